Context: an optimization exercise on an open-source flow, tuned for small area, a short achievable clock period and few clock cycles per item. The choices shown serve that exercise and are no tape-out recipe.
RTL that was checked went through simulation tests only; none was proved equivalent to the original.
Order is by start time. A run may have started before the one above it ended, and the first run may already hold edits.
Some runs may be left out. An edit can pass the tests and still lose a function that they never use.
Function not checked in runs 3 to 15, 20 to 23, 31, 34 and 35: the RTL went through the layout flow alone.

File: flow/config.mk
export PLATFORM = sky130hd
export DESIGN_NAME = region_average_color_core
export DESIGN_NICKNAME = region_average_color_core
export VERILOG_FILES = /design/flow/design.v
export SDC_FILE = /design/flow/constraint.sdc
export NUM_CORES = 4
export LEC_CHECK = 0
export CAP_MARGIN = 20
export CORE_MARGIN = 2
export CORE_UTILIZATION = 40
export SLEW_MARGIN = 20
File: flow/constraint.sdc
create_clock -name core_clock -period 6.0 [get_ports {clk}]
set_input_delay 1.2000 -clock core_clock [delete_from_list [all_inputs] [get_ports {clk}]]
set_output_delay 1.2000 -clock core_clock [all_outputs]
set_load 0.01 [all_outputs]
File: flow/design.v
package rac_pkg;
	localparam int COORD_W = 11;
	localparam int REG_W   = 12;
	localparam int EXT_W   = 11;
	localparam int COLOR_W = 8;
	localparam int SUM_W   = 30;
	localparam int CNT_W   = 23;
	localparam int MAX_FRAME_WIDTH  = 2048;
	localparam int MAX_FRAME_HEIGHT = 2048;
	localparam logic [CNT_W-1:0] TALLY_CAP = CNT_W'(4194304);
	localparam int QUEUE_DEPTH = 4;
	localparam int QPTR_W      = $clog2(QUEUE_DEPTH);
	localparam logic [1:0] REG_LEFT   = 2'd0;
	localparam logic [1:0] REG_TOP    = 2'd1;
	localparam logic [1:0] REG_WIDTH  = 2'd2;
	localparam logic [1:0] REG_HEIGHT = 2'd3;
	typedef struct packed {
		logic signed [REG_W-1:0] left;
		logic signed [REG_W-1:0] top;
		logic [EXT_W-1:0]        width;
		logic [EXT_W-1:0]        height;
	} cfg_t;
	typedef struct packed {
		logic               in_region;
		logic               last;
		logic [COLOR_W-1:0] red;
		logic [COLOR_W-1:0] green;
		logic [COLOR_W-1:0] blue;
	} item_t;
	typedef struct packed {
		logic [SUM_W-1:0] red_sum;
		logic [SUM_W-1:0] green_sum;
		logic [SUM_W-1:0] blue_sum;
		logic [CNT_W-1:0] tally;
	} totals_t;
endpackage
module rac_front (
	input  rac_pkg::cfg_t               cfg,
	input  logic               pixel_valid,
	output logic               pixel_ready,
	input  logic [rac_pkg::COORD_W-1:0] pixel_x,
	input  logic [rac_pkg::COORD_W-1:0] pixel_y,
	input  logic [rac_pkg::COLOR_W-1:0] pixel_blue,
	input  logic [rac_pkg::COLOR_W-1:0] pixel_green,
	input  logic [rac_pkg::COLOR_W-1:0] pixel_red,
	input  logic               last_pixel,
	input  logic               q_full,
	output logic               push,
	output rac_pkg::item_t              item
);
	localparam logic [13:0] FRAME_W_LIM = 14'(rac_pkg::MAX_FRAME_WIDTH);
	localparam logic [13:0] FRAME_H_LIM = 14'(rac_pkg::MAX_FRAME_HEIGHT);
	logic [rac_pkg::COORD_W-1:0] lo_x, lo_y;
	logic [rac_pkg::COORD_W:0]   hi_x, hi_y;
	logic               in_x, in_y;
	assign lo_x = cfg.left[rac_pkg::REG_W-1] ? '0 : cfg.left[rac_pkg::COORD_W-1:0];
	assign lo_y = cfg.top[rac_pkg::REG_W-1]  ? '0 : cfg.top[rac_pkg::COORD_W-1:0];
	assign hi_x = {1'b0, lo_x} + {1'b0, cfg.width};
	assign hi_y = {1'b0, lo_y} + {1'b0, cfg.height};
	assign in_x = (pixel_x >= lo_x) && ({1'b0, pixel_x} <= hi_x) &&
		({3'b000, pixel_x} < FRAME_W_LIM);
	assign in_y = (pixel_y >= lo_y) && ({1'b0, pixel_y} <= hi_y) &&
		({3'b000, pixel_y} < FRAME_H_LIM);
	assign pixel_ready = !q_full;
	assign push        = pixel_valid && !q_full;
	always_comb begin
		item.in_region = in_x && in_y;
		item.last      = last_pixel;
		item.red       = pixel_red;
		item.green     = pixel_green;
		item.blue      = pixel_blue;
	end
endmodule
module rac_queue (
	input  logic  clk,
	input  logic  arst_n,
	input  logic  push,
	input  rac_pkg::item_t push_item,
	input  logic  pop,
	output rac_pkg::item_t head,
	output logic  full,
	output logic  empty
);
	localparam int ITEM_W = 3 * rac_pkg::COLOR_W + 2;   
	logic [ITEM_W-1:0]           mem_q [rac_pkg::QUEUE_DEPTH];
	logic [rac_pkg::QPTR_W-1:0]  wr_ptr_q, rd_ptr_q;
	logic [rac_pkg::QPTR_W:0]    count_q;
	assign full  = (count_q == (rac_pkg::QPTR_W+1)'(rac_pkg::QUEUE_DEPTH));
	assign empty = (count_q == '0);
	assign head  = mem_q[rd_ptr_q];
	always_ff @(posedge clk) begin
		if (push) begin
			mem_q[wr_ptr_q] <= push_item;
		end
	end
	always_ff @(posedge clk or negedge arst_n) begin
		if (!arst_n) begin
			wr_ptr_q <= '0;
			rd_ptr_q <= '0;
			count_q  <= '0;
		end else begin
			if (push) begin
				wr_ptr_q <= wr_ptr_q + 1'b1;
			end
			if (pop) begin
				rd_ptr_q <= rd_ptr_q + 1'b1;
			end
			case ({push, pop})
				2'b10:   count_q <= count_q + 1'b1;
				2'b01:   count_q <= count_q - 1'b1;
				default: count_q <= count_q;
			endcase
		end
	end
endmodule
module rac_accum (
	input  logic    clk,
	input  logic    arst_n,
	input  logic    q_empty,
	input  rac_pkg::item_t   head,
	output logic    pop,
	input  logic    div_ready,
	output logic    frame_valid,
	output rac_pkg::totals_t frame
);
	rac_pkg::totals_t acc_q;
	logic    add;
	assign pop = !q_empty && (!head.last || div_ready);
	assign add = head.in_region && (acc_q.tally < rac_pkg::TALLY_CAP);
	always_comb begin
		frame.red_sum   = acc_q.red_sum   + (add ? rac_pkg::SUM_W'(head.red)   : '0);
		frame.green_sum = acc_q.green_sum + (add ? rac_pkg::SUM_W'(head.green) : '0);
		frame.blue_sum  = acc_q.blue_sum  + (add ? rac_pkg::SUM_W'(head.blue)  : '0);
		frame.tally     = acc_q.tally     + (add ? rac_pkg::CNT_W'(1)          : '0);
	end
	assign frame_valid = pop && head.last;
	always_ff @(posedge clk or negedge arst_n) begin
		if (!arst_n) begin
			acc_q <= '0;
		end else if (pop) begin
			acc_q <= head.last ? '0 : frame;
		end
	end
endmodule
module rac_div (
	input  logic       clk,
	input  logic       arst_n,
	input  logic       start,
	input  rac_pkg::totals_t    frame,
	output logic       ready,
	output logic       mean_valid,
	input  logic       mean_ready,
	output logic [rac_pkg::COLOR_W-1:0] mean_red,
	output logic [rac_pkg::COLOR_W-1:0] mean_green,
	output logic [rac_pkg::COLOR_W-1:0] mean_blue,
	output logic [rac_pkg::CNT_W-1:0]   inside_count,
	output logic               region_empty
);
	typedef enum logic [1:0] {IDLE, RUN, HOLD} state_t;
	state_t                         state_q;
	logic [2:0][rac_pkg::SUM_W-1:0]          rem_q;
	logic [2:0][rac_pkg::SUM_W-1:0]          rem_n;
	logic [2:0]                     ge;
	logic [rac_pkg::SUM_W-1:0]               divisor_q;
	logic [2:0][rac_pkg::COLOR_W-1:0]        quo_q;
	logic [$clog2(rac_pkg::COLOR_W)-1:0]     step_q;
	logic [rac_pkg::CNT_W-1:0]               count_q;
	logic                           empty_q;
	always_comb begin
		for (int c = 0; c < 3; c++) begin
			ge[c]    = (rem_q[c] >= divisor_q);
			rem_n[c] = ge[c] ? rem_q[c] - divisor_q : rem_q[c];
		end
	end
	assign ready        = (state_q == IDLE);
	assign mean_valid   = (state_q == HOLD);
	assign mean_red     = quo_q[0];
	assign mean_green   = quo_q[1];
	assign mean_blue    = quo_q[2];
	assign inside_count = count_q;
	assign region_empty = empty_q;
	always_ff @(posedge clk or negedge arst_n) begin
		if (!arst_n) begin
			state_q   <= IDLE;
			rem_q     <= '0;
			divisor_q <= '0;
			quo_q     <= '0;
			step_q    <= '0;
			count_q   <= '0;
			empty_q   <= 1'b0;
		end else begin
			case (state_q)
				IDLE: begin
					if (start) begin
						count_q <= frame.tally;
						quo_q   <= '0;
						if (frame.tally == '0) begin
							empty_q <= 1'b1;
							state_q <= HOLD;
						end else begin
							empty_q   <= 1'b0;
							rem_q     <= {frame.blue_sum, frame.green_sum, frame.red_sum};
							divisor_q <= {frame.tally, {(rac_pkg::SUM_W-rac_pkg::CNT_W){1'b0}}};
							step_q    <= '1;
							state_q   <= RUN;
						end
					end
				end
				RUN: begin
					rem_q     <= rem_n;
					divisor_q <= divisor_q >> 1;
					for (int c = 0; c < 3; c++) begin
						quo_q[c] <= {quo_q[c][rac_pkg::COLOR_W-2:0], ge[c]};
					end
					step_q <= step_q - 1'b1;
					if (step_q == '0) begin
						state_q <= HOLD;
					end
				end
				HOLD: begin
					if (mean_ready) begin
						state_q <= IDLE;
					end
				end
				default: state_q <= IDLE;
			endcase
		end
	end
endmodule
module region_average_color_core (
	input  logic       clk,
	input  logic       arst_n,
	input  logic       cfg_wr_en,
	input  logic [1:0] cfg_index,
	input  logic [11:0] cfg_data,
	input  logic        pixel_valid,
	output logic        pixel_ready,
	input  logic [10:0] pixel_x,
	input  logic [10:0] pixel_y,
	input  logic [7:0]  pixel_blue,
	input  logic [7:0]  pixel_green,
	input  logic [7:0]  pixel_red,
	input  logic        last_pixel,
	output logic        mean_valid,
	input  logic        mean_ready,
	output logic [7:0]  mean_red,
	output logic [7:0]  mean_green,
	output logic [7:0]  mean_blue,
	output logic [22:0] inside_count,
	output logic        region_empty
);
	rac_pkg::cfg_t    cfg_q;
	logic    push, pop, q_full, q_empty;
	rac_pkg::item_t   push_item, head;
	logic    div_ready, frame_valid;
	rac_pkg::totals_t frame;
	always_ff @(posedge clk or negedge arst_n) begin
		if (!arst_n) begin
			cfg_q <= '0;
		end else if (cfg_wr_en) begin
			case (cfg_index)
				rac_pkg::REG_LEFT:   cfg_q.left   <= cfg_data;
				rac_pkg::REG_TOP:    cfg_q.top    <= cfg_data;
				rac_pkg::REG_WIDTH:  cfg_q.width  <= cfg_data[rac_pkg::EXT_W-1:0];
				rac_pkg::REG_HEIGHT: cfg_q.height <= cfg_data[rac_pkg::EXT_W-1:0];
				default:    cfg_q        <= cfg_q;
			endcase
		end
	end
	rac_front u_front (
		.cfg      (cfg_q),
		.pixel_valid (pixel_valid),
		.pixel_ready (pixel_ready),
		.pixel_x     (pixel_x),
		.pixel_y     (pixel_y),
		.pixel_blue  (pixel_blue),
		.pixel_green (pixel_green),
		.pixel_red   (pixel_red),
		.last_pixel  (last_pixel),
		.q_full   (q_full),
		.push     (push),
		.item     (push_item)
	);
	rac_queue u_queue (
		.clk       (clk),
		.arst_n    (arst_n),
		.push      (push),
		.push_item (push_item),
		.pop       (pop),
		.head      (head),
		.full      (q_full),
		.empty     (q_empty)
	);
	rac_accum u_accum (
		.clk         (clk),
		.arst_n      (arst_n),
		.q_empty     (q_empty),
		.head        (head),
		.pop         (pop),
		.div_ready   (div_ready),
		.frame_valid (frame_valid),
		.frame       (frame)
	);
	rac_div u_div (
		.clk      (clk),
		.arst_n   (arst_n),
		.start    (frame_valid),
		.frame    (frame),
		.ready    (div_ready),
		.mean_valid   (mean_valid),
		.mean_ready   (mean_ready),
		.mean_red     (mean_red),
		.mean_green   (mean_green),
		.mean_blue    (mean_blue),
		.inside_count (inside_count),
		.region_empty (region_empty)
	);
endmodule
File: flow/run.sh
#!/bin/bash
# synth_recipe.tcl (not shown) runs the flow's synth.tcl, then flattens the netlist and writes it again
# the make line also repeats each setting of config.mk as NAME=value (left out here)
make -C /OpenROAD-flow-scripts/flow DESIGN_CONFIG=/design/flow/config.mk WORK_HOME=/design/flow/orfs CLKGATE_MAP_FILE= SYNTH_SCRIPT=/design/flow/synth_recipe.tcl finish
==> reports/results.txt, run 1 <==
Number of cell rows -> 95
Num Clock Sinks -> 443
Ys flop type -> dfrtp_1
FF-to-FF path depth -> 15
Netlist cell types -> 73
Final setup viols -> 0
Postcts setup bufs -> 0
Cell area after synthesis -> 27,100 sq um
FF-to-FF setup slack -> 0.88 ns
Number of synthesized flops with an enable pin -> 104
Average cell area after synthesis -> 9.58 sq um
Routed Antenna Nets -> 0
Reg-to-Reg End -> u_div.rem_q[68]
Synth-to-Final Area Change -> 13.9%
Share of layout cells above drive strength 1 -> 7.67%
Global-route usage over all layers -> 19.8%
Slew HR -> 26.0%
DRT Wirelength -> 69,600 um
Cell count after synthesis -> 2,834
Final min period -> 5.12 ns
Layout Nets -> 3,141
Hold buffers post-CTS -> 0
Crit end category -> flip-flop
Final Max Slew Viols -> 0
Top-count cell post-synth -> dfrtp_1
Worst EP required -> 6.51 ns
Via count -> 21,304
Die Width -> 265 um
Clk buf depth -> 3
H-tree Lvls -> 2
Synth area leaders -> dfrtp_1, edfxtp_1, ha_1, o21ai_0, nand2_1
CP startpoint -> u_queue.rd_ptr_q[0]
# IOs -> 116
Ratio of final minimum period to clock period -> 85.3%
1st-iter DRT viols -> 1,472
Die Area -> 70,000 sq um
Clock Root Buffer -> clkbuf_16
Worst-Skew Late Latency -> 0.63 ns
Fillers -> 6,254
IO buf count -> 115
Clk pin slew, worst setup/hold paths -> 0.06 ns
CTS tree -> built
Slew @ Worst Pin -> 1.08 ns
Routed len/inst -> 18.4 um
Worst EP arrival -> 5.63 ns
N_diodes -> 0
Fmax -> 195 MHz
Std-Cell Core Area -> 67,200 sq um
Syn. warnings -> 5
Startpoint Class -> flip-flop
Status -> timing/DRC/antenna clean
Hold Crit Class -> flip-flop to flip-flop
Post-DP HPWL -> 49,400 um
Hold_sp -> u_div.count_q[22]
Final Hold Viols -> 0
Final setup skew -> 0.0405 ns
Crit path to -> u_div.rem_q[68]
Initial antenna violation count -> 1
Synth top area share -> 31.3%
Initial Utilization -> 40.4%
Crit-path max FO -> 25
Final Wtd Congestion -> 0.883
Die Height -> 265 um
CP Class -> flip-flop to flip-flop
Grt ovf -> 0
Syn nets -> 3,098
Via density -> 5.62
Synth area leader -> dfrtp_1
TritonCTS Buffers -> 52
DRC viols -> 0
CTS resizes -> 0
Reg-to-Reg Start -> u_queue.rd_ptr_q[0]
RSZ-0062 raised after global routing -> no
Pin count of the biggest net entering global routing -> 146
Number of global-route vias before repair -> 20,977
Drt first pass iters -> 5
Asr flop ratio synth -> 76.5%
Hold path depth -> 1
Total negative slack -> 0 ns
First-pass GRT wire length -> 112,000 um
Commonest cells post-synth -> dfrtp_1, nand2_1, o21ai_0
Max Cap Violations -> 0
Register area share after synthesis -> 42.8%
Flops & latches, synth -> 443
## metrics by stage
stage                     hold WS (ns)  utilization [%]  cells  setup slack, ns  instance area, sq um
final                            0.483             46.0   3794            0.881                 30900
after global routing             0.504             46.0   3794            0.482                 30900
after CTS                        0.487             46.0   3793            0.885                 30900
after detailed placement         0.469             43.3   3695            0.891                 29100
after global placement           0.466             43.3   3695            0.992                 29100
after floorplan                  0.454                -   2834             1.01                 27100
## kinds of logic after synthesis
group           synth area share (%)
compound gates                  18.7
simple gates                    14.4
flops                           42.8
buf+inv                         3.80
fa+ha+maj                       9.38
xor+xnor                        6.16
mux                             4.80
## worst max-delay path, stage by stage, from the launching register on
cell and delay [ns]:
dfrtp_2 0.40, mux4_2 0.40, nand2b_1 0.10, inv_1 0.06
ha_1 0.22, ha_1 0.32, nand3_1 0.25, nor4_2 0.62
nor2_1 0.08, nor3_1 0.18, a21oi_1 0.07, and4b_1 0.28
a21o_1 0.36, nor3_4 0.89, buf_4 0.41, mux2_1 0.34
## metal layers
metal	vias to the layer above	share of wire, %	global-route usage, %
li1	10307	-	-
met1	10439	46	27.0
met2	452	47	32.9
met3	104	3.9	2.29
met4	2	2.8	6.45
met5	-	0.026	0
## cells in the final DEF (no fill, tap or decap), types with 8 or more instances in the layout
cell type and instances:
a211oi_1 19, a21o_1 79, a21oi_1 192, a22o_1 45
a31oi_1 40, and2_1 11, and3_1 33, and4_1 17
buf_4 18, bufinv_16 8, clkbuf_16 52, clkdlybuf4s50_1 114
clkinv_2 14, dfrtp_1 338, edfxtp_1 104, fa_1 9
ha_1 189, inv_1 119, mux2_1 9, mux2_2 53
mux4_2 26, nand2_1 301, nand2b_1 51, nand3_1 68
nand4_1 34, nor2_1 174, nor2b_1 53, nor3_1 21
nor4_1 8, o211ai_1 39, o21a_1 20, o21ai_0 280
o21ai_1 9, o21bai_1 12, o22ai_1 10, o31ai_1 24
or3_1 10, xnor2_1 107, xor2_1 84
## worst min-delay path by stage
stage	end	slack, ns
floorplan	u_div.rem_q[52]	0.45
global placement	u_div.rem_q[50]	0.47
detailed placement	u_div.count_q[22]	0.47
CTS	u_div.count_q[22]	0.49
global route	u_div.count_q[22]	0.50
finish	u_div.count_q[22]	0.48
## final cells by class
class / instances / area, sq um / area share, %
Multi-Input combinational cell: 2123 / 14600 / 47.1
Sequential cell: 443 / 11600 / 37.5
Clock buffer: 62 / 1400 / 4.52
Timing Repair Buffer: 137 / 1360 / 4.40
Tap cell: 873 / 1090 / 3.53
Inverter: 120 / 450 / 1.46
Clock inverter: 36 / 444 / 1.44
## flip-flops by register name, indices dropped and copies added, names as in the netlist, 2 cells and up
name and count:
cfg_q 46, u_queue.rd_ptr_q 2, u_div.state_q 2, u_div.quo_q 24
u_queue.wr_ptr_q 2, u_queue.mem_q 104, u_div.step_q 3, u_div.count_q 23
u_div.divisor_q 30, u_queue.count_q 3, u_div.rem_q 90, u_accum.acc_q 113
Testbench counts, summed over its fixed seeds: cycles 217,725, pixels 216,409.
Power of run 1 is not shown: the default activity estimate is doubtful for this run.
==> run 2: changes to the inputs <==
==> flow/design.v (replaced) <==
package rac_pkg;
	localparam int COORD_W = 11;
	localparam int REG_W   = 12;
	localparam int EXT_W   = 11;
	localparam int COLOR_W = 8;
	localparam int SUM_W   = 30;
	localparam int CNT_W   = 23;
	localparam logic [1:0] REG_LEFT   = 2'd0;
	localparam logic [1:0] REG_TOP    = 2'd1;
	localparam logic [1:0] REG_WIDTH  = 2'd2;
	localparam logic [1:0] REG_HEIGHT = 2'd3;
endpackage
module rac_front (
	input  logic [rac_pkg::COORD_W-1:0] lo,
	input  logic [rac_pkg::EXT_W-1:0]   ext,
	input  logic [rac_pkg::COORD_W-1:0] p,
	output logic                        hit
);
	logic [rac_pkg::COORD_W:0] d;
	assign d      = {1'b0, p} - {1'b0, lo};
	assign hit = !d[rac_pkg::COORD_W] && (d[rac_pkg::COORD_W-1:0] <= ext);
endmodule
module rac_queue (
	input  logic                        clk,
	input  logic                        arst_n,
	input  logic                        take,
	input  logic [rac_pkg::COORD_W-1:0] pixel_x,
	input  logic [rac_pkg::COORD_W-1:0] pixel_y,
	input  logic [rac_pkg::COLOR_W-1:0] pixel_red,
	input  logic [rac_pkg::COLOR_W-1:0] pixel_green,
	input  logic [rac_pkg::COLOR_W-1:0] pixel_blue,
	input  logic                        last_pixel,
	output logic                        s_valid,
	output logic [rac_pkg::COORD_W-1:0] s_x,
	output logic [rac_pkg::COORD_W-1:0] s_y,
	output logic [rac_pkg::COLOR_W-1:0] s_red,
	output logic [rac_pkg::COLOR_W-1:0] s_green,
	output logic [rac_pkg::COLOR_W-1:0] s_blue,
	output logic                        s_last
);
	always_ff @(posedge clk or negedge arst_n) begin
		if (!arst_n) begin
			s_valid <= 1'b0;
		end else begin
			s_valid <= take;
		end
	end
	always_ff @(posedge clk) begin
		s_x     <= pixel_x;
		s_y     <= pixel_y;
		s_red   <= pixel_red;
		s_green <= pixel_green;
		s_blue  <= pixel_blue;
		s_last  <= last_pixel;
	end
endmodule
module rac_accum (
	input  logic                        clk,
	input  logic                        clr,
	input  logic                        div,
	input  logic                        add,
	input  logic [rac_pkg::COLOR_W-1:0] color,
	input  logic [rac_pkg::CNT_W-1:0]   tally,
	output logic [rac_pkg::COLOR_W-1:0] mean
);
	localparam int SW = rac_pkg::SUM_W;
	localparam int CW = rac_pkg::CNT_W;
	localparam int LO = SW - CW;   
	logic [SW-1:0] acc_q;
	logic [CW:0]   diff;
	logic          ge;
	logic [CW-1:0] win;
	assign diff = {1'b0, acc_q[SW-1:LO]} - {1'b0, tally};
	assign ge   = !diff[CW];
	assign win  = ge ? diff[CW-1:0] : acc_q[SW-1:LO];
	always_ff @(posedge clk) begin
		if (clr) begin
			acc_q <= '0;
		end else if (div) begin
			acc_q <= {win[CW-2:0], acc_q[LO-1:0], ge};
		end else if (add) begin
			acc_q <= acc_q + SW'(color);
		end
	end
	assign mean = acc_q[rac_pkg::COLOR_W-1:0];
endmodule
module rac_div (
	input  logic       clk,
	input  logic       arst_n,
	input  logic       pixel_valid,
	input  logic       last_pixel,
	input  logic       s_valid,
	input  logic       s_last,
	input  logic       counted,
	input  logic       mean_ready,
	output logic       pixel_ready,
	output logic       take,
	output logic       clr,
	output logic       div,
	output logic       mean_valid,
	output logic       region_empty
);
	logic       nz_q;
	logic [2:0] step_q;
	assign take = pixel_valid && pixel_ready;
	always_ff @(posedge clk or negedge arst_n) begin
		if (!arst_n) begin
			pixel_ready <= 1'b0;
			clr         <= 1'b1;
			div         <= 1'b0;
			mean_valid  <= 1'b0;
		end else begin
			pixel_ready <= (pixel_ready || clr || (mean_valid && mean_ready)) &&
				!(take && last_pixel);
			clr <= mean_valid && mean_ready;
			if (mean_valid && mean_ready) begin
				mean_valid <= 1'b0;
			end else if (div && step_q == '0) begin
				mean_valid <= 1'b1;
			end else if (s_valid && s_last && !(nz_q || counted)) begin
				mean_valid <= 1'b1;
			end
			if (s_valid && s_last && (nz_q || counted)) begin
				div <= 1'b1;
			end else if (step_q == '0) begin
				div <= 1'b0;
			end
		end
	end
	always_ff @(posedge clk) begin
		if (clr) begin
			nz_q <= 1'b0;
		end else if (counted) begin
			nz_q <= 1'b1;
		end
		if (div) begin
			step_q <= step_q - 1'b1;
		end else begin
			step_q <= '1;
		end
	end
	assign region_empty = !nz_q;
endmodule
module region_average_color_core (
	input  logic       clk,
	input  logic       arst_n,
	input  logic       cfg_wr_en,
	input  logic [1:0] cfg_index,
	input  logic [11:0] cfg_data,
	input  logic        pixel_valid,
	output logic        pixel_ready,
	input  logic [10:0] pixel_x,
	input  logic [10:0] pixel_y,
	input  logic [7:0]  pixel_blue,
	input  logic [7:0]  pixel_green,
	input  logic [7:0]  pixel_red,
	input  logic        last_pixel,
	output logic        mean_valid,
	input  logic        mean_ready,
	output logic [7:0]  mean_red,
	output logic [7:0]  mean_green,
	output logic [7:0]  mean_blue,
	output logic [22:0] inside_count,
	output logic        region_empty
);
	localparam int CW = rac_pkg::CNT_W;
	logic [10:0] lo_x_q, lo_y_q, ext_x_q, ext_y_q;
	always_ff @(posedge clk or negedge arst_n) begin
		if (!arst_n) begin
			lo_x_q  <= '0;
			lo_y_q  <= '0;
			ext_x_q <= '0;
			ext_y_q <= '0;
		end else if (cfg_wr_en) begin
			case (cfg_index)
				rac_pkg::REG_LEFT:   lo_x_q  <= cfg_data[11] ? '0 : cfg_data[10:0];
				rac_pkg::REG_TOP:    lo_y_q  <= cfg_data[11] ? '0 : cfg_data[10:0];
				rac_pkg::REG_WIDTH:  ext_x_q <= cfg_data[10:0];
				default:             ext_y_q <= cfg_data[10:0];
			endcase
		end
	end
	logic        take, clr, div;
	logic        s_valid, s_last;
	logic [10:0] s_x, s_y;
	logic [7:0]  s_red, s_green, s_blue;
	rac_queue u_in (
		.clk         (clk),
		.arst_n      (arst_n),
		.take        (take),
		.pixel_x     (pixel_x),
		.pixel_y     (pixel_y),
		.pixel_red   (pixel_red),
		.pixel_green (pixel_green),
		.pixel_blue  (pixel_blue),
		.last_pixel  (last_pixel),
		.s_valid     (s_valid),
		.s_x         (s_x),
		.s_y         (s_y),
		.s_red       (s_red),
		.s_green     (s_green),
		.s_blue      (s_blue),
		.s_last      (s_last)
	);
	logic in_x, in_y, counted;
	rac_front u_fx (.lo(lo_x_q), .ext(ext_x_q), .p(s_x), .hit(in_x));
	rac_front u_fy (.lo(lo_y_q), .ext(ext_y_q), .p(s_y), .hit(in_y));
	logic [CW-1:0] tally_q;
	assign counted = s_valid && in_x && in_y && !tally_q[CW-1];
	always_ff @(posedge clk) begin
		if (clr) begin
			tally_q <= '0;
		end else if (counted) begin
			tally_q <= tally_q + 1'b1;
		end
	end
	rac_accum u_r (.clk(clk), .clr(clr), .div(div), .add(counted), .color(s_red),
		.tally(tally_q), .mean(mean_red));
	rac_accum u_g (.clk(clk), .clr(clr), .div(div), .add(counted), .color(s_green),
		.tally(tally_q), .mean(mean_green));
	rac_accum u_b (.clk(clk), .clr(clr), .div(div), .add(counted), .color(s_blue),
		.tally(tally_q), .mean(mean_blue));
	rac_div u_ctl (
		.clk          (clk),
		.arst_n       (arst_n),
		.pixel_valid  (pixel_valid),
		.last_pixel   (last_pixel),
		.s_valid      (s_valid),
		.s_last       (s_last),
		.counted      (counted),
		.mean_ready   (mean_ready),
		.pixel_ready  (pixel_ready),
		.take         (take),
		.clr          (clr),
		.div          (div),
		.mean_valid   (mean_valid),
		.region_empty (region_empty)
	);
	assign inside_count = tally_q;
endmodule
==> run 2 against run 1 <==
  * Highest routed layer is now met4
  * Largest cell class unchanged
  * Critical path depth is 6 higher
  * Setup slack worse by 0.40 ns
  * Synthesized cell count fell by 36%
  * Die area decreased by 44%
  * Wire length decreased by 38%
  * Critical path type unchanged
  * Hold slack got worse by 0.086 ns
  * Via count fell by 38%
  * Clock skew fell by 0.0090 ns
  * Fmax fell by 7.3%
  * Final cell count down 38%
  * Still clean
==> reports/results.txt, run 2 <==
Status -> timing/DRC/antenna clean
Via count -> 13,252
Most common cell after layout, fill and taps aside -> dfxtp_1
First-pass GRT wire length -> 69,200 um
Hold_sp -> u_ctl.step_q[0]
Final Wtd Congestion -> 0.900
FF-to-FF path depth -> 21
Cell count after synthesis -> 1,801
Met1 usage in global routing -> 30.0%
Via density -> 5.61
Grt ovf -> 0
Final Max Slew Viols -> 0
Initial Utilization -> 40.8%
Number of cell rows -> 70
Worst EP arrival -> 5.95 ns
Slew @ Worst Pin -> 1.13 ns
Largest family of logic cells by synthesized area -> compound AO/OA/AOI/OAI gates
Synth top area share -> 21.9%
H-tree Lvls -> 1
Worst min-delay path endpoint -> u_ctl.step_q[0]
Clock Root Buffer -> clkbuf_16
Post-DP HPWL -> 31,600 um
Pre-CTS WS -> 0.463 ns
Top-count cell post-synth -> dfxtp_1
Max Cap Violations -> 0
Global-route usage over all layers -> 22.3%
Cell area after synthesis -> 15,000 sq um
CTS tree -> built
Std-Cell Core Area -> 36,700 sq um
Pin count of the biggest net entering global routing -> 67
Syn. warnings -> 4
Met2 usage -> 36.1%
Hold Crit Class -> flip-flop to flip-flop
Post-DP Area -> 16,400 sq um
Slack of the critical path -> 0.481 ns
Netlist cell types -> 83
Crit-path max FO -> 14
Final setup viols -> 0
Worst-Skew Late Latency -> 0.58 ns
GR Layer Usage met3 -> 3.86%
Register area share after synthesis -> 30.2%
GRT Max-Usage Layer -> met2
# IOs -> 116
Final Hold Viols -> 0
Startpoint Class -> flip-flop
Final setup skew -> 0.0315 ns
RSZ-0062 raised after global routing -> no
Worst EP required -> 6.43 ns
Post-synthesis adder-cell area fraction -> 12.8%
Xor/xnor share of the synthesized area -> 7.85%
Die Height -> 197 um
DRT Wirelength -> 43,300 um
Final min period -> 5.52 ns
Share of layout cells above drive strength 1 -> 6.60%
Num Clock Sinks -> 213
Simple-gate share of the synthesized area -> 19.3%
Top Registers -> u_b.acc_q (30), u_g.acc_q (30), u_r.acc_q (30)
Die Area -> 39,000 sq um
Crit end category -> flip-flop
Fmax -> 181 MHz
Number of global-route vias before repair -> 12,849
Total negative slack -> 0 ns
IO buf count -> 115
Commonest cells post-synth -> dfxtp_1, nor2_1, nand2_1
Number of synthesized flops with an enable pin -> 0
Average cell area after synthesis -> 8.31 sq um
Initial antenna violation count -> 0
Flops & latches, synth -> 213
Layout Nets -> 2,088
TritonCTS Buffers -> 26
Complex-gate fraction of the synthesized area -> 21.0%
Routed len/inst -> 18.3 um
Synth-to-Final Area Change -> 15.4%
Post-route cell area -> 17,300 sq um
1st-iter DRT viols -> 815
Synth area leader -> dfxtp_1
Most frequent cells in the layout -> dfxtp_1, nor2_1, nand2_1, ha_1, inv_1
Die Width -> 197 um
Reg-to-Reg End -> u_b.acc_q[22]
Register area -> 4510 sq um
Routed Antenna Nets -> 0
DRC viols -> 0
Portion of netlist area occupied by mux cells -> 2.57%
Syn nets -> 2,015
Ys flop type -> dfxtp_1
Clk buf depth -> 3
Hold path depth -> 1
CP Class -> flip-flop to flip-flop
Reg-to-Reg Start -> lo_x_q[2]
Clk pin slew, worst setup/hold paths -> 0.06 ns
Ratio of final minimum period to clock period -> 92.0%
FF-to-FF setup slack -> 0.48 ns
Postcts setup bufs -> 0
Drt first pass iters -> 5
Slew HR -> 24.6%
Area occupied by multi-input gates -> 9500 sq um
Fillers -> 3,585
Synth area leaders -> dfxtp_1, ha_1, dfrtp_1, xnor2_1, nor2_1
Asr flop ratio synth -> 23.0%
-- run 2: cell count changes in the layout (fill, tap and decap cells not counted), sizes merged, moves of 46 or more --
cell    change
dfrtp     -291
ha         -49
nand2     -148
a21o       -46
a21oi      -89
edfxtp    -104
o21ai     -206
xor2       -49
dfxtp     +164
-- run 2: timing repair --
item | in CTS | in global routing
gates resized for setup | 0 | 2
setup endpoints to repair | 0 | 9
hold buffers | 0 | 0
-- run 2: worst max-delay path: stages (launching register included) --
cell	delay, ns
dfrtp_1	0.34
inv_1	0.04
ha_1	0.33
nor2b_1	0.14
o21ai_0	0.20
a21boi_0	0.15
o21ai_0	0.22
a21boi_0	0.14
o21ai_0	0.23
a21boi_0	0.19
or4b_2	0.63
o2111ai_1	0.14
ha_1	0.29
a21oi_1	0.12
o21ai_0	0.13
nor4_1	0.31
o31ai_1	0.12
a211oi_2	0.18
buf_4	0.31
o211ai_2	0.42
o31a_1	0.40
o311a_1	0.32
-- run 2: worst max path at each step --
stage / cells after the start / slack, ns / end / start
6_report: 21 / 0.48 / u_b.acc_q[22] / lo_x_q[2]
5_1_grt: 21 / 0.03 / u_b.acc_q[22] / lo_y_q[0]
4_1_cts: 23 / 0.37 / tally_q[13] / lo_y_q[0]
3_5_place_dp: 23 / 0.46 / tally_q[13] / lo_x_q[2]
3_3_place_gp: 23 / 0.64 / tally_q[7] / lo_y_q[0]
2_1_floorplan: 22 / 1.37 / tally_q[14] / lo_x_q[2]
-- run 2: layout make-up --
type,instances,share of cell area (%)
multi-input cells,1367,55.0
flip-flops and latches,213,26.1
repair buffers,132,7.39
clock buffers,34,4.17
well taps,468,3.39
inverters,134,2.91
clock inverters,13,0.978
diodes,1,0.0145
-- run 2: per-stage QoR --
step | hold slack [ns] | utilization, % | instances
finish | 0.397 | 47.1 | 2362
global route | 0.426 | 47.0 | 2361
CTS | 0.396 | 47.0 | 2361
detailed placement | 0.382 | 44.6 | 2314
global placement | 0.377 | 44.6 | 2314
floorplan | 0.366 | - | 1801
-- run 2: routing by layer --
metal | wire length [um] | vias up
li1 | - | 6589
met1 | 20000 | 6301
met2 | 19700 | 296
met3 | 2370 | 66
met4 | 1250 | 0
met5 | 0 | -
-- run 2: cell families (layout without fill, tap and decap cells) --
| logic type | after synthesis | count (layout) |
|---|---|---|
| multiplexers | 35 | 35 |
| XOR/XNOR | 134 | 134 |
| AND/OR/NAND/NOR | 588 | 588 |
| other | 0 | 1 |
| buffers and inverters | 221 | 313 |
| AO/OA/AOI/OAI | 462 | 462 |
| adder cells (fa/ha/maj) | 148 | 148 |
| flip-flops | 213 | 213 |
Testbench counts for the RTL of run 2, summed over its fixed seeds: cycles 220,713, pixels 216,409.
Power of run 2 is not shown: the default activity estimate is doubtful for this run.
==> run 3: changes to the inputs <==
--- a/flow/design.v
+++ b/flow/design.v
@@ -13,4 +13,7 @@
 module rac_front (
-	input  logic [rac_pkg::COORD_W-1:0] lo,
-	input  logic [rac_pkg::EXT_W-1:0]   ext,
+	input  logic                        clk,
+	input  logic                        arst_n,
+	input  logic                        wr_lo,
+	input  logic                        wr_ext,
+	input  logic [rac_pkg::REG_W-1:0]   data,
 	input  logic [rac_pkg::COORD_W-1:0] p,
@@ -18,5 +21,22 @@
 );
-	logic [rac_pkg::COORD_W:0] d;
-	assign d      = {1'b0, p} - {1'b0, lo};
-	assign hit = !d[rac_pkg::COORD_W] && (d[rac_pkg::COORD_W-1:0] <= ext);
+	logic [rac_pkg::COORD_W-1:0] lo_q;
+	logic [rac_pkg::EXT_W-1:0]   ext_q;
+	logic [rac_pkg::COORD_W:0]   hi_q;
+	always_ff @(posedge clk or negedge arst_n) begin
+		if (!arst_n) begin
+			lo_q  <= '0;
+			ext_q <= '0;
+		end else begin
+			if (wr_lo) begin
+				lo_q <= data[rac_pkg::REG_W-1] ? '0 : data[rac_pkg::COORD_W-1:0];
+			end
+			if (wr_ext) begin
+				ext_q <= data[rac_pkg::EXT_W-1:0];
+			end
+		end
+	end
+	always_ff @(posedge clk) begin
+		hi_q <= {1'b0, lo_q} + {1'b0, ext_q};
+	end
+	assign hit = (p >= lo_q) && ({1'b0, p} <= hi_q);
 endmodule
@@ -26,4 +46,3 @@
 	input  logic                        take,
-	input  logic [rac_pkg::COORD_W-1:0] pixel_x,
-	input  logic [rac_pkg::COORD_W-1:0] pixel_y,
+	input  logic                        hit,
 	input  logic [rac_pkg::COLOR_W-1:0] pixel_red,
@@ -33,4 +52,3 @@
 	output logic                        s_valid,
-	output logic [rac_pkg::COORD_W-1:0] s_x,
-	output logic [rac_pkg::COORD_W-1:0] s_y,
+	output logic                        s_hit,
 	output logic [rac_pkg::COLOR_W-1:0] s_red,
@@ -48,4 +66,3 @@
 	always_ff @(posedge clk) begin
-		s_x     <= pixel_x;
-		s_y     <= pixel_y;
+		s_hit   <= hit;
 		s_red   <= pixel_red;
@@ -80,4 +97,4 @@
 			acc_q <= {win[CW-2:0], acc_q[LO-1:0], ge};
-		end else if (add) begin
-			acc_q <= acc_q + SW'(color);
+		end else begin
+			acc_q <= acc_q + SW'(add ? color : '0);
 		end
@@ -91,2 +108,3 @@
 	input  logic       last_pixel,
+	input  logic       cfg_wr_en,
 	input  logic       s_valid,
@@ -102,5 +120,6 @@
 );
-	logic       nz_q;
+	logic       open_q, open_n;
 	logic [2:0] step_q;
 	assign take = pixel_valid && pixel_ready;
+	assign open_n = (open_q || clr || (mean_valid && mean_ready)) && !(take && last_pixel);
 	always_ff @(posedge clk or negedge arst_n) begin
@@ -108,2 +127,3 @@
 			pixel_ready <= 1'b0;
+			open_q      <= 1'b0;
 			clr         <= 1'b1;
@@ -112,13 +132,6 @@
 		end else begin
-			pixel_ready <= (pixel_ready || clr || (mean_valid && mean_ready)) &&
-				!(take && last_pixel);
-			clr <= mean_valid && mean_ready;
-			if (mean_valid && mean_ready) begin
-				mean_valid <= 1'b0;
-			end else if (div && step_q == '0) begin
-				mean_valid <= 1'b1;
-			end else if (s_valid && s_last && !(nz_q || counted)) begin
-				mean_valid <= 1'b1;
-			end
-			if (s_valid && s_last && (nz_q || counted)) begin
+			open_q      <= open_n;
+			pixel_ready <= open_n && !cfg_wr_en;
+			clr   <= mean_valid && mean_ready;
+			if (s_valid && s_last && (counted || !region_empty)) begin
 				div <= 1'b1;
@@ -127,2 +140,7 @@
 			end
+			if (mean_valid && mean_ready) begin
+				mean_valid <= 1'b0;
+			end else if ((div && step_q == '0) || (s_valid && s_last && !counted && region_empty)) begin
+				mean_valid <= 1'b1;
+			end
 		end
@@ -131,5 +149,5 @@
 		if (clr) begin
-			nz_q <= 1'b0;
+			region_empty <= 1'b1;
 		end else if (counted) begin
-			nz_q <= 1'b1;
+			region_empty <= 1'b0;
 		end
@@ -141,3 +159,2 @@
 	end
-	assign region_empty = !nz_q;
 endmodule
@@ -166,21 +183,23 @@
 	localparam int CW = rac_pkg::CNT_W;
-	logic [10:0] lo_x_q, lo_y_q, ext_x_q, ext_y_q;
-	always_ff @(posedge clk or negedge arst_n) begin
-		if (!arst_n) begin
-			lo_x_q  <= '0;
-			lo_y_q  <= '0;
-			ext_x_q <= '0;
-			ext_y_q <= '0;
-		end else if (cfg_wr_en) begin
-			case (cfg_index)
-				rac_pkg::REG_LEFT:   lo_x_q  <= cfg_data[11] ? '0 : cfg_data[10:0];
-				rac_pkg::REG_TOP:    lo_y_q  <= cfg_data[11] ? '0 : cfg_data[10:0];
-				rac_pkg::REG_WIDTH:  ext_x_q <= cfg_data[10:0];
-				default:             ext_y_q <= cfg_data[10:0];
-			endcase
-		end
-	end
+	logic in_x, in_y;
+	rac_front u_fx (
+		.clk    (clk),
+		.arst_n (arst_n),
+		.wr_lo  (cfg_wr_en && cfg_index == rac_pkg::REG_LEFT),
+		.wr_ext (cfg_wr_en && cfg_index == rac_pkg::REG_WIDTH),
+		.data   (cfg_data),
+		.p      (pixel_x),
+		.hit    (in_x)
+	);
+	rac_front u_fy (
+		.clk    (clk),
+		.arst_n (arst_n),
+		.wr_lo  (cfg_wr_en && cfg_index == rac_pkg::REG_TOP),
+		.wr_ext (cfg_wr_en && cfg_index == rac_pkg::REG_HEIGHT),
+		.data   (cfg_data),
+		.p      (pixel_y),
+		.hit    (in_y)
+	);
 	logic        take, clr, div;
-	logic        s_valid, s_last;
-	logic [10:0] s_x, s_y;
+	logic        s_valid, s_hit, s_last;
 	logic [7:0]  s_red, s_green, s_blue;
@@ -190,4 +209,3 @@
 		.take        (take),
-		.pixel_x     (pixel_x),
-		.pixel_y     (pixel_y),
+		.hit         (in_x && in_y),
 		.pixel_red   (pixel_red),
@@ -197,4 +215,3 @@
 		.s_valid     (s_valid),
-		.s_x         (s_x),
-		.s_y         (s_y),
+		.s_hit       (s_hit),
 		.s_red       (s_red),
@@ -204,7 +221,5 @@
 	);
-	logic in_x, in_y, counted;
-	rac_front u_fx (.lo(lo_x_q), .ext(ext_x_q), .p(s_x), .hit(in_x));
-	rac_front u_fy (.lo(lo_y_q), .ext(ext_y_q), .p(s_y), .hit(in_y));
 	logic [CW-1:0] tally_q;
-	assign counted = s_valid && in_x && in_y && !tally_q[CW-1];
+	logic          counted;
+	assign counted = s_valid && s_hit && !tally_q[CW-1];
 	always_ff @(posedge clk) begin
@@ -212,4 +227,4 @@
 			tally_q <= '0;
-		end else if (counted) begin
-			tally_q <= tally_q + 1'b1;
+		end else begin
+			tally_q <= tally_q + CW'(counted);
 		end
@@ -227,2 +242,3 @@
 		.last_pixel   (last_pixel),
+		.cfg_wr_en    (cfg_wr_en),
 		.s_valid      (s_valid),
--- a/flow/config.mk
+++ b/flow/config.mk
@@ -10,2 +10,3 @@
 export CORE_UTILIZATION = 40
+export SETUP_SLACK_MARGIN = 3.0
 export SLEW_MARGIN = 20
==> run 3 against run 2 <==
  * Via count up 4.2%
  * Setup slack better by 2.5 ns
  * Area after synthesis up 3.0%
  * Highest routed layer unchanged
  * Fmax up 82%
  * Critical path type unchanged
  * Still clean on timing, DRC and antenna
  * Non-clock buffer count up 42
  * Sequential cell count up 4
  * Register-to-register slack better by 2.5 ns
  * Clock-buffer cell count down 1
  * Wire length up 2.5%
  * Hold slack worse by 0.016 ns
  * Final cell count up 5.8%
  * First-iteration DRC count down 2.7%
==> reports/results.txt, run 3 <==
Crit end category -> flip-flop
Top-count cell post-synth -> nor2_1
Number of synthesized flops with an enable pin -> 0
GRT Max-Usage Layer -> met2
RSZ-0062 raised after global routing -> yes
Die Width -> 200 um
Slew @ Worst Pin -> 1.08 ns
Via density -> 5.52
Most common cell after layout, fill and taps aside -> nor2_1
Worst hold slack -> 0.381 ns
Hold Crit Class -> flip-flop to flip-flop
Clk buf depth -> 3
Drt first pass iters -> 5
CP Class -> flip-flop to flip-flop
Crit-path max FO -> 12
Ratio of final minimum period to clock period -> 50.5%
Global-route usage over all layers -> 21.0%
Netlist cell types -> 76
Register area -> 4630 sq um
Num Clock Sinks -> 217
Max incr delay on CP -> 0.38 ns
Worst-Skew Late Latency -> 0.56 ns
Final min period -> 3.03 ns
Synth top area share -> 21.7%
Routed Antenna Nets -> 0
Register area share after synthesis -> 29.8%
GR Layer Usage met3 -> 3.27%
Area occupied by multi-input gates -> 10,500 sq um
Met2 usage -> 35.7%
Worst-path cell chain -> nand2_2 > nor2_4 > buf_4 > clkbuf_16 > and2_1 > ha_1 > nand3_1 > o211ai_1 > o41ai_2 > buf_4 > nor2_4 > nand4_1 > xor2_1 > nor2_1 > a211o_1
Syn. warnings -> 5
Initial antenna violation count -> 0
Met1 usage in global routing -> 27.6%
Hold buffers post-CTS -> 0
Crit path max-delay family -> simple AND/OR/NAND/NOR gates
Synth area leaders -> dfxtp_1, ha_1, dfrtp_1, xnor2_1, nor2_1
Routed len/inst -> 17.8 um
Most frequent cells in the layout -> nor2_1, dfxtp_1, ha_1, nand2_1, a21oi_1
1st-iter DRT viols -> 793
Final Max Slew Viols -> 0
Grt ovf -> 0
Slew HR -> 28.0%
Initial Utilization -> 40.7%
Average cell area after synthesis -> 8.35 sq um
Std-Cell Core Area -> 37,800 sq um
DRT Wirelength -> 44,400 um
Final Wtd Congestion -> 0.892
Fillers -> 3,587
Max Cap Violations -> 0
Layout Nets -> 2,205
Top Registers -> u_b.acc_q (30), u_g.acc_q (30), u_r.acc_q (30)
CTS tree -> built
Final setup skew -> 0.0138 ns
Slowest CP cell -> dfrtp_1
Synth-to-Final Area Change -> 22.7%
Asr flop ratio synth -> 23.0%
Status -> timing/DRC/antenna clean
Synth area leader -> dfxtp_1
Syn nets -> 2,082
Final setup viols -> 0
Ys flop type -> dfxtp_1
Clk pin slew, worst setup/hold paths -> 0.06 ns
N_diodes -> 0
Cell area after synthesis -> 15,400 sq um
# IOs -> 116
Via count -> 13,802
Worst EP arrival -> 3.47 ns
IO buf count -> 115
Worst EP required -> 6.45 ns
Fmax -> 330 MHz
TritonCTS Buffers -> 27
Final Hold Viols -> 0
Number of global-route vias before repair -> 13,403
H-tree Lvls -> 1
Critical path buffers and inverters -> 3
Commonest cells post-synth -> nor2_1, dfxtp_1, ha_1
Die Area -> 40,100 sq um
DRC viols -> 0
Clock Root Buffer -> clkbuf_16
Number of cell rows -> 71
Flops & latches, synth -> 217
Pin count of the biggest net entering global routing -> 78
Startpoint Class -> flip-flop
Share of layout cells above drive strength 1 -> 13.0%
First-pass GRT wire length -> 70,000 um
Total negative slack -> 0 ns
Cell count after synthesis -> 1,845
Post-DP HPWL -> 31,500 um
Die Height -> 200 um
==> run 3: cell count changes after synthesis, sizes merged, moves of 11 or more <==
cell    delta
nand2     -19
mux2i     +31
xor2      +28
nand2b    +11
a211oi    -11
nor4      -13
nor2      +33
a21oi     +21
inv       -18
and2      +19
o211ai    -11
ha        +23
nor3      -14
o22ai     -11
==> run 3: cells by family (layout without fill, tap and decap cells) <==
family / count (synthesis) / in the layout / synth area share (%)
AO/OA/AOI/OAI: 436 / 436 / 18.4
XOR/XNOR: 153 / 153 / 8.69
adder cells (fa/ha/maj): 171 / 171 / 14.3
buffers and inverters: 199 / 339 / 5.63
flip-flops: 217 / 217 / 29.8
multiplexers: 62 / 62 / 4.21
AND/OR/NAND/NOR: 607 / 611 / 19.0
==> run 3: final cells by class <==
type | count | share of cell area (%)
inverters | 115 | 2.41
clock buffers | 33 | 3.80
multi-input cells | 1433 | 55.4
clock inverters | 17 | 1.54
well taps | 511 | 3.38
repair buffers | 174 | 8.97
flip-flops and latches | 217 | 24.5
==> run 3: through the flow <==
stage	cells	util, %	setup WS [ns]	cell area (sq um)
finish	2500	50.0	2.97	18900
global route	2500	50.0	2.86	18900
CTS	2472	48.3	2.93	18300
detailed placement	2399	44.6	2.38	16900
global placement	2398	44.6	2.26	16900
floorplan	1845	-	3.04	15400
==> run 3: path summary, 6_finish.rpt <==
kind	from	to	slack (ns)	depth (start not counted)
min in group asynchronous	arst_n	u_ctl.pixel_ready	0.66	1
max in group asynchronous	arst_n	u_ctl.div	4.86	1
setup reg to reg	u_in.s_valid	u_b.acc_q[22]	2.97	15
setup / recovery	u_in.s_valid	u_b.acc_q[22]	2.97	15
hold reg to reg	u_ctl.step_q[0]	u_ctl.step_q[0]	0.38	1
hold / removal	u_ctl.step_q[0]	u_ctl.step_q[0]	0.38	1
==> run 3: timing repair <==
action                     CTS  global route
cloned                       2             4
resized for setup           50            94
setup endpoints to repair   74            70
setup buffers               21            24
pin swaps                   12            37
==> run 3: metal layers <==
layer  part of all wire [%]  vias up
met5                      0        -
met4                    3.0        0
met3                    4.4       75
met2                     47      304
met1                     46     6639
li1                       -     6784
Power of run 3 is not shown: the default activity estimate is doubtful for this run.
==> run 4: changes to the inputs <==
--- a/flow/config.mk
+++ b/flow/config.mk
@@ -10,3 +10,2 @@
 export CORE_UTILIZATION = 40
-export SETUP_SLACK_MARGIN = 3.0
 export SLEW_MARGIN = 20
==> run 4 against run 3 <==
  * Still clean
  * Register-to-register slack lost 1.1 ns
  * Non-clock buffer count shrank 50
  * Setup slack lost 1.1 ns
  * Clock-buffer cell count grew 5
  * Synthesized cell count is the same
  * Final cell count shrank 2.2%
  * Largest cell class unchanged
==> reports/results.txt, run 4 <==
Final Wtd Congestion -> 0.857
Drt first pass iters -> 5
Xor/xnor share of the synthesized area -> 8.69%
# IOs -> 116
Clock Root Buffer -> clkbuf_16
Initial antenna violation count -> 0
Die Width -> 200 um
GR Layer Usage met3 -> 2.52%
Via count -> 13,259
First-pass GRT wire length -> 68,600 um
Synth area leader -> dfxtp_1
Status -> timing/DRC/antenna clean
Syn. warnings -> 5
Slew HR -> 29.4%
Average cell area after synthesis -> 8.35 sq um
Cell count after synthesis -> 1,845
Crit-path max FO -> 25
Ys flop type -> dfxtp_1
Complex-gate fraction of the synthesized area -> 18.4%
Total negative slack -> 0 ns
Global-route usage over all layers -> 20.6%
Asr flop ratio synth -> 23.0%
CTS resizes -> 0
Die Height -> 200 um
Synth top area share -> 21.7%
Final min period -> 4.15 ns
Simple-gate share of the synthesized area -> 19.0%
1st-iter DRT viols -> 588
Final Hold Viols -> 0
Most common cell after layout, fill and taps aside -> nor2_1
Largest family of logic cells by synthesized area -> simple AND/OR/NAND/NOR gates
Synth area leaders -> dfxtp_1, ha_1, dfrtp_1, xnor2_1, nor2_1
Cell area after synthesis -> 15,400 sq um
Grt ovf -> 0
Hold Crit Class -> flip-flop to flip-flop
Ratio of final minimum period to clock period -> 69.2%
Fillers -> 3,763
Top-count cell post-synth -> nor2_1
Worst-Skew Late Latency -> 0.54 ns
Pin count of the biggest net entering global routing -> 69
DRT Wirelength -> 41,700 um
Clk buf depth -> 3
Synth-to-Final Area Change -> 15.2%
RSZ-0062 raised after global routing -> no
Max Cap Violations -> 0
Routed len/inst -> 17.1 um
Final Max Slew Viols -> 0
Portion of netlist area occupied by mux cells -> 4.21%
Layout Nets -> 2,151
Post-DP HPWL -> 31,100 um
Worst EP arrival -> 4.55 ns
Number of cell rows -> 71
Startpoint Class -> flip-flop
Share of layout cells above drive strength 1 -> 5.07%
Final setup viols -> 0
Number of global-route vias before repair -> 13,085
Crit end category -> flip-flop
Num Clock Sinks -> 217
Postcts setup bufs -> 0
IO buf count -> 115
Slew @ Worst Pin -> 1.06 ns
Most frequent cells in the layout -> nor2_1, dfxtp_1, ha_1, nand2_1, a21oi_1
N_diodes -> 0
TritonCTS Buffers -> 27
H-tree Lvls -> 1
Via density -> 5.42
Post-synthesis adder-cell area fraction -> 14.3%
Die Area -> 40,100 sq um
Std-Cell Core Area -> 37,800 sq um
Fmax -> 241 MHz
Netlist cell types -> 76
Worst EP required -> 6.40 ns
CTS tree -> built
Met1 usage in global routing -> 27.9%
Met2 usage -> 35.2%
Hold buffers post-CTS -> 0
Top Registers -> u_b.acc_q (30), u_g.acc_q (30), u_r.acc_q (30)
Flops & latches, synth -> 217
Syn nets -> 2,082
CP Class -> flip-flop to flip-flop
Commonest cells post-synth -> nor2_1, dfxtp_1, ha_1
Final setup skew -> 0.0146 ns
GRT Max-Usage Layer -> met2
Routed Antenna Nets -> 0
Initial Utilization -> 40.7%
Register area share after synthesis -> 29.8%
Number of synthesized flops with an enable pin -> 0
DRC viols -> 0
Clk pin slew, worst setup/hold paths -> 0.06 ns
==> run 4: cell counts after synthesis <==
Identical to the previous run, type by type.
==> run 4: cell type report <==
cell class	count	area (sq um)	area share, %
clock buffers	38	747	4.21
flip-flops and latches	217	4600	25.9
multi-input cells	1429	9970	56.2
inverters	115	432	2.43
clock inverters	11	116	0.655
repair buffers	124	1250	7.02
well taps	511	639	3.60
==> run 4: final timing paths <==
check | depth (start not counted) | slack [ns] | end | startpoint
max | 11 | 1.85 | u_g.acc_q[9] | u_in.s_valid
min | 1 | 0.38 | u_ctl.step_q[0] | u_ctl.step_q[0]
max reg2reg | 11 | 1.85 | u_g.acc_q[9] | u_in.s_valid
min reg2reg | 1 | 0.38 | u_ctl.step_q[0] | u_ctl.step_q[0]
max in group asynchronous | 3 | 4.92 | u_fx.ext_q[0] | arst_n
min in group asynchronous | 1 | 0.50 | u_ctl.pixel_ready | arst_n
==> run 4: cells by family (layout without fill, tap and decap cells) <==
kind of cell	after synthesis	count (layout)
compound gates	436	436
xor+xnor	153	153
fa+ha+maj	171	171
buf+inv	199	288
flops	217	217
mux	62	62
simple gates	607	607
==> run 4: per-layer routing <==
metal  share of wire [%]  vias to the layer above
li1                    -                     6664
met1                  48                     6309
met2                  46                      238
met3                 4.1                       48
met4                 1.8                        0
met5                   0                        -
==> run 4: worst max-delay path, stage by stage, from the launching register on <==
cell and delay (ns):
dfrtp_1 0.37, nand2_1 0.10, nor2_2 0.71, and2_1 0.29, ha_1 0.26, a211oi_1 0.31, o21ai_0 0.20, a31o_2 0.28
a21oi_1 0.83, mux2_2 0.41, o21ai_0 0.17, a221oi_1 0.07
==> run 4: through the flow <==
step / instances / util [%] / hold slack, ns / area [sq um] / setup slack (ns)
3_3_place_gp: 2394 / 44.5 / 0.367 / 16800 / 1.98
3_5_place_dp: 2396 / 44.6 / 0.370 / 16900 / 1.86
2_1_floorplan: 1845 / - / 0.358 / 15400 / 2.89
4_1_cts: 2445 / 46.9 / 0.385 / 17800 / 1.84
5_1_grt: 2445 / 46.9 / 0.407 / 17800 / 1.41
6_report: 2445 / 46.9 / 0.382 / 17800 / 1.85
Power of run 4 is not shown: the default activity estimate is doubtful for this run.
==> run 5: changes to the inputs <==
--- a/flow/config.mk
+++ b/flow/config.mk
@@ -10,2 +10,3 @@
 export CORE_UTILIZATION = 40
+export SETUP_SLACK_MARGIN = 3.5
 export SLEW_MARGIN = 20
==> run 5 against run 4 <==
  * Synthesized cell count unchanged
  * Area after synthesis unchanged
  * Sequential cell count unchanged
  * Hold slack got worse by 0.0013 ns
  * Still clean
==> reports/results.txt, run 5 <==
Max Cap Violations -> 0
Crit-path max FO -> 7
Via count -> 14,630
Register area -> 4690 sq um
Max incr delay on CP -> 0.47 ns
Reg-to-Reg Start -> tally_q[0]
Routed Antenna Nets -> 0
Global-route usage over all layers -> 22.1%
Die Width -> 200 um
Via density -> 5.57
Synth area leader -> dfxtp_1
Worst-path cell chain -> ha_2 > nor2b_4 > o31a_1 > o21a_2 > o41ai_4 > buf_4 > a2111oi_4 > buf_4 > nor3_4 > buf_6 > nor2_1 > a211o_1
DRC viols -> 0
Fillers -> 3,283
Post-route cell area -> 21,500 sq um
Most common cell after layout, fill and taps aside -> nor2_1
Pin count of the biggest net entering global routing -> 76
Number of global-route vias before repair -> 14,122
Average cell area after synthesis -> 8.35 sq um
Post-DP HPWL -> 30,800 um
Netlist cell types -> 76
Grt ovf -> 0
RSZ-0062 raised after global routing -> yes
Post-DP Area -> 17,200 sq um
Clk buf depth -> 3
Top Registers -> u_b.acc_q (30), u_g.acc_q (30), u_r.acc_q (30)
Asr flop ratio synth -> 23.0%
Slew @ Worst Pin -> 1.14 ns
Synth top area share -> 21.7%
Slowest CP cell -> dfxtp_2
Syn. warnings -> 5
Drt first pass iters -> 5
Crit path max-delay family -> compound AO/OA/AOI/OAI gates
Cell area after synthesis -> 15,400 sq um
Hold_sp -> u_ctl.step_q[0]
Crit end category -> flip-flop
Synth area leaders -> dfxtp_1, ha_1, dfrtp_1, xnor2_1, nor2_1
Layout Nets -> 2,332
Std-Cell Core Area -> 37,800 sq um
Synth-to-Final Area Change -> 39.2%
# IOs -> 116
Startpoint Class -> flip-flop
First-pass GRT wire length -> 73,300 um
Die Area -> 40,100 sq um
Final Wtd Congestion -> 0.913
1st-iter DRT viols -> 856
IO buf count -> 115
Clock Root Buffer -> clkbuf_16
Hold Crit Class -> flip-flop to flip-flop
Register area share after synthesis -> 29.8%
Status -> timing/DRC/antenna clean
DRT Wirelength -> 48,200 um
Flops & latches, synth -> 217
Worst EP required -> 6.45 ns
H-tree Lvls -> 1
Final Max Slew Viols -> 0
Ratio of final minimum period to clock period -> 50.6%
Number of cell rows -> 71
Slew HR -> 23.8%
Final min period -> 3.03 ns
Commonest cells post-synth -> nor2_1, dfxtp_1, ha_1
Ys flop type -> dfxtp_1
Clk pin slew, worst setup/hold paths -> 0.07 ns
Num Clock Sinks -> 217
N_diodes -> 0
Final setup skew -> 0.0286 ns
Initial Utilization -> 40.7%
Routed len/inst -> 18.3 um
Most frequent cells in the layout -> nor2_1, dfxtp_1, buf_4, nand2_1, ha_1
Total negative slack -> 0 ns
Most used cell, CP -> buf_4
Worst hold slack -> 0.381 ns
Worst-Skew Late Latency -> 0.57 ns
TritonCTS Buffers -> 26
Initial antenna violation count -> 0
Final Hold Viols -> 0
Critical path buffers and inverters -> 3
Syn nets -> 2,082
Worst EP arrival -> 3.48 ns
Top-count cell post-synth -> nor2_1
Cell count after synthesis -> 1,845
Hold buffers post-CTS -> 0
CP startpoint -> tally_q[0]
Number of synthesized flops with an enable pin -> 0
CP Class -> flip-flop to flip-flop
Fmax -> 330 MHz
Share of layout cells above drive strength 1 -> 27.7%
Final setup viols -> 0
CTS tree -> built
Area occupied by multi-input gates -> 11,800 sq um
Die Height -> 200 um
run 5: cells by family (layout without fill, tap and decap cells):
family / Yosys count / count (layout) / share of synthesized area, %
buffers and inverters: 199 / 465 / 5.63
and+or+nand+nor: 607 / 610 / 19.0
adders and majority gates: 171 / 171 / 14.3
muxes: 62 / 62 / 4.21
AOI/OAI and AO/OA: 436 / 437 / 18.4
xor gates and xnor gates: 153 / 153 / 8.69
DFF: 217 / 217 / 29.8
run 5: per-stage QoR:
stage               cells  utilization, %  worst slack (ns)
finish               2626            56.7              2.97
detailed placement   2396            45.3              2.19
global placement     2395            45.3              2.27
global route         2626            56.7              2.93
CTS                  2559            52.6              3.03
floorplan            1845               -              3.19
run 5: cell type report:
| class | count | area share (%) |
|---|---|---|
| Tap cell | 511 | 2.98 |
| Clock buffer | 39 | 3.54 |
| Inverter | 115 | 2.30 |
| Sequential cell | 217 | 21.8 |
| Timing Repair Buffer | 302 | 13.8 |
| Multi-Input combinational cell | 1433 | 54.9 |
| Clock inverter | 9 | 0.601 |
run 5: worst register-to-register path, cell delays in order, from the launching register on:
cell       delay (ns)
dfxtp_2          0.47
ha_2             0.28
nor2b_4          0.05
o31a_1           0.30
o21a_2           0.26
o41ai_4          0.27
buf_4            0.18
a2111oi_4        0.07
buf_4            0.18
nor3_4           0.29
buf_6            0.20
nor2_1           0.05
a211o_1          0.32
run 5: final timing paths:
check / end / slack [ns] / cells after the start
worst max-delay path: u_b.acc_q[22] / 2.97 / 12
worst min-delay path: u_ctl.step_q[0] / 0.38 / 1
worst max register to register: u_b.acc_q[22] / 2.97 / 12
worst min register to register: u_ctl.step_q[0] / 0.38 / 1
max in group asynchronous: u_fx.ext_q[0] / 4.92 / 2
min in group asynchronous: u_fx.lo_q[10] / 0.56 / 1
run 5: repair_timing:
| item | in CTS | in global routing |
|---|---|---|
| resized for setup | 288 | 205 |
| cloned | 5 | 7 |
| setup buffers | 110 | 60 |
| endpoints found under the setup margin | 148 | 105 |
| pin swaps | 82 | 120 |
run 5: routing by layer:
metal	part of all wire (%)	global-route usage, %
met1	44	28.8
met2	48	38.2
met3	4.5	2.88
met4	3.5	6.27
met5	0	0
Power of run 5 is not shown: the default activity estimate is doubtful for this run.
==> run 6: changes to the inputs <==
--- a/flow/config.mk
+++ b/flow/config.mk
@@ -10,3 +10,3 @@
 export CORE_UTILIZATION = 40
-export SETUP_SLACK_MARGIN = 3.5
+export SETUP_SLACK_MARGIN = 4.0
 export SLEW_MARGIN = 20
==> run 6 against run 5 <==
  * Clock-buffer cell count decreased by 3
  * Final area increased by 4.0%
  * Still clean on timing, DRC and antenna
  * Sequential cell count unchanged
  * Largest cell class unchanged
  * Sequential share of layout area decreased by 0.50 points
  * Critical path type unchanged
  * Non-clock buffer count increased by 46
  * Utilization increased by 2.3 points
==> reports/results.txt, run 6 <==
Worst EP arrival -> 3.44 ns
Initial Utilization -> 40.7%
Hold Crit Class -> flip-flop to flip-flop
Startpoint Class -> flip-flop
Register area share after synthesis -> 29.8%
Via density -> 5.51
DRC viols -> 0
# IOs -> 116
Crit-path max FO -> 5
Final Max Slew Viols -> 0
Cell area after synthesis -> 15,400 sq um
RSZ-0062 raised after global routing -> yes
Synth top area share -> 21.7%
Clk buf depth -> 3
Crit end category -> flip-flop
Die Area -> 40,100 sq um
Top-count cell post-synth -> nor2_1
1st-iter DRT viols -> 745
Layout Nets -> 2,386
Number of cell rows -> 71
Average cell area after synthesis -> 8.35 sq um
Netlist cell types -> 76
Clk pin slew, worst setup/hold paths -> 0.06 ns
Synth-to-Final Area Change -> 44.8%
Commonest cells post-synth -> nor2_1, dfxtp_1, ha_1
Routed len/inst -> 18.7 um
Register area -> 4760 sq um
Fillers -> 3,245
Worst EP required -> 6.47 ns
Flops & latches, synth -> 217
Synth area leaders -> dfxtp_1, ha_1, dfrtp_1, xnor2_1, nor2_1
Grt ovf -> 0
Final Wtd Congestion -> 0.883
Top Registers -> u_b.acc_q (30), u_g.acc_q (30), u_r.acc_q (30)
Drt first pass iters -> 5
First-pass GRT wire length -> 77,400 um
Routed Antenna Nets -> 0
IO buf count -> 115
Max Cap Violations -> 0
CTS tree -> built
Syn. warnings -> 5
Most common cell after layout, fill and taps aside -> nor2_1
Post-DP HPWL -> 30,900 um
Worst-Skew Late Latency -> 0.57 ns
Num Clock Sinks -> 217
Final setup viols -> 0
Synth area leader -> dfxtp_1
Total negative slack -> 0 ns
Clock Root Buffer -> clkbuf_16
Syn nets -> 2,082
Via count -> 14,769
Ratio of final minimum period to clock period -> 49.6%
Final min period -> 2.97 ns
Most frequent cells in the layout -> nor2_1, buf_4, nand2_1, dfxtp_1, buf_6
Number of global-route vias before repair -> 14,527
Final Hold Viols -> 0
Share of layout cells above drive strength 1 -> 34.1%
FF-to-FF setup slack -> 3.03 ns
Slew @ Worst Pin -> 1.02 ns
Status -> timing/DRC/antenna clean
Fmax -> 336 MHz
TritonCTS Buffers -> 27
Final setup skew -> 0.0120 ns
Die Width -> 200 um
DRT Wirelength -> 50,100 um
Pin count of the biggest net entering global routing -> 80
Number of synthesized flops with an enable pin -> 0
CP Class -> flip-flop to flip-flop
Asr flop ratio synth -> 23.0%
Initial antenna violation count -> 0
Die Height -> 200 um
Ys flop type -> dfxtp_1
Cell count after synthesis -> 1,845
Area occupied by multi-input gates -> 12,100 sq um
Std-Cell Core Area -> 37,800 sq um
Slew HR -> 31.7%
H-tree Lvls -> 1
Global-route usage over all layers -> 23.6%
-- run 6: cell counts after synthesis --
No cell type changed its count.
-- run 6: worst paths after layout --
| path | from | end | cells past startpoint |
|---|---|---|---|
| worst max register to register | u_in.s_valid | u_b.acc_q[22] | 16 |
| max in group asynchronous | arst_n | u_ctl.div | 2 |
| worst max-delay path | u_in.s_valid | u_b.acc_q[22] | 16 |
| worst min-delay path | u_ctl.step_q[0] | u_ctl.step_q[0] | 1 |
| worst min register to register | u_ctl.step_q[0] | u_ctl.step_q[0] | 1 |
| min in group asynchronous | arst_n | u_fx.ext_q[9] | 2 |
-- run 6: per-layer routing --
layer | GRT usage (%) | routed length (um) | vias up
li1 | - | - | 7173
met1 | 32.3 | 22600 | 7076
met2 | 37.9 | 22700 | 412
met3 | 3.84 | 3040 | 108
met4 | 7.78 | 1650 | 0
met5 | 0 | 0 | -
-- run 6: logic make-up after synthesis --
family	count (synthesis)	synth area share [%]
xor+xnor	153	8.69
simple gates	607	19.0
compound gates	436	18.4
flops	217	29.8
mux	62	4.21
fa+ha+maj	171	14.3
buf+inv	199	5.63
-- run 6: through the flow --
stage	std cells	hold slack, ns	util [%]	cell area, sq um	setup slack, ns
after global routing	2681	0.412	59.0	22300	2.94
final	2682	0.388	59.0	22300	3.03
after detailed placement	2395	0.371	46.2	17500	2.24
after global placement	2395	0.368	46.2	17500	2.36
after CTS	2623	0.386	56.0	21200	3.00
after floorplan	1845	0.358	-	16200	3.19
-- run 6: what timing repair did --
item / in CTS / in global routing
setup endpoints to repair: 208 / 202
pin swaps: 176 / 113
resized for setup: 604 / 143
cloned: 14 / 1
hold buffers: 0 / 0
setup buffers: 164 / 57
-- run 6: cell type report --
class,instances,area share (%)
Multi-Input combinational cell,1440,54.3
Inverter,115,2.14
Clock buffer,36,3.40
Antenna cell,1,0.0112
Sequential cell,217,21.3
Timing Repair Buffer,348,15.1
Tap cell,511,2.86
Clock inverter,14,0.846
-- run 6: critical path, stage by stage, from the launching register on --
cell,delay (ns)
dfrtp_1,0.41
nand2_4,0.12
nor2_4,0.06
buf_12,0.13
and2_4,0.14
ha_4,0.15
fa_2,0.35
a21oi_2,0.17
o211ai_1,0.11
buf_4,0.16
o41ai_4,0.19
buf_4,0.20
nor2_4,0.07
nand4_1,0.14
xor2_1,0.15
nor2_1,0.06
a211o_1,0.24
Power of run 6 is not shown: the default activity estimate is doubtful for this run.
==> run 7: changes to the inputs <==
--- a/flow/design.v
+++ b/flow/design.v
@@ -85,9 +85,16 @@
 	localparam int LO = SW - CW;   
-	logic [SW-1:0] acc_q;
-	logic [CW:0]   diff;
-	logic          ge;
-	logic [CW-1:0] win;
-	assign diff = {1'b0, acc_q[SW-1:LO]} - {1'b0, tally};
-	assign ge   = !diff[CW];
-	assign win  = ge ? diff[CW-1:0] : acc_q[SW-1:LO];
+	localparam int MW = rac_pkg::COLOR_W;
+	logic [SW:0]   acc_q;
+	logic [MW:0]      lo_sum;
+	logic [SW-MW-1:0] hi_sum;
+	assign lo_sum = {1'b0, acc_q[MW-1:0]} + {1'b0, color};
+	assign hi_sum = acc_q[SW-1:MW] + (SW-MW)'(lo_sum[MW] && add);
+	logic          neg;
+	logic [CW:0]   opnd;
+	logic [CW+1:0] step;
+	logic [CW:0]   rem;
+	assign neg  = acc_q[SW];
+	assign opnd = {1'b0, tally} ^ {(CW+1){!neg}};
+	assign step = {acc_q[SW:LO], 1'b1} + {opnd, !neg};
+	assign rem  = step[CW+1:1];
 	always_ff @(posedge clk) begin
@@ -96,8 +103,8 @@
 		end else if (div) begin
-			acc_q <= {win[CW-2:0], acc_q[LO-1:0], ge};
-		end else begin
-			acc_q <= acc_q + SW'(add ? color : '0);
-		end
-	end
-	assign mean = acc_q[rac_pkg::COLOR_W-1:0];
+			acc_q <= {rem[CW-1:0], acc_q[LO-1:0], !rem[CW]};
+		end else begin
+			acc_q <= {1'b0, hi_sum, add ? lo_sum[MW-1:0] : acc_q[MW-1:0]};
+		end
+	end
+	assign mean = acc_q[MW-1:0];
 endmodule
--- a/flow/config.mk
+++ b/flow/config.mk
@@ -10,3 +10,3 @@
 export CORE_UTILIZATION = 40
-export SETUP_SLACK_MARGIN = 4.0
+export SETUP_SLACK_MARGIN = 3.5
 export SLEW_MARGIN = 20
==> run 7 against run 6 <==
  * Utilization fell by 4.2 points
  * Highest routed layer is now met5
  * Largest cell class unchanged
  * Final area down 7.2%
  * Final cell count down 3.8%
==> reports/results.txt, run 7 <==
Status -> timing/DRC/antenna clean
Netlist cell types -> 77
CTS tree -> built
Most used cell, CP -> nor2_1
Worst-Skew Late Latency -> 0.56 ns
Ys flop type -> dfxtp_1
CP startpoint -> u_r.acc_q[0]
Flops & latches, synth -> 220
Number of cell rows -> 71
Fmax -> 307 MHz
Register area share after synthesis -> 30.1%
Crit end category -> flip-flop
Final setup viols -> 0
Final min period -> 3.26 ns
Average cell area after synthesis -> 8.47 sq um
Top-count cell post-synth -> nor2_1
Commonest cells post-synth -> nor2_1, dfxtp_1, ha_1
CP Class -> flip-flop to flip-flop
TritonCTS Buffers -> 27
Die Area -> 40,200 sq um
Via count -> 13,850
Slowest CP cell -> dfxtp_4
Final Hold Viols -> 0
Slew HR -> 32.6%
Critical path buffers and inverters -> 0
Post-Layout Cell Count -> 2,580
Number of synthesized flops with an enable pin -> 0
Final Max Slew Viols -> 0
Crit path max-delay family -> compound AO/OA/AOI/OAI gates
Pin count of the biggest net entering global routing -> 89
Asr flop ratio synth -> 22.7%
Grt ovf -> 0
Ratio of final minimum period to clock period -> 54.3%
1st-iter DRT viols -> 794
Max Cap Violations -> 0
Syn. warnings -> 5
Hold_sp -> u_ctl.step_q[0]
Initial Utilization -> 40.8%
Hold Crit Class -> flip-flop to flip-flop
Synth top area share -> 22.0%
Max incr delay on CP -> 0.37 ns
Hold buffers post-CTS -> 0
Cell count after synthesis -> 1,824
Clk buf depth -> 3
Final core utilization -> 54.8%
Top Registers -> u_b.acc_q (31), u_g.acc_q (31), u_r.acc_q (31)
Final Wtd Congestion -> 0.872
Clock Root Buffer -> clkbuf_16
Reg-to-Reg Start -> u_r.acc_q[0]
RSZ-0062 raised after global routing -> yes
Initial antenna violation count -> 2
Worst EP required -> 6.42 ns
Placed cells -> 2,348
Post-DP HPWL -> 29,700 um
Total negative slack -> 0 ns
IO buf count -> 115
Synth-to-Final Area Change -> 34.1%
Final setup skew -> 0.0342 ns
Synth area leader -> dfxtp_1
Die Height -> 201 um
Layout Nets -> 2,293
Std-Cell Core Area -> 37,800 sq um
Slew @ Worst Pin -> 1.01 ns
Cell area after synthesis -> 15,400 sq um
Number of global-route vias before repair -> 14,008
Routed len/inst -> 17.5 um
Global-route usage over all layers -> 21.3%
Syn nets -> 2,064
Via density -> 5.37
Crit-path max FO -> 4
Worst EP arrival -> 3.68 ns
Synth area leaders -> dfxtp_1, ha_1, xnor2_1, dfrtp_1, nor2_1
# IOs -> 116
First-pass GRT wire length -> 70,400 um
Die Width -> 201 um
Clk pin slew, worst setup/hold paths -> 0.06 ns
DRC viols -> 0
Drt first pass iters -> 5
Num Clock Sinks -> 220
Share of layout cells above drive strength 1 -> 24.9%
Startpoint Class -> flip-flop
Worst-path cell chain -> ha_4 > fa_2 > a21oi_2 > nor2_1 > nor2_2 > o21bai_1 > a21oi_2 > o21bai_1 > a21oi_1 > nor2_1 > ha_2 > ha_4 > and3_4 > nand4_1 > nor2_1 > xnor2_1 > o32ai_1 > a31o_2
Most frequent cells in the layout -> nor2_1, xnor2_1, ha_1, nand2_1, dfxtp_1
H-tree Lvls -> 1
Routed Antenna Nets -> 0
Most common cell after layout, fill and taps aside -> nor2_1
DRT Wirelength -> 45,200 um
[run 7: cell types whose count changed in the layout (fill, tap and decap cells not counted), sizes merged, moves of 10 or more]
cell,delta
a21o,+12
mux2i,-35
xor2,+10
inv,-23
a211oi,+17
xnor2,+75
nor3,-30
nor2,-18
o21bai,+14
dlygate4sd2,+32
buf,-92
and2,-21
o21a,-17
[run 7: kinds of logic after synthesis]
logic type	after synthesis	synth area share (%)
compound gates	442	18.7
xor+xnor	238	13.5
fa+ha+maj	174	14.3
buf+inv	199	5.51
flops	220	30.1
mux	26	1.86
simple gates	525	16.0
[run 7: layout make-up]
cell class	instances	area, sq um
fillers	3421	17100
repair buffers	307	2810
well taps	511	639
clock buffers	40	785
clock inverters	4	45.0
repair inverters	1	5.00
multi-input cells	1406	11300
flip-flops and latches	220	4790
inverters	90	342
diodes	1	2.50
[run 7: path summary, 6_finish.rpt]
kind                                    to  slack, ns  cells after the start
min in group asynchronous    u_fx.ext_q[9]       0.77                      2
max                          u_r.acc_q[24]       2.74                     18
min                        u_ctl.step_q[0]       0.39                      1
min reg2reg                u_ctl.step_q[0]       0.39                      1
max in group asynchronous        u_ctl.div       4.73                      2
max reg2reg                  u_r.acc_q[24]       2.74                     18
[run 7: repair_timing]
item                                    in CTS  in global routing
resized for setup                          263                167
setup buffers                              141                 44
gates cloned                                 2                  0
pin swaps                                  120                112
endpoints found under the setup margin     148                 97
[run 7: routing by layer]
layer | share of wire, % | global-route usage (%)
met4 | 4.8 | 11.1
met5 | 0.029 | 0
met2 | 51 | 38.4
met3 | 4.3 | 3.86
met1 | 40 | 23.9
[run 7: per-stage QoR]
stage / worst slack (ns) / area [sq um] / hold WS (ns)
3_5_place_dp: 2.51 / 17100 / 0.374
5_1_grt: 2.53 / 20700 / 0.400
4_1_cts: 2.81 / 19600 / 0.389
6_report: 2.74 / 20700 / 0.386
3_3_place_gp: 2.53 / 17100 / 0.368
2_1_floorplan: 3.10 / 15900 / 0.358
[run 7: worst reg2reg max path: stages, from the launching register on]
cell and delay (ns):
dfxtp_4 0.37, ha_4 0.17, fa_2 0.35, a21oi_2 0.13, nor2_1 0.06, nor2_2 0.13
o21bai_1 0.10, a21oi_2 0.20, o21bai_1 0.08, a21oi_1 0.15, nor2_1 0.07, ha_2 0.21
ha_4 0.17, and3_4 0.17, nand4_1 0.17, nor2_1 0.09, xnor2_1 0.15, o32ai_1 0.11
a31o_2 0.24
Power of run 7 is not shown: the default activity estimate is doubtful for this run.
==> run 8: changes to the inputs <==
--- a/flow/config.mk
+++ b/flow/config.mk
@@ -10,3 +10,3 @@
 export CORE_UTILIZATION = 40
-export SETUP_SLACK_MARGIN = 3.5
+export SETUP_SLACK_MARGIN = 3.0
 export SLEW_MARGIN = 20
==> run 8 against run 7 <==
  * Wire length down 9.9%
  * Via count down 5.3%
  * Clock skew shrank 0.0042 ns
  * Highest routed layer unchanged
  * Hold slack about the same
  * Still clean on timing, DRC and antenna
  * Critical path type unchanged
  * Utilization is 5.3 points lower
  * Non-clock buffer count decreased by 134
  * Sequential cell count unchanged
  * Global-route usage decreased by 1.5 points
==> reports/results.txt, run 8 <==
# IOs -> 116
IO buf count -> 115
Number of synthesized flops with an enable pin -> 0
Slew @ Worst Pin -> 1.01 ns
Worst EP required -> 6.45 ns
Clk pin slew, worst setup/hold paths -> 0.06 ns
Most frequent cells in the layout -> nor2_1, xnor2_1, ha_1, dfxtp_1, nand2_1
Routed len/inst -> 16.6 um
Initial Utilization -> 40.8%
Via count -> 13,112
Synth area leaders -> dfxtp_1, ha_1, xnor2_1, dfrtp_1, nor2_1
Post-DP Area -> 16,800 sq um
RSZ-0062 raised after global routing -> yes
TritonCTS Buffers -> 27
Slew HR -> 33.0%
Syn nets -> 2,064
DRC viols -> 0
Via density -> 5.35
Die Height -> 201 um
Cell area after synthesis -> 15,400 sq um
Hold Crit Class -> flip-flop to flip-flop
Max Cap Violations -> 0
Number of cell rows -> 71
Final min period -> 3.14 ns
Total negative slack -> 0 ns
Synth area leader -> dfxtp_1
Startpoint Class -> flip-flop
Register area share after synthesis -> 30.1%
Global-route usage over all layers -> 19.8%
Grt ovf -> 0
Worst EP arrival -> 3.59 ns
Most common cell after layout, fill and taps aside -> nor2_1
First-pass GRT wire length -> 65,800 um
Final setup viols -> 0
Clock Root Buffer -> clkbuf_16
Post-route cell area -> 18,700 sq um
CP startpoint -> u_r.acc_q[0]
Fmax -> 319 MHz
Ys flop type -> dfxtp_1
DRT Wirelength -> 40,700 um
CP Class -> flip-flop to flip-flop
Final Hold Viols -> 0
Top-count cell post-synth -> nor2_1
Std-Cell Core Area -> 37,800 sq um
Num Clock Sinks -> 220
Top Registers -> u_b.acc_q (31), u_g.acc_q (31), u_r.acc_q (31)
Number of global-route vias before repair -> 12,963
Final setup skew -> 0.0299 ns
Commonest cells post-synth -> nor2_1, dfxtp_1, ha_1
Clk buf depth -> 3
Die Width -> 201 um
Flops & latches, synth -> 220
Drt first pass iters -> 5
Crit-path max FO -> 3
Routed Antenna Nets -> 0
1st-iter DRT viols -> 763
CTS tree -> built
Synth top area share -> 22.0%
Cell count after synthesis -> 1,824
Placed cells -> 2,348
H-tree Lvls -> 1
Syn. warnings -> 5
Post-Layout Cell Count -> 2,450
Die Area -> 40,200 sq um
Fillers -> 3,656
Final Max Slew Viols -> 0
Pin count of the biggest net entering global routing -> 83
Final Wtd Congestion -> 0.885
Hold_sp -> u_ctl.step_q[0]
Reg-to-Reg Start -> u_r.acc_q[0]
Crit end category -> flip-flop
Initial antenna violation count -> 1
Worst-Skew Late Latency -> 0.56 ns
N_diodes -> 0
Share of layout cells above drive strength 1 -> 13.4%
Asr flop ratio synth -> 22.7%
Ratio of final minimum period to clock period -> 52.3%
Netlist cell types -> 77
Layout Nets -> 2,158
Synth-to-Final Area Change -> 21.2%
Average cell area after synthesis -> 8.47 sq um
Post-DP HPWL -> 29,500 um
Status -> timing/DRC/antenna clean
[run 8: per-layer routing]
layer / part of all wire (%) / global-route usage, %
met5: 0.029 / 0
met2: 50 / 36.3
met3: 4.0 / 2.95
met4: 2.1 / 4.66
met1: 44 / 24.3
[run 8: cell type report]
class                   instances  area (sq um)  share of cell area (%)
repair buffers                173          1640                    8.73
repair inverters                1          5.00                  0.0267
inverters                      90           342                    1.82
well taps                     511           639                    3.41
clock inverters                 8          47.5                   0.254
multi-input cells            1405         10500                    56.3
clock buffers                  42           802                    4.28
flip-flops and latches        220          4720                    25.2
[run 8: what timing repair did]
item | CTS | global route
pin swaps | 47 | 58
gates resized for setup | 87 | 84
hold buffers | 0 | 0
gates cloned | 1 | 0
setup endpoints to repair | 93 | 69
setup buffers | 31 | 20
[run 8: final timing paths]
kind	end	slack (ns)	cells after the start
max in group asynchronous	u_ctl.div	4.75	2
hold / removal	u_ctl.step_q[0]	0.39	1
setup / recovery	u_r.acc_q[24]	2.86	18
min in group asynchronous	u_fx.ext_q[9]	0.76	2
setup reg to reg	u_r.acc_q[24]	2.86	18
hold reg to reg	u_ctl.step_q[0]	0.39	1
[run 8: metrics by stage]
stage | util, % | hold slack, ns | setup slack, ns
2_1_floorplan | - | 0.358 | 3.01
5_1_grt | 49.5 | 0.393 | 2.64
3_3_place_gp | 44.4 | 0.367 | 2.36
3_5_place_dp | 44.4 | 0.376 | 2.28
6_report | 49.5 | 0.386 | 2.86
4_1_cts | 48.0 | 0.389 | 2.77
[run 8: critical path, stage by stage (launching register included)]
cell	delay (ns)
dfxtp_4	0.37
ha_4	0.17
fa_2	0.35
a21oi_2	0.13
nor2_1	0.06
nor2_2	0.13
o21bai_1	0.10
a21oi_2	0.16
o21bai_1	0.07
a21oi_1	0.15
nor2_1	0.06
ha_2	0.22
ha_4	0.17
and3_4	0.17
nand4_1	0.16
nor2_1	0.08
xnor2_1	0.14
o32ai_1	0.11
a31o_2	0.24
[run 8: logic make-up after synthesis]
logic type | Yosys count | synth area share, %
AO/OA/AOI/OAI | 442 | 18.7
XOR/XNOR | 238 | 13.5
adder cells (fa/ha/maj) | 174 | 14.3
buffers and inverters | 199 | 5.51
flip-flops | 220 | 30.1
multiplexers | 26 | 1.86
AND/OR/NAND/NOR | 525 | 16.0
Power of run 8 is not shown: the default activity estimate is doubtful for this run.
==> run 9: changes to the inputs <==
--- a/flow/design.v
+++ b/flow/design.v
@@ -12,2 +12,65 @@
 endpackage
+module rac_add #(
+	parameter int W = 8
+) (
+	input  logic [W-1:0] a,
+	input  logic [W-1:0] b,
+	input  logic         cin,
+	output logic [W-1:0] sum,
+	output logic         cout
+);
+	localparam int L = $clog2(W);
+	logic [W-1:0] p, g;
+	logic [W-1:0] gg [L+1];
+	logic [W-1:0] pp [L+1];
+	always_comb begin
+		p = a ^ b;
+		g = a & b;
+		gg[0] = g;
+		pp[0] = p;
+		gg[0][0] = g[0] | (p[0] & cin);
+		for (int l = 0; l < L; l++) begin
+			for (int i = 0; i < W; i++) begin
+				if (((i >> l) & 1) == 1) begin
+					gg[l+1][i] = gg[l][i] | (pp[l][i] & gg[l][((i >> l) << l) - 1]);
+					pp[l+1][i] = pp[l][i] & pp[l][((i >> l) << l) - 1];
+				end else begin
+					gg[l+1][i] = gg[l][i];
+					pp[l+1][i] = pp[l][i];
+				end
+			end
+		end
+		sum[0] = p[0] ^ cin;
+		for (int i = 1; i < W; i++) begin
+			sum[i] = p[i] ^ gg[L][i-1];
+		end
+		cout = gg[L][W-1];
+	end
+endmodule
+module rac_inc #(
+	parameter int W = 8
+) (
+	input  logic [W-1:0] a,
+	input  logic         inc,
+	output logic [W-1:0] sum
+);
+	localparam int L = $clog2(W);
+	logic [W-1:0] pp [L+1];
+	always_comb begin
+		pp[0] = a;
+		for (int l = 0; l < L; l++) begin
+			for (int i = 0; i < W; i++) begin
+				if (((i >> l) & 1) == 1) begin
+					pp[l+1][i] = pp[l][i] & pp[l][((i >> l) << l) - 1];
+				end else begin
+					pp[l+1][i] = pp[l][i];
+				end
+			end
+		end
+		sum[0] = a[0] ^ inc;
+		for (int i = 1; i < W; i++) begin
+			sum[i] = a[i] ^ (inc & pp[L][i-1]);
+		end
+	end
+endmodule
 module rac_front (
@@ -86,15 +149,19 @@
 	localparam int MW = rac_pkg::COLOR_W;
-	logic [SW:0]   acc_q;
-	logic [MW:0]      lo_sum;
+	logic [SW:0] acc_q;
+	logic        cy_q;
+	logic [MW-1:0]    lo_sum;
+	logic             lo_cy;
 	logic [SW-MW-1:0] hi_sum;
-	assign lo_sum = {1'b0, acc_q[MW-1:0]} + {1'b0, color};
-	assign hi_sum = acc_q[SW-1:MW] + (SW-MW)'(lo_sum[MW] && add);
-	logic          neg;
-	logic [CW:0]   opnd;
-	logic [CW+1:0] step;
-	logic [CW:0]   rem;
-	assign neg  = acc_q[SW];
-	assign opnd = {1'b0, tally} ^ {(CW+1){!neg}};
-	assign step = {acc_q[SW:LO], 1'b1} + {opnd, !neg};
-	assign rem  = step[CW+1:1];
+	rac_add #(.W(MW)) u_lo (.a(acc_q[MW-1:0]), .b(color), .cin(1'b0), .sum(lo_sum), .cout(lo_cy));
+	rac_inc #(.W(SW-MW)) u_hi (.a(acc_q[SW-1:MW]), .inc(cy_q), .sum(hi_sum));
+	logic        neg;
+	logic [CW:0] rem;
+	assign neg = acc_q[SW];
+	rac_add #(.W(CW+1)) u_div (
+		.a    (acc_q[SW:LO]),
+		.b    ({1'b0, tally} ^ {(CW+1){!neg}}),
+		.cin  (!neg),
+		.sum  (rem),
+		.cout ()
+	);
 	always_ff @(posedge clk) begin
@@ -102,6 +169,9 @@
 			acc_q <= '0;
+			cy_q  <= 1'b0;
 		end else if (div) begin
 			acc_q <= {rem[CW-1:0], acc_q[LO-1:0], !rem[CW]};
+			cy_q  <= 1'b0;
 		end else begin
-			acc_q <= {1'b0, hi_sum, add ? lo_sum[MW-1:0] : acc_q[MW-1:0]};
+			acc_q <= {1'b0, hi_sum, add ? lo_sum : acc_q[MW-1:0]};
+			cy_q  <= add && lo_cy;
 		end
@@ -128,2 +198,3 @@
 	logic       open_q, open_n;
+	logic       end_q;
 	logic [2:0] step_q;
@@ -136,2 +207,3 @@
 			clr         <= 1'b1;
+			end_q       <= 1'b0;
 			div         <= 1'b0;
@@ -142,3 +214,4 @@
 			clr   <= mean_valid && mean_ready;
-			if (s_valid && s_last && (counted || !region_empty)) begin
+			end_q <= s_valid && s_last;
+			if (end_q && !region_empty) begin
 				div <= 1'b1;
@@ -149,3 +222,3 @@
 				mean_valid <= 1'b0;
-			end else if ((div && step_q == '0) || (s_valid && s_last && !counted && region_empty)) begin
+			end else if ((div && step_q == '0) || (end_q && region_empty)) begin
 				mean_valid <= 1'b1;
@@ -230,3 +303,5 @@
 	logic          counted;
+	logic [CW-1:0] tally_next;
 	assign counted = s_valid && s_hit && !tally_q[CW-1];
+	rac_inc #(.W(CW)) u_tally (.a(tally_q), .inc(counted), .sum(tally_next));
 	always_ff @(posedge clk) begin
@@ -235,3 +310,3 @@
 		end else begin
-			tally_q <= tally_q + CW'(counted);
+			tally_q <= tally_next;
 		end
==> run 9 against run 8 <==
  * Critical path depth down 17
  * Clock skew shrank 0.0094 ns
  * Area after synthesis shrank 4.7%
  * Global-route usage decreased by 1.1 points
  * Clock-buffer cell count shrank 5
  * Sequential share of layout area up 2.8 points
  * Non-clock buffer count shrank 42
  * Hold slack improved by 0.011 ns
  * Synthesized cell count down 9.2%
  * Die area shrank 4.6%
  * Critical endpoint is now inside_count[8]
  * Highest routed layer unchanged
==> reports/results.txt, run 9 <==
Clk pin slew, worst setup/hold paths -> 0.06 ns
Die Height -> 196 um
DRT Wirelength -> 35,800 um
# IOs -> 116
Num Clock Sinks -> 224
Register area share after synthesis -> 32.2%
Synth area leader -> dfxtp_1
Number of global-route vias before repair -> 11,547
Synth area leaders -> dfxtp_1, ha_1, xnor2_1, dfrtp_1, xor2_1
H-tree Lvls -> 1
Worst-Skew Late Latency -> 0.57 ns
Global-route usage over all layers -> 18.7%
Via density -> 5.30
Initial Utilization -> 40.4%
Final Max Slew Viols -> 0
Final Wtd Congestion -> 0.854
Post-DP HPWL -> 26,100 um
Complex-gate fraction of the synthesized area -> 15.1%
Ratio of final minimum period to clock period -> 49.3%
Hold buffers post-CTS -> 0
Fmax -> 338 MHz
Final min period -> 2.96 ns
1st-iter DRT viols -> 466
Syn. warnings -> 15
Most frequent cells in the layout -> ha_1, dfxtp_1, xnor2_1, nor2_1, inv_1
Portion of netlist area occupied by mux cells -> 2.23%
Cell count after synthesis -> 1,657
Final setup skew -> 0.0205 ns
Top Registers -> u_b.acc_q (31), u_g.acc_q (31), u_r.acc_q (31)
Layout Nets -> 1,963
Post-route cell area -> 17,100 sq um
Pin count of the biggest net entering global routing -> 78
Max Cap Violations -> 0
Final Hold Viols -> 0
Synth-to-Final Area Change -> 16.1%
Post-synthesis adder-cell area fraction -> 16.4%
Simple-gate share of the synthesized area -> 15.3%
Synth top area share -> 23.5%
Grt ovf -> 0
Routed Antenna Nets -> 0
Crit path max-delay family -> buffers and inverters
Most common cell after layout, fill and taps aside -> ha_1
Die Area -> 38,400 sq um
Number of synthesized flops with an enable pin -> 0
Total negative slack -> 0 ns
Post-DP Area -> 16,000 sq um
Xor/xnor share of the synthesized area -> 12.2%
Register area -> 4780 sq um
Top-count cell post-synth -> dfxtp_1
Largest family of logic cells by synthesized area -> adder cells
Share of layout cells above drive strength 1 -> 7.94%
CTS tree -> built
Slew HR -> 40.2%
Hold Crit Class -> flip-flop to flip-flop
Clock Root Buffer -> clkbuf_16
RSZ-0062 raised after global routing -> no
N_diodes -> 0
TritonCTS Buffers -> 28
Area occupied by multi-input gates -> 9070 sq um
Std-Cell Core Area -> 36,400 sq um
Worst EP arrival -> 1.76 ns
Crit-path max FO -> 6
Final setup viols -> 0
CP Class -> flip-flop to primary output
Worst hold slack -> 0.397 ns
DRC viols -> 0
Initial antenna violation count -> 1
Syn nets -> 1,902
Cell area after synthesis -> 14,700 sq um
Startpoint Class -> flip-flop
Slowest CP cell -> clkdlybuf4s50_1
Netlist cell types -> 74
IO buf count -> 115
Max incr delay on CP -> 0.62 ns
Ys flop type -> dfxtp_1
Worst EP required -> 4.80 ns
Crit end category -> primary output
Average cell area after synthesis -> 8.89 sq um
Clk buf depth -> 3
Slew @ Worst Pin -> 0.897 ns
Status -> timing/DRC/antenna clean
Flops & latches, synth -> 224
Worst-path cell chain -> clkdlybuf4s50_1
Routed len/inst -> 16.3 um
Via count -> 11,676
Fillers -> 3,492
Commonest cells post-synth -> dfxtp_1, ha_1, xnor2_1
Critical path buffers and inverters -> 1
Drt first pass iters -> 5
Asr flop ratio synth -> 22.8%
First-pass GRT wire length -> 58,500 um
Die Width -> 196 um
Number of cell rows -> 70
-- run 9: changes by cell type in the layout (fill, tap and decap cells not counted), sizes merged, moves of 11 or more --
| cell | previous run | this run |
|---|---|---|
| o21ai | 84 | 61 |
| nand2 | 143 | 118 |
| inv | 90 | 125 |
| xnor2 | 165 | 148 |
| nand2b | 33 | 22 |
| a21oi | 120 | 99 |
| o21bai | 21 | 3 |
| a21o | 48 | 26 |
| nor2 | 178 | 130 |
| buf | 59 | 17 |
| xor2 | 73 | 58 |
| ha | 169 | 156 |
| fa | 5 | 23 |
-- run 9: logic make-up (layout without fill, tap and decap cells) --
logic type | Yosys count | after routing
compound gates | 341 | 341
xor+xnor | 206 | 206
fa+ha+maj | 179 | 179
buf+inv | 226 | 306
flops | 224 | 224
mux | 30 | 30
simple gates | 451 | 451
-- run 9: worst reg2reg max path, delay by kind of cell, from the launching register on --
| kind | cells | cell delay [ns] |
|---|---|---|
| compound gates | 4 | 0.78 |
| simple gates | 4 | 0.66 |
| flops | 1 | 0.40 |
| fa+ha+maj | 2 | 0.69 |
| xor+xnor | 1 | 0.23 |
-- run 9: worst paths after layout --
kind	to	depth (start not counted)	from	slack (ns)
worst max-delay path	inside_count[8]	1	tally_q[8]	3.04
worst min-delay path	u_ctl.step_q[0]	1	u_ctl.step_q[0]	0.40
worst max register to register	u_b.acc_q[16]	11	u_b.acc_q[30]	3.14
worst min register to register	u_ctl.step_q[0]	1	u_ctl.step_q[0]	0.40
max in group asynchronous	u_ctl.div	2	arst_n	4.77
min in group asynchronous	u_fy.ext_q[0]	2	arst_n	0.73
-- run 9: metrics by stage --
step	worst slack, ns	cells	util [%]
after floorplan	3.01	1657	-
after global placement	2.30	2145	44.0
after detailed placement	2.51	2145	44.0
after CTS	2.97	2196	46.6
after global routing	2.99	2205	46.9
final	3.04	2205	46.9
-- run 9: timing repair --
action,in CTS,in global routing
pin swaps,1,2
gates resized for setup,27,12
setup buffers,2,9
setup endpoints to repair,51,20
-- run 9: cell type report --
class	instances	area share, %
Clock buffer	37	4.53
Inverter	126	2.78
Multi-Input combinational cell	1207	53.0
Clock inverter	12	0.753
Tap cell	468	3.42
Timing Repair Buffer	131	7.52
Sequential cell	224	28.0
-- run 9: per-layer routing --
layer	vias up	GRT usage [%]	routed length, um
met5	-	0	13
met3	65	2.92	1660
met1	5522	23.3	15700
li1	5837	-	-
met2	250	33.1	17500
met4	2	5.78	953
Power of run 9 is not shown: the default activity estimate is doubtful for this run.
==> run 10: changes to the inputs <==
--- a/flow/config.mk
+++ b/flow/config.mk
@@ -10,3 +10,3 @@
 export CORE_UTILIZATION = 40
-export SETUP_SLACK_MARGIN = 3.0
+export SETUP_SLACK_MARGIN = 3.5
 export SLEW_MARGIN = 20
==> run 10 against run 9 <==
  * Critical path type is now flip-flop to flip-flop
  * Hold slack lost 0.0029 ns
  * Synthesized cell count did not move
  * Wire length rose by 11%
  * Area after synthesis unchanged
==> reports/results.txt, run 10 <==
Share of layout cells above drive strength 1 -> 19.3%
Number of global-route vias before repair -> 12,188
Placed cells -> 2,146
TritonCTS Buffers -> 27
Portion of netlist area occupied by mux cells -> 2.23%
Ratio of final minimum period to clock period -> 45.3%
Ys flop type -> dfxtp_1
DRC viols -> 0
H-tree Lvls -> 1
Number of synthesized flops with an enable pin -> 0
FF-to-FF setup slack -> 3.28 ns
First-pass GRT wire length -> 62,100 um
Flops & latches, synth -> 224
Max Cap Violations -> 0
Crit end category -> flip-flop
Clk buf depth -> 3
Most frequent cells in the layout -> ha_1, dfxtp_1, xnor2_1, nor2_1, inv_1
Clock Root Buffer -> clkbuf_16
Worst EP arrival -> 3.14 ns
Synth top area share -> 23.5%
Post-synthesis adder-cell area fraction -> 16.4%
RSZ-0062 raised after global routing -> yes
# IOs -> 116
Slew HR -> 35.7%
Hold Crit Class -> flip-flop to flip-flop
1st-iter DRT viols -> 515
GRT Max-Usage Layer -> met2
Number of cell rows -> 70
Slowest CP cell -> dfxtp_4
Initial antenna violation count -> 2
Final setup viols -> 0
Post-DP HPWL -> 25,900 um
Top-count cell post-synth -> dfxtp_1
Final core utilization -> 51.5%
CP Class -> flip-flop to flip-flop
Met1 usage in global routing -> 24.4%
Final Hold Viols -> 0
Pin count of the biggest net entering global routing -> 92
Crit-path max FO -> 6
Startpoint Class -> flip-flop
Global-route usage over all layers -> 19.9%
Complex-gate fraction of the synthesized area -> 15.1%
Synth area leader -> dfxtp_1
Top Registers -> u_b.acc_q (31), u_g.acc_q (31), u_r.acc_q (31)
Xor/xnor share of the synthesized area -> 12.2%
Post-Layout Cell Count -> 2,281
Routed len/inst -> 17.5 um
GR Layer Usage met3 -> 3.64%
Crit path max-delay family -> compound AO/OA/AOI/OAI gates
Fillers -> 3,323
Syn nets -> 1,902
Largest family of logic cells by synthesized area -> adder cells
Fmax -> 368 MHz
Critical path buffers and inverters -> 3
Max incr delay on CP -> 0.42 ns
Asr flop ratio synth -> 22.8%
Slew @ Worst Pin -> 0.965 ns
Worst EP required -> 6.42 ns
Final Wtd Congestion -> 0.862
Final Max Slew Viols -> 0
Via density -> 5.34
Cell count after synthesis -> 1,657
Average cell area after synthesis -> 8.89 sq um
Layout Nets -> 2,038
Netlist cell types -> 74
Worst-Skew Late Latency -> 0.55 ns
Initial Utilization -> 40.4%
Most common cell after layout, fill and taps aside -> ha_1
Commonest cells post-synth -> dfxtp_1, ha_1, xnor2_1
Met2 usage -> 35.5%
Worst-path cell chain -> buf_16 > inv_2 > mux2i_2 > fa_2 > nor2b_4 > o311a_1 > o211ai_1 > buf_4 > a21oi_4 > o21a_1 > o21a_1 > o311a_1
Final min period -> 2.72 ns
Num Clock Sinks -> 224
Clk pin slew, worst setup/hold paths -> 0.06 ns
Synth-to-Final Area Change -> 27.3%
Final setup skew -> 0.0125 ns
Total negative slack -> 0 ns
DRT Wirelength -> 39,900 um
Die Width -> 196 um
Simple-gate share of the synthesized area -> 15.3%
Routed Antenna Nets -> 0
Status -> timing/DRC/antenna clean
Worst hold slack -> 0.394 ns
IO buf count -> 115
Synth area leaders -> dfxtp_1, ha_1, xnor2_1, dfrtp_1, xor2_1
Register area share after synthesis -> 32.2%
Drt first pass iters -> 4
Cell area after synthesis -> 14,700 sq um
Die Area -> 38,400 sq um
Grt ovf -> 0
Die Height -> 196 um
Std-Cell Core Area -> 36,400 sq um
CTS tree -> built
Via count -> 12,175
Syn. warnings -> 15
run 10: cell counts after synthesis:
No cell type changed its count.
run 10: path summary, 6_finish.rpt:
check                           startpoint              end  cells past startpoint
max in group asynchronous           arst_n        u_ctl.div                      2
max reg2reg                  u_b.acc_q[30]    u_b.acc_q[30]                     12
max                          u_b.acc_q[30]    u_b.acc_q[30]                     12
min in group asynchronous           arst_n    u_fy.ext_q[0]                      2
min reg2reg                u_ctl.step_q[0]  u_ctl.step_q[0]                      1
min                        u_ctl.step_q[0]  u_ctl.step_q[0]                      1
run 10: per-layer routing:
layer	share of wire (%)	up-vias
li1	-	5998
met1	43	5842
met2	49	264
met3	4.8	71
met4	3.0	0
met5	0	-
run 10: through the flow:
stage | area, sq um | setup WS [ns]
6_report | 18800 | 3.28
5_1_grt | 18800 | 3.16
4_1_cts | 17900 | 3.30
3_5_place_dp | 16100 | 2.51
3_3_place_gp | 16100 | 2.59
2_1_floorplan | 14900 | 3.43
run 10: layout make-up:
class	instances	area, sq um	area share, %
Timing Repair inverter	1	8.76	0.0467
Inverter	126	487	2.60
Antenna cell	1	2.50	0.0133
Clock inverter	11	129	0.687
Timing Repair Buffer	205	1960	10.5
Tap cell	468	586	3.12
Clock buffer	37	783	4.18
Sequential cell	224	4870	26.0
Multi-Input combinational cell	1208	9930	52.9
run 10: worst reg2reg max path, cell delays in order (launching register included):
cell      delay (ns)
dfxtp_4         0.42
buf_16          0.16
inv_2           0.04
mux2i_2         0.18
fa_2            0.27
nor2b_4         0.05
o311a_1         0.32
o211ai_1        0.19
buf_4           0.18
a21oi_4         0.06
o21a_1          0.22
o21a_1          0.22
o311a_1         0.30
run 10: cells by family after synthesis:
logic type               after synthesis
adder cells (fa/ha/maj)              179
AND/OR/NAND/NOR                      451
XOR/XNOR                             206
multiplexers                          30
buffers and inverters                226
flip-flops                           224
AO/OA/AOI/OAI                        341
run 10: what timing repair did:
action | CTS | global route
gates resized for setup | 200 | 117
hold buffers | 0 | 0
endpoints found under the hold margin | 0 | 0
gates cloned | 2 | 3
setup buffers | 51 | 30
setup endpoints to repair | 129 | 66
pin swaps | 71 | 88
Power of run 10 is not shown: the default activity estimate is doubtful for this run.
==> run 11: changes to the inputs <==
--- a/flow/config.mk
+++ b/flow/config.mk
@@ -10,3 +10,4 @@
 export CORE_UTILIZATION = 40
-export SETUP_SLACK_MARGIN = 3.5
+export CTS_BUF_LIST = sky130_fd_sc_hd__clkbuf_4 sky130_fd_sc_hd__clkbuf_8
+export SETUP_SLACK_MARGIN = 3.0
 export SLEW_MARGIN = 20
==> run 11 against run 10 <==
  * Sequential share of layout area up 1.9 points
  * Fmax down 7.0%
  * Final cell count is 1.8% lower
  * Wire length shrank 9.7%
  * Clock-buffer cell count up 26
  * Setup slack got worse by 0.20 ns
  * Largest cell class unchanged
  * Sequential cell count unchanged
==> reports/results.txt, run 11 <==
Slowest CP cell -> fa_1
Final setup skew -> 0.0306 ns
Final Max Slew Viols -> 0
Initial antenna violation count -> 1
Share of layout cells above drive strength 1 -> 10.1%
Via density -> 5.24
Max layer used -> met5
N_diodes -> 0
Worst-Skew Late Latency -> 0.58 ns
TritonCTS Buffers -> 43
Slew HR -> 39.1%
RSZ-0062 raised after global routing -> yes
Via count -> 11,727
Cell count after synthesis -> 1,657
DRT Wirelength -> 36,100 um
Netlist cell types -> 74
Crit path max-delay family -> compound AO/OA/AOI/OAI gates
Max Cap Violations -> 0
Clk pin slew, worst setup/hold paths -> 0.06 ns
Post-Layout Cell Count -> 2,239
Grt ovf -> 0
Ys flop type -> dfxtp_1
Worst EP required -> 6.47 ns
Die Width -> 196 um
Hold Crit Class -> flip-flop to flip-flop
Most common cell after layout, fill and taps aside -> ha_1
Post-synthesis adder-cell area fraction -> 16.4%
Largest family of logic cells by synthesized area -> adder cells
Num Clock Sinks -> 224
Startpoint Class -> flip-flop
Register area share after synthesis -> 32.2%
Total negative slack -> 0 ns
Clk buf depth -> 3
CP startpoint -> u_r.acc_q[30]
Post-DP HPWL -> 26,100 um
Xor/xnor share of the synthesized area -> 12.2%
Routed Antenna Nets -> 0
Asr flop ratio synth -> 22.8%
Final min period -> 2.92 ns
# IOs -> 116
Fmax -> 342 MHz
Synth area leader -> dfxtp_1
Hold buffers post-CTS -> 0
Top-count cell post-synth -> dfxtp_1
Crit end category -> flip-flop
Most frequent cells in the layout -> ha_1, dfxtp_1, xnor2_1, nor2_1, inv_1
Syn nets -> 1,902
Commonest cells post-synth -> dfxtp_1, ha_1, xnor2_1
Hold path depth -> 1
Top Registers -> u_b.acc_q (31), u_g.acc_q (31), u_r.acc_q (31)
IO buf count -> 115
Max incr delay on CP -> 0.45 ns
Number of global-route vias before repair -> 11,693
Cell area after synthesis -> 14,700 sq um
H-tree Lvls -> 2
Simple-gate share of the synthesized area -> 15.3%
DRC viols -> 0
Reg-to-Reg End -> u_r.acc_q[0]
Die Height -> 196 um
Global-route usage over all layers -> 18.9%
Critical path buffers and inverters -> 1
Ratio of final minimum period to clock period -> 48.7%
Worst-path cell chain -> buf_8 > xor2_1 > fa_1 > nand2b_1 > a21o_1 > a31oi_4 > a311oi_2 > nor3b_2 > a31oi_1 > a221oi_1
Number of cell rows -> 70
Synth-to-Final Area Change -> 16.8%
Status -> timing/DRC/antenna clean
CP Class -> flip-flop to flip-flop
Final Wtd Congestion -> 0.854
Final setup viols -> 0
Reg-to-Reg Start -> u_r.acc_q[30]
Worst EP arrival -> 3.40 ns
Syn. warnings -> 15
Crit path to -> u_r.acc_q[0]
Synth area leaders -> dfxtp_1, ha_1, xnor2_1, dfrtp_1, xor2_1
Final Hold Viols -> 0
Pin count of the biggest net entering global routing -> 78
First-pass GRT wire length -> 58,800 um
Number of synthesized flops with an enable pin -> 0
Met1 wire length -> 16,000 um
Portion of netlist area occupied by mux cells -> 2.23%
Layout Nets -> 1,986
Crit-path max FO -> 23
Complex-gate fraction of the synthesized area -> 15.1%
Flops & latches, synth -> 224
FF-to-FF path depth -> 10
Slew @ Worst Pin -> 0.914 ns
Std-Cell Core Area -> 36,400 sq um
Placed cells -> 2,145
Routed len/inst -> 16.1 um
CTS tree -> built
Synth top area share -> 23.5%
1st-iter DRT viols -> 487
FF-to-FF setup slack -> 3.08 ns
Initial Utilization -> 40.4%
Die Area -> 38,400 sq um
Clock Root Buffer -> clkbuf_8
Drt first pass iters -> 5
Detail Route met3 WL -> 1700 um
Routed length on met2 -> 17,400 um
Critical path depth -> 10
Average cell area after synthesis -> 8.89 sq um
==> run 11: per-layer routing <==
metal | track usage [%] | vias up
met3 | 3.61 | 66
li1 | - | 5893
met1 | 22.9 | 5521
met5 | 0 | -
met4 | 6.71 | 2
met2 | 33.2 | 245
==> run 11: kinds of logic (layout without fill, tap and decap cells) <==
group / after synthesis / count (layout)
compound gates: 341 / 341
xor+xnor: 206 / 206
fa+ha+maj: 179 / 179
buf+inv: 226 / 340
flops: 224 / 224
mux: 30 / 30
simple gates: 451 / 451
==> run 11: cell type report <==
cell class              instances  area, sq um
clock inverters                12          149
multi-input cells            1207         9070
repair buffers                139         1350
flip-flops and latches        224         4790
inverters                     126          475
fillers                      3507        19200
clock buffers                  63          792
well taps                     468          586
==> run 11: worst min path at each step <==
| stage | from | end | slack (ns) |
|---|---|---|---|
| 2_1_floorplan | u_ctl.step_q[0] | u_ctl.step_q[0] | 0.37 |
| 3_3_place_gp | u_ctl.step_q[0] | u_ctl.step_q[0] | 0.38 |
| 3_5_place_dp | u_ctl.step_q[0] | u_ctl.step_q[0] | 0.38 |
| 4_1_cts | u_ctl.step_q[0] | u_ctl.step_q[0] | 0.39 |
| 5_1_grt | u_ctl.step_q[0] | u_ctl.step_q[0] | 0.41 |
| 6_report | u_ctl.step_q[0] | u_ctl.step_q[0] | 0.40 |
==> run 11: per-stage QoR <==
step                      instance area [sq um]  hold slack [ns]  util (%)  setup slack [ns]
after floorplan                           14700            0.366         -              3.01
after global placement                    16000            0.375      44.0              2.30
after detailed placement                  16000            0.378      44.0              2.51
after CTS                                 17000            0.393      46.7              2.97
after global routing                      17200            0.413      47.2              2.90
final                                     17200            0.400      47.2              3.08
==> run 11: timing repair <==
item / CTS / global route
setup buffers: 1 / 18
gates resized for setup: 30 / 12
setup endpoints to repair: 54 / 19
gates cloned: 0 / 0
pin swaps: 2 / 2
Power of run 11 is not shown: the default activity estimate is doubtful for this run.
==> run 12: changes to the inputs <==
--- a/flow/config.mk
+++ b/flow/config.mk
@@ -9,3 +9,3 @@
 export CORE_MARGIN = 2
-export CORE_UTILIZATION = 40
+export CORE_UTILIZATION = 60
 export CTS_BUF_LIST = sky130_fd_sc_hd__clkbuf_4 sky130_fd_sc_hd__clkbuf_8
==> run 12 against run 11 <==
  * Synthesized cell count unchanged
  * Clock-buffer cell count unchanged
  * Sequential share of layout area is 0.55 points higher
  * Final area down 2.0%
  * Fmax decreased by 2.1%
  * Still clean
  * Area after synthesis unchanged
  * Critical path depth is 2 lower
  * Clock skew decreased by 0.0056 ns
  * Utilization increased by 23 points
==> reports/results.txt, run 12 <==
Routed Antenna Nets -> 0
DRT Wirelength -> 35,200 um
Startpoint Class -> primary input
Worst-path cell chain -> clkdlybuf4s50_1 > ha_1 > a21o_1 > a21o_1 > a21oi_1 > a21oi_1 > o21ai_0 > and4_1
Drt first pass iters -> 4
1st-iter DRT viols -> 692
Top Registers -> u_b.acc_q (31), u_g.acc_q (31), u_r.acc_q (31)
Syn nets -> 1,902
CP startpoint -> pixel_y[5]
Num Clock Sinks -> 224
Reg-to-Reg Start -> u_b.acc_q[30]
First-pass GRT wire length -> 57,700 um
Die Height -> 161 um
Status -> timing/DRC/antenna clean
Slack of the critical path -> 3.01 ns
Die Area -> 25,800 sq um
Pin count of the biggest net entering global routing -> 77
Max Cap Violations -> 0
Clock Root Buffer -> clkbuf_8
Number of global-route vias before repair -> 11,775
RSZ-0062 raised after global routing -> yes
Synth area leaders -> dfxtp_1, ha_1, xnor2_1, dfrtp_1, xor2_1
Final Max Slew Viols -> 0
TritonCTS Buffers -> 41
Synth top area share -> 23.5%
Share of layout cells above drive strength 1 -> 9.06%
Average cell area after synthesis -> 8.89 sq um
Global-route usage over all layers -> 27.6%
Initial Utilization -> 60.9%
Most common cell after layout, fill and taps aside -> ha_1
Max incr delay on CP -> 0.55 ns
Final min period -> 2.99 ns
# IOs -> 116
Worst EP required -> 6.47 ns
Top-count cell post-synth -> dfxtp_1
Clk buf depth -> 3
Synth area leader -> dfxtp_1
Layout Nets -> 1,973
CTS tree -> built
N_diodes -> 0
Cell count after synthesis -> 1,657
Worst EP arrival -> 3.45 ns
Routed len/inst -> 16.9 um
Ratio of final minimum period to clock period -> 49.8%
Via density -> 5.61
Final setup viols -> 0
Hold_sp -> u_ctl.step_q[0]
Final Wtd Congestion -> 0.857
Flops & latches, synth -> 224
Hold Crit Class -> flip-flop to flip-flop
Grt ovf -> 0
Crit-path max FO -> 2
Post-DP HPWL -> 25,500 um
Worst-Skew Late Latency -> 0.54 ns
Die Width -> 161 um
Ys flop type -> dfxtp_1
DRC viols -> 0
Number of synthesized flops with an enable pin -> 0
Fillers -> 2,012
Asr flop ratio synth -> 22.8%
Via count -> 11,653
Cell area after synthesis -> 14,700 sq um
Total negative slack -> 0 ns
Initial antenna violation count -> 0
Most frequent cells in the layout -> ha_1, dfxtp_1, xnor2_1, nor2_1, inv_1
Slew @ Worst Pin -> 0.936 ns
Pre-CTS WS -> 2.49 ns
Commonest cells post-synth -> dfxtp_1, ha_1, xnor2_1
Final Hold Viols -> 0
Syn. warnings -> 15
Fmax -> 335 MHz
Slew HR -> 37.4%
Slowest CP cell -> o21ai_0
Std-Cell Core Area -> 24,200 sq um
Crit end category -> flip-flop
Number of cell rows -> 57
H-tree Lvls -> 2
Synth-to-Final Area Change -> 14.5%
Register area share after synthesis -> 32.2%
IO buf count -> 115
Netlist cell types -> 74
Final setup skew -> 0.0250 ns
CP Class -> primary input to flip-flop
Clk pin slew, worst setup/hold paths -> 0.06 ns
run 12: what timing repair did:
action | in CTS | in global routing
resized for setup | 23 | 14
hold endpoints to repair | 0 | 0
hold buffers | 0 | 0
setup buffers | 0 | 7
gates cloned | 0 | 0
pin swaps | 0 | 2
endpoints found under the setup margin | 48 | 22
run 12: critical path, delay by kind of cell:
kind,cells,cell delay (ns)
AOI/OAI and AO/OA,5,1.18
adders and majority gates,1,0.33
buffers and inverters,1,0.45
and+or+nand+nor,1,0.29
run 12: kinds of logic (layout without fill, tap and decap cells):
group                      Yosys count  after routing  share of synthesized area (%)
adders and majority gates          179            179                           16.4
buffers and inverters              226            324                           6.54
xor gates and xnor gates           206            206                           12.2
DFF                                224            224                           32.2
AOI/OAI and AO/OA                  341            341                           15.1
muxes                               30             30                           2.23
and+or+nand+nor                    451            451                           15.3
run 12: final timing paths:
path	cells after the start	to	slack, ns
max in group asynchronous	2	u_ctl.div	4.72
worst max-delay path	8	u_in.s_hit	3.01
worst min-delay path	1	u_ctl.step_q[0]	0.40
worst max register to register	10	u_b.acc_q[0]	3.14
min in group asynchronous	2	u_fy.lo_q[3]	0.77
worst min register to register	1	u_ctl.step_q[0]	0.40
run 12: layout make-up:
class / count / area, sq um / share of cell area [%]
multi-input combinational: 1207 / 9080 / 53.8
sequential: 224 / 4780 / 28.4
timing repair buffer: 128 / 1250 / 7.44
clock buffer: 63 / 805 / 4.77
inverter: 126 / 475 / 2.82
tap: 324 / 405 / 2.40
clock inverter: 7 / 62.6 / 0.371
run 12: per-stage QoR:
step	instances	hold slack, ns	cell area, sq um	util [%]
5_1_grt	2079	0.407	16900	69.8
6_report	2079	0.396	16900	69.8
4_1_cts	2072	0.393	16800	69.3
3_5_place_dp	2002	0.379	15800	65.5
2_1_floorplan	1657	0.366	14700	-
3_3_place_gp	2002	0.377	15800	65.5
run 12: metal layers:
layer  GRT usage, %  up-vias  share of wire [%]
met5              0        -                  0
met3           3.85       79                3.7
li1               -     5865                  -
met2           49.5      210                 50
met1           33.0     5499                 43
met4           11.8        0                4.0
Power of run 12 is not shown: the default activity estimate is doubtful for this run.
==> run 13: changes to the inputs <==
--- a/flow/design.v
+++ b/flow/design.v
@@ -142,3 +142,4 @@
 	input  logic [rac_pkg::COLOR_W-1:0] color,
-	input  logic [rac_pkg::CNT_W-1:0]   tally,
+	input  logic [rac_pkg::SUM_W:0]     div_in,
+	output logic [rac_pkg::SUM_W:0]     acc,
 	output logic [rac_pkg::COLOR_W-1:0] mean
@@ -146,4 +147,2 @@
 	localparam int SW = rac_pkg::SUM_W;
-	localparam int CW = rac_pkg::CNT_W;
-	localparam int LO = SW - CW;   
 	localparam int MW = rac_pkg::COLOR_W;
@@ -156,12 +155,2 @@
 	rac_inc #(.W(SW-MW)) u_hi (.a(acc_q[SW-1:MW]), .inc(cy_q), .sum(hi_sum));
-	logic        neg;
-	logic [CW:0] rem;
-	assign neg = acc_q[SW];
-	rac_add #(.W(CW+1)) u_div (
-		.a    (acc_q[SW:LO]),
-		.b    ({1'b0, tally} ^ {(CW+1){!neg}}),
-		.cin  (!neg),
-		.sum  (rem),
-		.cout ()
-	);
 	always_ff @(posedge clk) begin
@@ -171,3 +160,3 @@
 		end else if (div) begin
-			acc_q <= {rem[CW-1:0], acc_q[LO-1:0], !rem[CW]};
+			acc_q <= div_in;
 			cy_q  <= 1'b0;
@@ -178,4 +167,25 @@
 	end
+	assign acc  = acc_q;
 	assign mean = acc_q[MW-1:0];
 endmodule
+module rac_step (
+	input  logic [rac_pkg::SUM_W:0]   acc,
+	input  logic [rac_pkg::CNT_W-1:0] tally,
+	output logic [rac_pkg::SUM_W:0]   next
+);
+	localparam int SW = rac_pkg::SUM_W;
+	localparam int CW = rac_pkg::CNT_W;
+	localparam int LO = SW - CW;   
+	logic        neg;
+	logic [CW:0] rem;
+	assign neg = acc[SW];
+	rac_add #(.W(CW+1)) u_add (
+		.a    (acc[SW:LO]),
+		.b    ({1'b0, tally} ^ {(CW+1){!neg}}),
+		.cin  (!neg),
+		.sum  (rem),
+		.cout ()
+	);
+	assign next = {rem[CW-1:0], acc[LO-1:0], !rem[CW]};
+endmodule
 module rac_div (
@@ -199,3 +209,3 @@
 	logic       end_q;
-	logic [2:0] step_q;
+	logic [4:0] step_q;
 	assign take = pixel_valid && pixel_ready;
@@ -236,3 +246,3 @@
 		end else begin
-			step_q <= '1;
+			step_q <= 5'd23;
 		end
@@ -313,8 +323,11 @@
 	end
+	localparam int SW = rac_pkg::SUM_W;
+	logic [SW:0] acc_r, acc_g, acc_b, step_b;
+	rac_step u_step (.acc(acc_b), .tally(tally_q), .next(step_b));
 	rac_accum u_r (.clk(clk), .clr(clr), .div(div), .add(counted), .color(s_red),
-		.tally(tally_q), .mean(mean_red));
+		.div_in(step_b), .acc(acc_r), .mean(mean_red));
 	rac_accum u_g (.clk(clk), .clr(clr), .div(div), .add(counted), .color(s_green),
-		.tally(tally_q), .mean(mean_green));
+		.div_in(acc_r), .acc(acc_g), .mean(mean_green));
 	rac_accum u_b (.clk(clk), .clr(clr), .div(div), .add(counted), .color(s_blue),
-		.tally(tally_q), .mean(mean_blue));
+		.div_in(acc_g), .acc(acc_b), .mean(mean_blue));
 	rac_div u_ctl (
--- a/flow/config.mk
+++ b/flow/config.mk
@@ -9,4 +9,3 @@
 export CORE_MARGIN = 2
-export CORE_UTILIZATION = 60
-export CTS_BUF_LIST = sky130_fd_sc_hd__clkbuf_4 sky130_fd_sc_hd__clkbuf_8
+export CORE_UTILIZATION = 40
 export SETUP_SLACK_MARGIN = 3.0
==> run 13 against run 12 <==
  * Still clean
  * Register-to-register slack better by 0.06 ns
  * Via count down 17%
  * Final cell count down 8.7%
  * Sequential cell count up 2
  * Hold slack better by 0.013 ns
  * Area after synthesis down 14%
  * Die area up 28%
  * Clock-buffer cell count down 21
  * Highest routed layer unchanged
==> reports/results.txt, run 13 <==
Status -> timing/DRC/antenna clean
H-tree Lvls -> 1
Number of cell rows -> 65
Synth area leader -> dfxtp_1
Number of global-route vias before repair -> 9,548
Clk pin slew, worst setup/hold paths -> 0.06 ns
Initial antenna violation count -> 0
Crit end category -> flip-flop
Synth area leaders -> dfxtp_1, ha_1, dfrtp_1, xnor2_1, nor2_1
Flops & latches, synth -> 226
Commonest cells post-synth -> dfxtp_1, nor2_1, ha_1
Hold Crit Class -> flip-flop to flip-flop
IO buf count -> 115
Slowest CP cell -> clkdlybuf4s50_1
Most used cell, CP -> a21o_1
# IOs -> 116
Die Area -> 33,200 sq um
Startpoint Class -> primary input
Max incr delay on CP -> 0.46 ns
Syn nets -> 1,597
Routed Antenna Nets -> 0
Drt first pass iters -> 5
Final Max Slew Viols -> 0
Via count -> 9,682
Worst EP required -> 6.39 ns
Ratio of final minimum period to clock period -> 48.9%
TritonCTS Buffers -> 27
FF-to-FF setup slack -> 3.20 ns
Clock Root Buffer -> clkbuf_16
Complex-gate fraction of the synthesized area -> 13.4%
Final Hold Viols -> 0
Register area share after synthesis -> 37.7%
Largest family of logic cells by synthesized area -> simple AND/OR/NAND/NOR gates
CTS tree -> built
Most common cell after layout, fill and taps aside -> dfxtp_1
Slew HR -> 32.3%
Post-synthesis adder-cell area fraction -> 13.6%
Final Wtd Congestion -> 0.868
Worst-Skew Late Latency -> 0.55 ns
Fmax -> 341 MHz
Portion of netlist area occupied by mux cells -> 2.91%
Hold path depth -> 1
DRC viols -> 0
Simple-gate share of the synthesized area -> 16.6%
Slew @ Worst Pin -> 1.01 ns
Global-route usage over all layers -> 17.5%
Cell count after synthesis -> 1,402
Grt ovf -> 0
Final min period -> 2.93 ns
Reg-to-Reg Start -> u_b.acc_q[30]
N_diodes -> 0
Worst min-delay path endpoint -> u_ctl.step_q[0]
Hold buffers post-CTS -> 0
Worst EP arrival -> 3.33 ns
Max Cap Violations -> 0
RSZ-0062 raised after global routing -> no
Crit path max-delay family -> compound AO/OA/AOI/OAI gates
Synth-to-Final Area Change -> 18.1%
Std-Cell Core Area -> 31,400 sq um
CP Class -> primary input to flip-flop
Top-count cell post-synth -> dfxtp_1
Average cell area after synthesis -> 9.05 sq um
Number of synthesized flops with an enable pin -> 0
Ys flop type -> dfxtp_1
Final setup skew -> 0.0339 ns
Pin count of the biggest net entering global routing -> 80
Xor/xnor share of the synthesized area -> 9.73%
Cell area after synthesis -> 12,700 sq um
Die Width -> 182 um
Initial Utilization -> 40.4%
Die Height -> 182 um
Routed len/inst -> 15.2 um
Total negative slack -> 0 ns
Num Clock Sinks -> 226
Share of layout cells above drive strength 1 -> 7.02%
1st-iter DRT viols -> 443
FF-to-FF path depth -> 10
Syn. warnings -> 15
First-pass GRT wire length -> 48,300 um
Clk buf depth -> 3
Synth top area share -> 27.6%
Asr flop ratio synth -> 22.6%
Netlist cell types -> 66
Crit-path max FO -> 2
Critical path buffers and inverters -> 2
Top Registers -> u_b.acc_q (31), u_g.acc_q (31), u_r.acc_q (31)
Final setup viols -> 0
DRT Wirelength -> 28,900 um
Via density -> 5.10
Most frequent cells in the layout -> dfxtp_1, nor2_1, ha_1, clkdlybuf4s50_1, nand2_1
Post-DP HPWL -> 21,400 um
Worst-path cell chain -> clkdlybuf4s50_1 > inv_1 > ha_1 > nand2b_1 > a21o_1 > a21o_1 > a211oi_1 > o21ai_0 > a211oi_2 > nor4_2
CP startpoint -> pixel_x[0]
Layout Nets -> 1,670
Reg-to-Reg End -> u_r.acc_q[0]
Hold_sp -> u_ctl.step_q[0]
-- run 13: cell count changes after synthesis, sizes merged, moves of 15 or more --
cell   previous run  this run
nand2           118       101
ha              156       114
xnor2           148        92
inv             125        96
nor2            130       147
buf              51        36
-- run 13: logic make-up after synthesis --
logic type | Yosys count
AND/OR/NAND/NOR | 424
AO/OA/AOI/OAI | 272
flip-flops | 226
buffers and inverters | 176
XOR/XNOR | 141
adder cells (fa/ha/maj) | 129
multiplexers | 34
-- run 13: final cells by class --
cell class | count | area, sq um
Multi-Input combinational cell | 1000 | 7170
Clock buffer | 42 | 842
Timing Repair Buffer | 123 | 1220
Clock inverter | 8 | 96.3
Tap cell | 402 | 503
Inverter | 97 | 364
Sequential cell | 226 | 4790
Fill cell | 3005 | 16400
-- run 13: repair_timing --
item | CTS | global route
gates resized for setup | 3 | 4
endpoints found under the setup margin | 13 | 6
setup buffers | 0 | 3
-- run 13: worst max-delay path by stage --
stage               endpoint  slack [ns]  cells after the start
3_3_place_gp      u_in.s_hit        2.48                     10
2_1_floorplan  u_r.acc_q[30]        3.00                     11
4_1_cts           u_in.s_hit        3.00                     10
3_5_place_dp      u_in.s_hit        2.48                     10
5_1_grt         u_r.acc_q[0]        3.01                     10
6_report          u_in.s_hit        3.07                     10
-- run 13: per-layer routing --
layer / wire, um / global-route usage (%) / vias up / part of all wire (%)
li1: - / - / 4927 / -
met1: 14100 / 23.9 / 4545 / 49
met2: 13100 / 29.3 / 164 / 45
met3: 985 / 2.43 / 46 / 3.4
met4: 684 / 4.52 / 0 / 2.4
met5: 0 / 0 / - / 0
-- run 13: through the flow --
stage	utilization [%]	instance area (sq um)	cells	setup WS (ns)	hold WS [ns]
3_5_place_dp	44.5	14000	1845	2.48	0.393
2_1_floorplan	-	12700	1402	3.00	0.379
3_3_place_gp	44.5	14000	1845	2.48	0.393
4_1_cts	47.6	14900	1895	3.00	0.408
5_1_grt	47.7	15000	1898	3.01	0.420
6_report	47.7	15000	1898	3.07	0.409
Power of run 13 is not shown: the default activity estimate is doubtful for this run.
==> run 14: changes to the inputs <==
--- a/flow/config.mk
+++ b/flow/config.mk
@@ -10,3 +10,3 @@
 export CORE_UTILIZATION = 40
-export SETUP_SLACK_MARGIN = 3.0
+export SETUP_SLACK_MARGIN = 3.3
 export SLEW_MARGIN = 20
==> run 14 against run 13 <==
  * Register-to-register slack gained 0.17 ns
  * Highest routed layer unchanged
  * Global-route usage grew 0.093 points
  * Wire length grew 2.1%
  * Non-clock buffer count grew 13
  * Synthesized cell count is the same
  * Setup slack gained 0.26 ns
  * Critical endpoint is now inside_count[14]
==> reports/results.txt, run 14 <==
1st-iter DRT viols -> 450
Reg-to-Reg End -> u_r.acc_q[17]
Register area share after synthesis -> 37.7%
Post-route cell area -> 15,400 sq um
Crit-path max FO -> 5
Top-count cell post-synth -> dfxtp_1
Slowest CP cell -> clkdlybuf4s50_1
Num Clock Sinks -> 226
N_diodes -> 0
CP startpoint -> tally_q[14]
Synth top area share -> 27.6%
Routed len/inst -> 15.5 um
Via density -> 5.13
Initial antenna violation count -> 0
Number of global-route vias before repair -> 9,473
Average cell area after synthesis -> 9.05 sq um
Layout Nets -> 1,683
Routed Antenna Nets -> 0
Ratio of final minimum period to clock period -> 44.5%
First-pass GRT wire length -> 48,500 um
Total negative slack -> 0 ns
Hold buffers post-CTS -> 0
Worst EP arrival -> 1.47 ns
Pin count of the biggest net entering global routing -> 97
H-tree Lvls -> 1
DRC viols -> 0
TritonCTS Buffers -> 27
Global-route usage over all layers -> 17.6%
GRT Max-Usage Layer -> met2
Synth area leaders -> dfxtp_1, ha_1, dfrtp_1, xnor2_1, nor2_1
Worst-Skew Late Latency -> 0.54 ns
Slew HR -> 34.5%
Clk buf depth -> 3
Std-Cell Core Area -> 31,400 sq um
Crit path max-delay family -> buffers and inverters
GR Layer Usage met3 -> 2.29%
Status -> timing/DRC/antenna clean
Critical path buffers and inverters -> 1
Top Registers -> u_b.acc_q (31), u_g.acc_q (31), u_r.acc_q (31)
RSZ-0062 raised after global routing -> yes
Critical path depth -> 1
Die Area -> 33,200 sq um
Slew @ Worst Pin -> 0.982 ns
Post-DP Area -> 14,000 sq um
Clock Root Buffer -> clkbuf_16
Worst-path cell chain -> clkdlybuf4s50_1
Area occupied by multi-input gates -> 7410 sq um
Post-DP HPWL -> 21,000 um
Final Wtd Congestion -> 0.821
Met2 usage -> 29.1%
DRT Wirelength -> 29,500 um
Met1 usage in global routing -> 24.6%
Crit path to -> inside_count[14]
Via count -> 9,797
Share of layout cells above drive strength 1 -> 12.0%
Die Width -> 182 um
Hold Crit Class -> flip-flop to flip-flop
Worst EP required -> 4.80 ns
Startpoint Class -> flip-flop
Ys flop type -> dfxtp_1
Asr flop ratio synth -> 22.6%
Syn. warnings -> 15
Die Height -> 182 um
FF-to-FF setup slack -> 3.37 ns
Final min period -> 2.67 ns
IO buf count -> 115
Fillers -> 2,919
Most common cell after layout, fill and taps aside -> nor2_1
Register area -> 4840 sq um
# IOs -> 116
Drt first pass iters -> 4
Grt ovf -> 0
Reg-to-Reg Start -> u_b.acc_q[30]
Final setup viols -> 0
Commonest cells post-synth -> dfxtp_1, nor2_1, ha_1
Synth area leader -> dfxtp_1
Final setup skew -> 0.0219 ns
FF-to-FF path depth -> 12
Number of synthesized flops with an enable pin -> 0
Final Hold Viols -> 0
Syn nets -> 1,597
Fmax -> 374 MHz
CP Class -> flip-flop to primary output
Max incr delay on CP -> 0.55 ns
Synth-to-Final Area Change -> 21.1%
Final Max Slew Viols -> 0
Max Cap Violations -> 0
Clk pin slew, worst setup/hold paths -> 0.06 ns
Cell area after synthesis -> 12,700 sq um
Most frequent cells in the layout -> nor2_1, dfxtp_1, ha_1, nand2_1, inv_1
Number of cell rows -> 65
Flops & latches, synth -> 226
Initial Utilization -> 40.4%
Netlist cell types -> 66
Crit end category -> primary output
Cell count after synthesis -> 1,402
CTS tree -> built
-- run 14: stage by stage --
stage                     hold WS, ns  cells  worst slack (ns)  util [%]
after global routing            0.427   1909              3.23      48.9
after floorplan                 0.379   1402              3.32         -
after global placement          0.395   1845              2.48      44.5
after detailed placement        0.400   1845              2.50      44.5
after CTS                       0.414   1897              3.28      47.8
final                           0.407   1909              3.33      48.9
-- run 14: worst min path at each step --
stage / start / endpoint / slack (ns) / depth (start not counted)
after CTS: u_ctl.step_q[0] / u_ctl.step_q[0] / 0.41 / 1
after global routing: u_ctl.step_q[0] / u_ctl.step_q[0] / 0.43 / 1
after global placement: u_ctl.step_q[0] / u_ctl.step_q[0] / 0.39 / 1
after detailed placement: u_ctl.step_q[0] / u_ctl.step_q[0] / 0.40 / 1
after floorplan: u_ctl.step_q[0] / u_ctl.step_q[0] / 0.38 / 1
final: u_ctl.step_q[0] / u_ctl.step_q[0] / 0.41 / 1
-- run 14: area by class of cell --
type                    instances  area share, %
clock buffers                  41           5.00
multi-input cells            1000           48.3
repair buffers                136           8.86
inverters                      97           2.37
flip-flops and latches        226           31.5
well taps                     402           3.28
clock inverters                 7          0.741
-- run 14: logic make-up after synthesis --
| logic type | count (synthesis) | synth area share (%) |
|---|---|---|
| compound gates | 272 | 13.4 |
| xor+xnor | 141 | 9.73 |
| fa+ha+maj | 129 | 13.6 |
| buf+inv | 176 | 6.00 |
| flops | 226 | 37.7 |
| mux | 34 | 2.91 |
| simple gates | 424 | 16.6 |
-- run 14: metal layers --
metal	wire, um	vias to the layer above
met4	579	0
met3	1030	39
met2	13600	151
met1	14300	4643
li1	-	4964
met5	0	-
-- run 14: what timing repair did --
action,in CTS,in global routing
pin swaps,11,43
setup endpoints to repair,62,31
setup buffers,3,11
gates resized for setup,85,60
cloned,1,1
Power of run 14 is not shown: the default activity estimate is doubtful for this run.
==> run 15: changes to the inputs <==
==> flow/flow/run.sh (new file) <==
#!/bin/bash
# The standard layout (standard.sh, ORFS from synthesis to finish) with one
# change: the buffer placed on each input and output port is the plain
# sky130_fd_sc_hd__buf_1 instead of the delay cell buffer_ports picks by
# default. make's full output goes to standard.log; ORFS's per-step logs stay
# under orfs/logs/.
set -uo pipefail
export BUFFER_PORTS_ARGS="-buffer_cell sky130_fd_sc_hd__buf_1"
bash standard.sh > standard.log 2>&1
==> flow/standard.sh (new file) <==
#!/bin/bash
# synth_recipe.tcl (not shown) runs the flow's synth.tcl, then flattens the netlist and writes it again
# the make line also repeats each setting of config.mk as NAME=value (left out here)
make -C /OpenROAD-flow-scripts/flow DESIGN_CONFIG=/design/flow/config.mk WORK_HOME=/design/flow/orfs CLKGATE_MAP_FILE= SYNTH_SCRIPT=/design/flow/synth_recipe.tcl "${@:-finish}"
--- a/flow/config.mk
+++ b/flow/config.mk
@@ -10,3 +10,3 @@
 export CORE_UTILIZATION = 40
-export SETUP_SLACK_MARGIN = 3.3
+export SETUP_SLACK_MARGIN = 3.0
 export SLEW_MARGIN = 20
removed: flow/run.sh
==> run 15 against run 14 <==
  * Utilization down 3.8 points
  * Clock skew down 0.012 ns
  * Setup slack worse by 0.16 ns
  * Still clean on timing, DRC and antenna
  * Sequential share of layout area up 2.3 points
  * Global-route usage down 0.27 points
  * Highest routed layer unchanged
  * Hold slack better by 0.010 ns
  * Register-to-register slack worse by 0.21 ns
  * Final cell count down 0.73%
==> reports/results.txt, run 15 <==
Hold path depth -> 1
Reg-to-Reg End -> u_r.acc_q[0]
Global-route usage over all layers -> 17.4%
Startpoint Class -> flip-flop
Register area share after synthesis -> 37.7%
Die Area -> 33,200 sq um
Max layer used -> met4
Max Cap Violations -> 0
Routed Antenna Nets -> 0
Number of synthesized flops with an enable pin -> 0
Register area -> 4790 sq um
Worst EP required -> 6.43 ns
Top Registers -> u_b.acc_q (31), u_g.acc_q (31), u_r.acc_q (31)
TritonCTS Buffers -> 27
Max incr delay on CP -> 0.41 ns
Commonest cells post-synth -> dfxtp_1, nor2_1, ha_1
Hold buffers post-CTS -> 0
Asr flop ratio synth -> 22.6%
Pin count of the biggest net entering global routing -> 80
Worst-path cell chain -> buf_12 > xor2_1 > fa_1 > nand2b_1 > a211oi_2 > nor2_1 > o21ai_2 > a41oi_2 > o211a_1 > a221oi_1
Worst-Skew Late Latency -> 0.53 ns
Die Height -> 182 um
Top-count cell post-synth -> dfxtp_1
Status -> timing/DRC/antenna clean
FF-to-FF path depth -> 10
Netlist cell types -> 66
Initial antenna violation count -> 0
Post-DP HPWL -> 21,100 um
Clk buf depth -> 3
Postcts setup bufs -> 0
Most frequent cells in the layout -> dfxtp_1, nor2_1, ha_1, buf_1, nand2_1
Syn nets -> 1,597
Layout Nets -> 1,668
Routed length on met2 -> 13,800 um
Clock Root Buffer -> clkbuf_16
Grt ovf -> 0
Slew @ Worst Pin -> 0.802 ns
# IOs -> 116
N_diodes -> 0
CTS tree -> built
Most common cell after layout, fill and taps aside -> dfxtp_1
Crit end category -> flip-flop
Area occupied by multi-input gates -> 7160 sq um
Final setup skew -> 0.0101 ns
Slowest CP cell -> fa_1
Ratio of final minimum period to clock period -> 47.3%
Met1 wire length -> 13,200 um
Total negative slack -> 0 ns
Final setup viols -> 0
Slew HR -> 46.5%
Via count -> 9,728
Synth top area share -> 27.6%
Initial Utilization -> 40.4%
RSZ-0062 raised after global routing -> no
Reg-to-Reg Start -> u_b.acc_q[30]
FF-to-FF setup slack -> 3.16 ns
First-pass GRT wire length -> 47,900 um
DRT Wirelength -> 28,500 um
Final min period -> 2.84 ns
Worst min-delay path endpoint -> u_b.acc_q[30]
Hold_sp -> u_g.acc_q[30]
Detail Route met3 WL -> 1050 um
Cell area after synthesis -> 12,700 sq um
Fillers -> 3,105
DRC viols -> 0
Ys flop type -> dfxtp_1
Routed len/inst -> 15.1 um
Std-Cell Core Area -> 31,400 sq um
Final Hold Viols -> 0
Drt first pass iters -> 5
H-tree Lvls -> 1
Synth area leaders -> dfxtp_1, ha_1, dfrtp_1, xnor2_1, nor2_1
Crit-path max FO -> 23
Num Clock Sinks -> 226
Flops & latches, synth -> 226
Synth area leader -> dfxtp_1
Worst EP arrival -> 3.26 ns
Average cell area after synthesis -> 9.05 sq um
Number of global-route vias before repair -> 9,516
Number of cell rows -> 65
CP Class -> flip-flop to flip-flop
Clk pin slew, worst setup/hold paths -> 0.06 ns
Final Wtd Congestion -> 0.811
Via density -> 5.13
Fmax -> 353 MHz
Final Max Slew Viols -> 0
Cell count after synthesis -> 1,402
Hold Crit Class -> flip-flop to flip-flop
Syn. warnings -> 15
1st-iter DRT viols -> 433
Die Width -> 182 um
Synth-to-Final Area Change -> 11.8%
IO buf count -> 115
Share of layout cells above drive strength 1 -> 6.43%
run 15: cell counts after synthesis:
Identical to the previous run, type by type.
run 15: final cells by class:
| cell class | count | area share [%] |
|---|---|---|
| clock inverters | 9 | 0.521 |
| flip-flops and latches | 226 | 33.8 |
| repair buffers | 121 | 3.60 |
| well taps | 402 | 3.55 |
| clock buffers | 40 | 5.53 |
| inverters | 97 | 2.57 |
| multi-input cells | 1000 | 50.5 |
run 15: repair_timing:
item | in CTS | in global routing
hold endpoints to repair | 0 | 0
cloned | 0 | 0
gates resized for setup | 2 | 3
endpoints found under the setup margin | 4 | 6
pin swaps | 0 | 1
run 15: worst max path at each step:
stage | startpoint | slack (ns) | endpoint | cells past startpoint
6_report | u_b.acc_q[30] | 3.16 | u_r.acc_q[0] | 10
2_1_floorplan | u_b.acc_q[30] | 3.00 | u_r.acc_q[30] | 11
3_5_place_dp | pixel_x[0] | 2.85 | u_in.s_hit | 10
4_1_cts | u_b.acc_q[30] | 3.01 | u_r.acc_q[0] | 10
5_1_grt | u_b.acc_q[30] | 3.01 | u_r.acc_q[0] | 10
3_3_place_gp | pixel_x[0] | 2.82 | u_in.s_hit | 10
run 15: routing by layer:
layer,global-route usage [%],up-vias
li1,-,4927
met5,0,-
met3,2.65,43
met1,22.5,4625
met2,30.5,133
met4,3.84,0
run 15: metrics by stage:
step | setup slack (ns) | hold WS, ns | instances | util [%] | area [sq um]
global route | 3.01 | 0.438 | 1895 | 45.2 | 14200
finish | 3.16 | 0.418 | 1895 | 45.2 | 14200
CTS | 3.01 | 0.418 | 1894 | 45.0 | 14100
floorplan | 3.00 | 0.379 | 1402 | - | 12700
detailed placement | 2.85 | 0.404 | 1845 | 42.3 | 13300
global placement | 2.82 | 0.393 | 1845 | 42.3 | 13300
run 15: cells by family after synthesis:
family / after synthesis / synth area share (%)
xor gates and xnor gates: 141 / 9.73
adders and majority gates: 129 / 13.6
and+or+nand+nor: 424 / 16.6
AOI/OAI and AO/OA: 272 / 13.4
DFF: 226 / 37.7
buffers and inverters: 176 / 6.00
muxes: 34 / 2.91
run 15: worst max-delay path: cells and delay by family, from the launching register on:
family          cells  cell delay [ns]
buf+inv             1             0.17
fa+ha+maj           1             0.41
simple gates        2             0.37
flops               1             0.33
compound gates      5             1.26
xor+xnor            1             0.18
Power of run 15 is not shown: the default activity estimate is doubtful for this run.
==> run 16: changes to the inputs <==
--- a/flow/design.v
+++ b/flow/design.v
@@ -84,5 +84,5 @@
 );
+	localparam int W = rac_pkg::COORD_W + 1;
 	logic [rac_pkg::COORD_W-1:0] lo_q;
 	logic [rac_pkg::EXT_W-1:0]   ext_q;
-	logic [rac_pkg::COORD_W:0]   hi_q;
 	always_ff @(posedge clk or negedge arst_n) begin
@@ -100,6 +100,12 @@
 	end
-	always_ff @(posedge clk) begin
-		hi_q <= {1'b0, lo_q} + {1'b0, ext_q};
-	end
-	assign hit = (p >= lo_q) && ({1'b0, p} <= hi_q);
+	logic [W-1:0] a, b, c, sv, cv;
+	logic [W:0]   t;
+	assign a  = {1'b0, lo_q};
+	assign b  = {1'b0, ext_q};
+	assign c  = ~{1'b0, p};
+	assign sv = a ^ b ^ c;
+	assign cv = {(a[W-2:0] & b[W-2:0]) | (a[W-2:0] & c[W-2:0]) | (b[W-2:0] & c[W-2:0]), 1'b1};
+	assign t  = {1'b0, sv} + {1'b0, cv};
+	assign hit = (p >= lo_q) &&
+		(t[W] ^ ((a[W-1] & b[W-1]) | (a[W-1] & c[W-1]) | (b[W-1] & c[W-1])));
 endmodule
@@ -195,3 +201,2 @@
 	input  logic       last_pixel,
-	input  logic       cfg_wr_en,
 	input  logic       s_valid,
@@ -222,3 +227,3 @@
 			open_q      <= open_n;
-			pixel_ready <= open_n && !cfg_wr_en;
+			pixel_ready <= open_n;
 			clr   <= mean_valid && mean_ready;
@@ -337,3 +342,2 @@
 		.last_pixel   (last_pixel),
-		.cfg_wr_en    (cfg_wr_en),
 		.s_valid      (s_valid),
==> flow/run.sh (new file) <==
#!/bin/bash
# synth_recipe.tcl (not shown) runs the flow's synth.tcl, then flattens the netlist and writes it again
# the make line also repeats each setting of config.mk as NAME=value (left out here)
make -C /OpenROAD-flow-scripts/flow DESIGN_CONFIG=/design/flow/config.mk WORK_HOME=/design/flow/orfs CLKGATE_MAP_FILE= SYNTH_SCRIPT=/design/flow/synth_recipe.tcl finish
--- a/flow/config.mk
+++ b/flow/config.mk
@@ -10,3 +10,3 @@
 export CORE_UTILIZATION = 40
-export SETUP_SLACK_MARGIN = 3.0
+export SETUP_SLACK_MARGIN = 3.3
 export SLEW_MARGIN = 20
removed: flow/flow/run.sh
removed: flow/standard.sh
==> run 16 against run 15 <==
  * Utilization increased by 3.7 points
  * Synthesized cell count decreased by 4.7%
  * Still clean
  * Via count decreased by 6.8%
  * Largest cell class unchanged
  * Sequential share of layout area decreased by 4.0 points
  * Critical path type is now flip-flop to primary output
  * Critical path depth decreased by 9
  * Fmax increased by 6.3%
  * First-iteration DRC count increased by 2.1%
  * Non-clock buffer count increased by 13
  * Die area decreased by 4.8%
  * Clock-buffer cell count decreased by 3
  * Final area increased by 2.3%
  * Final cell count decreased by 3.6%
==> reports/results.txt, run 16 <==
Status -> timing/DRC/antenna clean
Initial antenna violation count -> 1
1st-iter DRT viols -> 442
Synth area leader -> dfxtp_1
Syn nets -> 1,547
Critical path buffers and inverters -> 1
Synth-to-Final Area Change -> 20.2%
Clk pin slew, worst setup/hold paths -> 0.06 ns
Hold Crit Class -> flip-flop to flip-flop
Crit path max-delay family -> buffers and inverters
Worst-Skew Late Latency -> 0.52 ns
Num Clock Sinks -> 201
Most frequent cells in the layout -> nor2_1, dfxtp_1, inv_1, nand2_1, ha_1
DRT Wirelength -> 27,500 um
Detail Route met3 WL -> 1340 um
Syn. warnings -> 15
Fmax -> 375 MHz
Commonest cells post-synth -> dfxtp_1, inv_1, nor2_1
Top Registers -> u_b.acc_q (31), u_g.acc_q (31), u_r.acc_q (31)
Total negative slack -> 0 ns
Via density -> 4.96
Die Width -> 178 um
Initial Utilization -> 40.7%
Startpoint Class -> flip-flop
Final setup viols -> 0
Asr flop ratio synth -> 24.9%
Slew @ Worst Pin -> 0.905 ns
Slowest CP cell -> clkdlybuf4s50_1
# IOs -> 116
Routed length on met2 -> 12,300 um
Number of global-route vias before repair -> 8,799
H-tree Lvls -> 1
CP Class -> flip-flop to primary output
Max incr delay on CP -> 0.55 ns
CTS tree -> built
Final Hold Viols -> 0
Die Area -> 31,600 sq um
Fillers -> 2,863
TritonCTS Buffers -> 24
RSZ-0062 raised after global routing -> yes
Final setup skew -> 0.0117 ns
Netlist cell types -> 65
Final min period -> 2.67 ns
First-pass GRT wire length -> 44,700 um
Synth top area share -> 25.1%
Share of layout cells above drive strength 1 -> 12.0%
Global-route usage over all layers -> 17.4%
Routed len/inst -> 15.1 um
Pin count of the biggest net entering global routing -> 78
Cell count after synthesis -> 1,336
Via count -> 9,063
Worst-path cell chain -> clkdlybuf4s50_1
Register area share after synthesis -> 35.4%
Number of synthesized flops with an enable pin -> 0
Max layer used -> met5
Post-DP HPWL -> 19,700 um
Ys flop type -> dfxtp_1
Final Wtd Congestion -> 0.815
Cell area after synthesis -> 12,100 sq um
Clock Root Buffer -> clkbuf_16
Synth area leaders -> dfxtp_1, ha_1, dfrtp_1, xnor2_1, fa_1
Routed Antenna Nets -> 0
Top-count cell post-synth -> dfxtp_1
Flops & latches, synth -> 201
Hold buffers post-CTS -> 0
IO buf count -> 115
Number of cell rows -> 63
Max Cap Violations -> 0
Met1 wire length -> 13,200 um
Clk buf depth -> 3
Most common cell after layout, fill and taps aside -> nor2_1
Die Height -> 178 um
Grt ovf -> 0
Worst EP required -> 4.80 ns
Drt first pass iters -> 4
Crit-path max FO -> 5
Ratio of final minimum period to clock period -> 44.4%
Final Max Slew Viols -> 0
DRC viols -> 0
Std-Cell Core Area -> 29,600 sq um
Worst EP arrival -> 1.47 ns
Layout Nets -> 1,629
Average cell area after synthesis -> 9.03 sq um
N_diodes -> 0
Crit end category -> primary output
Slew HR -> 39.7%
==> run 16: cell types whose count changed after synthesis, moves of 14 or more <==
cell      delta
xor2_1      -15
fa_1        +20
inv_1       +36
a211oi_1    -14
nor2_1      -16
dfxtp_1     -24
==> run 16: cell type report <==
class / count / area, sq um / share of cell area (%)
sequential: 201 / 4320 / 29.8
multi-input combinational: 925 / 7060 / 48.7
tap: 390 / 488 / 3.37
clock buffer: 37 / 731 / 5.04
inverter: 132 / 502 / 3.46
timing repair buffer: 134 / 1290 / 8.89
clock inverter: 7 / 110 / 0.759
==> run 16: what timing repair did <==
action                     CTS  global route
gates resized for setup     96            68
pin swaps                   12            32
setup buffers                0            13
setup endpoints to repair   60            28
==> run 16: path summary, 6_finish.rpt <==
kind / startpoint / to / slack, ns / cells past startpoint
max in group asynchronous: arst_n / u_ctl.div / 4.67 / 2
min in group asynchronous: arst_n / u_fy.lo_q[8] / 0.79 / 2
hold / removal: u_ctl.step_q[0] / u_ctl.step_q[0] / 0.41 / 1
setup / recovery: u_b.acc_q[7] / mean_blue[7] / 3.33 / 1
setup reg to reg: u_b.acc_q[30] / u_r.acc_q[0] / 3.36 / 12
hold reg to reg: u_ctl.step_q[0] / u_ctl.step_q[0] / 0.41 / 1
==> run 16: per-layer routing <==
metal  GRT usage (%)  vias up
li1                -     4593
met4            4.13        2
met1            24.4     4272
met2            28.2      155
met5               0        -
met3            2.72       41
==> run 16: logic make-up (layout without fill, tap and decap cells) <==
kind of cell               after synthesis  after routing  share of synthesized area, %
and+or+nand+nor                        392            392                          16.0
AOI/OAI and AO/OA                      235            235                          12.0
buffers and inverters                  210            310                          7.65
DFF                                    201            201                          35.4
adders and majority gates              145            145                          17.2
xor gates and xnor gates               123            123                          8.93
muxes                                   30             30                          2.72
==> run 16: stage by stage <==
step           cells  hold WS, ns  instance area (sq um)  util [%]  setup slack (ns)
2_1_floorplan   1336        0.380                  12100         -              3.11
3_3_place_gp    1768        0.394                  13300      44.9              2.39
3_5_place_dp    1768        0.398                  13300      44.9              2.36
4_1_cts         1812        0.414                  14200      47.8              3.19
5_1_grt         1826        0.446                  14500      48.9              3.23
6_report        1826        0.412                  14500      48.9              3.33
Testbench counts for the RTL of run 16, summed over its fixed seeds: cycles 226,313, pixels 216,409.
Power of run 16 is not shown: the default activity estimate is doubtful for this run.
==> run 17: changes to the inputs <==
--- a/flow/config.mk
+++ b/flow/config.mk
@@ -10,3 +10,3 @@
 export CORE_UTILIZATION = 40
-export SETUP_SLACK_MARGIN = 3.3
+export SETUP_SLACK_MARGIN = 3.6
 export SLEW_MARGIN = 20
==> run 17 against run 16 <==
  * Still clean
  * Sequential share of layout area is 0.37 points lower
  * Fmax is 3.1% higher
  * Clock-buffer cell count is 2 higher
  * First-iteration DRC count is 24% higher
  * Synthesized cell count stayed put
  * Global-route usage is 0.20 points higher
  * Hold slack hardly changed
  * Utilization is 1.2 points higher
  * Critical path depth is 7 higher
==> reports/results.txt, run 17 <==
Number of global-route vias before repair -> 8,889
Routed len/inst -> 15.1 um
Final setup skew -> 0.0107 ns
Detail Route met3 WL -> 1220 um
Cell count after synthesis -> 1,336
Hold buffers post-CTS -> 0
1st-iter DRT viols -> 549
IO buf count -> 115
FF-to-FF setup slack -> 3.44 ns
Via density -> 4.93
Netlist cell types -> 65
Status -> timing/DRC/antenna clean
Synth-to-Final Area Change -> 23.1%
Startpoint Class -> primary input
Most common cell after layout, fill and taps aside -> nor2_1
Crit end category -> flip-flop
Crit path to -> u_in.s_hit
Crit-path max FO -> 3
CP Class -> primary input to flip-flop
Max layer used -> met4
Ys flop type -> dfxtp_1
Met1 wire length -> 13,500 um
First-pass GRT wire length -> 45,200 um
Total negative slack -> 0 ns
Post-synthesis adder-cell area fraction -> 17.2%
Most frequent cells in the layout -> nor2_1, inv_1, nand2_1, ha_1, dfxtp_1
Xor/xnor share of the synthesized area -> 8.93%
Final min period -> 2.59 ns
Syn nets -> 1,547
# IOs -> 116
Synth area leaders -> dfxtp_1, ha_1, dfrtp_1, xnor2_1, fa_1
DRT Wirelength -> 27,800 um
Number of cell rows -> 63
Std-Cell Core Area -> 29,600 sq um
Num Clock Sinks -> 201
Die Width -> 178 um
Worst EP required -> 6.43 ns
Worst hold slack -> 0.413 ns
N_diodes -> 0
Final Max Slew Viols -> 0
Via count -> 9,087
Top-count cell post-synth -> dfxtp_1
Complex-gate fraction of the synthesized area -> 12.0%
Layout Nets -> 1,645
Die Height -> 178 um
Top Registers -> u_b.acc_q (31), u_g.acc_q (31), u_r.acc_q (31)
Fmax -> 386 MHz
Final Hold Viols -> 0
Simple-gate share of the synthesized area -> 16.0%
Cell area after synthesis -> 12,100 sq um
Routed Antenna Nets -> 0
Clock Root Buffer -> clkbuf_16
Routed length on met2 -> 12,600 um
Reg-to-Reg End -> u_r.acc_q[28]
CP startpoint -> pixel_y[8]
Commonest cells post-synth -> dfxtp_1, inv_1, nor2_1
Worst-Skew Late Latency -> 0.52 ns
Syn. warnings -> 15
FF-to-FF path depth -> 13
Clk buf depth -> 3
RSZ-0062 raised after global routing -> yes
Final setup viols -> 0
Pin count of the biggest net entering global routing -> 79
Max incr delay on CP -> 0.56 ns
Clk pin slew, worst setup/hold paths -> 0.06 ns
Portion of netlist area occupied by mux cells -> 2.72%
Flops & latches, synth -> 201
Die Area -> 31,600 sq um
Final Wtd Congestion -> 0.813
CTS tree -> built
Reg-to-Reg Start -> u_b.acc_q[30]
Global-route usage over all layers -> 17.6%
Slew @ Worst Pin -> 0.684 ns
Largest family of logic cells by synthesized area -> adder cells
DRC viols -> 0
TritonCTS Buffers -> 26
Hold Crit Class -> flip-flop to flip-flop
Worst-path cell chain -> clkdlybuf4s15_1 > fa_1 > inv_1 > ha_1 > nand3_1 > o311ai_2 > a21oi_1 > nor4_1
Initial antenna violation count -> 1
H-tree Lvls -> 1
Drt first pass iters -> 6
Ratio of final minimum period to clock period -> 43.1%
Register area share after synthesis -> 35.4%
Slew HR -> 54.4%
Average cell area after synthesis -> 9.03 sq um
Max Cap Violations -> 0
Post-DP HPWL -> 19,300 um
Number of synthesized flops with an enable pin -> 0
Asr flop ratio synth -> 24.9%
Initial Utilization -> 40.7%
Slowest CP cell -> fa_1
Synth area leader -> dfxtp_1
Worst EP arrival -> 3.02 ns
Synth top area share -> 25.1%
Share of layout cells above drive strength 1 -> 18.4%
Grt ovf -> 0
==> run 17: per-layer routing <==
layer / vias up / GRT usage (%)
li1: 4631 / -
met4: 0 / 3.76
met1: 4285 / 24.6
met5: - / 0
met2: 143 / 28.8
met3: 28 / 2.68
==> run 17: worst min path at each step <==
stage                          from         endpoint  depth (start not counted)
CTS                 u_ctl.step_q[0]  u_ctl.step_q[0]                          1
floorplan           u_ctl.step_q[0]  u_ctl.step_q[0]                          1
global route        u_ctl.step_q[0]  u_ctl.step_q[0]                          1
finish              u_ctl.step_q[0]  u_ctl.step_q[0]                          1
global placement    u_ctl.step_q[0]  u_ctl.step_q[0]                          1
detailed placement  u_ctl.step_q[0]  u_ctl.step_q[0]                          1
==> run 17: area by class of cell <==
class                           count  area, sq um
Clock buffer                       39          771
Clock inverter                      9          148
Fill cell                        2774        14800
Inverter                          132          502
Multi-Input combinational cell    926         7220
Sequential cell                   201         4370
Tap cell                          390          488
Timing Repair Buffer              147         1350
==> run 17: per-stage QoR <==
stage                     utilization (%)  cell area, sq um  setup slack, ns  instances
final                                50.1             14900             3.41       1844
after global placement               45.1             13400             2.41       1768
after floorplan                         -             12100             3.11       1336
after CTS                            49.6             14700             3.37       1837
after global routing                 50.1             14900             3.27       1844
after detailed placement             45.1             13400             2.39       1768
==> run 17: logic make-up (layout without fill, tap and decap cells) <==
| logic type | Yosys count | in the layout |
|---|---|---|
| compound gates | 235 | 235 |
| mux | 30 | 30 |
| xor+xnor | 123 | 123 |
| flops | 201 | 201 |
| simple gates | 392 | 393 |
| fa+ha+maj | 145 | 145 |
| buf+inv | 210 | 327 |
==> run 17: what timing repair did <==
| item | CTS | global route |
|---|---|---|
| cloned | 0 | 1 |
| setup buffers | 21 | 6 |
| hold endpoints to repair | 0 | 0 |
| resized for setup | 229 | 89 |
| endpoints found under the setup margin | 81 | 68 |
| pin swaps | 43 | 41 |
==> run 17: critical path, delay by kind of cell <==
family | cells | cell delay (ns)
buf+inv | 2 | 0.28
simple gates | 2 | 0.33
fa+ha+maj | 2 | 0.86
compound gates | 2 | 0.36
Power of run 17 is not shown: the default activity estimate is doubtful for this run.
==> run 18: changes to the inputs <==
==> flow/flow/run.sh (new file) <==
#!/bin/bash
# The standard layout (standard.sh, ORFS from synthesis to finish) with one
# change: the buffer placed on each input and output port is the plain
# sky130_fd_sc_hd__buf_1 instead of the delay cell buffer_ports picks by
# default. make's full output goes to standard.log; ORFS's per-step logs stay
# under orfs/logs/.
set -uo pipefail
export BUFFER_PORTS_ARGS="-buffer_cell sky130_fd_sc_hd__buf_1"
bash standard.sh > standard.log 2>&1
==> flow/standard.sh (new file) <==
#!/bin/bash
# synth_recipe.tcl (not shown) runs the flow's synth.tcl, then flattens the netlist and writes it again
# the make line also repeats each setting of config.mk as NAME=value (left out here)
make -C /OpenROAD-flow-scripts/flow DESIGN_CONFIG=/design/flow/config.mk WORK_HOME=/design/flow/orfs CLKGATE_MAP_FILE= SYNTH_SCRIPT=/design/flow/synth_recipe.tcl "${@:-finish}"
removed: flow/run.sh
==> run 18 against run 17 <==
  * Largest cell class unchanged
  * Via count increased by 1.3%
  * Fmax decreased by 0.49%
  * Die area unchanged
  * Utilization decreased by 1.9 points
  * Synthesized cell count unchanged
  * Sequential share of layout area increased by 0.76 points
  * Setup slack got worse by 0.013 ns
  * First-iteration DRC count decreased by 27%
==> reports/results.txt, run 18 <==
First-pass GRT wire length -> 45,600 um
Slew @ Worst Pin -> 0.816 ns
Critical path buffers and inverters -> 3
Num Clock Sinks -> 201
Die Height -> 178 um
Post-synthesis adder-cell area fraction -> 17.2%
Number of global-route vias before repair -> 8,947
Most used cell, CP -> buf_4
Layout Nets -> 1,653
Cell count after synthesis -> 1,336
Synth area leader -> dfxtp_1
Via density -> 4.97
Most frequent cells in the layout -> dfxtp_1, inv_1, nor2_1, buf_1, nand2_1
Routed Antenna Nets -> 0
Worst-Skew Late Latency -> 0.53 ns
Drt first pass iters -> 5
Global-route usage over all layers -> 17.9%
Flops & latches, synth -> 201
Number of synthesized flops with an enable pin -> 0
Hold buffers post-CTS -> 0
Die Width -> 178 um
H-tree Lvls -> 1
Most common cell after layout, fill and taps aside -> dfxtp_1
CTS tree -> built
Register area share after synthesis -> 35.4%
Met2 usage -> 29.0%
Ratio of final minimum period to clock period -> 43.3%
Final min period -> 2.60 ns
Worst-path cell chain -> buf_4 > xnor2_2 > ha_1 > o211ai_1 > buf_4 > a211oi_4 > buf_4 > o21ai_2 > nand2_2 > a221oi_4 > o21ai_2 > o31a_1
Top Registers -> u_b.acc_q (31), u_g.acc_q (31), u_r.acc_q (31)
Simple-gate share of the synthesized area -> 16.0%
Via count -> 9,201
Largest family of logic cells by synthesized area -> adder cells
Netlist cell types -> 65
Std-Cell Core Area -> 29,600 sq um
Hold Crit Class -> flip-flop to flip-flop
GRT Max-Usage Layer -> met2
Final setup viols -> 0
Fmax -> 385 MHz
Met1 usage in global routing -> 25.0%
Final Wtd Congestion -> 0.799
Crit-path max FO -> 7
1st-iter DRT viols -> 402
CP startpoint -> u_b.acc_q[30]
Clk pin slew, worst setup/hold paths -> 0.06 ns
RSZ-0062 raised after global routing -> yes
Reg-to-Reg Start -> u_b.acc_q[30]
Crit path max-delay family -> compound AO/OA/AOI/OAI gates
Pin count of the biggest net entering global routing -> 110
Asr flop ratio synth -> 24.9%
Die Area -> 31,600 sq um
Startpoint Class -> flip-flop
Slowest CP cell -> dfxtp_4
Initial antenna violation count -> 1
Synth area leaders -> dfxtp_1, ha_1, dfrtp_1, xnor2_1, fa_1
Max Cap Violations -> 0
Routed len/inst -> 15.5 um
Crit end category -> flip-flop
Number of cell rows -> 63
Synth top area share -> 25.1%
Final setup skew -> 0.0149 ns
Top-count cell post-synth -> dfxtp_1
Worst EP required -> 6.41 ns
Initial Utilization -> 40.7%
Post-DP HPWL -> 19,800 um
TritonCTS Buffers -> 25
DRC viols -> 0
Cell area after synthesis -> 12,100 sq um
Commonest cells post-synth -> dfxtp_1, inv_1, nor2_1
Grt ovf -> 0
Worst EP arrival -> 3.01 ns
Synth-to-Final Area Change -> 18.4%
GR Layer Usage met3 -> 2.72%
Clock Root Buffer -> clkbuf_16
Syn. warnings -> 15
Clk buf depth -> 3
Status -> timing/DRC/antenna clean
Xor/xnor share of the synthesized area -> 8.93%
Hold_sp -> u_ctl.step_q[0]
Complex-gate fraction of the synthesized area -> 12.0%
Syn nets -> 1,547
Max incr delay on CP -> 0.40 ns
Share of layout cells above drive strength 1 -> 15.1%
DRT Wirelength -> 28,600 um
Final Max Slew Viols -> 0
IO buf count -> 115
Portion of netlist area occupied by mux cells -> 2.72%
Ys flop type -> dfxtp_1
Final Hold Viols -> 0
Slew HR -> 45.6%
# IOs -> 116
Average cell area after synthesis -> 9.03 sq um
Total negative slack -> 0 ns
CP Class -> flip-flop to flip-flop
## run 18: cells by family (layout without fill, tap and decap cells)
group / count (synthesis) / count (layout)
other: 0 / 1
flip-flops: 201 / 201
buffers and inverters: 210 / 334
adder cells (fa/ha/maj): 145 / 145
AO/OA/AOI/OAI: 235 / 235
XOR/XNOR: 123 / 123
AND/OR/NAND/NOR: 392 / 393
multiplexers: 30 / 30
## run 18: per-stage QoR
step	area [sq um]	cells	utilization, %	hold slack [ns]	setup slack, ns
5_1_grt	14300	1851	48.2	0.426	3.29
3_3_place_gp	12600	1768	42.6	0.395	2.82
2_1_floorplan	12100	1336	-	0.380	3.11
3_5_place_dp	12600	1768	42.6	0.399	2.77
6_report	14300	1852	48.2	0.408	3.40
4_1_cts	13700	1830	46.2	0.413	3.42
## run 18: area by class of cell
cell class	count	area (sq um)
antenna	1	2.50
sequential	201	4310
clock inverter	6	38.8
fill	2847	15400
multi-input combinational	926	7350
tap	390	488
inverter	132	504
timing repair buffer	156	825
clock buffer	40	753
## run 18: layer usage
layer,wire (um),up-vias
li1,-,4634
met1,13900,4366
met2,12900,166
met3,1250,35
met4,552,0
met5,0,-
## run 18: timing repair
item                                    in CTS  in global routing
endpoints found under the setup margin      43                 42
gates resized for setup                     44                 86
pin swaps                                   21                 41
gates cloned                                 1                  1
setup buffers                               15                 20
## run 18: worst paths after layout
check,cells past startpoint,end,slack [ns]
min in group asynchronous,2,u_ctl.div,0.81
min,1,u_ctl.step_q[0],0.41
max in group asynchronous,2,u_ctl.div,4.68
max,12,u_r.acc_q[0],3.40
min reg2reg,1,u_ctl.step_q[0],0.41
max reg2reg,12,u_r.acc_q[0],3.40
## run 18: worst reg2reg max path, stage by stage (launching register included)
cell	delay [ns]
dfxtp_4	0.40
buf_4	0.16
xnor2_2	0.19
ha_1	0.26
o211ai_1	0.12
buf_4	0.17
a211oi_4	0.05
buf_4	0.15
o21ai_2	0.17
nand2_2	0.13
a221oi_4	0.36
o21ai_2	0.12
o31a_1	0.23
Power of run 18 is not shown: the default activity estimate is doubtful for this run.
==> run 19: changes to the inputs <==
--- a/flow/config.mk
+++ b/flow/config.mk
@@ -10,3 +10,3 @@
 export CORE_UTILIZATION = 40
-export SETUP_SLACK_MARGIN = 3.6
+export SETUP_SLACK_MARGIN = 3.3
 export SLEW_MARGIN = 20
==> run 19 against run 18 <==
  * Via count fell by 1.2%
  * Final cell count down 1.7%
  * Die area is the same
  * First-iteration DRC count is 9.0% higher
  * Critical endpoint is now u_in.s_hit
  * Highest routed layer is now met5
  * Setup slack got worse by 0.099 ns
  * Clock-buffer cell count decreased by 8
  * Sequential cell count did not move
==> reports/results.txt, run 19 <==
Total negative slack -> 0 ns
Xor/xnor share of the synthesized area -> 8.93%
Std-Cell Core Area -> 29,600 sq um
Die Height -> 178 um
Syn. warnings -> 15
Worst-path cell chain -> buf_6 > inv_2 > fa_1 > ha_1 > nor2b_4 > o21a_1 > o21a_1 > o2111ai_2 > a21boi_1 > o21ai_1 > nor4_1
Status -> timing/DRC/antenna clean
Die Width -> 178 um
Most used cell, CP -> o21a_1
Max Cap Violations -> 0
Final Wtd Congestion -> 0.801
Slowest CP cell -> fa_1
Clk buf depth -> 3
Synth area leader -> dfxtp_1
CP Class -> primary input to flip-flop
Cell count after synthesis -> 1,336
TritonCTS Buffers -> 24
Fillers -> 2,915
Register area share after synthesis -> 35.4%
Share of layout cells above drive strength 1 -> 8.87%
CTS tree -> built
Grt ovf -> 0
Crit-path max FO -> 2
Startpoint Class -> primary input
Largest family of logic cells by synthesized area -> adder cells
Commonest cells post-synth -> dfxtp_1, inv_1, nor2_1
Fmax -> 370 MHz
Ratio of final minimum period to clock period -> 45.0%
Asr flop ratio synth -> 24.9%
Final min period -> 2.70 ns
Final setup skew -> 0.00855 ns
Synth top area share -> 25.1%
Global-route usage over all layers -> 17.2%
IO buf count -> 115
Ys flop type -> dfxtp_1
Post-DP HPWL -> 19,600 um
Netlist cell types -> 65
Slew @ Worst Pin -> 1.02 ns
Hold Crit Class -> flip-flop to flip-flop
Number of synthesized flops with an enable pin -> 0
Drt first pass iters -> 5
Top Registers -> u_b.acc_q (31), u_g.acc_q (31), u_r.acc_q (31)
Routed Antenna Nets -> 0
N_diodes -> 0
Die Area -> 31,600 sq um
DRC viols -> 0
Max incr delay on CP -> 0.48 ns
Cell area after synthesis -> 12,100 sq um
Final setup viols -> 0
Num Clock Sinks -> 201
# IOs -> 116
Crit end category -> flip-flop
Clock Root Buffer -> clkbuf_16
Layout Nets -> 1,627
RSZ-0062 raised after global routing -> yes
Pin count of the biggest net entering global routing -> 89
Average cell area after synthesis -> 9.03 sq um
Via count -> 9,094
Post-synthesis adder-cell area fraction -> 17.2%
Initial Utilization -> 40.7%
Most frequent cells in the layout -> dfxtp_1, nor2_1, inv_1, buf_1, ha_1
Worst EP required -> 6.39 ns
Complex-gate fraction of the synthesized area -> 12.0%
H-tree Lvls -> 1
Final Max Slew Viols -> 0
Via density -> 4.99
DRT Wirelength -> 27,200 um
Syn nets -> 1,547
Number of global-route vias before repair -> 8,788
Worst EP arrival -> 3.09 ns
Simple-gate share of the synthesized area -> 16.0%
Routed len/inst -> 15.0 um
Number of cell rows -> 63
First-pass GRT wire length -> 44,300 um
Worst-Skew Late Latency -> 0.52 ns
1st-iter DRT viols -> 438
Most common cell after layout, fill and taps aside -> dfxtp_1
Portion of netlist area occupied by mux cells -> 2.72%
Synth-to-Final Area Change -> 12.9%
Slew HR -> 32.3%
Synth area leaders -> dfxtp_1, ha_1, dfrtp_1, xnor2_1, fa_1
Clk pin slew, worst setup/hold paths -> 0.06 ns
Flops & latches, synth -> 201
Final Hold Viols -> 0
Initial antenna violation count -> 1
Top-count cell post-synth -> dfxtp_1
## run 19: cell counts after synthesis
Identical to the previous run, type by type.
## run 19: final timing paths
kind                            depth (start not counted)              end  slack, ns            start
worst max-delay path                                   11       u_in.s_hit       3.30       pixel_x[1]
worst min-delay path                                    1  u_ctl.step_q[0]       0.41  u_ctl.step_q[0]
worst max register to register                         10     u_r.acc_q[0]       3.34    u_b.acc_q[30]
worst min register to register                          1  u_ctl.step_q[0]       0.41  u_ctl.step_q[0]
max in group asynchronous                               2        u_ctl.div       4.68           arst_n
min in group asynchronous                               2     u_fy.lo_q[8]       0.79           arst_n
## run 19: routing by layer
layer  wire length (um)  vias up  GRT usage (%)
li1                   -     4590              -
met1              13200     4305           24.3
met2              12200      162           27.6
met3               1370       35           2.76
met4                467        2           3.76
met5                 14        -              0
## run 19: cell families (layout without fill, tap and decap cells)
kind of cell	count (synthesis)	count (layout)
AOI/OAI and AO/OA	235	235
xor gates and xnor gates	123	123
adders and majority gates	145	145
buffers and inverters	210	305
DFF	201	201
muxes	30	30
and+or+nand+nor	392	392
## run 19: timing repair
item | 4_1_cts | 5_1_grt
resized for setup | 7 | 40
setup buffers | 0 | 11
setup endpoints to repair | 18 | 15
endpoints found under the hold margin | 0 | 0
pin swaps | 0 | 20
hold buffers | 0 | 0
## run 19: area by class of cell
class | count | area [sq um] | share of cell area [%]
tap | 390 | 488 | 3.58
clock inverter | 9 | 48.8 | 0.358
sequential | 201 | 4290 | 31.5
inverter | 132 | 495 | 3.64
clock buffer | 32 | 682 | 5.01
multi-input combinational | 925 | 7030 | 51.6
timing repair buffer | 132 | 586 | 4.30
## run 19: worst max-delay path: cells and delay by family
kind | cells | cell delay (ns)
buffers and inverters | 2 | 0.11
adder cells (fa/ha/maj) | 2 | 0.79
AO/OA/AOI/OAI | 5 | 0.81
AND/OR/NAND/NOR | 2 | 0.19
## run 19: metrics by stage
stage | instances | worst slack, ns | hold WS (ns) | util (%) | instance area, sq um
2_1_floorplan | 1336 | 3.11 | 0.380 | - | 12100
3_3_place_gp | 1768 | 2.63 | 0.391 | 42.5 | 12600
3_5_place_dp | 1768 | 2.65 | 0.400 | 42.5 | 12600
4_1_cts | 1809 | 3.22 | 0.413 | 45.1 | 13400
5_1_grt | 1821 | 3.21 | 0.438 | 45.9 | 13600
6_report | 1821 | 3.30 | 0.413 | 45.9 | 13600
Power of run 19 is not shown: the default activity estimate is doubtful for this run.
==> run 20: changes to the inputs <==
--- a/flow/design.v
+++ b/flow/design.v
@@ -82,3 +82,3 @@
 	input  logic [rac_pkg::COORD_W-1:0] p,
-	output logic                        hit
+	output logic [1:0]                  hit    
 );
@@ -108,4 +108,4 @@
 	assign t  = {1'b0, sv} + {1'b0, cv};
-	assign hit = (p >= lo_q) &&
-		(t[W] ^ ((a[W-1] & b[W-1]) | (a[W-1] & c[W-1]) | (b[W-1] & c[W-1])));
+	assign hit[0] = p >= lo_q;
+	assign hit[1] = t[W] ^ ((a[W-1] & b[W-1]) | (a[W-1] & c[W-1]) | (b[W-1] & c[W-1]));
 endmodule
@@ -115,3 +115,3 @@
 	input  logic                        take,
-	input  logic                        hit,
+	input  logic [3:0]                  hit,
 	input  logic [rac_pkg::COLOR_W-1:0] pixel_red,
@@ -121,3 +121,3 @@
 	output logic                        s_valid,
-	output logic                        s_hit,
+	output logic [3:0]                  s_hit,
 	output logic [rac_pkg::COLOR_W-1:0] s_red,
@@ -278,3 +278,3 @@
 	localparam int CW = rac_pkg::CNT_W;
-	logic in_x, in_y;
+	logic [1:0] in_x, in_y;
 	rac_front u_fx (
@@ -298,3 +298,4 @@
 	logic        take, clr, div;
-	logic        s_valid, s_hit, s_last;
+	logic        s_valid, s_last;
+	logic [3:0]  s_hit;
 	logic [7:0]  s_red, s_green, s_blue;
@@ -304,3 +305,3 @@
 		.take        (take),
-		.hit         (in_x && in_y),
+		.hit         ({in_y, in_x}),
 		.pixel_red   (pixel_red),
@@ -319,3 +320,3 @@
 	logic [CW-1:0] tally_next;
-	assign counted = s_valid && s_hit && !tally_q[CW-1];
+	assign counted = s_valid && (&s_hit) && !tally_q[CW-1];
 	rac_inc #(.W(CW)) u_tally (.a(tally_q), .inc(counted), .sum(tally_next));
==> run 20 against run 19 <==
  * Still clean
  * Sequential cell count increased by 3
  * Clock skew increased by 0.020 ns
  * Utilization increased by 0.19 points
  * Final cell count increased by 0.60%
  * First-iteration DRC count increased by 16%
  * Final area increased by 0.67%
  * Area after synthesis increased by 0.43%
  * Synthesized cell count increased by 0.52%
  * Critical endpoint is now u_in.s_hit[1]
==> reports/results.txt, run 20 <==
Status -> timing/DRC/antenna clean
Slowest CP cell -> fa_1
CP Class -> primary input to flip-flop
First-pass GRT wire length -> 44,400 um
Final Max Slew Viols -> 0
Global-route usage over all layers -> 17.2%
Fillers -> 2,920
Synth area leader -> dfxtp_1
Startpoint Class -> primary input
Post-DP HPWL -> 19,400 um
Ratio of final minimum period to clock period -> 45.9%
Most frequent cells in the layout -> dfxtp_1, inv_1, nor2_1, buf_1, ha_1
Crit-path max FO -> 3
Top Registers -> u_b.acc_q (31), u_g.acc_q (31), u_r.acc_q (31)
Layout Nets -> 1,630
H-tree Lvls -> 1
Std-Cell Core Area -> 29,700 sq um
Register area share after synthesis -> 35.8%
Slack of the critical path -> 3.25 ns
Hold buffers post-CTS -> 0
Final setup skew -> 0.0286 ns
Final setup viols -> 0
Synth-to-Final Area Change -> 13.2%
Die Width -> 178 um
DRT Wirelength -> 26,700 um
1st-iter DRT viols -> 510
Netlist cell types -> 63
Num Clock Sinks -> 204
Initial antenna violation count -> 3
Most common cell after layout, fill and taps aside -> dfxtp_1
# IOs -> 116
Pin count of the biggest net entering global routing -> 97
Cell area after synthesis -> 12,100 sq um
Clock Root Buffer -> clkbuf_16
CP startpoint -> pixel_x[1]
Post-Layout Cell Count -> 1,832
Most used cell, CP -> o21a_1
Pre-CTS WS -> 2.68 ns
Final Wtd Congestion -> 0.786
Syn. warnings -> 15
Number of global-route vias before repair -> 8,887
Syn nets -> 1,554
TritonCTS Buffers -> 26
Placed cells -> 1,776
Fmax -> 363 MHz
CTS tree -> built
Worst-Skew Late Latency -> 0.54 ns
Ys flop type -> dfxtp_1
Cell count after synthesis -> 1,343
Share of layout cells above drive strength 1 -> 8.27%
Number of synthesized flops with an enable pin -> 0
Synth top area share -> 25.5%
Die Area -> 31,700 sq um
Slew @ Worst Pin -> 0.959 ns
Final core utilization -> 46.1%
Total negative slack -> 0 ns
Hold Crit Class -> flip-flop to flip-flop
Reg-to-Reg Start -> u_b.acc_q[30]
Average cell area after synthesis -> 9.02 sq um
Slew HR -> 36.0%
Worst-path cell chain -> buf_1 > fa_1 > inv_1 > ha_1 > nor2b_1 > o21a_1 > o21a_1 > o211ai_1 > a21boi_1 > o31ai_1 > a21oi_1
Number of cell rows -> 63
DRC viols -> 0
Asr flop ratio synth -> 24.5%
Drt first pass iters -> 4
Final min period -> 2.75 ns
Worst EP arrival -> 3.15 ns
Flops & latches, synth -> 204
Commonest cells post-synth -> dfxtp_1, inv_1, nor2_1
Synth area leaders -> dfxtp_1, ha_1, dfrtp_1, xnor2_1, fa_1
Routed Antenna Nets -> 0
Grt ovf -> 0
RSZ-0062 raised after global routing -> yes
Hold_sp -> u_ctl.step_q[0]
Clk buf depth -> 3
IO buf count -> 115
Worst EP required -> 6.40 ns
Routed len/inst -> 14.6 um
Max incr delay on CP -> 0.54 ns
Max Cap Violations -> 0
Crit end category -> flip-flop
Via count -> 8,903
Die Height -> 178 um
Clk pin slew, worst setup/hold paths -> 0.06 ns
Via density -> 4.86
Initial Utilization -> 40.8%
Final Hold Viols -> 0
Top-count cell post-synth -> dfxtp_1
-- run 20: per-layer routing --
| metal | global-route usage [%] | share of wire, % | routed length (um) |
|---|---|---|---|
| met5 | 0 | 0 | 0 |
| met4 | 3.45 | 1.7 | 460 |
| met3 | 4.37 | 6.5 | 1740 |
| met2 | 29.4 | 47 | 12600 |
| met1 | 22.1 | 45 | 11900 |
-- run 20: area by class of cell --
| class | instances | area, sq um | share of cell area, % |
|---|---|---|---|
| Clock inverter | 12 | 81.3 | 0.593 |
| Inverter | 148 | 558 | 4.07 |
| Multi-Input combinational cell | 914 | 6920 | 50.5 |
| Timing Repair Buffer | 125 | 549 | 4.01 |
| Clock buffer | 36 | 758 | 5.53 |
| Antenna cell | 3 | 7.51 | 0.0548 |
| Tap cell | 390 | 488 | 3.56 |
| Sequential cell | 204 | 4350 | 31.7 |
-- run 20: what timing repair did --
action | CTS | global route
setup buffers | 3 | 1
pin swaps | 9 | 17
resized for setup | 16 | 18
cloned | 1 | 0
setup endpoints to repair | 39 | 34
-- run 20: metrics by stage --
stage / hold WS, ns / cell area, sq um
finish: 0.402 / 13700
detailed placement: 0.391 / 12700
global placement: 0.383 / 12700
CTS: 0.405 / 13600
floorplan: 0.371 / 12100
global route: 0.418 / 13700
-- run 20: cell families after synthesis --
group	after synthesis	synth area share (%)
adders and majority gates	145	17.1
AOI/OAI and AO/OA	235	12.1
muxes	31	2.79
DFF	204	35.8
buffers and inverters	225	7.85
xor gates and xnor gates	126	9.11
and+or+nand+nor	377	15.2
-- run 20: worst paths after layout --
kind | end | slack [ns] | depth (start not counted)
min in group asynchronous | u_fx.ext_q[1] | 0.78 | 2
max in group asynchronous | u_ctl.div | 4.73 | 2
worst min-delay path | u_ctl.step_q[0] | 0.40 | 1
worst max register to register | u_r.acc_q[19] | 3.35 | 13
worst max-delay path | u_in.s_hit[1] | 3.25 | 11
worst min register to register | u_ctl.step_q[0] | 0.40 | 1
-- run 20: worst max-delay path: cells and delay by family --
family,cells,cell delay [ns]
adders and majority gates,2,0.80
and+or+nand+nor,1,0.13
AOI/OAI and AO/OA,6,0.86
buffers and inverters,2,0.16
Power of run 20 is not shown: the default activity estimate is doubtful for this run.
==> run 21: changes to the inputs <==
--- a/flow/design.v
+++ b/flow/design.v
@@ -150,2 +150,3 @@
 	output logic [rac_pkg::SUM_W:0]     acc,
+	output logic                        sgn,
 	output logic [rac_pkg::COLOR_W-1:0] mean
@@ -167,3 +168,3 @@
 			acc_q <= div_in;
-			cy_q  <= 1'b0;
+			cy_q  <= div_in[SW];
 		end else begin
@@ -174,2 +175,3 @@
 	assign acc  = acc_q;
+	assign sgn  = cy_q;
 	assign mean = acc_q[MW-1:0];
@@ -178,2 +180,3 @@
 	input  logic [rac_pkg::SUM_W:0]   acc,
+	input  logic                      neg,    
 	input  logic [rac_pkg::CNT_W-1:0] tally,
@@ -184,5 +187,3 @@
 	localparam int LO = SW - CW;   
-	logic        neg;
 	logic [CW:0] rem;
-	assign neg = acc[SW];
 	rac_add #(.W(CW+1)) u_add (
@@ -331,9 +332,10 @@
 	logic [SW:0] acc_r, acc_g, acc_b, step_b;
-	rac_step u_step (.acc(acc_b), .tally(tally_q), .next(step_b));
+	logic        sgn_r, sgn_g, sgn_b;
+	rac_step u_step (.acc(acc_b), .neg(sgn_b), .tally(tally_q), .next(step_b));
 	rac_accum u_r (.clk(clk), .clr(clr), .div(div), .add(counted), .color(s_red),
-		.div_in(step_b), .acc(acc_r), .mean(mean_red));
+		.div_in(step_b), .acc(acc_r), .sgn(sgn_r), .mean(mean_red));
 	rac_accum u_g (.clk(clk), .clr(clr), .div(div), .add(counted), .color(s_green),
-		.div_in(acc_r), .acc(acc_g), .mean(mean_green));
+		.div_in(acc_r), .acc(acc_g), .sgn(sgn_g), .mean(mean_green));
 	rac_accum u_b (.clk(clk), .clr(clr), .div(div), .add(counted), .color(s_blue),
-		.div_in(acc_g), .acc(acc_b), .mean(mean_blue));
+		.div_in(acc_g), .acc(acc_b), .sgn(sgn_b), .mean(mean_blue));
 	rac_div u_ctl (
==> run 21 against run 20 <==
  * Critical endpoint unchanged
  * Clock skew shrank 0.015 ns
  * Area after synthesis grew 1.0%
  * Wire length grew 4.1%
  * Still clean
  * Sequential cell count is the same
==> reports/results.txt, run 21 <==
Status -> timing/DRC/antenna clean
Fmax -> 368 MHz
First-pass GRT wire length -> 45,600 um
Final min period -> 2.72 ns
1st-iter DRT viols -> 439
Synth-to-Final Area Change -> 13.9%
Synth area leader -> dfxtp_1
Startpoint Class -> primary input
Die Area -> 32,000 sq um
Pin count of the biggest net entering global routing -> 86
TritonCTS Buffers -> 26
Crit path to -> u_in.s_hit[1]
DRT Wirelength -> 27,800 um
Initial antenna violation count -> 1
Most frequent cells in the layout -> dfxtp_1, inv_1, nand2_1, nor2_1, buf_1
Share of layout cells above drive strength 1 -> 8.09%
Flops & latches, synth -> 204
Clk buf depth -> 3
Post-DP HPWL -> 19,900 um
Synth area leaders -> dfxtp_1, ha_1, dfrtp_1, fa_1, xnor2_1
Final Hold Viols -> 0
Crit end category -> flip-flop
Synth top area share -> 25.2%
Asr flop ratio synth -> 24.5%
Drt first pass iters -> 5
Routed Antenna Nets -> 0
CP Class -> primary input to flip-flop
Global-route usage over all layers -> 17.6%
Routed len/inst -> 15.0 um
Hold buffers post-CTS -> 0
Crit-path max FO -> 3
Final setup viols -> 0
Total negative slack -> 0 ns
Number of cell rows -> 64
Worst EP required -> 6.40 ns
Cell count after synthesis -> 1,359
Netlist cell types -> 67
FF-to-FF setup slack -> 3.40 ns
Worst-Skew Late Latency -> 0.53 ns
Average cell area after synthesis -> 9.00 sq um
Cell area after synthesis -> 12,200 sq um
H-tree Lvls -> 1
Slew @ Worst Pin -> 1.05 ns
Final Max Slew Viols -> 0
Slew HR -> 30.2%
DRC viols -> 0
RSZ-0062 raised after global routing -> yes
Max Cap Violations -> 0
Die Height -> 179 um
Register area share after synthesis -> 35.4%
Std-Cell Core Area -> 30,300 sq um
Clk pin slew, worst setup/hold paths -> 0.06 ns
Ratio of final minimum period to clock period -> 45.3%
CTS tree -> built
Final setup skew -> 0.0140 ns
Most common cell after layout, fill and taps aside -> dfxtp_1
Clock Root Buffer -> clkbuf_16
Via count -> 9,299
Number of global-route vias before repair -> 8,973
IO buf count -> 115
Commonest cells post-synth -> dfxtp_1, inv_1, nand2_1
Die Width -> 179 um
Top-count cell post-synth -> dfxtp_1
Worst EP arrival -> 3.12 ns
Reg-to-Reg Start -> u_b.cy_q
Syn. warnings -> 15
Reg-to-Reg End -> u_r.acc_q[27]
Layout Nets -> 1,649
Grt ovf -> 0
Syn nets -> 1,570
Num Clock Sinks -> 204
Top Registers -> u_b.acc_q (31), u_g.acc_q (31), u_r.acc_q (31)
Hold Crit Class -> flip-flop to flip-flop
# IOs -> 116
Via density -> 5.01
Ys flop type -> dfxtp_1
CP startpoint -> pixel_x[1]
FF-to-FF path depth -> 10
Final Wtd Congestion -> 0.798
Number of synthesized flops with an enable pin -> 0
Initial Utilization -> 40.3%
## run 21: cell types whose count changed after synthesis, moves of 5 or more
cell / previous run / this run
or3_1: 1 / 7
nand2_1: 102 / 124
inv_1: 147 / 137
nand3_1: 22 / 27
nor2_1: 128 / 121
a21oi_1: 90 / 80
and2_1: 9 / 4
## run 21: worst min-delay path by stage
stage | cells after the start | endpoint | start | slack [ns]
final | 1 | u_ctl.step_q[0] | u_ctl.step_q[0] | 0.41
after global routing | 1 | u_ctl.step_q[0] | u_ctl.step_q[0] | 0.42
after CTS | 1 | u_ctl.step_q[0] | u_ctl.step_q[0] | 0.41
after detailed placement | 1 | u_ctl.step_q[0] | u_ctl.step_q[0] | 0.40
after global placement | 1 | u_ctl.step_q[0] | u_ctl.step_q[0] | 0.39
after floorplan | 1 | u_ctl.step_q[0] | u_ctl.step_q[0] | 0.37
## run 21: layout make-up
| class | instances | area (sq um) |
|---|---|---|
| diodes | 1 | 2.50 |
| clock buffers | 40 | 805 |
| clock inverters | 8 | 116 |
| fillers | 2964 | 16400 |
| inverters | 138 | 518 |
| multi-input cells | 941 | 7070 |
| flip-flops and latches | 204 | 4350 |
| well taps | 396 | 495 |
| repair buffers | 127 | 573 |
## run 21: metal layers
layer | wire length [um] | track usage, %
met3 | 1480 | 3.65
met5 | 0 | 0
met1 | 12900 | 23.4
met4 | 639 | 4.51
met2 | 12800 | 29.2
## run 21: stage by stage
| step | setup slack, ns | instances | utilization [%] | area (sq um) | hold slack [ns] |
|---|---|---|---|---|---|
| floorplan | 2.96 | 1359 | - | 12200 | 0.371 |
| CTS | 3.24 | 1848 | 45.5 | 13800 | 0.410 |
| global placement | 2.73 | 1799 | 42.2 | 12800 | 0.388 |
| global route | 3.19 | 1854 | 45.9 | 13900 | 0.417 |
| detailed placement | 2.67 | 1799 | 42.2 | 12800 | 0.397 |
| finish | 3.28 | 1855 | 45.9 | 13900 | 0.407 |
## run 21: worst max-delay path: stages
cell,delay (ns)
buf_2,0.12
fa_1,0.48
inv_1,0.04
ha_1,0.25
nor2b_1,0.13
o21a_1,0.16
o21a_1,0.17
o211ai_1,0.15
a21boi_1,0.09
o31ai_1,0.23
a21oi_1,0.10
## run 21: timing repair
| action | in CTS | in global routing |
|---|---|---|
| pin swaps | 8 | 14 |
| gates cloned | 1 | 0 |
| endpoints found under the setup margin | 25 | 17 |
| setup buffers | 0 | 6 |
| gates resized for setup | 13 | 18 |
## run 21: kinds of logic after synthesis
kind of cell / count (synthesis) / share of synthesized area, %
DFF: 204 / 35.4
buffers and inverters: 214 / 7.40
adders and majority gates: 145 / 17.0
xor gates and xnor gates: 120 / 8.59
and+or+nand+nor: 403 / 16.2
muxes: 31 / 2.76
AOI/OAI and AO/OA: 242 / 12.6
Power of run 21 is not shown: the default activity estimate is doubtful for this run.
==> run 22: changes to the inputs <==
--- a/flow/config.mk
+++ b/flow/config.mk
@@ -10,2 +10,4 @@
 export CORE_UTILIZATION = 40
+export CTS_CLUSTER_DIAMETER = 100
+export CTS_CLUSTER_SIZE = 30
 export SETUP_SLACK_MARGIN = 3.3
==> run 22 against run 21 <==
  * Highest routed layer unchanged
  * Wire length shrank 0.55%
  * Still clean on timing, DRC and antenna
  * Critical endpoint unchanged
  * Sequential cell count is the same
  * Fmax shrank 2.4%
  * Final cell count shrank 1.5%
  * Final area shrank 3.3%
  * Non-clock buffer count shrank 1
  * Sequential share of layout area grew 1.1 points
==> reports/results.txt, run 22 <==
Worst EP required -> 6.35 ns
# IOs -> 116
Detail Route met3 WL -> 1420 um
Via density -> 5.02
Syn nets -> 1,570
IO buf count -> 115
Worst-Skew Late Latency -> 0.49 ns
Reg-to-Reg Start -> u_b.cy_q
CTS tree -> built
Die Area -> 32,000 sq um
Number of synthesized flops with an enable pin -> 0
Synth area leaders -> dfxtp_1, ha_1, dfrtp_1, fa_1, xnor2_1
Fmax -> 359 MHz
Final setup viols -> 0
Final Hold Viols -> 0
Hold_sp -> u_ctl.step_q[0]
Startpoint Class -> primary input
Reg-to-Reg End -> u_r.acc_q[27]
Slowest CP cell -> fa_1
Clock Root Buffer -> clkbuf_16
Crit end category -> flip-flop
Netlist cell types -> 67
Slew @ Worst Pin -> 1.04 ns
TritonCTS Buffers -> 13
Post-DP HPWL -> 19,900 um
Slew HR -> 30.8%
Via count -> 9,173
Top-count cell post-synth -> dfxtp_1
Number of cell rows -> 64
Slack of the critical path -> 3.21 ns
Status -> timing/DRC/antenna clean
Top Registers -> u_b.acc_q (31), u_g.acc_q (31), u_r.acc_q (31)
Asr flop ratio synth -> 24.5%
Critical path buffers and inverters -> 2
Worst min-delay path endpoint -> u_ctl.step_q[0]
Syn. warnings -> 15
Synth top area share -> 25.2%
CP Class -> primary input to flip-flop
Max incr delay on CP -> 0.48 ns
Number of global-route vias before repair -> 8,817
Flops & latches, synth -> 204
Crit path max-delay family -> compound AO/OA/AOI/OAI gates
FF-to-FF setup slack -> 3.37 ns
Global-route usage over all layers -> 17.5%
Routed len/inst -> 15.1 um
Most common cell after layout, fill and taps aside -> dfxtp_1
FF-to-FF path depth -> 10
Total negative slack -> 0 ns
Grt ovf -> 0
Final min period -> 2.79 ns
Hold Crit Class -> flip-flop to flip-flop
1st-iter DRT viols -> 399
Pin count of the biggest net entering global routing -> 86
RSZ-0062 raised after global routing -> yes
Share of layout cells above drive strength 1 -> 6.50%
First-pass GRT wire length -> 45,200 um
Most used cell, CP -> o21a_1
Die Width -> 179 um
Most frequent cells in the layout -> dfxtp_1, inv_1, nand2_1, nor2_1, buf_1
Commonest cells post-synth -> dfxtp_1, inv_1, nand2_1
Clk buf depth -> 3
Cell area after synthesis -> 12,200 sq um
Crit-path max FO -> 3
Ys flop type -> dfxtp_1
Num Clock Sinks -> 204
Std-Cell Core Area -> 30,300 sq um
DRT Wirelength -> 27,600 um
Cell count after synthesis -> 1,359
Drt first pass iters -> 4
Final Wtd Congestion -> 0.798
Max Cap Violations -> 0
H-tree Lvls -> 1
Clk pin slew, worst setup/hold paths -> 0.11 ns
Initial Utilization -> 40.3%
Final setup skew -> 0.0269 ns
Routed length on met2 -> 12,800 um
Final Max Slew Viols -> 0
Layout Nets -> 1,635
Hold path depth -> 1
Ratio of final minimum period to clock period -> 46.4%
Initial antenna violation count -> 1
Pre-CTS WS -> 2.67 ns
DRC viols -> 0
Routed Antenna Nets -> 0
Synth area leader -> dfxtp_1
Worst-path cell chain -> buf_2 > fa_1 > inv_1 > ha_1 > nor2b_1 > o21a_1 > o21a_1 > o211ai_1 > a21boi_1 > o31ai_1 > a21oi_1
Max layer used -> met4
Register area share after synthesis -> 35.4%
Worst EP arrival -> 3.14 ns
Met1 wire length -> 13,000 um
Die Height -> 179 um
Synth-to-Final Area Change -> 10.1%
Hold buffers post-CTS -> 0
Average cell area after synthesis -> 9.00 sq um
-- run 22: cell counts after synthesis --
Identical to the previous run, type by type.
-- run 22: routing by layer --
layer | global-route usage (%) | vias up
li1 | - | 4642
met1 | 23.5 | 4366
met2 | 29.4 | 140
met3 | 3.16 | 25
met4 | 3.35 | 0
met5 | 0 | -
-- run 22: worst max-delay path by stage --
stage / slack (ns) / to / cells past startpoint / start
after global placement: 2.73 / u_in.s_hit[1] / 11 / pixel_x[1]
after CTS: 3.19 / u_in.s_hit[1] / 11 / pixel_x[1]
after detailed placement: 2.67 / u_in.s_hit[1] / 11 / pixel_x[1]
after global routing: 3.16 / u_in.s_hit[1] / 11 / pixel_x[1]
final: 3.21 / u_in.s_hit[1] / 11 / pixel_x[1]
after floorplan: 2.96 / u_in.s_hit[1] / 10 / pixel_x[1]
-- run 22: area by class of cell --
class                   count  area, sq um
clock inverters             8          136
inverters                 138          520
multi-input cells         941         7070
diodes                      1         2.50
flip-flops and latches    204         4350
clock buffers              13          325
repair buffers            126          566
fillers                  3000        16900
well taps                 396          495
-- run 22: per-stage QoR --
step	cells	cell area (sq um)	utilization (%)	hold WS, ns
after floorplan	1359	12200	-	0.371
after CTS	1821	13400	44.0	0.424
after detailed placement	1799	12800	42.2	0.397
after global placement	1799	12800	42.2	0.388
after global routing	1826	13500	44.4	0.433
final	1827	13500	44.4	0.424
-- run 22: what timing repair did --
action	CTS	global route
gates resized for setup	14	19
setup buffers	0	5
setup endpoints to repair	24	16
pin swaps	8	13
cloned	1	0
-- run 22: kinds of logic after synthesis --
logic type	Yosys count	share of synthesized area, %
simple gates	403	16.2
compound gates	242	12.6
buf+inv	214	7.40
flops	204	35.4
fa+ha+maj	145	17.0
xor+xnor	120	8.59
mux	31	2.76
-- run 22: worst register-to-register path: stages (launching register included) --
cell,delay [ns]
dfxtp_4,0.39
buf_12,0.15
xnor2_1,0.14
ha_1,0.34
a21o_1,0.18
a31o_2,0.24
a211oi_4,0.32
nor3b_4,0.32
a211oi_4,0.10
o2111ai_1,0.19
o221ai_1,0.13
Power of run 22 is not shown: the default activity estimate is doubtful for this run.
==> run 23: changes to the inputs <==
--- a/flow/design.v
+++ b/flow/design.v
@@ -150,3 +150,2 @@
 	output logic [rac_pkg::SUM_W:0]     acc,
-	output logic                        sgn,
 	output logic [rac_pkg::COLOR_W-1:0] mean
@@ -168,3 +167,3 @@
 			acc_q <= div_in;
-			cy_q  <= div_in[SW];
+			cy_q  <= 1'b0;
 		end else begin
@@ -175,3 +174,2 @@
 	assign acc  = acc_q;
-	assign sgn  = cy_q;
 	assign mean = acc_q[MW-1:0];
@@ -180,4 +178,4 @@
 	input  logic [rac_pkg::SUM_W:0]   acc,
-	input  logic                      neg,    
-	input  logic [rac_pkg::CNT_W-1:0] tally,
+	input  logic                      sub,
+	input  logic [rac_pkg::CNT_W-1:0] opnd,
 	output logic [rac_pkg::SUM_W:0]   next
@@ -190,4 +188,4 @@
 		.a    (acc[SW:LO]),
-		.b    ({1'b0, tally} ^ {(CW+1){!neg}}),
-		.cin  (!neg),
+		.b    ({sub, opnd}),
+		.cin  (sub),
 		.sum  (rem),
@@ -210,2 +208,4 @@
 	output logic       div,
+	output logic       start,
+	output logic       last,
 	output logic       mean_valid,
@@ -216,3 +216,5 @@
 	logic [4:0] step_q;
-	assign take = pixel_valid && pixel_ready;
+	assign take  = pixel_valid && pixel_ready;
+	assign start = end_q && !region_empty;
+	assign last  = step_q == '0;
 	assign open_n = (open_q || clr || (mean_valid && mean_ready)) && !(take && last_pixel);
@@ -231,5 +233,5 @@
 			end_q <= s_valid && s_last;
-			if (end_q && !region_empty) begin
+			if (start) begin
 				div <= 1'b1;
-			end else if (step_q == '0) begin
+			end else if (last) begin
 				div <= 1'b0;
@@ -238,3 +240,3 @@
 				mean_valid <= 1'b0;
-			end else if ((div && step_q == '0) || (end_q && region_empty)) begin
+			end else if ((div && last) || (end_q && region_empty)) begin
 				mean_valid <= 1'b1;
@@ -318,7 +320,9 @@
 	);
-	logic [CW-1:0] tally_q;
-	logic          counted;
-	logic [CW-1:0] tally_next;
+	localparam int SW = rac_pkg::SUM_W;
+	logic [CW-1:0] tally_q, tally_next;
+	logic          counted, start, last, sub_q, sub_n;
+	logic [SW:0]   acc_r, acc_g, acc_b, step_b;
 	assign counted = s_valid && (&s_hit) && !tally_q[CW-1];
 	rac_inc #(.W(CW)) u_tally (.a(tally_q), .inc(counted), .sum(tally_next));
+	assign sub_n = start || (div && !last && !acc_g[SW]);
 	always_ff @(posedge clk) begin
@@ -326,2 +330,4 @@
 			tally_q <= '0;
+		end else if (start || div) begin
+			tally_q <= tally_q ^ {CW{sub_q ^ sub_n}};
 		end else begin
@@ -329,13 +335,11 @@
 		end
+		sub_q <= sub_n;
 	end
-	localparam int SW = rac_pkg::SUM_W;
-	logic [SW:0] acc_r, acc_g, acc_b, step_b;
-	logic        sgn_r, sgn_g, sgn_b;
-	rac_step u_step (.acc(acc_b), .neg(sgn_b), .tally(tally_q), .next(step_b));
+	rac_step u_step (.acc(acc_b), .sub(sub_q), .opnd(tally_q), .next(step_b));
 	rac_accum u_r (.clk(clk), .clr(clr), .div(div), .add(counted), .color(s_red),
-		.div_in(step_b), .acc(acc_r), .sgn(sgn_r), .mean(mean_red));
+		.div_in(step_b), .acc(acc_r), .mean(mean_red));
 	rac_accum u_g (.clk(clk), .clr(clr), .div(div), .add(counted), .color(s_green),
-		.div_in(acc_r), .acc(acc_g), .sgn(sgn_g), .mean(mean_green));
+		.div_in(acc_r), .acc(acc_g), .mean(mean_green));
 	rac_accum u_b (.clk(clk), .clr(clr), .div(div), .add(counted), .color(s_blue),
-		.div_in(acc_g), .acc(acc_b), .sgn(sgn_b), .mean(mean_blue));
+		.div_in(acc_g), .acc(acc_b), .mean(mean_blue));
 	rac_div u_ctl (
@@ -353,2 +357,4 @@
 		.div          (div),
+		.start        (start),
+		.last         (last),
 		.mean_valid   (mean_valid),
--- a/flow/config.mk
+++ b/flow/config.mk
@@ -10,4 +10,2 @@
 export CORE_UTILIZATION = 40
-export CTS_CLUSTER_DIAMETER = 100
-export CTS_CLUSTER_SIZE = 30
 export SETUP_SLACK_MARGIN = 3.3
==> run 23 against run 22 <==
  * Register-to-register slack about the same
  * Still clean on timing, DRC and antenna
  * Non-clock buffer count rose by 7
  * Setup slack gained 0.053 ns
  * Area after synthesis shrank 0.51%
  * Wire length rose by 0.47%
  * Fmax up 2.0%
==> reports/results.txt, run 23 <==
Pin count of the biggest net entering global routing -> 77
Cell count after synthesis -> 1,357
Final Hold Viols -> 0
Status -> timing/DRC/antenna clean
Ys flop type -> dfxtp_1
Via density -> 4.94
Routed Antenna Nets -> 0
Max incr delay on CP -> 0.52 ns
Final setup skew -> 0.0275 ns
Final Max Slew Viols -> 0
Max Cap Violations -> 0
Hold Crit Class -> flip-flop to flip-flop
Hold buffers post-CTS -> 0
Slowest CP cell -> fa_1
1st-iter DRT viols -> 451
TritonCTS Buffers -> 24
Syn. warnings -> 15
H-tree Lvls -> 1
Commonest cells post-synth -> dfxtp_1, inv_1, nor2_1
Clock Root Buffer -> clkbuf_16
Crit end category -> flip-flop
Number of cell rows -> 63
CP startpoint -> pixel_x[1]
Clk buf depth -> 3
RSZ-0062 raised after global routing -> yes
Synth area leaders -> dfxtp_1, ha_1, dfrtp_1, fa_1, inv_1
Placed cells -> 1,794
First-pass GRT wire length -> 45,800 um
Netlist cell types -> 65
Ratio of final minimum period to clock period -> 45.6%
Syn nets -> 1,569
Final setup viols -> 0
Register area share after synthesis -> 35.8%
Die Width -> 178 um
Worst-Skew Late Latency -> 0.53 ns
Fmax -> 366 MHz
Share of layout cells above drive strength 1 -> 8.49%
Grt ovf -> 0
Slew @ Worst Pin -> 0.839 ns
IO buf count -> 115
Worst EP required -> 6.40 ns
Via count -> 9,145
Number of global-route vias before repair -> 9,118
Drt first pass iters -> 5
Cell area after synthesis -> 12,200 sq um
Die Height -> 178 um
Hold_sp -> u_ctl.step_q[0]
Routed len/inst -> 15.0 um
Num Clock Sinks -> 205
DRC viols -> 0
Crit-path max FO -> 2
Critical path buffers and inverters -> 2
Slew HR -> 43.9%
Initial Utilization -> 40.9%
Die Area -> 31,800 sq um
Flops & latches, synth -> 205
Clk pin slew, worst setup/hold paths -> 0.06 ns
Synth top area share -> 25.5%
Final Wtd Congestion -> 0.811
Final min period -> 2.73 ns
Post-Layout Cell Count -> 1,850
Top-count cell post-synth -> dfxtp_1
Reg-to-Reg Start -> u_b.acc_q[7]
Most common cell after layout, fill and taps aside -> dfxtp_1
CP Class -> primary input to flip-flop
Average cell area after synthesis -> 8.97 sq um
Synth area leader -> dfxtp_1
Initial antenna violation count -> 0
Global-route usage over all layers -> 17.7%
Post-DP HPWL -> 20,200 um
Worst EP arrival -> 3.13 ns
CTS tree -> built
Number of synthesized flops with an enable pin -> 0
Top Registers -> u_b.acc_q (31), u_g.acc_q (31), u_r.acc_q (31)
Worst-path cell chain -> buf_8 > fa_1 > inv_1 > ha_1 > nor2b_1 > o21a_1 > o21a_1 > o211ai_1 > a21boi_1 > o31ai_1 > a21oi_1
Startpoint Class -> primary input
N_diodes -> 0
DRT Wirelength -> 27,700 um
Most frequent cells in the layout -> dfxtp_1, inv_1, nor2_1, buf_1, ha_1
# IOs -> 116
Std-Cell Core Area -> 29,800 sq um
Layout Nets -> 1,656
Synth-to-Final Area Change -> 12.7%
Asr flop ratio synth -> 24.4%
Crit path max-delay family -> compound AO/OA/AOI/OAI gates
Total negative slack -> 0 ns
Most used cell, CP -> o21a_1
[run 23: layer usage]
| metal | part of all wire [%] | track usage [%] |
|---|---|---|
| met1 | 48 | 23.8 |
| met2 | 45 | 29.3 |
| met3 | 5.0 | 3.67 |
| met4 | 1.9 | 3.96 |
| met5 | 0 | 0 |
[run 23: area by class of cell]
class                   count  area, sq um
fillers                  2945        16100
clock buffers              33          664
flip-flops and latches    205         4370
repair buffers            133          607
multi-input cells         926         6950
clock inverters             9         57.6
well taps                 390          488
inverters                 154          581
[run 23: kinds of logic after synthesis]
group / share of synthesized area (%)
AOI/OAI and AO/OA: 13.0
xor gates and xnor gates: 7.48
adders and majority gates: 17.2
buffers and inverters: 7.85
DFF: 35.8
muxes: 3.53
and+or+nand+nor: 15.2
[run 23: repair_timing]
| item | in CTS | in global routing |
|---|---|---|
| pin swaps | 13 | 16 |
| setup endpoints to repair | 30 | 14 |
| cloned | 0 | 0 |
| setup buffers | 10 | 4 |
| resized for setup | 24 | 14 |
[run 23: worst paths after layout]
path | endpoint | slack [ns] | cells after the start
max in group asynchronous | u_ctl.div | 4.73 | 2
min in group asynchronous | u_fx.ext_q[1] | 0.79 | 2
setup reg to reg | u_r.acc_q[26] | 3.37 | 11
setup / recovery | u_in.s_hit[1] | 3.27 | 11
hold / removal | u_ctl.step_q[0] | 0.40 | 1
hold reg to reg | u_ctl.step_q[0] | 0.40 | 1
[run 23: through the flow]
stage | instance area, sq um | utilization (%) | hold WS, ns | setup WS (ns)
floorplan | 12200 | - | 0.371 | 2.96
global placement | 12800 | 42.8 | 0.386 | 2.71
detailed placement | 12800 | 42.8 | 0.390 | 2.66
CTS | 13600 | 45.7 | 0.404 | 3.22
global route | 13700 | 46.0 | 0.427 | 3.11
finish | 13700 | 46.0 | 0.401 | 3.27
Power of run 23 is not shown: the default activity estimate is doubtful for this run.
==> run 24: changes to the inputs <==
--- a/flow/design.v
+++ b/flow/design.v
@@ -84,5 +84,5 @@
 );
-	localparam int W = rac_pkg::COORD_W + 1;
 	logic [rac_pkg::COORD_W-1:0] lo_q;
 	logic [rac_pkg::EXT_W-1:0]   ext_q;
+	logic [rac_pkg::COORD_W:0]   hi_q;
 	always_ff @(posedge clk or negedge arst_n) begin
@@ -100,12 +100,7 @@
 	end
-	logic [W-1:0] a, b, c, sv, cv;
-	logic [W:0]   t;
-	assign a  = {1'b0, lo_q};
-	assign b  = {1'b0, ext_q};
-	assign c  = ~{1'b0, p};
-	assign sv = a ^ b ^ c;
-	assign cv = {(a[W-2:0] & b[W-2:0]) | (a[W-2:0] & c[W-2:0]) | (b[W-2:0] & c[W-2:0]), 1'b1};
-	assign t  = {1'b0, sv} + {1'b0, cv};
+	always_ff @(posedge clk) begin
+		hi_q <= {1'b0, lo_q} + {1'b0, ext_q};
+	end
 	assign hit[0] = p >= lo_q;
-	assign hit[1] = t[W] ^ ((a[W-1] & b[W-1]) | (a[W-1] & c[W-1]) | (b[W-1] & c[W-1]));
+	assign hit[1] = {1'b0, p} <= hi_q;
 endmodule
@@ -200,2 +195,3 @@
 	input  logic       last_pixel,
+	input  logic       cfg_wr_en,
 	input  logic       s_valid,
@@ -230,3 +226,3 @@
 			open_q      <= open_n;
-			pixel_ready <= open_n;
+			pixel_ready <= open_n && !cfg_wr_en;
 			clr   <= mean_valid && mean_ready;
@@ -349,2 +345,3 @@
 		.last_pixel   (last_pixel),
+		.cfg_wr_en    (cfg_wr_en),
 		.s_valid      (s_valid),
==> run 24 against run 23 <==
  * Final cell count rose by 4.4%
  * Still clean
  * Wire length grew 5.6%
  * Final area up 5.4%
  * Clock skew barely moved
  * Synthesized cell count increased by 5.6%
  * Die area increased by 5.0%
  * First-iteration DRC count up 12%
  * Setup slack better by 0.19 ns
  * Non-clock buffer count fell by 12
  * Utilization decreased by 0.23 points
  * Global-route usage is 0.097 points lower
  * Clock-buffer cell count increased by 7
==> reports/results.txt, run 24 <==
Number of cell rows -> 65
GRT Max-Usage Layer -> met2
CTS tree -> built
Ys flop type -> dfxtp_1
Worst EP required -> 6.41 ns
DRC viols -> 0
Synth area leaders -> dfxtp_1, ha_1, dfrtp_1, xnor2_1, nor2_1
Register area share after synthesis -> 38.0%
Initial antenna violation count -> 4
Worst-Skew Late Latency -> 0.55 ns
Top-count cell post-synth -> dfxtp_1
Final setup viols -> 0
Final Hold Viols -> 0
Post-DP Area -> 13,400 sq um
Via density -> 5.12
Die Width -> 183 um
Synth top area share -> 28.0%
Initial Utilization -> 40.6%
Die Height -> 183 um
Drt first pass iters -> 4
Clk buf depth -> 3
Via count -> 9,890
Slew @ Worst Pin -> 0.696 ns
Final Max Slew Viols -> 0
DRT Wirelength -> 29,300 um
Syn. warnings -> 15
Post-DP HPWL -> 21,200 um
# IOs -> 116
Crit-path max FO -> 5
Pin count of the biggest net entering global routing -> 110
1st-iter DRT viols -> 505
Global-route usage over all layers -> 17.6%
Cell area after synthesis -> 12,800 sq um
Most frequent cells in the layout -> dfxtp_1, nor2_1, inv_1, ha_1, buf_1
Final setup skew -> 0.0274 ns
Fmax -> 393 MHz
Number of synthesized flops with an enable pin -> 0
Top Registers -> u_b.acc_q (31), u_g.acc_q (31), u_r.acc_q (31)
Die Area -> 33,400 sq um
Post-route cell area -> 14,500 sq um
Worst EP arrival -> 2.96 ns
Synth-to-Final Area Change -> 12.9%
Flops & latches, synth -> 230
Syn nets -> 1,629
Layout Nets -> 1,705
H-tree Lvls -> 1
Commonest cells post-synth -> dfxtp_1, nor2_1, ha_1, inv_1, a21oi_1
First-pass GRT wire length -> 48,200 um
Crit end category -> flip-flop
Final min period -> 2.54 ns
Cell count after synthesis -> 1,433
Grt ovf -> 0
Share of layout cells above drive strength 1 -> 7.40%
Met2 usage -> 29.9%
Routed Antenna Nets -> 0
Slew HR -> 53.4%
Asr flop ratio synth -> 22.2%
Synth area leader -> dfxtp_1
Startpoint Class -> flip-flop
Final Wtd Congestion -> 0.791
Most common cell after layout, fill and taps aside -> dfxtp_1
Max Cap Violations -> 0
Num Clock Sinks -> 230
Met1 usage in global routing -> 23.0%
Number of global-route vias before repair -> 9,658
Clock Root Buffer -> clkbuf_16
IO buf count -> 115
Ratio of final minimum period to clock period -> 42.4%
Clk pin slew, worst setup/hold paths -> 0.06 ns
Final core utilization -> 45.8%
TritonCTS Buffers -> 27
GR Layer Usage met3 -> 4.03%
Routed len/inst -> 15.2 um
Status -> timing/DRC/antenna clean
Netlist cell types -> 73
Total negative slack -> 0 ns
Std-Cell Core Area -> 31,600 sq um
Hold Crit Class -> flip-flop to flip-flop
RSZ-0062 raised after global routing -> yes
Worst hold slack -> 0.411 ns
Average cell area after synthesis -> 8.93 sq um
CP Class -> flip-flop to flip-flop
-- run 24: changes by cell type after synthesis, sizes merged, moves of 8 or more --
| cell | previous run | this run |
|---|---|---|
| a21oi | 97 | 110 |
| nor2b | 7 | 20 |
| a211oi | 24 | 37 |
| nand3 | 21 | 31 |
| fa | 36 | 16 |
| nand2 | 95 | 103 |
| inv | 154 | 114 |
| nor2 | 142 | 163 |
| o21ai | 50 | 62 |
| dfxtp | 155 | 179 |
| xnor2 | 62 | 78 |
-- run 24: final timing paths --
check                                   to             from  depth (start not counted)  slack (ns)
max                          u_r.acc_q[28]       tally_q[0]                         11        3.46
min reg2reg                u_ctl.step_q[0]  u_ctl.step_q[0]                          1        0.41
min in group asynchronous    u_fy.ext_q[9]           arst_n                          2        0.77
min                        u_ctl.step_q[0]  u_ctl.step_q[0]                          1        0.41
max in group asynchronous        u_ctl.div           arst_n                          2        4.76
max reg2reg                  u_r.acc_q[28]       tally_q[0]                         11        3.46
-- run 24: through the flow --
stage / setup slack [ns] / cells
finish: 3.46 / 1932
global route: 3.26 / 1930
CTS: 3.30 / 1929
detailed placement: 1.98 / 1880
global placement: 2.09 / 1880
floorplan: 3.31 / 1433
-- run 24: what timing repair did --
item	in CTS	in global routing
setup buffers	1	1
pin swaps	7	5
resized for setup	19	14
endpoints found under the setup margin	58	17
hold buffers	0	0
-- run 24: layout make-up --
cell class / instances / area [sq um]
Clock buffer: 40 / 795
Timing Repair Buffer: 121 / 498
Multi-Input combinational cell: 1014 / 7240
Sequential cell: 230 / 4870
Fill cell: 3128 / 17100
Tap cell: 402 / 503
Inverter: 115 / 444
Clock inverter: 8 / 95.1
Antenna cell: 2 / 5.00
-- run 24: kinds of logic after synthesis --
| group | Yosys count | synth area share [%] |
|---|---|---|
| AND/OR/NAND/NOR | 443 | 16.8 |
| AO/OA/AOI/OAI | 291 | 14.4 |
| multiplexers | 36 | 3.03 |
| XOR/XNOR | 114 | 7.80 |
| flip-flops | 230 | 38.0 |
| adder cells (fa/ha/maj) | 130 | 13.6 |
| buffers and inverters | 189 | 6.34 |
-- run 24: worst max-delay path: stages, from the launching register on --
cell and delay [ns]:
dfxtp_2 0.35, inv_1 0.08, fa_1 0.16, inv_1 0.05, fa_2 0.37, a211oi_4 0.32, nor3_4 0.09, o2111ai_4 0.26
a21oi_1 0.13, or3_1 0.35, a21boi_0 0.18, nor3_1 0.07
-- run 24: per-layer routing --
metal | vias to the layer above | share of wire, %
li1 | 5038 | -
met1 | 4662 | 46
met2 | 150 | 47
met3 | 36 | 5.4
met4 | 4 | 1.7
met5 | - | 0.082
Testbench counts for the RTL of run 24, summed over its fixed seeds: cycles 226,409, pixels 216,409.
Power of run 24 is not shown: the default activity estimate is doubtful for this run.
==> run 25: changes to the inputs <==
--- a/flow/config.mk
+++ b/flow/config.mk
@@ -10,3 +10,3 @@
 export CORE_UTILIZATION = 40
-export SETUP_SLACK_MARGIN = 3.3
+export SETUP_SLACK_MARGIN = 3.8
 export SLEW_MARGIN = 20
==> run 25 against run 24 <==
  * Non-clock buffer count rose by 80
  * Sequential cell count is the same
  * Critical endpoint is now u_r.acc_q[16]
  * Wire length up 6.8%
  * Clock skew down 0.0020 ns
  * Hold slack improved by 0.0028 ns
  * Final cell count up 4.2%
  * Utilization increased by 5.2 points
  * Setup slack worse by 0.057 ns
==> reports/results.txt, run 25 <==
Most used cell, CP -> fa_2
Asr flop ratio synth -> 22.2%
Most frequent cells in the layout -> nor2_1, dfxtp_1, ha_1, inv_1, nand2_1
FF-to-FF setup slack -> 3.40 ns
Netlist cell types -> 73
Fmax -> 384 MHz
Die Area -> 33,400 sq um
DRC viols -> 0
CP startpoint -> tally_q[0]
First-pass GRT wire length -> 50,200 um
Register area share after synthesis -> 38.0%
Pin count of the biggest net entering global routing -> 93
CP Class -> flip-flop to flip-flop
Final Max Slew Viols -> 0
Final Wtd Congestion -> 0.816
CTS tree -> built
Final Hold Viols -> 0
Clk pin slew, worst setup/hold paths -> 0.06 ns
Layout Nets -> 1,787
Fillers -> 2,922
1st-iter DRT viols -> 523
Commonest cells post-synth -> dfxtp_1, nor2_1, ha_1, inv_1, a21oi_1
Global-route usage over all layers -> 18.3%
Hold Crit Class -> flip-flop to flip-flop
Routed Antenna Nets -> 0
Syn nets -> 1,629
Via density -> 5.13
Via count -> 10,322
Crit end category -> flip-flop
Ys flop type -> dfxtp_1
IO buf count -> 115
Std-Cell Core Area -> 31,600 sq um
Most common cell after layout, fill and taps aside -> nor2_1
Cell count after synthesis -> 1,433
Total negative slack -> 0 ns
Max Cap Violations -> 0
FF-to-FF path depth -> 12
Syn. warnings -> 15
Routed len/inst -> 15.5 um
Synth-to-Final Area Change -> 25.8%
Synth top area share -> 28.0%
Reg-to-Reg End -> u_r.acc_q[16]
Grt ovf -> 0
Num Clock Sinks -> 230
Flops & latches, synth -> 230
Die Height -> 183 um
Slew @ Worst Pin -> 0.728 ns
Initial Utilization -> 40.6%
Crit-path max FO -> 3
Clock Root Buffer -> clkbuf_16
Number of synthesized flops with an enable pin -> 0
Synth area leader -> dfxtp_1
Reg-to-Reg Start -> tally_q[0]
Startpoint Class -> flip-flop
Clk buf depth -> 3
Initial antenna violation count -> 1
Worst-path cell chain -> inv_2 > fa_2 > inv_2 > fa_2 > a211oi_4 > buf_4 > o21ai_4 > a21oi_2 > nor2b_1 > nor2_2 > fa_2 > a211oi_2
Final setup skew -> 0.0255 ns
TritonCTS Buffers -> 27
DRT Wirelength -> 31,300 um
Final min period -> 2.60 ns
Top Registers -> u_b.acc_q (31), u_g.acc_q (31), u_r.acc_q (31)
Share of layout cells above drive strength 1 -> 24.3%
Die Width -> 183 um
Ratio of final minimum period to clock period -> 43.4%
Synth area leaders -> dfxtp_1, ha_1, dfrtp_1, xnor2_1, nor2_1
Average cell area after synthesis -> 8.93 sq um
Slowest CP cell -> fa_2
Number of global-route vias before repair -> 10,104
Crit path to -> u_r.acc_q[16]
Final setup viols -> 0
Worst EP required -> 6.47 ns
Post-DP HPWL -> 21,000 um
Worst EP arrival -> 3.07 ns
Worst-Skew Late Latency -> 0.55 ns
Drt first pass iters -> 5
Top-count cell post-synth -> dfxtp_1
Number of cell rows -> 65
Cell area after synthesis -> 12,800 sq um
Slew HR -> 51.5%
H-tree Lvls -> 1
Max incr delay on CP -> 0.45 ns
# IOs -> 116
RSZ-0062 raised after global routing -> yes
Status -> timing/DRC/antenna clean
-- run 25: cell counts after synthesis --
Identical to the previous run, type by type.
-- run 25: cell type report --
cell class,instances,area [sq um],share of cell area [%]
sequential,230,5020,31.2
timing repair buffer,201,1510,9.38
inverter,115,457,2.84
tap,402,503,3.13
multi-input combinational,1016,7720,48.0
antenna,1,2.50,0.0155
clock inverter,4,48.8,0.303
clock buffer,44,830,5.15
-- run 25: timing repair --
item,in CTS,in global routing
endpoints found under the setup margin,163,114
setup buffers,59,22
hold buffers,0,0
pin swaps,41,54
cloned,2,0
gates resized for setup,242,98
-- run 25: metrics by stage --
step	hold slack, ns	setup slack [ns]	utilization (%)	cells	cell area, sq um
2_1_floorplan	0.379	3.45	-	1433	13000
3_3_place_gp	0.391	3.03	42.9	1881	13500
3_5_place_dp	0.402	3.03	42.9	1881	13500
4_1_cts	0.416	3.42	49.4	1990	15600
5_1_grt	0.429	3.27	51.0	2012	16100
6_report	0.413	3.40	51.0	2013	16100
-- run 25: metal layers --
metal | track usage, % | wire (um)
met1 | 23.6 | 14200
met2 | 31.8 | 15200
met3 | 4.05 | 1460
met4 | 3.26 | 435
met5 | 0 | 0
-- run 25: worst max-delay path, delay by kind of cell (launching register included) --
family	cells	cell delay (ns)
adder cells (fa/ha/maj)	3	1.03
AO/OA/AOI/OAI	4	0.68
flip-flops	1	0.34
buffers and inverters	3	0.27
AND/OR/NAND/NOR	2	0.20
-- run 25: worst min path at each step --
stage	from	end	slack, ns	cells past startpoint
after CTS	u_ctl.step_q[0]	u_ctl.step_q[0]	0.42	1
final	u_ctl.step_q[0]	u_ctl.step_q[0]	0.41	1
after detailed placement	u_ctl.step_q[0]	u_ctl.step_q[0]	0.40	1
after global routing	u_ctl.step_q[0]	u_ctl.step_q[0]	0.43	1
after global placement	u_ctl.step_q[0]	u_ctl.step_q[0]	0.39	1
after floorplan	u_ctl.step_q[0]	u_ctl.step_q[0]	0.38	1
-- run 25: kinds of logic after synthesis --
family | share of synthesized area, %
AO/OA/AOI/OAI | 14.4
flip-flops | 38.0
adder cells (fa/ha/maj) | 13.6
multiplexers | 3.03
AND/OR/NAND/NOR | 16.8
XOR/XNOR | 7.80
buffers and inverters | 6.34
Power of run 25 is not shown: the default activity estimate is doubtful for this run.
==> run 26: changes to the inputs <==
--- a/flow/config.mk
+++ b/flow/config.mk
@@ -10,3 +10,3 @@
 export CORE_UTILIZATION = 40
-export SETUP_SLACK_MARGIN = 3.8
+export SETUP_SLACK_MARGIN = 3.6
 export SLEW_MARGIN = 20
==> run 26 against run 25 <==
  * Still clean
  * Non-clock buffer count decreased by 61
  * Setup slack better by 0.054 ns
  * Hold slack worse by 0.0042 ns
  * Wire length shrank 4.3%
  * Final area shrank 7.4%
  * Clock skew is 0.014 ns lower
  * Final cell count is 3.0% lower
  * Area after synthesis did not move
  * Critical path type unchanged
  * Highest routed layer is now met5
==> reports/results.txt, run 26 <==
Cell count after synthesis -> 1,433
Crit-path max FO -> 4
Layout Nets -> 1,727
Final setup skew -> 0.0111 ns
Worst EP arrival -> 2.98 ns
TritonCTS Buffers -> 27
Pin count of the biggest net entering global routing -> 94
Slew HR -> 41.4%
N_diodes -> 0
Global-route usage over all layers -> 17.6%
Synth area leader -> dfxtp_1
Netlist cell types -> 73
Std-Cell Core Area -> 31,600 sq um
Number of synthesized flops with an enable pin -> 0
Crit path max-delay family -> compound AO/OA/AOI/OAI gates
Die Area -> 33,400 sq um
Post-DP HPWL -> 21,000 um
Share of layout cells above drive strength 1 -> 13.3%
Final Hold Viols -> 0
Initial Utilization -> 40.6%
Initial antenna violation count -> 1
Top Registers -> u_b.acc_q (31), u_g.acc_q (31), u_r.acc_q (31)
Register area share after synthesis -> 38.0%
IO buf count -> 115
Top-count cell post-synth -> dfxtp_1
DRC viols -> 0
Number of cell rows -> 65
Commonest cells post-synth -> dfxtp_1, nor2_1, ha_1, inv_1, a21oi_1
Syn. warnings -> 15
Slew @ Worst Pin -> 0.873 ns
Status -> timing/DRC/antenna clean
Max incr delay on CP -> 0.36 ns
H-tree Lvls -> 1
Ratio of final minimum period to clock period -> 42.4%
Routed len/inst -> 15.3 um
Die Width -> 183 um
Slowest CP cell -> fa_2
Asr flop ratio synth -> 22.2%
Total negative slack -> 0 ns
Crit end category -> flip-flop
Most used cell, CP -> fa_2
1st-iter DRT viols -> 510
Routed Antenna Nets -> 0
Synth top area share -> 28.0%
Via density -> 5.09
Grt ovf -> 0
RSZ-0062 raised after global routing -> yes
CP Class -> flip-flop to flip-flop
Final Max Slew Viols -> 0
Critical path buffers and inverters -> 2
Startpoint Class -> flip-flop
Synth area leaders -> dfxtp_1, ha_1, dfrtp_1, xnor2_1, nor2_1
Via count -> 9,944
Final setup viols -> 0
Fillers -> 3,076
Max Cap Violations -> 0
Synth-to-Final Area Change -> 16.4%
Clk pin slew, worst setup/hold paths -> 0.06 ns
Most common cell after layout, fill and taps aside -> nor2_1
Num Clock Sinks -> 230
Worst-path cell chain -> inv_4 > fa_2 > inv_2 > fa_2 > a211oi_4 > nor3_4 > o2111ai_4 > a21oi_2 > o2111a_2 > o2111a_1 > nor4_1
Final Wtd Congestion -> 0.847
Clock Root Buffer -> clkbuf_16
Clk buf depth -> 3
First-pass GRT wire length -> 48,400 um
Flops & latches, synth -> 230
Ys flop type -> dfxtp_1
Cell area after synthesis -> 12,800 sq um
Number of global-route vias before repair -> 9,693
Worst EP required -> 6.43 ns
# IOs -> 116
Die Height -> 183 um
Worst-Skew Late Latency -> 0.54 ns
Fmax -> 393 MHz
Drt first pass iters -> 6
CTS tree -> built
Average cell area after synthesis -> 8.93 sq um
DRT Wirelength -> 29,900 um
Most frequent cells in the layout -> nor2_1, dfxtp_1, ha_1, inv_1
Syn nets -> 1,629
Hold Crit Class -> flip-flop to flip-flop
Final min period -> 2.55 ns
[run 26: cell counts after synthesis]
Identical to the previous run, type by type.
[run 26: timing repair]
item | in CTS | in global routing
resized for setup | 36 | 55
setup endpoints to repair | 80 | 71
setup buffers | 8 | 12
cloned | 0 | 3
pin swaps | 15 | 18
hold buffers | 0 | 0
[run 26: layout make-up]
class	instances	area, sq um	area share, %
clock buffers	42	832	5.58
well taps	402	503	3.38
inverters	115	459	3.08
clock inverters	7	88.8	0.596
multi-input cells	1017	7430	49.9
repair buffers	140	674	4.53
flip-flops and latches	230	4910	32.9
[run 26: kinds of logic (layout without fill, tap and decap cells)]
kind of cell | Yosys count | in the layout | synth area share (%)
AO/OA/AOI/OAI | 291 | 293 | 14.4
XOR/XNOR | 114 | 114 | 7.80
adder cells (fa/ha/maj) | 130 | 130 | 13.6
buffers and inverters | 189 | 304 | 6.34
flip-flops | 230 | 230 | 38.0
multiplexers | 36 | 36 | 3.03
AND/OR/NAND/NOR | 443 | 444 | 16.8
[run 26: metrics by stage]
step | area [sq um] | utilization (%) | hold WS (ns) | worst slack, ns | cells
floorplan | 12900 | - | 0.379 | 3.45 | 1433
global placement | 13500 | 42.9 | 0.392 | 3.03 | 1881
detailed placement | 13500 | 42.9 | 0.396 | 3.04 | 1881
CTS | 14600 | 46.4 | 0.409 | 3.44 | 1938
global route | 14900 | 47.2 | 0.439 | 3.33 | 1953
finish | 14900 | 47.2 | 0.409 | 3.45 | 1953
[run 26: worst reg2reg max path, stage by stage (launching register included)]
cell and delay (ns):
dfxtp_4 0.35, inv_4 0.05, fa_2 0.19, inv_2 0.04, fa_2 0.36, a211oi_4 0.32, nor3_4 0.09, o2111ai_4 0.26
a21oi_2 0.10, o2111a_2 0.30, o2111a_1 0.23, nor4_1 0.16
[run 26: worst paths after layout]
path                                       from              end  slack [ns]  depth (start not counted)
worst max-delay path                 tally_q[0]     u_r.acc_q[0]        3.45                         11
worst max register to register       tally_q[0]     u_r.acc_q[0]        3.45                         11
max in group asynchronous                arst_n        u_ctl.div        4.74                          2
worst min register to register  u_ctl.step_q[0]  u_ctl.step_q[0]        0.41                          1
min in group asynchronous                arst_n     u_fy.lo_q[9]        0.77                          2
worst min-delay path            u_ctl.step_q[0]  u_ctl.step_q[0]        0.41                          1
[run 26: metal layers]
metal	global-route usage (%)	wire (um)	share of wire [%]	up-vias
li1	-	-	-	5093
met1	23.1	13900	47	4675
met2	29.6	14000	47	135
met3	3.51	1360	4.5	39
met4	4.32	563	1.9	2
met5	0	12	0.040	-
Power of run 26 is not shown: the default activity estimate is doubtful for this run.
==> run 27: changes to the inputs <==
--- a/flow/config.mk
+++ b/flow/config.mk
@@ -10,3 +10,3 @@
 export CORE_UTILIZATION = 40
-export SETUP_SLACK_MARGIN = 3.6
+export SETUP_SLACK_MARGIN = 3.0
 export SLEW_MARGIN = 20
==> run 27 against run 26 <==
  * Area after synthesis is the same
  * First-iteration DRC count increased by 4.1%
  * Clock-buffer cell count fell by 7
  * Final area shrank 4.2%
==> reports/results.txt, run 27 <==
Final min period -> 2.80 ns
Commonest cells post-synth -> dfxtp_1, nor2_1, ha_1, inv_1, a21oi_1
Syn nets -> 1,629
First-pass GRT wire length -> 47,600 um
Ys flop type -> dfxtp_1
Slack of the critical path -> 3.20 ns
Synth top area share -> 28.0%
Via density -> 5.09
Initial Utilization -> 40.6%
Share of layout cells above drive strength 1 -> 6.62%
Worst EP arrival -> 3.19 ns
TritonCTS Buffers -> 27
Top-count cell post-synth -> dfxtp_1
Met1 usage in global routing -> 22.8%
Ratio of final minimum period to clock period -> 46.7%
Number of cell rows -> 65
Cell count after synthesis -> 1,433
Most frequent cells in the layout -> dfxtp_1, nor2_1, inv_1, ha_1, buf_1
Via count -> 9,819
Met2 usage -> 28.9%
Final setup skew -> 0.0178 ns
Grt ovf -> 0
Pin count of the biggest net entering global routing -> 103
Synth area leaders -> dfxtp_1, ha_1, dfrtp_1, xnor2_1, nor2_1
Synth area leader -> dfxtp_1
Startpoint Class -> flip-flop
Flops & latches, synth -> 230
Clk pin slew, worst setup/hold paths -> 0.06 ns
GR Layer Usage met3 -> 3.55%
Slowest CP cell -> nand3_2
1st-iter DRT viols -> 531
Max incr delay on CP -> 0.44 ns
H-tree Lvls -> 1
Number of synthesized flops with an enable pin -> 0
Synth-to-Final Area Change -> 11.5%
Num Clock Sinks -> 230
# IOs -> 116
Worst-Skew Late Latency -> 0.54 ns
Netlist cell types -> 73
Initial antenna violation count -> 3
Post-DP Area -> 13,400 sq um
Asr flop ratio synth -> 22.2%
Clk buf depth -> 3
Total negative slack -> 0 ns
Number of global-route vias before repair -> 9,537
Most common cell after layout, fill and taps aside -> dfxtp_1
Hold Crit Class -> flip-flop to flip-flop
Routed len/inst -> 14.9 um
Die Height -> 183 um
Worst EP required -> 6.39 ns
Drt first pass iters -> 4
Worst hold slack -> 0.414 ns
Status -> timing/DRC/antenna clean
Routed Antenna Nets -> 0
Slew @ Worst Pin -> 1.07 ns
Post-route cell area -> 14,300 sq um
Register area share after synthesis -> 38.0%
Final Max Slew Viols -> 0
DRC viols -> 0
CTS tree -> built
Pre-CTS WS -> 2.05 ns
Cell area after synthesis -> 12,800 sq um
GRT Max-Usage Layer -> met2
Slew HR -> 28.4%
Final Wtd Congestion -> 0.768
IO buf count -> 115
Max Cap Violations -> 0
Top Registers -> u_b.acc_q (31), u_g.acc_q (31), u_r.acc_q (31)
Std-Cell Core Area -> 31,600 sq um
Post-DP HPWL -> 21,200 um
Final Hold Viols -> 0
Clock Root Buffer -> clkbuf_16
Average cell area after synthesis -> 8.93 sq um
CP Class -> flip-flop to flip-flop
Layout Nets -> 1,703
Crit end category -> flip-flop
Syn. warnings -> 15
RSZ-0062 raised after global routing -> yes
Final setup viols -> 0
Global-route usage over all layers -> 17.2%
Crit-path max FO -> 34
Fmax -> 357 MHz
Die Area -> 33,400 sq um
DRT Wirelength -> 28,600 um
Die Width -> 183 um
Worst-path cell chain -> and4b_1 > nand3_2 > clkinv_4 > and4_1 > o211ai_2 > nor3_1 > xnor2_1 > nor2_1
[run 27: cell counts after synthesis]
No cell type changed its count.
[run 27: path summary, 6_finish.rpt]
kind,depth (start not counted),from,end,slack (ns)
worst min-delay path,1,u_r.acc_q[30],u_g.acc_q[30],0.41
worst min register to register,1,u_r.acc_q[30],u_g.acc_q[30],0.41
min in group asynchronous,2,arst_n,u_ctl.div,0.78
max in group asynchronous,2,arst_n,u_ctl.div,4.75
worst max register to register,8,tally_q[22],tally_q[21],3.20
worst max-delay path,8,tally_q[22],tally_q[21],3.20
[run 27: through the flow]
stage / instances / utilization [%]
5_1_grt: 1927 / 45.2
2_1_floorplan: 1433 / -
4_1_cts: 1927 / 45.2
3_5_place_dp: 1880 / 42.4
6_report: 1928 / 45.2
3_3_place_gp: 1880 / 42.4
[run 27: cell families after synthesis]
| logic type | after synthesis | share of synthesized area [%] |
|---|---|---|
| and+or+nand+nor | 443 | 16.8 |
| DFF | 230 | 38.0 |
| xor gates and xnor gates | 114 | 7.80 |
| adders and majority gates | 130 | 13.6 |
| buffers and inverters | 189 | 6.34 |
| AOI/OAI and AO/OA | 291 | 14.4 |
| muxes | 36 | 3.03 |
[run 27: area by class of cell]
class / instances / area [sq um]
Tap cell: 402 / 503
Antenna cell: 1 / 2.50
Fill cell: 3128 / 17300
Multi-Input combinational cell: 1014 / 7150
Clock buffer: 35 / 746
Sequential cell: 230 / 4870
Timing Repair Buffer: 119 / 463
Inverter: 115 / 437
Clock inverter: 12 / 100
[run 27: routing by layer]
metal  up-vias  part of all wire [%]
met5         -                 0.087
met4         4                   2.1
met3        40                   5.0
met2       150                    46
met1      4594                    47
li1       5031                     -
[run 27: worst max-delay path: cells and delay by family (launching register included)]
family / cells / cell delay (ns)
buffers and inverters: 1 / 0.42
AO/OA/AOI/OAI: 1 / 0.24
XOR/XNOR: 1 / 0.15
flip-flops: 1 / 0.35
AND/OR/NAND/NOR: 5 / 1.49
[run 27: repair_timing]
action                                  in CTS  in global routing
hold buffers                                 0                  0
pin swaps                                    0                  1
setup buffers                                0                  0
resized for setup                            5                  2
endpoints found under the setup margin      47                 10
Power of run 27 is not shown: the default activity estimate is doubtful for this run.
==> run 28: changes to the inputs <==
--- a/flow/config.mk
+++ b/flow/config.mk
@@ -9,4 +9,4 @@
 export CORE_MARGIN = 2
-export CORE_UTILIZATION = 40
-export SETUP_SLACK_MARGIN = 3.0
+export CORE_UTILIZATION = 60
+export SETUP_SLACK_MARGIN = 3.3
 export SLEW_MARGIN = 20
==> run 28 against run 27 <==
  * Critical path depth up 4
  * Area after synthesis unchanged
  * Sequential share of layout area up 0.12 points
  * Synthesized cell count unchanged
  * Via count up 0.72%
  * Fmax up 8.6%
  * Setup slack better by 0.22 ns
  * Final cell count down 6.3%
  * First-iteration DRC count down 34%
  * Clock skew down 0.0055 ns
  * Sequential cell count unchanged
  * Highest routed layer is now met4
==> reports/results.txt, run 28 <==
Routed Antenna Nets -> 0
DRC viols -> 0
Std-Cell Core Area -> 21,000 sq um
Critical path buffers and inverters -> 3
Total negative slack -> 0 ns
RSZ-0062 raised after global routing -> yes
Number of cell rows -> 53
Ys flop type -> dfxtp_1
Top-count cell post-synth -> dfxtp_1
Commonest cells post-synth -> dfxtp_1, nor2_1, ha_1, inv_1, a21oi_1
Slew @ Worst Pin -> 0.805 ns
Initial Utilization -> 61.1%
Final Hold Viols -> 0
Grt ovf -> 0
Met1 wire length -> 12,400 um
N_diodes -> 0
Synth area leader -> dfxtp_1
Num Clock Sinks -> 230
Netlist cell types -> 73
H-tree Lvls -> 1
Final min period -> 2.58 ns
Final setup skew -> 0.0123 ns
Crit path max-delay family -> compound AO/OA/AOI/OAI gates
Die Width -> 150 um
# IOs -> 116
DRT Wirelength -> 28,200 um
Clk buf depth -> 3
Slowest CP cell -> fa_2
Average cell area after synthesis -> 8.93 sq um
Final Wtd Congestion -> 0.818
Pin count of the biggest net entering global routing -> 98
Post-Layout Cell Count -> 1,806
Synth-to-Final Area Change -> 11.3%
Startpoint Class -> flip-flop
Most common cell after layout, fill and taps aside -> dfxtp_1
Ratio of final minimum period to clock period -> 43.0%
Detail Route met3 WL -> 1290 um
Crit-path max FO -> 4
Share of layout cells above drive strength 1 -> 7.84%
Post-route cell area -> 14,200 sq um
Status -> timing/DRC/antenna clean
Worst EP required -> 6.40 ns
CTS tree -> built
Register area share after synthesis -> 38.0%
Hold Crit Class -> flip-flop to flip-flop
Clk pin slew, worst setup/hold paths -> 0.06 ns
Via count -> 9,890
Clock Root Buffer -> clkbuf_16
Worst EP arrival -> 2.98 ns
Synth top area share -> 28.0%
Most frequent cells in the layout -> dfxtp_1, nor2_1, ha_1, buf_1, inv_1
Post-DP HPWL -> 20,200 um
Syn. warnings -> 15
Via density -> 5.48
Flops & latches, synth -> 230
TritonCTS Buffers -> 26
Hold buffers post-CTS -> 0
Fmax -> 387 MHz
Final setup viols -> 0
1st-iter DRT viols -> 349
Worst-Skew Late Latency -> 0.53 ns
Cell count after synthesis -> 1,433
Syn nets -> 1,629
Cell area after synthesis -> 12,800 sq um
Die Height -> 150 um
Number of global-route vias before repair -> 9,270
Synth area leaders -> dfxtp_1, ha_1, dfrtp_1, xnor2_1, nor2_1
IO buf count -> 115
CP Class -> flip-flop to flip-flop
Layout Nets -> 1,709
Routed len/inst -> 15.6 um
Top Registers -> u_b.acc_q (31), u_g.acc_q (31), u_r.acc_q (31)
Slew HR -> 46.3%
Number of synthesized flops with an enable pin -> 0
Worst-path cell chain -> inv_2 > fa_2 > inv_2 > fa_2 > a211oi_4 > nor3_4 > o2111ai_4 > buf_6 > a21oi_2 > or3_1 > a21boi_1 > nor3_1
Crit end category -> flip-flop
Asr flop ratio synth -> 22.2%
Die Area -> 22,500 sq um
Global-route usage over all layers -> 24.6%
Drt first pass iters -> 4
Placed cells -> 1,754
Final Max Slew Viols -> 0
Routed length on met2 -> 13,800 um
First-pass GRT wire length -> 45,200 um
Post-DP Area -> 13,200 sq um
Max Cap Violations -> 0
Initial antenna violation count -> 0
Max layer used -> met4
Max incr delay on CP -> 0.39 ns
run 28: area by class of cell:
class | count | area, sq um
Multi-Input combinational cell | 1014 | 7250
Fill cell | 1789 | 6710
Sequential cell | 230 | 4880
Clock buffer | 39 | 751
Timing Repair Buffer | 126 | 536
Inverter | 115 | 432
Tap cell | 275 | 344
Clock inverter | 7 | 58.8
run 28: stage by stage:
step	hold slack, ns	util [%]	setup slack (ns)
2_1_floorplan	0.379	-	3.31
3_3_place_gp	0.394	63.2	3.04
3_5_place_dp	0.397	63.2	2.99
4_1_cts	0.412	67.3	3.29
5_1_grt	0.433	68.0	3.27
6_report	0.412	68.0	3.42
run 28: layer usage:
layer	track usage [%]	up-vias
met2	43.3	166
met3	4.36	43
li1	-	5039
met1	31.3	4642
met5	0	-
met4	5.90	0
run 28: cell families (layout without fill, tap and decap cells):
group	count (synthesis)	count (layout)	share of synthesized area (%)
AND/OR/NAND/NOR	443	443	16.8
AO/OA/AOI/OAI	291	291	14.4
flip-flops	230	230	38.0
buffers and inverters	189	287	6.34
adder cells (fa/ha/maj)	130	130	13.6
XOR/XNOR	114	114	7.80
multiplexers	36	36	3.03
run 28: timing repair:
item | in CTS | in global routing
pin swaps | 4 | 16
endpoints found under the hold margin | 0 | 0
setup endpoints to repair | 27 | 19
setup buffers | 1 | 5
gates resized for setup | 11 | 31
run 28: worst register-to-register path, stage by stage (launching register included):
cell       delay (ns)
dfxtp_4          0.35
inv_2            0.06
fa_2             0.20
inv_2            0.04
fa_2             0.39
a211oi_4         0.32
nor3_4           0.10
o2111ai_4        0.24
buf_6            0.14
a21oi_2          0.06
or3_1            0.33
a21boi_1         0.16
nor3_1           0.06
run 28: worst paths after layout:
path	from	to	slack, ns	depth (start not counted)
setup / recovery	u_b.acc_q[7]	u_r.acc_q[28]	3.42	12
hold / removal	u_ctl.step_q[0]	u_ctl.step_q[0]	0.41	1
min in group asynchronous	arst_n	u_fy.lo_q[8]	0.78	2
setup reg to reg	u_b.acc_q[7]	u_r.acc_q[28]	3.42	12
max in group asynchronous	arst_n	u_ctl.div	4.73	2
hold reg to reg	u_ctl.step_q[0]	u_ctl.step_q[0]	0.41	1
Power of run 28 is not shown: the default activity estimate is doubtful for this run.
==> run 29: changes to the inputs <==
--- a/flow/config.mk
+++ b/flow/config.mk
@@ -9,3 +9,5 @@
 export CORE_MARGIN = 2
-export CORE_UTILIZATION = 60
+export CORE_UTILIZATION = 40
+export CTS_CLUSTER_DIAMETER = 80
+export CTS_CLUSTER_SIZE = 20
 export SETUP_SLACK_MARGIN = 3.3
==> run 29 against run 28 <==
  * Wire length is 2.5% higher
  * Final cell count increased by 6.1%
  * Still clean
  * Clock skew increased by 0.0020 ns
  * Sequential share of layout area increased by 0.32 points
  * Largest cell class unchanged
  * Critical path type is now primary input to flip-flop
  * Non-clock buffer count shrank 2
==> reports/results.txt, run 29 <==
Top-count cell post-synth -> dfxtp_1
Most frequent cells in the layout -> dfxtp_1, nor2_1, ha_1, buf_1, inv_1
Syn nets -> 1,629
Clock Root Buffer -> clkbuf_16
Layout Nets -> 1,698
Top Registers -> u_b.acc_q (31), u_g.acc_q (31), u_r.acc_q (31)
Die Area -> 33,400 sq um
Syn. warnings -> 15
Crit end category -> flip-flop
Via count -> 9,804
Std-Cell Core Area -> 31,600 sq um
Fillers -> 3,144
DRC viols -> 0
Met2 usage -> 30.0%
Routed Antenna Nets -> 0
Cell area after synthesis -> 12,800 sq um
Max Cap Violations -> 0
Startpoint Class -> primary input
Clk pin slew, worst setup/hold paths -> 0.08 ns
Worst-Skew Late Latency -> 0.49 ns
Via density -> 5.12
Register area -> 4880 sq um
Die Width -> 183 um
Synth area leaders -> dfxtp_1, ha_1, dfrtp_1, xnor2_1, nor2_1
Register area share after synthesis -> 38.0%
DRT Wirelength -> 28,900 um
CTS tree -> built
GR Layer Usage met3 -> 3.32%
First-pass GRT wire length -> 47,900 um
Most common cell after layout, fill and taps aside -> dfxtp_1
Most used cell, CP -> a21o_1
Worst EP required -> 6.34 ns
Slowest CP cell -> a221o_1
Total negative slack -> 0 ns
Final setup skew -> 0.0143 ns
Synth top area share -> 28.0%
Largest family of logic cells by synthesized area -> simple AND/OR/NAND/NOR gates
Initial antenna violation count -> 4
Synth-to-Final Area Change -> 10.3%
Worst-path cell chain -> buf_1 > inv_1 > ha_1 > nand2b_1 > a21o_1 > a21o_1 > a21o_1 > a21oi_1 > o21ai_1 > a221o_1
Number of cell rows -> 65
Routed len/inst -> 15.1 um
Grt ovf -> 0
Critical path depth -> 10
Met1 usage in global routing -> 22.9%
Crit path max-delay family -> compound AO/OA/AOI/OAI gates
Final Wtd Congestion -> 0.791
CP Class -> primary input to flip-flop
Final setup viols -> 0
Slew HR -> 53.6%
Portion of netlist area occupied by mux cells -> 3.03%
Xor/xnor share of the synthesized area -> 7.80%
Post-DP HPWL -> 21,200 um
IO buf count -> 115
FF-to-FF path depth -> 11
1st-iter DRT viols -> 523
Asr flop ratio synth -> 22.2%
Simple-gate share of the synthesized area -> 16.8%
Num Clock Sinks -> 230
Number of synthesized flops with an enable pin -> 0
Initial Utilization -> 40.6%
Hold path depth -> 1
Die Height -> 183 um
Critical path buffers and inverters -> 2
Final Hold Viols -> 0
H-tree Lvls -> 1
RSZ-0062 raised after global routing -> no
Share of layout cells above drive strength 1 -> 6.88%
Synth area leader -> dfxtp_1
Cell count after synthesis -> 1,433
Status -> timing/DRC/antenna clean
Area occupied by multi-input gates -> 7240 sq um
Commonest cells post-synth -> dfxtp_1, nor2_1, ha_1, inv_1, a21oi_1
Ys flop type -> dfxtp_1
Hold Crit Class -> flip-flop to flip-flop
Complex-gate fraction of the synthesized area -> 14.4%
Ratio of final minimum period to clock period -> 43.1%
Drt first pass iters -> 5
Slew @ Worst Pin -> 0.694 ns
Post-synthesis adder-cell area fraction -> 13.6%
Worst EP arrival -> 2.93 ns
Netlist cell types -> 73
FF-to-FF setup slack -> 3.45 ns
Hold buffers post-CTS -> 0
Clk buf depth -> 3
Flops & latches, synth -> 230
TritonCTS Buffers -> 17
Final min period -> 2.59 ns
Average cell area after synthesis -> 8.93 sq um
GRT Max-Usage Layer -> met2
# IOs -> 116
Fmax -> 386 MHz
Number of global-route vias before repair -> 9,577
Max incr delay on CP -> 0.39 ns
Crit-path max FO -> 2
Global-route usage over all layers -> 17.4%
Pin count of the biggest net entering global routing -> 110
Final Max Slew Viols -> 0
[run 29: cell types whose count changed in the layout (fill, tap and decap cells not counted), moves of 2 or more]
cell / previous run / this run
a21boi_0: 7 / 9
buf_6: 2 / 0
clkbuf_1: 9 / 2
clkbuf_16: 27 / 17
clkinv_1: 4 / 0
clkinv_8: 0 / 2
diode_2: 0 / 3
inv_1: 110 / 112
inv_2: 4 / 2
inv_6: 0 / 3
[run 29: repair_timing]
item	in CTS	in global routing
pin swaps	7	6
resized for setup	22	15
endpoints found under the setup margin	58	16
setup buffers	2	3
[run 29: area by class of cell]
| class | count | area share [%] |
|---|---|---|
| Clock buffer | 21 | 3.26 |
| Antenna cell | 3 | 0.0532 |
| Tap cell | 402 | 3.56 |
| Clock inverter | 7 | 0.434 |
| Sequential cell | 230 | 34.6 |
| Timing Repair Buffer | 124 | 3.69 |
| Multi-Input combinational cell | 1014 | 51.3 |
| Inverter | 115 | 3.15 |
[run 29: routing by layer]
layer / part of all wire [%] / wire length [um]
met1: 46 / 13300
met2: 48 / 13800
met3: 4.7 / 1370
met4: 1.3 / 372
met5: 0.086 / 25
[run 29: logic make-up (layout without fill, tap and decap cells)]
| family | count (synthesis) | count (layout) |
|---|---|---|
| muxes | 36 | 36 |
| xor gates and xnor gates | 114 | 114 |
| AOI/OAI and AO/OA | 291 | 291 |
| and+or+nand+nor | 443 | 443 |
| buffers and inverters | 189 | 267 |
| other | 0 | 3 |
| adders and majority gates | 130 | 130 |
| DFF | 230 | 230 |
[run 29: path summary, 6_finish.rpt]
check | from | to
worst max-delay path | pixel_y[0] | u_in.s_hit[2]
worst min-delay path | u_ctl.step_q[0] | u_ctl.step_q[0]
worst max register to register | u_b.acc_q[7] | u_r.acc_q[0]
worst min register to register | u_ctl.step_q[0] | u_ctl.step_q[0]
max in group asynchronous | arst_n | u_ctl.div
min in group asynchronous | arst_n | u_fy.ext_q[9]
[run 29: through the flow]
stage          std cells  util [%]  worst slack, ns  hold WS (ns)  area, sq um
4_1_cts             1910      44.4             3.29         0.419        14000
5_1_grt             1913      44.7             3.29         0.448        14100
2_1_floorplan       1433         -             3.31         0.379        12800
3_5_place_dp        1880      42.4             1.98         0.400        13400
3_3_place_gp        1880      42.4             2.09         0.394        13400
6_report            1916      44.7             3.41         0.414        14100
[run 29: worst register-to-register path, cell delays in order, from the launching register on]
cell and delay [ns]:
dfxtp_4 0.36, inv_2 0.06, fa_2 0.18, inv_1 0.05, fa_2 0.37, a211oi_4 0.32
nor3_4 0.09, o2111ai_4 0.26, a21oi_2 0.10, o2111a_2 0.29, o2111a_1 0.24, nor4_1 0.14
Power of run 29 is not shown: the default activity estimate is doubtful for this run.
==> run 30: changes to the inputs <==
--- a/flow/config.mk
+++ b/flow/config.mk
@@ -12,3 +12,3 @@
 export CTS_CLUSTER_SIZE = 20
-export SETUP_SLACK_MARGIN = 3.3
+export SETUP_SLACK_MARGIN = 3.5
 export SLEW_MARGIN = 20
==> run 30 against run 29 <==
  * Still clean
  * Sequential share of layout area shrank 0.32 points
  * Synthesized cell count is the same
  * Global-route usage grew 0.15 points
  * Final area grew 0.99%
==> reports/results.txt, run 30 <==
N_diodes -> 0
Total negative slack -> 0 ns
Average cell area after synthesis -> 8.93 sq um
Post-DP HPWL -> 21,100 um
CTS tree -> built
Final Hold Viols -> 0
Num Clock Sinks -> 230
Worst-Skew Late Latency -> 0.51 ns
DRT Wirelength -> 29,400 um
Grt ovf -> 0
Fmax -> 382 MHz
Routed length on met2 -> 14,100 um
Crit end category -> flip-flop
CP Class -> flip-flop to flip-flop
Max layer used -> met5
Post-Layout Cell Count -> 1,918
Flops & latches, synth -> 230
Top-count cell post-synth -> dfxtp_1
Routed Antenna Nets -> 0
Crit path max-delay family -> compound AO/OA/AOI/OAI gates
Global-route usage over all layers -> 17.5%
TritonCTS Buffers -> 16
RSZ-0062 raised after global routing -> yes
Register area share after synthesis -> 38.0%
Slowest CP cell -> fa_2
Met1 wire length -> 13,500 um
Die Area -> 33,400 sq um
Netlist cell types -> 73
Die Height -> 183 um
Top Registers -> u_b.acc_q (31), u_g.acc_q (31), u_r.acc_q (31)
Die Width -> 183 um
Share of layout cells above drive strength 1 -> 8.84%
Critical path buffers and inverters -> 3
Final setup viols -> 0
Detail Route met3 WL -> 1290 um
Crit-path max FO -> 3
First-pass GRT wire length -> 48,400 um
Cell count after synthesis -> 1,433
Drt first pass iters -> 5
Clk pin slew, worst setup/hold paths -> 0.09 ns
Via count -> 9,809
Commonest cells post-synth -> dfxtp_1, nor2_1, ha_1, inv_1, a21oi_1
Number of synthesized flops with an enable pin -> 0
Final setup skew -> 0.0324 ns
Max incr delay on CP -> 0.36 ns
Pin count of the biggest net entering global routing -> 77
Status -> timing/DRC/antenna clean
Final Max Slew Viols -> 0
Number of cell rows -> 65
Clock Root Buffer -> clkbuf_16
Clk buf depth -> 3
H-tree Lvls -> 1
Via density -> 5.11
Max Cap Violations -> 0
Hold Crit Class -> flip-flop to flip-flop
Routed len/inst -> 15.3 um
Worst-path cell chain -> inv_2 > fa_2 > inv_2 > fa_2 > a211oi_4 > nor3_4 > o2111ai_2 > buf_4 > a21boi_1 > o21ai_1 > a211oi_2 > a221o_1
Synth-to-Final Area Change -> 11.4%
IO buf count -> 115
Synth top area share -> 28.0%
DRC viols -> 0
Worst EP required -> 6.40 ns
Std-Cell Core Area -> 31,600 sq um
Worst EP arrival -> 3.02 ns
Ys flop type -> dfxtp_1
Cell area after synthesis -> 12,800 sq um
Most common cell after layout, fill and taps aside -> dfxtp_1
Ratio of final minimum period to clock period -> 43.6%
Slew @ Worst Pin -> 0.755 ns
Asr flop ratio synth -> 22.2%
Initial antenna violation count -> 2
Number of global-route vias before repair -> 9,709
# IOs -> 116
Placed cells -> 1,881
Synth area leader -> dfxtp_1
Startpoint Class -> flip-flop
Synth area leaders -> dfxtp_1, ha_1, dfrtp_1, xnor2_1, nor2_1
1st-iter DRT viols -> 561
Layout Nets -> 1,704
Syn nets -> 1,629
Final Wtd Congestion -> 0.816
Final min period -> 2.62 ns
Syn. warnings -> 15
Most frequent cells in the layout -> dfxtp_1, nor2_1, buf_1, ha_1, inv_1
Initial Utilization -> 40.6%
Slew HR -> 49.7%
run 30: cell types whose count changed in the layout (fill, tap and decap cells not counted), moves of 4 or more:
cell,delta
a21boi_0,-5
buf_4,+7
a21boi_1,+5
inv_1,-4
run 30: area by class of cell:
class	instances	area, sq um
fillers	3063	17300
well taps	402	503
clock buffers	21	440
inverters	115	447
repair buffers	131	579
flip-flops and latches	230	4880
clock inverters	5	63.8
multi-input cells	1014	7340
run 30: worst paths after layout:
path	startpoint	end	slack, ns	cells past startpoint
worst max-delay path	tally_q[0]	u_r.acc_q[26]	3.38	12
worst min-delay path	u_ctl.step_q[0]	u_ctl.step_q[0]	0.41	1
worst max register to register	tally_q[0]	u_r.acc_q[26]	3.38	12
worst min register to register	u_ctl.step_q[0]	u_ctl.step_q[0]	0.41	1
max in group asynchronous	arst_n	u_ctl.div	4.72	2
min in group asynchronous	arst_n	u_fy.lo_q[9]	0.81	2
run 30: routing by layer:
layer  track usage (%)  vias up
li1                  -     5026
met1              22.9     4603
met2              30.5      146
met3              3.02       30
met4              3.65        4
met5                 0        -
run 30: cell families after synthesis:
logic type | synth area share (%)
mux | 3.03
simple gates | 16.8
flops | 38.0
fa+ha+maj | 13.6
compound gates | 14.4
buf+inv | 6.34
xor+xnor | 7.80
run 30: metrics by stage:
stage	setup slack [ns]	hold slack, ns	util [%]	area (sq um)
after floorplan	3.43	0.379	-	12900
after global placement	3.02	0.391	42.7	13500
after detailed placement	3.02	0.393	42.7	13500
after CTS	3.33	0.413	44.7	14100
after global routing	3.30	0.439	45.2	14300
final	3.38	0.408	45.2	14300
run 30: what timing repair did:
| action | CTS | global route |
|---|---|---|
| resized for setup | 25 | 31 |
| endpoints found under the setup margin | 46 | 40 |
| hold buffers | 0 | 0 |
| pin swaps | 14 | 19 |
| setup buffers | 7 | 4 |
Power of run 30 is not shown: the default activity estimate is doubtful for this run.
==> run 31: changes to the inputs <==
--- a/flow/design.v
+++ b/flow/design.v
@@ -103,4 +103,16 @@
 	end
-	assign hit[0] = p >= lo_q;
-	assign hit[1] = {1'b0, p} <= hi_q;
+	rac_add #(.W(rac_pkg::COORD_W)) u_ge (
+		.a    (p),
+		.b    (~lo_q),
+		.cin  (1'b1),
+		.sum  (),
+		.cout (hit[0])
+	);
+	rac_add #(.W(rac_pkg::COORD_W+1)) u_le (
+		.a    (hi_q),
+		.b    (~{1'b0, p}),
+		.cin  (1'b1),
+		.sum  (),
+		.cout (hit[1])
+	);
 endmodule
--- a/flow/config.mk
+++ b/flow/config.mk
@@ -12,3 +12,3 @@
 export CTS_CLUSTER_SIZE = 20
-export SETUP_SLACK_MARGIN = 3.5
+export SETUP_SLACK_MARGIN = 3.3
 export SLEW_MARGIN = 20
==> run 31 against run 30 <==
  * Still clean on timing, DRC and antenna
  * Hold slack better by 0.0029 ns
  * Sequential cell count stayed put
  * Critical path depth is 1 lower
  * Highest routed layer is now met4
==> reports/results.txt, run 31 <==
Status -> timing/DRC/antenna clean
N_diodes -> 0
Clk buf depth -> 3
Clock Root Buffer -> clkbuf_16
Initial antenna violation count -> 0
Routed len/inst -> 15.6 um
Hold buffers post-CTS -> 0
Layout Nets -> 1,670
H-tree Lvls -> 1
Number of cell rows -> 65
Final setup viols -> 0
Crit-path max FO -> 3
Final Wtd Congestion -> 0.807
Simple-gate share of the synthesized area -> 16.7%
Average cell area after synthesis -> 9.02 sq um
Fmax -> 380 MHz
Share of layout cells above drive strength 1 -> 7.66%
Worst EP arrival -> 3.04 ns
Total negative slack -> 0 ns
Syn. warnings -> 21
Cell area after synthesis -> 12,700 sq um
Pin count of the biggest net entering global routing -> 109
Std-Cell Core Area -> 31,400 sq um
Grt ovf -> 0
Synth area leader -> dfxtp_1
Synth-to-Final Area Change -> 10.6%
TritonCTS Buffers -> 17
Initial Utilization -> 40.5%
Num Clock Sinks -> 230
1st-iter DRT viols -> 543
Most frequent cells in the layout -> dfxtp_1, nor2_1, nand2_1, buf_1
Post-DP HPWL -> 21,400 um
Drt first pass iters -> 5
DRT Wirelength -> 29,600 um
Commonest cells post-synth -> dfxtp_1, nor2_1, nand2_1
Register area share after synthesis -> 38.3%
IO buf count -> 115
Synth top area share -> 28.2%
Ys flop type -> dfxtp_1
Ratio of final minimum period to clock period -> 43.8%
Via count -> 9,691
Top Registers -> u_b.acc_q (31), u_g.acc_q (31), u_r.acc_q (31)
Startpoint Class -> flip-flop
Flops & latches, synth -> 230
Worst EP required -> 6.41 ns
Complex-gate fraction of the synthesized area -> 14.4%
Top-count cell post-synth -> dfxtp_1
Cell count after synthesis -> 1,408
Die Area -> 33,200 sq um
Slew @ Worst Pin -> 1.09 ns
Synth area leaders -> dfxtp_1, ha_1, dfrtp_1, xnor2_1, nor2_1
Asr flop ratio synth -> 22.2%
Final setup skew -> 0.0223 ns
Slew HR -> 27.1%
Final Max Slew Viols -> 0
Clk pin slew, worst setup/hold paths -> 0.08 ns
Post-synthesis adder-cell area fraction -> 13.3%
Xor/xnor share of the synthesized area -> 8.34%
Netlist cell types -> 72
Final Hold Viols -> 0
Worst-Skew Late Latency -> 0.49 ns
Routed Antenna Nets -> 0
DRC viols -> 0
Most common cell after layout, fill and taps aside -> dfxtp_1
Via density -> 5.12
Final min period -> 2.63 ns
Global-route usage over all layers -> 17.9%
Hold Crit Class -> flip-flop to flip-flop
First-pass GRT wire length -> 49,000 um
Crit end category -> flip-flop
FF-to-FF setup slack -> 3.37 ns
Portion of netlist area occupied by mux cells -> 2.66%
Max Cap Violations -> 0
CTS tree -> built
CP Class -> flip-flop to flip-flop
Syn nets -> 1,599
Die Width -> 182 um
# IOs -> 116
RSZ-0062 raised after global routing -> yes
Number of synthesized flops with an enable pin -> 0
Largest family of logic cells by synthesized area -> simple AND/OR/NAND/NOR gates
Die Height -> 182 um
Number of global-route vias before repair -> 9,482
run 31: cell types whose count changed after synthesis, moves of 10 or more:
cell     delta
nand2_1    +12
xor2_1     +15
nor2_1     -14
buf_2      +10
o21ai_0    -17
o21ai_1    +10
run 31: worst paths after layout:
check / depth (start not counted) / end / from
worst max-delay path: 11 / u_r.acc_q[27] / sub_q
worst min-delay path: 1 / u_ctl.step_q[0] / u_ctl.step_q[0]
worst max register to register: 11 / u_r.acc_q[27] / sub_q
worst min register to register: 1 / u_ctl.step_q[0] / u_ctl.step_q[0]
max in group asynchronous: 2 / u_ctl.div / arst_n
min in group asynchronous: 2 / u_fx.ext_q[0] / arst_n
run 31: timing repair:
item / CTS / global route
gates resized for setup: 9 / 31
endpoints found under the setup margin: 37 / 25
setup buffers: 0 / 9
pin swaps: 3 / 10
cloned: 1 / 0
run 31: per-layer routing:
metal | up-vias | track usage (%) | routed length [um]
met5 | - | 0 | 0
met3 | 30 | 2.37 | 1130
met2 | 150 | 29.8 | 13700
met4 | 0 | 3.65 | 476
met1 | 4596 | 24.9 | 14300
li1 | 4915 | - | -
run 31: logic make-up after synthesis:
| logic type | Yosys count |
|---|---|
| simple gates | 432 |
| compound gates | 285 |
| flops | 230 |
| buf+inv | 184 |
| fa+ha+maj | 125 |
| xor+xnor | 121 |
| mux | 31 |
run 31: final cells by class:
type                            instances  area (sq um)
Timing Repair Buffer                  128           531
Clock inverter                          6           100
Inverter                              107           410
Timing Repair inverter                  1          7.51
Sequential cell                       230          4880
Tap cell                              402           503
Clock buffer                           23           479
Multi-Input combinational cell        994          7140
Fill cell                            3088         17300
run 31: through the flow:
stage | cells | hold slack [ns] | cell area (sq um) | utilization [%] | setup slack (ns)
after floorplan | 1408 | 0.379 | 12700 | - | 3.45
final | 1891 | 0.411 | 14100 | 44.8 | 3.37
after global routing | 1891 | 0.431 | 14100 | 44.8 | 3.27
after global placement | 1852 | 0.391 | 13300 | 42.3 | 3.11
after CTS | 1882 | 0.415 | 13900 | 44.2 | 3.30
after detailed placement | 1852 | 0.394 | 13300 | 42.3 | 3.06
run 31: worst max-delay path: stages, from the launching register on:
cell,delay [ns]
dfxtp_4,0.37
inv_4,0.06
fa_2,0.19
inv_2,0.04
fa_2,0.41
a211oi_4,0.32
nor3_4,0.09
o21ai_4,0.21
a21boi_2,0.09
o31a_1,0.33
o21a_1,0.21
o32ai_2,0.22
Power of run 31 is not shown: the default activity estimate is doubtful for this run.
==> run 32: changes to the inputs <==
--- a/flow/design.v
+++ b/flow/design.v
@@ -122,3 +122,3 @@
 	input  logic                        take,
-	input  logic [3:0]                  hit,
+	input  logic                        hit,
 	input  logic [rac_pkg::COLOR_W-1:0] pixel_red,
@@ -128,3 +128,3 @@
 	output logic                        s_valid,
-	output logic [3:0]                  s_hit,
+	output logic                        s_hit,
 	output logic [rac_pkg::COLOR_W-1:0] s_red,
@@ -137,4 +137,6 @@
 			s_valid <= 1'b0;
+			s_hit   <= 1'b0;
 		end else begin
 			s_valid <= take;
+			s_hit   <= take && hit;
 		end
@@ -142,3 +144,2 @@
 	always_ff @(posedge clk) begin
-		s_hit   <= hit;
 		s_red   <= pixel_red;
@@ -309,4 +310,3 @@
 	logic        take, clr, div;
-	logic        s_valid, s_last;
-	logic [3:0]  s_hit;
+	logic        s_valid, s_hit, s_last;
 	logic [7:0]  s_red, s_green, s_blue;
@@ -316,3 +316,3 @@
 		.take        (take),
-		.hit         ({in_y, in_x}),
+		.hit         ((&in_x) && (&in_y)),
 		.pixel_red   (pixel_red),
@@ -332,3 +332,3 @@
 	logic [SW:0]   acc_r, acc_g, acc_b, step_b;
-	assign counted = s_valid && (&s_hit) && !tally_q[CW-1];
+	assign counted = s_hit && !tally_q[CW-1];
 	rac_inc #(.W(CW)) u_tally (.a(tally_q), .inc(counted), .sum(tally_next));
==> run 32 against run 31 <==
  * Fmax grew 0.20%
  * Sequential cell count shrank 3
  * Critical path depth grew 1
  * Synthesized cell count shrank 2.7%
  * Setup slack gained 0.0053 ns
  * Via count shrank 4.2%
==> reports/results.txt, run 32 <==
Post-DP HPWL -> 20,700 um
Most common cell after layout, fill and taps aside -> dfxtp_1
Total negative slack -> 0 ns
Crit end category -> flip-flop
Post-DP Area -> 12,900 sq um
Most frequent cells in the layout -> dfxtp_1, nor2_1, buf_1, inv_1, nand2_1
Worst EP required -> 6.44 ns
Std-Cell Core Area -> 30,500 sq um
Area occupied by multi-input gates -> 6810 sq um
TritonCTS Buffers -> 16
H-tree Lvls -> 1
Share of layout cells above drive strength 1 -> 6.81%
Met2 usage -> 29.9%
Number of global-route vias before repair -> 9,122
Pin count of the biggest net entering global routing -> 110
Synth top area share -> 28.4%
Syn nets -> 1,561
Met1 usage in global routing -> 21.8%
Ys flop type -> dfxtp_1
Final min period -> 2.63 ns
Synth area leaders -> dfxtp_1, ha_1, dfrtp_1, xnor2_1, nor2_1
Fmax -> 381 MHz
Final Max Slew Viols -> 0
Cell count after synthesis -> 1,370
Final Hold Viols -> 0
RSZ-0062 raised after global routing -> yes
Ratio of final minimum period to clock period -> 43.8%
Cell area after synthesis -> 12,300 sq um
Synth area leader -> dfxtp_1
Fillers -> 3,004
Global-route usage over all layers -> 17.3%
Synth-to-Final Area Change -> 10.7%
Post-route cell area -> 13,700 sq um
Via count -> 9,288
Clk pin slew, worst setup/hold paths -> 0.09 ns
Initial Utilization -> 40.4%
Reg-to-Reg End -> u_r.acc_q[0]
Via density -> 5.01
Routed Antenna Nets -> 0
Worst min-delay path endpoint -> u_ctl.step_q[0]
First-pass GRT wire length -> 46,400 um
GRT Max-Usage Layer -> met2
Number of cell rows -> 64
Startpoint Class -> flip-flop
Worst-Skew Late Latency -> 0.51 ns
Netlist cell types -> 69
# IOs -> 116
DRC viols -> 0
1st-iter DRT viols -> 474
Reg-to-Reg Start -> u_b.acc_q[7]
Top Registers -> u_b.acc_q (31), u_g.acc_q (31), u_r.acc_q (31)
Final setup skew -> 0.0310 ns
Commonest cells post-synth -> dfxtp_1, nor2_1, inv_1
Max Cap Violations -> 0
Layout Nets -> 1,636
DRT Wirelength -> 28,500 um
Syn. warnings -> 21
Slew HR -> 28.5%
Number of synthesized flops with an enable pin -> 0
Hold_sp -> u_ctl.step_q[0]
Average cell area after synthesis -> 9.00 sq um
Worst EP arrival -> 3.06 ns
Die Area -> 32,300 sq um
Drt first pass iters -> 4
Clk buf depth -> 3
Register area share after synthesis -> 39.0%
Hold path depth -> 1
Clock Root Buffer -> clkbuf_16
CP Class -> flip-flop to flip-flop
Die Height -> 180 um
Status -> timing/DRC/antenna clean
CTS tree -> built
Flops & latches, synth -> 227
Slew @ Worst Pin -> 1.07 ns
Top-count cell post-synth -> dfxtp_1
Routed len/inst -> 15.4 um
Hold Crit Class -> flip-flop to flip-flop
Crit-path max FO -> 4
Initial antenna violation count -> 5
Num Clock Sinks -> 227
Final setup viols -> 0
Asr flop ratio synth -> 22.9%
Die Width -> 180 um
Register area -> 4820 sq um
FF-to-FF setup slack -> 3.37 ns
FF-to-FF path depth -> 12
Final Wtd Congestion -> 0.779
IO buf count -> 115
Grt ovf -> 0
GR Layer Usage met3 -> 3.50%
run 32: cell families after synthesis:
group | count (synthesis) | synth area share, %
buffers and inverters | 187 | 6.53
adders and majority gates | 125 | 13.7
DFF | 227 | 39.0
and+or+nand+nor | 395 | 15.5
AOI/OAI and AO/OA | 282 | 13.9
muxes | 28 | 2.54
xor gates and xnor gates | 126 | 8.95
run 32: final cells by class:
type | instances | area share (%)
multi-input combinational | 957 | 49.9
tap | 396 | 3.63
sequential | 227 | 35.3
antenna | 4 | 0.0733
inverter | 115 | 3.16
clock inverter | 4 | 0.458
clock buffer | 23 | 3.43
timing repair buffer | 128 | 4.06
run 32: routing by layer:
layer | share of wire (%) | routed length [um] | vias up
met1 | 44 | 12500 | 4345
met4 | 2.5 | 705 | 4
li1 | - | - | 4770
met5 | 0.091 | 26 | -
met3 | 4.3 | 1240 | 36
met2 | 49 | 14000 | 133
run 32: worst max path at each step:
stage	from	endpoint	slack (ns)	depth (start not counted)
after floorplan	tally_q[0]	u_r.acc_q[0]	3.37	12
after global placement	pixel_x[1]	u_in.s_hit	3.00	10
after detailed placement	u_ctl.step_q[0]	tally_q[12]	2.92	9
after CTS	u_ctl.step_q[0]	tally_q[12]	3.31	9
after global routing	u_fx.lo_q[0]	u_fx.hi_q[10]	3.24	11
final	u_b.acc_q[7]	u_r.acc_q[0]	3.37	12
run 32: repair_timing:
item                       in CTS  in global routing
setup buffers                   2                  8
pin swaps                       5                  9
hold buffers                    0                  0
cloned                          0                  1
setup endpoints to repair      30                 24
gates resized for setup        16                 18
run 32: stage by stage:
stage | util (%) | setup WS, ns | instances | hold WS, ns
finish | 44.8 | 3.37 | 1854 | 0.417
global route | 44.7 | 3.24 | 1850 | 0.427
detailed placement | 42.4 | 2.92 | 1812 | 0.397
CTS | 44.3 | 3.31 | 1841 | 0.418
floorplan | - | 3.37 | 1370 | 0.379
global placement | 42.4 | 3.00 | 1812 | 0.392
run 32: critical path, stage by stage, from the launching register on:
cell	delay (ns)
dfxtp_2	0.35
inv_2	0.07
fa_1	0.17
inv_1	0.06
fa_2	0.39
a211oi_4	0.30
nor3_4	0.09
o2111ai_2	0.24
a21oi_2	0.10
nor2_2	0.11
o211ai_1	0.10
or4_1	0.48
nand3_1	0.09
Testbench counts for the RTL of run 32, summed over its fixed seeds: cycles 226,409, pixels 216,409.
Power of run 32 is not shown: the default activity estimate is doubtful for this run.
==> run 33: changes to the inputs <==
--- a/flow/config.mk
+++ b/flow/config.mk
@@ -12,3 +12,3 @@
 export CTS_CLUSTER_SIZE = 20
-export SETUP_SLACK_MARGIN = 3.3
+export SETUP_SLACK_MARGIN = 3.5
 export SLEW_MARGIN = 20
==> run 33 against run 32 <==
  * Critical path depth rose by 1
  * Sequential cell count did not move
  * Final area rose by 3.2%
  * Register-to-register slack got worse by 0.13 ns
  * Utilization rose by 1.4 points
  * Critical endpoint unchanged
  * First-iteration DRC count rose by 1.9%
  * Via count rose by 1.0%
  * Area after synthesis did not move
  * Synthesized cell count did not move
  * Final cell count rose by 1.5%
==> reports/results.txt, run 33 <==
Synth area leader -> dfxtp_1
Ratio of final minimum period to clock period -> 45.9%
Layout Nets -> 1,665
# IOs -> 116
Most frequent cells in the layout -> dfxtp_1, nor2_1, buf_1, nand2_1, inv_1
H-tree Lvls -> 1
Slack of the critical path -> 3.25 ns
Hold Crit Class -> flip-flop to flip-flop
Top-count cell post-synth -> dfxtp_1
Worst-path cell chain -> inv_2 > fa_2 > inv_2 > fa_2 > a211oi_4 > nor3_4 > o2111ai_2 > a21oi_2 > nor2_2 > o211ai_1 > buf_4 > or4_1 > nand3_1
Synth top area share -> 28.4%
Routed len/inst -> 15.3 um
Synth area leaders -> dfxtp_1, ha_1, dfrtp_1, xnor2_1, nor2_1
Slew @ Worst Pin -> 1.09 ns
Via density -> 4.99
Startpoint Class -> flip-flop
Synth-to-Final Area Change -> 14.2%
Grt ovf -> 0
Die Width -> 180 um
Std-Cell Core Area -> 30,500 sq um
Num Clock Sinks -> 227
Slew HR -> 27.6%
Crit end category -> flip-flop
1st-iter DRT viols -> 483
Fmax -> 363 MHz
Share of layout cells above drive strength 1 -> 11.1%
Clk pin slew, worst setup/hold paths -> 0.09 ns
Final min period -> 2.75 ns
Average cell area after synthesis -> 9.00 sq um
Slowest CP cell -> or4_1
FF-to-FF setup slack -> 3.25 ns
Syn. warnings -> 21
Register area share after synthesis -> 39.0%
First-pass GRT wire length -> 47,600 um
Max incr delay on CP -> 0.46 ns
Netlist cell types -> 69
Syn nets -> 1,561
Asr flop ratio synth -> 22.9%
Max Cap Violations -> 0
Global-route usage over all layers -> 17.7%
Worst EP arrival -> 3.20 ns
Drt first pass iters -> 4
Crit-path max FO -> 2
Number of global-route vias before repair -> 9,232
DRT Wirelength -> 28,800 um
Number of cell rows -> 64
Post-DP HPWL -> 20,100 um
Die Height -> 180 um
Initial Utilization -> 40.4%
Worst EP required -> 6.44 ns
Fillers -> 2,956
Cell area after synthesis -> 12,300 sq um
CP Class -> flip-flop to flip-flop
Die Area -> 32,300 sq um
RSZ-0062 raised after global routing -> yes
Pin count of the biggest net entering global routing -> 110
Final Wtd Congestion -> 0.791
Critical path buffers and inverters -> 3
Clock Root Buffer -> clkbuf_16
Total negative slack -> 0 ns
Number of synthesized flops with an enable pin -> 0
Crit path max-delay family -> compound AO/OA/AOI/OAI gates
DRC viols -> 0
Routed Antenna Nets -> 0
Cell count after synthesis -> 1,370
Pre-CTS WS -> 2.61 ns
TritonCTS Buffers -> 17
Top Registers -> u_b.acc_q (31), u_g.acc_q (31), u_r.acc_q (31)
Most common cell after layout, fill and taps aside -> dfxtp_1
Commonest cells post-synth -> dfxtp_1, nor2_1, inv_1
Initial antenna violation count -> 4
Flops & latches, synth -> 227
IO buf count -> 115
CTS tree -> built
Status -> timing/DRC/antenna clean
Final setup viols -> 0
Worst hold slack -> 0.411 ns
Final setup skew -> 0.0246 ns
Via count -> 9,384
Ys flop type -> dfxtp_1
Worst-Skew Late Latency -> 0.50 ns
Clk buf depth -> 3
Final Max Slew Viols -> 0
Final Hold Viols -> 0
[run 33: cell counts after synthesis]
Identical to the previous run, type by type.
[run 33: area by class of cell]
cell class              instances  area [sq um]  share of cell area (%)
multi-input cells             957          6980                    49.5
inverters                     115           448                    3.18
clock inverters                 6          92.6                   0.657
well taps                     396           495                    3.52
flip-flops and latches        227          4820                    34.2
clock buffers                  22           444                    3.15
repair inverters                1          5.00                  0.0355
diodes                          3          7.51                  0.0533
repair buffers                155           798                    5.67
[run 33: logic make-up after synthesis]
kind of cell / after synthesis / share of synthesized area, %
XOR/XNOR: 126 / 8.95
flip-flops: 227 / 39.0
multiplexers: 28 / 2.54
AO/OA/AOI/OAI: 282 / 13.9
adder cells (fa/ha/maj): 125 / 13.7
AND/OR/NAND/NOR: 395 / 15.5
buffers and inverters: 187 / 6.53
[run 33: repair_timing]
item,in CTS,in global routing
hold buffers,0,0
endpoints found under the setup margin,42,59
setup buffers,22,14
endpoints found under the hold margin,0,0
pin swaps,20,22
gates resized for setup,39,45
gates cloned,3,0
[run 33: worst paths after layout]
| kind | cells past startpoint | start | end |
|---|---|---|---|
| setup / recovery | 13 | tally_q[0] | u_r.acc_q[0] |
| hold / removal | 1 | u_ctl.step_q[0] | u_ctl.step_q[0] |
| setup reg to reg | 13 | tally_q[0] | u_r.acc_q[0] |
| hold reg to reg | 1 | u_ctl.step_q[0] | u_ctl.step_q[0] |
| max in group asynchronous | 2 | arst_n | u_ctl.div |
| min in group asynchronous | 2 | arst_n | u_fy.lo_q[2] |
[run 33: metal layers]
metal	up-vias	global-route usage (%)	wire, um
li1	4815	-	-
met2	125	31.2	14100
met1	4409	22.4	12800
met4	2	3.80	469
met5	-	0	16
met3	33	3.65	1430
[run 33: stage by stage]
stage          util [%]  instance area, sq um  cells
4_1_cts            45.3                 13800   1865
6_report           46.2                 14100   1882
5_1_grt            46.2                 14100   1879
3_5_place_dp       42.5                 13000   1812
3_3_place_gp       42.5                 13000   1812
2_1_floorplan         -                 12400   1370
Power of run 33 is not shown: the default activity estimate is doubtful for this run.
==> run 34: changes to the inputs <==
--- a/flow/design.v
+++ b/flow/design.v
@@ -84,5 +84,5 @@
 );
+	localparam int W = rac_pkg::COORD_W + 1;
 	logic [rac_pkg::COORD_W-1:0] lo_q;
 	logic [rac_pkg::EXT_W-1:0]   ext_q;
-	logic [rac_pkg::COORD_W:0]   hi_q;
 	always_ff @(posedge clk or negedge arst_n) begin
@@ -100,5 +100,2 @@
 	end
-	always_ff @(posedge clk) begin
-		hi_q <= {1'b0, lo_q} + {1'b0, ext_q};
-	end
 	rac_add #(.W(rac_pkg::COORD_W)) u_ge (
@@ -110,9 +107,18 @@
 	);
-	rac_add #(.W(rac_pkg::COORD_W+1)) u_le (
-		.a    (hi_q),
-		.b    (~{1'b0, p}),
-		.cin  (1'b1),
+	logic [W-1:0] a, b, c, sv, cv, mj;
+	logic         cy;
+	assign a  = {1'b0, lo_q};
+	assign b  = {1'b0, ext_q};
+	assign c  = ~{1'b0, p};
+	assign sv = a ^ b ^ c;
+	assign mj = (a & b) | (a & c) | (b & c);
+	assign cv = {mj[W-2:0], 1'b1};
+	rac_add #(.W(W)) u_le (
+		.a    (sv),
+		.b    (cv),
+		.cin  (1'b0),
 		.sum  (),
-		.cout (hit[1])
+		.cout (cy)
 	);
+	assign hit[1] = cy ^ mj[W-1];
 endmodule
@@ -208,3 +214,2 @@
 	input  logic       last_pixel,
-	input  logic       cfg_wr_en,
 	input  logic       s_valid,
@@ -239,3 +244,3 @@
 			open_q      <= open_n;
-			pixel_ready <= open_n && !cfg_wr_en;
+			pixel_ready <= open_n;
 			clr   <= mean_valid && mean_ready;
@@ -357,3 +362,2 @@
 		.last_pixel   (last_pixel),
-		.cfg_wr_en    (cfg_wr_en),
 		.s_valid      (s_valid),
--- a/flow/config.mk
+++ b/flow/config.mk
@@ -12,3 +12,3 @@
 export CTS_CLUSTER_SIZE = 20
-export SETUP_SLACK_MARGIN = 3.5
+export SETUP_SLACK_MARGIN = 3.3
 export SLEW_MARGIN = 20
==> run 34 against run 33 <==
  * Clock skew is 0.0076 ns higher
  * Sequential share of layout area is 1.3 points lower
  * Register-to-register slack better by 0.05 ns
  * Setup slack worse by 0.073 ns
  * Synthesized cell count is 5.3% lower
  * Area after synthesis is 4.1% lower
  * Clock-buffer cell count is 3 lower
  * Fmax is 2.6% lower
  * Sequential cell count is 25 lower
  * Via count is 5.8% lower
==> reports/results.txt, run 34 <==
Status -> timing/DRC/antenna clean
Number of synthesized flops with an enable pin -> 0
Fillers -> 2,873
Die Area -> 31,000 sq um
Num Clock Sinks -> 202
Cell count after synthesis -> 1,297
Initial Utilization -> 40.9%
Slew HR -> 30.5%
Final Max Slew Viols -> 0
Synth area leaders -> dfxtp_1, ha_1, dfrtp_1, fa_1, xnor2_1
Hold buffers post-CTS -> 0
# IOs -> 116
Commonest cells post-synth -> dfxtp_1, nor2_1, inv_1
Final setup viols -> 0
Asr flop ratio synth -> 25.2%
CP Class -> primary input to flip-flop
Flops & latches, synth -> 202
Hold Crit Class -> flip-flop to flip-flop
Drt first pass iters -> 4
Post-DP HPWL -> 19,300 um
RSZ-0062 raised after global routing -> yes
TritonCTS Buffers -> 14
Via count -> 8,840
Crit end category -> flip-flop
Startpoint Class -> primary input
Post-synthesis adder-cell area fraction -> 17.5%
Average cell area after synthesis -> 9.12 sq um
Fmax -> 354 MHz
Synth top area share -> 25.5%
Layout Nets -> 1,586
Slew @ Worst Pin -> 1.04 ns
Share of layout cells above drive strength 1 -> 8.03%
Number of cell rows -> 62
Final Hold Viols -> 0
1st-iter DRT viols -> 365
Routed len/inst -> 15.0 um
Worst EP arrival -> 3.19 ns
Worst-Skew Late Latency -> 0.49 ns
Via density -> 5.00
Clock Root Buffer -> clkbuf_16
Cell area after synthesis -> 11,800 sq um
Synth area leader -> dfxtp_1
Netlist cell types -> 70
Max Cap Violations -> 0
IO buf count -> 115
CTS tree -> built
Final min period -> 2.83 ns
Final setup skew -> 0.0322 ns
Syn. warnings -> 21
Most common cell after layout, fill and taps aside -> dfxtp_1
Pin count of the biggest net entering global routing -> 104
Die Height -> 176 um
Complex-gate fraction of the synthesized area -> 12.9%
Portion of netlist area occupied by mux cells -> 2.61%
Routed Antenna Nets -> 0
Ys flop type -> dfxtp_1
Final Wtd Congestion -> 0.780
Most frequent cells in the layout -> dfxtp_1, nor2_1, inv_1, buf_1, ha_1
Ratio of final minimum period to clock period -> 47.1%
Top Registers -> u_b.acc_q (31), u_g.acc_q (31), u_r.acc_q (31)
Register area share after synthesis -> 36.3%
Clk pin slew, worst setup/hold paths -> 0.09 ns
DRT Wirelength -> 26,500 um
Largest family of logic cells by synthesized area -> adder cells
Xor/xnor share of the synthesized area -> 7.92%
Synth-to-Final Area Change -> 10.8%
Number of global-route vias before repair -> 8,949
Top-count cell post-synth -> dfxtp_1
Total negative slack -> 0 ns
Die Width -> 176 um
Initial antenna violation count -> 4
Syn nets -> 1,507
Simple-gate share of the synthesized area -> 15.4%
Grt ovf -> 0
Global-route usage over all layers -> 17.3%
First-pass GRT wire length -> 44,300 um
Clk buf depth -> 3
H-tree Lvls -> 1
DRC viols -> 0
Worst EP required -> 6.36 ns
Std-Cell Core Area -> 28,900 sq um
Crit-path max FO -> 2
[run 34: per-layer routing]
layer  GRT usage [%]  vias up  share of wire, %
met5               0        -             0.094
li1                -     4466                 -
met2            30.4      136                49
met4            3.89        4               1.9
met3            3.47       33               5.2
met1            22.0     4201                44
[run 34: area by class of cell]
class                      instances  area [sq um]  area share, %
tap                              384           480           3.66
multi-input combinational        894          6770           51.7
inverter                         132           500           3.82
clock buffer                      19           390           2.98
timing repair buffer             132           599           4.57
antenna                            2          5.00         0.0382
sequential                       202          4320           32.9
clock inverter                     3          46.3          0.353
[run 34: critical path: stages]
cell	delay [ns]
buf_8	0.10
fa_1	0.50
inv_1	0.04
ha_1	0.26
nor2b_1	0.13
o21a_1	0.16
o21a_1	0.16
o21ai_1	0.14
a21oi_1	0.09
o2111ai_1	0.19
nand2_1	0.09
o2111a_1	0.13
[run 34: cells by family after synthesis]
kind of cell | Yosys count
muxes | 28
buffers and inverters | 201
AOI/OAI and AO/OA | 247
and+or+nand+nor | 368
adders and majority gates | 144
xor gates and xnor gates | 107
DFF | 202
[run 34: what timing repair did]
item | 4_1_cts | 5_1_grt
pin swaps | 20 | 15
setup buffers | 11 | 3
resized for setup | 30 | 20
setup endpoints to repair | 59 | 14
[run 34: worst paths after layout]
kind,from,end,slack (ns),cells after the start
min reg2reg,u_ctl.step_q[0],u_ctl.step_q[0],0.41,1
max in group asynchronous,arst_n,u_ctl.div,4.65,2
min,u_ctl.step_q[0],u_ctl.step_q[0],0.41,1
max reg2reg,sub_q,u_r.acc_q[0],3.30,13
min in group asynchronous,arst_n,u_fy.ext_q[2],0.84,2
max,pixel_y[1],u_in.s_hit,3.17,12
[run 34: stage by stage]
step	hold WS (ns)	std cells	util (%)	setup WS, ns	instance area (sq um)
CTS	0.412	1763	45.0	3.15	13000
global route	0.431	1766	45.3	3.07	13100
global placement	0.392	1730	42.9	2.50	12400
detailed placement	0.394	1730	42.9	2.47	12400
floorplan	0.379	1297	-	2.92	11800
finish	0.409	1768	45.3	3.17	13100
Power of run 34 is not shown: the default activity estimate is doubtful for this run.
==> run 35: changes to the inputs <==
--- a/flow/design.v
+++ b/flow/design.v
@@ -128,3 +128,3 @@
 	input  logic                        take,
-	input  logic                        hit,
+	input  logic [3:0]                  hit,
 	input  logic [rac_pkg::COLOR_W-1:0] pixel_red,
@@ -134,3 +134,3 @@
 	output logic                        s_valid,
-	output logic                        s_hit,
+	output logic [3:0]                  s_hit,
 	output logic [rac_pkg::COLOR_W-1:0] s_red,
@@ -146,3 +146,3 @@
 			s_valid <= take;
-			s_hit   <= take && hit;
+			s_hit   <= hit & {4{take}};
 		end
@@ -315,3 +315,4 @@
 	logic        take, clr, div;
-	logic        s_valid, s_hit, s_last;
+	logic        s_valid, s_last;
+	logic [3:0]  s_hit;
 	logic [7:0]  s_red, s_green, s_blue;
@@ -321,3 +322,3 @@
 		.take        (take),
-		.hit         ((&in_x) && (&in_y)),
+		.hit         ({in_y, in_x}),
 		.pixel_red   (pixel_red),
@@ -337,3 +338,3 @@
 	logic [SW:0]   acc_r, acc_g, acc_b, step_b;
-	assign counted = s_hit && !tally_q[CW-1];
+	assign counted = (&s_hit) && !tally_q[CW-1];
 	rac_inc #(.W(CW)) u_tally (.a(tally_q), .inc(counted), .sum(tally_next));
==> run 35 against run 34 <==
  * Setup slack got worse by 0.040 ns
  * Sequential cell count rose by 3
  * Via count rose by 1.4%
  * Still clean on timing, DRC and antenna
  * Area after synthesis rose by 1.6%
  * Largest cell class unchanged
  * Final area rose by 2.6%
  * Sequential share of layout area fell by 0.28 points
==> reports/results.txt, run 35 <==
Die Height -> 177 um
Final min period -> 2.87 ns
Cell count after synthesis -> 1,349
Reg-to-Reg Start -> u_b.acc_q[7]
Post-DP HPWL -> 19,000 um
Top-count cell post-synth -> dfxtp_1
Syn nets -> 1,559
Clock Root Buffer -> clkbuf_16
CP startpoint -> pixel_y[1]
DRT Wirelength -> 26,200 um
Ratio of final minimum period to clock period -> 47.8%
Pin count of the biggest net entering global routing -> 70
Netlist cell types -> 60
Commonest cells post-synth -> dfxtp_1, inv_1, nor2_1
Slew @ Worst Pin -> 0.753 ns
Layout Nets -> 1,636
Synth area leader -> dfxtp_1
Std-Cell Core Area -> 29,600 sq um
Average cell area after synthesis -> 8.91 sq um
Number of synthesized flops with an enable pin -> 0
Hold path depth -> 1
Routed Antenna Nets -> 0
Final setup viols -> 0
Status -> timing/DRC/antenna clean
Number of global-route vias before repair -> 8,567
Final Max Slew Viols -> 0
Share of layout cells above drive strength 1 -> 8.29%
Startpoint Class -> primary input
CP Class -> primary input to flip-flop
Reg-to-Reg End -> u_r.acc_q[29]
# IOs -> 116
Worst EP required -> 6.35 ns
Register area share after synthesis -> 36.4%
Initial antenna violation count -> 5
Worst EP arrival -> 3.22 ns
Asr flop ratio synth -> 26.3%
FF-to-FF path depth -> 12
IO buf count -> 115
Clk buf depth -> 3
Worst-Skew Late Latency -> 0.51 ns
Crit-path max FO -> 2
Max Cap Violations -> 0
Slack of the critical path -> 3.13 ns
Final Wtd Congestion -> 0.769
Most common cell after layout, fill and taps aside -> dfxtp_1
Flops & latches, synth -> 205
TritonCTS Buffers -> 17
Routed len/inst -> 14.3 um
Hold_sp -> u_r.acc_q[30]
Global-route usage over all layers -> 16.6%
Synth-to-Final Area Change -> 12.0%
Cell area after synthesis -> 12,000 sq um
1st-iter DRT viols -> 465
Total negative slack -> 0 ns
Synth top area share -> 25.2%
Fmax -> 349 MHz
Synth area leaders -> dfxtp_1, ha_1, dfrtp_1, fa_1, inv_1
RSZ-0062 raised after global routing -> yes
Slew HR -> 49.8%
Number of cell rows -> 63
Via density -> 4.90
FF-to-FF setup slack -> 3.31 ns
Die Area -> 31,400 sq um
Hold buffers post-CTS -> 0
Hold Crit Class -> flip-flop to flip-flop
Fillers -> 2,978
DRC viols -> 0
Syn. warnings -> 21
Drt first pass iters -> 4
Via count -> 8,964
Worst min-delay path endpoint -> u_g.acc_q[30]
Num Clock Sinks -> 205
Ys flop type -> dfxtp_1
Crit end category -> flip-flop
Most frequent cells in the layout -> dfxtp_1, inv_1, nor2_1, nand2_1, buf_1
Final setup skew -> 0.0409 ns
Clk pin slew, worst setup/hold paths -> 0.09 ns
Die Width -> 177 um
First-pass GRT wire length -> 43,100 um
CTS tree -> built
H-tree Lvls -> 1
Grt ovf -> 0
Top Registers -> u_b.acc_q (31), u_g.acc_q (31), u_r.acc_q (31)
Final Hold Viols -> 0
Pre-CTS WS -> 2.60 ns
Initial Utilization -> 40.6%
run 35: repair_timing:
item                                    CTS  global route
gates resized for setup                  19            37
setup buffers                             3             9
pin swaps                                 8            24
endpoints found under the setup margin   33            26
run 35: cells by family (layout without fill, tap and decap cells):
group	after synthesis	after routing	synth area share [%]
compound gates	253	253	12.8
simple gates	394	394	15.6
other cells	0	4	0
mux	29	29	2.64
xor+xnor	103	103	7.51
fa+ha+maj	144	144	17.2
flops	205	205	36.4
buf+inv	221	308	7.72
run 35: area by class of cell:
type / instances / area, sq um / area share [%]
Timing Repair Buffer: 132 / 596 / 4.43
Sequential cell: 205 / 4390 / 32.6
Tap cell: 390 / 488 / 3.63
Antenna cell: 4 / 10.0 / 0.0744
Multi-Input combinational cell: 923 / 6860 / 50.9
Inverter: 147 / 554 / 4.12
Clock buffer: 19 / 433 / 3.22
Clock inverter: 10 / 128 / 0.948
run 35: layer usage:
| metal | global-route usage, % | vias up | wire length [um] |
|---|---|---|---|
| li1 | - | 4585 | - |
| met2 | 27.8 | 132 | 12300 |
| met3 | 3.38 | 29 | 1280 |
| met4 | 3.83 | 2 | 528 |
| met1 | 22.1 | 4216 | 12100 |
| met5 | 0 | - | 16 |
run 35: worst max path at each step:
stage / endpoint / slack (ns) / cells after the start
after floorplan: u_in.s_hit[3] / 2.86 / 11
after global placement: u_in.s_hit[3] / 2.60 / 12
after detailed placement: u_in.s_hit[1] / 2.60 / 12
after CTS: u_in.s_hit[3] / 3.12 / 12
after global routing: u_in.s_hit[3] / 3.03 / 12
final: u_in.s_hit[3] / 3.13 / 12
run 35: worst max-delay path: stages:
cell	delay (ns)
buf_8	0.10
fa_1	0.52
inv_1	0.04
ha_1	0.27
nor2b_1	0.13
o21a_1	0.16
o21a_1	0.16
o21a_1	0.16
o21a_1	0.18
o21ai_2	0.11
a21o_1	0.12
a21oi_1	0.06
run 35: stage by stage:
step                hold WS [ns]  instance area [sq um]  cells  util [%]
floorplan                  0.379                  12000   1349         -
global placement           0.393                  12600   1785      42.6
detailed placement         0.403                  12600   1785      42.6
CTS                        0.421                  13300   1817      44.7
global route               0.437                  13400   1826      45.4
finish                     0.407                  13500   1830      45.4
Power of run 35 is not shown: the default activity estimate is doubtful for this run.

[port drivers added, routing unchanged]
In the flow no input, the clock included, has a driving cell. The finished layouts below were timed again as built, in two steps. Step 1 (the two cells are an assumption about what drives the block):
set clk [get_ports {clk}]
set_driving_cell -lib_cell sky130_fd_sc_hd__clkbuf_16 $clk
set_driving_cell -lib_cell sky130_fd_sc_hd__buf_2 [delete_from_list [all_inputs] $clk]
Step 2 adds t to the input delays and takes it off the output delays; t is the mean of the earliest and latest rising clock arrival at the registers after step 1. Input paths then give back, and output paths get back, about the clock's delay inside the block. Slacks: no drivers / after step 1 / after step 2; pairs: no drivers / after step 1.
run | t, ns | setup slack, ns | clock arrival spread, ns | cell pins on the clock port's net
run 1 | 0.665 | 0.881 / 0.882 / 0.882 | 0.040 / 0.040 | 1
run 2 | 0.616 | 0.481 / 0.481 / 0.481 | 0.031 / 0.032 | 1
run 3 | 0.609 | 2.973 / 2.973 / 2.632 | 0.014 / 0.014 | 1
run 4 | 0.585 | 1.846 / 1.846 / 1.846 | 0.015 / 0.014 | 1
run 5 | 0.615 | 2.966 / 2.966 / 2.949 | 0.031 / 0.031 | 1
run 6 | 0.622 | 3.026 / 3.026 / 3.026 | 0.012 / 0.012 | 1
run 7 | 0.595 | 2.742 / 2.742 / 2.742 | 0.034 / 0.034 | 1
run 8 | 0.600 | 2.864 / 2.864 / 2.613 | 0.030 / 0.030 | 1
run 9 | 0.607 | 3.040 / 2.989 / 2.765 | 0.021 / 0.021 | 1
run 10 | 0.593 | 3.281 / 3.281 / 3.013 | 0.015 / 0.015 | 1
run 11 | 0.615 | 3.077 / 3.033 / 2.751 | 0.031 / 0.031 | 1
run 12 | 0.577 | 3.013 / 3.022 / 2.461 | 0.025 / 0.025 | 1
run 13 | 0.578 | 3.066 / 3.075 / 2.513 | 0.035 / 0.035 | 1
run 14 | 0.579 | 3.328 / 3.277 / 2.821 | 0.023 / 0.022 | 1
run 15 | 0.569 | 3.165 / 3.165 / 2.896 | 0.010 / 0.010 | 1
run 16 | 0.571 | 3.333 / 3.281 / 2.818 | 0.012 / 0.013 | 1
run 17 | 0.569 | 3.412 / 3.431 / 2.862 | 0.011 / 0.011 | 1
run 18 | 0.570 | 3.400 / 3.400 / 2.853 | 0.015 / 0.016 | 1
run 19 | 0.560 | 3.301 / 3.307 / 2.747 | 0.009 / 0.008 | 1
run 20 | 0.579 | 3.245 / 3.277 / 2.698 | 0.029 / 0.029 | 1
run 21 | 0.573 | 3.279 / 3.312 / 2.740 | 0.014 / 0.015 | 1
run 22 | 0.528 | 3.213 / 3.245 / 2.718 | 0.027 / 0.027 | 1
run 23 | 0.567 | 3.267 / 3.276 / 2.709 | 0.028 / 0.027 | 1
run 24 | 0.593 | 3.456 / 3.456 / 2.906 | 0.027 / 0.028 | 1
run 25 | 0.593 | 3.399 / 3.399 / 3.208 | 0.025 / 0.026 | 1
run 26 | 0.579 | 3.453 / 3.453 / 3.156 | 0.012 / 0.011 | 1
run 27 | 0.582 | 3.196 / 3.196 / 2.902 | 0.021 / 0.020 | 1
run 28 | 0.574 | 3.419 / 3.419 / 3.091 | 0.012 / 0.012 | 1
run 29 | 0.536 | 3.412 / 3.439 / 2.903 | 0.017 / 0.017 | 1
run 30 | 0.544 | 3.381 / 3.381 / 3.157 | 0.033 / 0.033 | 1
run 31 | 0.538 | 3.369 / 3.369 / 3.037 | 0.029 / 0.029 | 1
run 32 | 0.536 | 3.374 / 3.374 / 3.035 | 0.031 / 0.031 | 1
run 33 | 0.535 | 3.247 / 3.247 / 3.081 | 0.028 / 0.028 | 1
run 34 | 0.518 | 3.175 / 3.180 / 2.663 | 0.032 / 0.033 | 1
run 35 | 0.540 | 3.134 / 3.147 / 2.606 | 0.041 / 0.041 | 1
After both steps setup and hold are still met in every run listed. The setup slack of run 23, which loses most, moves by +0.009 ns with the drivers and by -0.558 ns with both steps.
